From an optimization exercise on the open Yosys and OpenROAD flow, aimed at small area and a short achievable clock period; shortcuts taken in it are not production practice.
RTL that was checked went through simulation tests only; none was proved equivalent to the original.
Order is by start time. A run may have started before the one above it ended, and the first run may already hold edits.
The series may have gaps, and a smaller design here may also do less where the tests do not look.
Function not checked in runs 3 to 6, 8, 10 to 14 and 21: the RTL went through the layout flow alone.
No activity file was given, so power comes from the tool's default toggle rates.

--- run.sh ---
#!/bin/bash
# synth_recipe.tcl (not shown) runs the flow's synth.tcl, then flattens the netlist and writes it again
# the make line also repeats each setting of config.mk as NAME=value (left out here)
make -C /OpenROAD-flow-scripts/flow DESIGN_CONFIG=/design/flow/config.mk WORK_HOME=/design/flow/orfs CLKGATE_MAP_FILE= SYNTH_SCRIPT=/design/flow/synth_recipe.tcl finish
--- config.mk ---
export PLATFORM = sky130hd
export DESIGN_NAME = wallaceMulTop
export DESIGN_NICKNAME = wallaceMulTop
export VERILOG_FILES = /design/flow/design.v
export SDC_FILE = /design/flow/constraint.sdc
export NUM_CORES = 4
export LEC_CHECK = 0
export ABC_CLOCK_PERIOD_IN_PS = 2500
export CAP_MARGIN = 20
export CORE_MARGIN = 2
export CORE_UTILIZATION = 60
export SETUP_SLACK_MARGIN = 1.5
export SLEW_MARGIN = 20
export SYNTH_HIERARCHICAL = 1
--- constraint.sdc ---
create_clock -name core_clock -period 4.3 [get_ports {clk}]
set_input_delay 0.8600 -clock core_clock [delete_from_list [all_inputs] [get_ports {clk}]]
set_output_delay 0.8600 -clock core_clock [all_outputs]
set_load 0.01 [all_outputs]
--- design.v ---
`timescale 1ns/1ps
package mulPkg;
	localparam int OpWidth   = 16;
	localparam int ProdWidth = 2 * OpWidth;
endpackage
`timescale 1ns/1ps
`timescale 1ns/1ps
module fullAdd (
	input  logic a,
	input  logic b,
	input  logic c,
	output logic s,
	output logic co
);
	assign s  = a ^ b ^ c;
	assign co = (a & b) | (a & c) | (b & c);
endmodule
module halfAdd (
	input  logic a,
	input  logic b,
	output logic s,
	output logic co
);
	assign s  = a ^ b;
	assign co = a & b;
endmodule
`timescale 1ns/1ps
`timescale 1ns/1ps
`timescale 1ns/1ps
`timescale 1ns/1ps
module wallaceMulTop (
	input  logic        clk,
	input  logic        arstN,
	input  logic        reqValid,
	input  logic [15:0] reqOpA,
	input  logic [15:0] reqOpB,
	output logic        respValid,
	output logic [31:0] respProduct
);
	logic        valid_q;
	logic        csValid_q;
	logic [15:0] opA_q;
	logic [7:0] one_q;
	logic [7:0] two_q;
	logic [7:0] neg_q;
	logic        top_q;
	logic [72:0] cs_d;
	logic [72:0] cs_q;
	logic [31:0] rowA;
	logic [31:0] rowB;
	logic [31:0] sum;
	logic [16:0] bx;
	assign bx = {reqOpB, 1'b0};
	logic [7:0] one_d;
	logic [7:0] two_d;
	logic [7:0] neg_d;
	always_comb begin
		for (int i = 0; i < 8; i++) begin
			one_d[i] = bx[2*i+1] ^ bx[2*i];
			two_d[i] = (bx[2*i+2] & ~bx[2*i+1] & ~bx[2*i]) | (~bx[2*i+2] & bx[2*i+1] & bx[2*i]);
			neg_d[i] = bx[2*i+2];
		end
	end
	always_ff @(posedge clk or negedge arstN) begin
		if (!arstN) begin
			valid_q   <= 1'b0;
			csValid_q <= 1'b0;
			respValid <= 1'b0;
		end else begin
			valid_q   <= reqValid;
			csValid_q <= valid_q;
			respValid <= csValid_q;
		end
	end
	always_ff @(posedge clk) begin
		opA_q <= reqOpA;
		one_q <= one_d;
		two_q <= two_d;
		neg_q <= neg_d;
		top_q <= reqOpB[15];
		cs_q        <= cs_d;
		respProduct <= sum;
	end
	logic pp0_0;
	logic pp0_1;
	logic pp0_2;
	logic pp0_3;
	logic pp0_4;
	logic pp0_5;
	logic pp0_6;
	logic pp0_7;
	logic pp0_8;
	logic pp0_9;
	logic pp0_10;
	logic pp0_11;
	logic pp0_12;
	logic pp0_13;
	logic pp0_14;
	logic pp0_15;
	logic pp0_16;
	logic pp1_0;
	logic pp1_1;
	logic pp1_2;
	logic pp1_3;
	logic pp1_4;
	logic pp1_5;
	logic pp1_6;
	logic pp1_7;
	logic pp1_8;
	logic pp1_9;
	logic pp1_10;
	logic pp1_11;
	logic pp1_12;
	logic pp1_13;
	logic pp1_14;
	logic pp1_15;
	logic pp1_16;
	logic pp2_0;
	logic pp2_1;
	logic pp2_2;
	logic pp2_3;
	logic pp2_4;
	logic pp2_5;
	logic pp2_6;
	logic pp2_7;
	logic pp2_8;
	logic pp2_9;
	logic pp2_10;
	logic pp2_11;
	logic pp2_12;
	logic pp2_13;
	logic pp2_14;
	logic pp2_15;
	logic pp2_16;
	logic pp3_0;
	logic pp3_1;
	logic pp3_2;
	logic pp3_3;
	logic pp3_4;
	logic pp3_5;
	logic pp3_6;
	logic pp3_7;
	logic pp3_8;
	logic pp3_9;
	logic pp3_10;
	logic pp3_11;
	logic pp3_12;
	logic pp3_13;
	logic pp3_14;
	logic pp3_15;
	logic pp3_16;
	logic pp4_0;
	logic pp4_1;
	logic pp4_2;
	logic pp4_3;
	logic pp4_4;
	logic pp4_5;
	logic pp4_6;
	logic pp4_7;
	logic pp4_8;
	logic pp4_9;
	logic pp4_10;
	logic pp4_11;
	logic pp4_12;
	logic pp4_13;
	logic pp4_14;
	logic pp4_15;
	logic pp4_16;
	logic pp5_0;
	logic pp5_1;
	logic pp5_2;
	logic pp5_3;
	logic pp5_4;
	logic pp5_5;
	logic pp5_6;
	logic pp5_7;
	logic pp5_8;
	logic pp5_9;
	logic pp5_10;
	logic pp5_11;
	logic pp5_12;
	logic pp5_13;
	logic pp5_14;
	logic pp5_15;
	logic pp5_16;
	logic pp6_0;
	logic pp6_1;
	logic pp6_2;
	logic pp6_3;
	logic pp6_4;
	logic pp6_5;
	logic pp6_6;
	logic pp6_7;
	logic pp6_8;
	logic pp6_9;
	logic pp6_10;
	logic pp6_11;
	logic pp6_12;
	logic pp6_13;
	logic pp6_14;
	logic pp6_15;
	logic pp6_16;
	logic pp7_0;
	logic pp7_1;
	logic pp7_2;
	logic pp7_3;
	logic pp7_4;
	logic pp7_5;
	logic pp7_6;
	logic pp7_7;
	logic pp7_8;
	logic pp7_9;
	logic pp7_10;
	logic pp7_11;
	logic pp7_12;
	logic pp7_13;
	logic pp7_14;
	logic pp7_15;
	logic pp7_16;
	logic pp8_0;
	logic pp8_1;
	logic pp8_2;
	logic pp8_3;
	logic pp8_4;
	logic pp8_5;
	logic pp8_6;
	logic pp8_7;
	logic pp8_8;
	logic pp8_9;
	logic pp8_10;
	logic pp8_11;
	logic pp8_12;
	logic pp8_13;
	logic pp8_14;
	logic pp8_15;
	assign pp0_0 = (one_q[0] & opA_q[0]) ^ neg_q[0];
	assign pp0_1 = ((one_q[0] & opA_q[1]) | (two_q[0] & opA_q[0])) ^ neg_q[0];
	assign pp0_2 = ((one_q[0] & opA_q[2]) | (two_q[0] & opA_q[1])) ^ neg_q[0];
	assign pp0_3 = ((one_q[0] & opA_q[3]) | (two_q[0] & opA_q[2])) ^ neg_q[0];
	assign pp0_4 = ((one_q[0] & opA_q[4]) | (two_q[0] & opA_q[3])) ^ neg_q[0];
	assign pp0_5 = ((one_q[0] & opA_q[5]) | (two_q[0] & opA_q[4])) ^ neg_q[0];
	assign pp0_6 = ((one_q[0] & opA_q[6]) | (two_q[0] & opA_q[5])) ^ neg_q[0];
	assign pp0_7 = ((one_q[0] & opA_q[7]) | (two_q[0] & opA_q[6])) ^ neg_q[0];
	assign pp0_8 = ((one_q[0] & opA_q[8]) | (two_q[0] & opA_q[7])) ^ neg_q[0];
	assign pp0_9 = ((one_q[0] & opA_q[9]) | (two_q[0] & opA_q[8])) ^ neg_q[0];
	assign pp0_10 = ((one_q[0] & opA_q[10]) | (two_q[0] & opA_q[9])) ^ neg_q[0];
	assign pp0_11 = ((one_q[0] & opA_q[11]) | (two_q[0] & opA_q[10])) ^ neg_q[0];
	assign pp0_12 = ((one_q[0] & opA_q[12]) | (two_q[0] & opA_q[11])) ^ neg_q[0];
	assign pp0_13 = ((one_q[0] & opA_q[13]) | (two_q[0] & opA_q[12])) ^ neg_q[0];
	assign pp0_14 = ((one_q[0] & opA_q[14]) | (two_q[0] & opA_q[13])) ^ neg_q[0];
	assign pp0_15 = ((one_q[0] & opA_q[15]) | (two_q[0] & opA_q[14])) ^ neg_q[0];
	assign pp0_16 = (two_q[0] & opA_q[15]) ^ neg_q[0];
	assign pp1_0 = (one_q[1] & opA_q[0]) ^ neg_q[1];
	assign pp1_1 = ((one_q[1] & opA_q[1]) | (two_q[1] & opA_q[0])) ^ neg_q[1];
	assign pp1_2 = ((one_q[1] & opA_q[2]) | (two_q[1] & opA_q[1])) ^ neg_q[1];
	assign pp1_3 = ((one_q[1] & opA_q[3]) | (two_q[1] & opA_q[2])) ^ neg_q[1];
	assign pp1_4 = ((one_q[1] & opA_q[4]) | (two_q[1] & opA_q[3])) ^ neg_q[1];
	assign pp1_5 = ((one_q[1] & opA_q[5]) | (two_q[1] & opA_q[4])) ^ neg_q[1];
	assign pp1_6 = ((one_q[1] & opA_q[6]) | (two_q[1] & opA_q[5])) ^ neg_q[1];
	assign pp1_7 = ((one_q[1] & opA_q[7]) | (two_q[1] & opA_q[6])) ^ neg_q[1];
	assign pp1_8 = ((one_q[1] & opA_q[8]) | (two_q[1] & opA_q[7])) ^ neg_q[1];
	assign pp1_9 = ((one_q[1] & opA_q[9]) | (two_q[1] & opA_q[8])) ^ neg_q[1];
	assign pp1_10 = ((one_q[1] & opA_q[10]) | (two_q[1] & opA_q[9])) ^ neg_q[1];
	assign pp1_11 = ((one_q[1] & opA_q[11]) | (two_q[1] & opA_q[10])) ^ neg_q[1];
	assign pp1_12 = ((one_q[1] & opA_q[12]) | (two_q[1] & opA_q[11])) ^ neg_q[1];
	assign pp1_13 = ((one_q[1] & opA_q[13]) | (two_q[1] & opA_q[12])) ^ neg_q[1];
	assign pp1_14 = ((one_q[1] & opA_q[14]) | (two_q[1] & opA_q[13])) ^ neg_q[1];
	assign pp1_15 = ((one_q[1] & opA_q[15]) | (two_q[1] & opA_q[14])) ^ neg_q[1];
	assign pp1_16 = (two_q[1] & opA_q[15]) ^ neg_q[1];
	assign pp2_0 = (one_q[2] & opA_q[0]) ^ neg_q[2];
	assign pp2_1 = ((one_q[2] & opA_q[1]) | (two_q[2] & opA_q[0])) ^ neg_q[2];
	assign pp2_2 = ((one_q[2] & opA_q[2]) | (two_q[2] & opA_q[1])) ^ neg_q[2];
	assign pp2_3 = ((one_q[2] & opA_q[3]) | (two_q[2] & opA_q[2])) ^ neg_q[2];
	assign pp2_4 = ((one_q[2] & opA_q[4]) | (two_q[2] & opA_q[3])) ^ neg_q[2];
	assign pp2_5 = ((one_q[2] & opA_q[5]) | (two_q[2] & opA_q[4])) ^ neg_q[2];
	assign pp2_6 = ((one_q[2] & opA_q[6]) | (two_q[2] & opA_q[5])) ^ neg_q[2];
	assign pp2_7 = ((one_q[2] & opA_q[7]) | (two_q[2] & opA_q[6])) ^ neg_q[2];
	assign pp2_8 = ((one_q[2] & opA_q[8]) | (two_q[2] & opA_q[7])) ^ neg_q[2];
	assign pp2_9 = ((one_q[2] & opA_q[9]) | (two_q[2] & opA_q[8])) ^ neg_q[2];
	assign pp2_10 = ((one_q[2] & opA_q[10]) | (two_q[2] & opA_q[9])) ^ neg_q[2];
	assign pp2_11 = ((one_q[2] & opA_q[11]) | (two_q[2] & opA_q[10])) ^ neg_q[2];
	assign pp2_12 = ((one_q[2] & opA_q[12]) | (two_q[2] & opA_q[11])) ^ neg_q[2];
	assign pp2_13 = ((one_q[2] & opA_q[13]) | (two_q[2] & opA_q[12])) ^ neg_q[2];
	assign pp2_14 = ((one_q[2] & opA_q[14]) | (two_q[2] & opA_q[13])) ^ neg_q[2];
	assign pp2_15 = ((one_q[2] & opA_q[15]) | (two_q[2] & opA_q[14])) ^ neg_q[2];
	assign pp2_16 = (two_q[2] & opA_q[15]) ^ neg_q[2];
	assign pp3_0 = (one_q[3] & opA_q[0]) ^ neg_q[3];
	assign pp3_1 = ((one_q[3] & opA_q[1]) | (two_q[3] & opA_q[0])) ^ neg_q[3];
	assign pp3_2 = ((one_q[3] & opA_q[2]) | (two_q[3] & opA_q[1])) ^ neg_q[3];
	assign pp3_3 = ((one_q[3] & opA_q[3]) | (two_q[3] & opA_q[2])) ^ neg_q[3];
	assign pp3_4 = ((one_q[3] & opA_q[4]) | (two_q[3] & opA_q[3])) ^ neg_q[3];
	assign pp3_5 = ((one_q[3] & opA_q[5]) | (two_q[3] & opA_q[4])) ^ neg_q[3];
	assign pp3_6 = ((one_q[3] & opA_q[6]) | (two_q[3] & opA_q[5])) ^ neg_q[3];
	assign pp3_7 = ((one_q[3] & opA_q[7]) | (two_q[3] & opA_q[6])) ^ neg_q[3];
	assign pp3_8 = ((one_q[3] & opA_q[8]) | (two_q[3] & opA_q[7])) ^ neg_q[3];
	assign pp3_9 = ((one_q[3] & opA_q[9]) | (two_q[3] & opA_q[8])) ^ neg_q[3];
	assign pp3_10 = ((one_q[3] & opA_q[10]) | (two_q[3] & opA_q[9])) ^ neg_q[3];
	assign pp3_11 = ((one_q[3] & opA_q[11]) | (two_q[3] & opA_q[10])) ^ neg_q[3];
	assign pp3_12 = ((one_q[3] & opA_q[12]) | (two_q[3] & opA_q[11])) ^ neg_q[3];
	assign pp3_13 = ((one_q[3] & opA_q[13]) | (two_q[3] & opA_q[12])) ^ neg_q[3];
	assign pp3_14 = ((one_q[3] & opA_q[14]) | (two_q[3] & opA_q[13])) ^ neg_q[3];
	assign pp3_15 = ((one_q[3] & opA_q[15]) | (two_q[3] & opA_q[14])) ^ neg_q[3];
	assign pp3_16 = (two_q[3] & opA_q[15]) ^ neg_q[3];
	assign pp4_0 = (one_q[4] & opA_q[0]) ^ neg_q[4];
	assign pp4_1 = ((one_q[4] & opA_q[1]) | (two_q[4] & opA_q[0])) ^ neg_q[4];
	assign pp4_2 = ((one_q[4] & opA_q[2]) | (two_q[4] & opA_q[1])) ^ neg_q[4];
	assign pp4_3 = ((one_q[4] & opA_q[3]) | (two_q[4] & opA_q[2])) ^ neg_q[4];
	assign pp4_4 = ((one_q[4] & opA_q[4]) | (two_q[4] & opA_q[3])) ^ neg_q[4];
	assign pp4_5 = ((one_q[4] & opA_q[5]) | (two_q[4] & opA_q[4])) ^ neg_q[4];
	assign pp4_6 = ((one_q[4] & opA_q[6]) | (two_q[4] & opA_q[5])) ^ neg_q[4];
	assign pp4_7 = ((one_q[4] & opA_q[7]) | (two_q[4] & opA_q[6])) ^ neg_q[4];
	assign pp4_8 = ((one_q[4] & opA_q[8]) | (two_q[4] & opA_q[7])) ^ neg_q[4];
	assign pp4_9 = ((one_q[4] & opA_q[9]) | (two_q[4] & opA_q[8])) ^ neg_q[4];
	assign pp4_10 = ((one_q[4] & opA_q[10]) | (two_q[4] & opA_q[9])) ^ neg_q[4];
	assign pp4_11 = ((one_q[4] & opA_q[11]) | (two_q[4] & opA_q[10])) ^ neg_q[4];
	assign pp4_12 = ((one_q[4] & opA_q[12]) | (two_q[4] & opA_q[11])) ^ neg_q[4];
	assign pp4_13 = ((one_q[4] & opA_q[13]) | (two_q[4] & opA_q[12])) ^ neg_q[4];
	assign pp4_14 = ((one_q[4] & opA_q[14]) | (two_q[4] & opA_q[13])) ^ neg_q[4];
	assign pp4_15 = ((one_q[4] & opA_q[15]) | (two_q[4] & opA_q[14])) ^ neg_q[4];
	assign pp4_16 = (two_q[4] & opA_q[15]) ^ neg_q[4];
	assign pp5_0 = (one_q[5] & opA_q[0]) ^ neg_q[5];
	assign pp5_1 = ((one_q[5] & opA_q[1]) | (two_q[5] & opA_q[0])) ^ neg_q[5];
	assign pp5_2 = ((one_q[5] & opA_q[2]) | (two_q[5] & opA_q[1])) ^ neg_q[5];
	assign pp5_3 = ((one_q[5] & opA_q[3]) | (two_q[5] & opA_q[2])) ^ neg_q[5];
	assign pp5_4 = ((one_q[5] & opA_q[4]) | (two_q[5] & opA_q[3])) ^ neg_q[5];
	assign pp5_5 = ((one_q[5] & opA_q[5]) | (two_q[5] & opA_q[4])) ^ neg_q[5];
	assign pp5_6 = ((one_q[5] & opA_q[6]) | (two_q[5] & opA_q[5])) ^ neg_q[5];
	assign pp5_7 = ((one_q[5] & opA_q[7]) | (two_q[5] & opA_q[6])) ^ neg_q[5];
	assign pp5_8 = ((one_q[5] & opA_q[8]) | (two_q[5] & opA_q[7])) ^ neg_q[5];
	assign pp5_9 = ((one_q[5] & opA_q[9]) | (two_q[5] & opA_q[8])) ^ neg_q[5];
	assign pp5_10 = ((one_q[5] & opA_q[10]) | (two_q[5] & opA_q[9])) ^ neg_q[5];
	assign pp5_11 = ((one_q[5] & opA_q[11]) | (two_q[5] & opA_q[10])) ^ neg_q[5];
	assign pp5_12 = ((one_q[5] & opA_q[12]) | (two_q[5] & opA_q[11])) ^ neg_q[5];
	assign pp5_13 = ((one_q[5] & opA_q[13]) | (two_q[5] & opA_q[12])) ^ neg_q[5];
	assign pp5_14 = ((one_q[5] & opA_q[14]) | (two_q[5] & opA_q[13])) ^ neg_q[5];
	assign pp5_15 = ((one_q[5] & opA_q[15]) | (two_q[5] & opA_q[14])) ^ neg_q[5];
	assign pp5_16 = (two_q[5] & opA_q[15]) ^ neg_q[5];
	assign pp6_0 = (one_q[6] & opA_q[0]) ^ neg_q[6];
	assign pp6_1 = ((one_q[6] & opA_q[1]) | (two_q[6] & opA_q[0])) ^ neg_q[6];
	assign pp6_2 = ((one_q[6] & opA_q[2]) | (two_q[6] & opA_q[1])) ^ neg_q[6];
	assign pp6_3 = ((one_q[6] & opA_q[3]) | (two_q[6] & opA_q[2])) ^ neg_q[6];
	assign pp6_4 = ((one_q[6] & opA_q[4]) | (two_q[6] & opA_q[3])) ^ neg_q[6];
	assign pp6_5 = ((one_q[6] & opA_q[5]) | (two_q[6] & opA_q[4])) ^ neg_q[6];
	assign pp6_6 = ((one_q[6] & opA_q[6]) | (two_q[6] & opA_q[5])) ^ neg_q[6];
	assign pp6_7 = ((one_q[6] & opA_q[7]) | (two_q[6] & opA_q[6])) ^ neg_q[6];
	assign pp6_8 = ((one_q[6] & opA_q[8]) | (two_q[6] & opA_q[7])) ^ neg_q[6];
	assign pp6_9 = ((one_q[6] & opA_q[9]) | (two_q[6] & opA_q[8])) ^ neg_q[6];
	assign pp6_10 = ((one_q[6] & opA_q[10]) | (two_q[6] & opA_q[9])) ^ neg_q[6];
	assign pp6_11 = ((one_q[6] & opA_q[11]) | (two_q[6] & opA_q[10])) ^ neg_q[6];
	assign pp6_12 = ((one_q[6] & opA_q[12]) | (two_q[6] & opA_q[11])) ^ neg_q[6];
	assign pp6_13 = ((one_q[6] & opA_q[13]) | (two_q[6] & opA_q[12])) ^ neg_q[6];
	assign pp6_14 = ((one_q[6] & opA_q[14]) | (two_q[6] & opA_q[13])) ^ neg_q[6];
	assign pp6_15 = ((one_q[6] & opA_q[15]) | (two_q[6] & opA_q[14])) ^ neg_q[6];
	assign pp6_16 = (two_q[6] & opA_q[15]) ^ neg_q[6];
	assign pp7_0 = (one_q[7] & opA_q[0]) ^ neg_q[7];
	assign pp7_1 = ((one_q[7] & opA_q[1]) | (two_q[7] & opA_q[0])) ^ neg_q[7];
	assign pp7_2 = ((one_q[7] & opA_q[2]) | (two_q[7] & opA_q[1])) ^ neg_q[7];
	assign pp7_3 = ((one_q[7] & opA_q[3]) | (two_q[7] & opA_q[2])) ^ neg_q[7];
	assign pp7_4 = ((one_q[7] & opA_q[4]) | (two_q[7] & opA_q[3])) ^ neg_q[7];
	assign pp7_5 = ((one_q[7] & opA_q[5]) | (two_q[7] & opA_q[4])) ^ neg_q[7];
	assign pp7_6 = ((one_q[7] & opA_q[6]) | (two_q[7] & opA_q[5])) ^ neg_q[7];
	assign pp7_7 = ((one_q[7] & opA_q[7]) | (two_q[7] & opA_q[6])) ^ neg_q[7];
	assign pp7_8 = ((one_q[7] & opA_q[8]) | (two_q[7] & opA_q[7])) ^ neg_q[7];
	assign pp7_9 = ((one_q[7] & opA_q[9]) | (two_q[7] & opA_q[8])) ^ neg_q[7];
	assign pp7_10 = ((one_q[7] & opA_q[10]) | (two_q[7] & opA_q[9])) ^ neg_q[7];
	assign pp7_11 = ((one_q[7] & opA_q[11]) | (two_q[7] & opA_q[10])) ^ neg_q[7];
	assign pp7_12 = ((one_q[7] & opA_q[12]) | (two_q[7] & opA_q[11])) ^ neg_q[7];
	assign pp7_13 = ((one_q[7] & opA_q[13]) | (two_q[7] & opA_q[12])) ^ neg_q[7];
	assign pp7_14 = ((one_q[7] & opA_q[14]) | (two_q[7] & opA_q[13])) ^ neg_q[7];
	assign pp7_15 = ((one_q[7] & opA_q[15]) | (two_q[7] & opA_q[14])) ^ neg_q[7];
	assign pp7_16 = (two_q[7] & opA_q[15]) ^ neg_q[7];
	assign pp8_0 = opA_q[0] & top_q;
	assign pp8_1 = opA_q[1] & top_q;
	assign pp8_2 = opA_q[2] & top_q;
	assign pp8_3 = opA_q[3] & top_q;
	assign pp8_4 = opA_q[4] & top_q;
	assign pp8_5 = opA_q[5] & top_q;
	assign pp8_6 = opA_q[6] & top_q;
	assign pp8_7 = opA_q[7] & top_q;
	assign pp8_8 = opA_q[8] & top_q;
	assign pp8_9 = opA_q[9] & top_q;
	assign pp8_10 = opA_q[10] & top_q;
	assign pp8_11 = opA_q[11] & top_q;
	assign pp8_12 = opA_q[12] & top_q;
	assign pp8_13 = opA_q[13] & top_q;
	assign pp8_14 = opA_q[14] & top_q;
	assign pp8_15 = opA_q[15] & top_q;
	logic xs1;
	logic xc2;
	logic xs3;
	logic xc4;
	logic xs5;
	logic xc6;
	logic xs7;
	logic xc8;
	logic xs9;
	logic xc10;
	logic xs11;
	logic xc12;
	logic xs13;
	logic xc14;
	logic xs15;
	logic xc16;
	logic xs17;
	logic xc18;
	logic xs19;
	logic xc20;
	logic xs21;
	logic xc22;
	logic xs23;
	logic xc24;
	logic xs25;
	logic xc26;
	logic xs27;
	logic xc28;
	logic xs29;
	logic xc30;
	logic xs31;
	logic xc32;
	logic xs33;
	logic xc34;
	logic xs35;
	logic xc36;
	logic xs37;
	logic xc38;
	logic xs39;
	logic xc40;
	logic xs41;
	logic xc42;
	logic xs43;
	logic xc44;
	logic xs45;
	logic xc46;
	logic xs47;
	logic xc48;
	logic xs49;
	logic xc50;
	logic xs51;
	logic xc52;
	logic xs53;
	logic xc54;
	logic xs55;
	logic xc56;
	logic xs57;
	logic xc58;
	logic xs59;
	logic xc60;
	logic xs61;
	logic xc62;
	logic xs63;
	logic xc64;
	logic xs65;
	logic xc66;
	logic xs67;
	logic xc68;
	logic xs69;
	logic xc70;
	logic xs71;
	logic xc72;
	logic xs73;
	logic xc74;
	logic xs75;
	logic xc76;
	logic xs77;
	logic xc78;
	logic xs79;
	logic xc80;
	logic xs81;
	logic xc82;
	logic xs83;
	logic xc84;
	logic xs85;
	logic xc86;
	logic xs87;
	logic xc88;
	logic xs89;
	logic xc90;
	logic xs91;
	logic xc92;
	logic xs93;
	logic xc94;
	logic xs95;
	logic xc96;
	logic xs97;
	logic xc98;
	logic xs99;
	logic xc100;
	logic xs101;
	logic xc102;
	logic xs103;
	logic xc104;
	logic xs105;
	logic xc106;
	logic xs107;
	logic xc108;
	logic xs109;
	logic xc110;
	logic xs111;
	logic xc112;
	logic xs113;
	logic xc114;
	logic xs115;
	logic xc116;
	logic xs117;
	logic xc118;
	logic xs119;
	logic xc120;
	logic xs121;
	logic xc122;
	logic xs123;
	logic xc124;
	logic xs125;
	logic xc126;
	logic xs127;
	logic xc128;
	logic xs129;
	logic xc130;
	logic xs131;
	logic xc132;
	logic xs133;
	logic xc134;
	logic xs135;
	logic xc136;
	logic xs137;
	logic xc138;
	logic xs139;
	logic xc140;
	logic xs141;
	logic xc142;
	logic xs143;
	logic xc144;
	logic xs145;
	logic xc146;
	logic xs147;
	logic xc148;
	logic xs149;
	logic xc150;
	logic xs151;
	logic xc152;
	logic xs153;
	logic xc154;
	logic xs155;
	logic xc156;
	logic xs157;
	logic xc158;
	logic xs159;
	logic xc160;
	logic xs161;
	logic xc162;
	logic xs163;
	logic xc164;
	logic xs165;
	logic xc166;
	logic xs167;
	logic xc168;
	logic xs169;
	logic xc170;
	logic xs171;
	logic xc172;
	logic xs173;
	logic xc174;
	logic xs175;
	logic xc176;
	logic xs177;
	logic xc178;
	logic xs179;
	logic xc180;
	logic xs181;
	logic xc182;
	logic xs183;
	logic xc184;
	logic xs185;
	logic xc186;
	logic xs187;
	logic xc188;
	logic xs189;
	logic xc190;
	logic xs191;
	logic xc192;
	logic xs193;
	logic xc194;
	logic xs195;
	logic xc196;
	logic xs197;
	logic xc198;
	logic xs199;
	logic xc200;
	logic xs201;
	logic xc202;
	logic xs203;
	logic xc204;
	logic xs205;
	logic xc206;
	logic xs207;
	logic xc208;
	logic xs209;
	logic xc210;
	logic xs211;
	logic xc212;
	logic xs213;
	logic xc214;
	logic xs215;
	logic xc216;
	logic xs217;
	logic xc218;
	logic xs219;
	logic xc220;
	logic xs221;
	logic xc222;
	logic xs223;
	logic xc224;
	logic xs225;
	logic xc226;
	halfAdd uxs1 (.a(neg_q[0]), .b(pp0_0), .s(xs1), .co(xc2));
	halfAdd uxs3 (.a(pp0_1), .b(xc2), .s(xs3), .co(xc4));
	fullAdd uxs5 (.a(neg_q[1]), .b(pp0_2), .c(pp1_0), .s(xs5), .co(xc6));
	halfAdd uxs7 (.a(xc4), .b(xs5), .s(xs7), .co(xc8));
	fullAdd uxs9 (.a(pp0_3), .b(pp1_1), .c(xc6), .s(xs9), .co(xc10));
	halfAdd uxs11 (.a(xc8), .b(xs9), .s(xs11), .co(xc12));
	fullAdd uxs13 (.a(neg_q[2]), .b(pp0_4), .c(pp1_2), .s(xs13), .co(xc14));
	fullAdd uxs15 (.a(pp2_0), .b(xs13), .c(xc10), .s(xs15), .co(xc16));
	fullAdd uxs17 (.a(pp0_5), .b(pp1_3), .c(pp2_1), .s(xs17), .co(xc18));
	halfAdd uxs19 (.a(xc14), .b(xs17), .s(xs19), .co(xc20));
	fullAdd uxs21 (.a(neg_q[3]), .b(pp0_6), .c(pp1_4), .s(xs21), .co(xc22));
	fullAdd uxs23 (.a(pp2_2), .b(pp3_0), .c(xc18), .s(xs23), .co(xc24));
	fullAdd uxs25 (.a(xs21), .b(xc20), .c(xs23), .s(xs25), .co(xc26));
	fullAdd uxs27 (.a(pp0_7), .b(pp1_5), .c(pp2_3), .s(xs27), .co(xc28));
	fullAdd uxs29 (.a(pp3_1), .b(xc22), .c(xs27), .s(xs29), .co(xc30));
	halfAdd uxs31 (.a(xc24), .b(xs29), .s(xs31), .co(xc32));
	fullAdd uxs33 (.a(neg_q[4]), .b(pp0_8), .c(pp1_6), .s(xs33), .co(xc34));
	fullAdd uxs35 (.a(pp2_4), .b(pp3_2), .c(pp4_0), .s(xs35), .co(xc36));
	fullAdd uxs37 (.a(xc28), .b(xs33), .c(xs35), .s(xs37), .co(xc38));
	halfAdd uxs39 (.a(xc30), .b(xs37), .s(xs39), .co(xc40));
	fullAdd uxs41 (.a(pp0_9), .b(pp1_7), .c(pp2_5), .s(xs41), .co(xc42));
	fullAdd uxs43 (.a(pp3_3), .b(pp4_1), .c(xc34), .s(xs43), .co(xc44));
	fullAdd uxs45 (.a(xc36), .b(xs41), .c(xc38), .s(xs45), .co(xc46));
	fullAdd uxs47 (.a(neg_q[5]), .b(pp0_10), .c(pp1_8), .s(xs47), .co(xc48));
	fullAdd uxs49 (.a(pp2_6), .b(pp3_4), .c(pp4_2), .s(xs49), .co(xc50));
	fullAdd uxs51 (.a(pp5_0), .b(xc42), .c(xs47), .s(xs51), .co(xc52));
	fullAdd uxs53 (.a(xs49), .b(xc44), .c(xs51), .s(xs53), .co(xc54));
	fullAdd uxs55 (.a(pp0_11), .b(pp1_9), .c(pp2_7), .s(xs55), .co(xc56));
	fullAdd uxs57 (.a(pp3_5), .b(pp4_3), .c(pp5_1), .s(xs57), .co(xc58));
	fullAdd uxs59 (.a(xc48), .b(xc50), .c(xs55), .s(xs59), .co(xc60));
	fullAdd uxs61 (.a(xs57), .b(xc52), .c(xs59), .s(xs61), .co(xc62));
	fullAdd uxs63 (.a(neg_q[6]), .b(pp0_12), .c(pp1_10), .s(xs63), .co(xc64));
	fullAdd uxs65 (.a(pp2_8), .b(pp3_6), .c(pp4_4), .s(xs65), .co(xc66));
	fullAdd uxs67 (.a(pp5_2), .b(pp6_0), .c(xc56), .s(xs67), .co(xc68));
	fullAdd uxs69 (.a(xc58), .b(xs63), .c(xs65), .s(xs69), .co(xc70));
	fullAdd uxs71 (.a(xc60), .b(xs67), .c(xs69), .s(xs71), .co(xc72));
	fullAdd uxs73 (.a(pp0_13), .b(pp1_11), .c(pp2_9), .s(xs73), .co(xc74));
	fullAdd uxs75 (.a(pp3_7), .b(pp4_5), .c(pp5_3), .s(xs75), .co(xc76));
	fullAdd uxs77 (.a(pp6_1), .b(xc64), .c(xc66), .s(xs77), .co(xc78));
	fullAdd uxs79 (.a(xs73), .b(xs75), .c(xc68), .s(xs79), .co(xc80));
	fullAdd uxs81 (.a(neg_q[7]), .b(pp0_14), .c(pp1_12), .s(xs81), .co(xc82));
	fullAdd uxs83 (.a(pp2_10), .b(pp3_8), .c(pp4_6), .s(xs83), .co(xc84));
	fullAdd uxs85 (.a(pp5_4), .b(pp6_2), .c(pp7_0), .s(xs85), .co(xc86));
	fullAdd uxs87 (.a(xc74), .b(xc76), .c(xs81), .s(xs87), .co(xc88));
	fullAdd uxs89 (.a(xs83), .b(xs85), .c(xc78), .s(xs89), .co(xc90));
	halfAdd uxs91 (.a(xs87), .b(xc80), .s(xs91), .co(xc92));
	fullAdd uxs93 (.a(pp0_15), .b(pp1_13), .c(pp2_11), .s(xs93), .co(xc94));
	fullAdd uxs95 (.a(pp3_9), .b(pp4_7), .c(pp5_5), .s(xs95), .co(xc96));
	fullAdd uxs97 (.a(pp6_3), .b(pp7_1), .c(xc82), .s(xs97), .co(xc98));
	fullAdd uxs99 (.a(xc84), .b(xc86), .c(xs93), .s(xs99), .co(xc100));
	fullAdd uxs101 (.a(xs95), .b(xc88), .c(xs97), .s(xs101), .co(xc102));
	fullAdd uxs103 (.a(pp8_0), .b(pp0_16), .c(pp1_14), .s(xs103), .co(xc104));
	fullAdd uxs105 (.a(pp2_12), .b(pp3_10), .c(pp4_8), .s(xs105), .co(xc106));
	fullAdd uxs107 (.a(pp5_6), .b(pp6_4), .c(pp7_2), .s(xs107), .co(xc108));
	fullAdd uxs109 (.a(xc94), .b(xc96), .c(xs103), .s(xs109), .co(xc110));
	fullAdd uxs111 (.a(xs105), .b(xs107), .c(xc98), .s(xs111), .co(xc112));
	fullAdd uxs113 (.a(neg_q[0]), .b(pp8_1), .c(pp1_15), .s(xs113), .co(xc114));
	fullAdd uxs115 (.a(pp2_13), .b(pp3_11), .c(pp4_9), .s(xs115), .co(xc116));
	fullAdd uxs117 (.a(pp5_7), .b(pp6_5), .c(pp7_3), .s(xs117), .co(xc118));
	fullAdd uxs119 (.a(xc104), .b(xc106), .c(xc108), .s(xs119), .co(xc120));
	fullAdd uxs121 (.a(xs113), .b(xs115), .c(xs117), .s(xs121), .co(xc122));
	fullAdd uxs123 (.a(xc110), .b(xs119), .c(xs121), .s(xs123), .co(xc124));
	fullAdd uxs125 (.a(neg_q[0]), .b(pp8_2), .c(pp1_16), .s(xs125), .co(xc126));
	fullAdd uxs127 (.a(pp2_14), .b(pp3_12), .c(pp4_10), .s(xs127), .co(xc128));
	fullAdd uxs129 (.a(pp5_8), .b(pp6_6), .c(pp7_4), .s(xs129), .co(xc130));
	fullAdd uxs131 (.a(xc114), .b(xc116), .c(xc118), .s(xs131), .co(xc132));
	fullAdd uxs133 (.a(xs125), .b(xs127), .c(xs129), .s(xs133), .co(xc134));
	fullAdd uxs135 (.a(xc120), .b(xc122), .c(xs131), .s(xs135), .co(xc136));
	fullAdd uxs137 (.a(~neg_q[0]), .b(~neg_q[1]), .c(pp8_3), .s(xs137), .co(xc138));
	fullAdd uxs139 (.a(pp2_15), .b(pp3_13), .c(pp4_11), .s(xs139), .co(xc140));
	fullAdd uxs141 (.a(pp5_9), .b(pp6_7), .c(pp7_5), .s(xs141), .co(xc142));
	fullAdd uxs143 (.a(xs137), .b(xc126), .c(xc128), .s(xs143), .co(xc144));
	fullAdd uxs145 (.a(xc130), .b(xs139), .c(xs141), .s(xs145), .co(xc146));
	fullAdd uxs147 (.a(xc132), .b(xc134), .c(xs143), .s(xs147), .co(xc148));
	assign xs149 = ~(pp8_4 ^ pp2_16);
	assign xc150 = pp8_4 | pp2_16;
	fullAdd uxs151 (.a(pp3_14), .b(pp4_12), .c(pp5_10), .s(xs151), .co(xc152));
	fullAdd uxs153 (.a(pp6_8), .b(pp7_6), .c(xc138), .s(xs153), .co(xc154));
	fullAdd uxs155 (.a(xs149), .b(xc140), .c(xc142), .s(xs155), .co(xc156));
	fullAdd uxs157 (.a(xs151), .b(xs153), .c(xc144), .s(xs157), .co(xc158));
	fullAdd uxs159 (.a(~neg_q[2]), .b(pp8_5), .c(pp3_15), .s(xs159), .co(xc160));
	fullAdd uxs161 (.a(pp4_13), .b(pp5_11), .c(pp6_9), .s(xs161), .co(xc162));
	fullAdd uxs163 (.a(pp7_7), .b(xc150), .c(xc152), .s(xs163), .co(xc164));
	fullAdd uxs165 (.a(xs159), .b(xs161), .c(xc154), .s(xs165), .co(xc166));
	fullAdd uxs167 (.a(xc156), .b(xs163), .c(xs165), .s(xs167), .co(xc168));
	assign xs169 = ~(pp8_6 ^ pp3_16);
	assign xc170 = pp8_6 | pp3_16;
	fullAdd uxs171 (.a(pp4_14), .b(pp5_12), .c(pp6_10), .s(xs171), .co(xc172));
	fullAdd uxs173 (.a(pp7_8), .b(xs169), .c(xc160), .s(xs173), .co(xc174));
	fullAdd uxs175 (.a(xc162), .b(xs171), .c(xc164), .s(xs175), .co(xc176));
	fullAdd uxs177 (.a(~neg_q[3]), .b(pp8_7), .c(pp4_15), .s(xs177), .co(xc178));
	fullAdd uxs179 (.a(pp5_13), .b(pp6_11), .c(pp7_9), .s(xs179), .co(xc180));
	fullAdd uxs181 (.a(xc170), .b(xc172), .c(xs177), .s(xs181), .co(xc182));
	fullAdd uxs183 (.a(xs179), .b(xc174), .c(xs181), .s(xs183), .co(xc184));
	assign xs185 = ~(pp8_8 ^ pp4_16);
	assign xc186 = pp8_8 | pp4_16;
	fullAdd uxs187 (.a(pp5_14), .b(pp6_12), .c(pp7_10), .s(xs187), .co(xc188));
	fullAdd uxs189 (.a(xs185), .b(xc178), .c(xc180), .s(xs189), .co(xc190));
	fullAdd uxs191 (.a(xs187), .b(xc182), .c(xs189), .s(xs191), .co(xc192));
	fullAdd uxs193 (.a(~neg_q[4]), .b(pp8_9), .c(pp5_15), .s(xs193), .co(xc194));
	fullAdd uxs195 (.a(pp6_13), .b(pp7_11), .c(xc186), .s(xs195), .co(xc196));
	fullAdd uxs197 (.a(xc188), .b(xs193), .c(xs195), .s(xs197), .co(xc198));
	assign xs199 = ~(pp8_10 ^ pp5_16);
	assign xc200 = pp8_10 | pp5_16;
	fullAdd uxs201 (.a(pp6_14), .b(pp7_12), .c(xs199), .s(xs201), .co(xc202));
	fullAdd uxs203 (.a(xc194), .b(xc196), .c(xs201), .s(xs203), .co(xc204));
	fullAdd uxs205 (.a(~neg_q[5]), .b(pp8_11), .c(pp6_15), .s(xs205), .co(xc206));
	fullAdd uxs207 (.a(pp7_13), .b(xc200), .c(xs205), .s(xs207), .co(xc208));
	halfAdd uxs209 (.a(xc202), .b(xs207), .s(xs209), .co(xc210));
	assign xs211 = ~(pp8_12 ^ pp6_16);
	assign xc212 = pp8_12 | pp6_16;
	fullAdd uxs213 (.a(pp7_14), .b(xs211), .c(xc206), .s(xs213), .co(xc214));
	halfAdd uxs215 (.a(xc208), .b(xs213), .s(xs215), .co(xc216));
	fullAdd uxs217 (.a(~neg_q[6]), .b(pp8_13), .c(pp7_15), .s(xs217), .co(xc218));
	fullAdd uxs219 (.a(xc212), .b(xs217), .c(xc214), .s(xs219), .co(xc220));
	assign xs221 = ~(pp8_14 ^ pp7_16);
	assign xc222 = pp8_14 | pp7_16;
	halfAdd uxs223 (.a(xs221), .b(xc218), .s(xs223), .co(xc224));
	fullAdd uxs225 (.a(~neg_q[7]), .b(pp8_15), .c(xc222), .s(xs225), .co(xc226));
	assign cs_d[0] = xs1;  
	assign cs_d[1] = xs3;  
	assign cs_d[2] = xs7;  
	assign cs_d[3] = xs11;  
	assign cs_d[4] = xc12;  
	assign cs_d[5] = xs15;  
	assign cs_d[6] = xs19;  
	assign cs_d[7] = xc16;  
	assign cs_d[8] = xs25;  
	assign cs_d[9] = xc26;  
	assign cs_d[10] = xs31;  
	assign cs_d[11] = xc32;  
	assign cs_d[12] = xs39;  
	assign cs_d[13] = xs43;  
	assign cs_d[14] = xc40;  
	assign cs_d[15] = xs45;  
	assign cs_d[16] = xc46;  
	assign cs_d[17] = xs53;  
	assign cs_d[18] = xc54;  
	assign cs_d[19] = xs61;  
	assign cs_d[20] = xc62;  
	assign cs_d[21] = xs71;  
	assign cs_d[22] = xc70;  
	assign cs_d[23] = xs77;  
	assign cs_d[24] = xs79;  
	assign cs_d[25] = xc72;  
	assign cs_d[26] = xs89;  
	assign cs_d[27] = xs91;  
	assign cs_d[28] = xs99;  
	assign cs_d[29] = xc90;  
	assign cs_d[30] = xs101;  
	assign cs_d[31] = xc92;  
	assign cs_d[32] = xc100;  
	assign cs_d[33] = xs109;  
	assign cs_d[34] = xc102;  
	assign cs_d[35] = xs111;  
	assign cs_d[36] = xc112;  
	assign cs_d[37] = xs123;  
	assign cs_d[38] = xs133;  
	assign cs_d[39] = xc124;  
	assign cs_d[40] = xs135;  
	assign cs_d[41] = xs145;  
	assign cs_d[42] = xc136;  
	assign cs_d[43] = xs147;  
	assign cs_d[44] = xc146;  
	assign cs_d[45] = xs155;  
	assign cs_d[46] = xc148;  
	assign cs_d[47] = xs157;  
	assign cs_d[48] = xc158;  
	assign cs_d[49] = xs167;  
	assign cs_d[50] = xs173;  
	assign cs_d[51] = xc166;  
	assign cs_d[52] = xs175;  
	assign cs_d[53] = xc168;  
	assign cs_d[54] = xc176;  
	assign cs_d[55] = xs183;  
	assign cs_d[56] = xc184;  
	assign cs_d[57] = xs191;  
	assign cs_d[58] = xc190;  
	assign cs_d[59] = xs197;  
	assign cs_d[60] = xc192;  
	assign cs_d[61] = xc198;  
	assign cs_d[62] = xs203;  
	assign cs_d[63] = xc204;  
	assign cs_d[64] = xs209;  
	assign cs_d[65] = xs215;  
	assign cs_d[66] = xc210;  
	assign cs_d[67] = xc216;  
	assign cs_d[68] = xs219;  
	assign cs_d[69] = xs223;  
	assign cs_d[70] = xc220;  
	assign cs_d[71] = xc224;  
	assign cs_d[72] = xs225;  
	logic ys227;
	logic yc228;
	logic ys229;
	logic yc230;
	logic ys231;
	logic yc232;
	logic ys233;
	logic yc234;
	logic ys235;
	logic yc236;
	logic ys237;
	logic yc238;
	logic ys239;
	logic yc240;
	logic ys241;
	logic yc242;
	logic ys243;
	logic yc244;
	logic ys245;
	logic yc246;
	logic ys247;
	logic yc248;
	logic ys249;
	logic yc250;
	logic ys251;
	logic yc252;
	logic ys253;
	logic yc254;
	logic ys255;
	logic yc256;
	logic ys257;
	logic yc258;
	logic ys259;
	logic yc260;
	logic ys261;
	logic yc262;
	logic ys263;
	logic yc264;
	logic ys265;
	logic yc266;
	logic ys267;
	logic yc268;
	logic ys269;
	logic yc270;
	logic ys271;
	logic yc272;
	logic ys273;
	logic yc274;
	logic ys275;
	logic yc276;
	logic ys277;
	logic yc278;
	logic ys279;
	logic yc280;
	logic ys281;
	logic yc282;
	fullAdd uys227 (.a(cs_q[13]), .b(cs_q[14]), .c(cs_q[15]), .s(ys227), .co(yc228));
	fullAdd uys229 (.a(cs_q[16]), .b(cs_q[17]), .c(yc228), .s(ys229), .co(yc230));
	halfAdd uys231 (.a(cs_q[18]), .b(cs_q[19]), .s(ys231), .co(yc232));
	fullAdd uys233 (.a(cs_q[20]), .b(cs_q[21]), .c(yc232), .s(ys233), .co(yc234));
	fullAdd uys235 (.a(cs_q[22]), .b(cs_q[23]), .c(cs_q[24]), .s(ys235), .co(yc236));
	halfAdd uys237 (.a(cs_q[25]), .b(ys235), .s(ys237), .co(yc238));
	fullAdd uys239 (.a(cs_q[26]), .b(cs_q[27]), .c(yc236), .s(ys239), .co(yc240));
	fullAdd uys241 (.a(cs_q[28]), .b(cs_q[29]), .c(cs_q[30]), .s(ys241), .co(yc242));
	halfAdd uys243 (.a(cs_q[31]), .b(ys241), .s(ys243), .co(yc244));
	fullAdd uys245 (.a(cs_q[32]), .b(cs_q[33]), .c(cs_q[34]), .s(ys245), .co(yc246));
	fullAdd uys247 (.a(cs_q[35]), .b(yc242), .c(ys245), .s(ys247), .co(yc248));
	fullAdd uys249 (.a(cs_q[36]), .b(cs_q[37]), .c(yc246), .s(ys249), .co(yc250));
	fullAdd uys251 (.a(cs_q[38]), .b(cs_q[39]), .c(cs_q[40]), .s(ys251), .co(yc252));
	fullAdd uys253 (.a(cs_q[41]), .b(cs_q[42]), .c(cs_q[43]), .s(ys253), .co(yc254));
	fullAdd uys255 (.a(cs_q[44]), .b(cs_q[45]), .c(cs_q[46]), .s(ys255), .co(yc256));
	fullAdd uys257 (.a(cs_q[47]), .b(yc254), .c(ys255), .s(ys257), .co(yc258));
	fullAdd uys259 (.a(cs_q[48]), .b(cs_q[49]), .c(yc256), .s(ys259), .co(yc260));
	fullAdd uys261 (.a(cs_q[50]), .b(cs_q[51]), .c(cs_q[52]), .s(ys261), .co(yc262));
	halfAdd uys263 (.a(cs_q[53]), .b(ys261), .s(ys263), .co(yc264));
	fullAdd uys265 (.a(cs_q[54]), .b(cs_q[55]), .c(yc262), .s(ys265), .co(yc266));
	halfAdd uys267 (.a(cs_q[56]), .b(cs_q[57]), .s(ys267), .co(yc268));
	fullAdd uys269 (.a(cs_q[58]), .b(cs_q[59]), .c(cs_q[60]), .s(ys269), .co(yc270));
	fullAdd uys271 (.a(cs_q[61]), .b(cs_q[62]), .c(yc270), .s(ys271), .co(yc272));
	halfAdd uys273 (.a(cs_q[63]), .b(cs_q[64]), .s(ys273), .co(yc274));
	fullAdd uys275 (.a(cs_q[65]), .b(cs_q[66]), .c(yc274), .s(ys275), .co(yc276));
	halfAdd uys277 (.a(cs_q[67]), .b(cs_q[68]), .s(ys277), .co(yc278));
	fullAdd uys279 (.a(cs_q[69]), .b(cs_q[70]), .c(yc278), .s(ys279), .co(yc280));
	halfAdd uys281 (.a(cs_q[71]), .b(cs_q[72]), .s(ys281), .co(yc282));
	assign rowA[0] = cs_q[0];
	assign rowB[0] = 1'b0;
	assign rowA[1] = cs_q[1];
	assign rowB[1] = 1'b0;
	assign rowA[2] = cs_q[2];
	assign rowB[2] = 1'b0;
	assign rowA[3] = cs_q[3];
	assign rowB[3] = 1'b0;
	assign rowA[4] = cs_q[4];
	assign rowB[4] = cs_q[5];
	assign rowA[5] = cs_q[6];
	assign rowB[5] = cs_q[7];
	assign rowA[6] = cs_q[8];
	assign rowB[6] = 1'b0;
	assign rowA[7] = cs_q[9];
	assign rowB[7] = cs_q[10];
	assign rowA[8] = cs_q[11];
	assign rowB[8] = cs_q[12];
	assign rowA[9] = ys227;
	assign rowB[9] = 1'b0;
	assign rowA[10] = ys229;
	assign rowB[10] = 1'b0;
	assign rowA[11] = ys231;
	assign rowB[11] = yc230;
	assign rowA[12] = ys233;
	assign rowB[12] = 1'b0;
	assign rowA[13] = yc234;
	assign rowB[13] = ys237;
	assign rowA[14] = yc238;
	assign rowB[14] = ys239;
	assign rowA[15] = yc240;
	assign rowB[15] = ys243;
	assign rowA[16] = yc244;
	assign rowB[16] = ys247;
	assign rowA[17] = yc248;
	assign rowB[17] = ys249;
	assign rowA[18] = ys251;
	assign rowB[18] = yc250;
	assign rowA[19] = yc252;
	assign rowB[19] = ys253;
	assign rowA[20] = ys257;
	assign rowB[20] = 1'b0;
	assign rowA[21] = yc258;
	assign rowB[21] = ys259;
	assign rowA[22] = yc260;
	assign rowB[22] = ys263;
	assign rowA[23] = yc264;
	assign rowB[23] = ys265;
	assign rowA[24] = ys267;
	assign rowB[24] = yc266;
	assign rowA[25] = yc268;
	assign rowB[25] = ys269;
	assign rowA[26] = ys271;
	assign rowB[26] = 1'b0;
	assign rowA[27] = ys273;
	assign rowB[27] = yc272;
	assign rowA[28] = ys275;
	assign rowB[28] = 1'b0;
	assign rowA[29] = ys277;
	assign rowB[29] = yc276;
	assign rowA[30] = ys279;
	assign rowB[30] = 1'b0;
	assign rowA[31] = ys281;
	assign rowB[31] = yc280;
	assign sum = rowA + rowB;
endmodule
==> metrics.md, run 1 <==
| Metric | Value |
|---|---|
| CTS Buf Count | 17 |
| Antenna violations before repair | 0 |
| Clk root buf | clkbuf_16 |
| Total negative slack | 0 ns |
| Max Freq | 0.3563 GHz |
| Post-synth top cells | xnor2_1 (156), dfxtp_1 (145), a22oi_1 (120), fa_1 (117), clkbuf_1 (74) |
| Sink Count | 148 |
| Tmin final | 2.806 ns |
| Via count | 6715 |
| Startpoint types | register |
| Yosys reg bits | 148 |
| Max-cap violations | 0 |
| Final hold vios | 0 |
| Core area | 15830 um^2 |
| Crit path kind | reg -> reg |
| Total iterations of the first detailed-routing run | 6 |
| Post-CTS Hold Fix Bufs | 0 |
| Sequential area share after synthesis | 0.3071 |
| Reg2reg setup slack | 1.49 ns |
| WP data arrival | 3.12 ns |
| Worst-path fanout max | 7 |
| Vias per inst | 5.958 |
| Vias in the first global route | 6953 |
| Post-synth top area share | 0.2994 |
| Cell with the most instances after synthesis | xnor2_1 |
| CTS Buffer Depth | 2 |
| Hold slack | 0.3275 ns |
| Slew HR | 0.6058 |
| Skew-Pair Late Insertion Delay | 0.43 ns |
| Primary FF master, synth | dfxtp_1 |
| Number of synthesized flops with an enable pin | 0 |
| 1st-iter DRT viols | 562 |
| RSZ-0062 raised after global routing | true |
| Status | timing/DRC/antenna clean |
| CTS H-tree lvls | 4 |
| Synth unique cells | 50 |
| Synth warn | 7 |
| Top post-synthesis cells by area | dfxtp_1 (30%), fa_1 (24%), xnor2_1 (14%), a22oi_1 (9.3%), ha_1 (5.7%) |
| Synth Instances | 880 |
| Slew Viols, Final | 0 |
| # port buffers | 67 |
| Final period utilization | 0.6527 |
| HPWL Detailed | 15.68 mm |
| Async S/R FF share, synth | 0.02027 |
| Layout cell share with drive strength beyond 1 | 0.1625 |
| Net count, final | 1094 |
| Mapped Area | 9697 um^2 |
| Worst-margin pin slew | 0.5913 ns |
| # diodes | 0 |
| Detailed-route DRC error count | 0 |
| GPL Wtd Cong | 0.9076 |
| Largest net degree at the start of global routing | 22 |
| Die width | 131.1 um |
| First-pass GRT wire length | 36.54 mm |
| Initial Utilization | 0.6126 |
| # IOs | 68 |
| HP Class | reg -> reg |
| Final Setup Violations | 0 |
| Clk_skew | 0.01675 ns |
| Required time of the worst setup path | 4.61 ns |
| GRT Residual Overflow | 0 |
| Worst-path clk slew | 0.07 ns |
| Die height | 131.1 um |
| Slowest Stage Delay on Critical Path | 0.57 ns |
| Delay-heaviest family, CP | adder cells |
| DIE AREA | 17190 um^2 |
| Area leader, netlist | dfxtp_1 |
| FP Rows | 46 |
| Setup crit end kind | register |
| CP Cell Sequence | fa_1 -> fa_2 -> ha_4 -> and2_4 -> nand3_2 -> or3_4 -> a21oi_2 -> nor2_1 -> xnor2_1 |
| Routed WL | 22.76 mm |
| Routed Antenna Nets | 0 |
| Total track usage | 0.2695 |
| Syn Area/Cell | 11.02 um^2 |
| Worst path slowest cell | fa_1 |
| Area delta synth->final | 18.28% |
| WL per Instance | 20.19 um |
| TritonCTS clock tree | done |
| Buf+Inv Stages, Crit Path | 0 |
[modules after synthesis, one instance, submodules excluded]
| module | times used | cell area [um^2] | flip-flops and latches |
|---|---|---|---|
| fullAdd | 116 | 20.02 | 0 |
| wallaceMulTop | 1 | 7137 | 148 |
| halfAdd | 19 | 12.51 | 0 |
[worst paths after layout]
path                       cells past startpoint     start         endpoint
hold reg to reg                                0   cs_q[1]   respProduct[1]
min in group asynchronous                      1     arstN          valid_q
hold / removal                                 0   cs_q[1]   respProduct[1]
max in group asynchronous                      1     arstN        respValid
setup / recovery                               9  cs_q[34]  respProduct[21]
setup reg to reg                               9  cs_q[34]  respProduct[21]
[final cells by class]
type,count,area (um^2)
clock buffers,17,425.4
flip-flops and latches,148,3030
multi-input cells,621,6625
fillers,1120,4358
clock inverters,15,203.9
well taps,216,270.3
inverters,22,82.58
repair buffers,88,832.0
[worst register-to-register path: stages, from the launching register on]
cell     delay, ns
dfxtp_2       0.32
fa_1          0.57
fa_2          0.47
ha_4          0.33
and2_4        0.16
nand3_2       0.09
or3_4         0.42
a21oi_2       0.13
nor2_1        0.07
xnor2_1       0.13
[flip-flops by register name, summed over array words and instances (netlist names)]
name,flops
cs_q,73
respProduct,32
opA_q,16
neg_q,8
one_q,8
two_q,8
csValid_q,1
respValid,1
valid_q,1
[placed cells by master, fill, tap and decap left out, drive strengths merged, types with 3 or more instances in the layout]
master,n
xor2,13
fa,117
dfrtp,3
a21oi,16
nand2b,9
clkdlybuf4s50,67
inv,31
o21ai,18
a2111oi,3
dfxtp,145
ha,44
buf,21
or2,3
a211oi,3
a22oi,120
nand3b,7
clkbuf,17
and2,15
a31oi,5
nor2,9
nand3,11
nor2b,3
nand2,37
xnor2,156
nand4,8
[logic make-up after synthesis]
logic type,count (synthesis),share of synthesized area
AOI/OAI and AO/OA,184,0.1392
xor gates and xnor gates,169,0.1526
adders and majority gates,161,0.2983
buffers and inverters,111,0.04465
DFF,148,0.3071
muxes,1,0.001032
and+or+nand+nor,106,0.05703
[layer usage]
metal | global-route usage | wire length [um] | up-vias
met1 | 0.3690 | 9856 | 3342
met3 | 0.05440 | 1712 | 36
met5 | 0 | 0 | -
met2 | 0.4322 | 10770 | 323
li1 | - | - | 3014
met4 | 0.09118 | 414 | 0
[through the flow]
| stage | std cells | instance area (um^2) | utilization | setup slack, ns |
|---|---|---|---|---|
| after floorplan | 880 | 9702 | - | 1.502 |
| after global placement | 1081 | 10340 | 0.6533 | 1.219 |
| after detailed placement | 1081 | 10340 | 0.6533 | 1.230 |
| after CTS | 1121 | 11220 | 0.7087 | 1.497 |
| after global routing | 1127 | 11470 | 0.7247 | 1.430 |
| final | 1127 | 11470 | 0.7247 | 1.494 |
[what timing repair did]
action                                  in CTS  in global routing
setup buffers                                8                  6
endpoints found under the setup margin      24                 28
pin swaps                                    9                 20
gates resized for setup                     53                 55
Power of run 1 is not shown: the default activity estimate is doubtful for this run.
==> inputs of run 2 (changes only) <==
--- a/config.mk
+++ b/config.mk
@@ -10,5 +10,4 @@
 export CORE_MARGIN = 2
 export CORE_UTILIZATION = 60
-export SETUP_SLACK_MARGIN = 1.5
 export SLEW_MARGIN = 20
 export SYNTH_HIERARCHICAL = 1
==> metrics.md, run 2 <==
| Metric | Value |
|---|---|
| Status | timing/DRC/antenna clean (unchanged) |
| Net count, final | 1080 (was 1094) |
| CTS Buf Count | 17 (unchanged) |
| Min setup slack post-route | 1.172 ns (was 1.494 ns) |
| CTS resizes | 0 (was 53) |
| Final Setup Violations | 0 (unchanged) |
| # IOs | 68 (unchanged) |
| Tmin final | 3.128 ns (was 2.806 ns) |
| Detailed-route DRC error count | 0 (unchanged) |
| Clk_skew | 0.01049 ns (was 0.01675 ns) |
| HP Class | reg -> reg (unchanged) |
| Critical Path Start | cs_q[22] (was cs_q[34]) |
| Async S/R FF share, synth | 0.02027 (unchanged) |
| Synth unique cells | 50 (unchanged) |
| Worst path slowest cell | a211oi_1 (was fa_1) |
| Area delta synth->final | 12.93% (was 18.28%) |
| Routed WL | 21.79 mm (was 22.76 mm) |
| Sink Count | 148 (unchanged) |
| Crit path to | respProduct[28] (was respProduct[21]) |
| Largest register FFs | 73 (unchanged) |
| Total iterations of the first detailed-routing run | 5 (was 6) |
| Commonest non-fill, non-tap cells in the layout | xnor2_1 (156), dfxtp_1 (144), a22oi_1 (120) (was xnor2_1 (156), a22oi_1 (120), fa_1 (112)) |
| First-pass GRT wire length | 35.65 mm (was 36.54 mm) |
| Worst-margin pin slew | 1.072 ns (was 0.5913 ns) |
| Max Freq | 0.3197 GHz (was 0.3563 GHz) |
| Worst slack at placement | 1.205 ns (was 1.230 ns) |
| Reg-to-reg startpoint | cs_q[22] (was cs_q[34]) |
| R2r worst-path depth | 9 (unchanged) |
| Post-synth top cells | xnor2_1 (156), dfxtp_1 (145), a22oi_1 (120), fa_1 (117), clkbuf_1 (74) (unchanged) |
| Antenna violations before repair | 1 (was 0) |
| HPWL Detailed | 15.94 mm (was 15.68 mm) |
| Vias in the first global route | 6910 (was 6953) |
| # port buffers | 67 (unchanged) |
| RSZ-0062 raised after global routing | false (was true) |
| Startpoint types | register (unchanged) |
| CP Cell Sequence | fa_1 -> fa_1 -> ha_1 -> a21oi_1 -> a21boi_0 -> a211oi_1 -> o41ai_2 -> a21oi_1 -> xnor2_1 (was fa_1 -> fa_2 -> ha_4 -> and2_4 -> nand3_2 -> or3_4 -> a21oi_2 -> nor2_1 -> xnor2_1) |
| Worst-path fanout max | 6 (was 7) |
| Most flops, register | cs_q (unchanged) |
| 1st-iter DRT viols | 569 (was 562) |
| GPL Wtd Cong | 0.9110 (was 0.9076) |
| # diodes | 0 (unchanged) |
| Post-CTS Hold Fix Bufs | 0 (unchanged) |
| WP data arrival | 3.48 ns (was 3.12 ns) |
| Clk root buf | clkbuf_16 (unchanged) |
| Capture point of the worst reg-to-reg path | respProduct[28] (was respProduct[21]) |
| Core area | 15830 um^2 (unchanged) |
| GRT Residual Overflow | 0 (unchanged) |
| Slew HR | 0.2846 (was 0.6058) |
| Setup crit end kind | register (unchanged) |
| Total track usage | 0.2626 (was 0.2695) |
| Die width | 131.1 um (unchanged) |
| Reg2reg setup slack | 1.17 ns (was 1.49 ns) |
| Yosys reg bits | 148 (unchanged) |
| Required time of the worst setup path | 4.65 ns (was 4.61 ns) |
| WL per Instance | 19.58 um (was 20.19 um) |
| Placed Area | 10340 um^2 (unchanged) |
| Slew Viols, Final | 0 (unchanged) |
| Via count | 6632 (was 6715) |
| CTS H-tree lvls | 4 (unchanged) |
| FP Rows | 46 (unchanged) |
| Crit path kind | reg -> reg (unchanged) |
| TritonCTS clock tree | done (unchanged) |
| Max-cap violations | 0 (unchanged) |
| Number of synthesized flops with an enable pin | 0 (unchanged) |
| Vias per inst | 5.959 (was 5.958) |
| Syn Area/Cell | 11.02 um^2 (unchanged) |
| Sequential area share after synthesis | 0.3071 (unchanged) |
| Filler instances | 1162 (was 1120) |
| Post-CTS Setup Inserts | 0 (was 8) |
| Die height | 131.1 um (unchanged) |
| Multi-input gate area | 6286 um^2 (was 6625 um^2) |
| Final hold vios | 0 (unchanged) |
| Hold slack | 0.3295 ns (was 0.3275 ns) |
| Routed Antenna Nets | 0 (unchanged) |
| Mapped Area | 9697 um^2 (unchanged) |
| Post-synth top area share | 0.2994 (unchanged) |
| Area leader, netlist | dfxtp_1 (unchanged) |
| CTS Buffer Depth | 2 (unchanged) |
| Worst-path clk slew | 0.07 ns (about the same) |
| Cell with the most instances after synthesis | xnor2_1 (unchanged) |
| Design area | 10950 um^2 (was 11470 um^2) |
| Initial Utilization | 0.6126 (unchanged) |
| Top post-synthesis cells by area | dfxtp_1 (30%), fa_1 (24%), xnor2_1 (14%), a22oi_1 (9.3%), ha_1 (5.7%) (unchanged) |
| Biggest regs | cs_q x73, respProduct x32, opA_q x16 (unchanged) |
| Hold_sp | cs_q[2] (was cs_q[1]) |
| DIE AREA | 17190 um^2 (unchanged) |
| Slowest Stage Delay on Critical Path | 0.58 ns (was 0.57 ns) |
| Largest net degree at the start of global routing | 22 (unchanged) |
| Total negative slack | 0 ns (unchanged) |
| FF/Latch Area | 2979 um^2 (was 3030 um^2) |
| Synth Instances | 880 (unchanged) |
| Synth warn | 7 (unchanged) |
| Primary FF master, synth | dfxtp_1 (unchanged) |
| Layout cell share with drive strength beyond 1 | 0.05797 (was 0.1625) |
| Final period utilization | 0.7273 (was 0.6527) |
| Skew-Pair Late Insertion Delay | 0.42 ns (was 0.43 ns) |
| Commonest non-fill, non-tap cell in the layout | xnor2_1 (unchanged) |
## run 2: cell counts after synthesis
No cell type changed its count.
## run 2: Yosys stat by module, one instance, submodules excluded
module | cell area, um^2 | copies in the design | flops+latches
halfAdd | 12.51 | 19 | 0
fullAdd | 20.02 | 116 | 0
wallaceMulTop | 7137 | 1 | 148
## run 2: worst min path at each step
stage                     end  depth (start not counted)
2_1_floorplan  respProduct[0]                          0
3_3_place_gp   respProduct[2]                          0
3_5_place_dp   respProduct[3]                          0
4_1_cts        respProduct[2]                          0
5_1_grt        respProduct[2]                          0
6_report       respProduct[2]                          0
## run 2: area by class of cell
cell class	count	area share
multi-input combinational	621	0.5740
sequential	148	0.2721
timing repair buffer	74	0.06604
clock buffer	17	0.03885
tap	216	0.02468
clock inverter	15	0.01680
inverter	22	0.007541
## run 2: kinds of logic after synthesis
kind of cell    count (synthesis)  synth area share
flops                         148            0.3071
simple gates                  106           0.05703
compound gates                184            0.1392
mux                             1          0.001032
fa+ha+maj                     161            0.2983
buf+inv                       111           0.04465
xor+xnor                      169            0.1526
## run 2: routing by layer
layer  GRT usage  wire length, um  part of all wire
met5           0                0                 0
met4      0.1027              433             0.020
met3     0.05787             1831             0.084
met2      0.4091            10040              0.46
met1      0.3614             9487              0.44
## run 2: through the flow
step,instances,utilization
after detailed placement,1081,0.6533
after CTS,1113,0.6918
after global placement,1081,0.6533
final,1113,0.6919
after global routing,1113,0.6919
after floorplan,880,-
## run 2: critical path, delay by kind of cell (launching register included)
family,cells,cell delay (ns)
flip-flops,1,0.32
AO/OA/AOI/OAI,5,1.35
XOR/XNOR,1,0.12
adder cells (fa/ha/maj),3,1.25
Power of run 2 is not shown: the default activity estimate is doubtful for this run.
==> inputs of run 3 (changes only) <==
--- a/design.v
+++ b/design.v
@@ -49,5 +49,11 @@
 	logic [31:0] rowA;
 	logic [31:0] rowB;
-	logic [31:0] sum;
+	logic [18:0] lo;
+	logic [13:0] hi0;
+	logic [13:0] hi1;
+	logic [17:0] lo_q;
+	logic        c_q;
+	logic [13:0] hi0_q;
+	logic [13:0] hi1_q;
 	logic [16:0] bx;
 	assign bx = {reqOpB, 1'b0};
@@ -80,5 +86,8 @@
 		top_q <= reqOpB[15];
 		cs_q        <= cs_d;
-		respProduct <= sum;
+		lo_q        <= lo[17:0];
+		c_q         <= lo[18];
+		hi0_q       <= hi0;
+		hi1_q       <= hi1;
 	end
 	logic pp0_0;
@@ -952,4 +961,7 @@
 	assign rowA[31] = ys281;
 	assign rowB[31] = yc280;
-	assign sum = rowA + rowB;
+	assign lo  = {1'b0, rowA[17:0]} + {1'b0, rowB[17:0]};
+	assign hi0 = rowA[31:18] + rowB[31:18];
+	assign hi1 = rowA[31:18] + rowB[31:18] + 1'b1;
+	assign respProduct = {c_q ? hi1_q : hi0_q, lo_q};
 endmodule
--- a/config.mk
+++ b/config.mk
@@ -10,4 +10,5 @@
 export CORE_MARGIN = 2
 export CORE_UTILIZATION = 60
+export SETUP_SLACK_MARGIN = 1.5
 export SLEW_MARGIN = 20
 export SYNTH_HIERARCHICAL = 1
==> metrics.md, run 3 <==
| Metric | Value |
|---|---|
| Status | timing/DRC/antenna clean (unchanged) |
| Cell with the most instances after synthesis | xnor2_1 (unchanged) |
| Slowest Stage Delay on Critical Path | 0.54 ns (was 0.58 ns) |
| R2r worst-path depth | 10 (was 9) |
| Yosys reg bits | 163 (was 148) |
| Layout cell share with drive strength beyond 1 | 0.1442 (was 0.05797) |
| Synth unique cells | 49 (was 50) |
| Hold Path Stages | 0 (unchanged) |
| Synth warn | 7 (unchanged) |
| Net count, final | 1114 (was 1080) |
| Max-cap violations | 0 (unchanged) |
| WL per Instance | 18.95 um (was 19.58 um) |
| Top post-synthesis cells by area | dfxtp_1 (31%), fa_1 (23%), xnor2_1 (14%), a22oi_1 (8.9%), ha_1 (5.5%) (was dfxtp_1 (30%), fa_1 (24%), xnor2_1 (14%), a22oi_1 (9.3%), ha_1 (5.7%)) |
| Clk_skew | 0.009709 ns (was 0.01049 ns) |
| Slew HR | 0.5044 (was 0.2846) |
| Hold slack | 0.3316 ns (was 0.3295 ns) |
| Placed Cells | 1112 (was 1081) |
| First-pass GRT wire length | 36.03 mm (was 35.65 mm) |
| HP Class | reg -> reg (unchanged) |
| CTS Buffer Depth | 2 (unchanged) |
| DIE AREA | 18030 um^2 (was 17190 um^2) |
| Worst-margin pin slew | 0.7423 ns (was 1.072 ns) |
| 1st-iter DRT viols | 610 (was 569) |
| Total track usage | 0.2576 (was 0.2626) |
| Primary FF master, synth | dfxtp_1 (unchanged) |
| Worst-path fanout max | 4 (was 6) |
| Tmin final | 2.962 ns (was 3.128 ns) |
| TritonCTS clock tree | done (unchanged) |
| Area leader, netlist | dfxtp_1 (unchanged) |
| Post-synth top cells | xnor2_1 (162), dfxtp_1 (160), a22oi_1 (121), fa_1 (118), clkbuf_1 (81) (was xnor2_1 (156), dfxtp_1 (145), a22oi_1 (120), fa_1 (117), clkbuf_1 (74)) |
| Crit path to | hi1_q[13] (was respProduct[28]) |
| Commonest non-fill, non-tap cells in the layout | xnor2_1 (159), a22oi_1 (120), dfxtp_1 (120) (was xnor2_1 (156), dfxtp_1 (144), a22oi_1 (120)) |
| GRT Residual Overflow | 0 (unchanged) |
| Total iterations of the first detailed-routing run | 5 (unchanged) |
| Syn Area/Cell | 11.28 um^2 (was 11.02 um^2) |
| Largest register FFs | 73 (unchanged) |
| Async S/R FF share, synth | 0.01840 (was 0.02027) |
| Number of synthesized flops with an enable pin | 0 (unchanged) |
| FP Rows | 47 (was 46) |
| Filler instances | 1216 (was 1162) |
| Clk root buf | clkbuf_16 (unchanged) |
| Worst path slowest cell | fa_1 (was a211oi_1) |
| CTS Buf Count | 17 (unchanged) |
| Final hold vios | 0 (unchanged) |
| Startpoint types | register (unchanged) |
| Biggest regs | cs_q x73, lo_q x18, opA_q x16 (was cs_q x73, respProduct x32, opA_q x16) |
| Required time of the worst setup path | 4.61 ns (was 4.65 ns) |
| Min setup slack post-route | 1.338 ns (was 1.172 ns) |
| Reg-to-reg startpoint | cs_q[52] (was cs_q[22]) |
| Detailed-route DRC error count | 0 (unchanged) |
| # diodes | 0 (unchanged) |
| HPWL Detailed | 15.47 mm (was 15.94 mm) |
| Final period utilization | 0.6889 (was 0.7273) |
| Sink Count | 163 (was 148) |
| Routed WL | 21.77 mm (was 21.79 mm) |
| GPL Wtd Cong | 0.8819 (was 0.9110) |
| Via count | 6668 (was 6632) |
| Total negative slack | 0 ns (unchanged) |
| Most flops, register | cs_q (unchanged) |
| Synth Instances | 903 (was 880) |
| Die width | 134.3 um (was 131.1 um) |
| CTS H-tree lvls | 4 (unchanged) |
| Antenna violations before repair | 0 (was 1) |
| Core area | 16580 um^2 (was 15830 um^2) |
| Capture point of the worst reg-to-reg path | hi1_q[13] (was respProduct[28]) |
| Critical Path Start | cs_q[52] (was cs_q[22]) |
| Worst slack at placement | 1.159 ns (was 1.205 ns) |
| Die height | 134.3 um (was 131.1 um) |
| Skew-Pair Late Insertion Delay | 0.43 ns (was 0.42 ns) |
| Commonest non-fill, non-tap cell in the layout | xnor2_1 (unchanged) |
| Slew Viols, Final | 0 (unchanged) |
| Initial Utilization | 0.6141 (was 0.6126) |
| Routed Antenna Nets | 0 (unchanged) |
| Post-CTS Hold Fix Bufs | 0 (unchanged) |
| Area delta synth->final | 14.90% (was 12.93%) |
| Vias per inst | 5.803 (was 5.959) |
| Sequential area share after synthesis | 0.3219 (was 0.3071) |
| WP data arrival | 3.27 ns (was 3.48 ns) |
| Setup crit end kind | register (unchanged) |
| Worst-path clk slew | 0.06 ns (was 0.07 ns) |
| RSZ-0062 raised after global routing | true (was false) |
| Max Freq | 0.3376 GHz (was 0.3197 GHz) |
| Largest net degree at the start of global routing | 20 (was 22) |
| # port buffers | 67 (unchanged) |
| Reg2reg setup slack | 1.34 ns (was 1.17 ns) |
| Post-synth top area share | 0.3145 (was 0.2994) |
| Crit path kind | reg -> reg (unchanged) |
| # IOs | 68 (unchanged) |
| CP Cell Sequence | fa_2 -> fa_1 -> ha_4 -> and4_4 -> a221oi_4 -> mux2_4 -> o211ai_4 -> and2b_2 -> nand4_1 -> xnor2_1 (was fa_1 -> fa_1 -> ha_1 -> a21oi_1 -> a21boi_0 -> a211oi_1 -> o41ai_2 -> a21oi_1 -> xnor2_1) |
| Non-Filler Instances | 1149 (was 1113) |
| Vias in the first global route | 6880 (was 6910) |
| Final Setup Violations | 0 (unchanged) |
| Mapped Area | 10180 um^2 (was 9697 um^2) |
==> run 3: routing by layer <==
metal,share of wire,wire length [um],up-vias,GRT usage
met5,0,0,-,0
met4,0.014,301,0,0.07076
met3,0.073,1586,33,0.05896
met2,0.45,9873,277,0.3863
met1,0.46,10010,3307,0.3780
li1,-,-,3051,-
==> run 3: how the worst min path moves through the flow <==
| stage | slack [ns] | start | to |
|---|---|---|---|
| finish | 0.33 | cs_q[2] | lo_q[2] |
| global route | 0.34 | cs_q[2] | lo_q[2] |
| CTS | 0.34 | cs_q[2] | lo_q[2] |
| detailed placement | 0.32 | cs_q[1] | lo_q[1] |
| global placement | 0.31 | cs_q[3] | lo_q[3] |
| floorplan | 0.31 | cs_q[0] | lo_q[0] |
==> run 3: per-stage QoR <==
step,utilization,cell area (um^2)
floorplan,-,10220
global placement,0.6564,10890
detailed placement,0.6564,10890
CTS,0.7005,11620
finish,0.7056,11700
global route,0.7056,11700
==> run 3: cells by family (layout without fill, tap and decap cells) <==
group | count (synthesis) | count (layout) | synth area share
xor gates and xnor gates | 180 | 180 | 0.1563
AOI/OAI and AO/OA | 168 | 168 | 0.1227
adders and majority gates | 163 | 163 | 0.2873
DFF | 163 | 163 | 0.3219
buffers and inverters | 117 | 143 | 0.04398
and+or+nand+nor | 97 | 97 | 0.05087
muxes | 15 | 15 | 0.01695
==> run 3: critical path, delay by kind of cell (launching register included) <==
family / cells / cell delay (ns)
simple gates: 3 / 0.53
fa+ha+maj: 3 / 1.14
xor+xnor: 1 / 0.06
compound gates: 2 / 0.44
mux: 1 / 0.36
flops: 1 / 0.32
==> run 3: modules after synthesis (local to each module, per instance) <==
module,copies in the design,flops+latches,cells inside,cell area (um^2)
fullAdd,116,0,1,20.02
halfAdd,19,0,1,12.51
wallaceMulTop,1,163,768,7624
==> run 3: final cells by class <==
type | count | area, um^2 | share of cell area
Clock buffer | 21 | 480.5 | 0.04106
Clock inverter | 11 | 140.1 | 0.01198
Inverter | 31 | 116.4 | 0.009944
Multi-Input combinational cell | 623 | 6590 | 0.5632
Sequential cell | 163 | 3331 | 0.2846
Tap cell | 220 | 275.3 | 0.02352
Timing Repair Buffer | 80 | 768.2 | 0.06565
==> run 3: repair_timing <==
item | CTS | global route
setup buffers | 4 | 1
pin swaps | 6 | 3
resized for setup | 33 | 29
endpoints found under the setup margin | 41 | 28
Power of run 3 is not shown: the default activity estimate is doubtful for this run.
==> inputs of run 4 (changes only) <==
==> design.v (replaced) <==
`timescale 1ns/1ps
package mulPkg;
	localparam int OpWidth   = 16;
	localparam int ProdWidth = 2 * OpWidth;
endpackage
`timescale 1ns/1ps
`timescale 1ns/1ps
module fullAdd (
	input  logic a,
	input  logic b,
	input  logic c,
	output logic s,
	output logic co
);
	assign s  = a ^ b ^ c;
	assign co = (a & b) | (a & c) | (b & c);
endmodule
module halfAdd (
	input  logic a,
	input  logic b,
	output logic s,
	output logic co
);
	assign s  = a ^ b;
	assign co = a & b;
endmodule
`timescale 1ns/1ps
`timescale 1ns/1ps
`timescale 1ns/1ps
`timescale 1ns/1ps
module wallaceMulTop (
	input  logic        clk,
	input  logic        arstN,
	input  logic        reqValid,
	input  logic [15:0] reqOpA,
	input  logic [15:0] reqOpB,
	output logic        respValid,
	output logic [31:0] respProduct
);
	logic        valid1_q;
	logic        valid2_q;
	logic [124:0] s1_d;
	logic [124:0] s1_q;
	logic [51:0] s2_d;
	logic [51:0] s2_q;
	logic [31:0] rowA;
	logic [31:0] rowB;
	logic [31:0] sum;
	always_ff @(posedge clk or negedge arstN) begin
		if (!arstN) begin
			valid1_q  <= 1'b0;
			valid2_q  <= 1'b0;
			respValid <= 1'b0;
		end else begin
			valid1_q  <= reqValid;
			valid2_q  <= valid1_q;
			respValid <= valid2_q;
		end
	end
	always_ff @(posedge clk) begin
		s1_q        <= s1_d;
		s2_q        <= s2_d;
		respProduct <= sum;
	end
	logic [16:0] bx;
	logic [7:0]  one;
	logic [7:0]  two;
	logic [7:0]  neg;
	assign bx = {reqOpB, 1'b0};
	always_comb begin
		for (int i = 0; i < 8; i++) begin
			one[i] = bx[2*i+1] ^ bx[2*i];
			two[i] = (bx[2*i+2] & ~bx[2*i+1] & ~bx[2*i]) | (~bx[2*i+2] & bx[2*i+1] & bx[2*i]);
			neg[i] = bx[2*i+2];
		end
	end
	logic pp0_0;
	logic pp0_1;
	logic pp0_2;
	logic pp0_3;
	logic pp0_4;
	logic pp0_5;
	logic pp0_6;
	logic pp0_7;
	logic pp0_8;
	logic pp0_9;
	logic pp0_10;
	logic pp0_11;
	logic pp0_12;
	logic pp0_13;
	logic pp0_14;
	logic pp0_15;
	logic pp0_16;
	logic pp1_0;
	logic pp1_1;
	logic pp1_2;
	logic pp1_3;
	logic pp1_4;
	logic pp1_5;
	logic pp1_6;
	logic pp1_7;
	logic pp1_8;
	logic pp1_9;
	logic pp1_10;
	logic pp1_11;
	logic pp1_12;
	logic pp1_13;
	logic pp1_14;
	logic pp1_15;
	logic pp1_16;
	logic pp2_0;
	logic pp2_1;
	logic pp2_2;
	logic pp2_3;
	logic pp2_4;
	logic pp2_5;
	logic pp2_6;
	logic pp2_7;
	logic pp2_8;
	logic pp2_9;
	logic pp2_10;
	logic pp2_11;
	logic pp2_12;
	logic pp2_13;
	logic pp2_14;
	logic pp2_15;
	logic pp2_16;
	logic pp3_0;
	logic pp3_1;
	logic pp3_2;
	logic pp3_3;
	logic pp3_4;
	logic pp3_5;
	logic pp3_6;
	logic pp3_7;
	logic pp3_8;
	logic pp3_9;
	logic pp3_10;
	logic pp3_11;
	logic pp3_12;
	logic pp3_13;
	logic pp3_14;
	logic pp3_15;
	logic pp3_16;
	logic pp4_0;
	logic pp4_1;
	logic pp4_2;
	logic pp4_3;
	logic pp4_4;
	logic pp4_5;
	logic pp4_6;
	logic pp4_7;
	logic pp4_8;
	logic pp4_9;
	logic pp4_10;
	logic pp4_11;
	logic pp4_12;
	logic pp4_13;
	logic pp4_14;
	logic pp4_15;
	logic pp4_16;
	logic pp5_0;
	logic pp5_1;
	logic pp5_2;
	logic pp5_3;
	logic pp5_4;
	logic pp5_5;
	logic pp5_6;
	logic pp5_7;
	logic pp5_8;
	logic pp5_9;
	logic pp5_10;
	logic pp5_11;
	logic pp5_12;
	logic pp5_13;
	logic pp5_14;
	logic pp5_15;
	logic pp5_16;
	logic pp6_0;
	logic pp6_1;
	logic pp6_2;
	logic pp6_3;
	logic pp6_4;
	logic pp6_5;
	logic pp6_6;
	logic pp6_7;
	logic pp6_8;
	logic pp6_9;
	logic pp6_10;
	logic pp6_11;
	logic pp6_12;
	logic pp6_13;
	logic pp6_14;
	logic pp6_15;
	logic pp6_16;
	logic pp7_0;
	logic pp7_1;
	logic pp7_2;
	logic pp7_3;
	logic pp7_4;
	logic pp7_5;
	logic pp7_6;
	logic pp7_7;
	logic pp7_8;
	logic pp7_9;
	logic pp7_10;
	logic pp7_11;
	logic pp7_12;
	logic pp7_13;
	logic pp7_14;
	logic pp7_15;
	logic pp7_16;
	logic pp8_0;
	logic pp8_1;
	logic pp8_2;
	logic pp8_3;
	logic pp8_4;
	logic pp8_5;
	logic pp8_6;
	logic pp8_7;
	logic pp8_8;
	logic pp8_9;
	logic pp8_10;
	logic pp8_11;
	logic pp8_12;
	logic pp8_13;
	logic pp8_14;
	logic pp8_15;
	assign pp0_0 = (one[0] & reqOpA[0]) ^ neg[0];
	assign pp0_1 = ((one[0] & reqOpA[1]) | (two[0] & reqOpA[0])) ^ neg[0];
	assign pp0_2 = ((one[0] & reqOpA[2]) | (two[0] & reqOpA[1])) ^ neg[0];
	assign pp0_3 = ((one[0] & reqOpA[3]) | (two[0] & reqOpA[2])) ^ neg[0];
	assign pp0_4 = ((one[0] & reqOpA[4]) | (two[0] & reqOpA[3])) ^ neg[0];
	assign pp0_5 = ((one[0] & reqOpA[5]) | (two[0] & reqOpA[4])) ^ neg[0];
	assign pp0_6 = ((one[0] & reqOpA[6]) | (two[0] & reqOpA[5])) ^ neg[0];
	assign pp0_7 = ((one[0] & reqOpA[7]) | (two[0] & reqOpA[6])) ^ neg[0];
	assign pp0_8 = ((one[0] & reqOpA[8]) | (two[0] & reqOpA[7])) ^ neg[0];
	assign pp0_9 = ((one[0] & reqOpA[9]) | (two[0] & reqOpA[8])) ^ neg[0];
	assign pp0_10 = ((one[0] & reqOpA[10]) | (two[0] & reqOpA[9])) ^ neg[0];
	assign pp0_11 = ((one[0] & reqOpA[11]) | (two[0] & reqOpA[10])) ^ neg[0];
	assign pp0_12 = ((one[0] & reqOpA[12]) | (two[0] & reqOpA[11])) ^ neg[0];
	assign pp0_13 = ((one[0] & reqOpA[13]) | (two[0] & reqOpA[12])) ^ neg[0];
	assign pp0_14 = ((one[0] & reqOpA[14]) | (two[0] & reqOpA[13])) ^ neg[0];
	assign pp0_15 = ((one[0] & reqOpA[15]) | (two[0] & reqOpA[14])) ^ neg[0];
	assign pp0_16 = (two[0] & reqOpA[15]) ^ neg[0];
	assign pp1_0 = (one[1] & reqOpA[0]) ^ neg[1];
	assign pp1_1 = ((one[1] & reqOpA[1]) | (two[1] & reqOpA[0])) ^ neg[1];
	assign pp1_2 = ((one[1] & reqOpA[2]) | (two[1] & reqOpA[1])) ^ neg[1];
	assign pp1_3 = ((one[1] & reqOpA[3]) | (two[1] & reqOpA[2])) ^ neg[1];
	assign pp1_4 = ((one[1] & reqOpA[4]) | (two[1] & reqOpA[3])) ^ neg[1];
	assign pp1_5 = ((one[1] & reqOpA[5]) | (two[1] & reqOpA[4])) ^ neg[1];
	assign pp1_6 = ((one[1] & reqOpA[6]) | (two[1] & reqOpA[5])) ^ neg[1];
	assign pp1_7 = ((one[1] & reqOpA[7]) | (two[1] & reqOpA[6])) ^ neg[1];
	assign pp1_8 = ((one[1] & reqOpA[8]) | (two[1] & reqOpA[7])) ^ neg[1];
	assign pp1_9 = ((one[1] & reqOpA[9]) | (two[1] & reqOpA[8])) ^ neg[1];
	assign pp1_10 = ((one[1] & reqOpA[10]) | (two[1] & reqOpA[9])) ^ neg[1];
	assign pp1_11 = ((one[1] & reqOpA[11]) | (two[1] & reqOpA[10])) ^ neg[1];
	assign pp1_12 = ((one[1] & reqOpA[12]) | (two[1] & reqOpA[11])) ^ neg[1];
	assign pp1_13 = ((one[1] & reqOpA[13]) | (two[1] & reqOpA[12])) ^ neg[1];
	assign pp1_14 = ((one[1] & reqOpA[14]) | (two[1] & reqOpA[13])) ^ neg[1];
	assign pp1_15 = ((one[1] & reqOpA[15]) | (two[1] & reqOpA[14])) ^ neg[1];
	assign pp1_16 = (two[1] & reqOpA[15]) ^ neg[1];
	assign pp2_0 = (one[2] & reqOpA[0]) ^ neg[2];
	assign pp2_1 = ((one[2] & reqOpA[1]) | (two[2] & reqOpA[0])) ^ neg[2];
	assign pp2_2 = ((one[2] & reqOpA[2]) | (two[2] & reqOpA[1])) ^ neg[2];
	assign pp2_3 = ((one[2] & reqOpA[3]) | (two[2] & reqOpA[2])) ^ neg[2];
	assign pp2_4 = ((one[2] & reqOpA[4]) | (two[2] & reqOpA[3])) ^ neg[2];
	assign pp2_5 = ((one[2] & reqOpA[5]) | (two[2] & reqOpA[4])) ^ neg[2];
	assign pp2_6 = ((one[2] & reqOpA[6]) | (two[2] & reqOpA[5])) ^ neg[2];
	assign pp2_7 = ((one[2] & reqOpA[7]) | (two[2] & reqOpA[6])) ^ neg[2];
	assign pp2_8 = ((one[2] & reqOpA[8]) | (two[2] & reqOpA[7])) ^ neg[2];
	assign pp2_9 = ((one[2] & reqOpA[9]) | (two[2] & reqOpA[8])) ^ neg[2];
	assign pp2_10 = ((one[2] & reqOpA[10]) | (two[2] & reqOpA[9])) ^ neg[2];
	assign pp2_11 = ((one[2] & reqOpA[11]) | (two[2] & reqOpA[10])) ^ neg[2];
	assign pp2_12 = ((one[2] & reqOpA[12]) | (two[2] & reqOpA[11])) ^ neg[2];
	assign pp2_13 = ((one[2] & reqOpA[13]) | (two[2] & reqOpA[12])) ^ neg[2];
	assign pp2_14 = ((one[2] & reqOpA[14]) | (two[2] & reqOpA[13])) ^ neg[2];
	assign pp2_15 = ((one[2] & reqOpA[15]) | (two[2] & reqOpA[14])) ^ neg[2];
	assign pp2_16 = (two[2] & reqOpA[15]) ^ neg[2];
	assign pp3_0 = (one[3] & reqOpA[0]) ^ neg[3];
	assign pp3_1 = ((one[3] & reqOpA[1]) | (two[3] & reqOpA[0])) ^ neg[3];
	assign pp3_2 = ((one[3] & reqOpA[2]) | (two[3] & reqOpA[1])) ^ neg[3];
	assign pp3_3 = ((one[3] & reqOpA[3]) | (two[3] & reqOpA[2])) ^ neg[3];
	assign pp3_4 = ((one[3] & reqOpA[4]) | (two[3] & reqOpA[3])) ^ neg[3];
	assign pp3_5 = ((one[3] & reqOpA[5]) | (two[3] & reqOpA[4])) ^ neg[3];
	assign pp3_6 = ((one[3] & reqOpA[6]) | (two[3] & reqOpA[5])) ^ neg[3];
	assign pp3_7 = ((one[3] & reqOpA[7]) | (two[3] & reqOpA[6])) ^ neg[3];
	assign pp3_8 = ((one[3] & reqOpA[8]) | (two[3] & reqOpA[7])) ^ neg[3];
	assign pp3_9 = ((one[3] & reqOpA[9]) | (two[3] & reqOpA[8])) ^ neg[3];
	assign pp3_10 = ((one[3] & reqOpA[10]) | (two[3] & reqOpA[9])) ^ neg[3];
	assign pp3_11 = ((one[3] & reqOpA[11]) | (two[3] & reqOpA[10])) ^ neg[3];
	assign pp3_12 = ((one[3] & reqOpA[12]) | (two[3] & reqOpA[11])) ^ neg[3];
	assign pp3_13 = ((one[3] & reqOpA[13]) | (two[3] & reqOpA[12])) ^ neg[3];
	assign pp3_14 = ((one[3] & reqOpA[14]) | (two[3] & reqOpA[13])) ^ neg[3];
	assign pp3_15 = ((one[3] & reqOpA[15]) | (two[3] & reqOpA[14])) ^ neg[3];
	assign pp3_16 = (two[3] & reqOpA[15]) ^ neg[3];
	assign pp4_0 = (one[4] & reqOpA[0]) ^ neg[4];
	assign pp4_1 = ((one[4] & reqOpA[1]) | (two[4] & reqOpA[0])) ^ neg[4];
	assign pp4_2 = ((one[4] & reqOpA[2]) | (two[4] & reqOpA[1])) ^ neg[4];
	assign pp4_3 = ((one[4] & reqOpA[3]) | (two[4] & reqOpA[2])) ^ neg[4];
	assign pp4_4 = ((one[4] & reqOpA[4]) | (two[4] & reqOpA[3])) ^ neg[4];
	assign pp4_5 = ((one[4] & reqOpA[5]) | (two[4] & reqOpA[4])) ^ neg[4];
	assign pp4_6 = ((one[4] & reqOpA[6]) | (two[4] & reqOpA[5])) ^ neg[4];
	assign pp4_7 = ((one[4] & reqOpA[7]) | (two[4] & reqOpA[6])) ^ neg[4];
	assign pp4_8 = ((one[4] & reqOpA[8]) | (two[4] & reqOpA[7])) ^ neg[4];
	assign pp4_9 = ((one[4] & reqOpA[9]) | (two[4] & reqOpA[8])) ^ neg[4];
	assign pp4_10 = ((one[4] & reqOpA[10]) | (two[4] & reqOpA[9])) ^ neg[4];
	assign pp4_11 = ((one[4] & reqOpA[11]) | (two[4] & reqOpA[10])) ^ neg[4];
	assign pp4_12 = ((one[4] & reqOpA[12]) | (two[4] & reqOpA[11])) ^ neg[4];
	assign pp4_13 = ((one[4] & reqOpA[13]) | (two[4] & reqOpA[12])) ^ neg[4];
	assign pp4_14 = ((one[4] & reqOpA[14]) | (two[4] & reqOpA[13])) ^ neg[4];
	assign pp4_15 = ((one[4] & reqOpA[15]) | (two[4] & reqOpA[14])) ^ neg[4];
	assign pp4_16 = (two[4] & reqOpA[15]) ^ neg[4];
	assign pp5_0 = (one[5] & reqOpA[0]) ^ neg[5];
	assign pp5_1 = ((one[5] & reqOpA[1]) | (two[5] & reqOpA[0])) ^ neg[5];
	assign pp5_2 = ((one[5] & reqOpA[2]) | (two[5] & reqOpA[1])) ^ neg[5];
	assign pp5_3 = ((one[5] & reqOpA[3]) | (two[5] & reqOpA[2])) ^ neg[5];
	assign pp5_4 = ((one[5] & reqOpA[4]) | (two[5] & reqOpA[3])) ^ neg[5];
	assign pp5_5 = ((one[5] & reqOpA[5]) | (two[5] & reqOpA[4])) ^ neg[5];
	assign pp5_6 = ((one[5] & reqOpA[6]) | (two[5] & reqOpA[5])) ^ neg[5];
	assign pp5_7 = ((one[5] & reqOpA[7]) | (two[5] & reqOpA[6])) ^ neg[5];
	assign pp5_8 = ((one[5] & reqOpA[8]) | (two[5] & reqOpA[7])) ^ neg[5];
	assign pp5_9 = ((one[5] & reqOpA[9]) | (two[5] & reqOpA[8])) ^ neg[5];
	assign pp5_10 = ((one[5] & reqOpA[10]) | (two[5] & reqOpA[9])) ^ neg[5];
	assign pp5_11 = ((one[5] & reqOpA[11]) | (two[5] & reqOpA[10])) ^ neg[5];
	assign pp5_12 = ((one[5] & reqOpA[12]) | (two[5] & reqOpA[11])) ^ neg[5];
	assign pp5_13 = ((one[5] & reqOpA[13]) | (two[5] & reqOpA[12])) ^ neg[5];
	assign pp5_14 = ((one[5] & reqOpA[14]) | (two[5] & reqOpA[13])) ^ neg[5];
	assign pp5_15 = ((one[5] & reqOpA[15]) | (two[5] & reqOpA[14])) ^ neg[5];
	assign pp5_16 = (two[5] & reqOpA[15]) ^ neg[5];
	assign pp6_0 = (one[6] & reqOpA[0]) ^ neg[6];
	assign pp6_1 = ((one[6] & reqOpA[1]) | (two[6] & reqOpA[0])) ^ neg[6];
	assign pp6_2 = ((one[6] & reqOpA[2]) | (two[6] & reqOpA[1])) ^ neg[6];
	assign pp6_3 = ((one[6] & reqOpA[3]) | (two[6] & reqOpA[2])) ^ neg[6];
	assign pp6_4 = ((one[6] & reqOpA[4]) | (two[6] & reqOpA[3])) ^ neg[6];
	assign pp6_5 = ((one[6] & reqOpA[5]) | (two[6] & reqOpA[4])) ^ neg[6];
	assign pp6_6 = ((one[6] & reqOpA[6]) | (two[6] & reqOpA[5])) ^ neg[6];
	assign pp6_7 = ((one[6] & reqOpA[7]) | (two[6] & reqOpA[6])) ^ neg[6];
	assign pp6_8 = ((one[6] & reqOpA[8]) | (two[6] & reqOpA[7])) ^ neg[6];
	assign pp6_9 = ((one[6] & reqOpA[9]) | (two[6] & reqOpA[8])) ^ neg[6];
	assign pp6_10 = ((one[6] & reqOpA[10]) | (two[6] & reqOpA[9])) ^ neg[6];
	assign pp6_11 = ((one[6] & reqOpA[11]) | (two[6] & reqOpA[10])) ^ neg[6];
	assign pp6_12 = ((one[6] & reqOpA[12]) | (two[6] & reqOpA[11])) ^ neg[6];
	assign pp6_13 = ((one[6] & reqOpA[13]) | (two[6] & reqOpA[12])) ^ neg[6];
	assign pp6_14 = ((one[6] & reqOpA[14]) | (two[6] & reqOpA[13])) ^ neg[6];
	assign pp6_15 = ((one[6] & reqOpA[15]) | (two[6] & reqOpA[14])) ^ neg[6];
	assign pp6_16 = (two[6] & reqOpA[15]) ^ neg[6];
	assign pp7_0 = (one[7] & reqOpA[0]) ^ neg[7];
	assign pp7_1 = ((one[7] & reqOpA[1]) | (two[7] & reqOpA[0])) ^ neg[7];
	assign pp7_2 = ((one[7] & reqOpA[2]) | (two[7] & reqOpA[1])) ^ neg[7];
	assign pp7_3 = ((one[7] & reqOpA[3]) | (two[7] & reqOpA[2])) ^ neg[7];
	assign pp7_4 = ((one[7] & reqOpA[4]) | (two[7] & reqOpA[3])) ^ neg[7];
	assign pp7_5 = ((one[7] & reqOpA[5]) | (two[7] & reqOpA[4])) ^ neg[7];
	assign pp7_6 = ((one[7] & reqOpA[6]) | (two[7] & reqOpA[5])) ^ neg[7];
	assign pp7_7 = ((one[7] & reqOpA[7]) | (two[7] & reqOpA[6])) ^ neg[7];
	assign pp7_8 = ((one[7] & reqOpA[8]) | (two[7] & reqOpA[7])) ^ neg[7];
	assign pp7_9 = ((one[7] & reqOpA[9]) | (two[7] & reqOpA[8])) ^ neg[7];
	assign pp7_10 = ((one[7] & reqOpA[10]) | (two[7] & reqOpA[9])) ^ neg[7];
	assign pp7_11 = ((one[7] & reqOpA[11]) | (two[7] & reqOpA[10])) ^ neg[7];
	assign pp7_12 = ((one[7] & reqOpA[12]) | (two[7] & reqOpA[11])) ^ neg[7];
	assign pp7_13 = ((one[7] & reqOpA[13]) | (two[7] & reqOpA[12])) ^ neg[7];
	assign pp7_14 = ((one[7] & reqOpA[14]) | (two[7] & reqOpA[13])) ^ neg[7];
	assign pp7_15 = ((one[7] & reqOpA[15]) | (two[7] & reqOpA[14])) ^ neg[7];
	assign pp7_16 = (two[7] & reqOpA[15]) ^ neg[7];
	assign pp8_0 = reqOpA[0] & reqOpB[15];
	assign pp8_1 = reqOpA[1] & reqOpB[15];
	assign pp8_2 = reqOpA[2] & reqOpB[15];
	assign pp8_3 = reqOpA[3] & reqOpB[15];
	assign pp8_4 = reqOpA[4] & reqOpB[15];
	assign pp8_5 = reqOpA[5] & reqOpB[15];
	assign pp8_6 = reqOpA[6] & reqOpB[15];
	assign pp8_7 = reqOpA[7] & reqOpB[15];
	assign pp8_8 = reqOpA[8] & reqOpB[15];
	assign pp8_9 = reqOpA[9] & reqOpB[15];
	assign pp8_10 = reqOpA[10] & reqOpB[15];
	assign pp8_11 = reqOpA[11] & reqOpB[15];
	assign pp8_12 = reqOpA[12] & reqOpB[15];
	assign pp8_13 = reqOpA[13] & reqOpB[15];
	assign pp8_14 = reqOpA[14] & reqOpB[15];
	assign pp8_15 = reqOpA[15] & reqOpB[15];
	logic xs1;
	logic xc2;
	logic xs3;
	logic xc4;
	logic xs5;
	logic xc6;
	logic xs7;
	logic xc8;
	logic xs9;
	logic xc10;
	logic xs11;
	logic xc12;
	logic xs13;
	logic xc14;
	logic xs15;
	logic xc16;
	logic xs17;
	logic xc18;
	logic xs19;
	logic xc20;
	logic xs21;
	logic xc22;
	logic xs23;
	logic xc24;
	logic xs25;
	logic xc26;
	logic xs27;
	logic xc28;
	logic xs29;
	logic xc30;
	logic xs31;
	logic xc32;
	logic xs33;
	logic xc34;
	logic xs35;
	logic xc36;
	logic xs37;
	logic xc38;
	logic xs39;
	logic xc40;
	logic xs41;
	logic xc42;
	logic xs43;
	logic xc44;
	logic xs45;
	logic xc46;
	logic xs47;
	logic xc48;
	logic xs49;
	logic xc50;
	logic xs51;
	logic xc52;
	logic xs53;
	logic xc54;
	logic xs55;
	logic xc56;
	logic xs57;
	logic xc58;
	logic xs59;
	logic xc60;
	logic xs61;
	logic xc62;
	logic xs63;
	logic xc64;
	logic xs65;
	logic xc66;
	logic xs67;
	logic xc68;
	logic xs69;
	logic xc70;
	logic xs71;
	logic xc72;
	logic xs73;
	logic xc74;
	logic xs75;
	logic xc76;
	logic xs77;
	logic xc78;
	logic xs79;
	logic xc80;
	logic xs81;
	logic xc82;
	logic xs83;
	logic xc84;
	logic xs85;
	logic xc86;
	logic xs87;
	logic xc88;
	logic xs89;
	logic xc90;
	logic xs91;
	logic xc92;
	logic xs93;
	logic xc94;
	logic xs95;
	logic xc96;
	logic xs97;
	logic xc98;
	logic xs99;
	logic xc100;
	logic xs101;
	logic xc102;
	logic xs103;
	logic xc104;
	logic xs105;
	logic xc106;
	logic xs107;
	logic xc108;
	logic xs109;
	logic xc110;
	logic xs111;
	logic xc112;
	halfAdd uxs1 (.a(neg[0]), .b(pp0_0), .s(xs1), .co(xc2));
	halfAdd uxs3 (.a(pp0_1), .b(xc2), .s(xs3), .co(xc4));
	fullAdd uxs5 (.a(neg[1]), .b(pp0_2), .c(pp1_0), .s(xs5), .co(xc6));
	halfAdd uxs7 (.a(pp0_3), .b(pp1_1), .s(xs7), .co(xc8));
	fullAdd uxs9 (.a(neg[2]), .b(pp0_4), .c(pp1_2), .s(xs9), .co(xc10));
	halfAdd uxs11 (.a(pp2_0), .b(xc8), .s(xs11), .co(xc12));
	fullAdd uxs13 (.a(pp0_5), .b(pp1_3), .c(pp2_1), .s(xs13), .co(xc14));
	fullAdd uxs15 (.a(neg[3]), .b(pp0_6), .c(pp1_4), .s(xs15), .co(xc16));
	fullAdd uxs17 (.a(pp0_7), .b(pp1_5), .c(pp2_3), .s(xs17), .co(xc18));
	fullAdd uxs19 (.a(neg[4]), .b(pp0_8), .c(pp1_6), .s(xs19), .co(xc20));
	fullAdd uxs21 (.a(pp2_4), .b(pp3_2), .c(pp4_0), .s(xs21), .co(xc22));
	fullAdd uxs23 (.a(pp0_9), .b(pp1_7), .c(pp2_5), .s(xs23), .co(xc24));
	fullAdd uxs25 (.a(neg[5]), .b(pp0_10), .c(pp1_8), .s(xs25), .co(xc26));
	fullAdd uxs27 (.a(pp2_6), .b(pp3_4), .c(pp4_2), .s(xs27), .co(xc28));
	fullAdd uxs29 (.a(pp0_11), .b(pp1_9), .c(pp2_7), .s(xs29), .co(xc30));
	fullAdd uxs31 (.a(pp3_5), .b(pp4_3), .c(pp5_1), .s(xs31), .co(xc32));
	fullAdd uxs33 (.a(neg[6]), .b(pp0_12), .c(pp1_10), .s(xs33), .co(xc34));
	fullAdd uxs35 (.a(pp2_8), .b(pp3_6), .c(pp4_4), .s(xs35), .co(xc36));
	fullAdd uxs37 (.a(pp0_13), .b(pp1_11), .c(pp2_9), .s(xs37), .co(xc38));
	fullAdd uxs39 (.a(pp3_7), .b(pp4_5), .c(pp5_3), .s(xs39), .co(xc40));
	fullAdd uxs41 (.a(neg[7]), .b(pp0_14), .c(pp1_12), .s(xs41), .co(xc42));
	fullAdd uxs43 (.a(pp2_10), .b(pp3_8), .c(pp4_6), .s(xs43), .co(xc44));
	fullAdd uxs45 (.a(pp5_4), .b(pp6_2), .c(pp7_0), .s(xs45), .co(xc46));
	fullAdd uxs47 (.a(pp0_15), .b(pp1_13), .c(pp2_11), .s(xs47), .co(xc48));
	fullAdd uxs49 (.a(pp3_9), .b(pp4_7), .c(pp5_5), .s(xs49), .co(xc50));
	fullAdd uxs51 (.a(pp8_0), .b(pp0_16), .c(pp1_14), .s(xs51), .co(xc52));
	fullAdd uxs53 (.a(pp2_12), .b(pp3_10), .c(pp4_8), .s(xs53), .co(xc54));
	fullAdd uxs55 (.a(pp5_6), .b(pp6_4), .c(pp7_2), .s(xs55), .co(xc56));
	fullAdd uxs57 (.a(pp8_1), .b(neg[0]), .c(pp1_15), .s(xs57), .co(xc58));
	fullAdd uxs59 (.a(pp2_13), .b(pp3_11), .c(pp4_9), .s(xs59), .co(xc60));
	fullAdd uxs61 (.a(pp5_7), .b(pp6_5), .c(pp7_3), .s(xs61), .co(xc62));
	fullAdd uxs63 (.a(pp8_2), .b(neg[0]), .c(pp1_16), .s(xs63), .co(xc64));
	fullAdd uxs65 (.a(pp2_14), .b(pp3_12), .c(pp4_10), .s(xs65), .co(xc66));
	fullAdd uxs67 (.a(pp5_8), .b(pp6_6), .c(pp7_4), .s(xs67), .co(xc68));
	fullAdd uxs69 (.a(pp8_3), .b(~neg[0]), .c(~neg[1]), .s(xs69), .co(xc70));
	fullAdd uxs71 (.a(pp2_15), .b(pp3_13), .c(pp4_11), .s(xs71), .co(xc72));
	fullAdd uxs73 (.a(pp5_9), .b(pp6_7), .c(pp7_5), .s(xs73), .co(xc74));
	assign xs75 = ~(pp8_4 ^ xc70);
	assign xc76 = pp8_4 | xc70;
	fullAdd uxs77 (.a(pp2_16), .b(pp3_14), .c(pp4_12), .s(xs77), .co(xc78));
	fullAdd uxs79 (.a(pp5_10), .b(pp6_8), .c(pp7_6), .s(xs79), .co(xc80));
	fullAdd uxs81 (.a(pp8_5), .b(~neg[2]), .c(pp3_15), .s(xs81), .co(xc82));
	fullAdd uxs83 (.a(pp4_13), .b(pp5_11), .c(pp6_9), .s(xs83), .co(xc84));
	assign xs85 = ~(pp8_6 ^ pp3_16);
	assign xc86 = pp8_6 | pp3_16;
	fullAdd uxs87 (.a(pp4_14), .b(pp5_12), .c(pp6_10), .s(xs87), .co(xc88));
	fullAdd uxs89 (.a(pp8_7), .b(~neg[3]), .c(pp4_15), .s(xs89), .co(xc90));
	fullAdd uxs91 (.a(pp5_13), .b(pp6_11), .c(pp7_9), .s(xs91), .co(xc92));
	assign xs93 = ~(pp8_8 ^ pp4_16);
	assign xc94 = pp8_8 | pp4_16;
	fullAdd uxs95 (.a(pp5_14), .b(pp6_12), .c(pp7_10), .s(xs95), .co(xc96));
	fullAdd uxs97 (.a(pp8_9), .b(~neg[4]), .c(pp5_15), .s(xs97), .co(xc98));
	assign xs99 = ~(pp8_10 ^ pp5_16);
	assign xc100 = pp8_10 | pp5_16;
	fullAdd uxs101 (.a(pp8_11), .b(~neg[5]), .c(pp6_15), .s(xs101), .co(xc102));
	halfAdd uxs103 (.a(pp7_13), .b(xc100), .s(xs103), .co(xc104));
	assign xs105 = ~(pp8_12 ^ pp6_16);
	assign xc106 = pp8_12 | pp6_16;
	fullAdd uxs107 (.a(pp8_13), .b(~neg[6]), .c(pp7_15), .s(xs107), .co(xc108));
	assign xs109 = ~(pp8_14 ^ pp7_16);
	assign xc110 = pp8_14 | pp7_16;
	halfAdd uxs111 (.a(pp8_15), .b(~neg[7]), .s(xs111), .co(xc112));
	assign s1_d[0] = xs1;  
	assign s1_d[1] = xs3;  
	assign s1_d[2] = xc4;  
	assign s1_d[3] = xs5;  
	assign s1_d[4] = xs7;  
	assign s1_d[5] = xc6;  
	assign s1_d[6] = xs9;  
	assign s1_d[7] = xs11;  
	assign s1_d[8] = xc10;  
	assign s1_d[9] = xc12;  
	assign s1_d[10] = xs13;  
	assign s1_d[11] = pp2_2;  
	assign s1_d[12] = pp3_0;  
	assign s1_d[13] = xc14;  
	assign s1_d[14] = xs15;  
	assign s1_d[15] = pp3_1;  
	assign s1_d[16] = xc16;  
	assign s1_d[17] = xs17;  
	assign s1_d[18] = xc18;  
	assign s1_d[19] = xs19;  
	assign s1_d[20] = xs21;  
	assign s1_d[21] = pp3_3;  
	assign s1_d[22] = pp4_1;  
	assign s1_d[23] = xc20;  
	assign s1_d[24] = xc22;  
	assign s1_d[25] = xs23;  
	assign s1_d[26] = pp5_0;  
	assign s1_d[27] = xc24;  
	assign s1_d[28] = xs25;  
	assign s1_d[29] = xs27;  
	assign s1_d[30] = xc26;  
	assign s1_d[31] = xc28;  
	assign s1_d[32] = xs29;  
	assign s1_d[33] = xs31;  
	assign s1_d[34] = pp5_2;  
	assign s1_d[35] = pp6_0;  
	assign s1_d[36] = xc30;  
	assign s1_d[37] = xc32;  
	assign s1_d[38] = xs33;  
	assign s1_d[39] = xs35;  
	assign s1_d[40] = pp6_1;  
	assign s1_d[41] = xc34;  
	assign s1_d[42] = xc36;  
	assign s1_d[43] = xs37;  
	assign s1_d[44] = xs39;  
	assign s1_d[45] = xc38;  
	assign s1_d[46] = xc40;  
	assign s1_d[47] = xs41;  
	assign s1_d[48] = xs43;  
	assign s1_d[49] = xs45;  
	assign s1_d[50] = pp6_3;  
	assign s1_d[51] = pp7_1;  
	assign s1_d[52] = xc42;  
	assign s1_d[53] = xc44;  
	assign s1_d[54] = xc46;  
	assign s1_d[55] = xs47;  
	assign s1_d[56] = xs49;  
	assign s1_d[57] = xc48;  
	assign s1_d[58] = xc50;  
	assign s1_d[59] = xs51;  
	assign s1_d[60] = xs53;  
	assign s1_d[61] = xs55;  
	assign s1_d[62] = xc52;  
	assign s1_d[63] = xc54;  
	assign s1_d[64] = xc56;  
	assign s1_d[65] = xs57;  
	assign s1_d[66] = xs59;  
	assign s1_d[67] = xs61;  
	assign s1_d[68] = xc58;  
	assign s1_d[69] = xc60;  
	assign s1_d[70] = xc62;  
	assign s1_d[71] = xs63;  
	assign s1_d[72] = xs65;  
	assign s1_d[73] = xs67;  
	assign s1_d[74] = xs69;  
	assign s1_d[75] = xc64;  
	assign s1_d[76] = xc66;  
	assign s1_d[77] = xc68;  
	assign s1_d[78] = xs71;  
	assign s1_d[79] = xs73;  
	assign s1_d[80] = xs75;  
	assign s1_d[81] = xc72;  
	assign s1_d[82] = xc74;  
	assign s1_d[83] = xs77;  
	assign s1_d[84] = xs79;  
	assign s1_d[85] = pp7_7;  
	assign s1_d[86] = xc76;  
	assign s1_d[87] = xc78;  
	assign s1_d[88] = xc80;  
	assign s1_d[89] = xs81;  
	assign s1_d[90] = xs83;  
	assign s1_d[91] = pp7_8;  
	assign s1_d[92] = xs85;  
	assign s1_d[93] = xc82;  
	assign s1_d[94] = xc84;  
	assign s1_d[95] = xs87;  
	assign s1_d[96] = xc86;  
	assign s1_d[97] = xc88;  
	assign s1_d[98] = xs89;  
	assign s1_d[99] = xs91;  
	assign s1_d[100] = xs93;  
	assign s1_d[101] = xc90;  
	assign s1_d[102] = xc92;  
	assign s1_d[103] = xs95;  
	assign s1_d[104] = pp6_13;  
	assign s1_d[105] = pp7_11;  
	assign s1_d[106] = xc94;  
	assign s1_d[107] = xc96;  
	assign s1_d[108] = xs97;  
	assign s1_d[109] = pp6_14;  
	assign s1_d[110] = pp7_12;  
	assign s1_d[111] = xs99;  
	assign s1_d[112] = xc98;  
	assign s1_d[113] = xs101;  
	assign s1_d[114] = xs103;  
	assign s1_d[115] = pp7_14;  
	assign s1_d[116] = xs105;  
	assign s1_d[117] = xc102;  
	assign s1_d[118] = xc104;  
	assign s1_d[119] = xc106;  
	assign s1_d[120] = xs107;  
	assign s1_d[121] = xs109;  
	assign s1_d[122] = xc108;  
	assign s1_d[123] = xs111;  
	assign s1_d[124] = xc110;  
	logic ys113;
	logic yc114;
	logic ys115;
	logic yc116;
	logic ys117;
	logic yc118;
	logic ys119;
	logic yc120;
	logic ys121;
	logic yc122;
	logic ys123;
	logic yc124;
	logic ys125;
	logic yc126;
	logic ys127;
	logic yc128;
	logic ys129;
	logic yc130;
	logic ys131;
	logic yc132;
	logic ys133;
	logic yc134;
	logic ys135;
	logic yc136;
	logic ys137;
	logic yc138;
	logic ys139;
	logic yc140;
	logic ys141;
	logic yc142;
	logic ys143;
	logic yc144;
	logic ys145;
	logic yc146;
	logic ys147;
	logic yc148;
	logic ys149;
	logic yc150;
	logic ys151;
	logic yc152;
	logic ys153;
	logic yc154;
	logic ys155;
	logic yc156;
	logic ys157;
	logic yc158;
	logic ys159;
	logic yc160;
	logic ys161;
	logic yc162;
	logic ys163;
	logic yc164;
	logic ys165;
	logic yc166;
	logic ys167;
	logic yc168;
	logic ys169;
	logic yc170;
	logic ys171;
	logic yc172;
	logic ys173;
	logic yc174;
	logic ys175;
	logic yc176;
	logic ys177;
	logic yc178;
	logic ys179;
	logic yc180;
	logic ys181;
	logic yc182;
	logic ys183;
	logic yc184;
	logic ys185;
	logic yc186;
	logic ys187;
	logic yc188;
	logic ys189;
	logic yc190;
	logic ys191;
	logic yc192;
	logic ys193;
	logic yc194;
	logic ys195;
	logic yc196;
	logic ys197;
	logic yc198;
	logic ys199;
	logic yc200;
	logic ys201;
	logic yc202;
	logic ys203;
	logic yc204;
	logic ys205;
	logic yc206;
	logic ys207;
	logic yc208;
	logic ys209;
	logic yc210;
	logic ys211;
	logic yc212;
	logic ys213;
	logic yc214;
	logic ys215;
	logic yc216;
	logic ys217;
	logic yc218;
	logic ys219;
	logic yc220;
	logic ys221;
	logic yc222;
	logic ys223;
	logic yc224;
	logic ys225;
	logic yc226;
	logic ys227;
	logic yc228;
	logic ys229;
	logic yc230;
	logic ys231;
	logic yc232;
	logic ys233;
	logic yc234;
	logic ys235;
	logic yc236;
	logic ys237;
	logic yc238;
	logic ys239;
	logic yc240;
	logic ys241;
	logic yc242;
	logic ys243;
	logic yc244;
	logic ys245;
	logic yc246;
	logic ys247;
	logic yc248;
	logic ys249;
	logic yc250;
	logic ys251;
	logic yc252;
	logic ys253;
	logic yc254;
	logic ys255;
	logic yc256;
	logic ys257;
	logic yc258;
	logic ys259;
	logic yc260;
	logic ys261;
	logic yc262;
	logic ys263;
	logic yc264;
	logic ys265;
	logic yc266;
	logic ys267;
	logic yc268;
	logic ys269;
	logic yc270;
	logic ys271;
	logic yc272;
	logic ys273;
	logic yc274;
	logic ys275;
	logic yc276;
	logic ys277;
	logic yc278;
	logic ys279;
	logic yc280;
	halfAdd uys113 (.a(s1_q[2]), .b(s1_q[3]), .s(ys113), .co(yc114));
	fullAdd uys115 (.a(s1_q[4]), .b(s1_q[5]), .c(yc114), .s(ys115), .co(yc116));
	fullAdd uys117 (.a(s1_q[6]), .b(s1_q[7]), .c(yc116), .s(ys117), .co(yc118));
	fullAdd uys119 (.a(s1_q[8]), .b(s1_q[9]), .c(s1_q[10]), .s(ys119), .co(yc120));
	halfAdd uys121 (.a(ys119), .b(yc118), .s(ys121), .co(yc122));
	fullAdd uys123 (.a(s1_q[11]), .b(s1_q[12]), .c(s1_q[13]), .s(ys123), .co(yc124));
	fullAdd uys125 (.a(s1_q[14]), .b(yc120), .c(ys123), .s(ys125), .co(yc126));
	halfAdd uys127 (.a(ys125), .b(yc122), .s(ys127), .co(yc128));
	fullAdd uys129 (.a(s1_q[15]), .b(s1_q[16]), .c(s1_q[17]), .s(ys129), .co(yc130));
	fullAdd uys131 (.a(yc124), .b(ys129), .c(yc126), .s(ys131), .co(yc132));
	fullAdd uys133 (.a(s1_q[18]), .b(s1_q[19]), .c(s1_q[20]), .s(ys133), .co(yc134));
	fullAdd uys135 (.a(yc130), .b(ys133), .c(yc132), .s(ys135), .co(yc136));
	fullAdd uys137 (.a(s1_q[21]), .b(s1_q[22]), .c(s1_q[23]), .s(ys137), .co(yc138));
	fullAdd uys139 (.a(s1_q[24]), .b(s1_q[25]), .c(yc134), .s(ys139), .co(yc140));
	halfAdd uys141 (.a(ys137), .b(ys139), .s(ys141), .co(yc142));
	fullAdd uys143 (.a(s1_q[26]), .b(s1_q[27]), .c(s1_q[28]), .s(ys143), .co(yc144));
	fullAdd uys145 (.a(s1_q[29]), .b(yc138), .c(ys143), .s(ys145), .co(yc146));
	fullAdd uys147 (.a(yc140), .b(ys145), .c(yc142), .s(ys147), .co(yc148));
	fullAdd uys149 (.a(s1_q[30]), .b(s1_q[31]), .c(s1_q[32]), .s(ys149), .co(yc150));
	fullAdd uys151 (.a(s1_q[33]), .b(yc144), .c(ys149), .s(ys151), .co(yc152));
	halfAdd uys153 (.a(yc146), .b(ys151), .s(ys153), .co(yc154));
	fullAdd uys155 (.a(s1_q[34]), .b(s1_q[35]), .c(s1_q[36]), .s(ys155), .co(yc156));
	fullAdd uys157 (.a(s1_q[37]), .b(s1_q[38]), .c(s1_q[39]), .s(ys157), .co(yc158));
	fullAdd uys159 (.a(yc150), .b(ys155), .c(ys157), .s(ys159), .co(yc160));
	fullAdd uys161 (.a(yc152), .b(ys159), .c(yc154), .s(ys161), .co(yc162));
	fullAdd uys163 (.a(s1_q[40]), .b(s1_q[41]), .c(s1_q[42]), .s(ys163), .co(yc164));
	fullAdd uys165 (.a(s1_q[43]), .b(s1_q[44]), .c(yc156), .s(ys165), .co(yc166));
	fullAdd uys167 (.a(yc158), .b(ys163), .c(yc160), .s(ys167), .co(yc168));
	halfAdd uys169 (.a(ys165), .b(ys167), .s(ys169), .co(yc170));
	fullAdd uys171 (.a(s1_q[45]), .b(s1_q[46]), .c(s1_q[47]), .s(ys171), .co(yc172));
	fullAdd uys173 (.a(s1_q[48]), .b(s1_q[49]), .c(yc164), .s(ys173), .co(yc174));
	fullAdd uys175 (.a(ys171), .b(yc166), .c(ys173), .s(ys175), .co(yc176));
	halfAdd uys177 (.a(yc168), .b(ys175), .s(ys177), .co(yc178));
	fullAdd uys179 (.a(s1_q[50]), .b(s1_q[51]), .c(s1_q[52]), .s(ys179), .co(yc180));
	fullAdd uys181 (.a(s1_q[53]), .b(s1_q[54]), .c(s1_q[55]), .s(ys181), .co(yc182));
	fullAdd uys183 (.a(s1_q[56]), .b(yc172), .c(ys179), .s(ys183), .co(yc184));
	fullAdd uys185 (.a(ys181), .b(yc174), .c(ys183), .s(ys185), .co(yc186));
	fullAdd uys187 (.a(s1_q[57]), .b(s1_q[58]), .c(s1_q[59]), .s(ys187), .co(yc188));
	fullAdd uys189 (.a(s1_q[60]), .b(s1_q[61]), .c(yc180), .s(ys189), .co(yc190));
	fullAdd uys191 (.a(yc182), .b(ys187), .c(yc184), .s(ys191), .co(yc192));
	halfAdd uys193 (.a(ys189), .b(yc186), .s(ys193), .co(yc194));
	fullAdd uys195 (.a(s1_q[62]), .b(s1_q[63]), .c(s1_q[64]), .s(ys195), .co(yc196));
	fullAdd uys197 (.a(s1_q[65]), .b(s1_q[66]), .c(s1_q[67]), .s(ys197), .co(yc198));
	fullAdd uys199 (.a(yc188), .b(ys195), .c(ys197), .s(ys199), .co(yc200));
	fullAdd uys201 (.a(yc190), .b(ys199), .c(yc192), .s(ys201), .co(yc202));
	fullAdd uys203 (.a(s1_q[68]), .b(s1_q[69]), .c(s1_q[70]), .s(ys203), .co(yc204));
	fullAdd uys205 (.a(s1_q[71]), .b(s1_q[72]), .c(s1_q[73]), .s(ys205), .co(yc206));
	fullAdd uys207 (.a(yc196), .b(yc198), .c(ys203), .s(ys207), .co(yc208));
	fullAdd uys209 (.a(ys205), .b(yc200), .c(ys207), .s(ys209), .co(yc210));
	fullAdd uys211 (.a(s1_q[74]), .b(s1_q[75]), .c(s1_q[76]), .s(ys211), .co(yc212));
	fullAdd uys213 (.a(s1_q[77]), .b(s1_q[78]), .c(s1_q[79]), .s(ys213), .co(yc214));
	fullAdd uys215 (.a(yc204), .b(yc206), .c(ys211), .s(ys215), .co(yc216));
	fullAdd uys217 (.a(ys213), .b(yc208), .c(ys215), .s(ys217), .co(yc218));
	fullAdd uys219 (.a(s1_q[80]), .b(s1_q[81]), .c(s1_q[82]), .s(ys219), .co(yc220));
	fullAdd uys221 (.a(s1_q[83]), .b(s1_q[84]), .c(yc212), .s(ys221), .co(yc222));
	fullAdd uys223 (.a(yc214), .b(ys219), .c(yc216), .s(ys223), .co(yc224));
	halfAdd uys225 (.a(ys221), .b(yc218), .s(ys225), .co(yc226));
	fullAdd uys227 (.a(s1_q[85]), .b(s1_q[86]), .c(s1_q[87]), .s(ys227), .co(yc228));
	fullAdd uys229 (.a(s1_q[88]), .b(s1_q[89]), .c(s1_q[90]), .s(ys229), .co(yc230));
	fullAdd uys231 (.a(yc220), .b(ys227), .c(ys229), .s(ys231), .co(yc232));
	fullAdd uys233 (.a(yc222), .b(ys231), .c(yc224), .s(ys233), .co(yc234));
	fullAdd uys235 (.a(s1_q[91]), .b(s1_q[92]), .c(s1_q[93]), .s(ys235), .co(yc236));
	fullAdd uys237 (.a(s1_q[94]), .b(s1_q[95]), .c(yc228), .s(ys237), .co(yc238));
	fullAdd uys239 (.a(yc230), .b(ys235), .c(yc232), .s(ys239), .co(yc240));
	halfAdd uys241 (.a(ys237), .b(ys239), .s(ys241), .co(yc242));
	fullAdd uys243 (.a(s1_q[96]), .b(s1_q[97]), .c(s1_q[98]), .s(ys243), .co(yc244));
	fullAdd uys245 (.a(s1_q[99]), .b(yc236), .c(ys243), .s(ys245), .co(yc246));
	fullAdd uys247 (.a(yc238), .b(ys245), .c(yc240), .s(ys247), .co(yc248));
	fullAdd uys249 (.a(s1_q[100]), .b(s1_q[101]), .c(s1_q[102]), .s(ys249), .co(yc250));
	fullAdd uys251 (.a(s1_q[103]), .b(yc244), .c(ys249), .s(ys251), .co(yc252));
	halfAdd uys253 (.a(yc246), .b(ys251), .s(ys253), .co(yc254));
	fullAdd uys255 (.a(s1_q[104]), .b(s1_q[105]), .c(s1_q[106]), .s(ys255), .co(yc256));
	fullAdd uys257 (.a(s1_q[107]), .b(s1_q[108]), .c(yc250), .s(ys257), .co(yc258));
	fullAdd uys259 (.a(ys255), .b(yc252), .c(ys257), .s(ys259), .co(yc260));
	fullAdd uys261 (.a(s1_q[109]), .b(s1_q[110]), .c(s1_q[111]), .s(ys261), .co(yc262));
	fullAdd uys263 (.a(s1_q[112]), .b(yc256), .c(ys261), .s(ys263), .co(yc264));
	fullAdd uys265 (.a(yc258), .b(ys263), .c(yc260), .s(ys265), .co(yc266));
	fullAdd uys267 (.a(s1_q[113]), .b(s1_q[114]), .c(yc262), .s(ys267), .co(yc268));
	halfAdd uys269 (.a(yc264), .b(ys267), .s(ys269), .co(yc270));
	fullAdd uys271 (.a(s1_q[115]), .b(s1_q[116]), .c(s1_q[117]), .s(ys271), .co(yc272));
	fullAdd uys273 (.a(s1_q[118]), .b(ys271), .c(yc268), .s(ys273), .co(yc274));
	fullAdd uys275 (.a(s1_q[119]), .b(s1_q[120]), .c(yc272), .s(ys275), .co(yc276));
	fullAdd uys277 (.a(s1_q[121]), .b(s1_q[122]), .c(yc276), .s(ys277), .co(yc278));
	fullAdd uys279 (.a(s1_q[123]), .b(s1_q[124]), .c(yc278), .s(ys279), .co(yc280));
	assign s2_d[0] = s1_q[0];  
	assign s2_d[1] = s1_q[1];  
	assign s2_d[2] = ys113;  
	assign s2_d[3] = ys115;  
	assign s2_d[4] = ys117;  
	assign s2_d[5] = ys121;  
	assign s2_d[6] = ys127;  
	assign s2_d[7] = ys131;  
	assign s2_d[8] = yc128;  
	assign s2_d[9] = ys135;  
	assign s2_d[10] = ys141;  
	assign s2_d[11] = yc136;  
	assign s2_d[12] = ys147;  
	assign s2_d[13] = ys153;  
	assign s2_d[14] = yc148;  
	assign s2_d[15] = ys161;  
	assign s2_d[16] = yc162;  
	assign s2_d[17] = ys169;  
	assign s2_d[18] = yc170;  
	assign s2_d[19] = ys177;  
	assign s2_d[20] = yc176;  
	assign s2_d[21] = ys185;  
	assign s2_d[22] = yc178;  
	assign s2_d[23] = ys191;  
	assign s2_d[24] = ys193;  
	assign s2_d[25] = yc194;  
	assign s2_d[26] = ys201;  
	assign s2_d[27] = ys209;  
	assign s2_d[28] = yc202;  
	assign s2_d[29] = yc210;  
	assign s2_d[30] = ys217;  
	assign s2_d[31] = ys223;  
	assign s2_d[32] = ys225;  
	assign s2_d[33] = yc226;  
	assign s2_d[34] = ys233;  
	assign s2_d[35] = yc234;  
	assign s2_d[36] = ys241;  
	assign s2_d[37] = yc242;  
	assign s2_d[38] = ys247;  
	assign s2_d[39] = ys253;  
	assign s2_d[40] = yc248;  
	assign s2_d[41] = yc254;  
	assign s2_d[42] = ys259;  
	assign s2_d[43] = ys265;  
	assign s2_d[44] = ys269;  
	assign s2_d[45] = yc266;  
	assign s2_d[46] = yc270;  
	assign s2_d[47] = ys273;  
	assign s2_d[48] = ys275;  
	assign s2_d[49] = yc274;  
	assign s2_d[50] = ys277;  
	assign s2_d[51] = ys279;  
	logic zs281;
	logic zc282;
	logic zs283;
	logic zc284;
	logic zs285;
	logic zc286;
	logic zs287;
	logic zc288;
	logic zs289;
	logic zc290;
	logic zs291;
	logic zc292;
	logic zs293;
	logic zc294;
	logic zs295;
	logic zc296;
	logic zs297;
	logic zc298;
	logic zs299;
	logic zc300;
	logic zs301;
	logic zc302;
	halfAdd uzs281 (.a(s2_q[20]), .b(s2_q[21]), .s(zs281), .co(zc282));
	halfAdd uzs283 (.a(s2_q[23]), .b(s2_q[24]), .s(zs283), .co(zc284));
	halfAdd uzs285 (.a(s2_q[25]), .b(s2_q[26]), .s(zs285), .co(zc286));
	halfAdd uzs287 (.a(s2_q[27]), .b(s2_q[28]), .s(zs287), .co(zc288));
	halfAdd uzs289 (.a(s2_q[29]), .b(s2_q[30]), .s(zs289), .co(zc290));
	halfAdd uzs291 (.a(s2_q[31]), .b(s2_q[32]), .s(zs291), .co(zc292));
	halfAdd uzs293 (.a(s2_q[33]), .b(s2_q[34]), .s(zs293), .co(zc294));
	halfAdd uzs295 (.a(s2_q[35]), .b(s2_q[36]), .s(zs295), .co(zc296));
	halfAdd uzs297 (.a(s2_q[37]), .b(s2_q[38]), .s(zs297), .co(zc298));
	halfAdd uzs299 (.a(s2_q[39]), .b(s2_q[40]), .s(zs299), .co(zc300));
	halfAdd uzs301 (.a(s2_q[41]), .b(s2_q[42]), .s(zs301), .co(zc302));
	assign rowA[0] = s2_q[0];
	assign rowB[0] = 1'b0;
	assign rowA[1] = s2_q[1];
	assign rowB[1] = 1'b0;
	assign rowA[2] = s2_q[2];
	assign rowB[2] = 1'b0;
	assign rowA[3] = s2_q[3];
	assign rowB[3] = 1'b0;
	assign rowA[4] = s2_q[4];
	assign rowB[4] = 1'b0;
	assign rowA[5] = s2_q[5];
	assign rowB[5] = 1'b0;
	assign rowA[6] = s2_q[6];
	assign rowB[6] = 1'b0;
	assign rowA[7] = s2_q[7];
	assign rowB[7] = s2_q[8];
	assign rowA[8] = s2_q[9];
	assign rowB[8] = 1'b0;
	assign rowA[9] = s2_q[10];
	assign rowB[9] = s2_q[11];
	assign rowA[10] = s2_q[12];
	assign rowB[10] = 1'b0;
	assign rowA[11] = s2_q[13];
	assign rowB[11] = s2_q[14];
	assign rowA[12] = s2_q[15];
	assign rowB[12] = 1'b0;
	assign rowA[13] = s2_q[16];
	assign rowB[13] = s2_q[17];
	assign rowA[14] = s2_q[18];
	assign rowB[14] = s2_q[19];
	assign rowA[15] = s2_q[22];
	assign rowB[15] = zs281;
	assign rowA[16] = zc282;
	assign rowB[16] = zs283;
	assign rowA[17] = zc284;
	assign rowB[17] = zs285;
	assign rowA[18] = zc286;
	assign rowB[18] = zs287;
	assign rowA[19] = zc288;
	assign rowB[19] = zs289;
	assign rowA[20] = zc290;
	assign rowB[20] = zs291;
	assign rowA[21] = zc292;
	assign rowB[21] = zs293;
	assign rowA[22] = zc294;
	assign rowB[22] = zs295;
	assign rowA[23] = zc296;
	assign rowB[23] = zs297;
	assign rowA[24] = zc298;
	assign rowB[24] = zs299;
	assign rowA[25] = zc300;
	assign rowB[25] = zs301;
	assign rowA[26] = s2_q[43];
	assign rowB[26] = zc302;
	assign rowA[27] = s2_q[44];
	assign rowB[27] = s2_q[45];
	assign rowA[28] = s2_q[46];
	assign rowB[28] = s2_q[47];
	assign rowA[29] = s2_q[48];
	assign rowB[29] = s2_q[49];
	assign rowA[30] = s2_q[50];
	assign rowB[30] = 1'b0;
	assign rowA[31] = s2_q[51];
	assign rowB[31] = 1'b0;
	assign sum = rowA + rowB;
endmodule
==> metrics.md, run 4 <==
| Metric | Value |
|---|---|
| # IOs | 68 (unchanged) |
| Slowest Stage Delay on Critical Path | 0.64 ns (was 0.54 ns) |
| Routed Antenna Nets | 0 (unchanged) |
| Cell with the most instances after synthesis | nand2_1 (was xnor2_1) |
| Leak | 6.038 nW |
| Startpoint types | input pin (was register) |
| Post-synth top area share | 0.3232 (was 0.3145) |
| Area delta synth->final | 14.01% (was 14.90%) |
| Global route hottest layer | met2 (unchanged) |
| GPL Wtd Cong | 0.9446 (was 0.8819) |
| Reg-to-reg startpoint | s2_q[23] (was cs_q[52]) |
| Worst-path fanout max | 9 (was 4) |
| Total iterations of the first detailed-routing run | 6 (was 5) |
| Primary FF master, synth | dfxtp_1 (unchanged) |
| HP Class | reg -> reg (unchanged) |
| Sequential area share after synthesis | 0.3290 (was 0.3219) |
| FP Rows | 53 (was 47) |
| HPWL Detailed | 24.72 mm (was 15.47 mm) |
| Commonest non-fill, non-tap cell in the layout | nand2_1 (was xnor2_1) |
| Top post-synthesis cells by area | dfxtp_1 (32%), fa_1 (18%), a21oi_1 (6.7%), nand2_1 (6.5%), ha_1 (5.4%) (was dfxtp_1 (31%), fa_1 (23%), xnor2_1 (14%), a22oi_1 (8.9%), ha_1 (5.5%)) |
| CP Cell Sequence | clkdlybuf4s50_1 -> and2_1 -> nand2_1 -> a21oi_1 -> nor2_1 -> a221oi_1 -> fa_1 (was fa_2 -> fa_1 -> ha_4 -> and4_4 -> a221oi_4 -> mux2_4 -> o211ai_4 -> and2b_2 -> nand4_1 -> xnor2_1) |
| Buf+Inv Stages, Crit Path | 1 (was 0) |
| Core area | 21090 um^2 (was 16580 um^2) |
| 1st-iter DRT viols | 898 (was 610) |
| Via count | 10570 (was 6668) |
| Total power | 9.178 mW |
| Async S/R FF share, synth | 0.01415 (was 0.01840) |
| Total track usage | 0.3102 (was 0.2576) |
| Synth unique cells | 50 (was 49) |
| Setup crit end kind | register (unchanged) |
| Total negative slack | 0 ns (unchanged) |
| CTS Buffer Depth | 3 (was 2) |
| Layout cell share with drive strength beyond 1 | 0.08814 (was 0.1442) |
| Final period utilization | 0.6420 (was 0.6889) |
| Peak VDD IR | 324.5 uV |
| Post-synth top cells | nand2_1 (223), dfxtp_1 (209), a21oi_1 (174), clkbuf_1 (118), fa_1 (116) (was xnor2_1 (162), dfxtp_1 (160), a22oi_1 (121), fa_1 (118), clkbuf_1 (81)) |
| Skew-Pair Late Insertion Delay | 0.51 ns (was 0.43 ns) |
| Largest register FFs | 125 (was 73) |
| Most flops, register | s1_q (was cs_q) |
| Number of synthesized flops with an enable pin | 0 (unchanged) |
| WP data arrival | 3.15 ns (was 3.27 ns) |
| Synth warn | 7 (unchanged) |
| RSZ-0062 raised after global routing | true (unchanged) |
| Yosys reg bits | 212 (was 163) |
| Delay-heaviest family, CP | buffers and inverters (was adder cells) |
| Final Setup Violations | 0 (unchanged) |
| Die height | 150.9 um (was 134.3 um) |
| Hold_sp | s2_q[0] (was cs_q[2]) |
| Required time of the worst setup path | 4.69 ns (was 4.61 ns) |
| Worst-margin pin slew | 0.9504 ns (was 0.7423 ns) |
| First-pass GRT wire length | 54.49 mm (was 36.03 mm) |
| Vias in the first global route | 9814 (was 6880) |
| Die width | 150.9 um (was 134.3 um) |
| Tmin final | 2.761 ns (was 2.962 ns) |
| CTS Buf Count | 23 (was 17) |
| Slew Viols, Final | 0 (unchanged) |
| Net count, final | 1665 (was 1114) |
| Crit path kind | in -> reg (was reg -> reg) |
| Initial Utilization | 0.6138 (was 0.6141) |
| Clk_skew | 0.01962 ns (was 0.009709 ns) |
| Synth Instances | 1447 (was 903) |
| PwrDens | 621.9 nW/um^2 |
| Clk root buf | clkbuf_16 (unchanged) |
| Commonest non-fill, non-tap cells in the layout | nand2_1 (222), dfxtp_1 (209), a21oi_1 (174) (was xnor2_1 (159), a22oi_1 (120), dfxtp_1 (120)) |
| Status | timing/DRC/antenna clean (unchanged) |
| Largest net degree at the start of global routing | 46 (was 20) |
| Max-cap violations | 0 (unchanged) |
| Antenna violations before repair | 1 (was 0) |
| Final hold vios | 0 (unchanged) |
| Biggest regs | s1_q x125, s2_q x52, respProduct x32 (was cs_q x73, lo_q x18, opA_q x16) |
| Worst-path clk slew | 0.06 ns (about the same) |
| WL per Instance | 19.78 um (was 18.95 um) |
| Routing usage on met3 | 0.06145 (was 0.05896) |
| Sink Count | 212 (was 163) |
| CTS H-tree lvls | 1 (was 4) |
| # port buffers | 67 (unchanged) |
| Met1 GRT Util | 0.4514 (was 0.3780) |
| Detailed-route DRC error count | 0 (unchanged) |
| Met2 Resource Use GR | 0.4698 (was 0.3863) |
| Filler instances | 1622 (was 1216) |
| Mapped Area | 12940 um^2 (was 10180 um^2) |
| DIE AREA | 22760 um^2 (was 18030 um^2) |
| Slew HR | 0.3664 (was 0.5044) |
| Critical Path Start | reqOpB[8] (was cs_q[52]) |
| Worst path slowest cell | clkdlybuf4s50_1 (was fa_1) |
| Max Freq | 0.3622 GHz (was 0.3376 GHz) |
| Syn Area/Cell | 8.945 um^2 (was 11.28 um^2) |
| GRT Residual Overflow | 0 (unchanged) |
| TritonCTS clock tree | done (unchanged) |
| Vias per inst | 6.034 (was 5.803) |
| Routed WL | 34.64 mm (was 21.77 mm) |
| Post-CTS Hold Fix Bufs | 0 (unchanged) |
| Area leader, netlist | dfxtp_1 (unchanged) |
==> run 4: what timing repair did <==
| action | 4_1_cts | 5_1_grt |
|---|---|---|
| setup buffers | 0 | 0 |
| setup endpoints to repair | 42 | 41 |
| gates resized for setup | 19 | 27 |
| cloned | 0 | 0 |
==> run 4: cell type report <==
class	instances	area, um^2	share of cell area
diodes	1	2.502	0.0001696
clock buffers	30	663.1	0.04494
clock inverters	12	147.6	0.01001
inverters	31	116.4	0.007885
multi-input cells	1063	8109	0.5495
flip-flops and latches	212	4259	0.2886
well taps	275	344.1	0.02332
repair buffers	127	1115	0.07555
==> run 4: Yosys stat by module, one instance, submodules excluded <==
module | area (um^2) | times used | flip-flops and latches
halfAdd | 12.51 | 29 | 0
fullAdd | 20.02 | 116 | 0
wallaceMulTop | 10260 | 1 | 212
==> run 4: stage by stage <==
| stage | hold slack (ns) | cell area, um^2 | std cells | utilization | setup WS (ns) |
|---|---|---|---|---|---|
| after floorplan | 0.3096 | 12940 | 1447 | - | 1.651 |
| after global placement | 0.3103 | 13880 | 1708 | 0.6581 | 0.7515 |
| after CTS | 0.3268 | 14680 | 1750 | 0.6962 | 1.500 |
| after global routing | 0.3283 | 14760 | 1751 | 0.6998 | 1.440 |
| after detailed placement | 0.3121 | 13880 | 1708 | 0.6581 | 0.7181 |
| final | 0.3259 | 14760 | 1751 | 0.6998 | 1.539 |
==> run 4: cell families (layout without fill, tap and decap cells) <==
family          count (synthesis)  after routing  synth area share
simple gates                  428            428            0.1438
xor+xnor                       35             35           0.02368
fa+ha+maj                     208            208            0.2614
flops                         212            212            0.3290
other cells                     0              1                 0
mux                             9              9          0.006960
compound gates                383            383            0.1850
buf+inv                       172            200           0.05007
==> run 4: report_power, final <==
| part | leakage [nW] | switching, mW | total, mW | internal [mW] |
|---|---|---|---|---|
| clock | 0.398 | 0.803 | 2.08 | 1.27 |
| combinational | 3.84 | 2.26 | 4.14 | 1.88 |
| sequential | 1.80 | 0.294 | 2.97 | 2.67 |
| total | 6.04 | 3.36 | 9.18 | 5.82 |
==> run 4: layer usage <==
metal	wire, um	part of all wire	up-vias
met1	14920	0.43	5004
met3	3559	0.10	65
li1	-	-	4979
met4	916	0.026	0
met2	15240	0.44	518
met5	0	0	-
==> run 4: path summary, 6_finish.rpt <==
kind                            cells past startpoint         endpoint  slack (ns)
worst max-delay path                                7         s1_q[56]        1.54
worst min-delay path                                0   respProduct[0]        0.33
worst max register to register                      8  respProduct[29]        1.67
worst min register to register                      0   respProduct[0]        0.33
max in group asynchronous                           1         valid1_q        3.63
min in group asynchronous                           1        respValid        0.53
==> inputs of run 5 (changes only) <==
==> design.v (replaced) <==
`timescale 1ns/1ps
package mulPkg;
	localparam int OpWidth   = 16;
	localparam int ProdWidth = 2 * OpWidth;
endpackage
`timescale 1ns/1ps
`timescale 1ns/1ps
module fullAdd (
	input  logic a,
	input  logic b,
	input  logic c,
	output logic s,
	output logic co
);
	assign s  = a ^ b ^ c;
	assign co = (a & b) | (a & c) | (b & c);
endmodule
module halfAdd (
	input  logic a,
	input  logic b,
	output logic s,
	output logic co
);
	assign s  = a ^ b;
	assign co = a & b;
endmodule
`timescale 1ns/1ps
`timescale 1ns/1ps
`timescale 1ns/1ps
`timescale 1ns/1ps
module wallaceMulTop (
	input  logic        clk,
	input  logic        arstN,
	input  logic        reqValid,
	input  logic [15:0] reqOpA,
	input  logic [15:0] reqOpB,
	output logic        respValid,
	output logic [31:0] respProduct
);
	logic        valid1_q;
	logic        valid2_q;
	logic [93:0] s1_d;
	logic [93:0] s1_q;
	logic [49:0] s2_d;
	logic [49:0] s2_q;
	logic [31:0] rowA;
	logic [31:0] rowB;
	logic [31:0] sum;
	always_ff @(posedge clk or negedge arstN) begin
		if (!arstN) begin
			valid1_q  <= 1'b0;
			valid2_q  <= 1'b0;
			respValid <= 1'b0;
		end else begin
			valid1_q  <= reqValid;
			valid2_q  <= valid1_q;
			respValid <= valid2_q;
		end
	end
	always_ff @(posedge clk) begin
		s1_q        <= s1_d;
		s2_q        <= s2_d;
		respProduct <= sum;
	end
	logic [16:0] bx;
	logic [7:0]  one;
	logic [7:0]  two;
	logic [7:0]  neg;
	assign bx = {reqOpB, 1'b0};
	always_comb begin
		for (int i = 0; i < 8; i++) begin
			one[i] = bx[2*i+1] ^ bx[2*i];
			two[i] = (bx[2*i+2] & ~bx[2*i+1] & ~bx[2*i]) | (~bx[2*i+2] & bx[2*i+1] & bx[2*i]);
			neg[i] = bx[2*i+2];
		end
	end
	logic pp0_0;
	logic pp0_1;
	logic pp0_2;
	logic pp0_3;
	logic pp0_4;
	logic pp0_5;
	logic pp0_6;
	logic pp0_7;
	logic pp0_8;
	logic pp0_9;
	logic pp0_10;
	logic pp0_11;
	logic pp0_12;
	logic pp0_13;
	logic pp0_14;
	logic pp0_15;
	logic pp0_16;
	logic pp1_0;
	logic pp1_1;
	logic pp1_2;
	logic pp1_3;
	logic pp1_4;
	logic pp1_5;
	logic pp1_6;
	logic pp1_7;
	logic pp1_8;
	logic pp1_9;
	logic pp1_10;
	logic pp1_11;
	logic pp1_12;
	logic pp1_13;
	logic pp1_14;
	logic pp1_15;
	logic pp1_16;
	logic pp2_0;
	logic pp2_1;
	logic pp2_2;
	logic pp2_3;
	logic pp2_4;
	logic pp2_5;
	logic pp2_6;
	logic pp2_7;
	logic pp2_8;
	logic pp2_9;
	logic pp2_10;
	logic pp2_11;
	logic pp2_12;
	logic pp2_13;
	logic pp2_14;
	logic pp2_15;
	logic pp2_16;
	logic pp3_0;
	logic pp3_1;
	logic pp3_2;
	logic pp3_3;
	logic pp3_4;
	logic pp3_5;
	logic pp3_6;
	logic pp3_7;
	logic pp3_8;
	logic pp3_9;
	logic pp3_10;
	logic pp3_11;
	logic pp3_12;
	logic pp3_13;
	logic pp3_14;
	logic pp3_15;
	logic pp3_16;
	logic pp4_0;
	logic pp4_1;
	logic pp4_2;
	logic pp4_3;
	logic pp4_4;
	logic pp4_5;
	logic pp4_6;
	logic pp4_7;
	logic pp4_8;
	logic pp4_9;
	logic pp4_10;
	logic pp4_11;
	logic pp4_12;
	logic pp4_13;
	logic pp4_14;
	logic pp4_15;
	logic pp4_16;
	logic pp5_0;
	logic pp5_1;
	logic pp5_2;
	logic pp5_3;
	logic pp5_4;
	logic pp5_5;
	logic pp5_6;
	logic pp5_7;
	logic pp5_8;
	logic pp5_9;
	logic pp5_10;
	logic pp5_11;
	logic pp5_12;
	logic pp5_13;
	logic pp5_14;
	logic pp5_15;
	logic pp5_16;
	logic pp6_0;
	logic pp6_1;
	logic pp6_2;
	logic pp6_3;
	logic pp6_4;
	logic pp6_5;
	logic pp6_6;
	logic pp6_7;
	logic pp6_8;
	logic pp6_9;
	logic pp6_10;
	logic pp6_11;
	logic pp6_12;
	logic pp6_13;
	logic pp6_14;
	logic pp6_15;
	logic pp6_16;
	logic pp7_0;
	logic pp7_1;
	logic pp7_2;
	logic pp7_3;
	logic pp7_4;
	logic pp7_5;
	logic pp7_6;
	logic pp7_7;
	logic pp7_8;
	logic pp7_9;
	logic pp7_10;
	logic pp7_11;
	logic pp7_12;
	logic pp7_13;
	logic pp7_14;
	logic pp7_15;
	logic pp7_16;
	logic pp8_0;
	logic pp8_1;
	logic pp8_2;
	logic pp8_3;
	logic pp8_4;
	logic pp8_5;
	logic pp8_6;
	logic pp8_7;
	logic pp8_8;
	logic pp8_9;
	logic pp8_10;
	logic pp8_11;
	logic pp8_12;
	logic pp8_13;
	logic pp8_14;
	logic pp8_15;
	assign pp0_0 = (one[0] & reqOpA[0]) ^ neg[0];
	assign pp0_1 = ((one[0] & reqOpA[1]) | (two[0] & reqOpA[0])) ^ neg[0];
	assign pp0_2 = ((one[0] & reqOpA[2]) | (two[0] & reqOpA[1])) ^ neg[0];
	assign pp0_3 = ((one[0] & reqOpA[3]) | (two[0] & reqOpA[2])) ^ neg[0];
	assign pp0_4 = ((one[0] & reqOpA[4]) | (two[0] & reqOpA[3])) ^ neg[0];
	assign pp0_5 = ((one[0] & reqOpA[5]) | (two[0] & reqOpA[4])) ^ neg[0];
	assign pp0_6 = ((one[0] & reqOpA[6]) | (two[0] & reqOpA[5])) ^ neg[0];
	assign pp0_7 = ((one[0] & reqOpA[7]) | (two[0] & reqOpA[6])) ^ neg[0];
	assign pp0_8 = ((one[0] & reqOpA[8]) | (two[0] & reqOpA[7])) ^ neg[0];
	assign pp0_9 = ((one[0] & reqOpA[9]) | (two[0] & reqOpA[8])) ^ neg[0];
	assign pp0_10 = ((one[0] & reqOpA[10]) | (two[0] & reqOpA[9])) ^ neg[0];
	assign pp0_11 = ((one[0] & reqOpA[11]) | (two[0] & reqOpA[10])) ^ neg[0];
	assign pp0_12 = ((one[0] & reqOpA[12]) | (two[0] & reqOpA[11])) ^ neg[0];
	assign pp0_13 = ((one[0] & reqOpA[13]) | (two[0] & reqOpA[12])) ^ neg[0];
	assign pp0_14 = ((one[0] & reqOpA[14]) | (two[0] & reqOpA[13])) ^ neg[0];
	assign pp0_15 = ((one[0] & reqOpA[15]) | (two[0] & reqOpA[14])) ^ neg[0];
	assign pp0_16 = (two[0] & reqOpA[15]) ^ neg[0];
	assign pp1_0 = (one[1] & reqOpA[0]) ^ neg[1];
	assign pp1_1 = ((one[1] & reqOpA[1]) | (two[1] & reqOpA[0])) ^ neg[1];
	assign pp1_2 = ((one[1] & reqOpA[2]) | (two[1] & reqOpA[1])) ^ neg[1];
	assign pp1_3 = ((one[1] & reqOpA[3]) | (two[1] & reqOpA[2])) ^ neg[1];
	assign pp1_4 = ((one[1] & reqOpA[4]) | (two[1] & reqOpA[3])) ^ neg[1];
	assign pp1_5 = ((one[1] & reqOpA[5]) | (two[1] & reqOpA[4])) ^ neg[1];
	assign pp1_6 = ((one[1] & reqOpA[6]) | (two[1] & reqOpA[5])) ^ neg[1];
	assign pp1_7 = ((one[1] & reqOpA[7]) | (two[1] & reqOpA[6])) ^ neg[1];
	assign pp1_8 = ((one[1] & reqOpA[8]) | (two[1] & reqOpA[7])) ^ neg[1];
	assign pp1_9 = ((one[1] & reqOpA[9]) | (two[1] & reqOpA[8])) ^ neg[1];
	assign pp1_10 = ((one[1] & reqOpA[10]) | (two[1] & reqOpA[9])) ^ neg[1];
	assign pp1_11 = ((one[1] & reqOpA[11]) | (two[1] & reqOpA[10])) ^ neg[1];
	assign pp1_12 = ((one[1] & reqOpA[12]) | (two[1] & reqOpA[11])) ^ neg[1];
	assign pp1_13 = ((one[1] & reqOpA[13]) | (two[1] & reqOpA[12])) ^ neg[1];
	assign pp1_14 = ((one[1] & reqOpA[14]) | (two[1] & reqOpA[13])) ^ neg[1];
	assign pp1_15 = ((one[1] & reqOpA[15]) | (two[1] & reqOpA[14])) ^ neg[1];
	assign pp1_16 = (two[1] & reqOpA[15]) ^ neg[1];
	assign pp2_0 = (one[2] & reqOpA[0]) ^ neg[2];
	assign pp2_1 = ((one[2] & reqOpA[1]) | (two[2] & reqOpA[0])) ^ neg[2];
	assign pp2_2 = ((one[2] & reqOpA[2]) | (two[2] & reqOpA[1])) ^ neg[2];
	assign pp2_3 = ((one[2] & reqOpA[3]) | (two[2] & reqOpA[2])) ^ neg[2];
	assign pp2_4 = ((one[2] & reqOpA[4]) | (two[2] & reqOpA[3])) ^ neg[2];
	assign pp2_5 = ((one[2] & reqOpA[5]) | (two[2] & reqOpA[4])) ^ neg[2];
	assign pp2_6 = ((one[2] & reqOpA[6]) | (two[2] & reqOpA[5])) ^ neg[2];
	assign pp2_7 = ((one[2] & reqOpA[7]) | (two[2] & reqOpA[6])) ^ neg[2];
	assign pp2_8 = ((one[2] & reqOpA[8]) | (two[2] & reqOpA[7])) ^ neg[2];
	assign pp2_9 = ((one[2] & reqOpA[9]) | (two[2] & reqOpA[8])) ^ neg[2];
	assign pp2_10 = ((one[2] & reqOpA[10]) | (two[2] & reqOpA[9])) ^ neg[2];
	assign pp2_11 = ((one[2] & reqOpA[11]) | (two[2] & reqOpA[10])) ^ neg[2];
	assign pp2_12 = ((one[2] & reqOpA[12]) | (two[2] & reqOpA[11])) ^ neg[2];
	assign pp2_13 = ((one[2] & reqOpA[13]) | (two[2] & reqOpA[12])) ^ neg[2];
	assign pp2_14 = ((one[2] & reqOpA[14]) | (two[2] & reqOpA[13])) ^ neg[2];
	assign pp2_15 = ((one[2] & reqOpA[15]) | (two[2] & reqOpA[14])) ^ neg[2];
	assign pp2_16 = (two[2] & reqOpA[15]) ^ neg[2];
	assign pp3_0 = (one[3] & reqOpA[0]) ^ neg[3];
	assign pp3_1 = ((one[3] & reqOpA[1]) | (two[3] & reqOpA[0])) ^ neg[3];
	assign pp3_2 = ((one[3] & reqOpA[2]) | (two[3] & reqOpA[1])) ^ neg[3];
	assign pp3_3 = ((one[3] & reqOpA[3]) | (two[3] & reqOpA[2])) ^ neg[3];
	assign pp3_4 = ((one[3] & reqOpA[4]) | (two[3] & reqOpA[3])) ^ neg[3];
	assign pp3_5 = ((one[3] & reqOpA[5]) | (two[3] & reqOpA[4])) ^ neg[3];
	assign pp3_6 = ((one[3] & reqOpA[6]) | (two[3] & reqOpA[5])) ^ neg[3];
	assign pp3_7 = ((one[3] & reqOpA[7]) | (two[3] & reqOpA[6])) ^ neg[3];
	assign pp3_8 = ((one[3] & reqOpA[8]) | (two[3] & reqOpA[7])) ^ neg[3];
	assign pp3_9 = ((one[3] & reqOpA[9]) | (two[3] & reqOpA[8])) ^ neg[3];
	assign pp3_10 = ((one[3] & reqOpA[10]) | (two[3] & reqOpA[9])) ^ neg[3];
	assign pp3_11 = ((one[3] & reqOpA[11]) | (two[3] & reqOpA[10])) ^ neg[3];
	assign pp3_12 = ((one[3] & reqOpA[12]) | (two[3] & reqOpA[11])) ^ neg[3];
	assign pp3_13 = ((one[3] & reqOpA[13]) | (two[3] & reqOpA[12])) ^ neg[3];
	assign pp3_14 = ((one[3] & reqOpA[14]) | (two[3] & reqOpA[13])) ^ neg[3];
	assign pp3_15 = ((one[3] & reqOpA[15]) | (two[3] & reqOpA[14])) ^ neg[3];
	assign pp3_16 = (two[3] & reqOpA[15]) ^ neg[3];
	assign pp4_0 = (one[4] & reqOpA[0]) ^ neg[4];
	assign pp4_1 = ((one[4] & reqOpA[1]) | (two[4] & reqOpA[0])) ^ neg[4];
	assign pp4_2 = ((one[4] & reqOpA[2]) | (two[4] & reqOpA[1])) ^ neg[4];
	assign pp4_3 = ((one[4] & reqOpA[3]) | (two[4] & reqOpA[2])) ^ neg[4];
	assign pp4_4 = ((one[4] & reqOpA[4]) | (two[4] & reqOpA[3])) ^ neg[4];
	assign pp4_5 = ((one[4] & reqOpA[5]) | (two[4] & reqOpA[4])) ^ neg[4];
	assign pp4_6 = ((one[4] & reqOpA[6]) | (two[4] & reqOpA[5])) ^ neg[4];
	assign pp4_7 = ((one[4] & reqOpA[7]) | (two[4] & reqOpA[6])) ^ neg[4];
	assign pp4_8 = ((one[4] & reqOpA[8]) | (two[4] & reqOpA[7])) ^ neg[4];
	assign pp4_9 = ((one[4] & reqOpA[9]) | (two[4] & reqOpA[8])) ^ neg[4];
	assign pp4_10 = ((one[4] & reqOpA[10]) | (two[4] & reqOpA[9])) ^ neg[4];
	assign pp4_11 = ((one[4] & reqOpA[11]) | (two[4] & reqOpA[10])) ^ neg[4];
	assign pp4_12 = ((one[4] & reqOpA[12]) | (two[4] & reqOpA[11])) ^ neg[4];
	assign pp4_13 = ((one[4] & reqOpA[13]) | (two[4] & reqOpA[12])) ^ neg[4];
	assign pp4_14 = ((one[4] & reqOpA[14]) | (two[4] & reqOpA[13])) ^ neg[4];
	assign pp4_15 = ((one[4] & reqOpA[15]) | (two[4] & reqOpA[14])) ^ neg[4];
	assign pp4_16 = (two[4] & reqOpA[15]) ^ neg[4];
	assign pp5_0 = (one[5] & reqOpA[0]) ^ neg[5];
	assign pp5_1 = ((one[5] & reqOpA[1]) | (two[5] & reqOpA[0])) ^ neg[5];
	assign pp5_2 = ((one[5] & reqOpA[2]) | (two[5] & reqOpA[1])) ^ neg[5];
	assign pp5_3 = ((one[5] & reqOpA[3]) | (two[5] & reqOpA[2])) ^ neg[5];
	assign pp5_4 = ((one[5] & reqOpA[4]) | (two[5] & reqOpA[3])) ^ neg[5];
	assign pp5_5 = ((one[5] & reqOpA[5]) | (two[5] & reqOpA[4])) ^ neg[5];
	assign pp5_6 = ((one[5] & reqOpA[6]) | (two[5] & reqOpA[5])) ^ neg[5];
	assign pp5_7 = ((one[5] & reqOpA[7]) | (two[5] & reqOpA[6])) ^ neg[5];
	assign pp5_8 = ((one[5] & reqOpA[8]) | (two[5] & reqOpA[7])) ^ neg[5];
	assign pp5_9 = ((one[5] & reqOpA[9]) | (two[5] & reqOpA[8])) ^ neg[5];
	assign pp5_10 = ((one[5] & reqOpA[10]) | (two[5] & reqOpA[9])) ^ neg[5];
	assign pp5_11 = ((one[5] & reqOpA[11]) | (two[5] & reqOpA[10])) ^ neg[5];
	assign pp5_12 = ((one[5] & reqOpA[12]) | (two[5] & reqOpA[11])) ^ neg[5];
	assign pp5_13 = ((one[5] & reqOpA[13]) | (two[5] & reqOpA[12])) ^ neg[5];
	assign pp5_14 = ((one[5] & reqOpA[14]) | (two[5] & reqOpA[13])) ^ neg[5];
	assign pp5_15 = ((one[5] & reqOpA[15]) | (two[5] & reqOpA[14])) ^ neg[5];
	assign pp5_16 = (two[5] & reqOpA[15]) ^ neg[5];
	assign pp6_0 = (one[6] & reqOpA[0]) ^ neg[6];
	assign pp6_1 = ((one[6] & reqOpA[1]) | (two[6] & reqOpA[0])) ^ neg[6];
	assign pp6_2 = ((one[6] & reqOpA[2]) | (two[6] & reqOpA[1])) ^ neg[6];
	assign pp6_3 = ((one[6] & reqOpA[3]) | (two[6] & reqOpA[2])) ^ neg[6];
	assign pp6_4 = ((one[6] & reqOpA[4]) | (two[6] & reqOpA[3])) ^ neg[6];
	assign pp6_5 = ((one[6] & reqOpA[5]) | (two[6] & reqOpA[4])) ^ neg[6];
	assign pp6_6 = ((one[6] & reqOpA[6]) | (two[6] & reqOpA[5])) ^ neg[6];
	assign pp6_7 = ((one[6] & reqOpA[7]) | (two[6] & reqOpA[6])) ^ neg[6];
	assign pp6_8 = ((one[6] & reqOpA[8]) | (two[6] & reqOpA[7])) ^ neg[6];
	assign pp6_9 = ((one[6] & reqOpA[9]) | (two[6] & reqOpA[8])) ^ neg[6];
	assign pp6_10 = ((one[6] & reqOpA[10]) | (two[6] & reqOpA[9])) ^ neg[6];
	assign pp6_11 = ((one[6] & reqOpA[11]) | (two[6] & reqOpA[10])) ^ neg[6];
	assign pp6_12 = ((one[6] & reqOpA[12]) | (two[6] & reqOpA[11])) ^ neg[6];
	assign pp6_13 = ((one[6] & reqOpA[13]) | (two[6] & reqOpA[12])) ^ neg[6];
	assign pp6_14 = ((one[6] & reqOpA[14]) | (two[6] & reqOpA[13])) ^ neg[6];
	assign pp6_15 = ((one[6] & reqOpA[15]) | (two[6] & reqOpA[14])) ^ neg[6];
	assign pp6_16 = (two[6] & reqOpA[15]) ^ neg[6];
	assign pp7_0 = (one[7] & reqOpA[0]) ^ neg[7];
	assign pp7_1 = ((one[7] & reqOpA[1]) | (two[7] & reqOpA[0])) ^ neg[7];
	assign pp7_2 = ((one[7] & reqOpA[2]) | (two[7] & reqOpA[1])) ^ neg[7];
	assign pp7_3 = ((one[7] & reqOpA[3]) | (two[7] & reqOpA[2])) ^ neg[7];
	assign pp7_4 = ((one[7] & reqOpA[4]) | (two[7] & reqOpA[3])) ^ neg[7];
	assign pp7_5 = ((one[7] & reqOpA[5]) | (two[7] & reqOpA[4])) ^ neg[7];
	assign pp7_6 = ((one[7] & reqOpA[6]) | (two[7] & reqOpA[5])) ^ neg[7];
	assign pp7_7 = ((one[7] & reqOpA[7]) | (two[7] & reqOpA[6])) ^ neg[7];
	assign pp7_8 = ((one[7] & reqOpA[8]) | (two[7] & reqOpA[7])) ^ neg[7];
	assign pp7_9 = ((one[7] & reqOpA[9]) | (two[7] & reqOpA[8])) ^ neg[7];
	assign pp7_10 = ((one[7] & reqOpA[10]) | (two[7] & reqOpA[9])) ^ neg[7];
	assign pp7_11 = ((one[7] & reqOpA[11]) | (two[7] & reqOpA[10])) ^ neg[7];
	assign pp7_12 = ((one[7] & reqOpA[12]) | (two[7] & reqOpA[11])) ^ neg[7];
	assign pp7_13 = ((one[7] & reqOpA[13]) | (two[7] & reqOpA[12])) ^ neg[7];
	assign pp7_14 = ((one[7] & reqOpA[14]) | (two[7] & reqOpA[13])) ^ neg[7];
	assign pp7_15 = ((one[7] & reqOpA[15]) | (two[7] & reqOpA[14])) ^ neg[7];
	assign pp7_16 = (two[7] & reqOpA[15]) ^ neg[7];
	assign pp8_0 = reqOpA[0] & reqOpB[15];
	assign pp8_1 = reqOpA[1] & reqOpB[15];
	assign pp8_2 = reqOpA[2] & reqOpB[15];
	assign pp8_3 = reqOpA[3] & reqOpB[15];
	assign pp8_4 = reqOpA[4] & reqOpB[15];
	assign pp8_5 = reqOpA[5] & reqOpB[15];
	assign pp8_6 = reqOpA[6] & reqOpB[15];
	assign pp8_7 = reqOpA[7] & reqOpB[15];
	assign pp8_8 = reqOpA[8] & reqOpB[15];
	assign pp8_9 = reqOpA[9] & reqOpB[15];
	assign pp8_10 = reqOpA[10] & reqOpB[15];
	assign pp8_11 = reqOpA[11] & reqOpB[15];
	assign pp8_12 = reqOpA[12] & reqOpB[15];
	assign pp8_13 = reqOpA[13] & reqOpB[15];
	assign pp8_14 = reqOpA[14] & reqOpB[15];
	assign pp8_15 = reqOpA[15] & reqOpB[15];
	logic xs1;
	logic xc2;
	logic xs3;
	logic xc4;
	logic xs5;
	logic xc6;
	logic xs7;
	logic xc8;
	logic xs9;
	logic xc10;
	logic xs11;
	logic xc12;
	logic xs13;
	logic xc14;
	logic xs15;
	logic xc16;
	logic xs17;
	logic xc18;
	logic xs19;
	logic xc20;
	logic xs21;
	logic xc22;
	logic xs23;
	logic xc24;
	logic xs25;
	logic xc26;
	logic xs27;
	logic xc28;
	logic xs29;
	logic xc30;
	logic xs31;
	logic xc32;
	logic xs33;
	logic xc34;
	logic xs35;
	logic xc36;
	logic xs37;
	logic xc38;
	logic xs39;
	logic xc40;
	logic xs41;
	logic xc42;
	logic xs43;
	logic xc44;
	logic xs45;
	logic xc46;
	logic xs47;
	logic xc48;
	logic xs49;
	logic xc50;
	logic xs51;
	logic xc52;
	logic xs53;
	logic xc54;
	logic xs55;
	logic xc56;
	logic xs57;
	logic xc58;
	logic xs59;
	logic xc60;
	logic xs61;
	logic xc62;
	logic xs63;
	logic xc64;
	logic xs65;
	logic xc66;
	logic xs67;
	logic xc68;
	logic xs69;
	logic xc70;
	logic xs71;
	logic xc72;
	logic xs73;
	logic xc74;
	logic xs75;
	logic xc76;
	logic xs77;
	logic xc78;
	logic xs79;
	logic xc80;
	logic xs81;
	logic xc82;
	logic xs83;
	logic xc84;
	logic xs85;
	logic xc86;
	logic xs87;
	logic xc88;
	logic xs89;
	logic xc90;
	logic xs91;
	logic xc92;
	logic xs93;
	logic xc94;
	logic xs95;
	logic xc96;
	logic xs97;
	logic xc98;
	logic xs99;
	logic xc100;
	logic xs101;
	logic xc102;
	logic xs103;
	logic xc104;
	logic xs105;
	logic xc106;
	logic xs107;
	logic xc108;
	logic xs109;
	logic xc110;
	logic xs111;
	logic xc112;
	logic xs113;
	logic xc114;
	logic xs115;
	logic xc116;
	logic xs117;
	logic xc118;
	logic xs119;
	logic xc120;
	logic xs121;
	logic xc122;
	logic xs123;
	logic xc124;
	logic xs125;
	logic xc126;
	logic xs127;
	logic xc128;
	logic xs129;
	logic xc130;
	logic xs131;
	logic xc132;
	logic xs133;
	logic xc134;
	logic xs135;
	logic xc136;
	logic xs137;
	logic xc138;
	logic xs139;
	logic xc140;
	logic xs141;
	logic xc142;
	logic xs143;
	logic xc144;
	logic xs145;
	logic xc146;
	logic xs147;
	logic xc148;
	logic xs149;
	logic xc150;
	logic xs151;
	logic xc152;
	logic xs153;
	logic xc154;
	logic xs155;
	logic xc156;
	logic xs157;
	logic xc158;
	logic xs159;
	logic xc160;
	logic xs161;
	logic xc162;
	logic xs163;
	logic xc164;
	logic xs165;
	logic xc166;
	logic xs167;
	logic xc168;
	logic xs169;
	logic xc170;
	logic xs171;
	logic xc172;
	logic xs173;
	logic xc174;
	logic xs175;
	logic xc176;
	logic xs177;
	logic xc178;
	halfAdd uxs1 (.a(neg[0]), .b(pp0_0), .s(xs1), .co(xc2));
	halfAdd uxs3 (.a(pp0_1), .b(xc2), .s(xs3), .co(xc4));
	fullAdd uxs5 (.a(neg[1]), .b(pp0_2), .c(pp1_0), .s(xs5), .co(xc6));
	halfAdd uxs7 (.a(xc4), .b(xs5), .s(xs7), .co(xc8));
	fullAdd uxs9 (.a(pp0_3), .b(pp1_1), .c(xc6), .s(xs9), .co(xc10));
	fullAdd uxs11 (.a(neg[2]), .b(pp0_4), .c(pp1_2), .s(xs11), .co(xc12));
	halfAdd uxs13 (.a(pp2_0), .b(xs11), .s(xs13), .co(xc14));
	fullAdd uxs15 (.a(pp0_5), .b(pp1_3), .c(pp2_1), .s(xs15), .co(xc16));
	halfAdd uxs17 (.a(xc12), .b(xs15), .s(xs17), .co(xc18));
	fullAdd uxs19 (.a(neg[3]), .b(pp0_6), .c(pp1_4), .s(xs19), .co(xc20));
	fullAdd uxs21 (.a(pp2_2), .b(pp3_0), .c(xc16), .s(xs21), .co(xc22));
	fullAdd uxs23 (.a(pp0_7), .b(pp1_5), .c(pp2_3), .s(xs23), .co(xc24));
	fullAdd uxs25 (.a(pp3_1), .b(xc20), .c(xs23), .s(xs25), .co(xc26));
	fullAdd uxs27 (.a(neg[4]), .b(pp0_8), .c(pp1_6), .s(xs27), .co(xc28));
	fullAdd uxs29 (.a(pp2_4), .b(pp3_2), .c(pp4_0), .s(xs29), .co(xc30));
	fullAdd uxs31 (.a(xc24), .b(xs27), .c(xs29), .s(xs31), .co(xc32));
	fullAdd uxs33 (.a(pp0_9), .b(pp1_7), .c(pp2_5), .s(xs33), .co(xc34));
	fullAdd uxs35 (.a(pp3_3), .b(pp4_1), .c(xc28), .s(xs35), .co(xc36));
	fullAdd uxs37 (.a(neg[5]), .b(pp0_10), .c(pp1_8), .s(xs37), .co(xc38));
	fullAdd uxs39 (.a(pp2_6), .b(pp3_4), .c(pp4_2), .s(xs39), .co(xc40));
	fullAdd uxs41 (.a(pp5_0), .b(xc34), .c(xs37), .s(xs41), .co(xc42));
	fullAdd uxs43 (.a(pp0_11), .b(pp1_9), .c(pp2_7), .s(xs43), .co(xc44));
	fullAdd uxs45 (.a(pp3_5), .b(pp4_3), .c(pp5_1), .s(xs45), .co(xc46));
	fullAdd uxs47 (.a(xc38), .b(xc40), .c(xs43), .s(xs47), .co(xc48));
	fullAdd uxs49 (.a(neg[6]), .b(pp0_12), .c(pp1_10), .s(xs49), .co(xc50));
	fullAdd uxs51 (.a(pp2_8), .b(pp3_6), .c(pp4_4), .s(xs51), .co(xc52));
	fullAdd uxs53 (.a(pp5_2), .b(pp6_0), .c(xc44), .s(xs53), .co(xc54));
	fullAdd uxs55 (.a(xc46), .b(xs49), .c(xs51), .s(xs55), .co(xc56));
	fullAdd uxs57 (.a(pp0_13), .b(pp1_11), .c(pp2_9), .s(xs57), .co(xc58));
	fullAdd uxs59 (.a(pp3_7), .b(pp4_5), .c(pp5_3), .s(xs59), .co(xc60));
	fullAdd uxs61 (.a(pp6_1), .b(xc50), .c(xc52), .s(xs61), .co(xc62));
	fullAdd uxs63 (.a(neg[7]), .b(pp0_14), .c(pp1_12), .s(xs63), .co(xc64));
	fullAdd uxs65 (.a(pp2_10), .b(pp3_8), .c(pp4_6), .s(xs65), .co(xc66));
	fullAdd uxs67 (.a(pp5_4), .b(pp6_2), .c(pp7_0), .s(xs67), .co(xc68));
	fullAdd uxs69 (.a(xc58), .b(xc60), .c(xs63), .s(xs69), .co(xc70));
	fullAdd uxs71 (.a(pp0_15), .b(pp1_13), .c(pp2_11), .s(xs71), .co(xc72));
	fullAdd uxs73 (.a(pp3_9), .b(pp4_7), .c(pp5_5), .s(xs73), .co(xc74));
	fullAdd uxs75 (.a(pp6_3), .b(pp7_1), .c(xc64), .s(xs75), .co(xc76));
	fullAdd uxs77 (.a(xc66), .b(xc68), .c(xs71), .s(xs77), .co(xc78));
	fullAdd uxs79 (.a(pp8_0), .b(pp0_16), .c(pp1_14), .s(xs79), .co(xc80));
	fullAdd uxs81 (.a(pp2_12), .b(pp3_10), .c(pp4_8), .s(xs81), .co(xc82));
	fullAdd uxs83 (.a(pp5_6), .b(pp6_4), .c(pp7_2), .s(xs83), .co(xc84));
	fullAdd uxs85 (.a(xc72), .b(xc74), .c(xs79), .s(xs85), .co(xc86));
	fullAdd uxs87 (.a(pp8_1), .b(neg[0]), .c(pp1_15), .s(xs87), .co(xc88));
	fullAdd uxs89 (.a(pp2_13), .b(pp3_11), .c(pp4_9), .s(xs89), .co(xc90));
	fullAdd uxs91 (.a(pp5_7), .b(pp6_5), .c(pp7_3), .s(xs91), .co(xc92));
	fullAdd uxs93 (.a(xc80), .b(xc82), .c(xc84), .s(xs93), .co(xc94));
	fullAdd uxs95 (.a(xs87), .b(xs89), .c(xs91), .s(xs95), .co(xc96));
	fullAdd uxs97 (.a(pp8_2), .b(neg[0]), .c(pp1_16), .s(xs97), .co(xc98));
	fullAdd uxs99 (.a(pp2_14), .b(pp3_12), .c(pp4_10), .s(xs99), .co(xc100));
	fullAdd uxs101 (.a(pp5_8), .b(pp6_6), .c(pp7_4), .s(xs101), .co(xc102));
	fullAdd uxs103 (.a(xc88), .b(xc90), .c(xc92), .s(xs103), .co(xc104));
	fullAdd uxs105 (.a(xs97), .b(xs99), .c(xs101), .s(xs105), .co(xc106));
	fullAdd uxs107 (.a(pp8_3), .b(~neg[0]), .c(~neg[1]), .s(xs107), .co(xc108));
	fullAdd uxs109 (.a(pp2_15), .b(pp3_13), .c(pp4_11), .s(xs109), .co(xc110));
	fullAdd uxs111 (.a(pp5_9), .b(pp6_7), .c(pp7_5), .s(xs111), .co(xc112));
	fullAdd uxs113 (.a(xs107), .b(xc98), .c(xc100), .s(xs113), .co(xc114));
	fullAdd uxs115 (.a(xc102), .b(xs109), .c(xs111), .s(xs115), .co(xc116));
	assign xs117 = ~(pp8_4 ^ xc108);
	assign xc118 = pp8_4 | xc108;
	fullAdd uxs119 (.a(pp2_16), .b(pp3_14), .c(pp4_12), .s(xs119), .co(xc120));
	fullAdd uxs121 (.a(pp5_10), .b(pp6_8), .c(pp7_6), .s(xs121), .co(xc122));
	fullAdd uxs123 (.a(xs117), .b(xc110), .c(xc112), .s(xs123), .co(xc124));
	fullAdd uxs125 (.a(pp8_5), .b(~neg[2]), .c(pp3_15), .s(xs125), .co(xc126));
	fullAdd uxs127 (.a(pp4_13), .b(pp5_11), .c(pp6_9), .s(xs127), .co(xc128));
	fullAdd uxs129 (.a(pp7_7), .b(xc118), .c(xc120), .s(xs129), .co(xc130));
	fullAdd uxs131 (.a(xc122), .b(xs125), .c(xs127), .s(xs131), .co(xc132));
	assign xs133 = ~(pp8_6 ^ pp3_16);
	assign xc134 = pp8_6 | pp3_16;
	fullAdd uxs135 (.a(pp4_14), .b(pp5_12), .c(pp6_10), .s(xs135), .co(xc136));
	fullAdd uxs137 (.a(pp7_8), .b(xs133), .c(xc126), .s(xs137), .co(xc138));
	fullAdd uxs139 (.a(pp8_7), .b(~neg[3]), .c(pp4_15), .s(xs139), .co(xc140));
	fullAdd uxs141 (.a(pp5_13), .b(pp6_11), .c(pp7_9), .s(xs141), .co(xc142));
	fullAdd uxs143 (.a(xc134), .b(xc136), .c(xs139), .s(xs143), .co(xc144));
	assign xs145 = ~(pp8_8 ^ pp4_16);
	assign xc146 = pp8_8 | pp4_16;
	fullAdd uxs147 (.a(pp5_14), .b(pp6_12), .c(pp7_10), .s(xs147), .co(xc148));
	fullAdd uxs149 (.a(xs145), .b(xc140), .c(xc142), .s(xs149), .co(xc150));
	fullAdd uxs151 (.a(pp8_9), .b(~neg[4]), .c(pp5_15), .s(xs151), .co(xc152));
	fullAdd uxs153 (.a(pp6_13), .b(pp7_11), .c(xc146), .s(xs153), .co(xc154));
	assign xs155 = ~(pp8_10 ^ pp5_16);
	assign xc156 = pp8_10 | pp5_16;
	fullAdd uxs157 (.a(pp6_14), .b(pp7_12), .c(xs155), .s(xs157), .co(xc158));
	halfAdd uxs159 (.a(xc152), .b(xc154), .s(xs159), .co(xc160));
	fullAdd uxs161 (.a(pp8_11), .b(~neg[5]), .c(pp6_15), .s(xs161), .co(xc162));
	fullAdd uxs163 (.a(pp7_13), .b(xc156), .c(xs161), .s(xs163), .co(xc164));
	assign xs165 = ~(pp8_12 ^ pp6_16);
	assign xc166 = pp8_12 | pp6_16;
	fullAdd uxs167 (.a(pp7_14), .b(xs165), .c(xc162), .s(xs167), .co(xc168));
	fullAdd uxs169 (.a(pp8_13), .b(~neg[6]), .c(pp7_15), .s(xs169), .co(xc170));
	halfAdd uxs171 (.a(xc166), .b(xs169), .s(xs171), .co(xc172));
	assign xs173 = ~(pp8_14 ^ pp7_16);
	assign xc174 = pp8_14 | pp7_16;
	halfAdd uxs175 (.a(xs173), .b(xc170), .s(xs175), .co(xc176));
	fullAdd uxs177 (.a(pp8_15), .b(~neg[7]), .c(xc174), .s(xs177), .co(xc178));
	assign s1_d[0] = xs1;  
	assign s1_d[1] = xs3;  
	assign s1_d[2] = xs7;  
	assign s1_d[3] = xc8;  
	assign s1_d[4] = xs9;  
	assign s1_d[5] = xc10;  
	assign s1_d[6] = xs13;  
	assign s1_d[7] = xc14;  
	assign s1_d[8] = xs17;  
	assign s1_d[9] = xs19;  
	assign s1_d[10] = xc18;  
	assign s1_d[11] = xs21;  
	assign s1_d[12] = xc22;  
	assign s1_d[13] = xs25;  
	assign s1_d[14] = xc26;  
	assign s1_d[15] = xs31;  
	assign s1_d[16] = xc30;  
	assign s1_d[17] = xs33;  
	assign s1_d[18] = xc32;  
	assign s1_d[19] = xs35;  
	assign s1_d[20] = xs39;  
	assign s1_d[21] = xc36;  
	assign s1_d[22] = xs41;  
	assign s1_d[23] = xs45;  
	assign s1_d[24] = xc42;  
	assign s1_d[25] = xs47;  
	assign s1_d[26] = xc48;  
	assign s1_d[27] = xs53;  
	assign s1_d[28] = xs55;  
	assign s1_d[29] = xs57;  
	assign s1_d[30] = xs59;  
	assign s1_d[31] = xc54;  
	assign s1_d[32] = xc56;  
	assign s1_d[33] = xs61;  
	assign s1_d[34] = xs65;  
	assign s1_d[35] = xs67;  
	assign s1_d[36] = xc62;  
	assign s1_d[37] = xs69;  
	assign s1_d[38] = xs73;  
	assign s1_d[39] = xc70;  
	assign s1_d[40] = xs75;  
	assign s1_d[41] = xs77;  
	assign s1_d[42] = xs81;  
	assign s1_d[43] = xs83;  
	assign s1_d[44] = xc76;  
	assign s1_d[45] = xc78;  
	assign s1_d[46] = xs85;  
	assign s1_d[47] = xc86;  
	assign s1_d[48] = xs93;  
	assign s1_d[49] = xs95;  
	assign s1_d[50] = xc94;  
	assign s1_d[51] = xc96;  
	assign s1_d[52] = xs103;  
	assign s1_d[53] = xs105;  
	assign s1_d[54] = xc104;  
	assign s1_d[55] = xc106;  
	assign s1_d[56] = xs113;  
	assign s1_d[57] = xs115;  
	assign s1_d[58] = xs119;  
	assign s1_d[59] = xs121;  
	assign s1_d[60] = xc114;  
	assign s1_d[61] = xc116;  
	assign s1_d[62] = xs123;  
	assign s1_d[63] = xc124;  
	assign s1_d[64] = xs129;  
	assign s1_d[65] = xs131;  
	assign s1_d[66] = xc128;  
	assign s1_d[67] = xs135;  
	assign s1_d[68] = xc130;  
	assign s1_d[69] = xc132;  
	assign s1_d[70] = xs137;  
	assign s1_d[71] = xs141;  
	assign s1_d[72] = xc138;  
	assign s1_d[73] = xs143;  
	assign s1_d[74] = xs147;  
	assign s1_d[75] = xc144;  
	assign s1_d[76] = xs149;  
	assign s1_d[77] = xc148;  
	assign s1_d[78] = xs151;  
	assign s1_d[79] = xs153;  
	assign s1_d[80] = xc150;  
	assign s1_d[81] = xs157;  
	assign s1_d[82] = xs159;  
	assign s1_d[83] = xc158;  
	assign s1_d[84] = xc160;  
	assign s1_d[85] = xs163;  
	assign s1_d[86] = xc164;  
	assign s1_d[87] = xs167;  
	assign s1_d[88] = xc168;  
	assign s1_d[89] = xs171;  
	assign s1_d[90] = xs175;  
	assign s1_d[91] = xc172;  
	assign s1_d[92] = xc176;  
	assign s1_d[93] = xs177;  
	logic ys179;
	logic yc180;
	logic ys181;
	logic yc182;
	logic ys183;
	logic yc184;
	logic ys185;
	logic yc186;
	logic ys187;
	logic yc188;
	logic ys189;
	logic yc190;
	logic ys191;
	logic yc192;
	logic ys193;
	logic yc194;
	logic ys195;
	logic yc196;
	logic ys197;
	logic yc198;
	logic ys199;
	logic yc200;
	logic ys201;
	logic yc202;
	logic ys203;
	logic yc204;
	logic ys205;
	logic yc206;
	logic ys207;
	logic yc208;
	logic ys209;
	logic yc210;
	logic ys211;
	logic yc212;
	logic ys213;
	logic yc214;
	logic ys215;
	logic yc216;
	logic ys217;
	logic yc218;
	logic ys219;
	logic yc220;
	logic ys221;
	logic yc222;
	logic ys223;
	logic yc224;
	logic ys225;
	logic yc226;
	logic ys227;
	logic yc228;
	logic ys229;
	logic yc230;
	logic ys231;
	logic yc232;
	logic ys233;
	logic yc234;
	logic ys235;
	logic yc236;
	logic ys237;
	logic yc238;
	logic ys239;
	logic yc240;
	logic ys241;
	logic yc242;
	logic ys243;
	logic yc244;
	logic ys245;
	logic yc246;
	logic ys247;
	logic yc248;
	logic ys249;
	logic yc250;
	logic ys251;
	logic yc252;
	logic ys253;
	logic yc254;
	logic ys255;
	logic yc256;
	logic ys257;
	logic yc258;
	logic ys259;
	logic yc260;
	logic ys261;
	logic yc262;
	logic ys263;
	logic yc264;
	logic ys265;
	logic yc266;
	logic ys267;
	logic yc268;
	logic ys269;
	logic yc270;
	logic ys271;
	logic yc272;
	logic ys273;
	logic yc274;
	logic ys275;
	logic yc276;
	logic ys277;
	logic yc278;
	logic ys279;
	logic yc280;
	logic ys281;
	logic yc282;
	logic ys283;
	logic yc284;
	halfAdd uys179 (.a(s1_q[3]), .b(s1_q[4]), .s(ys179), .co(yc180));
	fullAdd uys181 (.a(s1_q[5]), .b(s1_q[6]), .c(yc180), .s(ys181), .co(yc182));
	fullAdd uys183 (.a(s1_q[7]), .b(s1_q[8]), .c(yc182), .s(ys183), .co(yc184));
	fullAdd uys185 (.a(s1_q[9]), .b(s1_q[10]), .c(s1_q[11]), .s(ys185), .co(yc186));
	halfAdd uys187 (.a(ys185), .b(yc184), .s(ys187), .co(yc188));
	fullAdd uys189 (.a(s1_q[12]), .b(s1_q[13]), .c(yc186), .s(ys189), .co(yc190));
	fullAdd uys191 (.a(s1_q[14]), .b(s1_q[15]), .c(yc190), .s(ys191), .co(yc192));
	fullAdd uys193 (.a(s1_q[16]), .b(s1_q[17]), .c(s1_q[18]), .s(ys193), .co(yc194));
	halfAdd uys195 (.a(s1_q[19]), .b(ys193), .s(ys195), .co(yc196));
	fullAdd uys197 (.a(s1_q[20]), .b(s1_q[21]), .c(s1_q[22]), .s(ys197), .co(yc198));
	fullAdd uys199 (.a(yc194), .b(ys197), .c(yc196), .s(ys199), .co(yc200));
	fullAdd uys201 (.a(s1_q[23]), .b(s1_q[24]), .c(s1_q[25]), .s(ys201), .co(yc202));
	halfAdd uys203 (.a(yc198), .b(ys201), .s(ys203), .co(yc204));
	fullAdd uys205 (.a(s1_q[26]), .b(s1_q[27]), .c(s1_q[28]), .s(ys205), .co(yc206));
	fullAdd uys207 (.a(yc202), .b(ys205), .c(yc204), .s(ys207), .co(yc208));
	fullAdd uys209 (.a(s1_q[29]), .b(s1_q[30]), .c(s1_q[31]), .s(ys209), .co(yc210));
	fullAdd uys211 (.a(s1_q[32]), .b(s1_q[33]), .c(yc206), .s(ys211), .co(yc212));
	halfAdd uys213 (.a(ys209), .b(ys211), .s(ys213), .co(yc214));
	fullAdd uys215 (.a(s1_q[34]), .b(s1_q[35]), .c(s1_q[36]), .s(ys215), .co(yc216));
	fullAdd uys217 (.a(s1_q[37]), .b(yc210), .c(ys215), .s(ys217), .co(yc218));
	halfAdd uys219 (.a(yc212), .b(ys217), .s(ys219), .co(yc220));
	fullAdd uys221 (.a(s1_q[38]), .b(s1_q[39]), .c(s1_q[40]), .s(ys221), .co(yc222));
	fullAdd uys223 (.a(s1_q[41]), .b(yc216), .c(ys221), .s(ys223), .co(yc224));
	halfAdd uys225 (.a(yc218), .b(ys223), .s(ys225), .co(yc226));
	fullAdd uys227 (.a(s1_q[42]), .b(s1_q[43]), .c(s1_q[44]), .s(ys227), .co(yc228));
	fullAdd uys229 (.a(s1_q[45]), .b(s1_q[46]), .c(yc222), .s(ys229), .co(yc230));
	fullAdd uys231 (.a(ys227), .b(yc224), .c(ys229), .s(ys231), .co(yc232));
	fullAdd uys233 (.a(s1_q[47]), .b(s1_q[48]), .c(s1_q[49]), .s(ys233), .co(yc234));
	fullAdd uys235 (.a(yc228), .b(ys233), .c(yc230), .s(ys235), .co(yc236));
	fullAdd uys237 (.a(s1_q[50]), .b(s1_q[51]), .c(s1_q[52]), .s(ys237), .co(yc238));
	fullAdd uys239 (.a(s1_q[53]), .b(yc234), .c(ys237), .s(ys239), .co(yc240));
	fullAdd uys241 (.a(s1_q[54]), .b(s1_q[55]), .c(s1_q[56]), .s(ys241), .co(yc242));
	fullAdd uys243 (.a(s1_q[57]), .b(yc238), .c(ys241), .s(ys243), .co(yc244));
	fullAdd uys245 (.a(s1_q[58]), .b(s1_q[59]), .c(s1_q[60]), .s(ys245), .co(yc246));
	fullAdd uys247 (.a(s1_q[61]), .b(s1_q[62]), .c(yc242), .s(ys247), .co(yc248));
	fullAdd uys249 (.a(ys245), .b(yc244), .c(ys247), .s(ys249), .co(yc250));
	fullAdd uys251 (.a(s1_q[63]), .b(s1_q[64]), .c(s1_q[65]), .s(ys251), .co(yc252));
	fullAdd uys253 (.a(yc246), .b(ys251), .c(yc248), .s(ys253), .co(yc254));
	fullAdd uys255 (.a(s1_q[66]), .b(s1_q[67]), .c(s1_q[68]), .s(ys255), .co(yc256));
	fullAdd uys257 (.a(s1_q[69]), .b(s1_q[70]), .c(yc252), .s(ys257), .co(yc258));
	halfAdd uys259 (.a(ys255), .b(ys257), .s(ys259), .co(yc260));
	fullAdd uys261 (.a(s1_q[71]), .b(s1_q[72]), .c(s1_q[73]), .s(ys261), .co(yc262));
	fullAdd uys263 (.a(yc256), .b(ys261), .c(yc258), .s(ys263), .co(yc264));
	fullAdd uys265 (.a(s1_q[74]), .b(s1_q[75]), .c(s1_q[76]), .s(ys265), .co(yc266));
	halfAdd uys267 (.a(yc262), .b(ys265), .s(ys267), .co(yc268));
	fullAdd uys269 (.a(s1_q[77]), .b(s1_q[78]), .c(s1_q[79]), .s(ys269), .co(yc270));
	fullAdd uys271 (.a(s1_q[80]), .b(yc266), .c(ys269), .s(ys271), .co(yc272));
	fullAdd uys273 (.a(s1_q[81]), .b(s1_q[82]), .c(yc270), .s(ys273), .co(yc274));
	fullAdd uys275 (.a(s1_q[83]), .b(s1_q[84]), .c(s1_q[85]), .s(ys275), .co(yc276));
	fullAdd uys277 (.a(s1_q[86]), .b(s1_q[87]), .c(yc276), .s(ys277), .co(yc278));
	fullAdd uys279 (.a(s1_q[88]), .b(s1_q[89]), .c(yc278), .s(ys279), .co(yc280));
	halfAdd uys281 (.a(s1_q[90]), .b(s1_q[91]), .s(ys281), .co(yc282));
	fullAdd uys283 (.a(s1_q[92]), .b(s1_q[93]), .c(yc282), .s(ys283), .co(yc284));
	assign s2_d[0] = s1_q[0];  
	assign s2_d[1] = s1_q[1];  
	assign s2_d[2] = s1_q[2];  
	assign s2_d[3] = ys179;  
	assign s2_d[4] = ys181;  
	assign s2_d[5] = ys183;  
	assign s2_d[6] = ys187;  
	assign s2_d[7] = ys189;  
	assign s2_d[8] = yc188;  
	assign s2_d[9] = ys191;  
	assign s2_d[10] = ys195;  
	assign s2_d[11] = yc192;  
	assign s2_d[12] = ys199;  
	assign s2_d[13] = ys203;  
	assign s2_d[14] = yc200;  
	assign s2_d[15] = ys207;  
	assign s2_d[16] = yc208;  
	assign s2_d[17] = ys213;  
	assign s2_d[18] = yc214;  
	assign s2_d[19] = ys219;  
	assign s2_d[20] = yc220;  
	assign s2_d[21] = ys225;  
	assign s2_d[22] = yc226;  
	assign s2_d[23] = ys231;  
	assign s2_d[24] = yc232;  
	assign s2_d[25] = ys235;  
	assign s2_d[26] = ys239;  
	assign s2_d[27] = yc236;  
	assign s2_d[28] = yc240;  
	assign s2_d[29] = ys243;  
	assign s2_d[30] = ys249;  
	assign s2_d[31] = yc250;  
	assign s2_d[32] = ys253;  
	assign s2_d[33] = yc254;  
	assign s2_d[34] = ys259;  
	assign s2_d[35] = yc260;  
	assign s2_d[36] = ys263;  
	assign s2_d[37] = ys267;  
	assign s2_d[38] = yc264;  
	assign s2_d[39] = yc268;  
	assign s2_d[40] = ys271;  
	assign s2_d[41] = yc272;  
	assign s2_d[42] = ys273;  
	assign s2_d[43] = ys275;  
	assign s2_d[44] = yc274;  
	assign s2_d[45] = ys277;  
	assign s2_d[46] = ys279;  
	assign s2_d[47] = ys281;  
	assign s2_d[48] = yc280;  
	assign s2_d[49] = ys283;  
	assign rowA[0] = s2_q[0];
	assign rowB[0] = 1'b0;
	assign rowA[1] = s2_q[1];
	assign rowB[1] = 1'b0;
	assign rowA[2] = s2_q[2];
	assign rowB[2] = 1'b0;
	assign rowA[3] = s2_q[3];
	assign rowB[3] = 1'b0;
	assign rowA[4] = s2_q[4];
	assign rowB[4] = 1'b0;
	assign rowA[5] = s2_q[5];
	assign rowB[5] = 1'b0;
	assign rowA[6] = s2_q[6];
	assign rowB[6] = 1'b0;
	assign rowA[7] = s2_q[7];
	assign rowB[7] = s2_q[8];
	assign rowA[8] = s2_q[9];
	assign rowB[8] = 1'b0;
	assign rowA[9] = s2_q[10];
	assign rowB[9] = s2_q[11];
	assign rowA[10] = s2_q[12];
	assign rowB[10] = 1'b0;
	assign rowA[11] = s2_q[13];
	assign rowB[11] = s2_q[14];
	assign rowA[12] = s2_q[15];
	assign rowB[12] = 1'b0;
	assign rowA[13] = s2_q[16];
	assign rowB[13] = s2_q[17];
	assign rowA[14] = s2_q[18];
	assign rowB[14] = s2_q[19];
	assign rowA[15] = s2_q[20];
	assign rowB[15] = s2_q[21];
	assign rowA[16] = s2_q[22];
	assign rowB[16] = s2_q[23];
	assign rowA[17] = s2_q[24];
	assign rowB[17] = s2_q[25];
	assign rowA[18] = s2_q[26];
	assign rowB[18] = s2_q[27];
	assign rowA[19] = s2_q[28];
	assign rowB[19] = s2_q[29];
	assign rowA[20] = s2_q[30];
	assign rowB[20] = 1'b0;
	assign rowA[21] = s2_q[31];
	assign rowB[21] = s2_q[32];
	assign rowA[22] = s2_q[33];
	assign rowB[22] = s2_q[34];
	assign rowA[23] = s2_q[35];
	assign rowB[23] = s2_q[36];
	assign rowA[24] = s2_q[37];
	assign rowB[24] = s2_q[38];
	assign rowA[25] = s2_q[39];
	assign rowB[25] = s2_q[40];
	assign rowA[26] = s2_q[41];
	assign rowB[26] = s2_q[42];
	assign rowA[27] = s2_q[43];
	assign rowB[27] = s2_q[44];
	assign rowA[28] = s2_q[45];
	assign rowB[28] = 1'b0;
	assign rowA[29] = s2_q[46];
	assign rowB[29] = 1'b0;
	assign rowA[30] = s2_q[47];
	assign rowB[30] = s2_q[48];
	assign rowA[31] = s2_q[49];
	assign rowB[31] = 1'b0;
	assign sum = rowA + rowB;
endmodule
==> metrics.md, run 5 <==
| Metric | Value |
|---|---|
| Hold Path Stages | 0 (unchanged) |
| Async S/R FF share, synth | 0.01676 (was 0.01415) |
| R2r worst-path depth | 7 (was 8) |
| Startpoint types | input pin (unchanged) |
| Total iterations of the first detailed-routing run | 7 (was 6) |
| Synth unique cells | 48 (was 50) |
| Largest net degree at the start of global routing | 37 (was 46) |
| Synth warn | 7 (unchanged) |
| Worst-margin pin slew | 0.6568 ns (was 0.9504 ns) |
| Max-cap violations | 0 (unchanged) |
| Filler instances | 1482 (was 1622) |
| Required time of the worst setup path | 4.61 ns (was 4.69 ns) |
| Area delta synth->final | 17.61% (was 14.01%) |
| Sink Count | 179 (was 212) |
| Vias in the first global route | 9845 (was 9814) |
| Worst-path fanout max | 21 (was 9) |
| Hold_sp | s2_q[3] (was s2_q[0]) |
| # IOs | 68 (unchanged) |
| Total track usage | 0.3375 (was 0.3102) |
| HPWL Detailed | 24.71 mm (was 24.72 mm) |
| DIE AREA | 21180 um^2 (was 22760 um^2) |
| Non-Filler Instances | 1685 (was 1751) |
| Reg2reg setup slack | 1.80 ns (was 1.67 ns) |
| RSZ-0062 raised after global routing | true (unchanged) |
| Net count, final | 1602 (was 1665) |
| PwrDens | 567.7 nW/um^2 (was 621.9 nW/um^2) |
| Max Freq | 0.3620 GHz (was 0.3622 GHz) |
| Layout cell share with drive strength beyond 1 | 0.1501 (was 0.08814) |
| Post-synth top cells | nand2_1 (214), dfxtp_1 (176), a21oi_1 (173), clkbuf_1 (120), fa_1 (118) (was nand2_1 (223), dfxtp_1 (209), a21oi_1 (174), clkbuf_1 (118), fa_1 (116)) |
| Largest register FFs | 94 (was 125) |
| Crit path kind | in -> reg (unchanged) |
| Post-layout util | 0.7217 (was 0.6998) |
| Synth Instances | 1383 (was 1447) |
| Cell with the most instances after synthesis | nand2_1 (unchanged) |
| Initial Utilization | 0.6136 (was 0.6138) |
| Total negative slack | 0 ns (unchanged) |
| Commonest non-fill, non-tap cells in the layout | nand2_1 (207), dfxtp_1 (176), a21oi_1 (168) (was nand2_1 (222), dfxtp_1 (209), a21oi_1 (174)) |
| Core area | 19590 um^2 (was 21090 um^2) |
| Capture point of the worst reg-to-reg path | respProduct[28] (was respProduct[29]) |
| Clk_skew | 0.01516 ns (was 0.01962 ns) |
| Final Setup Violations | 0 (unchanged) |
| Post-CTS Hold Fix Bufs | 0 (unchanged) |
| HP Class | reg -> reg (unchanged) |
| Top post-synthesis cells by area | dfxtp_1 (29%), fa_1 (20%), a21oi_1 (7.2%), nand2_1 (6.7%), a221oi_1 (5.1%) (was dfxtp_1 (32%), fa_1 (18%), a21oi_1 (6.7%), nand2_1 (6.5%), ha_1 (5.4%)) |
| Syn Area/Cell | 8.691 um^2 (was 8.945 um^2) |
| Antenna violations before repair | 2 (was 1) |
| Hold slack | 0.3265 ns (was 0.3259 ns) |
| WL per Instance | 21.47 um (was 19.78 um) |
| CTS Buffer Depth | 2 (was 3) |
| Yosys reg bits | 179 (was 212) |
| Skew-Pair Late Insertion Delay | 0.43 ns (was 0.51 ns) |
| Mapped Area | 12020 um^2 (was 12940 um^2) |
| Slew HR | 0.5621 (was 0.3664) |
| WP data arrival | 3.07 ns (was 3.15 ns) |
| Vias per inst | 6.248 (was 6.034) |
| Die width | 145.5 um (was 150.9 um) |
| GRT Residual Overflow | 0 (unchanged) |
| Reg-to-reg startpoint | s2_q[20] (was s2_q[23]) |
| Routed WL | 36.18 mm (was 34.64 mm) |
| FP Rows | 51 (was 53) |
| # port buffers | 67 (unchanged) |
| Slew Viols, Final | 0 (unchanged) |
| Final hold vios | 0 (unchanged) |
| Routed Antenna Nets | 0 (unchanged) |
| Status | timing/DRC/antenna clean (unchanged) |
| 1st-iter DRT viols | 1026 (was 898) |
| Worst-path clk slew | 0.07 ns (was 0.06 ns) |
| Die height | 145.5 um (was 150.9 um) |
| CTS H-tree lvls | 4 (was 1) |
| Placed Cells | 1644 (was 1708) |
| Via count | 10530 (was 10570) |
| Design area | 14140 um^2 (was 14760 um^2) |
| CTS Buf Count | 17 (was 23) |
| Peak VDD IR | 291.3 uV (was 324.5 uV) |
| Clk root buf | clkbuf_16 (unchanged) |
| Sequential area share after synthesis | 0.2994 (was 0.3290) |
| Final period utilization | 0.6424 (was 0.6420) |
| Area leader, netlist | dfxtp_1 (unchanged) |
| GPL Wtd Cong | 0.9661 (was 0.9446) |
| Detailed-route DRC error count | 0 (unchanged) |
| Hold Path Sink | respProduct[3] (was respProduct[0]) |
| Number of synthesized flops with an enable pin | 0 (unchanged) |
| Primary FF master, synth | dfxtp_1 (unchanged) |
| Leak | 5.709 nW (was 6.038 nW) |
| Biggest regs | s1_q x94, s2_q x50, respProduct x32 (was s1_q x125, s2_q x52, respProduct x32) |
| Post-synth top area share | 0.2931 (was 0.3232) |
| TritonCTS clock tree | done (unchanged) |
| Commonest non-fill, non-tap cell in the layout | nand2_1 (unchanged) |
| Tmin final | 2.762 ns (was 2.761 ns) |
| Placed Area | 13250 um^2 (was 13880 um^2) |
| Setup crit end kind | register (unchanged) |
| Most flops, register | s1_q (unchanged) |
| First-pass GRT wire length | 55.68 mm (was 54.49 mm) |
==> run 5: power breakdown <==
| part | switching, mW | internal (mW) | leakage, nW | total (mW) |
|---|---|---|---|---|
| logic | 2.05 | 1.74 | 3.92 | 3.79 |
| registers | 0.328 | 2.41 | 1.52 | 2.74 |
| clock network | 0.724 | 0.772 | 0.268 | 1.50 |
| total | 3.11 | 4.92 | 5.71 | 8.03 |
==> run 5: cell families after synthesis <==
kind of cell	Yosys count	synth area share
buf+inv	165	0.05153
mux	10	0.008432
compound gates	374	0.1920
simple gates	426	0.1541
fa+ha+maj	197	0.2713
xor+xnor	32	0.02332
flops	179	0.2994
==> run 5: cell type report <==
class                   count  area [um^2]  share of cell area
multi-input cells        1039         8122              0.5745
flip-flops and latches    179         3598              0.2545
repair buffers            143         1406             0.09948
clock buffers              18        429.2             0.03036
well taps                 265        331.6             0.02345
clock inverters            14        150.1             0.01062
inverters                  26        97.59            0.006903
diodes                      1        2.502           0.0001770
==> run 5: worst max-delay path by stage <==
stage	start	end	slack [ns]	cells past startpoint
3_3_place_gp	reqOpB[11]	s1_q[41]	0.53	6
6_report	reqOpB[3]	s1_q[28]	1.54	7
5_1_grt	reqOpB[5]	s1_q[57]	1.48	9
3_5_place_dp	reqOpB[11]	s1_q[41]	0.49	6
2_1_floorplan	reqOpB[14]	s1_q[53]	1.46	8
4_1_cts	reqOpB[6]	s1_q[49]	1.50	8
==> run 5: critical path, stage by stage <==
cell and delay [ns]:
clkdlybuf4s15_2 0.28, buf_6 0.21, maj3_1 0.35, o22ai_1 0.21, a21oi_2 0.09, fa_2 0.64, fa_1 0.42
==> run 5: what timing repair did <==
item | CTS | global route
cloned | 3 | 3
pin swaps | 2 | 2
hold endpoints to repair | 0 | 0
gates resized for setup | 95 | 55
setup buffers | 1 | 1
endpoints found under the setup margin | 86 | 38
==> run 5: per-layer routing <==
layer,global-route usage,part of all wire,vias to the layer above
met2,0.5332,0.46,610
met5,0,0,-
met3,0.06332,0.11,80
met1,0.4740,0.40,5048
li1,-,-,4790
met4,0.1093,0.027,0
==> run 5: per-module statistics from Yosys, one instance, submodules excluded <==
module         area [um^2]  times used  flops+latches  cells
fullAdd              20.02         118              0      1
wallaceMulTop         9433           1            179   1247
halfAdd              12.51          18              0      1
==> run 5: per-stage QoR <==
step	total power, mW	setup slack, ns
final	8.026	1.538
after global routing	8.588	1.476
after CTS	8.017	1.499
after detailed placement	6.361	0.4917
after global placement	6.200	0.5329
after floorplan	5.115	1.464
==> inputs of run 6 (changes only) <==
==> design.v: back to that of run 4 <==
==> flow/run.sh (new file) <==
#!/bin/bash
# The standard layout (standard.sh, unchanged synthesis) with two changes:
# the port buffers are plain buf_2 cells instead of the delay buffers that
# buffer_ports picks by default, and the clock tree is built from clkbuf_4 and
# clkbuf_8 cells without dummy loads.
set -euo pipefail
export BUFFER_PORTS_ARGS="-buffer_cell sky130_fd_sc_hd__buf_2"
export CTS_ARGS="-sink_clustering_enable -repair_clock_nets -buf_list {sky130_fd_sc_hd__clkbuf_4 sky130_fd_sc_hd__clkbuf_8} -dont_use_dummy_load"
bash standard.sh > standard.log 2>&1
==> standard.sh (new file) <==
#!/bin/bash
# synth_recipe.tcl (not shown) runs the flow's synth.tcl, then flattens the netlist and writes it again
# the make line also repeats each setting of config.mk as NAME=value (left out here)
make -C /OpenROAD-flow-scripts/flow DESIGN_CONFIG=/design/flow/config.mk WORK_HOME=/design/flow/orfs CLKGATE_MAP_FILE= SYNTH_SCRIPT=/design/flow/synth_recipe.tcl "${@:-finish}"
removed: run.sh
==> metrics.md, run 6 <==
| Metric | Value |
|---|---|
| Status | timing/DRC/antenna clean (unchanged) |
| WP data arrival | 3.05 ns (was 3.07 ns) |
| Primary FF master, synth | dfxtp_1 (unchanged) |
| Antenna violations before repair | 0 (was 2) |
| # IOs | 68 (unchanged) |
| Yosys reg bits | 212 (was 179) |
| Top post-synthesis cells by area | dfxtp_1 (32%), fa_1 (18%), a21oi_1 (6.7%), nand2_1 (6.5%), ha_1 (5.4%) (was dfxtp_1 (29%), fa_1 (20%), a21oi_1 (7.2%), nand2_1 (6.7%), a221oi_1 (5.1%)) |
| Capture point of the worst reg-to-reg path | respProduct[29] (was respProduct[28]) |
| Net count, final | 1628 (was 1602) |
| R2r worst-path depth | 8 (was 7) |
| Total iterations of the first detailed-routing run | 5 (was 7) |
| Slew Viols, Final | 0 (unchanged) |
| Syn Area/Cell | 8.945 um^2 (was 8.691 um^2) |
| Multi-input gate area | 8044 um^2 (was 8122 um^2) |
| Layout cell share with drive strength beyond 1 | 0.08739 (was 0.1501) |
| Peak VDD IR | 237.5 uV (was 291.3 uV) |
| Post-layout util | 0.6482 (was 0.7217) |
| Detailed-route DRC error count | 0 (unchanged) |
| CTS H-tree lvls | 2 (was 4) |
| Max Freq | 0.3767 GHz (was 0.3620 GHz) |
| FF/Latch Area | 4259 um^2 (was 3598 um^2) |
| Most flops, register | s1_q (unchanged) |
| PwrDens | 605.7 nW/um^2 (was 567.7 nW/um^2) |
| Largest net degree at the start of global routing | 44 (was 37) |
| Core area | 21090 um^2 (was 19590 um^2) |
| Area leader, netlist | dfxtp_1 (unchanged) |
| Worst-path clk slew | 0.05 ns (was 0.07 ns) |
| Global route hottest layer | met1 (was met2) |
| Initial Utilization | 0.6138 (was 0.6136) |
| RSZ-0062 raised after global routing | false (was true) |
| First-pass GRT wire length | 51.81 mm (was 55.68 mm) |
| Final period utilization | 0.6174 (was 0.6424) |
| Clk_skew | 0.04575 ns (was 0.01516 ns) |
| Slew HR | 0.2966 (was 0.5621) |
| Routing usage on met3 | 0.05723 (was 0.06332) |
| Die width | 150.9 um (was 145.5 um) |
| Largest register FFs | 125 (was 94) |
| Async S/R FF share, synth | 0.01415 (was 0.01676) |
| Mapped Area | 12940 um^2 (was 12020 um^2) |
| HP Class | in -> async (was reg -> reg) |
| Sequential area share after synthesis | 0.3290 (was 0.2994) |
| Area delta synth->final | 5.607% (was 17.61%) |
| CTS Buffer Depth | 3 (was 2) |
| # diodes | 0 (was 1) |
| Crit path to | respProduct[29] (was s1_q[28]) |
| DIE AREA | 22760 um^2 (was 21180 um^2) |
| Met2 Resource Use GR | 0.4423 (was 0.5332) |
| Total track usage | 0.2958 (was 0.3375) |
| Final Setup Violations | 0 (unchanged) |
| Startpoint types | register (was input pin) |
| WL per Instance | 19.55 um (was 21.47 um) |
| GPL Wtd Cong | 0.8903 (was 0.9661) |
| Vias in the first global route | 9184 (was 9845) |
| Placed Cells | 1658 (was 1644) |
| GRT Residual Overflow | 0 (unchanged) |
| Non-Filler Instances | 1694 (was 1685) |
| 1st-iter DRT viols | 1030 (was 1026) |
| Synth warn | 7 (unchanged) |
| Routed Antenna Nets | 0 (unchanged) |
| Number of synthesized flops with an enable pin | 0 (unchanged) |
| Max-cap violations | 0 (unchanged) |
| CTS Buf Count | 36 (was 17) |
| Sink Count | 212 (was 179) |
| # port buffers | 67 (unchanged) |
| Post-synth top cells | nand2_1 (223), dfxtp_1 (209), a21oi_1 (174), clkbuf_1 (118), fa_1 (116) (was nand2_1 (214), dfxtp_1 (176), a21oi_1 (173), clkbuf_1 (120), fa_1 (118)) |
| Commonest non-fill, non-tap cells in the layout | nand2_1 (223), dfxtp_1 (209), a21oi_1 (174) (was nand2_1 (207), dfxtp_1 (176), a21oi_1 (168)) |
| Total negative slack | 0 ns (unchanged) |
| Vias per inst | 6.043 (was 6.248) |
| Worst-path fanout max | 6 (was 21) |
| Routed WL | 33.12 mm (was 36.18 mm) |
| Synth unique cells | 50 (was 48) |
| Post-synth top area share | 0.3232 (was 0.2931) |
| CTS resizes | 0 (was 95) |
| Synth Instances | 1447 (was 1383) |
| Hold slack | 0.1276 ns (was 0.3265 ns) |
| TritonCTS clock tree | done (unchanged) |
| Reg-to-reg startpoint | s2_q[23] (was s2_q[20]) |
| Final hold vios | 0 (unchanged) |
| FP Rows | 53 (was 51) |
| Required time of the worst setup path | 4.69 ns (was 4.61 ns) |
| Cell with the most instances after synthesis | nand2_1 (unchanged) |
| Via count | 10240 (was 10530) |
| Filler instances | 1806 (was 1482) |
| HPWL Detailed | 22.77 mm (was 24.71 mm) |
| Total power | 8.279 mW (was 8.026 mW) |
| Setup crit end kind | register (unchanged) |
| Die height | 150.9 um (was 145.5 um) |
| Leak | 5.591 nW (was 5.709 nW) |
| Met1 GRT Util | 0.4499 (was 0.4740) |
| Crit path kind | reg -> reg (was in -> reg) |
| Post-CTS Hold Fix Bufs | 0 (unchanged) |
| Reg2reg setup slack | 1.65 ns (was 1.80 ns) |
| Post-CTS Setup Inserts | 0 (was 1) |
| Clk root buf | clkbuf_8 (was clkbuf_16) |
| Worst-margin pin slew | 1.051 ns (was 0.6568 ns) |
| Skew-Pair Late Insertion Delay | 0.52 ns (was 0.43 ns) |
| Biggest regs | s1_q x125, s2_q x52, respProduct x32 (was s1_q x94, s2_q x50, respProduct x32) |
| Tmin final | 2.655 ns (was 2.762 ns) |
| Critical Path Start | s2_q[23] (was reqOpB[3]) |
| Commonest non-fill, non-tap cell in the layout | nand2_1 (unchanged) |
-- run 6: area by class of cell --
| class | instances | area share |
|---|---|---|
| flip-flops and latches | 212 | 0.3116 |
| repair buffers | 77 | 0.03002 |
| multi-input cells | 1063 | 0.5885 |
| inverters | 31 | 0.008513 |
| clock buffers | 36 | 0.03625 |
| well taps | 275 | 0.02517 |
-- run 6: routing by layer --
layer | share of wire | wire length [um] | vias up
li1 | - | - | 4874
met1 | 0.45 | 14750 | 4803
met2 | 0.43 | 14340 | 517
met5 | 0 | 0 | -
met3 | 0.11 | 3519 | 43
met4 | 0.015 | 511 | 0
-- run 6: power breakdown --
part | total (mW) | switching [mW] | internal [mW]
registers | 2.99 | 0.312 | 2.67
clock network | 1.44 | 0.697 | 0.739
logic | 3.86 | 2.19 | 1.67
total | 8.28 | 3.20 | 5.08
-- run 6: worst min-delay path by stage --
stage	startpoint	end
final	arstN	valid1_q
after global routing	arstN	valid2_q
after CTS	arstN	valid1_q
after detailed placement	s2_q[5]	respProduct[5]
after global placement	s2_q[3]	respProduct[3]
after floorplan	s2_q[0]	respProduct[0]
-- run 6: modules after synthesis, one instance, submodules excluded --
module / cells inside / flops+latches / cell area [um^2]
fullAdd: 1 / 0 / 20.02
halfAdd: 1 / 0 / 12.51
wallaceMulTop: 1302 / 212 / 10260
-- run 6: cells by family (layout without fill, tap and decap cells) --
| family | count (synthesis) | count (layout) | synth area share |
|---|---|---|---|
| AND/OR/NAND/NOR | 428 | 428 | 0.1438 |
| XOR/XNOR | 35 | 35 | 0.02368 |
| multiplexers | 9 | 9 | 0.006960 |
| AO/OA/AOI/OAI | 383 | 383 | 0.1850 |
| buffers and inverters | 172 | 144 | 0.05007 |
| adder cells (fa/ha/maj) | 208 | 208 | 0.2614 |
| flip-flops | 212 | 212 | 0.3290 |
-- run 6: per-stage QoR --
stage | instance area [um^2] | setup slack [ns]
after floorplan | 12940 | 1.651
after CTS | 13660 | 1.649
after global routing | 13670 | 1.532
after global placement | 13170 | 1.282
final | 13670 | 1.645
after detailed placement | 13170 | 1.234
-- run 6: worst max-delay path: stages, from the launching register on --
cell and delay [ns]:
dfxtp_1 0.30, ha_1 0.28, ha_1 0.37, a211oi_2 0.24
o211ai_2 0.15, a41oi_2 0.36, o41ai_2 0.16, or4_1 0.51
and4_1 0.16
==> inputs of run 7 (changes only) <==
==> design.v: back to that of run 1 <==
--- a/config.mk
+++ b/config.mk
@@ -10,5 +10,5 @@
 export CORE_MARGIN = 2
 export CORE_UTILIZATION = 60
-export SETUP_SLACK_MARGIN = 1.5
+export SETUP_SLACK_MARGIN = 1.9
 export SLEW_MARGIN = 20
 export SYNTH_HIERARCHICAL = 1
==> metrics.md, run 7 <==
| Metric | Value |
|---|---|
| Status | timing/DRC/antenna clean (unchanged) |
| Vias per inst | 6.307 (was 6.043) |
| Total iterations of the first detailed-routing run | 5 (unchanged) |
| Synth unique cells | 50 (unchanged) |
| Mapped Area | 9697 um^2 (was 12940 um^2) |
| Setup crit end kind | register (unchanged) |
| CTS Buf Count | 17 (was 36) |
| Sink Count | 148 (was 212) |
| Synth Instances | 880 (was 1447) |
| CTS H-tree lvls | 4 (was 2) |
| Clk_skew | 0.03534 ns (was 0.04575 ns) |
| Top post-synthesis cells by area | dfxtp_1 (30%), fa_1 (24%), xnor2_1 (14%), a22oi_1 (9.3%), ha_1 (5.7%) (was dfxtp_1 (32%), fa_1 (18%), a21oi_1 (6.7%), nand2_1 (6.5%), ha_1 (5.4%)) |
| Required time of the worst setup path | 4.62 ns (was 4.69 ns) |
| Tmin final | 2.768 ns (was 2.655 ns) |
| Vias in the first global route | 7210 (was 9184) |
| Antenna violations before repair | 1 (was 0) |
| WP data arrival | 3.09 ns (was 3.05 ns) |
| Largest net degree at the start of global routing | 20 (was 44) |
| GRT Residual Overflow | 0 (unchanged) |
| Slew Viols, Final | 0 (unchanged) |
| Worst-path clk slew | 0.10 ns (was 0.05 ns) |
| Die height | 131.1 um (was 150.9 um) |
| TritonCTS clock tree | done (unchanged) |
| Final period utilization | 0.6437 (was 0.6174) |
| Clk root buf | clkbuf_8 (unchanged) |
| Area leader, netlist | dfxtp_1 (unchanged) |
| Number of synthesized flops with an enable pin | 0 (unchanged) |
| Max-cap violations | 0 (unchanged) |
| DIE AREA | 17190 um^2 (was 22760 um^2) |
| Via count | 7840 (was 10240) |
| Net count, final | 1225 (was 1628) |
| FP Rows | 46 (was 53) |
| Layout cell share with drive strength beyond 1 | 0.4528 (was 0.08739) |
| Multi-input gate area | 7286 um^2 (was 8044 um^2) |
| Post-layout util | 0.8039 (was 0.6482) |
| Worst-path fanout max | 5 (was 6) |
| Commonest non-fill, non-tap cells in the layout | xnor2_1 (134), buf_4 (124), dfxtp_1 (99) (was nand2_1 (223), dfxtp_1 (209), a21oi_1 (174)) |
| Hold slack | 0.1669 ns (was 0.1276 ns) |
| Global route hottest layer | met2 (was met1) |
| Yosys reg bits | 148 (was 212) |
| HP Class | in -> async (unchanged) |
| Skew-Pair Late Insertion Delay | 0.46 ns (was 0.52 ns) |
| Worst-margin pin slew | 0.7483 ns (was 1.051 ns) |
| Final Setup Violations | 0 (unchanged) |
| GPL Wtd Cong | 0.8930 (was 0.8903) |
| Worst slack at placement | 1.284 ns (was 1.234 ns) |
| Min setup slack post-route | 1.532 ns (was 1.645 ns) |
| Async S/R FF share, synth | 0.02027 (was 0.01415) |
| # IOs | 68 (unchanged) |
| Cell with the most instances after synthesis | xnor2_1 (was nand2_1) |
| Routed Antenna Nets | 0 (unchanged) |
| Startpoint types | register (unchanged) |
| Commonest non-fill, non-tap cell in the layout | xnor2_1 (was nand2_1) |
| Detailed-route DRC error count | 0 (unchanged) |
| # diodes | 0 (unchanged) |
| # port buffers | 67 (unchanged) |
| Crit path kind | reg -> reg (unchanged) |
| Post-synth top area share | 0.2994 (was 0.3232) |
| Total track usage | 0.2805 (was 0.2958) |
| Area delta synth->final | 31.21% (was 5.607%) |
| Filler instances | 851 (was 1806) |
| Met2 Resource Use GR | 0.4374 (was 0.4423) |
| Routing usage on met3 | 0.06250 (was 0.05723) |
| Met1 GRT Util | 0.3939 (was 0.4499) |
| FF/Latch Area | 3131 um^2 (was 4259 um^2) |
| HPWL Detailed | 15.97 mm (was 22.77 mm) |
| Synth warn | 7 (unchanged) |
| Syn Area/Cell | 11.02 um^2 (was 8.945 um^2) |
| Max Freq | 0.3613 GHz (was 0.3767 GHz) |
| Biggest regs | cs_q x73, respProduct x32, opA_q x16 (was s1_q x125, s2_q x52, respProduct x32) |
| First-pass GRT wire length | 37.81 mm (was 51.81 mm) |
| Most flops, register | cs_q (was s1_q) |
| CTS Buffer Depth | 2 (was 3) |
| Core area | 15830 um^2 (was 21090 um^2) |
| WL per Instance | 23.96 um (was 19.55 um) |
| RSZ-0062 raised after global routing | true (was false) |
| Primary FF master, synth | dfxtp_1 (unchanged) |
| Slew HR | 0.4959 (was 0.2966) |
| Routed WL | 29.78 mm (was 33.12 mm) |
| Die width | 131.1 um (was 150.9 um) |
| Largest register FFs | 73 (was 125) |
| Sequential area share after synthesis | 0.3071 (was 0.3290) |
| Post-synth top cells | xnor2_1 (156), dfxtp_1 (145), a22oi_1 (120), fa_1 (117), clkbuf_1 (74) (was nand2_1 (223), dfxtp_1 (209), a21oi_1 (174), clkbuf_1 (118), fa_1 (116)) |
| Final hold vios | 0 (unchanged) |
| Initial Utilization | 0.6126 (was 0.6138) |
| 1st-iter DRT viols | 887 (was 1030) |
| Total negative slack | 0 ns (unchanged) |
-- run 7: Yosys stat by module (local to each module, per instance) --
module / cell area, um^2 / copies in the design
fullAdd: 20.02 / 116
halfAdd: 12.51 / 19
wallaceMulTop: 7137 / 1
-- run 7: logic make-up after synthesis --
family	count (synthesis)	synth area share
mux	1	0.001032
compound gates	184	0.1392
simple gates	106	0.05703
flops	148	0.3071
buf+inv	111	0.04465
xor+xnor	169	0.1526
fa+ha+maj	161	0.2983
-- run 7: critical path, stage by stage, from the launching register on --
cell and delay [ns]:
dfxtp_2 0.33, fa_1 0.55, fa_2 0.47, ha_4 0.32, and2_4 0.16, nand3_2 0.09
or3_4 0.38, a21oi_2 0.15, nor2_1 0.06, xnor2_1 0.14
-- run 7: metal layers --
layer,wire length (um),up-vias
met3,3241,163
met1,11480,3829
met2,13480,586
met5,15,-
li1,-,3260
met4,1566,2
-- run 7: final timing paths --
| path | from | to | slack [ns] | cells after the start |
|---|---|---|---|---|
| worst max-delay path | cs_q[32] | respProduct[21] | 1.53 | 9 |
| worst min-delay path | arstN | respValid | 0.17 | 1 |
| worst max register to register | cs_q[32] | respProduct[21] | 1.53 | 9 |
| worst min register to register | cs_q[3] | respProduct[3] | 0.33 | 0 |
| max in group asynchronous | arstN | csValid_q | 4.03 | 1 |
| min in group core_clock | cs_q[3] | respProduct[3] | 0.33 | 0 |
-- run 7: repair_timing --
action,in CTS,in global routing
hold endpoints to repair,0,0
setup buffers,54,92
cloned,0,0
hold buffers,0,0
gates resized for setup,105,161
pin swaps,14,81
endpoints found under the setup margin,78,39
-- run 7: final cells by class --
cell class,instances,share of cell area
Multi-Input combinational cell,621,0.5726
Sequential cell,148,0.2460
Timing Repair Buffer,219,0.1352
Tap cell,216,0.02124
Clock buffer,17,0.01839
Inverter,22,0.006490
-- run 7: per-stage QoR --
step / instances / cell area, um^2
2_1_floorplan: 880 / 10360
3_3_place_gp: 1080 / 10280
3_5_place_dp: 1080 / 10280
4_1_cts: 1151 / 11280
5_1_grt: 1243 / 12720
6_report: 1243 / 12720
Power of run 7 is not shown: the default activity estimate is doubtful for this run.
==> inputs of run 8 (changes only) <==
==> design.v: back to that of run 4 <==
--- a/config.mk
+++ b/config.mk
@@ -10,5 +10,5 @@
 export CORE_MARGIN = 2
 export CORE_UTILIZATION = 60
-export SETUP_SLACK_MARGIN = 1.9
+export SETUP_SLACK_MARGIN = 2.1
 export SLEW_MARGIN = 20
 export SYNTH_HIERARCHICAL = 1
==> metrics.md, run 8 <==
| Metric | Value |
|---|---|
| Via count | 10550 (was 7840) |
| WP data arrival | 2.66 ns (was 3.09 ns) |
| Core area | 21090 um^2 (was 15830 um^2) |
| Compound-Gate Fraction of Synth Area | 0.1850 (was 0.1392) |
| TritonCTS clock tree | done (unchanged) |
| Required time of the worst setup path | 4.68 ns (was 4.62 ns) |
| Sink Count | 212 (was 148) |
| Worst-path clk slew | 0.05 ns (was 0.10 ns) |
| Capture point of the worst reg-to-reg path | respProduct[29] (was respProduct[21]) |
| Vias per inst | 6.146 (was 6.307) |
| Skew-Pair Late Insertion Delay | 0.54 ns (was 0.46 ns) |
| Tmin final | 2.277 ns (was 2.768 ns) |
| GRT Residual Overflow | 0 (unchanged) |
| # IOs | 68 (unchanged) |
| Area delta synth->final | 13.63% (was 31.21%) |
| GPL Wtd Cong | 0.9079 (was 0.8930) |
| Final period utilization | 0.5294 (was 0.6437) |
| Delay-heaviest family, CP | compound AO/OA/AOI/OAI gates (was adder cells) |
| Setup crit end kind | register (unchanged) |
| Antenna violations before repair | 1 (unchanged) |
| Buf+Inv Stages, Crit Path | 0 (unchanged) |
| Reg2reg setup slack | 2.02 ns (was 1.53 ns) |
| Number of synthesized flops with an enable pin | 0 (unchanged) |
| Slowest Stage Delay on Critical Path | 0.39 ns (was 0.55 ns) |
| Status | timing/DRC/antenna clean (unchanged) |
| # port buffers | 67 (unchanged) |
| Leak | 5.919 nW |
| RSZ-0062 raised after global routing | true (unchanged) |
| Sequential area share after synthesis | 0.3290 (was 0.3071) |
| Max Freq | 0.4393 GHz (was 0.3613 GHz) |
| CP Depth | 8 (was 9) |
| Post-synthesis simple-gate area fraction | 0.1438 (was 0.05703) |
| Largest net degree at the start of global routing | 44 (was 20) |
| CTS H-tree lvls | 2 (was 4) |
| Min setup slack post-route | 2.023 ns (was 1.532 ns) |
| Routed WL | 35.30 mm (was 29.78 mm) |
| Critical Path Start | s2_q[24] (was cs_q[32]) |
| Detailed-route DRC error count | 0 (unchanged) |
| Largest register FFs | 125 (was 73) |
| Worst slack at placement | 1.248 ns (was 1.284 ns) |
| Die width | 150.9 um (was 131.1 um) |
| Mapped Area | 12940 um^2 (was 9697 um^2) |
| Post-synth top area share | 0.3232 (was 0.2994) |
| Total track usage | 0.3102 (was 0.2805) |
| Commonest non-fill, non-tap cells in the layout | nand2_1 (216), dfxtp_1 (201), a21oi_1 (170) (was xnor2_1 (134), buf_4 (124), dfxtp_1 (99)) |
| 1st-iter DRT viols | 910 (was 887) |
| Commonest non-fill, non-tap cell in the layout | nand2_1 (was xnor2_1) |
| Cell with the most instances after synthesis | nand2_1 (was xnor2_1) |
| Layout cell share with drive strength beyond 1 | 0.1958 (was 0.4528) |
| Synth unique cells | 50 (unchanged) |
| WL per Instance | 20.57 um (was 23.96 um) |
| Max-cap violations | 0 (unchanged) |
| CTS Buffer Depth | 3 (was 2) |
| Synth Instances | 1447 (was 880) |
| Filler instances | 1664 (was 851) |
| R2r worst-path depth | 8 (was 9) |
| Initial Utilization | 0.6138 (was 0.6126) |
| Post-synth top cells | nand2_1 (223), dfxtp_1 (209), a21oi_1 (174), clkbuf_1 (118), fa_1 (116) (was xnor2_1 (156), dfxtp_1 (145), a22oi_1 (120), fa_1 (117), clkbuf_1 (74)) |
| Startpoint types | register (unchanged) |
| Post-synthesis adder-cell area fraction | 0.2614 (was 0.2983) |
| Biggest regs | s1_q x125, s2_q x52, respProduct x32 (was cs_q x73, respProduct x32, opA_q x16) |
| First-pass GRT wire length | 53.68 mm (was 37.81 mm) |
| Worst-margin pin slew | 0.8217 ns (was 0.7483 ns) |
| Crit path to | respProduct[29] (was respProduct[21]) |
| FP Rows | 53 (was 46) |
| HPWL Detailed | 23.99 mm (was 15.97 mm) |
| XOR/XNOR Fraction of Synth Area | 0.02368 (was 0.1526) |
| Largest family of logic cells by synthesized area | adder cells (unchanged) |
| Total negative slack | 0 ns (unchanged) |
| DIE AREA | 22760 um^2 (was 17190 um^2) |
| Routed Antenna Nets | 0 (unchanged) |
| Die height | 150.9 um (was 131.1 um) |
| Primary FF master, synth | dfxtp_1 (unchanged) |
| Crit path kind | reg -> reg (unchanged) |
| Net count, final | 1649 (was 1225) |
| Clk root buf | clkbuf_8 (unchanged) |
| CP Cell Sequence | ha_4 -> ha_4 -> a211oi_2 -> o211ai_2 -> a41oi_4 -> o41ai_2 -> or4_1 -> and4_1 (was fa_1 -> fa_2 -> ha_4 -> and2_4 -> nand3_2 -> or3_4 -> a21oi_2 -> nor2_1 -> xnor2_1) |
| Final hold vios | 0 (unchanged) |
| Area leader, netlist | dfxtp_1 (unchanged) |
| Yosys reg bits | 212 (was 148) |
| Slew Viols, Final | 0 (unchanged) |
| Worst-path fanout max | 4 (was 5) |
| Reg-to-reg startpoint | s2_q[24] (was cs_q[32]) |
| Final Setup Violations | 0 (unchanged) |
| HP Class | in -> async (unchanged) |
| Vias in the first global route | 9770 (was 7210) |
| Total power | 9.054 mW |
| Clk_skew | 0.04942 ns (was 0.03534 ns) |
| Syn Area/Cell | 8.945 um^2 (was 11.02 um^2) |
| PwrDens | 615.6 nW/um^2 |
| CTS Buf Count | 37 (was 17) |
| Async S/R FF share, synth | 0.01415 (was 0.02027) |
| Total iterations of the first detailed-routing run | 6 (was 5) |
| Worst path slowest cell | or4_1 (was fa_1) |
| CP most frequent cell | ha_4 |
| Top post-synthesis cells by area | dfxtp_1 (32%), fa_1 (18%), a21oi_1 (6.7%), nand2_1 (6.5%), ha_1 (5.4%) (was dfxtp_1 (30%), fa_1 (24%), xnor2_1 (14%), a22oi_1 (9.3%), ha_1 (5.7%)) |
| Slew HR | 0.4522 (was 0.4959) |
| Peak VDD IR | 374.4 uV |
| Multiplexer share of the synthesized area | 0.006960 (was 0.001032) |
| Synth warn | 7 (unchanged) |
| Most flops, register | s1_q (was cs_q) |
==> run 8: worst min-delay path by stage <==
stage / start / endpoint / slack [ns] / depth (start not counted)
final: arstN / valid2_q / 0.15 / 1
after global routing: arstN / respValid / 0.13 / 1
after CTS: arstN / valid2_q / 0.12 / 1
after detailed placement: s2_q[3] / respProduct[3] / 0.31 / 0
after global placement: s2_q[0] / respProduct[0] / 0.31 / 0
after floorplan: s2_q[0] / respProduct[0] / 0.31 / 0
==> run 8: per-layer routing <==
layer  vias up  routed length, um  global-route usage
met5         -                  0                   0
met2       526              15240              0.4595
met1      4993              15280              0.4375
met4         0               1225              0.1159
met3        94               3557             0.08283
li1       4933                  -                   -
==> run 8: final cells by class <==
cell class                      count  area [um^2]  share of cell area
Tap cell                          275        344.1             0.02339
Inverter                           31        117.6            0.007997
Timing Repair Buffer               97        671.9             0.04568
Multi-Input combinational cell   1063         8788              0.5975
Sequential cell                   212         4274              0.2906
Antenna cell                        1        2.502           0.0001701
Clock buffer                       37        509.2             0.03462
==> run 8: Yosys stat by module, one instance, submodules excluded <==
module	copies in the design	cells	flip-flops and latches	cell area [um^2]
wallaceMulTop	1	1302	212	10260
fullAdd	116	1	0	20.02
halfAdd	29	1	0	12.51
==> run 8: kinds of logic after synthesis <==
kind of cell | Yosys count
DFF | 212
and+or+nand+nor | 428
AOI/OAI and AO/OA | 383
muxes | 9
xor gates and xnor gates | 35
adders and majority gates | 208
buffers and inverters | 172
==> run 8: repair_timing <==
action,4_1_cts,5_1_grt
hold buffers,0,0
endpoints found under the setup margin,96,67
resized for setup,41,70
pin swaps,11,12
gates cloned,0,0
setup buffers,3,12
==> run 8: where the power goes <==
| group | leakage, nW | switching (mW) | internal, mW |
|---|---|---|---|
| sequential | 1.80 | 0.329 | 2.68 |
| combinational | 3.86 | 2.49 | 2.08 |
| clock | 0.266 | 0.715 | 0.758 |
| total | 5.92 | 3.53 | 5.52 |
==> run 8: stage by stage <==
step             util  hold WS, ns  std cells  area, um^2
2_1_floorplan       -       0.3096       1447       13990
3_3_place_gp   0.6491       0.3104       1663       13690
3_5_place_dp   0.6491       0.3121       1663       13690
4_1_cts        0.6810       0.1244       1703       14360
5_1_grt        0.6973       0.1322       1715       14710
6_report       0.6975       0.1526       1716       14710
==> inputs of run 9 (changes only) <==
==> design.v: back to that of run 1 <==
--- a/config.mk
+++ b/config.mk
@@ -10,5 +10,5 @@
 export CORE_MARGIN = 2
 export CORE_UTILIZATION = 60
-export SETUP_SLACK_MARGIN = 2.1
+export SETUP_SLACK_MARGIN = 1.5
 export SLEW_MARGIN = 20
 export SYNTH_HIERARCHICAL = 1
==> metrics.md, run 9 <==
| Metric | Value |
|---|---|
| WL per Instance | 19.71 um (was 20.57 um) |
| Largest net degree at the start of global routing | 22 (was 44) |
| CTS Buffer Depth | 2 (was 3) |
| Biggest regs | cs_q x73, respProduct x32, opA_q x16 (was s1_q x125, s2_q x52, respProduct x32) |
| Layout cell share with drive strength beyond 1 | 0.2128 (was 0.1958) |
| Reg-to-reg startpoint | cs_q[32] (was s2_q[24]) |
| Setup crit end kind | register (unchanged) |
| Placed Area | 10000 um^2 (was 13690 um^2) |
| First-pass GRT wire length | 35.17 mm (was 53.68 mm) |
| # diodes | 0 (was 1) |
| Yosys reg bits | 148 (was 212) |
| Detailed-route DRC error count | 0 (unchanged) |
| Startpoint types | register (unchanged) |
| # IOs | 68 (unchanged) |
| Design area | 10660 um^2 (was 14710 um^2) |
| Vias per inst | 5.934 (was 6.146) |
| Synth warn | 7 (unchanged) |
| Tmin final | 2.821 ns (was 2.277 ns) |
| Top post-synthesis cells by area | dfxtp_1 (30%), fa_1 (24%), xnor2_1 (14%), a22oi_1 (9.3%), ha_1 (5.7%) (was dfxtp_1 (32%), fa_1 (18%), a21oi_1 (6.7%), nand2_1 (6.5%), ha_1 (5.4%)) |
| # port buffers | 67 (unchanged) |
| Cell with the most instances after synthesis | xnor2_1 (was nand2_1) |
| Sink Count | 148 (was 212) |
| Die width | 131.1 um (was 150.9 um) |
| Post-synth top area share | 0.2994 (was 0.3232) |
| Capture point of the worst reg-to-reg path | respProduct[29] (unchanged) |
| Total negative slack | 0 ns (unchanged) |
| Final hold vios | 0 (unchanged) |
| Routed WL | 21.86 mm (was 35.30 mm) |
| Worst-margin pin slew | 0.5844 ns (was 0.8217 ns) |
| FP Rows | 46 (was 53) |
| Synth unique cells | 50 (unchanged) |
| Slew HR | 0.6063 (was 0.4522) |
| GPL Wtd Cong | 0.8880 (was 0.9079) |
| Mapped Area | 9697 um^2 (was 12940 um^2) |
| Antenna violations before repair | 0 (was 1) |
| Worst-path clk slew | 0.09 ns (was 0.05 ns) |
| Clk_skew | 0.03322 ns (was 0.04942 ns) |
| Synth Instances | 880 (was 1447) |
| Filler instances | 1214 (was 1664) |
| Total iterations of the first detailed-routing run | 6 (unchanged) |
| CTS Buf Count | 17 (was 37) |
| CTS H-tree lvls | 4 (was 2) |
| Placed Cells | 1081 (was 1663) |
| Via count | 6581 (was 10550) |
| Routed Antenna Nets | 0 (unchanged) |
| Worst-path fanout max | 7 (was 4) |
| Commonest non-fill, non-tap cells in the layout | xnor2_1 (156), a22oi_1 (120), fa_1 (112) (was nand2_1 (216), dfxtp_1 (201), a21oi_1 (170)) |
| Initial Utilization | 0.6126 (was 0.6138) |
| GRT Residual Overflow | 0 (unchanged) |
| Commonest non-fill, non-tap cell in the layout | xnor2_1 (was nand2_1) |
| R2r worst-path depth | 8 (unchanged) |
| 1st-iter DRT viols | 680 (was 910) |
| WP data arrival | 3.15 ns (was 2.66 ns) |
| Max-cap violations | 0 (unchanged) |
| Required time of the worst setup path | 4.63 ns (was 4.68 ns) |
| Crit path kind | reg -> reg (unchanged) |
| Slew Viols, Final | 0 (unchanged) |
| Status | timing/DRC/antenna clean (unchanged) |
| Area leader, netlist | dfxtp_1 (unchanged) |
| Hold slack | 0.1818 ns (was 0.1526 ns) |
| Clk root buf | clkbuf_8 (unchanged) |
| Area delta synth->final | 9.897% (was 13.63%) |
| Vias in the first global route | 6618 (was 9770) |
| Largest register FFs | 73 (was 125) |
| Post-synth top cells | xnor2_1 (156), dfxtp_1 (145), a22oi_1 (120), fa_1 (117), clkbuf_1 (74) (was nand2_1 (223), dfxtp_1 (209), a21oi_1 (174), clkbuf_1 (118), fa_1 (116)) |
| Final Setup Violations | 0 (unchanged) |
| Net count, final | 1091 (was 1649) |
| Die height | 131.1 um (was 150.9 um) |
| Number of synthesized flops with an enable pin | 0 (unchanged) |
| Async S/R FF share, synth | 0.02027 (was 0.01415) |
| Skew-Pair Late Insertion Delay | 0.45 ns (was 0.54 ns) |
| Final period utilization | 0.6561 (was 0.5294) |
| Total track usage | 0.2602 (was 0.3102) |
| Syn Area/Cell | 11.02 um^2 (was 8.945 um^2) |
| Non-Filler Instances | 1109 (was 1716) |
| TritonCTS clock tree | done (unchanged) |
| Most flops, register | cs_q (was s1_q) |
| Sequential area share after synthesis | 0.3071 (was 0.3290) |
| Primary FF master, synth | dfxtp_1 (unchanged) |
| RSZ-0062 raised after global routing | true (unchanged) |
| Max Freq | 0.3544 GHz (was 0.4393 GHz) |
| DIE AREA | 17190 um^2 (was 22760 um^2) |
| HPWL Detailed | 15.75 mm (was 23.99 mm) |
| Core area | 15830 um^2 (was 21090 um^2) |
| HP Class | in -> async (unchanged) |
| Reg2reg setup slack | 1.48 ns (was 2.02 ns) |
run 9: cells by family after synthesis:
logic type	count (synthesis)	synth area share
buf+inv	111	0.04465
compound gates	184	0.1392
fa+ha+maj	161	0.2983
xor+xnor	169	0.1526
flops	148	0.3071
mux	1	0.001032
simple gates	106	0.05703
run 9: worst max-delay path by stage:
stage	startpoint	endpoint	cells past startpoint
6_report	cs_q[32]	respProduct[29]	8
5_1_grt	cs_q[22]	respProduct[21]	9
4_1_cts	opA_q[12]	cs_q[49]	5
3_5_place_dp	neg_q[1]	cs_q[49]	5
3_3_place_gp	neg_q[1]	cs_q[49]	5
2_1_floorplan	neg_q[0]	cs_q[49]	7
run 9: per-stage QoR:
step	util	setup WS [ns]
after floorplan	-	1.502
after global placement	0.6321	1.290
after detailed placement	0.6321	1.239
after CTS	0.6618	1.494
after global routing	0.6733	1.397
final	0.6733	1.479
run 9: metal layers:
metal  part of all wire  global-route usage
met5                  0                   0
met3              0.083             0.06057
met1               0.44              0.3713
met2               0.45              0.3918
met4              0.025             0.09179
run 9: modules after synthesis, one instance, submodules excluded:
| module | cells inside | times used | area (um^2) |
|---|---|---|---|
| wallaceMulTop | 745 | 1 | 7137 |
| fullAdd | 1 | 116 | 20.02 |
| halfAdd | 1 | 19 | 12.51 |
run 9: area by class of cell:
cell class / count / area [um^2] / share of cell area
inverters: 22 / 82.58 / 0.007749
clock buffers: 17 / 234.0 / 0.02196
well taps: 216 / 270.3 / 0.02536
repair buffers: 85 / 474.2 / 0.04450
multi-input cells: 621 / 6565 / 0.6161
flip-flops and latches: 148 / 3030 / 0.2844
run 9: timing repair:
item / 4_1_cts / 5_1_grt
pin swaps: 11 / 18
hold buffers: 0 / 0
setup endpoints to repair: 21 / 37
setup buffers: 6 / 5
resized for setup: 45 / 52
run 9: critical path: stages, from the launching register on:
cell and delay (ns):
dfxtp_1 0.33, fa_1 0.55, fa_1 0.46, ha_4 0.33, and3_1 0.28, nand4_1 0.24
a31oi_1 0.27, o21ai_1 0.10, xnor2_1 0.14
Power of run 9 is not shown: the default activity estimate is doubtful for this run.
--- run 10: outline of the changes from run 9 ---
design.v: 955 -> 1098 lines; modules unchanged: 2
  boothEnc: new, 10 lines
  boothSel: new, 10 lines
  wallaceMulTop: edited, 925 -> 1048 lines, shown in part
==> module boothEnc as of run 10 <==
module boothEnc (
	input  logic [2:0] b,
	output logic       one,
	output logic       two,
	output logic       neg
);
	assign one = b[1] ^ b[0];
	assign two = (b[2] & ~b[1] & ~b[0]) | (~b[2] & b[1] & b[0]);
	assign neg = b[2];
endmodule
==> module boothSel as of run 10 <==
module boothSel (
	input  logic one,
	input  logic two,
	input  logic neg,
	input  logic a,
	input  logic aLow,
	output logic pp
);
	assign pp = ((one & a) | (two & aLow)) ^ neg;
endmodule
==> module wallaceMulTop, changes in run 10, first 74 of 1314 lines <==
@@ -8,48 +8,37 @@
 	output logic [31:0] respProduct
 );
-	logic        valid_q;
-	logic        csValid_q;
-	logic [15:0] opA_q;
-	logic [7:0] one_q;
-	logic [7:0] two_q;
-	logic [7:0] neg_q;
-	logic        top_q;
-	logic [72:0] cs_d;
-	logic [72:0] cs_q;
+	logic        valid1_q;
+	logic        valid2_q;
+	logic [124:0] s1_d;
+	logic [124:0] s1_q;
+	logic [51:0] s2_d;
+	logic [51:0] s2_q;
 	logic [31:0] rowA;
 	logic [31:0] rowB;
 	logic [31:0] sum;
-	logic [16:0] bx;
-	assign bx = {reqOpB, 1'b0};
-	logic [7:0] one_d;
-	logic [7:0] two_d;
-	logic [7:0] neg_d;
-	always_comb begin
-		for (int i = 0; i < 8; i++) begin
-			one_d[i] = bx[2*i+1] ^ bx[2*i];
-			two_d[i] = (bx[2*i+2] & ~bx[2*i+1] & ~bx[2*i]) | (~bx[2*i+2] & bx[2*i+1] & bx[2*i]);
-			neg_d[i] = bx[2*i+2];
-		end
-	end
 	always_ff @(posedge clk or negedge arstN) begin
 		if (!arstN) begin
-			valid_q   <= 1'b0;
-			csValid_q <= 1'b0;
+			valid1_q  <= 1'b0;
+			valid2_q  <= 1'b0;
 			respValid <= 1'b0;
 		end else begin
-			valid_q   <= reqValid;
-			csValid_q <= valid_q;
-			respValid <= csValid_q;
+			valid1_q  <= reqValid;
+			valid2_q  <= valid1_q;
+			respValid <= valid2_q;
 		end
 	end
 	always_ff @(posedge clk) begin
-		opA_q <= reqOpA;
-		one_q <= one_d;
-		two_q <= two_d;
-		neg_q <= neg_d;
-		top_q <= reqOpB[15];
-		cs_q        <= cs_d;
+		s1_q        <= s1_d;
+		s2_q        <= s2_d;
 		respProduct <= sum;
 	end
+	logic [16:0] bx;
+	logic [7:0]  one;
+	logic [7:0]  two;
+	logic [7:0]  neg;
+	assign bx = {reqOpB, 1'b0};
+	for (genvar i = 0; i < 8; i++) begin : gEnc
+		boothEnc uEnc (.b(bx[2*i+2:2*i]), .one(one[i]), .two(two[i]), .neg(neg[i]));
+	end
 	logic pp0_0;
 	logic pp0_1;
@@ -204,156 +193,156 @@
 	logic pp8_14;
 	logic pp8_15;
-	assign pp0_0 = (one_q[0] & opA_q[0]) ^ neg_q[0];
--- a/config.mk
+++ b/config.mk
@@ -10,5 +10,5 @@
 export CORE_MARGIN = 2
 export CORE_UTILIZATION = 60
-export SETUP_SLACK_MARGIN = 1.5
+export SETUP_SLACK_MARGIN = 2.1
 export SLEW_MARGIN = 20
 export SYNTH_HIERARCHICAL = 1
==> metrics.md, run 10 <==
| Metric | Value |
|---|---|
| Status | timing/DRC/antenna clean (unchanged) |
| Final Setup Violations | 0 (unchanged) |
| Area delta synth->final | 21.48% (was 9.897%) |
| Initial Utilization | 0.6125 (was 0.6126) |
| Clk root buf | clkbuf_8 (unchanged) |
| Max Freq | 0.4408 GHz (was 0.3544 GHz) |
| Startpoint types | register (unchanged) |
| Die width | 142.2 um (was 131.1 um) |
| Vias in the first global route | 8009 (was 6618) |
| Total iterations of the first detailed-routing run | 5 (was 6) |
| Hold slack | 0.1275 ns (was 0.1818 ns) |
| Vias per inst | 5.821 (was 5.934) |
| Commonest non-fill, non-tap cells in the layout | dfxtp_1 (206), xnor2_1 (145), a22oi_2 (136) (was xnor2_1 (156), a22oi_1 (120), fa_1 (112)) |
| Slew Viols, Final | 0 (unchanged) |
| HPWL Detailed | 17.73 mm (was 15.75 mm) |
| Antenna violations before repair | 1 (was 0) |
| Final period utilization | 0.5275 (was 0.6561) |
| R2r worst-path depth | 9 (was 8) |
| # port buffers | 67 (unchanged) |
| Most flops, register | s1_q (was cs_q) |
| Cell with the most instances after synthesis | dfxtp_1 (was xnor2_1) |
| HP Class | in -> async (unchanged) |
| Die height | 142.2 um (was 131.1 um) |
| Primary FF master, synth | dfxtp_1 (unchanged) |
| 1st-iter DRT viols | 395 (was 680) |
| Area leader, netlist | dfxtp_1 (unchanged) |
| Async S/R FF share, synth | 0.01415 (was 0.02027) |
| DIE AREA | 20220 um^2 (was 17190 um^2) |
| Post-synth top cells | dfxtp_1 (209), xnor2_1 (148), a22oi_2 (136), fa_1 (116), ha_1 (56) (was xnor2_1 (156), dfxtp_1 (145), a22oi_1 (120), fa_1 (117), clkbuf_1 (74)) |
| GPL Wtd Cong | 0.8284 (was 0.8880) |
| Setup crit end kind | register (unchanged) |
| Layout cell share with drive strength beyond 1 | 0.3698 (was 0.2128) |
| Worst-path fanout max | 3 (was 7) |
| Post-synth top area share | 0.3652 (was 0.2994) |
| Routed WL | 27.98 mm (was 21.86 mm) |
| Tmin final | 2.268 ns (was 2.821 ns) |
| Leak | 5.389 nW |
| Syn Area/Cell | 13.29 um^2 (was 11.02 um^2) |
| Via count | 7427 (was 6581) |
| Sink Count | 212 (was 148) |
| PwrDens | 685.9 nW/um^2 |
| Post-layout util | 0.7441 (was 0.6733) |
| First-pass GRT wire length | 42.91 mm (was 35.17 mm) |
| Synth unique cells | 43 (was 50) |
| Largest net degree at the start of global routing | 28 (was 22) |
| Final hold vios | 0 (unchanged) |
| Max-cap violations | 0 (unchanged) |
| FP Rows | 50 (was 46) |
| Detailed-route DRC error count | 0 (unchanged) |
| Net count, final | 1250 (was 1091) |
| Number of synthesized flops with an enable pin | 0 (unchanged) |
| Worst-margin pin slew | 0.6708 ns (was 0.5844 ns) |
| Skew-Pair Late Insertion Delay | 0.52 ns (was 0.45 ns) |
| Total track usage | 0.2797 (was 0.2602) |
| WL per Instance | 21.93 um (was 19.71 um) |
| GRT Residual Overflow | 0 (unchanged) |
| TritonCTS clock tree | done (unchanged) |
| Core area | 18710 um^2 (was 15830 um^2) |
| RSZ-0062 raised after global routing | true (unchanged) |
| Top post-synthesis cells by area | dfxtp_1 (37%), fa_1 (20%), a22oi_2 (15%), xnor2_1 (11%), ha_1 (6.1%) (was dfxtp_1 (30%), fa_1 (24%), xnor2_1 (14%), a22oi_1 (9.3%), ha_1 (5.7%)) |
| Clk_skew | 0.03635 ns (was 0.03322 ns) |
| Sequential area share after synthesis | 0.3717 (was 0.3071) |
| Slew HR | 0.5528 (was 0.6063) |
| Mapped Area | 11460 um^2 (was 9697 um^2) |
| Post-CTS Hold Fix Bufs | 0 (unchanged) |
| Biggest regs | s1_q x125, s2_q x52, respProduct x32 (was cs_q x73, respProduct x32, opA_q x16) |
| WP data arrival | 2.66 ns (was 3.15 ns) |
| CTS Buf Count | 36 (was 17) |
| Routed Antenna Nets | 0 (unchanged) |
| Reg2reg setup slack | 2.03 ns (was 1.48 ns) |
| Worst-path clk slew | 0.06 ns (was 0.09 ns) |
| Commonest non-fill, non-tap cell in the layout | dfxtp_1 (was xnor2_1) |
| Synth Instances | 862 (was 880) |
| Total negative slack | 0 ns (unchanged) |
| Synth warn | 7 (unchanged) |
| # IOs | 68 (unchanged) |
| Required time of the worst setup path | 4.69 ns (was 4.63 ns) |
| Largest register FFs | 125 (was 73) |
| Peak VDD IR | 458.9 uV |
| CTS H-tree lvls | 2 (was 4) |
| Yosys reg bits | 212 (was 148) |
| CTS Buffer Depth | 3 (was 2) |
| Crit path kind | reg -> reg (unchanged) |
-- run 10: logic make-up after synthesis --
family,after synthesis,synth area share
simple gates,68,0.02927
flops,212,0.3717
fa+ha+maj,172,0.2638
compound gates,201,0.1910
buf+inv,41,0.01616
other cells,1,0.0003273
xor+xnor,167,0.1277
-- run 10: timing repair --
action                     4_1_cts  5_1_grt
setup endpoints to repair      118       61
resized for setup               18       48
pin swaps                       19       17
gates cloned                     0        1
setup buffers                   56        5
-- run 10: final timing paths --
path	startpoint	endpoint
max	s2_q[24]	respProduct[30]
min	arstN	valid2_q
min reg2reg	s2_q[4]	respProduct[4]
min in group core_clock	s2_q[4]	respProduct[4]
max in group asynchronous	arstN	valid1_q
max reg2reg	s2_q[24]	respProduct[30]
-- run 10: through the flow --
| step | setup WS (ns) | std cells | power, mW | instance area (um^2) |
|---|---|---|---|---|
| after floorplan | 1.941 | 880 | 6.171 | 11830 |
| after global placement | 0.9656 | 1177 | 7.314 | 12440 |
| after detailed placement | 0.9116 | 1177 | 7.467 | 12440 |
| after CTS | 1.988 | 1269 | 9.154 | 13620 |
| after global routing | 1.933 | 1275 | 10.35 | 13920 |
| final | 2.032 | 1276 | 9.546 | 13920 |
-- run 10: power breakdown --
group | internal (mW) | switching, mW | total [mW] | leakage [nW]
Combinational | 2.32 | 2.64 | 4.96 | 3.33
Clock | 0.739 | 0.700 | 1.44 | 0.259
Sequential | 2.81 | 0.340 | 3.15 | 1.80
Total | 5.87 | 3.68 | 9.55 | 5.39
-- run 10: critical path, cell delays in order (launching register included) --
cell     delay (ns)
dfxtp_2        0.32
ha_4           0.24
ha_4           0.24
and2_4         0.17
a221o_1        0.32
a21o_1         0.21
a21oi_4        0.19
o22a_4         0.19
a31oi_4        0.09
xor2_1         0.18
-- run 10: layout make-up --
class / count / area (um^2)
inverters: 30 / 112.6
fillers: 1241 / 4787
flip-flops and latches: 212 / 4263
diodes: 1 / 2.502
multi-input cells: 627 / 7596
well taps: 234 / 292.8
repair buffers: 136 / 1156
clock buffers: 36 / 495.5
-- run 10: per-layer routing --
layer | share of wire | vias to the layer above | wire length [um] | global-route usage
li1 | - | 3327 | - | -
met1 | 0.43 | 3720 | 12130 | 0.3857
met2 | 0.46 | 318 | 12930 | 0.4381
met3 | 0.078 | 62 | 2189 | 0.06057
met4 | 0.026 | 0 | 735 | 0.1026
met5 | 0 | - | 0 | 0
-- run 10: per-module statistics from Yosys, one instance, submodules excluded --
module,area (um^2),flip-flops and latches,copies in the design,cells
boothEnc,38.79,0,8,5
boothSel,21.27,0,136,2
fullAdd,20.02,0,116,1
halfAdd,12.51,0,29,1
wallaceMulTop,5569,212,1,405
==> inputs of run 11 (changes only) <==
--- a/design.v
+++ b/design.v
@@ -243,5 +243,5 @@
 	logic pp8_14;
 	logic pp8_15;
-	boothSel upp0_0 (.one(one[0]), .two(two[0]), .neg(neg[0]), .a(reqOpA[0]), .aLow(1'b0), .pp(pp0_0));
+	assign pp0_0 = (one[0] & reqOpA[0]) ^ neg[0];
 	boothSel upp0_1 (.one(one[0]), .two(two[0]), .neg(neg[0]), .a(reqOpA[1]), .aLow(reqOpA[0]), .pp(pp0_1));
 	boothSel upp0_2 (.one(one[0]), .two(two[0]), .neg(neg[0]), .a(reqOpA[2]), .aLow(reqOpA[1]), .pp(pp0_2));
@@ -259,6 +259,6 @@
 	boothSel upp0_14 (.one(one[0]), .two(two[0]), .neg(neg[0]), .a(reqOpA[14]), .aLow(reqOpA[13]), .pp(pp0_14));
 	boothSel upp0_15 (.one(one[0]), .two(two[0]), .neg(neg[0]), .a(reqOpA[15]), .aLow(reqOpA[14]), .pp(pp0_15));
-	boothSel upp0_16 (.one(one[0]), .two(two[0]), .neg(neg[0]), .a(1'b0), .aLow(reqOpA[15]), .pp(pp0_16));
-	boothSel upp1_0 (.one(one[1]), .two(two[1]), .neg(neg[1]), .a(reqOpA[0]), .aLow(1'b0), .pp(pp1_0));
+	assign pp0_16 = (two[0] & reqOpA[15]) ^ neg[0];
+	assign pp1_0 = (one[1] & reqOpA[0]) ^ neg[1];
 	boothSel upp1_1 (.one(one[1]), .two(two[1]), .neg(neg[1]), .a(reqOpA[1]), .aLow(reqOpA[0]), .pp(pp1_1));
 	boothSel upp1_2 (.one(one[1]), .two(two[1]), .neg(neg[1]), .a(reqOpA[2]), .aLow(reqOpA[1]), .pp(pp1_2));
@@ -276,6 +276,6 @@
 	boothSel upp1_14 (.one(one[1]), .two(two[1]), .neg(neg[1]), .a(reqOpA[14]), .aLow(reqOpA[13]), .pp(pp1_14));
 	boothSel upp1_15 (.one(one[1]), .two(two[1]), .neg(neg[1]), .a(reqOpA[15]), .aLow(reqOpA[14]), .pp(pp1_15));
-	boothSel upp1_16 (.one(one[1]), .two(two[1]), .neg(neg[1]), .a(1'b0), .aLow(reqOpA[15]), .pp(pp1_16));
-	boothSel upp2_0 (.one(one[2]), .two(two[2]), .neg(neg[2]), .a(reqOpA[0]), .aLow(1'b0), .pp(pp2_0));
+	assign pp1_16 = (two[1] & reqOpA[15]) ^ neg[1];
+	assign pp2_0 = (one[2] & reqOpA[0]) ^ neg[2];
 	boothSel upp2_1 (.one(one[2]), .two(two[2]), .neg(neg[2]), .a(reqOpA[1]), .aLow(reqOpA[0]), .pp(pp2_1));
 	boothSel upp2_2 (.one(one[2]), .two(two[2]), .neg(neg[2]), .a(reqOpA[2]), .aLow(reqOpA[1]), .pp(pp2_2));
@@ -293,6 +293,6 @@
 	boothSel upp2_14 (.one(one[2]), .two(two[2]), .neg(neg[2]), .a(reqOpA[14]), .aLow(reqOpA[13]), .pp(pp2_14));
 	boothSel upp2_15 (.one(one[2]), .two(two[2]), .neg(neg[2]), .a(reqOpA[15]), .aLow(reqOpA[14]), .pp(pp2_15));
-	boothSel upp2_16 (.one(one[2]), .two(two[2]), .neg(neg[2]), .a(1'b0), .aLow(reqOpA[15]), .pp(pp2_16));
-	boothSel upp3_0 (.one(one[3]), .two(two[3]), .neg(neg[3]), .a(reqOpA[0]), .aLow(1'b0), .pp(pp3_0));
+	assign pp2_16 = (two[2] & reqOpA[15]) ^ neg[2];
+	assign pp3_0 = (one[3] & reqOpA[0]) ^ neg[3];
 	boothSel upp3_1 (.one(one[3]), .two(two[3]), .neg(neg[3]), .a(reqOpA[1]), .aLow(reqOpA[0]), .pp(pp3_1));
 	boothSel upp3_2 (.one(one[3]), .two(two[3]), .neg(neg[3]), .a(reqOpA[2]), .aLow(reqOpA[1]), .pp(pp3_2));
@@ -310,6 +310,6 @@
 	boothSel upp3_14 (.one(one[3]), .two(two[3]), .neg(neg[3]), .a(reqOpA[14]), .aLow(reqOpA[13]), .pp(pp3_14));
 	boothSel upp3_15 (.one(one[3]), .two(two[3]), .neg(neg[3]), .a(reqOpA[15]), .aLow(reqOpA[14]), .pp(pp3_15));
-	boothSel upp3_16 (.one(one[3]), .two(two[3]), .neg(neg[3]), .a(1'b0), .aLow(reqOpA[15]), .pp(pp3_16));
-	boothSel upp4_0 (.one(one[4]), .two(two[4]), .neg(neg[4]), .a(reqOpA[0]), .aLow(1'b0), .pp(pp4_0));
+	assign pp3_16 = (two[3] & reqOpA[15]) ^ neg[3];
+	assign pp4_0 = (one[4] & reqOpA[0]) ^ neg[4];
 	boothSel upp4_1 (.one(one[4]), .two(two[4]), .neg(neg[4]), .a(reqOpA[1]), .aLow(reqOpA[0]), .pp(pp4_1));
 	boothSel upp4_2 (.one(one[4]), .two(two[4]), .neg(neg[4]), .a(reqOpA[2]), .aLow(reqOpA[1]), .pp(pp4_2));
@@ -327,6 +327,6 @@
 	boothSel upp4_14 (.one(one[4]), .two(two[4]), .neg(neg[4]), .a(reqOpA[14]), .aLow(reqOpA[13]), .pp(pp4_14));
 	boothSel upp4_15 (.one(one[4]), .two(two[4]), .neg(neg[4]), .a(reqOpA[15]), .aLow(reqOpA[14]), .pp(pp4_15));
-	boothSel upp4_16 (.one(one[4]), .two(two[4]), .neg(neg[4]), .a(1'b0), .aLow(reqOpA[15]), .pp(pp4_16));
-	boothSel upp5_0 (.one(one[5]), .two(two[5]), .neg(neg[5]), .a(reqOpA[0]), .aLow(1'b0), .pp(pp5_0));
+	assign pp4_16 = (two[4] & reqOpA[15]) ^ neg[4];
+	assign pp5_0 = (one[5] & reqOpA[0]) ^ neg[5];
 	boothSel upp5_1 (.one(one[5]), .two(two[5]), .neg(neg[5]), .a(reqOpA[1]), .aLow(reqOpA[0]), .pp(pp5_1));
 	boothSel upp5_2 (.one(one[5]), .two(two[5]), .neg(neg[5]), .a(reqOpA[2]), .aLow(reqOpA[1]), .pp(pp5_2));
@@ -344,6 +344,6 @@
 	boothSel upp5_14 (.one(one[5]), .two(two[5]), .neg(neg[5]), .a(reqOpA[14]), .aLow(reqOpA[13]), .pp(pp5_14));
 	boothSel upp5_15 (.one(one[5]), .two(two[5]), .neg(neg[5]), .a(reqOpA[15]), .aLow(reqOpA[14]), .pp(pp5_15));
-	boothSel upp5_16 (.one(one[5]), .two(two[5]), .neg(neg[5]), .a(1'b0), .aLow(reqOpA[15]), .pp(pp5_16));
-	boothSel upp6_0 (.one(one[6]), .two(two[6]), .neg(neg[6]), .a(reqOpA[0]), .aLow(1'b0), .pp(pp6_0));
+	assign pp5_16 = (two[5] & reqOpA[15]) ^ neg[5];
+	assign pp6_0 = (one[6] & reqOpA[0]) ^ neg[6];
 	boothSel upp6_1 (.one(one[6]), .two(two[6]), .neg(neg[6]), .a(reqOpA[1]), .aLow(reqOpA[0]), .pp(pp6_1));
 	boothSel upp6_2 (.one(one[6]), .two(two[6]), .neg(neg[6]), .a(reqOpA[2]), .aLow(reqOpA[1]), .pp(pp6_2));
@@ -361,6 +361,6 @@
 	boothSel upp6_14 (.one(one[6]), .two(two[6]), .neg(neg[6]), .a(reqOpA[14]), .aLow(reqOpA[13]), .pp(pp6_14));
 	boothSel upp6_15 (.one(one[6]), .two(two[6]), .neg(neg[6]), .a(reqOpA[15]), .aLow(reqOpA[14]), .pp(pp6_15));
-	boothSel upp6_16 (.one(one[6]), .two(two[6]), .neg(neg[6]), .a(1'b0), .aLow(reqOpA[15]), .pp(pp6_16));
-	boothSel upp7_0 (.one(one[7]), .two(two[7]), .neg(neg[7]), .a(reqOpA[0]), .aLow(1'b0), .pp(pp7_0));
+	assign pp6_16 = (two[6] & reqOpA[15]) ^ neg[6];
+	assign pp7_0 = (one[7] & reqOpA[0]) ^ neg[7];
 	boothSel upp7_1 (.one(one[7]), .two(two[7]), .neg(neg[7]), .a(reqOpA[1]), .aLow(reqOpA[0]), .pp(pp7_1));
 	boothSel upp7_2 (.one(one[7]), .two(two[7]), .neg(neg[7]), .a(reqOpA[2]), .aLow(reqOpA[1]), .pp(pp7_2));
@@ -378,5 +378,5 @@
 	boothSel upp7_14 (.one(one[7]), .two(two[7]), .neg(neg[7]), .a(reqOpA[14]), .aLow(reqOpA[13]), .pp(pp7_14));
 	boothSel upp7_15 (.one(one[7]), .two(two[7]), .neg(neg[7]), .a(reqOpA[15]), .aLow(reqOpA[14]), .pp(pp7_15));
-	boothSel upp7_16 (.one(one[7]), .two(two[7]), .neg(neg[7]), .a(1'b0), .aLow(reqOpA[15]), .pp(pp7_16));
+	assign pp7_16 = (two[7] & reqOpA[15]) ^ neg[7];
 	assign pp8_0 = reqOpA[0] & reqOpB[15];
 	assign pp8_1 = reqOpA[1] & reqOpB[15];
==> flow/run.sh (replaced) <==
#!/bin/bash
# The standard layout (standard.sh, unchanged synthesis) with two changes:
# the port buffers are plain buf_2 cells instead of the delay buffers that
# buffer_ports picks by default, and the clock tree is built from clkbuf_8 cells without dummy loads.
set -euo pipefail
export BUFFER_PORTS_ARGS="-buffer_cell sky130_fd_sc_hd__buf_2"
export CTS_ARGS="-sink_clustering_enable -repair_clock_nets -buf_list sky130_fd_sc_hd__clkbuf_8 -dont_use_dummy_load"
bash standard.sh > standard.log 2>&1
--- a/config.mk
+++ b/config.mk
@@ -6,4 +6,5 @@
 export NUM_CORES = 4
 export LEC_CHECK = 0
+export ABC_AREA = 1
 export ABC_CLOCK_PERIOD_IN_PS = 2500
 export CAP_MARGIN = 20
==> metrics.md, run 11 <==
| Metric | Value |
|---|---|
| Post-synth top cells | nand2_1 (776), inv_1 (245), dfxtp_1 (209), nand3_1 (156), fa_1 (116) (was dfxtp_1 (209), xnor2_1 (148), a22oi_2 (136), fa_1 (116), ha_1 (56)) |
| Net count, final | 1996 (was 1250) |
| Worst-path fanout max | 1 (was 3) |
| CP Cell Sequence | fa_2 -> fa_1 -> fa_2 -> fa_1 (was ha_4 -> ha_4 -> and2_4 -> a221o_1 -> a21o_1 -> a21oi_4 -> o22a_4 -> a31oi_4 -> xor2_1) |
| Routed WL | 31.98 mm (was 27.98 mm) |
| Biggest regs | s1_q x125, s2_q x52, respProduct x32 (unchanged) |
| Worst-path clk slew | 0.05 ns (was 0.06 ns) |
| Largest register FFs | 125 (unchanged) |
| Syn Area/Cell | 7.525 um^2 (was 13.29 um^2) |
| Tmin final | 2.186 ns (was 2.268 ns) |
| Core area | 20890 um^2 (was 18710 um^2) |
| Initial Utilization | 0.6059 (was 0.6125) |
| Die width | 149.2 um (was 142.2 um) |
| Yosys reg bits | 212 (unchanged) |
| Area delta synth->final | 11.72% (was 21.48%) |
| Delay-heaviest family, CP | adder cells (was compound AO/OA/AOI/OAI gates) |
| Synth Instances | 1682 (was 862) |
| CTS Buffer Depth | 3 (unchanged) |
| FP Rows | 53 (was 50) |
| Async S/R FF share, synth | 0.01415 (unchanged) |
| GRT Residual Overflow | 0 (unchanged) |
| Total track usage | 0.2996 (was 0.2797) |
| Total negative slack | 0 ns (unchanged) |
| Worst-margin pin slew | 0.5553 ns (was 0.6708 ns) |
| TritonCTS clock tree | done (unchanged) |
| Skew-Pair Late Insertion Delay | 0.53 ns (was 0.52 ns) |
| Top post-synthesis cells by area | dfxtp_1 (33%), nand2_1 (23%), fa_1 (18%), inv_1 (7.3%), nand3_1 (6.2%) (was dfxtp_1 (37%), fa_1 (20%), a22oi_2 (15%), xnor2_1 (11%), ha_1 (6.1%)) |
| Routed Antenna Nets | 0 (unchanged) |
| Commonest non-fill, non-tap cells in the layout | nand2_1 (768), inv_1 (245), dfxtp_1 (207) (was dfxtp_1 (206), xnor2_1 (145), a22oi_2 (136)) |
| Synth unique cells | 23 (was 43) |
| Worst path slowest cell | fa_1 (was dfxtp_2) |
| WL per Instance | 15.50 um (was 21.93 um) |
| Vias per inst | 5.151 (was 5.821) |
| Via count | 10630 (was 7427) |
| Layout cell share with drive strength beyond 1 | 0.08954 (was 0.3698) |
| Vias in the first global route | 10110 (was 8009) |
| Comb pwr share | 0.490 (was 0.520) |
| Sequential area share after synthesis | 0.3365 (was 0.3717) |
| Post-synth top area share | 0.3306 (was 0.3652) |
| Slowest Stage Delay on Critical Path | 0.50 ns (was 0.32 ns) |
| Placed Area | 13390 um^2 (was 12440 um^2) |
| Internal power | 5.144 mW (was 5.870 mW) |
| Post-layout util | 0.6770 (was 0.7441) |
| Mapped Area | 12660 um^2 (was 11460 um^2) |
| Area leader, netlist | dfxtp_1 (unchanged) |
| Worst slack at placement | 1.146 ns (was 0.9116 ns) |
| Placed Cells | 2022 (was 1177) |
| # IOs | 68 (unchanged) |
| Hold slack | 0.1387 ns (was 0.1275 ns) |
| Post-CTS Hold Fix Bufs | 0 (unchanged) |
| Startpoint types | register (unchanged) |
| Sink Count | 212 (unchanged) |
| Commonest non-fill, non-tap cell in the layout | nand2_1 (was dfxtp_1) |
| # port buffers | 67 (unchanged) |
| Number of synthesized flops with an enable pin | 0 (unchanged) |
| Synth warn | 7 (unchanged) |
| Crit path kind | reg -> reg (unchanged) |
| Slew HR | 0.6292 (was 0.5528) |
| Total iterations of the first detailed-routing run | 7 (was 5) |
| Final period utilization | 0.5084 (was 0.5275) |
| Primary FF master, synth | dfxtp_1 (unchanged) |
| Max Freq | 0.4575 GHz (was 0.4408 GHz) |
| Die height | 149.2 um (was 142.2 um) |
| Required time of the worst setup path | 4.68 ns (was 4.69 ns) |
| First-pass GRT wire length | 50.96 mm (was 42.91 mm) |
| Clock power frac | 0.168 (was 0.151) |
| HP Class | in -> async (unchanged) |
| Buf+Inv Stages, Crit Path | 0 (unchanged) |
| Final hold vios | 0 (unchanged) |
| Total power | 8.810 mW (was 9.546 mW) |
| Status | timing/DRC/antenna clean (unchanged) |
| GPL Wtd Cong | 0.8530 (was 0.8284) |
| Antenna violations before repair | 1 (unchanged) |
| CTS H-tree lvls | 2 (unchanged) |
| Setup crit end kind | register (unchanged) |
| Peak VDD IR | 238.3 uV (was 458.9 uV) |
| PwrDens | 623.0 nW/um^2 (was 685.9 nW/um^2) |
| Seq pwr share | 0.342 (was 0.330) |
| CTS Buf Count | 37 (was 36) |
| Design area | 14140 um^2 (was 13920 um^2) |
| Cell with the most instances after synthesis | nand2_1 (was dfxtp_1) |
| Slew Viols, Final | 0 (unchanged) |
| 1st-iter DRT viols | 650 (was 395) |
| Leak | 7.899 nW (was 5.389 nW) |
| Sw power | 3.665 mW (was 3.676 mW) |
| Clk_skew | 0.04103 ns (was 0.03635 ns) |
| Final Setup Violations | 0 (unchanged) |
| Min setup slack post-route | 2.114 ns (was 2.032 ns) |
| Largest net degree at the start of global routing | 39 (was 28) |
| Max-cap violations | 0 (unchanged) |
| Clk root buf | clkbuf_8 (unchanged) |
| WP data arrival | 2.57 ns (was 2.66 ns) |
| HPWL Detailed | 23.28 mm (was 17.73 mm) |
| Non-Filler Instances | 2063 (was 1276) |
| RSZ-0062 raised after global routing | true (unchanged) |
| Net Sw Frac | 0.4161 (was 0.3851) |
| Detailed-route DRC error count | 0 (unchanged) |
| Most flops, register | s1_q (unchanged) |
| DIE AREA | 22270 um^2 (was 20220 um^2) |
run 11: changes by cell type in the layout (fill, tap and decap cells not counted), moves of 14 or more:
cell,before,now
buf_4,47,8
conb_1,19,3
a22oi_2,136,0
nor2_1,7,33
xnor2_1,145,2
buf_12,20,3
nand3_1,6,156
nand2_2,0,14
xor2_1,11,26
nand2_1,25,768
inv_1,29,245
run 11: cell type report:
class                      count  area [um^2]
clock buffer                  37        509.2
tap                          275        344.1
multi-input combinational   1215         7624
timing repair buffer          78        480.5
fill                        1805         6748
sequential                   212         4262
antenna                        1        2.502
inverter                     245        919.6
run 11: Yosys stat by module, one instance, submodules excluded:
| module | times used | area, um^2 |
|---|---|---|
| halfAdd | 29 | 12.51 |
| wallaceMulTop | 1 | 6339 |
| boothEnc | 8 | 41.29 |
| fullAdd | 116 | 20.02 |
| boothSel | 120 | 27.53 |
run 11: what timing repair did:
action	in CTS	in global routing
resized for setup	22	17
setup endpoints to repair	86	73
setup buffers	0	3
pin swaps	1	7
run 11: worst paths after layout:
kind | from | end | slack [ns] | depth (start not counted)
worst max-delay path | s1_q[100] | s2_q[43] | 2.11 | 4
worst min-delay path | arstN | valid1_q | 0.14 | 1
worst max register to register | s1_q[100] | s2_q[43] | 2.11 | 4
worst min register to register | s1_q[0] | s2_q[0] | 0.33 | 0
max in group asynchronous | arstN | respValid | 4.05 | 1
min in group core_clock | s1_q[0] | s2_q[0] | 0.33 | 0
run 11: cells by family (layout without fill, tap and decap cells):
group	count (synthesis)	in the layout	share of synthesized area
flops	212	212	0.3365
compound gates	13	13	0.005437
fa+ha+maj	172	172	0.2388
buf+inv	257	360	0.07859
xor+xnor	36	36	0.02491
other cells	1	4	0.0002963
simple gates	991	991	0.3154
run 11: power groups by stage:
| stage | Clock [mW] | Sequential, mW | Combinational [mW] |
|---|---|---|---|
| 6_report | 1.48 | 3.01 | 4.32 |
| 5_1_grt | 1.60 | 3.07 | 4.93 |
| 4_1_cts | 1.52 | 3.02 | 4.31 |
| 3_5_place_dp | 0 | 3.05 | 4.26 |
| 3_3_place_gp | 0 | 3.04 | 4.15 |
| 2_1_floorplan | 0 | 3.03 | 2.90 |
run 11: metal layers:
metal / track usage / routed length, um / vias up
li1: - / - / 5272
met1: 0.4099 / 13910 / 4866
met2: 0.4841 / 14410 / 411
met3: 0.04740 / 2601 / 77
met4: 0.1110 / 1052 / 0
met5: 0 / 0 / -
==> inputs of run 12 (changes only) <==
--- a/config.mk
+++ b/config.mk
@@ -6,5 +6,4 @@
 export NUM_CORES = 4
 export LEC_CHECK = 0
-export ABC_AREA = 1
 export ABC_CLOCK_PERIOD_IN_PS = 2500
 export CAP_MARGIN = 20
==> metrics.md, run 12 <==
| Metric | Value |
|---|---|
| Async S/R FF share, synth | 0.01415 (unchanged) |
| Syn Area/Cell | 13.26 um^2 (was 7.525 um^2) |
| Final hold vios | 0 (unchanged) |
| Reg2reg setup slack | 2.12 ns (was 2.11 ns) |
| Slew Viols, Final | 0 (unchanged) |
| Total iterations of the first detailed-routing run | 4 (was 7) |
| Worst slack at placement | 0.9877 ns (was 1.146 ns) |
| CTS Buf Count | 37 (unchanged) |
| GPL Wtd Cong | 0.8599 (was 0.8530) |
| Routed WL | 25.99 mm (was 31.98 mm) |
| Startpoint types | register (unchanged) |
| Via count | 7045 (was 10630) |
| First-pass GRT wire length | 40.94 mm (was 50.96 mm) |
| Most flops, register | s1_q (unchanged) |
| Clk_skew | 0.02190 ns (was 0.04103 ns) |
| Worst-path fanout max | 3 (was 1) |
| Post-synth top cells | dfxtp_1 (209), xnor2_1 (150), a22oi_2 (120), fa_1 (116), ha_1 (56) (was nand2_1 (776), inv_1 (245), dfxtp_1 (209), nand3_1 (156), fa_1 (116)) |
| R2r worst-path depth | 9 (was 4) |
| Synth Instances | 849 (was 1682) |
| Yosys reg bits | 212 (unchanged) |
| Mapped Area | 11260 um^2 (was 12660 um^2) |
| Tmin final | 2.184 ns (was 2.186 ns) |
| 1st-iter DRT viols | 301 (was 650) |
| Clk root buf | clkbuf_8 (unchanged) |
| Largest register FFs | 125 (unchanged) |
| Layout cell share with drive strength beyond 1 | 0.3377 (was 0.08954) |
| Post-synth top area share | 0.3716 (was 0.3306) |
| Routed Antenna Nets | 0 (unchanged) |
| Synth unique cells | 40 (was 23) |
| Area leader, netlist | dfxtp_1 (unchanged) |
| PwrDens | 689.5 nW/um^2 (was 623.0 nW/um^2) |
| Primary FF master, synth | dfxtp_1 (unchanged) |
| Capture point of the worst reg-to-reg path | respProduct[25] (was s2_q[43]) |
| HPWL Detailed | 17.71 mm (was 23.28 mm) |
| CTS H-tree lvls | 2 (unchanged) |
| Sequential area share after synthesis | 0.3782 (was 0.3365) |
| # port buffers | 67 (unchanged) |
| # IOs | 68 (unchanged) |
| Antenna violations before repair | 0 (was 1) |
| WP data arrival | 2.63 ns (was 2.57 ns) |
| Synth warn | 7 (unchanged) |
| Min setup slack post-route | 2.116 ns (was 2.114 ns) |
| Sink Count | 212 (unchanged) |
| Required time of the worst setup path | 4.74 ns (was 4.68 ns) |
| Top post-synthesis cells by area | dfxtp_1 (37%), fa_1 (21%), a22oi_2 (13%), xnor2_1 (12%), ha_1 (6.2%) (was dfxtp_1 (33%), nand2_1 (23%), fa_1 (18%), inv_1 (7.3%), nand3_1 (6.2%)) |
| Total track usage | 0.2697 (was 0.2996) |
| Area delta synth->final | 18.67% (was 11.72%) |
| Max-cap violations | 0 (unchanged) |
| WL per Instance | 21.36 um (was 15.50 um) |
| Vias in the first global route | 7480 (was 10110) |
| Worst-margin pin slew | 0.6108 ns (was 0.5553 ns) |
| Crit path kind | reg -> reg (unchanged) |
| Final Setup Violations | 0 (unchanged) |
| Status | timing/DRC/antenna clean (unchanged) |
| Reg-to-reg startpoint | s2_q[20] (was s1_q[100]) |
| Cell with the most instances after synthesis | dfxtp_1 (was nand2_1) |
| GRT Residual Overflow | 0 (unchanged) |
| Biggest regs | s1_q x125, s2_q x52, respProduct x32 (unchanged) |
| Detailed-route DRC error count | 0 (unchanged) |
| CTS Buffer Depth | 3 (unchanged) |
| FP Rows | 50 (was 53) |
| Vias per inst | 5.789 (was 5.151) |
| Total power | 9.213 mW (was 8.810 mW) |
| Post-CTS Hold Fix Bufs | 0 (unchanged) |
| CP Cell Sequence | ha_4 -> ha_4 -> a21o_1 -> a21oi_4 -> a21boi_4 -> o21ai_2 -> a31o_1 -> a221oi_2 -> xnor2_1 (was fa_2 -> fa_1 -> fa_2 -> fa_1) |
| Number of synthesized flops with an enable pin | 0 (unchanged) |
| TritonCTS clock tree | done (unchanged) |
| Worst path slowest cell | dfxtp_2 (was fa_1) |
| Peak VDD IR | 340.7 uV (was 238.3 uV) |
| DIE AREA | 19880 um^2 (was 22270 um^2) |
| Die width | 141.0 um (was 149.2 um) |
| CP most frequent cell | ha_4 |
| Initial Utilization | 0.6061 (was 0.6059) |
| # diodes | 0 (was 1) |
| Commonest non-fill, non-tap cells in the layout | dfxtp_1 (207), xnor2_1 (149), a22oi_2 (120) (was nand2_1 (768), inv_1 (245), dfxtp_1 (207)) |
| Leak | 5.152 nW (was 7.899 nW) |
| HP Class | in -> async (unchanged) |
| Net count, final | 1192 (was 1996) |
| Total negative slack | 0 ns (unchanged) |
| RSZ-0062 raised after global routing | true (unchanged) |
| Setup crit end kind | register (unchanged) |
| Slew HR | 0.5928 (was 0.6292) |
| Max Freq | 0.4578 GHz (was 0.4575 GHz) |
| Slowest Stage Delay on Critical Path | 0.33 ns (was 0.50 ns) |
| Die height | 141.0 um (was 149.2 um) |
| Largest net degree at the start of global routing | 34 (was 39) |
| Core area | 18580 um^2 (was 20890 um^2) |
| Final period utilization | 0.5080 (was 0.5084) |
| Commonest non-fill, non-tap cell in the layout | dfxtp_1 (was nand2_1) |
| Worst-path clk slew | 0.05 ns (about the same) |
| Skew-Pair Late Insertion Delay | 0.51 ns (was 0.53 ns) |
## run 12: worst max-delay path, delay by kind of cell, from the launching register on
family	cells	cell delay, ns
xor gates and xnor gates	1	0.15
adders and majority gates	2	0.45
DFF	1	0.33
AOI/OAI and AO/OA	6	1.20
## run 12: through the flow
step	area (um^2)	cells	util	hold WS (ns)
2_1_floorplan	11540	851	-	0.3096
3_3_place_gp	12140	1146	0.6533	0.3098
3_5_place_dp	12140	1146	0.6533	0.3128
4_1_cts	13200	1215	0.7102	0.1035
5_1_grt	13360	1217	0.7192	0.1108
6_report	13360	1217	0.7192	0.1275
## run 12: per-module statistics from Yosys (local to each module, per instance)
module,flip-flops and latches,cells
halfAdd,0,1
wallaceMulTop,212,424
boothEnc,0,5
fullAdd,0,1
boothSel,0,2
## run 12: final cells by class
class                   instances  area [um^2]
flip-flops and latches        212         4262
inverters                      21        78.83
repair buffers                106        858.3
fillers                      1283         5218
clock buffers                  37        509.2
well taps                     234        292.8
multi-input cells             607         7362
## run 12: layer usage
layer / part of all wire / up-vias / routed length, um / global-route usage
met5: 0 / - / 0 / 0
met4: 0.014 / 0 / 365 / 0.06316
met3: 0.058 / 39 / 1502 / 0.04620
met2: 0.48 / 254 / 12440 / 0.4406
met1: 0.45 / 3563 / 11690 / 0.3806
li1: - / 3189 / - / -
## run 12: report_power, final
group | switching (mW) | total (mW) | internal (mW)
sequential | 0.350 | 3.14 | 2.79
clock | 0.710 | 1.47 | 0.759
combinational | 2.40 | 4.60 | 2.20
## run 12: cells by family after synthesis
family          synth area share
compound gates            0.1752
xor+xnor                  0.1291
fa+ha+maj                 0.2684
buf+inv                  0.01333
flops                     0.3782
other cells            0.0003330
simple gates             0.03533
## run 12: timing repair
action	4_1_cts	5_1_grt
setup buffers	32	2
pin swaps	25	5
gates resized for setup	31	27
endpoints found under the setup margin	115	43
## run 12: how the worst max path moves through the flow
stage	startpoint	endpoint	slack, ns	depth (start not counted)
after floorplan	reqOpB[6]	s1_q[20]	1.98	5
after global placement	reqOpB[7]	s1_q[66]	1.05	6
after detailed placement	reqOpB[7]	s1_q[60]	0.99	6
after CTS	s1_q[100]	s2_q[43]	2.10	4
after global routing	s2_q[11]	respProduct[26]	2.05	8
final	s2_q[20]	respProduct[25]	2.12	9
--- run 13: outline of the changes from run 12 ---
design.v: 1098 -> 1028 lines; modules unchanged: 3
  wallaceMulTop: edited, 1048 -> 988 lines, shown in part
  removed: boothSel
==> module wallaceMulTop, changes in run 13, first 29 of 1130 lines <==
@@ -10,8 +10,8 @@
 	logic        valid1_q;
 	logic        valid2_q;
-	logic [124:0] s1_d;
-	logic [124:0] s1_q;
-	logic [51:0] s2_d;
-	logic [51:0] s2_q;
+	logic [93:0] s1_d;
+	logic [93:0] s1_q;
+	logic [49:0] s2_d;
+	logic [49:0] s2_q;
 	logic [31:0] rowA;
 	logic [31:0] rowB;
@@ -194,138 +194,138 @@
 	logic pp8_15;
 	assign pp0_0 = (one[0] & reqOpA[0]) ^ neg[0];
-	boothSel upp0_1 (.one(one[0]), .two(two[0]), .neg(neg[0]), .a(reqOpA[1]), .aLow(reqOpA[0]), .pp(pp0_1));
-	boothSel upp0_2 (.one(one[0]), .two(two[0]), .neg(neg[0]), .a(reqOpA[2]), .aLow(reqOpA[1]), .pp(pp0_2));
-	boothSel upp0_3 (.one(one[0]), .two(two[0]), .neg(neg[0]), .a(reqOpA[3]), .aLow(reqOpA[2]), .pp(pp0_3));
-	boothSel upp0_4 (.one(one[0]), .two(two[0]), .neg(neg[0]), .a(reqOpA[4]), .aLow(reqOpA[3]), .pp(pp0_4));
-	boothSel upp0_5 (.one(one[0]), .two(two[0]), .neg(neg[0]), .a(reqOpA[5]), .aLow(reqOpA[4]), .pp(pp0_5));
-	boothSel upp0_6 (.one(one[0]), .two(two[0]), .neg(neg[0]), .a(reqOpA[6]), .aLow(reqOpA[5]), .pp(pp0_6));
-	boothSel upp0_7 (.one(one[0]), .two(two[0]), .neg(neg[0]), .a(reqOpA[7]), .aLow(reqOpA[6]), .pp(pp0_7));
-	boothSel upp0_8 (.one(one[0]), .two(two[0]), .neg(neg[0]), .a(reqOpA[8]), .aLow(reqOpA[7]), .pp(pp0_8));
-	boothSel upp0_9 (.one(one[0]), .two(two[0]), .neg(neg[0]), .a(reqOpA[9]), .aLow(reqOpA[8]), .pp(pp0_9));
-	boothSel upp0_10 (.one(one[0]), .two(two[0]), .neg(neg[0]), .a(reqOpA[10]), .aLow(reqOpA[9]), .pp(pp0_10));
-	boothSel upp0_11 (.one(one[0]), .two(two[0]), .neg(neg[0]), .a(reqOpA[11]), .aLow(reqOpA[10]), .pp(pp0_11));
-	boothSel upp0_12 (.one(one[0]), .two(two[0]), .neg(neg[0]), .a(reqOpA[12]), .aLow(reqOpA[11]), .pp(pp0_12));
-	boothSel upp0_13 (.one(one[0]), .two(two[0]), .neg(neg[0]), .a(reqOpA[13]), .aLow(reqOpA[12]), .pp(pp0_13));
--- a/flow/run.sh
+++ b/flow/run.sh
@@ -5,4 +5,4 @@
 set -euo pipefail
 export BUFFER_PORTS_ARGS="-buffer_cell sky130_fd_sc_hd__buf_2"
-export CTS_ARGS="-sink_clustering_enable -repair_clock_nets -buf_list sky130_fd_sc_hd__clkbuf_8 -dont_use_dummy_load"
+export CTS_ARGS="-sink_clustering_enable -repair_clock_nets -buf_list sky130_fd_sc_hd__clkbuf_8 -dont_use_dummy_load -sink_clustering_size 20 -sink_clustering_max_diameter 100"
 bash standard.sh > standard.log 2>&1
==> metrics.md, run 13 <==
| Metric | Value |
|---|---|
| Largest net degree at the start of global routing | 26 (was 34) |
| Post-synth top area share | 0.3437 (was 0.3716) |
| CP most frequent cell | fa_2 (was ha_4) |
| Top post-synthesis cells by area | dfxtp_1 (34%), fa_1 (23%), xnor2_1 (13%), a22oi_1 (8.8%), ha_1 (5.2%) (was dfxtp_1 (37%), fa_1 (21%), a22oi_2 (13%), xnor2_1 (12%), ha_1 (6.2%)) |
| # diodes | 0 (unchanged) |
| GPL Wtd Cong | 0.8692 (was 0.8599) |
| Leak | 5.254 nW (was 5.152 nW) |
| Worst-path fanout max | 12 (was 3) |
| Syn Area/Cell | 11.34 um^2 (was 13.26 um^2) |
| HPWL Detailed | 17.05 mm (was 17.71 mm) |
| Reg-to-reg startpoint | s2_q[18] (was s2_q[20]) |
| Routed WL | 26.36 mm (was 25.99 mm) |
| Primary FF master, synth | dfxtp_1 (unchanged) |
| Max Freq | 0.3994 GHz (was 0.4578 GHz) |
| Die height | 134.7 um (was 141.0 um) |
| Yosys reg bits | 179 (was 212) |
| Worst-margin pin slew | 0.6301 ns (was 0.6108 ns) |
| Total negative slack | 0 ns (unchanged) |
| CTS H-tree lvls | 4 (was 2) |
| Largest register FFs | 94 (was 125) |
| # IOs | 68 (unchanged) |
| Core area | 16640 um^2 (was 18580 um^2) |
| Crit path kind | in -> reg (was reg -> reg) |
| Area leader, netlist | dfxtp_1 (unchanged) |
| Total iterations of the first detailed-routing run | 5 (was 4) |
| Worst-path clk slew | 0.09 ns (was 0.05 ns) |
| Layout cell share with drive strength beyond 1 | 0.4203 (was 0.3377) |
| Cell with the most instances after synthesis | dfxtp_1 (unchanged) |
| Post-synth top cells | dfxtp_1 (176), xnor2_1 (147), a22oi_1 (120), fa_1 (118), clkbuf_1 (80) (was dfxtp_1 (209), xnor2_1 (150), a22oi_2 (120), fa_1 (116), ha_1 (56)) |
| Mapped Area | 10250 um^2 (was 11260 um^2) |
| WP data arrival | 2.91 ns (was 2.63 ns) |
| Setup crit end kind | register (unchanged) |
| Skew-Pair Late Insertion Delay | 0.47 ns (was 0.51 ns) |
| PwrDens | 618.9 nW/um^2 (was 689.5 nW/um^2) |
| Capture point of the worst reg-to-reg path | respProduct[28] (was respProduct[25]) |
| Commonest non-fill, non-tap cell in the layout | dfxtp_1 (unchanged) |
| TritonCTS clock tree | done (unchanged) |
| Detailed-route DRC error count | 0 (unchanged) |
| Sequential area share after synthesis | 0.3510 (was 0.3782) |
| R2r worst-path depth | 7 (was 9) |
| Status | timing/DRC/antenna clean (unchanged) |
| Slew Viols, Final | 0 (unchanged) |
| Antenna violations before repair | 0 (unchanged) |
| Vias per inst | 6.007 (was 5.789) |
| Total track usage | 0.2911 (was 0.2697) |
| Most flops, register | s1_q (unchanged) |
| Tmin final | 2.504 ns (was 2.184 ns) |
| Worst path slowest cell | fa_2 (was dfxtp_2) |
| Via count | 7310 (was 7045) |
| RSZ-0062 raised after global routing | true (unchanged) |
| Initial Utilization | 0.6160 (was 0.6061) |
| Startpoint types | input pin (was register) |
| Filler instances | 1008 (was 1283) |
| Commonest non-fill, non-tap cells in the layout | dfxtp_1 (173), xnor2_1 (107), a22oi_1 (63) (was dfxtp_1 (207), xnor2_1 (149), a22oi_2 (120)) |
| Final hold vios | 0 (unchanged) |
| Reg2reg setup slack | 2.09 ns (was 2.12 ns) |
| CTS Buf Count | 17 (was 37) |
| Routed Antenna Nets | 0 (unchanged) |
| Slowest Stage Delay on Critical Path | 0.54 ns (was 0.33 ns) |
| FP Rows | 47 (was 50) |
| Vias in the first global route | 7665 (was 7480) |
| Clk root buf | clkbuf_8 (unchanged) |
| Slew HR | 0.5800 (was 0.5928) |
| Post-layout util | 0.7929 (was 0.7192) |
| Clk_skew | 0.02849 ns (was 0.02190 ns) |
| Biggest regs | s1_q x94, s2_q x50, respProduct x32 (was s1_q x125, s2_q x52, respProduct x32) |
| Synth Instances | 904 (was 849) |
| Final period utilization | 0.5822 (was 0.5080) |
| HP Class | in -> async (unchanged) |
| GRT Residual Overflow | 0 (unchanged) |
| Number of synthesized flops with an enable pin | 0 (unchanged) |
| Die width | 134.7 um (was 141.0 um) |
| DIE AREA | 18150 um^2 (was 19880 um^2) |
| Sink Count | 179 (was 212) |
| Area delta synth->final | 28.73% (was 18.67%) |
| Async S/R FF share, synth | 0.01676 (was 0.01415) |
| Required time of the worst setup path | 4.70 ns (was 4.74 ns) |
| Critical Path Start | reqOpB[2] (was s2_q[20]) |
| First-pass GRT wire length | 40.16 mm (was 40.94 mm) |
| Final Setup Violations | 0 (unchanged) |
| Max-cap violations | 0 (unchanged) |
| WL per Instance | 21.66 um (was 21.36 um) |
| 1st-iter DRT viols | 495 (was 301) |
| Synth warn | 7 (unchanged) |
| Net count, final | 1195 (was 1192) |
| Peak VDD IR | 405.2 uV (was 340.7 uV) |
| # port buffers | 67 (unchanged) |
| CTS Buffer Depth | 2 (was 3) |
| Synth unique cells | 46 (was 40) |
| CP Cell Sequence | buf_8 -> nand2b_4 -> o22ai_4 -> buf_12 -> buf_4 -> a22oi_2 -> xnor2_1 -> fa_2 -> fa_2 (was ha_4 -> ha_4 -> a21o_1 -> a21oi_4 -> a21boi_4 -> o21ai_2 -> a31o_1 -> a221oi_2 -> xnor2_1) |
==> run 13: changes by cell type in the layout (fill, tap and decap cells not counted), sizes merged, moves of 3 or more <==
cell / delta
dfxtp: -33
buf: +59
clkbuf: -20
nand3: -3
o21a: -3
nor2: +11
nand2: +3
a21o: -4
xnor2: -3
ha: -13
inv: +4
o31a: +3
a211oi: -4
==> run 13: Yosys stat by module (local to each module, per instance) <==
module	copies in the design	cells inside	area [um^2]
boothEnc	8	5	38.79
fullAdd	118	1	20.02
halfAdd	18	1	12.51
wallaceMulTop	1	728	7353
==> run 13: logic make-up after synthesis <==
| kind of cell | after synthesis | share of synthesized area |
|---|---|---|
| xor gates and xnor gates | 161 | 0.1376 |
| AOI/OAI and AO/OA | 184 | 0.1346 |
| other | 1 | 0.0003658 |
| DFF | 179 | 0.3510 |
| and+or+nand+nor | 100 | 0.04626 |
| muxes | 1 | 0.001098 |
| buffers and inverters | 117 | 0.04614 |
| adders and majority gates | 161 | 0.2829 |
==> run 13: report_power, final <==
group | switching, mW | total (mW) | internal (mW)
clock network | 0.518 | 0.868 | 0.350
registers | 0.364 | 2.88 | 2.51
logic | 2.31 | 4.42 | 2.12
total | 3.19 | 8.17 | 4.98
==> run 13: cell type report <==
| class | count | area, um^2 | area share |
|---|---|---|---|
| well taps | 220 | 275.3 | 0.02086 |
| repair buffers | 166 | 1584 | 0.1200 |
| flip-flops and latches | 179 | 3602 | 0.2730 |
| clock buffers | 17 | 234.0 | 0.01773 |
| inverters | 25 | 93.84 | 0.007111 |
| multi-input cells | 610 | 7407 | 0.5613 |
==> run 13: metal layers <==
| metal | global-route usage | vias to the layer above | wire [um] |
|---|---|---|---|
| met5 | 0 | - | 0 |
| met4 | 0.1012 | 0 | 679 |
| met3 | 0.06907 | 62 | 2033 |
| met2 | 0.4679 | 334 | 12720 |
| met1 | 0.3898 | 3703 | 10920 |
| li1 | - | 3211 | - |
==> run 13: how the worst max path moves through the flow <==
stage                                  to  slack (ns)  cells after the start
after CTS                 respProduct[28]        1.89                      7
after detailed placement         s1_q[57]        0.73                      8
after global routing             s1_q[28]        1.78                      8
final                            s1_q[25]        1.80                      9
after global placement           s1_q[57]        0.76                      8
after floorplan                  s1_q[28]        1.55                      8
==> run 13: stage by stage <==
| step | setup slack, ns | hold slack, ns | power (mW) | std cells | area [um^2] |
|---|---|---|---|---|---|
| finish | 1.796 | 0.1698 | 8.168 | 1217 | 13200 |
| global route | 1.776 | 0.1437 | 8.845 | 1217 | 13200 |
| CTS | 1.889 | 0.1443 | 7.858 | 1191 | 12530 |
| detailed placement | 0.7266 | 0.3121 | 6.665 | 1125 | 11070 |
| global placement | 0.7574 | 0.3097 | 6.413 | 1125 | 11070 |
| floorplan | 1.554 | 0.3096 | 5.521 | 906 | 11070 |
==> run 13: what timing repair did <==
action                     4_1_cts  5_1_grt
hold endpoints to repair         0        0
resized for setup              154       92
cloned                           6        2
setup buffers                   43       24
hold buffers                     0        0
pin swaps                       96       64
setup endpoints to repair      102       77
==> run 13: worst max-delay path, delay by kind of cell <==
family          cells  cell delay [ns]
compound gates      2             0.27
buf+inv             3             0.39
fa+ha+maj           2             1.03
simple gates        1             0.14
xor+xnor            1             0.20
--- run 14: outline of the changes from run 13 ---
design.v: 1028 -> 1088 lines; modules unchanged: 3
  wallaceMulTop: edited, 988 -> 1048 lines, shown in part
==> module wallaceMulTop, changes in run 14, first 89 of 871 lines <==
@@ -10,8 +10,8 @@
 	logic        valid1_q;
 	logic        valid2_q;
-	logic [93:0] s1_d;
-	logic [93:0] s1_q;
-	logic [49:0] s2_d;
-	logic [49:0] s2_q;
+	logic [124:0] s1_d;
+	logic [124:0] s1_q;
+	logic [51:0] s2_d;
+	logic [51:0] s2_q;
 	logic [31:0] rowA;
 	logic [31:0] rowB;
@@ -457,259 +457,257 @@
 	logic xs111;
 	logic xc112;
-	logic xs113;
-	logic xc114;
-	logic xs115;
-	logic xc116;
-	logic xs117;
-	logic xc118;
-	logic xs119;
-	logic xc120;
-	logic xs121;
-	logic xc122;
-	logic xs123;
-	logic xc124;
-	logic xs125;
-	logic xc126;
-	logic xs127;
-	logic xc128;
-	logic xs129;
-	logic xc130;
-	logic xs131;
-	logic xc132;
-	logic xs133;
-	logic xc134;
-	logic xs135;
-	logic xc136;
-	logic xs137;
-	logic xc138;
-	logic xs139;
-	logic xc140;
-	logic xs141;
-	logic xc142;
-	logic xs143;
-	logic xc144;
-	logic xs145;
-	logic xc146;
-	logic xs147;
-	logic xc148;
-	logic xs149;
-	logic xc150;
-	logic xs151;
-	logic xc152;
-	logic xs153;
-	logic xc154;
-	logic xs155;
-	logic xc156;
-	logic xs157;
-	logic xc158;
-	logic xs159;
-	logic xc160;
-	logic xs161;
-	logic xc162;
-	logic xs163;
-	logic xc164;
-	logic xs165;
-	logic xc166;
-	logic xs167;
-	logic xc168;
-	logic xs169;
-	logic xc170;
-	logic xs171;
-	logic xc172;
-	logic xs173;
-	logic xc174;
-	logic xs175;
-	logic xc176;
-	logic xs177;
-	logic xc178;
 	halfAdd uxs1 (.a(neg[0]), .b(pp0_0), .s(xs1), .co(xc2));
 	halfAdd uxs3 (.a(pp0_1), .b(xc2), .s(xs3), .co(xc4));
 	fullAdd uxs5 (.a(neg[1]), .b(pp0_2), .c(pp1_0), .s(xs5), .co(xc6));
-	halfAdd uxs7 (.a(xc4), .b(xs5), .s(xs7), .co(xc8));
-	fullAdd uxs9 (.a(pp0_3), .b(pp1_1), .c(xc6), .s(xs9), .co(xc10));
-	fullAdd uxs11 (.a(neg[2]), .b(pp0_4), .c(pp1_2), .s(xs11), .co(xc12));
-	halfAdd uxs13 (.a(pp2_0), .b(xs11), .s(xs13), .co(xc14));
--- a/flow/run.sh
+++ b/flow/run.sh
@@ -5,4 +5,4 @@
 set -euo pipefail
 export BUFFER_PORTS_ARGS="-buffer_cell sky130_fd_sc_hd__buf_2"
-export CTS_ARGS="-sink_clustering_enable -repair_clock_nets -buf_list sky130_fd_sc_hd__clkbuf_8 -dont_use_dummy_load -sink_clustering_size 20 -sink_clustering_max_diameter 100"
+export CTS_ARGS="-sink_clustering_enable -repair_clock_nets -buf_list sky130_fd_sc_hd__clkbuf_8 -dont_use_dummy_load -sink_clustering_size 14 -sink_clustering_max_diameter 100"
 bash standard.sh > standard.log 2>&1
==> metrics.md, run 14 <==
| Metric | Value |
|---|---|
| Status | timing/DRC/antenna clean (unchanged) |
| WL per Instance | 20.20 um (was 21.66 um) |
| Biggest regs | s1_q x125, s2_q x52, respProduct x32 (was s1_q x94, s2_q x50, respProduct x32) |
| Slowest Stage Delay on Critical Path | 0.36 ns (was 0.54 ns) |
| Net count, final | 1222 (was 1195) |
| Clk root buf | clkbuf_8 (unchanged) |
| Mapped Area | 11130 um^2 (was 10250 um^2) |
| Final Setup Violations | 0 (unchanged) |
| Routed wl met3 | 1.931 mm (was 2.033 mm) |
| Layout cell share with drive strength beyond 1 | 0.2103 (was 0.4203) |
| CTS H-tree lvls | 1 (was 4) |
| Cell with the most instances after synthesis | dfxtp_1 (unchanged) |
| Yosys reg bits | 212 (was 179) |
| Detailed-route DRC error count | 0 (unchanged) |
| Sink Count | 212 (was 179) |
| RSZ-0062 raised after global routing | true (unchanged) |
| Core area | 18090 um^2 (was 16640 um^2) |
| Routed Antenna Nets | 0 (unchanged) |
| Total track usage | 0.2585 (was 0.2911) |
| Vias per inst | 5.882 (was 6.007) |
| Commonest non-fill, non-tap cell in the layout | dfxtp_1 (unchanged) |
| Non-Filler Instances | 1242 (was 1217) |
| Clk_skew | 0.04592 ns (was 0.02849 ns) |
| Leak | 5.098 nW (was 5.254 nW) |
| Die width | 140.2 um (was 134.7 um) |
| Vias in the first global route | 7443 (was 7665) |
| Die height | 140.2 um (was 134.7 um) |
| Top post-synthesis cells by area | dfxtp_1 (38%), fa_1 (21%), xnor2_1 (12%), a22oi_1 (8.1%), ha_1 (6.3%) (was dfxtp_1 (34%), fa_1 (23%), xnor2_1 (13%), a22oi_1 (8.8%), ha_1 (5.2%)) |
| Worst-path clk slew | 0.09 ns (about the same) |
| Max-cap violations | 0 (unchanged) |
| Hold slack | 0.1197 ns (was 0.1698 ns) |
| Sequential area share after synthesis | 0.3827 (was 0.3510) |
| M1 WL | 11.08 mm (was 10.92 mm) |
| Final hold vios | 0 (unchanged) |
| Top layer in use | met4 (unchanged) |
| Crit path kind | reg -> reg (was in -> reg) |
| Synth warn | 7 (unchanged) |
| HPWL Detailed | 17.23 mm (was 17.05 mm) |
| Number of synthesized flops with an enable pin | 0 (unchanged) |
| # IOs | 68 (unchanged) |
| Tmin final | 2.384 ns (was 2.504 ns) |
| Async S/R FF share, synth | 0.01415 (was 0.01676) |
| Skew-Pair Late Insertion Delay | 0.50 ns (was 0.47 ns) |
| CP Cell Sequence | ha_4 -> ha_4 -> a211oi_2 -> o211ai_1 -> a41oi_4 -> buf_4 -> o21ai_2 -> a221oi_2 -> xnor2_1 (was buf_8 -> nand2b_4 -> o22ai_4 -> buf_12 -> buf_4 -> a22oi_2 -> xnor2_1 -> fa_2 -> fa_2) |
| Worst path slowest cell | a41oi_4 (was fa_2) |
| Largest net degree at the start of global routing | 35 (was 26) |
| Worst-path fanout max | 3 (was 12) |
| Via count | 7306 (was 7310) |
| Largest register FFs | 125 (was 94) |
| Metal2 WL | 11.52 mm (was 12.72 mm) |
| TritonCTS clock tree | done (unchanged) |
| DIE AREA | 19650 um^2 (was 18150 um^2) |
| Routed WL | 25.09 mm (was 26.36 mm) |
| # port buffers | 67 (unchanged) |
| Max Freq | 0.4195 GHz (was 0.3994 GHz) |
| # diodes | 0 (unchanged) |
| First-pass GRT wire length | 39.85 mm (was 40.16 mm) |
| Design area | 12580 um^2 (was 13200 um^2) |
| R2r worst-path depth | 9 (was 7) |
| GPL Wtd Cong | 0.8571 (was 0.8692) |
| Synth unique cells | 43 (was 46) |
| Post-synth top cells | dfxtp_1 (209), xnor2_1 (149), a22oi_1 (120), fa_1 (116), clkbuf_1 (83) (was dfxtp_1 (176), xnor2_1 (147), a22oi_1 (120), fa_1 (118), clkbuf_1 (80)) |
| HP Class | in -> async (unchanged) |
| Most flops, register | s1_q (unchanged) |
| Syn Area/Cell | 11.51 um^2 (was 11.34 um^2) |
| Area leader, netlist | dfxtp_1 (unchanged) |
| Final period utilization | 0.5544 (was 0.5822) |
| Placed Area | 11610 um^2 (was 11070 um^2) |
| Filler instances | 1369 (was 1008) |
| PwrDens | 721.4 nW/um^2 (was 618.9 nW/um^2) |
| CTS Buf Count | 19 (was 17) |
| Initial Utilization | 0.6153 (was 0.6160) |
| Synth Instances | 967 (was 904) |
| Slew Viols, Final | 0 (unchanged) |
| Area delta synth->final | 13.09% (was 28.73%) |
| CTS Buffer Depth | 3 (was 2) |
| Placed Cells | 1185 (was 1125) |
| Post-synth top area share | 0.3760 (was 0.3437) |
| Setup crit end kind | register (unchanged) |
| CP most frequent cell | ha_4 (was fa_2) |
| Antenna violations before repair | 0 (unchanged) |
| Primary FF master, synth | dfxtp_1 (unchanged) |
| FP Rows | 49 (was 47) |
| Post-CTS Hold Fix Bufs | 0 (unchanged) |
| 1st-iter DRT viols | 617 (was 495) |
| Required time of the worst setup path | 4.75 ns (was 4.70 ns) |
| Total power | 9.079 mW (was 8.168 mW) |
| Total negative slack | 0 ns (unchanged) |
| WP data arrival | 2.84 ns (was 2.91 ns) |
| Total iterations of the first detailed-routing run | 5 (unchanged) |
| Commonest non-fill, non-tap cells in the layout | dfxtp_1 (206), xnor2_1 (145), a22oi_1 (111) (was dfxtp_1 (173), xnor2_1 (107), a22oi_1 (63)) |
| GRT Residual Overflow | 0 (unchanged) |
| Peak VDD IR | 332.4 uV (was 405.2 uV) |
| Startpoint types | register (was input pin) |
[run 14: modules after synthesis, one instance, submodules excluded]
module / copies in the design / flip-flops and latches / cells / cell area (um^2)
halfAdd: 29 / 0 / 1 / 12.51
fullAdd: 116 / 0 / 1 / 20.02
wallaceMulTop: 1 / 212 / 782 / 8133
boothEnc: 8 / 0 / 5 / 38.79
[run 14: cell families (layout without fill, tap and decap cells)]
kind of cell | after synthesis | count (layout) | share of synthesized area
flops | 212 | 212 | 0.3827
other cells | 1 | 3 | 0.0003370
fa+ha+maj | 172 | 172 | 0.2716
compound gates | 193 | 193 | 0.1282
xor+xnor | 164 | 164 | 0.1291
simple gates | 102 | 102 | 0.04385
buf+inv | 123 | 167 | 0.04419
[run 14: metal layers]
layer | vias up | track usage
li1 | 3318 | -
met1 | 3634 | 0.3745
met2 | 303 | 0.4167
met3 | 51 | 0.03761
met4 | 0 | 0.05954
met5 | - | 0
[run 14: final timing paths]
check / start / end / slack (ns)
max in group asynchronous: arstN / valid2_q / 4.08
min in group core_clock: s2_q[0] / respProduct[0] / 0.28
worst max-delay path: s2_q[24] / respProduct[25] / 1.92
worst min register to register: s2_q[0] / respProduct[0] / 0.28
worst max register to register: s2_q[24] / respProduct[25] / 1.92
worst min-delay path: arstN / valid1_q / 0.12
[run 14: area by class of cell]
class                           instances  area, um^2  share of cell area
Multi-Input combinational cell        634        6820              0.5420
Sequential cell                       212        4263              0.3387
Timing Repair Buffer                  118       840.8             0.06681
Tap cell                              229       286.5             0.02277
Clock buffer                           19       261.5             0.02078
Inverter                               30       112.6            0.008948
[run 14: timing repair]
action | in CTS | in global routing
cloned | 0 | 0
setup buffers | 33 | 5
gates resized for setup | 34 | 46
endpoints found under the hold margin | 0 | 0
pin swaps | 15 | 11
endpoints found under the setup margin | 127 | 66
[run 14: power breakdown]
group | total, mW | switching (mW) | internal [mW]
sequential | 3.14 | 0.356 | 2.79
clock | 1.02 | 0.619 | 0.396
combinational | 4.92 | 2.59 | 2.33
total | 9.08 | 3.56 | 5.52
[run 14: worst max-delay path, delay by kind of cell, from the launching register on]
family	cells	cell delay (ns)
compound gates	5	1.16
xor+xnor	1	0.14
buf+inv	1	0.19
flops	1	0.34
fa+ha+maj	2	0.49
[run 14: per-stage QoR]
stage,util,worst slack [ns]
finish,0.6958,1.916
global route,0.6958,1.852
CTS,0.6824,1.896
detailed placement,0.6420,0.8400
global placement,0.6420,0.9189
floorplan,-,2.030
==> inputs of run 15 (changes only) <==
--- a/design.v
+++ b/design.v
@@ -52,6 +52,6 @@
 	logic [124:0] s1_d;
 	logic [124:0] s1_q;
-	logic [51:0] s2_d;
-	logic [51:0] s2_q;
+	logic [49:0] s2_d;
+	logic [49:0] s2_q;
 	logic [31:0] rowA;
 	logic [31:0] rowB;
@@ -852,4 +852,8 @@
 	logic ys279;
 	logic yc280;
+	logic ys281;
+	logic yc282;
+	logic ys283;
+	logic yc284;
 	halfAdd uys113 (.a(s1_q[2]), .b(s1_q[3]), .s(ys113), .co(yc114));
 	fullAdd uys115 (.a(s1_q[4]), .b(s1_q[5]), .c(yc114), .s(ys115), .co(yc116));
@@ -862,78 +866,80 @@
 	fullAdd uys129 (.a(s1_q[15]), .b(s1_q[16]), .c(s1_q[17]), .s(ys129), .co(yc130));
 	fullAdd uys131 (.a(yc124), .b(ys129), .c(yc126), .s(ys131), .co(yc132));
-	fullAdd uys133 (.a(s1_q[18]), .b(s1_q[19]), .c(s1_q[20]), .s(ys133), .co(yc134));
-	fullAdd uys135 (.a(yc130), .b(ys133), .c(yc132), .s(ys135), .co(yc136));
-	fullAdd uys137 (.a(s1_q[21]), .b(s1_q[22]), .c(s1_q[23]), .s(ys137), .co(yc138));
-	fullAdd uys139 (.a(s1_q[24]), .b(s1_q[25]), .c(yc134), .s(ys139), .co(yc140));
-	halfAdd uys141 (.a(ys137), .b(ys139), .s(ys141), .co(yc142));
-	fullAdd uys143 (.a(s1_q[26]), .b(s1_q[27]), .c(s1_q[28]), .s(ys143), .co(yc144));
-	fullAdd uys145 (.a(s1_q[29]), .b(yc138), .c(ys143), .s(ys145), .co(yc146));
-	fullAdd uys147 (.a(yc140), .b(ys145), .c(yc142), .s(ys147), .co(yc148));
-	fullAdd uys149 (.a(s1_q[30]), .b(s1_q[31]), .c(s1_q[32]), .s(ys149), .co(yc150));
-	fullAdd uys151 (.a(s1_q[33]), .b(yc144), .c(ys149), .s(ys151), .co(yc152));
-	halfAdd uys153 (.a(yc146), .b(ys151), .s(ys153), .co(yc154));
-	fullAdd uys155 (.a(s1_q[34]), .b(s1_q[35]), .c(s1_q[36]), .s(ys155), .co(yc156));
-	fullAdd uys157 (.a(s1_q[37]), .b(s1_q[38]), .c(s1_q[39]), .s(ys157), .co(yc158));
-	fullAdd uys159 (.a(yc150), .b(ys155), .c(ys157), .s(ys159), .co(yc160));
-	fullAdd uys161 (.a(yc152), .b(ys159), .c(yc154), .s(ys161), .co(yc162));
-	fullAdd uys163 (.a(s1_q[40]), .b(s1_q[41]), .c(s1_q[42]), .s(ys163), .co(yc164));
-	fullAdd uys165 (.a(s1_q[43]), .b(s1_q[44]), .c(yc156), .s(ys165), .co(yc166));
-	fullAdd uys167 (.a(yc158), .b(ys163), .c(yc160), .s(ys167), .co(yc168));
-	halfAdd uys169 (.a(ys165), .b(ys167), .s(ys169), .co(yc170));
-	fullAdd uys171 (.a(s1_q[45]), .b(s1_q[46]), .c(s1_q[47]), .s(ys171), .co(yc172));
-	fullAdd uys173 (.a(s1_q[48]), .b(s1_q[49]), .c(yc164), .s(ys173), .co(yc174));
-	fullAdd uys175 (.a(ys171), .b(yc166), .c(ys173), .s(ys175), .co(yc176));
-	halfAdd uys177 (.a(yc168), .b(ys175), .s(ys177), .co(yc178));
-	fullAdd uys179 (.a(s1_q[50]), .b(s1_q[51]), .c(s1_q[52]), .s(ys179), .co(yc180));
-	fullAdd uys181 (.a(s1_q[53]), .b(s1_q[54]), .c(s1_q[55]), .s(ys181), .co(yc182));
-	fullAdd uys183 (.a(s1_q[56]), .b(yc172), .c(ys179), .s(ys183), .co(yc184));
-	fullAdd uys185 (.a(ys181), .b(yc174), .c(ys183), .s(ys185), .co(yc186));
-	fullAdd uys187 (.a(s1_q[57]), .b(s1_q[58]), .c(s1_q[59]), .s(ys187), .co(yc188));
-	fullAdd uys189 (.a(s1_q[60]), .b(s1_q[61]), .c(yc180), .s(ys189), .co(yc190));
-	fullAdd uys191 (.a(yc182), .b(ys187), .c(yc184), .s(ys191), .co(yc192));
-	halfAdd uys193 (.a(ys189), .b(yc186), .s(ys193), .co(yc194));
-	fullAdd uys195 (.a(s1_q[62]), .b(s1_q[63]), .c(s1_q[64]), .s(ys195), .co(yc196));
-	fullAdd uys197 (.a(s1_q[65]), .b(s1_q[66]), .c(s1_q[67]), .s(ys197), .co(yc198));
-	fullAdd uys199 (.a(yc188), .b(ys195), .c(ys197), .s(ys199), .co(yc200));
-	fullAdd uys201 (.a(yc190), .b(ys199), .c(yc192), .s(ys201), .co(yc202));
-	fullAdd uys203 (.a(s1_q[68]), .b(s1_q[69]), .c(s1_q[70]), .s(ys203), .co(yc204));
-	fullAdd uys205 (.a(s1_q[71]), .b(s1_q[72]), .c(s1_q[73]), .s(ys205), .co(yc206));
-	fullAdd uys207 (.a(yc196), .b(yc198), .c(ys203), .s(ys207), .co(yc208));
-	fullAdd uys209 (.a(ys205), .b(yc200), .c(ys207), .s(ys209), .co(yc210));
-	fullAdd uys211 (.a(s1_q[74]), .b(s1_q[75]), .c(s1_q[76]), .s(ys211), .co(yc212));
-	fullAdd uys213 (.a(s1_q[77]), .b(s1_q[78]), .c(s1_q[79]), .s(ys213), .co(yc214));
-	fullAdd uys215 (.a(yc204), .b(yc206), .c(ys211), .s(ys215), .co(yc216));
-	fullAdd uys217 (.a(ys213), .b(yc208), .c(ys215), .s(ys217), .co(yc218));
-	fullAdd uys219 (.a(s1_q[80]), .b(s1_q[81]), .c(s1_q[82]), .s(ys219), .co(yc220));
-	fullAdd uys221 (.a(s1_q[83]), .b(s1_q[84]), .c(yc212), .s(ys221), .co(yc222));
-	fullAdd uys223 (.a(yc214), .b(ys219), .c(yc216), .s(ys223), .co(yc224));
-	halfAdd uys225 (.a(ys221), .b(yc218), .s(ys225), .co(yc226));
-	fullAdd uys227 (.a(s1_q[85]), .b(s1_q[86]), .c(s1_q[87]), .s(ys227), .co(yc228));
-	fullAdd uys229 (.a(s1_q[88]), .b(s1_q[89]), .c(s1_q[90]), .s(ys229), .co(yc230));
-	fullAdd uys231 (.a(yc220), .b(ys227), .c(ys229), .s(ys231), .co(yc232));
-	fullAdd uys233 (.a(yc222), .b(ys231), .c(yc224), .s(ys233), .co(yc234));
-	fullAdd uys235 (.a(s1_q[91]), .b(s1_q[92]), .c(s1_q[93]), .s(ys235), .co(yc236));
-	fullAdd uys237 (.a(s1_q[94]), .b(s1_q[95]), .c(yc228), .s(ys237), .co(yc238));
-	fullAdd uys239 (.a(yc230), .b(ys235), .c(yc232), .s(ys239), .co(yc240));
-	halfAdd uys241 (.a(ys237), .b(ys239), .s(ys241), .co(yc242));
-	fullAdd uys243 (.a(s1_q[96]), .b(s1_q[97]), .c(s1_q[98]), .s(ys243), .co(yc244));
-	fullAdd uys245 (.a(s1_q[99]), .b(yc236), .c(ys243), .s(ys245), .co(yc246));
-	fullAdd uys247 (.a(yc238), .b(ys245), .c(yc240), .s(ys247), .co(yc248));
-	fullAdd uys249 (.a(s1_q[100]), .b(s1_q[101]), .c(s1_q[102]), .s(ys249), .co(yc250));
-	fullAdd uys251 (.a(s1_q[103]), .b(yc244), .c(ys249), .s(ys251), .co(yc252));
-	halfAdd uys253 (.a(yc246), .b(ys251), .s(ys253), .co(yc254));
-	fullAdd uys255 (.a(s1_q[104]), .b(s1_q[105]), .c(s1_q[106]), .s(ys255), .co(yc256));
-	fullAdd uys257 (.a(s1_q[107]), .b(s1_q[108]), .c(yc250), .s(ys257), .co(yc258));
-	fullAdd uys259 (.a(ys255), .b(yc252), .c(ys257), .s(ys259), .co(yc260));
-	fullAdd uys261 (.a(s1_q[109]), .b(s1_q[110]), .c(s1_q[111]), .s(ys261), .co(yc262));
-	fullAdd uys263 (.a(s1_q[112]), .b(yc256), .c(ys261), .s(ys263), .co(yc264));
-	fullAdd uys265 (.a(yc258), .b(ys263), .c(yc260), .s(ys265), .co(yc266));
-	fullAdd uys267 (.a(s1_q[113]), .b(s1_q[114]), .c(yc262), .s(ys267), .co(yc268));
-	halfAdd uys269 (.a(yc264), .b(ys267), .s(ys269), .co(yc270));
-	fullAdd uys271 (.a(s1_q[115]), .b(s1_q[116]), .c(s1_q[117]), .s(ys271), .co(yc272));
-	fullAdd uys273 (.a(s1_q[118]), .b(ys271), .c(yc268), .s(ys273), .co(yc274));
-	fullAdd uys275 (.a(s1_q[119]), .b(s1_q[120]), .c(yc272), .s(ys275), .co(yc276));
-	fullAdd uys277 (.a(s1_q[121]), .b(s1_q[122]), .c(yc276), .s(ys277), .co(yc278));
-	fullAdd uys279 (.a(s1_q[123]), .b(s1_q[124]), .c(yc278), .s(ys279), .co(yc280));
+	halfAdd uys133 (.a(ys131), .b(yc128), .s(ys133), .co(yc134));
+	fullAdd uys135 (.a(s1_q[18]), .b(s1_q[19]), .c(s1_q[20]), .s(ys135), .co(yc136));
+	fullAdd uys137 (.a(yc130), .b(ys135), .c(yc132), .s(ys137), .co(yc138));
+	fullAdd uys139 (.a(s1_q[21]), .b(s1_q[22]), .c(s1_q[23]), .s(ys139), .co(yc140));
+	fullAdd uys141 (.a(s1_q[24]), .b(s1_q[25]), .c(yc136), .s(ys141), .co(yc142));
+	halfAdd uys143 (.a(ys139), .b(ys141), .s(ys143), .co(yc144));
+	fullAdd uys145 (.a(s1_q[26]), .b(s1_q[27]), .c(s1_q[28]), .s(ys145), .co(yc146));
+	fullAdd uys147 (.a(s1_q[29]), .b(yc140), .c(ys145), .s(ys147), .co(yc148));
+	fullAdd uys149 (.a(yc142), .b(ys147), .c(yc144), .s(ys149), .co(yc150));
+	fullAdd uys151 (.a(s1_q[30]), .b(s1_q[31]), .c(s1_q[32]), .s(ys151), .co(yc152));
+	fullAdd uys153 (.a(s1_q[33]), .b(yc146), .c(ys151), .s(ys153), .co(yc154));
+	halfAdd uys155 (.a(yc148), .b(ys153), .s(ys155), .co(yc156));
+	fullAdd uys157 (.a(s1_q[34]), .b(s1_q[35]), .c(s1_q[36]), .s(ys157), .co(yc158));
+	fullAdd uys159 (.a(s1_q[37]), .b(s1_q[38]), .c(s1_q[39]), .s(ys159), .co(yc160));
+	fullAdd uys161 (.a(yc152), .b(ys157), .c(ys159), .s(ys161), .co(yc162));
+	fullAdd uys163 (.a(yc154), .b(ys161), .c(yc156), .s(ys163), .co(yc164));
+	fullAdd uys165 (.a(s1_q[40]), .b(s1_q[41]), .c(s1_q[42]), .s(ys165), .co(yc166));
+	fullAdd uys167 (.a(s1_q[43]), .b(s1_q[44]), .c(yc158), .s(ys167), .co(yc168));
+	fullAdd uys169 (.a(yc160), .b(ys165), .c(yc162), .s(ys169), .co(yc170));
+	halfAdd uys171 (.a(ys167), .b(ys169), .s(ys171), .co(yc172));
+	fullAdd uys173 (.a(s1_q[45]), .b(s1_q[46]), .c(s1_q[47]), .s(ys173), .co(yc174));
+	fullAdd uys175 (.a(s1_q[48]), .b(s1_q[49]), .c(yc166), .s(ys175), .co(yc176));
+	fullAdd uys177 (.a(ys173), .b(yc168), .c(ys175), .s(ys177), .co(yc178));
+	halfAdd uys179 (.a(yc170), .b(ys177), .s(ys179), .co(yc180));
+	fullAdd uys181 (.a(s1_q[50]), .b(s1_q[51]), .c(s1_q[52]), .s(ys181), .co(yc182));
+	fullAdd uys183 (.a(s1_q[53]), .b(s1_q[54]), .c(s1_q[55]), .s(ys183), .co(yc184));
+	fullAdd uys185 (.a(s1_q[56]), .b(yc174), .c(ys181), .s(ys185), .co(yc186));
+	fullAdd uys187 (.a(ys183), .b(yc176), .c(ys185), .s(ys187), .co(yc188));
+	halfAdd uys189 (.a(yc178), .b(ys187), .s(ys189), .co(yc190));
+	fullAdd uys191 (.a(s1_q[57]), .b(s1_q[58]), .c(s1_q[59]), .s(ys191), .co(yc192));
+	fullAdd uys193 (.a(s1_q[60]), .b(s1_q[61]), .c(yc182), .s(ys193), .co(yc194));
+	fullAdd uys195 (.a(yc184), .b(ys191), .c(yc186), .s(ys195), .co(yc196));
+	fullAdd uys197 (.a(ys193), .b(yc188), .c(ys195), .s(ys197), .co(yc198));
+	fullAdd uys199 (.a(s1_q[62]), .b(s1_q[63]), .c(s1_q[64]), .s(ys199), .co(yc200));
+	fullAdd uys201 (.a(s1_q[65]), .b(s1_q[66]), .c(s1_q[67]), .s(ys201), .co(yc202));
+	fullAdd uys203 (.a(yc192), .b(ys199), .c(ys201), .s(ys203), .co(yc204));
+	fullAdd uys205 (.a(yc194), .b(ys203), .c(yc196), .s(ys205), .co(yc206));
+	fullAdd uys207 (.a(s1_q[68]), .b(s1_q[69]), .c(s1_q[70]), .s(ys207), .co(yc208));
+	fullAdd uys209 (.a(s1_q[71]), .b(s1_q[72]), .c(s1_q[73]), .s(ys209), .co(yc210));
+	fullAdd uys211 (.a(yc200), .b(yc202), .c(ys207), .s(ys211), .co(yc212));
+	fullAdd uys213 (.a(ys209), .b(yc204), .c(ys211), .s(ys213), .co(yc214));
+	fullAdd uys215 (.a(s1_q[74]), .b(s1_q[75]), .c(s1_q[76]), .s(ys215), .co(yc216));
+	fullAdd uys217 (.a(s1_q[77]), .b(s1_q[78]), .c(s1_q[79]), .s(ys217), .co(yc218));
+	fullAdd uys219 (.a(yc208), .b(yc210), .c(ys215), .s(ys219), .co(yc220));
+	fullAdd uys221 (.a(ys217), .b(yc212), .c(ys219), .s(ys221), .co(yc222));
+	fullAdd uys223 (.a(s1_q[80]), .b(s1_q[81]), .c(s1_q[82]), .s(ys223), .co(yc224));
+	fullAdd uys225 (.a(s1_q[83]), .b(s1_q[84]), .c(yc216), .s(ys225), .co(yc226));
+	fullAdd uys227 (.a(yc218), .b(ys223), .c(yc220), .s(ys227), .co(yc228));
+	fullAdd uys229 (.a(ys225), .b(yc222), .c(ys227), .s(ys229), .co(yc230));
+	fullAdd uys231 (.a(s1_q[85]), .b(s1_q[86]), .c(s1_q[87]), .s(ys231), .co(yc232));
+	fullAdd uys233 (.a(s1_q[88]), .b(s1_q[89]), .c(s1_q[90]), .s(ys233), .co(yc234));
+	fullAdd uys235 (.a(yc224), .b(ys231), .c(ys233), .s(ys235), .co(yc236));
+	fullAdd uys237 (.a(yc226), .b(ys235), .c(yc228), .s(ys237), .co(yc238));
+	fullAdd uys239 (.a(s1_q[91]), .b(s1_q[92]), .c(s1_q[93]), .s(ys239), .co(yc240));
+	fullAdd uys241 (.a(s1_q[94]), .b(s1_q[95]), .c(yc232), .s(ys241), .co(yc242));
+	fullAdd uys243 (.a(yc234), .b(ys239), .c(yc236), .s(ys243), .co(yc244));
+	halfAdd uys245 (.a(ys241), .b(ys243), .s(ys245), .co(yc246));
+	fullAdd uys247 (.a(s1_q[96]), .b(s1_q[97]), .c(s1_q[98]), .s(ys247), .co(yc248));
+	fullAdd uys249 (.a(s1_q[99]), .b(yc240), .c(ys247), .s(ys249), .co(yc250));
+	fullAdd uys251 (.a(yc242), .b(ys249), .c(yc244), .s(ys251), .co(yc252));
+	fullAdd uys253 (.a(s1_q[100]), .b(s1_q[101]), .c(s1_q[102]), .s(ys253), .co(yc254));
+	fullAdd uys255 (.a(s1_q[103]), .b(yc248), .c(ys253), .s(ys255), .co(yc256));
+	halfAdd uys257 (.a(yc250), .b(ys255), .s(ys257), .co(yc258));
+	fullAdd uys259 (.a(s1_q[104]), .b(s1_q[105]), .c(s1_q[106]), .s(ys259), .co(yc260));
+	fullAdd uys261 (.a(s1_q[107]), .b(s1_q[108]), .c(yc254), .s(ys261), .co(yc262));
+	fullAdd uys263 (.a(ys259), .b(yc256), .c(ys261), .s(ys263), .co(yc264));
+	fullAdd uys265 (.a(s1_q[109]), .b(s1_q[110]), .c(s1_q[111]), .s(ys265), .co(yc266));
+	fullAdd uys267 (.a(s1_q[112]), .b(yc260), .c(ys265), .s(ys267), .co(yc268));
+	fullAdd uys269 (.a(yc262), .b(ys267), .c(yc264), .s(ys269), .co(yc270));
+	fullAdd uys271 (.a(s1_q[113]), .b(s1_q[114]), .c(yc266), .s(ys271), .co(yc272));
+	halfAdd uys273 (.a(yc268), .b(ys271), .s(ys273), .co(yc274));
+	fullAdd uys275 (.a(s1_q[115]), .b(s1_q[116]), .c(s1_q[117]), .s(ys275), .co(yc276));
+	fullAdd uys277 (.a(s1_q[118]), .b(ys275), .c(yc272), .s(ys277), .co(yc278));
+	fullAdd uys279 (.a(s1_q[119]), .b(s1_q[120]), .c(yc276), .s(ys279), .co(yc280));
+	fullAdd uys281 (.a(s1_q[121]), .b(s1_q[122]), .c(yc280), .s(ys281), .co(yc282));
+	fullAdd uys283 (.a(s1_q[123]), .b(s1_q[124]), .c(yc282), .s(ys283), .co(yc284));
 	assign s2_d[0] = s1_q[0];  
 	assign s2_d[1] = s1_q[1];  
@@ -943,82 +949,47 @@
 	assign s2_d[5] = ys121;  
 	assign s2_d[6] = ys127;  
-	assign s2_d[7] = ys131;  
-	assign s2_d[8] = yc128;  
-	assign s2_d[9] = ys135;  
-	assign s2_d[10] = ys141;  
-	assign s2_d[11] = yc136;  
-	assign s2_d[12] = ys147;  
-	assign s2_d[13] = ys153;  
-	assign s2_d[14] = yc148;  
-	assign s2_d[15] = ys161;  
-	assign s2_d[16] = yc162;  
-	assign s2_d[17] = ys169;  
-	assign s2_d[18] = yc170;  
-	assign s2_d[19] = ys177;  
-	assign s2_d[20] = yc176;  
-	assign s2_d[21] = ys185;  
-	assign s2_d[22] = yc178;  
-	assign s2_d[23] = ys191;  
-	assign s2_d[24] = ys193;  
-	assign s2_d[25] = yc194;  
-	assign s2_d[26] = ys201;  
-	assign s2_d[27] = ys209;  
-	assign s2_d[28] = yc202;  
-	assign s2_d[29] = yc210;  
-	assign s2_d[30] = ys217;  
-	assign s2_d[31] = ys223;  
-	assign s2_d[32] = ys225;  
-	assign s2_d[33] = yc226;  
-	assign s2_d[34] = ys233;  
-	assign s2_d[35] = yc234;  
-	assign s2_d[36] = ys241;  
-	assign s2_d[37] = yc242;  
-	assign s2_d[38] = ys247;  
-	assign s2_d[39] = ys253;  
-	assign s2_d[40] = yc248;  
-	assign s2_d[41] = yc254;  
-	assign s2_d[42] = ys259;  
-	assign s2_d[43] = ys265;  
-	assign s2_d[44] = ys269;  
-	assign s2_d[45] = yc266;  
-	assign s2_d[46] = yc270;  
-	assign s2_d[47] = ys273;  
-	assign s2_d[48] = ys275;  
-	assign s2_d[49] = yc274;  
-	assign s2_d[50] = ys277;  
-	assign s2_d[51] = ys279;  
-	logic zs281;
-	logic zc282;
-	logic zs283;
-	logic zc284;
-	logic zs285;
-	logic zc286;
-	logic zs287;
-	logic zc288;
-	logic zs289;
-	logic zc290;
-	logic zs291;
-	logic zc292;
-	logic zs293;
-	logic zc294;
-	logic zs295;
-	logic zc296;
-	logic zs297;
-	logic zc298;
-	logic zs299;
-	logic zc300;
-	logic zs301;
-	logic zc302;
-	halfAdd uzs281 (.a(s2_q[20]), .b(s2_q[21]), .s(zs281), .co(zc282));
-	halfAdd uzs283 (.a(s2_q[23]), .b(s2_q[24]), .s(zs283), .co(zc284));
-	halfAdd uzs285 (.a(s2_q[25]), .b(s2_q[26]), .s(zs285), .co(zc286));
-	halfAdd uzs287 (.a(s2_q[27]), .b(s2_q[28]), .s(zs287), .co(zc288));
-	halfAdd uzs289 (.a(s2_q[29]), .b(s2_q[30]), .s(zs289), .co(zc290));
-	halfAdd uzs291 (.a(s2_q[31]), .b(s2_q[32]), .s(zs291), .co(zc292));
-	halfAdd uzs293 (.a(s2_q[33]), .b(s2_q[34]), .s(zs293), .co(zc294));
-	halfAdd uzs295 (.a(s2_q[35]), .b(s2_q[36]), .s(zs295), .co(zc296));
-	halfAdd uzs297 (.a(s2_q[37]), .b(s2_q[38]), .s(zs297), .co(zc298));
-	halfAdd uzs299 (.a(s2_q[39]), .b(s2_q[40]), .s(zs299), .co(zc300));
-	halfAdd uzs301 (.a(s2_q[41]), .b(s2_q[42]), .s(zs301), .co(zc302));
+	assign s2_d[7] = ys133;  
+	assign s2_d[8] = yc134;  
+	assign s2_d[9] = ys137;  
+	assign s2_d[10] = ys143;  
+	assign s2_d[11] = yc138;  
+	assign s2_d[12] = ys149;  
+	assign s2_d[13] = ys155;  
+	assign s2_d[14] = yc150;  
+	assign s2_d[15] = ys163;  
+	assign s2_d[16] = yc164;  
+	assign s2_d[17] = ys171;  
+	assign s2_d[18] = yc172;  
+	assign s2_d[19] = ys179;  
+	assign s2_d[20] = yc180;  
+	assign s2_d[21] = ys189;  
+	assign s2_d[22] = yc190;  
+	assign s2_d[23] = ys197;  
+	assign s2_d[24] = yc198;  
+	assign s2_d[25] = ys205;  
+	assign s2_d[26] = ys213;  
+	assign s2_d[27] = yc206;  
+	assign s2_d[28] = yc214;  
+	assign s2_d[29] = ys221;  
+	assign s2_d[30] = ys229;  
+	assign s2_d[31] = yc230;  
+	assign s2_d[32] = ys237;  
+	assign s2_d[33] = yc238;  
+	assign s2_d[34] = ys245;  
+	assign s2_d[35] = yc246;  
+	assign s2_d[36] = ys251;  
+	assign s2_d[37] = ys257;  
+	assign s2_d[38] = yc252;  
+	assign s2_d[39] = yc258;  
+	assign s2_d[40] = ys263;  
+	assign s2_d[41] = ys269;  
+	assign s2_d[42] = ys273;  
+	assign s2_d[43] = yc270;  
+	assign s2_d[44] = yc274;  
+	assign s2_d[45] = ys277;  
+	assign s2_d[46] = ys279;  
+	assign s2_d[47] = yc278;  
+	assign s2_d[48] = ys281;  
+	assign s2_d[49] = ys283;  
 	assign rowA[0] = s2_q[0];
 	assign rowB[0] = 1'b0;
@@ -1036,7 +1007,7 @@
 	assign rowB[6] = 1'b0;
 	assign rowA[7] = s2_q[7];
-	assign rowB[7] = s2_q[8];
-	assign rowA[8] = s2_q[9];
-	assign rowB[8] = 1'b0;
+	assign rowB[7] = 1'b0;
+	assign rowA[8] = s2_q[8];
+	assign rowB[8] = s2_q[9];
 	assign rowA[9] = s2_q[10];
 	assign rowB[9] = s2_q[11];
@@ -1051,37 +1022,37 @@
 	assign rowA[14] = s2_q[18];
 	assign rowB[14] = s2_q[19];
-	assign rowA[15] = s2_q[22];
-	assign rowB[15] = zs281;
-	assign rowA[16] = zc282;
-	assign rowB[16] = zs283;
-	assign rowA[17] = zc284;
-	assign rowB[17] = zs285;
-	assign rowA[18] = zc286;
-	assign rowB[18] = zs287;
-	assign rowA[19] = zc288;
-	assign rowB[19] = zs289;
-	assign rowA[20] = zc290;
-	assign rowB[20] = zs291;
-	assign rowA[21] = zc292;
-	assign rowB[21] = zs293;
-	assign rowA[22] = zc294;
-	assign rowB[22] = zs295;
-	assign rowA[23] = zc296;
-	assign rowB[23] = zs297;
-	assign rowA[24] = zc298;
-	assign rowB[24] = zs299;
-	assign rowA[25] = zc300;
-	assign rowB[25] = zs301;
-	assign rowA[26] = s2_q[43];
-	assign rowB[26] = zc302;
-	assign rowA[27] = s2_q[44];
-	assign rowB[27] = s2_q[45];
-	assign rowA[28] = s2_q[46];
-	assign rowB[28] = s2_q[47];
-	assign rowA[29] = s2_q[48];
-	assign rowB[29] = s2_q[49];
-	assign rowA[30] = s2_q[50];
+	assign rowA[15] = s2_q[20];
+	assign rowB[15] = s2_q[21];
+	assign rowA[16] = s2_q[22];
+	assign rowB[16] = s2_q[23];
+	assign rowA[17] = s2_q[24];
+	assign rowB[17] = s2_q[25];
+	assign rowA[18] = s2_q[26];
+	assign rowB[18] = s2_q[27];
+	assign rowA[19] = s2_q[28];
+	assign rowB[19] = s2_q[29];
+	assign rowA[20] = s2_q[30];
+	assign rowB[20] = 1'b0;
+	assign rowA[21] = s2_q[31];
+	assign rowB[21] = s2_q[32];
+	assign rowA[22] = s2_q[33];
+	assign rowB[22] = s2_q[34];
+	assign rowA[23] = s2_q[35];
+	assign rowB[23] = s2_q[36];
+	assign rowA[24] = s2_q[37];
+	assign rowB[24] = s2_q[38];
+	assign rowA[25] = s2_q[39];
+	assign rowB[25] = s2_q[40];
+	assign rowA[26] = s2_q[41];
+	assign rowB[26] = 1'b0;
+	assign rowA[27] = s2_q[42];
+	assign rowB[27] = s2_q[43];
+	assign rowA[28] = s2_q[44];
+	assign rowB[28] = s2_q[45];
+	assign rowA[29] = s2_q[46];
+	assign rowB[29] = s2_q[47];
+	assign rowA[30] = s2_q[48];
 	assign rowB[30] = 1'b0;
-	assign rowA[31] = s2_q[51];
+	assign rowA[31] = s2_q[49];
 	assign rowB[31] = 1'b0;
 	assign sum = rowA + rowB;
==> metrics.md, run 15 <==
| Metric | Value |
|---|---|
| 1st-iter DRT viols | 458 (was 617) |
| Syn Area/Cell | 11.69 um^2 (was 11.51 um^2) |
| Status | timing/DRC/antenna clean (unchanged) |
| Area delta synth->final | 9.736% (was 13.09%) |
| Max Freq | 0.4452 GHz (was 0.4195 GHz) |
| # diodes | 0 (unchanged) |
| Design area | 12060 um^2 (was 12580 um^2) |
| HP Class | in -> async (unchanged) |
| Routed WL | 25.01 mm (was 25.09 mm) |
| TritonCTS clock tree | done (unchanged) |
| Post-synth top area share | 0.3771 (was 0.3760) |
| Peak VDD IR | 507.7 uV (was 332.4 uV) |
| Via count | 7089 (was 7306) |
| Final Setup Violations | 0 (unchanged) |
| PwrDens | 684.4 nW/um^2 (was 721.4 nW/um^2) |
| CTS Buffer Depth | 3 (unchanged) |
| HPWL Detailed | 17.39 mm (was 17.23 mm) |
| Biggest regs | s1_q x125, s2_q x50, respProduct x32 (was s1_q x125, s2_q x52, respProduct x32) |
| FP Rows | 49 (unchanged) |
| # IOs | 68 (unchanged) |
| Multi-input gate area | 6524 um^2 (was 6820 um^2) |
| Antenna violations before repair | 0 (unchanged) |
| Final period utilization | 0.5224 (was 0.5544) |
| Post-layout util | 0.6712 (was 0.6958) |
| Non-Filler Instances | 1196 (was 1242) |
| Area leader, netlist | dfxtp_1 (unchanged) |
| Yosys reg bits | 210 (was 212) |
| Commonest non-fill, non-tap cell in the layout | dfxtp_1 (unchanged) |
| Startpoint types | register (unchanged) |
| Layout cell share with drive strength beyond 1 | 0.1748 (was 0.2103) |
| Slew Viols, Final | 0 (unchanged) |
| Total track usage | 0.2570 (was 0.2585) |
| Sequential area share after synthesis | 0.3840 (was 0.3827) |
| Skew-Pair Late Insertion Delay | 0.52 ns (was 0.50 ns) |
| WL per Instance | 20.91 um (was 20.20 um) |
| Worst-path clk slew | 0.09 ns (about the same) |
| Clk root buf | clkbuf_8 (unchanged) |
| Number of synthesized flops with an enable pin | 0 (unchanged) |
| Clk_skew | 0.03687 ns (was 0.04592 ns) |
| DIE AREA | 19410 um^2 (was 19650 um^2) |
| Total negative slack | 0 ns (unchanged) |
| Vias in the first global route | 7420 (was 7443) |
| WP data arrival | 2.65 ns (was 2.84 ns) |
| Die height | 139.3 um (was 140.2 um) |
| CTS Buf Count | 18 (was 19) |
| Largest net degree at the start of global routing | 35 (unchanged) |
| Worst slack at placement | 0.8729 ns (was 0.8400 ns) |
| GRT Residual Overflow | 0 (unchanged) |
| Most flops, register | s1_q (unchanged) |
| Synth unique cells | 53 (was 43) |
| Setup crit end kind | register (unchanged) |
| Placed Area | 11420 um^2 (was 11610 um^2) |
| Total power | 8.252 mW (was 9.079 mW) |
| Sink Count | 210 (was 212) |
| Synth Instances | 940 (was 967) |
| # port buffers | 67 (unchanged) |
| Min setup slack post-route | 2.054 ns (was 1.916 ns) |
| Final hold vios | 0 (unchanged) |
| Worst-path fanout max | 1 (was 3) |
| Net count, final | 1165 (was 1222) |
| Largest register FFs | 125 (unchanged) |
| First-pass GRT wire length | 39.63 mm (was 39.85 mm) |
| Max-cap violations | 0 (unchanged) |
| Cell with the most instances after synthesis | dfxtp_1 (unchanged) |
| Synth warn | 7 (unchanged) |
| Post-synth top cells | dfxtp_1 (207), xnor2_1 (148), a22oi_1 (120), fa_1 (119), clkbuf_1 (74) (was dfxtp_1 (209), xnor2_1 (149), a22oi_1 (120), fa_1 (116), clkbuf_1 (83)) |
| FF/Latch Area | 4220 um^2 (was 4263 um^2) |
| Core area | 17960 um^2 (was 18090 um^2) |
| GPL Wtd Cong | 0.8602 (was 0.8571) |
| Mapped Area | 10990 um^2 (was 11130 um^2) |
| Post-CTS Hold Fix Bufs | 0 (unchanged) |
| Hold slack | 0.1340 ns (was 0.1197 ns) |
| Placed Cells | 1159 (was 1185) |
| Required time of the worst setup path | 4.71 ns (was 4.75 ns) |
| Filler instances | 1377 (was 1369) |
| CTS H-tree lvls | 1 (unchanged) |
| Die width | 139.3 um (was 140.2 um) |
| Vias per inst | 5.927 (was 5.882) |
| Detailed-route DRC error count | 0 (unchanged) |
| Top post-synthesis cells by area | dfxtp_1 (38%), fa_1 (22%), xnor2_1 (12%), a22oi_1 (8.2%), ha_1 (4.8%) (was dfxtp_1 (38%), fa_1 (21%), xnor2_1 (12%), a22oi_1 (8.1%), ha_1 (6.3%)) |
| Commonest non-fill, non-tap cells in the layout | dfxtp_1 (206), xnor2_1 (146), a22oi_1 (113) (was dfxtp_1 (206), xnor2_1 (145), a22oi_1 (111)) |
| Async S/R FF share, synth | 0.01429 (was 0.01415) |
| Tmin final | 2.246 ns (was 2.384 ns) |
| Leak | 4.793 nW (was 5.098 nW) |
| Crit path kind | reg -> reg (unchanged) |
| Total iterations of the first detailed-routing run | 4 (was 5) |
| Initial Utilization | 0.6117 (was 0.6153) |
| Routed Antenna Nets | 0 (unchanged) |
| Primary FF master, synth | dfxtp_1 (unchanged) |
| RSZ-0062 raised after global routing | true (unchanged) |
run 15: area by class of cell:
class	count	share of cell area
multi-input cells	615	0.5410
flip-flops and latches	210	0.3500
repair buffers	97	0.05624
well taps	229	0.02376
clock buffers	18	0.02055
inverters	27	0.008405
run 15: what timing repair did:
item,4_1_cts,5_1_grt
endpoints found under the setup margin,123,65
gates resized for setup,25,17
cloned,0,0
setup buffers,16,3
pin swaps,10,5
run 15: worst paths after layout:
path	from	to	slack (ns)	depth (start not counted)
worst max-delay path	s1_q[52]	s2_q[23]	2.05	4
worst min-delay path	arstN	respValid	0.13	1
worst max register to register	s1_q[52]	s2_q[23]	2.05	4
worst min register to register	s1_q[1]	s2_q[1]	0.33	0
max in group asynchronous	arstN	valid1_q	4.06	1
min in group core_clock	s1_q[1]	s2_q[1]	0.33	0
run 15: cells by family after synthesis:
group / share of synthesized area
compound gates: 0.1313
fa+ha+maj: 0.2646
mux: 0.0009110
buf+inv: 0.04361
flops: 0.3840
xor+xnor: 0.1299
simple gates: 0.04532
other cells: 0.0003413
run 15: power breakdown:
part | internal (mW) | switching, mW | total (mW)
logic | 1.89 | 2.27 | 4.16
registers | 2.75 | 0.356 | 3.11
clock network | 0.377 | 0.601 | 0.978
total | 5.03 | 3.23 | 8.25
run 15: Yosys stat by module (local to each module, per instance):
module         copies in the design  area [um^2]  cells  flops+latches
wallaceMulTop                     1         8090    764            210
boothEnc                          8        38.79      5              0
fullAdd                         118        20.02      1              0
halfAdd                          18        12.51      1              0
run 15: worst max-delay path, stage by stage (launching register included):
cell	delay (ns)
dfxtp_2	0.34
fa_1	0.56
fa_2	0.44
fa_2	0.36
fa_1	0.44
run 15: routing by layer:
metal / global-route usage / up-vias / share of wire
li1: - / 3180 / -
met1: 0.3697 / 3563 / 0.45
met2: 0.4076 / 299 / 0.46
met3: 0.04542 / 47 / 0.068
met4: 0.06592 / 0 / 0.020
met5: 0 / - / 0
==> inputs of run 16 (changes only) <==
--- a/config.mk
+++ b/config.mk
@@ -10,5 +10,5 @@
 export CORE_MARGIN = 2
 export CORE_UTILIZATION = 60
-export SETUP_SLACK_MARGIN = 2.1
+export SETUP_SLACK_MARGIN = 2.3
 export SLEW_MARGIN = 20
 export SYNTH_HIERARCHICAL = 1
==> metrics.md, run 16 <==
| Metric | Value |
|---|---|
| Total iterations of the first detailed-routing run | 5 (was 4) |
| Cell with the most instances after synthesis | dfxtp_1 (unchanged) |
| Total negative slack | 0 ns (unchanged) |
| Sink Count | 210 (unchanged) |
| Total track usage | 0.2622 (was 0.2570) |
| Clk_skew | 0.02846 ns (was 0.03687 ns) |
| Number of synthesized flops with an enable pin | 0 (unchanged) |
| Hold slack | 0.1335 ns (was 0.1340 ns) |
| Final period utilization | 0.5480 (was 0.5224) |
| Yosys reg bits | 210 (unchanged) |
| Sequential area share after synthesis | 0.3840 (unchanged) |
| GPL Wtd Cong | 0.8558 (was 0.8602) |
| Buf+Inv Stages, Crit Path | 0 (unchanged) |
| Worst-margin pin slew | 0.5268 ns |
| Final hold vios | 0 (unchanged) |
| Internal power | 5.381 mW (was 5.025 mW) |
| Syn Area/Cell | 11.69 um^2 (unchanged) |
| Layout cell share with drive strength beyond 1 | 0.3192 (was 0.1748) |
| TritonCTS clock tree | done (unchanged) |
| Initial Utilization | 0.6117 (unchanged) |
| FP Rows | 49 (unchanged) |
| Antenna violations before repair | 0 (unchanged) |
| Max-cap violations | 0 (unchanged) |
| Routed Antenna Nets | 0 (unchanged) |
| Slowest Stage Delay on Critical Path | 0.55 ns (was 0.56 ns) |
| Clock power frac | 0.111 (was 0.119) |
| Post-synth top cells | dfxtp_1 (207), xnor2_1 (148), a22oi_1 (120), fa_1 (119), clkbuf_1 (74) (unchanged) |
| Setup crit end kind | register (unchanged) |
| Commonest non-fill, non-tap cells in the layout | dfxtp_1 (192), xnor2_1 (131), a22oi_1 (87) (was dfxtp_1 (206), xnor2_1 (146), a22oi_1 (113)) |
| # IOs | 68 (unchanged) |
| Max Freq | 0.4244 GHz (was 0.4452 GHz) |
| Async S/R FF share, synth | 0.01429 (unchanged) |
| # port buffers | 67 (unchanged) |
| Post-layout util | 0.7286 (was 0.6712) |
| Synth Instances | 940 (unchanged) |
| CP Cell Sequence | fa_1 -> fa_2 -> fa_2 -> fa_2 (was fa_1 -> fa_2 -> fa_2 -> fa_1) |
| Placed Cells | 1165 (was 1159) |
| Peak VDD IR | 557.9 uV (was 507.7 uV) |
| Crit path kind | reg -> reg (unchanged) |
| Slew HR | 0.6488 |
| Most flops, register | s1_q (unchanged) |
| Die width | 139.3 um (unchanged) |
| PwrDens | 677.9 nW/um^2 (was 684.4 nW/um^2) |
| Leak | 5.115 nW (was 4.793 nW) |
| Required time of the worst setup path | 4.67 ns (was 4.71 ns) |
| Largest net degree at the start of global routing | 29 (was 35) |
| Clk root buf | clkbuf_8 (unchanged) |
| Post-CTS Hold Fix Bufs | 0 (unchanged) |
| Filler instances | 1206 (was 1377) |
| 1st-iter DRT viols | 473 (was 458) |
| GRT Residual Overflow | 0 (unchanged) |
| Comb pwr share | 0.535 (was 0.505) |
| Top post-synthesis cells by area | dfxtp_1 (38%), fa_1 (22%), xnor2_1 (12%), a22oi_1 (8.2%), ha_1 (4.8%) (unchanged) |
| WP data arrival | 2.73 ns (was 2.65 ns) |
| Synth warn | 7 (unchanged) |
| Tmin final | 2.356 ns (was 2.246 ns) |
| CTS Buf Count | 18 (unchanged) |
| Worst-path fanout max | 1 (unchanged) |
| Commonest non-fill, non-tap cell in the layout | dfxtp_1 (unchanged) |
| R2r worst-path depth | 4 (unchanged) |
| Detailed-route DRC error count | 0 (unchanged) |
| CTS Buffer Depth | 3 (unchanged) |
| Mapped Area | 10990 um^2 (unchanged) |
| Largest register FFs | 125 (unchanged) |
| CTS H-tree lvls | 1 (unchanged) |
| Status | timing/DRC/antenna clean (unchanged) |
| DIE AREA | 19410 um^2 (unchanged) |
| CP most frequent cell | fa_2 |
| Synth unique cells | 53 (unchanged) |
| Total power | 8.873 mW (was 8.252 mW) |
| Critical Path Start | s1_q[74] (was s1_q[52]) |
| Vias in the first global route | 7561 (was 7420) |
| Area delta synth->final | 19.12% (was 9.736%) |
| Seq pwr share | 0.354 (was 0.377) |
| RSZ-0062 raised after global routing | true (unchanged) |
| First-pass GRT wire length | 40.48 mm (was 39.63 mm) |
| Worst path slowest cell | fa_2 (was fa_1) |
| Area leader, netlist | dfxtp_1 (unchanged) |
| HPWL Detailed | 17.05 mm (was 17.39 mm) |
| Post-synth top area share | 0.3771 (unchanged) |
| CP Depth | 4 (unchanged) |
| Core area | 17960 um^2 (unchanged) |
| Skew-Pair Late Insertion Delay | 0.51 ns (was 0.52 ns) |
| Net count, final | 1191 (was 1165) |
| Routed WL | 26.54 mm (was 25.01 mm) |
| Worst-path clk slew | 0.09 ns (about the same) |
| Primary FF master, synth | dfxtp_1 (unchanged) |
| Slew Viols, Final | 0 (unchanged) |
| Biggest regs | s1_q x125, s2_q x50, respProduct x32 (unchanged) |
| WL per Instance | 21.71 um (was 20.91 um) |
| Startpoint types | register (unchanged) |
| Die height | 139.3 um (unchanged) |
| # diodes | 0 (unchanged) |
| Net Sw Frac | 0.3936 (was 0.3910) |
| Final Setup Violations | 0 (unchanged) |
| Delay-heaviest family, CP | adder cells (unchanged) |
| Vias per inst | 6.018 (was 5.927) |
| Non-Filler Instances | 1222 (was 1196) |
| Reg2reg setup slack | 1.94 ns (was 2.05 ns) |
| Sw power | 3.492 mW (was 3.227 mW) |
| HP Class | in -> async (unchanged) |
| Via count | 7354 (was 7089) |
| Reg-to-reg startpoint | s1_q[74] (was s1_q[52]) |
==> run 16: cell counts after synthesis <==
No cell type changed its count.
==> run 16: cells by family after synthesis <==
group / count (synthesis) / share of synthesized area
adders and majority gates: 161 / 0.2646
xor gates and xnor gates: 163 / 0.1299
buffers and inverters: 117 / 0.04361
DFF: 210 / 0.3840
other: 1 / 0.0003413
and+or+nand+nor: 101 / 0.04532
AOI/OAI and AO/OA: 186 / 0.1313
muxes: 1 / 0.0009110
==> run 16: repair_timing <==
item / CTS / global route
resized for setup: 90 / 54
endpoints found under the setup margin: 140 / 73
setup buffers: 16 / 17
pin swaps: 29 / 38
gates cloned: 2 / 4
==> run 16: metal layers <==
metal,wire length [um],GRT usage,vias up
met2,12330,0.4226,363
met3,1976,0.03441,59
met4,580,0.07549,0
met1,11650,0.3761,3682
li1,-,-,3250
met5,0,0,-
==> run 16: final cells by class <==
class                   instances  area [um^2]  area share
clock buffers                  18        247.7     0.01893
inverters                      27        103.9    0.007934
multi-input cells             615         7107      0.5430
flip-flops and latches        210         4238      0.3238
well taps                     229        286.5     0.02189
repair buffers                123         1106     0.08450
==> run 16: per-module statistics from Yosys, one instance, submodules excluded <==
module | cells inside | area, um^2
halfAdd | 1 | 12.51
boothEnc | 5 | 38.79
fullAdd | 1 | 20.02
wallaceMulTop | 764 | 8090
==> run 16: path summary, 6_finish.rpt <==
kind                            end
max reg2reg                s2_q[30]
min in group core_clock     s2_q[0]
min reg2reg                 s2_q[0]
max                        s2_q[30]
min                        valid1_q
max in group asynchronous  valid2_q
==> run 16: metrics by stage <==
stage               setup WS [ns]  instance area, um^2
floorplan                   2.033                11740
global placement           0.9119                11700
detailed placement         0.8308                11700
CTS                         1.958                12530
global route                1.914                13090
finish                      1.944                13090
==> run 16: power by group through the flow <==
stage                     clock network [mW]  logic, mW  registers, mW
final                                  0.984       4.75           3.14
after global routing                    1.07       5.29           3.21
after CTS                               1.02       4.42           3.12
after detailed placement                   0       4.11           3.14
after global placement                     0       3.96           3.12
after floorplan                            0       2.89           3.14
==> inputs of run 17 (changes only) <==
--- a/config.mk
+++ b/config.mk
@@ -10,5 +10,5 @@
 export CORE_MARGIN = 2
 export CORE_UTILIZATION = 60
-export SETUP_SLACK_MARGIN = 2.3
+export SETUP_SLACK_MARGIN = 1.9
 export SLEW_MARGIN = 20
 export SYNTH_HIERARCHICAL = 1
==> metrics.md, run 17 <==
| Metric | Value |
|---|---|
| HPWL Detailed | 17.21 mm (was 17.05 mm) |
| CP Cell Sequence | ha_1 -> fa_1 -> a311oi_1 -> nor4_2 -> o221ai_1 -> a21oi_2 -> xor2_1 (was fa_1 -> fa_2 -> fa_2 -> fa_2) |
| WL per Instance | 20.92 um (was 21.71 um) |
| Post-synth top cells | dfxtp_1 (207), xnor2_1 (148), a22oi_1 (120), fa_1 (119), clkbuf_1 (74) (unchanged) |
| # IOs | 68 (unchanged) |
| Leak | 4.713 nW (was 5.115 nW) |
| CTS Buffer Depth | 3 (unchanged) |
| PwrDens | 681.5 nW/um^2 (was 677.9 nW/um^2) |
| Routed Antenna Nets | 0 (unchanged) |
| # port buffers | 67 (unchanged) |
| Total negative slack | 0 ns (unchanged) |
| # diodes | 0 (unchanged) |
| Die height | 139.3 um (unchanged) |
| Peak VDD IR | 439.5 uV (was 557.9 uV) |
| Vias in the first global route | 7442 (was 7561) |
| Total track usage | 0.2594 (was 0.2622) |
| Detailed-route DRC error count | 0 (unchanged) |
| GPL Wtd Cong | 0.8321 (was 0.8558) |
| Commonest non-fill, non-tap cell in the layout | dfxtp_1 (unchanged) |
| Clk_skew | 0.01450 ns (was 0.02846 ns) |
| Net count, final | 1159 (was 1191) |
| Vias per inst | 5.913 (was 6.018) |
| Final Setup Violations | 0 (unchanged) |
| Syn Area/Cell | 11.69 um^2 (unchanged) |
| Yosys reg bits | 210 (unchanged) |
| Sink Count | 210 (unchanged) |
| CTS H-tree lvls | 1 (unchanged) |
| Synth unique cells | 53 (unchanged) |
| CTS Buf Count | 18 (unchanged) |
| First-pass GRT wire length | 39.73 mm (was 40.48 mm) |
| Via count | 7037 (was 7354) |
| Hold slack | 0.1182 ns (was 0.1335 ns) |
| Worst-path fanout max | 3 (was 1) |
| Biggest regs | s1_q x125, s2_q x50, respProduct x32 (unchanged) |
| GRT Residual Overflow | 0 (unchanged) |
| Total iterations of the first detailed-routing run | 5 (unchanged) |
| Sw power | 3.159 mW (was 3.492 mW) |
| Skew-Pair Late Insertion Delay | 0.52 ns (was 0.51 ns) |
| Worst-path clk slew | 0.09 ns (about the same) |
| Net Sw Frac | 0.3918 (was 0.3936) |
| Comb pwr share | 0.492 (was 0.535) |
| Die width | 139.3 um (unchanged) |
| Clk root buf | clkbuf_8 (unchanged) |
| Max-cap violations | 0 (unchanged) |
| Reg2reg setup slack | 1.93 ns (was 1.94 ns) |
| Primary FF master, synth | dfxtp_1 (unchanged) |
| Initial Utilization | 0.6117 (unchanged) |
| Placed Cells | 1159 (was 1165) |
| Routed WL | 24.89 mm (was 26.54 mm) |
| WP data arrival | 2.80 ns (was 2.73 ns) |
| Area leader, netlist | dfxtp_1 (unchanged) |
| TritonCTS clock tree | done (unchanged) |
| Slowest Stage Delay on Critical Path | 0.56 ns (was 0.55 ns) |
| Crit path kind | reg -> reg (unchanged) |
| Startpoint types | register (unchanged) |
| Sequential area share after synthesis | 0.3840 (unchanged) |
| Top post-synthesis cells by area | dfxtp_1 (38%), fa_1 (22%), xnor2_1 (12%), a22oi_1 (8.2%), ha_1 (4.8%) (unchanged) |
| Setup crit end kind | register (unchanged) |
| Layout cell share with drive strength beyond 1 | 0.1342 (was 0.3192) |
| Internal power | 4.903 mW (was 5.381 mW) |
| Post-synth top area share | 0.3771 (unchanged) |
| Tmin final | 2.367 ns (was 2.356 ns) |
| Async S/R FF share, synth | 0.01429 (unchanged) |
| Final period utilization | 0.5504 (was 0.5480) |
| Number of synthesized flops with an enable pin | 0 (unchanged) |
| Most flops, register | s1_q (unchanged) |
| Required time of the worst setup path | 4.74 ns (was 4.67 ns) |
| Worst-margin pin slew | 0.6292 ns (was 0.5268 ns) |
| Largest register FFs | 125 (unchanged) |
| Final hold vios | 0 (unchanged) |
| Commonest non-fill, non-tap cells in the layout | dfxtp_1 (207), xnor2_1 (148), a22oi_1 (120) (was dfxtp_1 (192), xnor2_1 (131), a22oi_1 (87)) |
| Worst path slowest cell | nor4_2 (was fa_2) |
| Slew HR | 0.5771 (was 0.6488) |
| Mapped Area | 10990 um^2 (unchanged) |
| Area delta synth->final | 7.652% (was 19.12%) |
| Antenna violations before repair | 0 (unchanged) |
| Max Freq | 0.4225 GHz (was 0.4244 GHz) |
| Non-Filler Instances | 1190 (was 1222) |
| Largest net degree at the start of global routing | 35 (was 29) |
| Core area | 17960 um^2 (unchanged) |
| FP Rows | 49 (unchanged) |
| RSZ-0062 raised after global routing | true (unchanged) |
| Synth Instances | 940 (unchanged) |
| Clock power frac | 0.123 (was 0.111) |
| 1st-iter DRT viols | 586 (was 473) |
| Cell with the most instances after synthesis | dfxtp_1 (unchanged) |
| Status | timing/DRC/antenna clean (unchanged) |
| Seq pwr share | 0.386 (was 0.354) |
| HP Class | in -> async (unchanged) |
| DIE AREA | 19410 um^2 (unchanged) |
| Synth warn | 7 (unchanged) |
| Slew Viols, Final | 0 (unchanged) |
run 17: layer usage:
layer  wire length [um]  vias to the layer above  global-route usage
met4                589                        0             0.08453
met2              11070                      318              0.3937
met1              10910                     3504              0.3701
met3               2315                       48             0.06297
met5                  0                        -                   0
li1                   -                     3167                   -
run 17: worst paths after layout:
| kind | startpoint | end | cells past startpoint |
|---|---|---|---|
| max | s2_q[9] | respProduct[28] | 7 |
| min | arstN | respValid | 1 |
| max reg2reg | s2_q[9] | respProduct[28] | 7 |
| min reg2reg | s2_q[7] | respProduct[7] | 0 |
| max in group asynchronous | arstN | valid2_q | 1 |
| min in group core_clock | s2_q[7] | respProduct[7] | 0 |
run 17: metrics by stage:
step | instance area, um^2 | total power, mW | utilization | setup slack, ns
floorplan | 11010 | 5.879 | - | 1.903
global placement | 11320 | 6.909 | 0.6303 | 0.9577
detailed placement | 11320 | 7.063 | 0.6303 | 0.8828
CTS | 11710 | 8.079 | 0.6517 | 1.905
global route | 11830 | 8.801 | 0.6585 | 1.866
finish | 11830 | 8.062 | 0.6585 | 1.933
run 17: kinds of logic after synthesis:
| group | synth area share |
|---|---|
| buffers and inverters | 0.04361 |
| muxes | 0.0009110 |
| other | 0.0003413 |
| xor gates and xnor gates | 0.1299 |
| and+or+nand+nor | 0.04532 |
| AOI/OAI and AO/OA | 0.1313 |
| adders and majority gates | 0.2646 |
| DFF | 0.3840 |
run 17: power by group through the flow:
stage	registers (mW)	clock network [mW]	logic, mW
after global routing	3.19	1.09	4.52
after floorplan	3.14	0	2.74
after detailed placement	3.16	0	3.90
after global placement	3.14	0	3.77
final	3.11	0.989	3.96
after CTS	3.12	1.02	3.94
run 17: final cells by class:
| type | count | area [um^2] |
|---|---|---|
| flip-flops and latches | 210 | 4219 |
| clock buffers | 18 | 247.7 |
| well taps | 229 | 286.5 |
| multi-input cells | 615 | 6369 |
| inverters | 27 | 101.3 |
| repair buffers | 91 | 605.6 |
| fillers | 1439 | 6135 |
run 17: Yosys stat by module, one instance, submodules excluded:
module / flops+latches / copies in the design
wallaceMulTop: 210 / 1
boothEnc: 0 / 8
fullAdd: 0 / 118
halfAdd: 0 / 18
run 17: critical path: cells and delay by family (launching register included):
family | cells | cell delay (ns)
DFF | 1 | 0.33
adders and majority gates | 2 | 0.53
and+or+nand+nor | 1 | 0.56
AOI/OAI and AO/OA | 3 | 0.71
xor gates and xnor gates | 1 | 0.15
run 17: repair_timing:
item	in CTS	in global routing
hold buffers	0	0
setup buffers	6	7
endpoints found under the setup margin	97	48
cloned	0	0
resized for setup	13	2
pin swaps	2	5
==> inputs of run 18 (changes only) <==
--- a/config.mk
+++ b/config.mk
@@ -9,6 +9,6 @@
 export CAP_MARGIN = 20
 export CORE_MARGIN = 2
-export CORE_UTILIZATION = 60
-export SETUP_SLACK_MARGIN = 1.9
+export CORE_UTILIZATION = 70
+export SETUP_SLACK_MARGIN = 2.1
 export SLEW_MARGIN = 20
 export SYNTH_HIERARCHICAL = 1
==> metrics.md, run 18 <==
| Metric | Value |
|---|---|
| Async S/R FF share, synth | 0.01429 (unchanged) |
| Leak | 4.792 nW (was 4.713 nW) |
| 1st-iter DRT viols | 578 (was 586) |
| Post-synth top cells | dfxtp_1 (207), xnor2_1 (148), a22oi_1 (120), fa_1 (119), clkbuf_1 (74) (unchanged) |
| # port buffers | 67 (unchanged) |
| Non-Filler Instances | 1178 (was 1190) |
| Required time of the worst setup path | 4.68 ns (was 4.74 ns) |
| Yosys reg bits | 210 (unchanged) |
| Initial Utilization | 0.7201 (was 0.6117) |
| Skew-Pair Late Insertion Delay | 0.52 ns (about the same) |
| Status | timing/DRC/antenna clean (unchanged) |
| GPL Wtd Cong | 0.8519 (was 0.8321) |
| FP Rows | 45 (was 49) |
| WP data arrival | 2.69 ns (was 2.80 ns) |
| Synth unique cells | 53 (unchanged) |
| Area leader, netlist | dfxtp_1 (unchanged) |
| Max Freq | 0.4329 GHz (was 0.4225 GHz) |
| Core area | 15260 um^2 (was 17960 um^2) |
| HP Class | in -> async (unchanged) |
| Primary FF master, synth | dfxtp_1 (unchanged) |
| Layout cell share with drive strength beyond 1 | 0.1861 (was 0.1342) |
| # IOs | 68 (unchanged) |
| Commonest non-fill, non-tap cells in the layout | dfxtp_1 (202), xnor2_1 (146), a22oi_1 (113) (was dfxtp_1 (207), xnor2_1 (148), a22oi_1 (120)) |
| Die width | 129.3 um (was 139.3 um) |
| Synth warn | 7 (unchanged) |
| RSZ-0062 raised after global routing | true (unchanged) |
| CTS H-tree lvls | 1 (unchanged) |
| Met1 GRT Util | 0.4397 (was 0.3701) |
| Peak VDD IR | 348.3 uV (was 439.5 uV) |
| Area delta synth->final | 9.930% (was 7.652%) |
| CTS Buf Count | 18 (unchanged) |
| Syn Area/Cell | 11.69 um^2 (unchanged) |
| Placed Cells | 1140 (was 1159) |
| Net count, final | 1165 (was 1159) |
| Commonest non-fill, non-tap cell in the layout | dfxtp_1 (unchanged) |
| Biggest regs | s1_q x125, s2_q x50, respProduct x32 (unchanged) |
| WL per Instance | 21.47 um (was 20.92 um) |
| Setup crit end kind | register (unchanged) |
| Total track usage | 0.3141 (was 0.2594) |
| GRT Residual Overflow | 0 (unchanged) |
| Top post-synthesis cells by area | dfxtp_1 (38%), fa_1 (22%), xnor2_1 (12%), a22oi_1 (8.2%), ha_1 (4.8%) (unchanged) |
| Routing usage on met3 | 0.05326 (was 0.06297) |
| Worst-path clk slew | 0.08 ns (was 0.09 ns) |
| Reg2reg setup slack | 1.99 ns (was 1.93 ns) |
| Routed WL | 25.29 mm (was 24.89 mm) |
| Worst-path fanout max | 1 (was 3) |
| Filler instances | 946 (was 1439) |
| Startpoint types | register (unchanged) |
| First-pass GRT wire length | 40.28 mm (was 39.73 mm) |
| Mapped Area | 10990 um^2 (unchanged) |
| Clk_skew | 0.01871 ns (was 0.01450 ns) |
| Total iterations of the first detailed-routing run | 5 (unchanged) |
| Antenna violations before repair | 0 (unchanged) |
| Die height | 129.3 um (was 139.3 um) |
| Final period utilization | 0.5373 (was 0.5504) |
| Vias in the first global route | 7627 (was 7442) |
| Reg-to-reg startpoint | s1_q[74] (was s2_q[9]) |
| Post-synth top area share | 0.3771 (unchanged) |
| Final Setup Violations | 0 (unchanged) |
| Number of synthesized flops with an enable pin | 0 (unchanged) |
| DIE AREA | 16720 um^2 (was 19410 um^2) |
| Largest register FFs | 125 (unchanged) |
| Synth Instances | 940 (unchanged) |
| Sequential area share after synthesis | 0.3840 (unchanged) |
| Via count | 7256 (was 7037) |
| Clk root buf | clkbuf_8 (unchanged) |
| Largest net degree at the start of global routing | 35 (unchanged) |
| Crit path kind | reg -> reg (unchanged) |
| Detailed-route DRC error count | 0 (unchanged) |
| Global route hottest layer | met2 (unchanged) |
| # diodes | 0 (unchanged) |
| Max-cap violations | 0 (unchanged) |
| Final hold vios | 0 (unchanged) |
| Most flops, register | s1_q (unchanged) |
| R2r worst-path depth | 4 (was 7) |
| HPWL Detailed | 17.44 mm (was 17.21 mm) |
| TritonCTS clock tree | done (unchanged) |
| Routed Antenna Nets | 0 (unchanged) |
| PwrDens | 692.3 nW/um^2 (was 681.5 nW/um^2) |
| Slew Viols, Final | 0 (unchanged) |
| Total negative slack | 0 ns (unchanged) |
| Capture point of the worst reg-to-reg path | s2_q[30] (was respProduct[28]) |
| Met2 Resource Use GR | 0.5108 (was 0.3937) |
| Post-layout util | 0.7916 (was 0.6585) |
| Tmin final | 2.310 ns (was 2.367 ns) |
| Cell with the most instances after synthesis | dfxtp_1 (unchanged) |
| CTS Buffer Depth | 3 (unchanged) |
| Sink Count | 210 (unchanged) |
| Vias per inst | 6.160 (was 5.913) |
run 18: cell counts after synthesis:
No cell type changed its count.
run 18: final cells by class:
type                            instances  area (um^2)  share of cell area
Timing Repair Buffer                   97        683.2             0.05656
Tap cell                              211        264.0             0.02186
Multi-Input combinational cell        615         6558              0.5429
Inverter                               27        101.3            0.008390
Sequential cell                       210         4225              0.3498
Clock buffer                           18        247.7             0.02051
run 18: power breakdown:
part	internal [mW]	switching [mW]	leakage (nW)
sequential	2.75	0.368	1.78
clock	0.377	0.609	0.129
combinational	1.93	2.32	2.88
total	5.06	3.30	4.79
run 18: stage by stage:
step	power, mW	instance area, um^2	hold WS, ns	setup WS, ns
3_3_place_gp	6.857	11390	0.3100	0.8727
6_report	8.362	12080	0.1356	1.990
2_1_floorplan	5.929	11330	0.3096	2.030
4_1_cts	8.229	11950	0.1126	2.016
5_1_grt	9.069	12080	0.1087	1.991
3_5_place_dp	7.167	11390	0.3121	0.8588
run 18: worst max-delay path: stages, from the launching register on:
cell and delay (ns):
dfxtp_2 0.33, fa_1 0.60, fa_2 0.47, fa_2 0.36
fa_1 0.44
run 18: layer usage:
layer | vias up | part of all wire
met5 | - | 0
met1 | 3617 | 0.41
met3 | 54 | 0.090
met2 | 391 | 0.47
met4 | 0 | 0.024
li1 | 3194 | -
run 18: repair_timing:
item / CTS / global route
setup endpoints to repair: 129 / 59
cloned: 0 / 0
gates resized for setup: 27 / 28
setup buffers: 17 / 3
pin swaps: 10 / 8
hold buffers: 0 / 0
run 18: worst max-delay path by stage:
| stage | start | endpoint | slack (ns) | depth (start not counted) |
|---|---|---|---|---|
| finish | s1_q[74] | s2_q[30] | 1.99 | 4 |
| global route | s1_q[74] | s2_q[30] | 1.99 | 4 |
| CTS | s1_q[74] | s2_q[30] | 2.02 | 4 |
| detailed placement | reqOpB[5] | s1_q[44] | 0.86 | 6 |
| global placement | reqOpB[5] | s1_q[44] | 0.87 | 6 |
| floorplan | reqOpB[14] | s1_q[61] | 2.03 | 7 |
run 18: cells by family after synthesis:
family	after synthesis	synth area share
AO/OA/AOI/OAI	186	0.1313
XOR/XNOR	163	0.1299
adder cells (fa/ha/maj)	161	0.2646
buffers and inverters	117	0.04361
flip-flops	210	0.3840
multiplexers	1	0.0009110
other	1	0.0003413
AND/OR/NAND/NOR	101	0.04532
run 18: modules after synthesis, one instance, submodules excluded:
| module | times used | cells inside |
|---|---|---|
| wallaceMulTop | 1 | 764 |
| boothEnc | 8 | 5 |
| fullAdd | 118 | 1 |
| halfAdd | 18 | 1 |
==> inputs of run 19 (changes only) <==
--- a/config.mk
+++ b/config.mk
@@ -6,8 +6,8 @@
 export NUM_CORES = 4
 export LEC_CHECK = 0
-export ABC_CLOCK_PERIOD_IN_PS = 2500
+export ABC_CLOCK_PERIOD_IN_PS = 1800
 export CAP_MARGIN = 20
 export CORE_MARGIN = 2
-export CORE_UTILIZATION = 70
+export CORE_UTILIZATION = 60
 export SETUP_SLACK_MARGIN = 2.1
 export SLEW_MARGIN = 20
==> metrics.md, run 19 <==
| Metric | Value |
|---|---|
| Net Sw Frac | 0.3910 (was 0.3945) |
| Post-synth top area share | 0.3771 (unchanged) |
| Syn Area/Cell | 11.69 um^2 (unchanged) |
| Final period utilization | 0.5224 (was 0.5373) |
| Peak VDD IR | 507.7 uV (was 348.3 uV) |
| Max-cap violations | 0 (unchanged) |
| Vias in the first global route | 7420 (was 7627) |
| Largest net degree at the start of global routing | 35 (unchanged) |
| Total track usage | 0.2570 (was 0.3141) |
| Detailed-route DRC error count | 0 (unchanged) |
| Non-Filler Instances | 1196 (was 1178) |
| Final Setup Violations | 0 (unchanged) |
| CTS Buffer Depth | 3 (unchanged) |
| CTS H-tree lvls | 1 (unchanged) |
| WL per Instance | 20.91 um (was 21.47 um) |
| # diodes | 0 (unchanged) |
| First-pass GRT wire length | 39.63 mm (was 40.28 mm) |
| CTS Buf Count | 18 (unchanged) |
| Vias per inst | 5.927 (was 6.160) |
| Mapped Area | 10990 um^2 (unchanged) |
| WP data arrival | 2.65 ns (was 2.69 ns) |
| Required time of the worst setup path | 4.71 ns (was 4.68 ns) |
| Status | timing/DRC/antenna clean (unchanged) |
| Area leader, netlist | dfxtp_1 (unchanged) |
| PwrDens | 684.4 nW/um^2 (was 692.3 nW/um^2) |
| Reg2reg setup slack | 2.05 ns (was 1.99 ns) |
| GPL Wtd Cong | 0.8602 (was 0.8519) |
| Buf+Inv Stages, Crit Path | 0 (unchanged) |
| Sw power | 3.227 mW (was 3.299 mW) |
| Primary FF master, synth | dfxtp_1 (unchanged) |
| # port buffers | 67 (unchanged) |
| GRT Residual Overflow | 0 (unchanged) |
| Reg-to-reg startpoint | s1_q[52] (was s1_q[74]) |
| Worst-path clk slew | 0.09 ns (was 0.08 ns) |
| Synth warn | 7 (unchanged) |
| Clk root buf | clkbuf_8 (unchanged) |
| Skew-Pair Late Insertion Delay | 0.52 ns (about the same) |
| Antenna violations before repair | 0 (unchanged) |
| Crit path kind | reg -> reg (unchanged) |
| Min setup slack post-route | 2.054 ns (was 1.990 ns) |
| Critical Path Start | s1_q[52] (was s1_q[74]) |
| Startpoint types | register (unchanged) |
| Worst path slowest cell | fa_1 (unchanged) |
| TritonCTS clock tree | done (unchanged) |
| Placed Cells | 1159 (was 1140) |
| Clock power frac | 0.119 (was 0.118) |
| Slew Viols, Final | 0 (unchanged) |
| Post-layout util | 0.6712 (was 0.7916) |
| Post-synth top cells | dfxtp_1 (207), xnor2_1 (148), a22oi_1 (120), fa_1 (119), clkbuf_1 (74) (unchanged) |
| Max Freq | 0.4452 GHz (was 0.4329 GHz) |
| Die width | 139.3 um (was 129.3 um) |
| Number of synthesized flops with an enable pin | 0 (unchanged) |
| Seq pwr share | 0.377 (was 0.373) |
| Via count | 7089 (was 7256) |
| Yosys reg bits | 210 (unchanged) |
| Synth Instances | 940 (unchanged) |
| Commonest non-fill, non-tap cells in the layout | dfxtp_1 (206), xnor2_1 (146), a22oi_1 (113) (was dfxtp_1 (202), xnor2_1 (146), a22oi_1 (113)) |
| Cell with the most instances after synthesis | dfxtp_1 (unchanged) |
| Async S/R FF share, synth | 0.01429 (unchanged) |
| Sink Count | 210 (unchanged) |
| Top post-synthesis cells by area | dfxtp_1 (38%), fa_1 (22%), xnor2_1 (12%), a22oi_1 (8.2%), ha_1 (4.8%) (unchanged) |
| 1st-iter DRT viols | 458 (was 578) |
| Layout cell share with drive strength beyond 1 | 0.1748 (was 0.1861) |
| Worst slack at placement | 0.8729 ns (was 0.8588 ns) |
| Die height | 139.3 um (was 129.3 um) |
| Leak | 4.793 nW (was 4.792 nW) |
| Core area | 17960 um^2 (was 15260 um^2) |
| Worst-path fanout max | 1 (unchanged) |
| # IOs | 68 (unchanged) |
| Sequential area share after synthesis | 0.3840 (unchanged) |
| Most flops, register | s1_q (unchanged) |
| CP Cell Sequence | fa_1 -> fa_2 -> fa_2 -> fa_1 (unchanged) |
| Internal power | 5.025 mW (was 5.064 mW) |
| Total iterations of the first detailed-routing run | 4 (was 5) |
| Tmin final | 2.246 ns (was 2.310 ns) |
| Clk_skew | 0.03687 ns (was 0.01871 ns) |
| Delay-heaviest family, CP | adder cells (unchanged) |
| Commonest non-fill, non-tap cell in the layout | dfxtp_1 (unchanged) |
| DIE AREA | 19410 um^2 (was 16720 um^2) |
| Total negative slack | 0 ns (unchanged) |
| Slowest Stage Delay on Critical Path | 0.56 ns (was 0.60 ns) |
| RSZ-0062 raised after global routing | true (unchanged) |
| Net count, final | 1165 (unchanged) |
| Routed Antenna Nets | 0 (unchanged) |
| Final hold vios | 0 (unchanged) |
| Routed WL | 25.01 mm (was 25.29 mm) |
| R2r worst-path depth | 4 (unchanged) |
| Capture point of the worst reg-to-reg path | s2_q[23] (was s2_q[30]) |
| HPWL Detailed | 17.39 mm (was 17.44 mm) |
| Setup crit end kind | register (unchanged) |
| FP Rows | 49 (was 45) |
| Largest register FFs | 125 (unchanged) |
| HP Class | in -> async (unchanged) |
| Comb pwr share | 0.505 (was 0.509) |
| Initial Utilization | 0.6117 (was 0.7201) |
| Synth unique cells | 53 (unchanged) |
| Area delta synth->final | 9.736% (was 9.930%) |
| Biggest regs | s1_q x125, s2_q x50, respProduct x32 (unchanged) |
==> run 19: power by group through the flow <==
stage                     registers [mW]  clock network (mW)  logic, mW
after floorplan                     3.14                   0       2.79
after global placement              3.13                   0       3.84
after detailed placement            3.16                   0       3.94
after CTS                           3.11                1.01       4.06
after global routing                3.17                1.07       4.70
final                               3.11               0.978       4.16
==> run 19: worst reg2reg max path, cell delays in order (launching register included) <==
cell     delay (ns)
dfxtp_2        0.34
fa_1           0.56
fa_2           0.45
fa_2           0.36
fa_1           0.44
==> run 19: timing repair <==
item	4_1_cts	5_1_grt
gates resized for setup	25	17
gates cloned	0	0
pin swaps	10	5
setup buffers	16	3
hold buffers	0	0
setup endpoints to repair	123	65
==> run 19: layout make-up <==
type / instances / area, um^2
multi-input cells: 615 / 6524
inverters: 27 / 101.3
well taps: 229 / 286.5
flip-flops and latches: 210 / 4220
fillers: 1377 / 5906
repair buffers: 97 / 678.2
clock buffers: 18 / 247.7
==> run 19: worst max path at each step <==
stage               end  slack (ns)  cells after the start
6_report       s2_q[23]        2.05                      4
5_1_grt        s2_q[23]        2.00                      4
4_1_cts        s2_q[23]        2.06                      4
3_5_place_dp   s1_q[39]        0.87                      6
3_3_place_gp   s1_q[44]        0.89                      6
2_1_floorplan  s1_q[61]        2.03                      7
==> run 19: through the flow <==
stage               total power [mW]  hold slack [ns]  instance area (um^2)
finish                         8.252           0.1340                 12060
global route                   8.939           0.1035                 12060
floorplan                      5.929           0.3096                 11330
CTS                            8.181          0.09464                 11970
detailed placement             7.097           0.3121                 11420
global placement               6.969           0.3095                 11420
==> run 19: Yosys stat by module, one instance, submodules excluded <==
module,cell area [um^2],flops+latches,cells inside,copies in the design
boothEnc,38.79,0,5,8
halfAdd,12.51,0,1,18
wallaceMulTop,8090,210,764,1
fullAdd,20.02,0,1,118
==> run 19: logic make-up after synthesis <==
kind of cell               after synthesis  synth area share
DFF                                    210            0.3840
AOI/OAI and AO/OA                      186            0.1313
adders and majority gates              161            0.2646
xor gates and xnor gates               163            0.1299
other                                    1         0.0003413
buffers and inverters                  117           0.04361
and+or+nand+nor                        101           0.04532
muxes                                    1         0.0009110
==> run 19: layer usage <==
metal	wire (um)	vias up	GRT usage
li1	-	3180	-
met1	11290	3563	0.3697
met2	11540	299	0.4076
met3	1688	47	0.04542
met4	488	0	0.06592
met5	0	-	0
==> inputs of run 20 (changes only) <==
--- a/flow/run.sh
+++ b/flow/run.sh
@@ -5,4 +5,4 @@
 set -euo pipefail
 export BUFFER_PORTS_ARGS="-buffer_cell sky130_fd_sc_hd__buf_2"
-export CTS_ARGS="-sink_clustering_enable -repair_clock_nets -buf_list sky130_fd_sc_hd__clkbuf_8 -dont_use_dummy_load -sink_clustering_size 14 -sink_clustering_max_diameter 100"
+export CTS_ARGS="-sink_clustering_enable -repair_clock_nets -buf_list sky130_fd_sc_hd__clkbuf_4 -dont_use_dummy_load -sink_clustering_size 10 -sink_clustering_max_diameter 60"
 bash standard.sh > standard.log 2>&1
--- a/config.mk
+++ b/config.mk
@@ -6,5 +6,5 @@
 export NUM_CORES = 4
 export LEC_CHECK = 0
-export ABC_CLOCK_PERIOD_IN_PS = 1800
+export ABC_CLOCK_PERIOD_IN_PS = 2500
 export CAP_MARGIN = 20
 export CORE_MARGIN = 2
==> metrics.md, run 20 <==
| Metric | Value |
|---|---|
| Synth Instances | 940 (unchanged) |
| Net count, final | 1172 (was 1165) |
| Final hold vios | 0 (unchanged) |
| Total negative slack | 0 ns (unchanged) |
| Startpoint types | register (unchanged) |
| Crit path kind | reg -> reg (unchanged) |
| Total track usage | 0.2587 (was 0.2570) |
| First-pass GRT wire length | 39.87 mm (was 39.63 mm) |
| Detailed-route DRC error count | 0 (unchanged) |
| Setup crit end kind | register (unchanged) |
| Sequential area share after synthesis | 0.3840 (unchanged) |
| FP Rows | 49 (unchanged) |
| WL per Instance | 20.93 um (was 20.91 um) |
| DIE AREA | 19410 um^2 (unchanged) |
| Primary FF master, synth | dfxtp_1 (unchanged) |
| Placed Cells | 1159 (unchanged) |
| Largest net degree at the start of global routing | 35 (unchanged) |
| Capture point of the worst reg-to-reg path | s2_q[23] (unchanged) |
| Sink Count | 210 (unchanged) |
| Synth warn | 7 (unchanged) |
| RSZ-0062 raised after global routing | true (unchanged) |
| HP Class | reg -> reg (was in -> async) |
| Mapped Area | 10990 um^2 (unchanged) |
| Max-cap violations | 0 (unchanged) |
| Worst slack at placement | 0.8729 ns (unchanged) |
| Critical Path Start | s1_q[50] (was s1_q[52]) |
| Placed Area | 11420 um^2 (unchanged) |
| TritonCTS clock tree | done (unchanged) |
| Layout cell share with drive strength beyond 1 | 0.1797 (was 0.1748) |
| Required time of the worst setup path | 4.85 ns (was 4.71 ns) |
| Worst-path clk slew | 0.11 ns (was 0.09 ns) |
| Final Setup Violations | 0 (unchanged) |
| Worst path slowest cell | fa_1 (unchanged) |
| Most flops, register | s1_q (unchanged) |
| Hold slack | 0.2585 ns (was 0.1340 ns) |
| Peak VDD IR | 498.4 uV (was 507.7 uV) |
| Leak | 4.771 nW (was 4.793 nW) |
| Tmin final | 2.242 ns (was 2.246 ns) |
| Status | timing/DRC/antenna clean (unchanged) |
| Vias per inst | 5.944 (was 5.927) |
| Post-synth top area share | 0.3771 (unchanged) |
| Post-synth top cells | dfxtp_1 (207), xnor2_1 (148), a22oi_1 (120), fa_1 (119), clkbuf_1 (74) (unchanged) |
| # port buffers | 67 (unchanged) |
| 1st-iter DRT viols | 403 (was 458) |
| Area leader, netlist | dfxtp_1 (unchanged) |
| Min setup slack post-route | 2.058 ns (was 2.054 ns) |
| Clk root buf | clkbuf_4 (was clkbuf_8) |
| Largest register FFs | 125 (unchanged) |
| Die width | 139.3 um (unchanged) |
| Async S/R FF share, synth | 0.01429 (unchanged) |
| # IOs | 68 (unchanged) |
| Yosys reg bits | 210 (unchanged) |
| Top post-synthesis cells by area | dfxtp_1 (38%), fa_1 (22%), xnor2_1 (12%), a22oi_1 (8.2%), ha_1 (4.8%) (unchanged) |
| Antenna violations before repair | 1 (was 0) |
| CP Cell Sequence | fa_1 -> fa_2 -> fa_2 -> fa_1 (unchanged) |
| Clk_skew | 0.08174 ns (was 0.03687 ns) |
| Worst-path fanout max | 1 (unchanged) |
| Slowest Stage Delay on Critical Path | 0.56 ns (about the same) |
| Biggest regs | s1_q x125, s2_q x50, respProduct x32 (unchanged) |
| Area delta synth->final | 9.029% (was 9.736%) |
| Commonest non-fill, non-tap cells in the layout | dfxtp_1 (205), xnor2_1 (146), a22oi_1 (113) (was dfxtp_1 (206), xnor2_1 (146), a22oi_1 (113)) |
| Reg-to-reg startpoint | s1_q[50] (was s1_q[52]) |
| GRT Residual Overflow | 0 (unchanged) |
| Vias in the first global route | 7461 (was 7420) |
| Core area | 17960 um^2 (unchanged) |
| GPL Wtd Cong | 0.8602 (unchanged) |
| R2r worst-path depth | 4 (unchanged) |
| Slew Viols, Final | 0 (unchanged) |
| Syn Area/Cell | 11.69 um^2 (unchanged) |
| PwrDens | 680.7 nW/um^2 (was 684.4 nW/um^2) |
| Skew-Pair Late Insertion Delay | 0.65 ns (was 0.52 ns) |
| Cell with the most instances after synthesis | dfxtp_1 (unchanged) |
| Synth unique cells | 53 (unchanged) |
| Via count | 7157 (was 7089) |
| Post-layout util | 0.6669 (was 0.6712) |
| CTS H-tree lvls | 1 (unchanged) |
| Initial Utilization | 0.6117 (unchanged) |
| Max Freq | 0.4460 GHz (was 0.4452 GHz) |
| Crit path to | s2_q[23] (unchanged) |
| Routed WL | 25.20 mm (was 25.01 mm) |
| CTS Buffer Depth | 3 (unchanged) |
| Commonest non-fill, non-tap cell in the layout | dfxtp_1 (unchanged) |
| Number of synthesized flops with an enable pin | 0 (unchanged) |
| Routed Antenna Nets | 0 (unchanged) |
| HPWL Detailed | 17.39 mm (unchanged) |
| CTS Buf Count | 25 (was 18) |
| WP data arrival | 2.79 ns (was 2.65 ns) |
| Design area | 11980 um^2 (was 12060 um^2) |
| Die height | 139.3 um (unchanged) |
| Total iterations of the first detailed-routing run | 5 (was 4) |
| Total power | 8.155 mW (was 8.252 mW) |
| Reg2reg setup slack | 2.06 ns (was 2.05 ns) |
| Non-Filler Instances | 1204 (was 1196) |
| Final period utilization | 0.5214 (was 0.5224) |
[run 20: how the worst min path moves through the flow]
stage | end | depth (start not counted) | start | slack, ns
finish | s2_q[1] | 0 | s1_q[1] | 0.26
detailed placement | respProduct[1] | 0 | s2_q[1] | 0.31
floorplan | respProduct[0] | 0 | s2_q[0] | 0.31
CTS | s2_q[1] | 0 | s1_q[1] | 0.26
global placement | respProduct[7] | 0 | s2_q[7] | 0.31
global route | s2_q[1] | 0 | s1_q[1] | 0.25
[run 20: cell families (layout without fill, tap and decap cells)]
family | after synthesis | count (layout) | share of synthesized area
mux | 1 | 1 | 0.0009110
flops | 210 | 210 | 0.3840
xor+xnor | 163 | 163 | 0.1299
other cells | 1 | 4 | 0.0003413
fa+ha+maj | 161 | 161 | 0.2646
simple gates | 101 | 101 | 0.04532
compound gates | 186 | 186 | 0.1313
buf+inv | 117 | 149 | 0.04361
[run 20: timing repair]
item                                    in CTS  in global routing
endpoints found under the setup margin     109                 43
gates cloned                                 0                  0
resized for setup                           22                 11
hold buffers                                 1                  0
setup buffers                               11                  7
hold endpoints to repair                     3                  0
pin swaps                                    8                  9
[run 20: worst max-delay path: cells and delay by family, from the launching register on]
family     cells  cell delay (ns)
fa+ha+maj      4             1.79
flops          1             0.34
[run 20: final cells by class]
class	count	area [um^2]
Antenna cell	1	2.502
Multi-Input combinational cell	615	6521
Tap cell	229	286.5
Inverter	27	101.3
Clock buffer	25	187.7
Timing Repair Buffer	97	659.4
Fill cell	1393	5983
Sequential cell	210	4222
[run 20: Yosys stat by module, one instance, submodules excluded]
| module | cells inside | copies in the design | area [um^2] | flops+latches |
|---|---|---|---|---|
| fullAdd | 1 | 118 | 20.02 | 0 |
| boothEnc | 5 | 8 | 38.79 | 0 |
| halfAdd | 1 | 18 | 12.51 | 0 |
| wallaceMulTop | 764 | 1 | 8090 | 210 |
[run 20: power by group]
part	internal (mW)	switching, mW
registers	2.75	0.357
logic	1.89	2.28
clock network	0.267	0.605
[run 20: routing by layer]
metal | vias up | share of wire | GRT usage
met5 | - | 0 | 0
met4 | 0 | 0.018 | 0.06645
met3 | 43 | 0.067 | 0.04886
met2 | 272 | 0.47 | 0.4120
met1 | 3638 | 0.45 | 0.3683
li1 | 3204 | - | -
==> inputs of run 21 (changes only) <==
--- a/design.v
+++ b/design.v
@@ -52,6 +52,6 @@
 	logic [124:0] s1_d;
 	logic [124:0] s1_q;
-	logic [49:0] s2_d;
-	logic [49:0] s2_q;
+	logic [44:0] s2_d;
+	logic [44:0] s2_q;
 	logic [31:0] rowA;
 	logic [31:0] rowB;
@@ -856,4 +856,6 @@
 	logic ys283;
 	logic yc284;
+	logic ys285;
+	logic yc286;
 	halfAdd uys113 (.a(s1_q[2]), .b(s1_q[3]), .s(ys113), .co(yc114));
 	fullAdd uys115 (.a(s1_q[4]), .b(s1_q[5]), .c(yc114), .s(ys115), .co(yc116));
@@ -869,77 +871,78 @@
 	fullAdd uys135 (.a(s1_q[18]), .b(s1_q[19]), .c(s1_q[20]), .s(ys135), .co(yc136));
 	fullAdd uys137 (.a(yc130), .b(ys135), .c(yc132), .s(ys137), .co(yc138));
-	fullAdd uys139 (.a(s1_q[21]), .b(s1_q[22]), .c(s1_q[23]), .s(ys139), .co(yc140));
-	fullAdd uys141 (.a(s1_q[24]), .b(s1_q[25]), .c(yc136), .s(ys141), .co(yc142));
-	halfAdd uys143 (.a(ys139), .b(ys141), .s(ys143), .co(yc144));
-	fullAdd uys145 (.a(s1_q[26]), .b(s1_q[27]), .c(s1_q[28]), .s(ys145), .co(yc146));
-	fullAdd uys147 (.a(s1_q[29]), .b(yc140), .c(ys145), .s(ys147), .co(yc148));
-	fullAdd uys149 (.a(yc142), .b(ys147), .c(yc144), .s(ys149), .co(yc150));
-	fullAdd uys151 (.a(s1_q[30]), .b(s1_q[31]), .c(s1_q[32]), .s(ys151), .co(yc152));
-	fullAdd uys153 (.a(s1_q[33]), .b(yc146), .c(ys151), .s(ys153), .co(yc154));
-	halfAdd uys155 (.a(yc148), .b(ys153), .s(ys155), .co(yc156));
-	fullAdd uys157 (.a(s1_q[34]), .b(s1_q[35]), .c(s1_q[36]), .s(ys157), .co(yc158));
-	fullAdd uys159 (.a(s1_q[37]), .b(s1_q[38]), .c(s1_q[39]), .s(ys159), .co(yc160));
-	fullAdd uys161 (.a(yc152), .b(ys157), .c(ys159), .s(ys161), .co(yc162));
-	fullAdd uys163 (.a(yc154), .b(ys161), .c(yc156), .s(ys163), .co(yc164));
-	fullAdd uys165 (.a(s1_q[40]), .b(s1_q[41]), .c(s1_q[42]), .s(ys165), .co(yc166));
-	fullAdd uys167 (.a(s1_q[43]), .b(s1_q[44]), .c(yc158), .s(ys167), .co(yc168));
-	fullAdd uys169 (.a(yc160), .b(ys165), .c(yc162), .s(ys169), .co(yc170));
-	halfAdd uys171 (.a(ys167), .b(ys169), .s(ys171), .co(yc172));
-	fullAdd uys173 (.a(s1_q[45]), .b(s1_q[46]), .c(s1_q[47]), .s(ys173), .co(yc174));
-	fullAdd uys175 (.a(s1_q[48]), .b(s1_q[49]), .c(yc166), .s(ys175), .co(yc176));
-	fullAdd uys177 (.a(ys173), .b(yc168), .c(ys175), .s(ys177), .co(yc178));
-	halfAdd uys179 (.a(yc170), .b(ys177), .s(ys179), .co(yc180));
-	fullAdd uys181 (.a(s1_q[50]), .b(s1_q[51]), .c(s1_q[52]), .s(ys181), .co(yc182));
-	fullAdd uys183 (.a(s1_q[53]), .b(s1_q[54]), .c(s1_q[55]), .s(ys183), .co(yc184));
-	fullAdd uys185 (.a(s1_q[56]), .b(yc174), .c(ys181), .s(ys185), .co(yc186));
-	fullAdd uys187 (.a(ys183), .b(yc176), .c(ys185), .s(ys187), .co(yc188));
-	halfAdd uys189 (.a(yc178), .b(ys187), .s(ys189), .co(yc190));
-	fullAdd uys191 (.a(s1_q[57]), .b(s1_q[58]), .c(s1_q[59]), .s(ys191), .co(yc192));
-	fullAdd uys193 (.a(s1_q[60]), .b(s1_q[61]), .c(yc182), .s(ys193), .co(yc194));
-	fullAdd uys195 (.a(yc184), .b(ys191), .c(yc186), .s(ys195), .co(yc196));
-	fullAdd uys197 (.a(ys193), .b(yc188), .c(ys195), .s(ys197), .co(yc198));
-	fullAdd uys199 (.a(s1_q[62]), .b(s1_q[63]), .c(s1_q[64]), .s(ys199), .co(yc200));
-	fullAdd uys201 (.a(s1_q[65]), .b(s1_q[66]), .c(s1_q[67]), .s(ys201), .co(yc202));
-	fullAdd uys203 (.a(yc192), .b(ys199), .c(ys201), .s(ys203), .co(yc204));
-	fullAdd uys205 (.a(yc194), .b(ys203), .c(yc196), .s(ys205), .co(yc206));
-	fullAdd uys207 (.a(s1_q[68]), .b(s1_q[69]), .c(s1_q[70]), .s(ys207), .co(yc208));
-	fullAdd uys209 (.a(s1_q[71]), .b(s1_q[72]), .c(s1_q[73]), .s(ys209), .co(yc210));
-	fullAdd uys211 (.a(yc200), .b(yc202), .c(ys207), .s(ys211), .co(yc212));
-	fullAdd uys213 (.a(ys209), .b(yc204), .c(ys211), .s(ys213), .co(yc214));
-	fullAdd uys215 (.a(s1_q[74]), .b(s1_q[75]), .c(s1_q[76]), .s(ys215), .co(yc216));
-	fullAdd uys217 (.a(s1_q[77]), .b(s1_q[78]), .c(s1_q[79]), .s(ys217), .co(yc218));
-	fullAdd uys219 (.a(yc208), .b(yc210), .c(ys215), .s(ys219), .co(yc220));
-	fullAdd uys221 (.a(ys217), .b(yc212), .c(ys219), .s(ys221), .co(yc222));
-	fullAdd uys223 (.a(s1_q[80]), .b(s1_q[81]), .c(s1_q[82]), .s(ys223), .co(yc224));
-	fullAdd uys225 (.a(s1_q[83]), .b(s1_q[84]), .c(yc216), .s(ys225), .co(yc226));
-	fullAdd uys227 (.a(yc218), .b(ys223), .c(yc220), .s(ys227), .co(yc228));
-	fullAdd uys229 (.a(ys225), .b(yc222), .c(ys227), .s(ys229), .co(yc230));
-	fullAdd uys231 (.a(s1_q[85]), .b(s1_q[86]), .c(s1_q[87]), .s(ys231), .co(yc232));
-	fullAdd uys233 (.a(s1_q[88]), .b(s1_q[89]), .c(s1_q[90]), .s(ys233), .co(yc234));
-	fullAdd uys235 (.a(yc224), .b(ys231), .c(ys233), .s(ys235), .co(yc236));
-	fullAdd uys237 (.a(yc226), .b(ys235), .c(yc228), .s(ys237), .co(yc238));
-	fullAdd uys239 (.a(s1_q[91]), .b(s1_q[92]), .c(s1_q[93]), .s(ys239), .co(yc240));
-	fullAdd uys241 (.a(s1_q[94]), .b(s1_q[95]), .c(yc232), .s(ys241), .co(yc242));
-	fullAdd uys243 (.a(yc234), .b(ys239), .c(yc236), .s(ys243), .co(yc244));
-	halfAdd uys245 (.a(ys241), .b(ys243), .s(ys245), .co(yc246));
-	fullAdd uys247 (.a(s1_q[96]), .b(s1_q[97]), .c(s1_q[98]), .s(ys247), .co(yc248));
-	fullAdd uys249 (.a(s1_q[99]), .b(yc240), .c(ys247), .s(ys249), .co(yc250));
-	fullAdd uys251 (.a(yc242), .b(ys249), .c(yc244), .s(ys251), .co(yc252));
-	fullAdd uys253 (.a(s1_q[100]), .b(s1_q[101]), .c(s1_q[102]), .s(ys253), .co(yc254));
-	fullAdd uys255 (.a(s1_q[103]), .b(yc248), .c(ys253), .s(ys255), .co(yc256));
-	halfAdd uys257 (.a(yc250), .b(ys255), .s(ys257), .co(yc258));
-	fullAdd uys259 (.a(s1_q[104]), .b(s1_q[105]), .c(s1_q[106]), .s(ys259), .co(yc260));
-	fullAdd uys261 (.a(s1_q[107]), .b(s1_q[108]), .c(yc254), .s(ys261), .co(yc262));
-	fullAdd uys263 (.a(ys259), .b(yc256), .c(ys261), .s(ys263), .co(yc264));
-	fullAdd uys265 (.a(s1_q[109]), .b(s1_q[110]), .c(s1_q[111]), .s(ys265), .co(yc266));
-	fullAdd uys267 (.a(s1_q[112]), .b(yc260), .c(ys265), .s(ys267), .co(yc268));
-	fullAdd uys269 (.a(yc262), .b(ys267), .c(yc264), .s(ys269), .co(yc270));
-	fullAdd uys271 (.a(s1_q[113]), .b(s1_q[114]), .c(yc266), .s(ys271), .co(yc272));
-	halfAdd uys273 (.a(yc268), .b(ys271), .s(ys273), .co(yc274));
-	fullAdd uys275 (.a(s1_q[115]), .b(s1_q[116]), .c(s1_q[117]), .s(ys275), .co(yc276));
-	fullAdd uys277 (.a(s1_q[118]), .b(ys275), .c(yc272), .s(ys277), .co(yc278));
-	fullAdd uys279 (.a(s1_q[119]), .b(s1_q[120]), .c(yc276), .s(ys279), .co(yc280));
-	fullAdd uys281 (.a(s1_q[121]), .b(s1_q[122]), .c(yc280), .s(ys281), .co(yc282));
-	fullAdd uys283 (.a(s1_q[123]), .b(s1_q[124]), .c(yc282), .s(ys283), .co(yc284));
+	halfAdd uys139 (.a(yc134), .b(ys137), .s(ys139), .co(yc140));
+	fullAdd uys141 (.a(s1_q[21]), .b(s1_q[22]), .c(s1_q[23]), .s(ys141), .co(yc142));
+	fullAdd uys143 (.a(s1_q[24]), .b(s1_q[25]), .c(yc136), .s(ys143), .co(yc144));
+	fullAdd uys145 (.a(ys141), .b(ys143), .c(yc138), .s(ys145), .co(yc146));
+	fullAdd uys147 (.a(s1_q[26]), .b(s1_q[27]), .c(s1_q[28]), .s(ys147), .co(yc148));
+	fullAdd uys149 (.a(s1_q[29]), .b(yc142), .c(ys147), .s(ys149), .co(yc150));
+	halfAdd uys151 (.a(yc144), .b(ys149), .s(ys151), .co(yc152));
+	fullAdd uys153 (.a(s1_q[30]), .b(s1_q[31]), .c(s1_q[32]), .s(ys153), .co(yc154));
+	fullAdd uys155 (.a(s1_q[33]), .b(yc148), .c(ys153), .s(ys155), .co(yc156));
+	fullAdd uys157 (.a(yc150), .b(ys155), .c(yc152), .s(ys157), .co(yc158));
+	fullAdd uys159 (.a(s1_q[34]), .b(s1_q[35]), .c(s1_q[36]), .s(ys159), .co(yc160));
+	fullAdd uys161 (.a(s1_q[37]), .b(s1_q[38]), .c(s1_q[39]), .s(ys161), .co(yc162));
+	fullAdd uys163 (.a(yc154), .b(ys159), .c(ys161), .s(ys163), .co(yc164));
+	fullAdd uys165 (.a(yc156), .b(ys163), .c(yc158), .s(ys165), .co(yc166));
+	fullAdd uys167 (.a(s1_q[40]), .b(s1_q[41]), .c(s1_q[42]), .s(ys167), .co(yc168));
+	fullAdd uys169 (.a(s1_q[43]), .b(s1_q[44]), .c(yc160), .s(ys169), .co(yc170));
+	fullAdd uys171 (.a(yc162), .b(ys167), .c(yc164), .s(ys171), .co(yc172));
+	halfAdd uys173 (.a(ys169), .b(ys171), .s(ys173), .co(yc174));
+	fullAdd uys175 (.a(s1_q[45]), .b(s1_q[46]), .c(s1_q[47]), .s(ys175), .co(yc176));
+	fullAdd uys177 (.a(s1_q[48]), .b(s1_q[49]), .c(yc168), .s(ys177), .co(yc178));
+	fullAdd uys179 (.a(ys175), .b(yc170), .c(ys177), .s(ys179), .co(yc180));
+	fullAdd uys181 (.a(yc172), .b(ys179), .c(yc174), .s(ys181), .co(yc182));
+	fullAdd uys183 (.a(s1_q[50]), .b(s1_q[51]), .c(s1_q[52]), .s(ys183), .co(yc184));
+	fullAdd uys185 (.a(s1_q[53]), .b(s1_q[54]), .c(s1_q[55]), .s(ys185), .co(yc186));
+	fullAdd uys187 (.a(s1_q[56]), .b(yc176), .c(ys183), .s(ys187), .co(yc188));
+	fullAdd uys189 (.a(ys185), .b(yc178), .c(ys187), .s(ys189), .co(yc190));
+	halfAdd uys191 (.a(yc180), .b(ys189), .s(ys191), .co(yc192));
+	fullAdd uys193 (.a(s1_q[57]), .b(s1_q[58]), .c(s1_q[59]), .s(ys193), .co(yc194));
+	fullAdd uys195 (.a(s1_q[60]), .b(s1_q[61]), .c(yc184), .s(ys195), .co(yc196));
+	fullAdd uys197 (.a(yc186), .b(ys193), .c(yc188), .s(ys197), .co(yc198));
+	fullAdd uys199 (.a(ys195), .b(yc190), .c(ys197), .s(ys199), .co(yc200));
+	fullAdd uys201 (.a(s1_q[62]), .b(s1_q[63]), .c(s1_q[64]), .s(ys201), .co(yc202));
+	fullAdd uys203 (.a(s1_q[65]), .b(s1_q[66]), .c(s1_q[67]), .s(ys203), .co(yc204));
+	fullAdd uys205 (.a(yc194), .b(ys201), .c(ys203), .s(ys205), .co(yc206));
+	fullAdd uys207 (.a(yc196), .b(ys205), .c(yc198), .s(ys207), .co(yc208));
+	fullAdd uys209 (.a(s1_q[68]), .b(s1_q[69]), .c(s1_q[70]), .s(ys209), .co(yc210));
+	fullAdd uys211 (.a(s1_q[71]), .b(s1_q[72]), .c(s1_q[73]), .s(ys211), .co(yc212));
+	fullAdd uys213 (.a(yc202), .b(yc204), .c(ys209), .s(ys213), .co(yc214));
+	fullAdd uys215 (.a(ys211), .b(yc206), .c(ys213), .s(ys215), .co(yc216));
+	fullAdd uys217 (.a(s1_q[74]), .b(s1_q[75]), .c(s1_q[76]), .s(ys217), .co(yc218));
+	fullAdd uys219 (.a(s1_q[77]), .b(s1_q[78]), .c(s1_q[79]), .s(ys219), .co(yc220));
+	fullAdd uys221 (.a(yc210), .b(yc212), .c(ys217), .s(ys221), .co(yc222));
+	fullAdd uys223 (.a(ys219), .b(yc214), .c(ys221), .s(ys223), .co(yc224));
+	fullAdd uys225 (.a(s1_q[80]), .b(s1_q[81]), .c(s1_q[82]), .s(ys225), .co(yc226));
+	fullAdd uys227 (.a(s1_q[83]), .b(s1_q[84]), .c(yc218), .s(ys227), .co(yc228));
+	fullAdd uys229 (.a(yc220), .b(ys225), .c(yc222), .s(ys229), .co(yc230));
+	fullAdd uys231 (.a(ys227), .b(yc224), .c(ys229), .s(ys231), .co(yc232));
+	fullAdd uys233 (.a(s1_q[85]), .b(s1_q[86]), .c(s1_q[87]), .s(ys233), .co(yc234));
+	fullAdd uys235 (.a(s1_q[88]), .b(s1_q[89]), .c(s1_q[90]), .s(ys235), .co(yc236));
+	fullAdd uys237 (.a(yc226), .b(ys233), .c(ys235), .s(ys237), .co(yc238));
+	fullAdd uys239 (.a(yc228), .b(ys237), .c(yc230), .s(ys239), .co(yc240));
+	fullAdd uys241 (.a(s1_q[91]), .b(s1_q[92]), .c(s1_q[93]), .s(ys241), .co(yc242));
+	fullAdd uys243 (.a(s1_q[94]), .b(s1_q[95]), .c(yc234), .s(ys243), .co(yc244));
+	fullAdd uys245 (.a(yc236), .b(ys241), .c(yc238), .s(ys245), .co(yc246));
+	fullAdd uys247 (.a(ys243), .b(ys245), .c(yc240), .s(ys247), .co(yc248));
+	fullAdd uys249 (.a(s1_q[96]), .b(s1_q[97]), .c(s1_q[98]), .s(ys249), .co(yc250));
+	fullAdd uys251 (.a(s1_q[99]), .b(yc242), .c(ys249), .s(ys251), .co(yc252));
+	fullAdd uys253 (.a(yc244), .b(ys251), .c(yc246), .s(ys253), .co(yc254));
+	fullAdd uys255 (.a(s1_q[100]), .b(s1_q[101]), .c(s1_q[102]), .s(ys255), .co(yc256));
+	fullAdd uys257 (.a(s1_q[103]), .b(yc250), .c(ys255), .s(ys257), .co(yc258));
+	fullAdd uys259 (.a(yc252), .b(ys257), .c(yc254), .s(ys259), .co(yc260));
+	fullAdd uys261 (.a(s1_q[104]), .b(s1_q[105]), .c(s1_q[106]), .s(ys261), .co(yc262));
+	fullAdd uys263 (.a(s1_q[107]), .b(s1_q[108]), .c(yc256), .s(ys263), .co(yc264));
+	fullAdd uys265 (.a(ys261), .b(yc258), .c(ys263), .s(ys265), .co(yc266));
+	fullAdd uys267 (.a(s1_q[109]), .b(s1_q[110]), .c(s1_q[111]), .s(ys267), .co(yc268));
+	fullAdd uys269 (.a(s1_q[112]), .b(yc262), .c(ys267), .s(ys269), .co(yc270));
+	fullAdd uys271 (.a(yc264), .b(ys269), .c(yc266), .s(ys271), .co(yc272));
+	fullAdd uys273 (.a(s1_q[113]), .b(s1_q[114]), .c(yc268), .s(ys273), .co(yc274));
+	fullAdd uys275 (.a(yc270), .b(ys273), .c(yc272), .s(ys275), .co(yc276));
+	fullAdd uys277 (.a(s1_q[115]), .b(s1_q[116]), .c(s1_q[117]), .s(ys277), .co(yc278));
+	fullAdd uys279 (.a(s1_q[118]), .b(ys277), .c(yc274), .s(ys279), .co(yc280));
+	fullAdd uys281 (.a(s1_q[119]), .b(s1_q[120]), .c(yc278), .s(ys281), .co(yc282));
+	fullAdd uys283 (.a(s1_q[121]), .b(s1_q[122]), .c(yc282), .s(ys283), .co(yc284));
+	fullAdd uys285 (.a(s1_q[123]), .b(s1_q[124]), .c(yc284), .s(ys285), .co(yc286));
 	assign s2_d[0] = s1_q[0];  
 	assign s2_d[1] = s1_q[1];  
@@ -950,46 +953,41 @@
 	assign s2_d[6] = ys127;  
 	assign s2_d[7] = ys133;  
-	assign s2_d[8] = yc134;  
-	assign s2_d[9] = ys137;  
-	assign s2_d[10] = ys143;  
-	assign s2_d[11] = yc138;  
-	assign s2_d[12] = ys149;  
-	assign s2_d[13] = ys155;  
-	assign s2_d[14] = yc150;  
-	assign s2_d[15] = ys163;  
-	assign s2_d[16] = yc164;  
-	assign s2_d[17] = ys171;  
-	assign s2_d[18] = yc172;  
-	assign s2_d[19] = ys179;  
-	assign s2_d[20] = yc180;  
-	assign s2_d[21] = ys189;  
-	assign s2_d[22] = yc190;  
-	assign s2_d[23] = ys197;  
-	assign s2_d[24] = yc198;  
-	assign s2_d[25] = ys205;  
-	assign s2_d[26] = ys213;  
-	assign s2_d[27] = yc206;  
-	assign s2_d[28] = yc214;  
-	assign s2_d[29] = ys221;  
-	assign s2_d[30] = ys229;  
-	assign s2_d[31] = yc230;  
-	assign s2_d[32] = ys237;  
-	assign s2_d[33] = yc238;  
-	assign s2_d[34] = ys245;  
-	assign s2_d[35] = yc246;  
-	assign s2_d[36] = ys251;  
-	assign s2_d[37] = ys257;  
-	assign s2_d[38] = yc252;  
-	assign s2_d[39] = yc258;  
-	assign s2_d[40] = ys263;  
-	assign s2_d[41] = ys269;  
-	assign s2_d[42] = ys273;  
-	assign s2_d[43] = yc270;  
-	assign s2_d[44] = yc274;  
-	assign s2_d[45] = ys277;  
-	assign s2_d[46] = ys279;  
-	assign s2_d[47] = yc278;  
-	assign s2_d[48] = ys281;  
-	assign s2_d[49] = ys283;  
+	assign s2_d[8] = ys139;  
+	assign s2_d[9] = yc140;  
+	assign s2_d[10] = ys145;  
+	assign s2_d[11] = ys151;  
+	assign s2_d[12] = yc146;  
+	assign s2_d[13] = ys157;  
+	assign s2_d[14] = ys165;  
+	assign s2_d[15] = ys173;  
+	assign s2_d[16] = yc166;  
+	assign s2_d[17] = ys181;  
+	assign s2_d[18] = ys191;  
+	assign s2_d[19] = yc182;  
+	assign s2_d[20] = yc192;  
+	assign s2_d[21] = ys199;  
+	assign s2_d[22] = yc200;  
+	assign s2_d[23] = ys207;  
+	assign s2_d[24] = ys215;  
+	assign s2_d[25] = yc208;  
+	assign s2_d[26] = yc216;  
+	assign s2_d[27] = ys223;  
+	assign s2_d[28] = ys231;  
+	assign s2_d[29] = yc232;  
+	assign s2_d[30] = ys239;  
+	assign s2_d[31] = ys247;  
+	assign s2_d[32] = ys253;  
+	assign s2_d[33] = yc248;  
+	assign s2_d[34] = ys259;  
+	assign s2_d[35] = ys265;  
+	assign s2_d[36] = yc260;  
+	assign s2_d[37] = ys271;  
+	assign s2_d[38] = ys275;  
+	assign s2_d[39] = ys279;  
+	assign s2_d[40] = yc276;  
+	assign s2_d[41] = ys281;  
+	assign s2_d[42] = yc280;  
+	assign s2_d[43] = ys283;  
+	assign s2_d[44] = ys285;  
 	assign rowA[0] = s2_q[0];
 	assign rowB[0] = 1'b0;
@@ -1009,50 +1007,50 @@
 	assign rowB[7] = 1'b0;
 	assign rowA[8] = s2_q[8];
-	assign rowB[8] = s2_q[9];
-	assign rowA[9] = s2_q[10];
-	assign rowB[9] = s2_q[11];
-	assign rowA[10] = s2_q[12];
-	assign rowB[10] = 1'b0;
+	assign rowB[8] = 1'b0;
+	assign rowA[9] = s2_q[9];
+	assign rowB[9] = s2_q[10];
+	assign rowA[10] = s2_q[11];
+	assign rowB[10] = s2_q[12];
 	assign rowA[11] = s2_q[13];
-	assign rowB[11] = s2_q[14];
-	assign rowA[12] = s2_q[15];
+	assign rowB[11] = 1'b0;
+	assign rowA[12] = s2_q[14];
 	assign rowB[12] = 1'b0;
-	assign rowA[13] = s2_q[16];
-	assign rowB[13] = s2_q[17];
-	assign rowA[14] = s2_q[18];
-	assign rowB[14] = s2_q[19];
-	assign rowA[15] = s2_q[20];
-	assign rowB[15] = s2_q[21];
-	assign rowA[16] = s2_q[22];
-	assign rowB[16] = s2_q[23];
-	assign rowA[17] = s2_q[24];
-	assign rowB[17] = s2_q[25];
-	assign rowA[18] = s2_q[26];
-	assign rowB[18] = s2_q[27];
-	assign rowA[19] = s2_q[28];
-	assign rowB[19] = s2_q[29];
-	assign rowA[20] = s2_q[30];
+	assign rowA[13] = s2_q[15];
+	assign rowB[13] = s2_q[16];
+	assign rowA[14] = s2_q[17];
+	assign rowB[14] = 1'b0;
+	assign rowA[15] = s2_q[18];
+	assign rowB[15] = s2_q[19];
+	assign rowA[16] = s2_q[20];
+	assign rowB[16] = s2_q[21];
+	assign rowA[17] = s2_q[22];
+	assign rowB[17] = s2_q[23];
+	assign rowA[18] = s2_q[24];
+	assign rowB[18] = s2_q[25];
+	assign rowA[19] = s2_q[26];
+	assign rowB[19] = s2_q[27];
+	assign rowA[20] = s2_q[28];
 	assign rowB[20] = 1'b0;
-	assign rowA[21] = s2_q[31];
-	assign rowB[21] = s2_q[32];
-	assign rowA[22] = s2_q[33];
-	assign rowB[22] = s2_q[34];
-	assign rowA[23] = s2_q[35];
-	assign rowB[23] = s2_q[36];
-	assign rowA[24] = s2_q[37];
-	assign rowB[24] = s2_q[38];
-	assign rowA[25] = s2_q[39];
-	assign rowB[25] = s2_q[40];
-	assign rowA[26] = s2_q[41];
+	assign rowA[21] = s2_q[29];
+	assign rowB[21] = s2_q[30];
+	assign rowA[22] = s2_q[31];
+	assign rowB[22] = 1'b0;
+	assign rowA[23] = s2_q[32];
+	assign rowB[23] = s2_q[33];
+	assign rowA[24] = s2_q[34];
+	assign rowB[24] = 1'b0;
+	assign rowA[25] = s2_q[35];
+	assign rowB[25] = s2_q[36];
+	assign rowA[26] = s2_q[37];
 	assign rowB[26] = 1'b0;
-	assign rowA[27] = s2_q[42];
-	assign rowB[27] = s2_q[43];
-	assign rowA[28] = s2_q[44];
-	assign rowB[28] = s2_q[45];
-	assign rowA[29] = s2_q[46];
-	assign rowB[29] = s2_q[47];
-	assign rowA[30] = s2_q[48];
+	assign rowA[27] = s2_q[38];
+	assign rowB[27] = 1'b0;
+	assign rowA[28] = s2_q[39];
+	assign rowB[28] = s2_q[40];
+	assign rowA[29] = s2_q[41];
+	assign rowB[29] = s2_q[42];
+	assign rowA[30] = s2_q[43];
 	assign rowB[30] = 1'b0;
-	assign rowA[31] = s2_q[49];
+	assign rowA[31] = s2_q[44];
 	assign rowB[31] = 1'b0;
 	assign sum = rowA + rowB;
--- a/flow/run.sh
+++ b/flow/run.sh
@@ -5,4 +5,4 @@
 set -euo pipefail
 export BUFFER_PORTS_ARGS="-buffer_cell sky130_fd_sc_hd__buf_2"
-export CTS_ARGS="-sink_clustering_enable -repair_clock_nets -buf_list sky130_fd_sc_hd__clkbuf_4 -dont_use_dummy_load -sink_clustering_size 10 -sink_clustering_max_diameter 60"
+export CTS_ARGS="-sink_clustering_enable -repair_clock_nets -buf_list sky130_fd_sc_hd__clkbuf_8 -dont_use_dummy_load -sink_clustering_size 14 -sink_clustering_max_diameter 100"
 bash standard.sh > standard.log 2>&1
==> metrics.md, run 21 <==
| Metric | Value |
|---|---|
| Min setup slack post-route | 1.767 ns (was 2.058 ns) |
| Synth Instances | 918 (was 940) |
| Design area | 12010 um^2 (was 11980 um^2) |
| WL per Instance | 20.79 um (was 20.93 um) |
| Filler instances | 1315 (was 1393) |
| Largest net degree at the start of global routing | 25 (was 35) |
| Clock power frac | 0.119 (was 0.107) |
| HPWL Detailed | 16.97 mm (was 17.39 mm) |
| Routed Antenna Nets | 0 (unchanged) |
| Total track usage | 0.2573 (was 0.2587) |
| Comb pwr share | 0.507 (was 0.512) |
| Vias per inst | 5.852 (was 5.944) |
| Reg2reg setup slack | 1.77 ns (was 2.06 ns) |
| Final hold vios | 0 (unchanged) |
| Initial Utilization | 0.6066 (was 0.6117) |
| Sequential area share after synthesis | 0.3819 (was 0.3840) |
| CTS Buf Count | 18 (was 25) |
| Synth unique cells | 54 (was 53) |
| Sw power | 3.158 mW (was 3.242 mW) |
| # port buffers | 67 (unchanged) |
| HP Class | in -> async (was reg -> reg) |
| Startpoint types | register (unchanged) |
| Tmin final | 2.533 ns (was 2.242 ns) |
| GPL Wtd Cong | 0.8423 (was 0.8602) |
| Detailed-route DRC error count | 0 (unchanged) |
| # diodes | 0 (was 1) |
| Layout cell share with drive strength beyond 1 | 0.2320 (was 0.1797) |
| WP data arrival | 2.98 ns (was 2.79 ns) |
| Final period utilization | 0.5891 (was 0.5214) |
| Post-synth top cells | dfxtp_1 (202), xnor2_1 (147), fa_1 (124), a22oi_1 (120), clkbuf_1 (74) (was dfxtp_1 (207), xnor2_1 (148), a22oi_1 (120), fa_1 (119), clkbuf_1 (74)) |
| Post-synthesis simple-gate area fraction | 0.04849 (was 0.04532) |
| First-pass GRT wire length | 39.30 mm (was 39.87 mm) |
| Post-synthesis adder-cell area fraction | 0.2684 (was 0.2646) |
| Net count, final | 1138 (was 1172) |
| Number of synthesized flops with an enable pin | 0 (unchanged) |
| Placed Cells | 1138 (was 1159) |
| R2r worst-path depth | 5 (was 4) |
| Synth warn | 7 (unchanged) |
| Status | timing/DRC/antenna clean (unchanged) |
| Hold slack | 0.1337 ns (was 0.2585 ns) |
| Sink Count | 205 (was 210) |
| Primary FF master, synth | dfxtp_1 (unchanged) |
| XOR/XNOR Fraction of Synth Area | 0.1291 (was 0.1299) |
| # IOs | 68 (unchanged) |
| Via count | 6864 (was 7157) |
| Clk_skew | 0.02849 ns (was 0.08174 ns) |
| FF/Latch Area | 4131 um^2 (was 4222 um^2) |
| Area leader, netlist | dfxtp_1 (unchanged) |
| 1st-iter DRT viols | 433 (was 403) |
| FP Rows | 49 (unchanged) |
| Worst-path clk slew | 0.10 ns (was 0.11 ns) |
| Mapped Area | 10790 um^2 (was 10990 um^2) |
| Seq pwr share | 0.375 (was 0.381) |
| Post-CTS Hold Fix Bufs | 0 (was 1) |
| Post-layout util | 0.6756 (was 0.6669) |
| Most flops, register | s1_q (unchanged) |
| CTS Buffer Depth | 3 (unchanged) |
| Worst-path fanout max | 1 (unchanged) |
| Setup crit end kind | register (unchanged) |
| Commonest non-fill, non-tap cells in the layout | dfxtp_1 (192), xnor2_1 (145), a22oi_1 (99) (was dfxtp_1 (205), xnor2_1 (146), a22oi_1 (113)) |
| Biggest regs | s1_q x125, s2_q x45, respProduct x32 (was s1_q x125, s2_q x50, respProduct x32) |
| Reg-to-reg startpoint | s1_q[11] (was s1_q[50]) |
| Top post-synthesis cells by area | dfxtp_1 (37%), fa_1 (23%), xnor2_1 (12%), a22oi_1 (8.4%), ha_1 (3.8%) (was dfxtp_1 (38%), fa_1 (22%), xnor2_1 (12%), a22oi_1 (8.2%), ha_1 (4.8%)) |
| Crit path kind | reg -> reg (unchanged) |
| Core area | 17780 um^2 (was 17960 um^2) |
| Cell with the most instances after synthesis | dfxtp_1 (unchanged) |
| Routed WL | 24.38 mm (was 25.20 mm) |
| Clk root buf | clkbuf_8 (was clkbuf_4) |
| Vias in the first global route | 7411 (was 7461) |
| Non-Filler Instances | 1173 (was 1204) |
| Async S/R FF share, synth | 0.01463 (was 0.01429) |
| CTS H-tree lvls | 1 (unchanged) |
| Final Setup Violations | 0 (unchanged) |
| Leak | 4.685 nW (was 4.771 nW) |
| Total negative slack | 0 ns (unchanged) |
| Multiplexer share of the synthesized area | 0 (was 0.0009110) |
| Placed Area | 11360 um^2 (was 11420 um^2) |
| Syn Area/Cell | 11.75 um^2 (was 11.69 um^2) |
| Compound-Gate Fraction of Synth Area | 0.1239 (was 0.1313) |
| Worst slack at placement | 1.014 ns (was 0.8729 ns) |
| RSZ-0062 raised after global routing | true (unchanged) |
| Peak VDD IR | 463.4 uV (was 498.4 uV) |
| GRT Residual Overflow | 0 (unchanged) |
| PwrDens | 678.5 nW/um^2 (was 680.7 nW/um^2) |
| Die height | 138.1 um (was 139.3 um) |
| Largest register FFs | 125 (unchanged) |
| Commonest non-fill, non-tap cell in the layout | dfxtp_1 (unchanged) |
| Slew Viols, Final | 0 (unchanged) |
| Internal power | 4.992 mW (was 4.913 mW) |
| Post-synth top area share | 0.3749 (was 0.3771) |
| Critical Path Start | s1_q[11] (was s1_q[50]) |
| Area delta synth->final | 11.37% (was 9.029%) |
| Die width | 138.1 um (was 139.3 um) |
| Skew-Pair Late Insertion Delay | 0.51 ns (was 0.65 ns) |
| Antenna violations before repair | 0 (was 1) |
| Max-cap violations | 0 (unchanged) |
| Total iterations of the first detailed-routing run | 5 (unchanged) |
| TritonCTS clock tree | done (unchanged) |
| Largest family of logic cells by synthesized area | adder cells (unchanged) |
| Total power | 8.149 mW (was 8.155 mW) |
| Yosys reg bits | 205 (was 210) |
| Required time of the worst setup path | 4.74 ns (was 4.85 ns) |
| DIE AREA | 19060 um^2 (was 19410 um^2) |
| Max Freq | 0.3947 GHz (was 0.4460 GHz) |
| Net Sw Frac | 0.3875 (was 0.3975) |
| Multi-input gate area | 6540 um^2 (was 6521 um^2) |
==> run 21: cell types whose count changed after synthesis, sizes merged, moves of 3 or more <==
cell    delta
a21oi      -9
ha         -9
nor2       -7
a31oi      +5
dfxtp      -5
fa         +5
buf        +4
a311oi     -3
nand3      +3
xor2       -3
==> run 21: modules after synthesis (local to each module, per instance) <==
module | times used | cells inside | flops+latches
wallaceMulTop | 1 | 741 | 205
halfAdd | 14 | 1 | 0
boothEnc | 8 | 5 | 0
fullAdd | 123 | 1 | 0
==> run 21: worst paths after layout <==
check | to
worst max-delay path | s2_q[10]
max in group asynchronous | respValid
min in group core_clock | s2_q[1]
worst max register to register | s2_q[10]
worst min-delay path | valid1_q
worst min register to register | s2_q[1]
==> run 21: area by class of cell <==
class                           count  area share
Clock buffer                       18     0.02063
Inverter                           28    0.008750
Multi-Input combinational cell    593      0.5445
Sequential cell                   205      0.3440
Tap cell                          229     0.02385
Timing Repair Buffer              100     0.05833
==> run 21: power by group through the flow <==
stage	clock network [mW]	registers [mW]	logic, mW
after detailed placement	0	3.09	3.96
after global placement	0	3.07	3.80
final	0.969	3.05	4.13
after CTS	1.00	3.05	4.07
after floorplan	0	3.06	2.82
after global routing	1.07	3.13	4.68
==> run 21: critical path: stages (launching register included) <==
cell and delay [ns]:
dfxtp_2 0.33, fa_1 0.50, fa_2 0.38, fa_2 0.38
fa_2 0.36, fa_2 0.52
==> run 21: cell families after synthesis <==
kind of cell,count (synthesis)
DFF,205
AOI/OAI and AO/OA,172
xor gates and xnor gates,159
adders and majority gates,157
buffers and inverters,122
and+or+nand+nor,102
other,1
==> run 21: repair_timing <==
item | 4_1_cts | 5_1_grt
gates resized for setup | 28 | 28
gates cloned | 0 | 1
setup endpoints to repair | 128 | 77
pin swaps | 13 | 8
setup buffers | 13 | 3
endpoints found under the hold margin | 0 | 0
==> run 21: per-layer routing <==
layer	vias to the layer above	routed length [um]	track usage
met2	259	11510	0.4153
met4	0	530	0.07411
li1	3097	-	-
met3	40	1533	0.03464
met5	-	0	0
met1	3468	10810	0.3687
==> inputs of run 22 (changes only) <==
==> design.v: back to that of run 15 <==
--- a/flow/run.sh
+++ b/flow/run.sh
@@ -5,4 +5,4 @@
 set -euo pipefail
 export BUFFER_PORTS_ARGS="-buffer_cell sky130_fd_sc_hd__buf_2"
-export CTS_ARGS="-sink_clustering_enable -repair_clock_nets -buf_list sky130_fd_sc_hd__clkbuf_8 -dont_use_dummy_load -sink_clustering_size 14 -sink_clustering_max_diameter 100"
+export CTS_ARGS="-sink_clustering_enable -repair_clock_nets -buf_list sky130_fd_sc_hd__clkbuf_4 -dont_use_dummy_load -sink_clustering_size 8 -sink_clustering_max_diameter 50"
 bash standard.sh > standard.log 2>&1
==> metrics.md, run 22 <==
| Metric | Value |
|---|---|
| Status | timing/DRC/antenna clean (unchanged) |
| Reg-to-reg startpoint | s1_q[52] (was s1_q[11]) |
| Sink Count | 210 (was 205) |
| Peak VDD IR | 517.7 uV (was 463.4 uV) |
| Delay-heaviest family, CP | adder cells (unchanged) |
| Mapped Area | 10990 um^2 (was 10790 um^2) |
| WL per Instance | 20.87 um (was 20.79 um) |
| Largest net degree at the start of global routing | 35 (was 25) |
| Final hold vios | 0 (unchanged) |
| Net Sw Frac | 0.3950 (was 0.3875) |
| Final Setup Violations | 0 (unchanged) |
| Required time of the worst setup path | 4.77 ns (was 4.74 ns) |
| Post-layout util | 0.6727 (was 0.6756) |
| Max-cap violations | 0 (unchanged) |
| Max Freq | 0.4462 GHz (was 0.3947 GHz) |
| Tmin final | 2.241 ns (was 2.533 ns) |
| Slew Viols, Final | 0 (unchanged) |
| Met2 Resource Use GR | 0.4102 (was 0.4153) |
| WP data arrival | 2.72 ns (was 2.98 ns) |
| Most flops, register | s1_q (unchanged) |
| Commonest non-fill, non-tap cell in the layout | dfxtp_1 (unchanged) |
| Met1 GRT Util | 0.3667 (was 0.3687) |
| CP Cell Sequence | fa_1 -> fa_2 -> fa_2 -> fa_1 (was fa_1 -> fa_2 -> fa_2 -> fa_2 -> fa_2) |
| Area delta synth->final | 9.975% (was 11.37%) |
| Area leader, netlist | dfxtp_1 (unchanged) |
| FP Rows | 49 (unchanged) |
| Hold_sp | s2_q[3] |
| Reg2reg setup slack | 2.06 ns (was 1.77 ns) |
| GRT Residual Overflow | 0 (unchanged) |
| Synth unique cells | 53 (was 54) |
| Layout cell share with drive strength beyond 1 | 0.1947 (was 0.2320) |
| Buf+Inv Stages, Crit Path | 0 (unchanged) |
| Commonest non-fill, non-tap cells in the layout | dfxtp_1 (202), xnor2_1 (146), a22oi_1 (113) (was dfxtp_1 (192), xnor2_1 (145), a22oi_1 (99)) |
| Cell with the most instances after synthesis | dfxtp_1 (unchanged) |
| Global route hottest layer | met2 (unchanged) |
| # port buffers | 67 (unchanged) |
| PwrDens | 686.2 nW/um^2 (was 678.5 nW/um^2) |
| Top post-synthesis cells by area | dfxtp_1 (38%), fa_1 (22%), xnor2_1 (12%), a22oi_1 (8.2%), ha_1 (4.8%) (was dfxtp_1 (37%), fa_1 (23%), xnor2_1 (12%), a22oi_1 (8.4%), ha_1 (3.8%)) |
| First-pass GRT wire length | 40.19 mm (was 39.30 mm) |
| TritonCTS clock tree | done (unchanged) |
| Internal power | 5.017 mW (was 4.992 mW) |
| R2r worst-path depth | 4 (was 5) |
| Crit path kind | reg -> reg (unchanged) |
| Number of synthesized flops with an enable pin | 0 (unchanged) |
| Setup crit end kind | register (unchanged) |
| Worst-path clk slew | 0.08 ns (was 0.10 ns) |
| Routing usage on met3 | 0.06056 (was 0.03464) |
| CTS Buffer Depth | 3 (unchanged) |
| GPL Wtd Cong | 0.8602 (was 0.8423) |
| Vias in the first global route | 7597 (was 7411) |
| Sw power | 3.275 mW (was 3.158 mW) |
| Synth Instances | 940 (was 918) |
| Largest register FFs | 125 (unchanged) |
| Post-synth top area share | 0.3771 (was 0.3749) |
| Die width | 139.3 um (was 138.1 um) |
| Post-synth top cells | dfxtp_1 (207), xnor2_1 (148), a22oi_1 (120), fa_1 (119), clkbuf_1 (74) (was dfxtp_1 (202), xnor2_1 (147), fa_1 (124), a22oi_1 (120), clkbuf_1 (74)) |
| Clk_skew | 0.05059 ns (was 0.02849 ns) |
| Comb pwr share | 0.503 (was 0.507) |
| Detailed-route DRC error count | 0 (unchanged) |
| Syn Area/Cell | 11.69 um^2 (was 11.75 um^2) |
| Total iterations of the first detailed-routing run | 5 (unchanged) |
| Antenna violations before repair | 0 (unchanged) |
| Hold Path Sink | respProduct[3] |
| Worst-path fanout max | 1 (unchanged) |
| 1st-iter DRT viols | 446 (was 433) |
| Die height | 139.3 um (was 138.1 um) |
| Total track usage | 0.2621 (was 0.2573) |
| Clock power frac | 0.121 (was 0.119) |
| Startpoint types | register (unchanged) |
| Initial Utilization | 0.6117 (was 0.6066) |
| Skew-Pair Late Insertion Delay | 0.61 ns (was 0.51 ns) |
| Biggest regs | s1_q x125, s2_q x50, respProduct x32 (was s1_q x125, s2_q x45, respProduct x32) |
| Async S/R FF share, synth | 0.01429 (was 0.01463) |
| Primary FF master, synth | dfxtp_1 (unchanged) |
| RSZ-0062 raised after global routing | true (unchanged) |
| Via count | 7203 (was 6864) |
| Final period utilization | 0.5212 (was 0.5891) |
| Yosys reg bits | 210 (was 205) |
| Synth warn | 7 (unchanged) |
| # diodes | 0 (unchanged) |
| Clk root buf | clkbuf_4 (was clkbuf_8) |
| Capture point of the worst reg-to-reg path | s2_q[23] (was s2_q[10]) |
| HPWL Detailed | 17.39 mm (was 16.97 mm) |
| DIE AREA | 19410 um^2 (was 19060 um^2) |
| Sequential area share after synthesis | 0.3840 (was 0.3819) |
| Routed WL | 25.35 mm (was 24.38 mm) |
| HP Class | reg -> reg (was in -> async) |
| Seq pwr share | 0.376 (was 0.375) |
| Net count, final | 1184 (was 1138) |
| Routed Antenna Nets | 0 (unchanged) |
| Hold Path Stages | 0 |
| CTS H-tree lvls | 2 (was 1) |
| Core area | 17960 um^2 (was 17780 um^2) |
| # IOs | 68 (unchanged) |
| Vias per inst | 5.928 (was 5.852) |
| CTS Buf Count | 34 (was 18) |
| Slowest Stage Delay on Critical Path | 0.56 ns (was 0.52 ns) |
| Leak | 4.829 nW (was 4.685 nW) |
| Worst path slowest cell | fa_1 (was fa_2) |
| Total negative slack | 0 ns (unchanged) |
==> run 22: cell types whose count changed after synthesis, sizes merged, moves of 5 or more <==
cell | before | now
a21oi | 9 | 18
a31oi | 7 | 2
dfxtp | 202 | 207
fa | 124 | 119
ha | 33 | 42
nor2 | 9 | 16
==> run 22: cells by family after synthesis <==
| family | count (synthesis) | synth area share |
|---|---|---|
| compound gates | 186 | 0.1313 |
| xor+xnor | 163 | 0.1299 |
| fa+ha+maj | 161 | 0.2646 |
| buf+inv | 117 | 0.04361 |
| flops | 210 | 0.3840 |
| mux | 1 | 0.0009110 |
| other cells | 1 | 0.0003413 |
| simple gates | 101 | 0.04532 |
==> run 22: layout make-up <==
cell class | instances | area, um^2
well taps | 229 | 286.5
multi-input cells | 615 | 6526
inverters | 27 | 101.3
flip-flops and latches | 210 | 4225
clock buffers | 34 | 255.2
fillers | 1394 | 5879
repair buffers | 100 | 689.4
==> run 22: metal layers <==
metal | up-vias | wire length (um) | part of all wire
li1 | 3229 | - | -
met1 | 3642 | 11180 | 0.44
met2 | 293 | 11760 | 0.46
met3 | 39 | 2012 | 0.079
met4 | 0 | 398 | 0.016
met5 | - | 0 | 0
==> run 22: metrics by stage <==
stage                     hold slack [ns]  cell area, um^2  instances  setup slack [ns]  power (mW)
final                              0.3306            12080       1215             2.059       8.292
after global placement             0.3095            11420       1159            0.8886       6.969
after global routing               0.3398            12080       1215             2.001       8.999
after floorplan                    0.3096            11330        942             2.030       5.929
after CTS                          0.3239            11990       1213             2.065       8.202
after detailed placement           0.3121            11420       1159            0.8729       7.097
==> run 22: worst max path at each step <==
stage	startpoint	endpoint	slack (ns)	cells after the start
3_3_place_gp	reqOpB[5]	s1_q[44]	0.89	6
2_1_floorplan	reqOpB[14]	s1_q[61]	2.03	7
5_1_grt	s1_q[52]	s2_q[23]	2.00	4
6_report	s1_q[52]	s2_q[23]	2.06	4
3_5_place_dp	reqOpB[5]	s1_q[39]	0.87	6
4_1_cts	s1_q[50]	s2_q[23]	2.07	4
==> run 22: repair_timing <==
action | CTS | global route
pin swaps | 9 | 7
endpoints found under the hold margin | 3 | 0
setup buffers | 19 | 2
hold buffers | 1 | 0
resized for setup | 22 | 18
setup endpoints to repair | 115 | 43
==> run 22: power groups by stage <==
stage	logic, mW	registers, mW	clock network (mW)
after global placement	3.84	3.13	0
after detailed placement	3.94	3.16	0
after CTS	4.04	3.11	1.04
after global routing	4.71	3.18	1.11
final	4.17	3.11	1.00
after floorplan	2.79	3.14	0
==> run 22: modules after synthesis (local to each module, per instance) <==
module | cells | flip-flops and latches
fullAdd | 1 | 0
boothEnc | 5 | 0
wallaceMulTop | 764 | 210
halfAdd | 1 | 0
==> inputs of run 23 (changes only) <==
--- a/flow/run.sh
+++ b/flow/run.sh
@@ -5,4 +5,4 @@
 set -euo pipefail
 export BUFFER_PORTS_ARGS="-buffer_cell sky130_fd_sc_hd__buf_2"
-export CTS_ARGS="-sink_clustering_enable -repair_clock_nets -buf_list sky130_fd_sc_hd__clkbuf_4 -dont_use_dummy_load -sink_clustering_size 8 -sink_clustering_max_diameter 50"
+export CTS_ARGS="-sink_clustering_enable -repair_clock_nets -buf_list sky130_fd_sc_hd__clkbuf_8 -dont_use_dummy_load -sink_clustering_size 14 -sink_clustering_max_diameter 100"
 bash standard.sh > standard.log 2>&1
--- a/config.mk
+++ b/config.mk
@@ -10,5 +10,5 @@
 export CORE_MARGIN = 2
 export CORE_UTILIZATION = 60
-export SETUP_SLACK_MARGIN = 2.1
+export SETUP_SLACK_MARGIN = 2.2
 export SLEW_MARGIN = 20
 export SYNTH_HIERARCHICAL = 1
==> metrics.md, run 23 <==
| Metric | Value |
|---|---|
| Status | timing/DRC/antenna clean (unchanged) |
| Largest register FFs | 125 (unchanged) |
| # IOs | 68 (unchanged) |
| Via count | 7033 (was 7203) |
| Post-synth top area share | 0.3771 (unchanged) |
| Synth unique cells | 53 (unchanged) |
| Async S/R FF share, synth | 0.01429 (unchanged) |
| PwrDens | 684.0 nW/um^2 (was 686.2 nW/um^2) |
| Final hold vios | 0 (unchanged) |
| Setup crit end kind | register (unchanged) |
| TritonCTS clock tree | done (unchanged) |
| Met1 GRT Util | 0.3640 (was 0.3667) |
| Peak VDD IR | 469.4 uV (was 517.7 uV) |
| Max-cap violations | 0 (unchanged) |
| Clk root buf | clkbuf_8 (was clkbuf_4) |
| Antenna violations before repair | 0 (unchanged) |
| RSZ-0062 raised after global routing | true (unchanged) |
| Synth Instances | 940 (unchanged) |
| Post-synth top cells | dfxtp_1 (207), xnor2_1 (148), a22oi_1 (120), fa_1 (119), clkbuf_1 (74) (unchanged) |
| Cell with the most instances after synthesis | dfxtp_1 (unchanged) |
| Core area | 17960 um^2 (unchanged) |
| Total iterations of the first detailed-routing run | 5 (unchanged) |
| Crit path kind | reg -> reg (unchanged) |
| WP data arrival | 2.80 ns (was 2.72 ns) |
| Clk_skew | 0.01586 ns (was 0.05059 ns) |
| Global route hottest layer | met2 (unchanged) |
| Biggest regs | s1_q x125, s2_q x50, respProduct x32 (unchanged) |
| Synth warn | 7 (unchanged) |
| Top post-synthesis cells by area | dfxtp_1 (38%), fa_1 (22%), xnor2_1 (12%), a22oi_1 (8.2%), ha_1 (4.8%) (unchanged) |
| Worst-path fanout max | 1 (unchanged) |
| Design area | 12290 um^2 (was 12080 um^2) |
| DIE AREA | 19410 um^2 (unchanged) |
| Initial Utilization | 0.6117 (unchanged) |
| Area delta synth->final | 11.82% (was 9.975%) |
| Met2 Resource Use GR | 0.3852 (was 0.4102) |
| CTS Buf Count | 18 (was 34) |
| CTS Buffer Depth | 3 (unchanged) |
| Most flops, register | s1_q (unchanged) |
| Commonest non-fill, non-tap cell in the layout | dfxtp_1 (unchanged) |
| Final period utilization | 0.5462 (was 0.5212) |
| HPWL Detailed | 16.91 mm (was 17.39 mm) |
| Max Freq | 0.4258 GHz (was 0.4462 GHz) |
| Slew HR | 0.6667 |
| Vias per inst | 5.866 (was 5.928) |
| Detailed-route DRC error count | 0 (unchanged) |
| Reg2reg setup slack | 1.95 ns (was 2.06 ns) |
| Syn Area/Cell | 11.69 um^2 (unchanged) |
| Tmin final | 2.349 ns (was 2.241 ns) |
| Yosys reg bits | 210 (unchanged) |
| Final Setup Violations | 0 (unchanged) |
| HP Class | in -> async (was reg -> reg) |
| Vias in the first global route | 7425 (was 7597) |
| Die width | 139.3 um (unchanged) |
| Startpoint types | register (unchanged) |
| Worst-path clk slew | 0.09 ns (was 0.08 ns) |
| Area leader, netlist | dfxtp_1 (unchanged) |
| Number of synthesized flops with an enable pin | 0 (unchanged) |
| Post-CTS Hold Fix Bufs | 0 (was 1) |
| Total track usage | 0.2549 (was 0.2621) |
| Routed Antenna Nets | 0 (unchanged) |
| Worst-margin pin slew | 0.5000 ns |
| GPL Wtd Cong | 0.8802 (was 0.8602) |
| Layout cell share with drive strength beyond 1 | 0.2165 (was 0.1947) |
| Die height | 139.3 um (unchanged) |
| WL per Instance | 20.58 um (was 20.87 um) |
| 1st-iter DRT viols | 605 (was 446) |
| # port buffers | 67 (unchanged) |
| FP Rows | 49 (unchanged) |
| # diodes | 0 (unchanged) |
| Skew-Pair Late Insertion Delay | 0.52 ns (was 0.61 ns) |
| CTS H-tree lvls | 1 (was 2) |
| Slew Viols, Final | 0 (unchanged) |
| Commonest non-fill, non-tap cells in the layout | dfxtp_1 (199), xnor2_1 (145), a22oi_1 (107) (was dfxtp_1 (202), xnor2_1 (146), a22oi_1 (113)) |
| Routed WL | 24.68 mm (was 25.35 mm) |
| Worst slack at placement | 0.7817 ns (was 0.8729 ns) |
| Leak | 4.830 nW (was 4.829 nW) |
| Net count, final | 1168 (was 1184) |
| Required time of the worst setup path | 4.75 ns (was 4.77 ns) |
| Sink Count | 210 (unchanged) |
| Primary FF master, synth | dfxtp_1 (unchanged) |
| Min setup slack post-route | 1.951 ns (was 2.059 ns) |
| First-pass GRT wire length | 39.33 mm (was 40.19 mm) |
| Largest net degree at the start of global routing | 35 (unchanged) |
| Total negative slack | 0 ns (unchanged) |
| Mapped Area | 10990 um^2 (unchanged) |
| Routing usage on met3 | 0.06813 (was 0.06056) |
| Sequential area share after synthesis | 0.3840 (unchanged) |
| Placed Area | 11480 um^2 (was 11420 um^2) |
| GRT Residual Overflow | 0 (unchanged) |
-- run 23: cell counts after synthesis --
No cell type changed its count.
-- run 23: critical path: stages (launching register included) --
cell and delay [ns]:
dfxtp_2 0.34, fa_1 0.60, fa_2 0.47, fa_2 0.36, fa_2 0.53
-- run 23: layout make-up --
type                    count  area [um^2]
multi-input cells         615         6670
fillers                  1337         5677
flip-flops and latches    210         4229
repair buffers            100        752.0
well taps                 229        286.5
clock buffers              18        247.7
inverters                  27        101.3
-- run 23: timing repair --
| action | in CTS | in global routing |
|---|---|---|
| setup endpoints to repair | 133 | 59 |
| setup buffers | 20 | 2 |
| gates resized for setup | 45 | 34 |
| pin swaps | 12 | 13 |
-- run 23: through the flow --
stage | power, mW | cells | hold slack [ns] | utilization
after floorplan | 5.968 | 942 | 0.3096 | -
after global placement | 6.956 | 1159 | 0.3113 | 0.6391
after detailed placement | 7.118 | 1159 | 0.3135 | 0.6391
after CTS | 8.281 | 1197 | 0.1089 | 0.6744
after global routing | 9.144 | 1199 | 0.1082 | 0.6840
final | 8.404 | 1199 | 0.1291 | 0.6840
-- run 23: cells by family (layout without fill, tap and decap cells) --
kind of cell | Yosys count | after routing | share of synthesized area
XOR/XNOR | 163 | 163 | 0.1299
AO/OA/AOI/OAI | 186 | 186 | 0.1313
AND/OR/NAND/NOR | 101 | 101 | 0.04532
flip-flops | 210 | 210 | 0.3840
multiplexers | 1 | 1 | 0.0009110
adder cells (fa/ha/maj) | 161 | 161 | 0.2646
buffers and inverters | 117 | 145 | 0.04361
other | 1 | 3 | 0.0003413
-- run 23: worst paths after layout --
path | from | to | cells after the start
min reg2reg | s2_q[6] | respProduct[6] | 0
max in group asynchronous | arstN | respValid | 1
min | arstN | valid2_q | 1
min in group core_clock | s2_q[6] | respProduct[6] | 0
max reg2reg | s1_q[76] | s2_q[30] | 4
max | s1_q[76] | s2_q[30] | 4
-- run 23: power by group --
| part | switching (mW) | leakage (nW) | internal, mW | total, mW |
|---|---|---|---|---|
| clock | 0.600 | 0.129 | 0.377 | 0.977 |
| combinational | 2.32 | 2.92 | 1.99 | 4.31 |
| sequential | 0.363 | 1.78 | 2.76 | 3.12 |
| total | 3.28 | 4.83 | 5.12 | 8.40 |
-- run 23: per-layer routing --
metal,wire length (um),vias up
met3,2317,45
li1,-,3193
met2,11100,350
met4,527,0
met1,10740,3445
met5,0,-
-- run 23: per-module statistics from Yosys, one instance, submodules excluded --
module | area [um^2] | flip-flops and latches | copies in the design | cells inside
boothEnc | 38.79 | 0 | 8 | 5
fullAdd | 20.02 | 0 | 118 | 1
halfAdd | 12.51 | 0 | 18 | 1
wallaceMulTop | 8090 | 210 | 1 | 764
==> inputs of run 24 (changes only) <==
--- a/config.mk
+++ b/config.mk
@@ -10,5 +10,5 @@
 export CORE_MARGIN = 2
 export CORE_UTILIZATION = 60
-export SETUP_SLACK_MARGIN = 2.2
+export SETUP_SLACK_MARGIN = 2.0
 export SLEW_MARGIN = 20
 export SYNTH_HIERARCHICAL = 1
==> metrics.md, run 24 <==
| Metric | Value |
|---|---|
| Status | timing/DRC/antenna clean (unchanged) |
| Die height | 139.3 um (unchanged) |
| Startpoint types | register (unchanged) |
| Slew HR | 0.6171 (was 0.6667) |
| Largest net degree at the start of global routing | 33 (was 35) |
| Area delta synth->final | 8.370% (was 11.82%) |
| Commonest non-fill, non-tap cell in the layout | dfxtp_1 (unchanged) |
| Layout cell share with drive strength beyond 1 | 0.1483 (was 0.2165) |
| Largest register FFs | 125 (unchanged) |
| Filler instances | 1428 (was 1337) |
| FP Rows | 49 (unchanged) |
| Vias per inst | 5.911 (was 5.866) |
| HPWL Detailed | 17.14 mm (was 16.91 mm) |
| Post-synth top cells | dfxtp_1 (207), xnor2_1 (148), a22oi_1 (120), fa_1 (119), clkbuf_1 (74) (unchanged) |
| Slowest Stage Delay on Critical Path | 0.40 ns (was 0.60 ns) |
| Net count, final | 1162 (was 1168) |
| Die width | 139.3 um (unchanged) |
| Max Freq | 0.4365 GHz (was 0.4258 GHz) |
| Yosys reg bits | 210 (unchanged) |
| Post-CTS Hold Fix Bufs | 0 (unchanged) |
| Clk_skew | 0.01481 ns (was 0.01586 ns) |
| CP most frequent cell | buf_4 (was fa_2) |
| Required time of the worst setup path | 4.70 ns (was 4.75 ns) |
| Async S/R FF share, synth | 0.01429 (unchanged) |
| WL per Instance | 20.68 um (was 20.58 um) |
| TritonCTS clock tree | done (unchanged) |
| Delay-heaviest family, CP | adder cells (unchanged) |
| Most flops, register | s1_q (unchanged) |
| GRT Residual Overflow | 0 (unchanged) |
| Clk root buf | clkbuf_8 (unchanged) |
| Sequential area share after synthesis | 0.3840 (unchanged) |
| HP Class | in -> async (unchanged) |
| # IOs | 68 (unchanged) |
| Via count | 7052 (was 7033) |
| WP data arrival | 2.69 ns (was 2.80 ns) |
| Crit path kind | reg -> reg (unchanged) |
| CP Cell Sequence | ha_1 -> fa_2 -> a311oi_2 -> nor4_2 -> buf_4 -> o41ai_2 -> buf_4 -> o21ai_1 -> xor2_1 (was fa_1 -> fa_2 -> fa_2 -> fa_2) |
| Worst slack at placement | 0.8785 ns (was 0.7817 ns) |
| Worst-path clk slew | 0.09 ns (about the same) |
| Worst-path fanout max | 3 (was 1) |
| Max-cap violations | 0 (unchanged) |
| Syn Area/Cell | 11.69 um^2 (unchanged) |
| FF/Latch Area | 4219 um^2 (was 4229 um^2) |
| Setup crit end kind | register (unchanged) |
| CTS Buffer Depth | 3 (unchanged) |
| Sink Count | 210 (unchanged) |
| Top post-synthesis cells by area | dfxtp_1 (38%), fa_1 (22%), xnor2_1 (12%), a22oi_1 (8.2%), ha_1 (4.8%) (unchanged) |
| Antenna violations before repair | 0 (unchanged) |
| Worst path slowest cell | fa_2 (was fa_1) |
| Total negative slack | 0 ns (unchanged) |
| Multi-input gate area | 6409 um^2 (was 6670 um^2) |
| Detailed-route DRC error count | 0 (unchanged) |
| Non-Filler Instances | 1193 (was 1199) |
| GPL Wtd Cong | 0.8570 (was 0.8802) |
| Primary FF master, synth | dfxtp_1 (unchanged) |
| Synth Instances | 940 (unchanged) |
| Core area | 17960 um^2 (unchanged) |
| Vias in the first global route | 7323 (was 7425) |
| Final period utilization | 0.5328 (was 0.5462) |
| # port buffers | 67 (unchanged) |
| Total power | 8.128 mW (was 8.404 mW) |
| Synth warn | 7 (unchanged) |
| Total iterations of the first detailed-routing run | 5 (unchanged) |
| Tmin final | 2.291 ns (was 2.349 ns) |
| RSZ-0062 raised after global routing | true (unchanged) |
| Peak VDD IR | 389.4 uV (was 469.4 uV) |
| Reg2reg setup slack | 2.01 ns (was 1.95 ns) |
| DIE AREA | 19410 um^2 (unchanged) |
| Post-layout util | 0.6629 (was 0.6840) |
| Area leader, netlist | dfxtp_1 (unchanged) |
| Worst-margin pin slew | 0.5743 ns (was 0.5000 ns) |
| Commonest non-fill, non-tap cells in the layout | dfxtp_1 (207), xnor2_1 (148), a22oi_1 (120) (was dfxtp_1 (199), xnor2_1 (145), a22oi_1 (107)) |
| Total track usage | 0.2555 (was 0.2549) |
| Routed WL | 24.68 mm (about the same) |
| Mapped Area | 10990 um^2 (unchanged) |
| Cell with the most instances after synthesis | dfxtp_1 (unchanged) |
| # diodes | 0 (unchanged) |
| Final hold vios | 0 (unchanged) |
| Synth unique cells | 53 (unchanged) |
| Placed Cells | 1158 (was 1159) |
| CTS Buf Count | 18 (unchanged) |
| Final Setup Violations | 0 (unchanged) |
| Min setup slack post-route | 2.009 ns (was 1.951 ns) |
| Initial Utilization | 0.6117 (unchanged) |
| Biggest regs | s1_q x125, s2_q x50, respProduct x32 (unchanged) |
| Leak | 4.727 nW (was 4.830 nW) |
| PwrDens | 682.6 nW/um^2 (was 684.0 nW/um^2) |
| First-pass GRT wire length | 39.38 mm (was 39.33 mm) |
| Skew-Pair Late Insertion Delay | 0.52 ns (about the same) |
| Number of synthesized flops with an enable pin | 0 (unchanged) |
| Slew Viols, Final | 0 (unchanged) |
| CTS H-tree lvls | 1 (unchanged) |
| Post-synth top area share | 0.3771 (unchanged) |
| Buf+Inv Stages, Crit Path | 2 (was 0) |
| Routed Antenna Nets | 0 (unchanged) |
| 1st-iter DRT viols | 457 (was 605) |
==> run 24: cell types whose count changed in the layout (fill, tap and decap cells not counted), sizes merged <==
| cell | before | now |
|---|---|---|
| buf | 100 | 94 |
==> run 24: per-layer routing <==
layer,global-route usage,wire (um),vias to the layer above
met5,0,0,-
met4,0.06911,560,0
met3,0.06676,2112,49
met2,0.3953,11080,307
met1,0.3608,10920,3519
li1,-,-,3177
==> run 24: area by class of cell <==
type,instances,share of cell area
clock buffers,18,0.02080
inverters,27,0.008511
multi-input cells,615,0.5382
flip-flops and latches,210,0.3543
well taps,229,0.02406
repair buffers,94,0.05411
==> run 24: power by group <==
part | internal, mW | leakage (nW) | switching, mW
combinational | 1.83 | 2.82 | 2.21
clock | 0.376 | 0.129 | 0.609
sequential | 2.75 | 1.78 | 0.353
total | 4.96 | 4.73 | 3.17
==> run 24: worst paths after layout <==
kind                               from         endpoint  cells past startpoint
worst max register to register  s2_q[8]  respProduct[26]                      9
worst min register to register  s2_q[7]   respProduct[7]                      0
min in group core_clock         s2_q[7]   respProduct[7]                      0
worst max-delay path            s2_q[8]  respProduct[26]                      9
worst min-delay path              arstN         valid1_q                      1
max in group asynchronous         arstN         valid2_q                      1
==> run 24: worst register-to-register path, delay by kind of cell, from the launching register on <==
family,cells,cell delay [ns]
adders and majority gates,2,0.67
DFF,1,0.31
buffers and inverters,2,0.35
and+or+nand+nor,1,0.09
xor gates and xnor gates,1,0.14
AOI/OAI and AO/OA,3,0.60
==> run 24: per-stage QoR <==
step                hold slack, ns  instance area, um^2
floorplan                   0.3096                11110
global placement            0.3101                11310
detailed placement          0.3121                11310
CTS                         0.1021                11860
global route                0.1060                11910
finish                      0.1193                11910
==> run 24: modules after synthesis (local to each module, per instance) <==
| module | cell area [um^2] | cells inside |
|---|---|---|
| fullAdd | 20.02 | 1 |
| wallaceMulTop | 8090 | 764 |
| boothEnc | 38.79 | 5 |
| halfAdd | 12.51 | 1 |
==> run 24: timing repair <==
item,in CTS,in global routing
gates resized for setup,16,11
hold endpoints to repair,0,0
setup endpoints to repair,102,11
pin swaps,7,2
cloned,0,0
setup buffers,16,1
==> run 24: kinds of logic (layout without fill, tap and decap cells) <==
family	count (synthesis)	after routing	synth area share
simple gates	101	101	0.04532
xor+xnor	163	163	0.1299
flops	210	210	0.3840
compound gates	186	186	0.1313
buf+inv	117	139	0.04361
mux	1	1	0.0009110
other cells	1	3	0.0003413
fa+ha+maj	161	161	0.2646
==> inputs of run 25 (changes only) <==
--- a/design.v
+++ b/design.v
@@ -52,6 +52,6 @@
 	logic [124:0] s1_d;
 	logic [124:0] s1_q;
-	logic [49:0] s2_d;
-	logic [49:0] s2_q;
+	logic [48:0] s2_d;
+	logic [48:0] s2_q;
 	logic [31:0] rowA;
 	logic [31:0] rowB;
@@ -491,197 +491,194 @@
 	logic xs105;
 	logic xc106;
-	logic xs107;
-	logic xc108;
-	logic xs109;
-	logic xc110;
-	logic xs111;
-	logic xc112;
 	halfAdd uxs1 (.a(neg[0]), .b(pp0_0), .s(xs1), .co(xc2));
-	halfAdd uxs3 (.a(pp0_1), .b(xc2), .s(xs3), .co(xc4));
-	fullAdd uxs5 (.a(neg[1]), .b(pp0_2), .c(pp1_0), .s(xs5), .co(xc6));
-	halfAdd uxs7 (.a(pp0_3), .b(pp1_1), .s(xs7), .co(xc8));
-	fullAdd uxs9 (.a(neg[2]), .b(pp0_4), .c(pp1_2), .s(xs9), .co(xc10));
-	halfAdd uxs11 (.a(pp2_0), .b(xc8), .s(xs11), .co(xc12));
-	fullAdd uxs13 (.a(pp0_5), .b(pp1_3), .c(pp2_1), .s(xs13), .co(xc14));
-	fullAdd uxs15 (.a(neg[3]), .b(pp0_6), .c(pp1_4), .s(xs15), .co(xc16));
-	fullAdd uxs17 (.a(pp0_7), .b(pp1_5), .c(pp2_3), .s(xs17), .co(xc18));
-	fullAdd uxs19 (.a(neg[4]), .b(pp0_8), .c(pp1_6), .s(xs19), .co(xc20));
-	fullAdd uxs21 (.a(pp2_4), .b(pp3_2), .c(pp4_0), .s(xs21), .co(xc22));
-	fullAdd uxs23 (.a(pp0_9), .b(pp1_7), .c(pp2_5), .s(xs23), .co(xc24));
-	fullAdd uxs25 (.a(neg[5]), .b(pp0_10), .c(pp1_8), .s(xs25), .co(xc26));
-	fullAdd uxs27 (.a(pp2_6), .b(pp3_4), .c(pp4_2), .s(xs27), .co(xc28));
-	fullAdd uxs29 (.a(pp0_11), .b(pp1_9), .c(pp2_7), .s(xs29), .co(xc30));
-	fullAdd uxs31 (.a(pp3_5), .b(pp4_3), .c(pp5_1), .s(xs31), .co(xc32));
-	fullAdd uxs33 (.a(neg[6]), .b(pp0_12), .c(pp1_10), .s(xs33), .co(xc34));
-	fullAdd uxs35 (.a(pp2_8), .b(pp3_6), .c(pp4_4), .s(xs35), .co(xc36));
-	fullAdd uxs37 (.a(pp0_13), .b(pp1_11), .c(pp2_9), .s(xs37), .co(xc38));
-	fullAdd uxs39 (.a(pp3_7), .b(pp4_5), .c(pp5_3), .s(xs39), .co(xc40));
-	fullAdd uxs41 (.a(neg[7]), .b(pp0_14), .c(pp1_12), .s(xs41), .co(xc42));
-	fullAdd uxs43 (.a(pp2_10), .b(pp3_8), .c(pp4_6), .s(xs43), .co(xc44));
-	fullAdd uxs45 (.a(pp5_4), .b(pp6_2), .c(pp7_0), .s(xs45), .co(xc46));
-	fullAdd uxs47 (.a(pp0_15), .b(pp1_13), .c(pp2_11), .s(xs47), .co(xc48));
-	fullAdd uxs49 (.a(pp3_9), .b(pp4_7), .c(pp5_5), .s(xs49), .co(xc50));
-	fullAdd uxs51 (.a(pp8_0), .b(pp0_16), .c(pp1_14), .s(xs51), .co(xc52));
-	fullAdd uxs53 (.a(pp2_12), .b(pp3_10), .c(pp4_8), .s(xs53), .co(xc54));
-	fullAdd uxs55 (.a(pp5_6), .b(pp6_4), .c(pp7_2), .s(xs55), .co(xc56));
-	fullAdd uxs57 (.a(pp8_1), .b(neg[0]), .c(pp1_15), .s(xs57), .co(xc58));
-	fullAdd uxs59 (.a(pp2_13), .b(pp3_11), .c(pp4_9), .s(xs59), .co(xc60));
-	fullAdd uxs61 (.a(pp5_7), .b(pp6_5), .c(pp7_3), .s(xs61), .co(xc62));
-	fullAdd uxs63 (.a(pp8_2), .b(neg[0]), .c(pp1_16), .s(xs63), .co(xc64));
-	fullAdd uxs65 (.a(pp2_14), .b(pp3_12), .c(pp4_10), .s(xs65), .co(xc66));
-	fullAdd uxs67 (.a(pp5_8), .b(pp6_6), .c(pp7_4), .s(xs67), .co(xc68));
-	fullAdd uxs69 (.a(pp8_3), .b(~neg[0]), .c(~neg[1]), .s(xs69), .co(xc70));
-	fullAdd uxs71 (.a(pp2_15), .b(pp3_13), .c(pp4_11), .s(xs71), .co(xc72));
-	fullAdd uxs73 (.a(pp5_9), .b(pp6_7), .c(pp7_5), .s(xs73), .co(xc74));
-	assign xs75 = ~(pp8_4 ^ xc70);
-	assign xc76 = pp8_4 | xc70;
-	fullAdd uxs77 (.a(pp2_16), .b(pp3_14), .c(pp4_12), .s(xs77), .co(xc78));
-	fullAdd uxs79 (.a(pp5_10), .b(pp6_8), .c(pp7_6), .s(xs79), .co(xc80));
-	fullAdd uxs81 (.a(pp8_5), .b(~neg[2]), .c(pp3_15), .s(xs81), .co(xc82));
-	fullAdd uxs83 (.a(pp4_13), .b(pp5_11), .c(pp6_9), .s(xs83), .co(xc84));
-	assign xs85 = ~(pp8_6 ^ pp3_16);
-	assign xc86 = pp8_6 | pp3_16;
-	fullAdd uxs87 (.a(pp4_14), .b(pp5_12), .c(pp6_10), .s(xs87), .co(xc88));
-	fullAdd uxs89 (.a(pp8_7), .b(~neg[3]), .c(pp4_15), .s(xs89), .co(xc90));
-	fullAdd uxs91 (.a(pp5_13), .b(pp6_11), .c(pp7_9), .s(xs91), .co(xc92));
-	assign xs93 = ~(pp8_8 ^ pp4_16);
-	assign xc94 = pp8_8 | pp4_16;
-	fullAdd uxs95 (.a(pp5_14), .b(pp6_12), .c(pp7_10), .s(xs95), .co(xc96));
-	fullAdd uxs97 (.a(pp8_9), .b(~neg[4]), .c(pp5_15), .s(xs97), .co(xc98));
-	assign xs99 = ~(pp8_10 ^ pp5_16);
-	assign xc100 = pp8_10 | pp5_16;
-	fullAdd uxs101 (.a(pp8_11), .b(~neg[5]), .c(pp6_15), .s(xs101), .co(xc102));
-	halfAdd uxs103 (.a(pp7_13), .b(xc100), .s(xs103), .co(xc104));
-	assign xs105 = ~(pp8_12 ^ pp6_16);
-	assign xc106 = pp8_12 | pp6_16;
-	fullAdd uxs107 (.a(pp8_13), .b(~neg[6]), .c(pp7_15), .s(xs107), .co(xc108));
-	assign xs109 = ~(pp8_14 ^ pp7_16);
-	assign xc110 = pp8_14 | pp7_16;
-	halfAdd uxs111 (.a(pp8_15), .b(~neg[7]), .s(xs111), .co(xc112));
+	fullAdd uxs3 (.a(neg[1]), .b(pp0_2), .c(pp1_0), .s(xs3), .co(xc4));
+	halfAdd uxs5 (.a(pp0_3), .b(pp1_1), .s(xs5), .co(xc6));
+	fullAdd uxs7 (.a(neg[2]), .b(pp0_4), .c(pp1_2), .s(xs7), .co(xc8));
+	fullAdd uxs9 (.a(pp0_5), .b(pp1_3), .c(pp2_1), .s(xs9), .co(xc10));
+	fullAdd uxs11 (.a(neg[3]), .b(pp0_6), .c(pp1_4), .s(xs11), .co(xc12));
+	fullAdd uxs13 (.a(pp0_7), .b(pp1_5), .c(pp2_3), .s(xs13), .co(xc14));
+	fullAdd uxs15 (.a(neg[4]), .b(pp0_8), .c(pp1_6), .s(xs15), .co(xc16));
+	fullAdd uxs17 (.a(pp2_4), .b(pp3_2), .c(pp4_0), .s(xs17), .co(xc18));
+	fullAdd uxs19 (.a(pp0_9), .b(pp1_7), .c(pp2_5), .s(xs19), .co(xc20));
+	fullAdd uxs21 (.a(neg[5]), .b(pp0_10), .c(pp1_8), .s(xs21), .co(xc22));
+	fullAdd uxs23 (.a(pp2_6), .b(pp3_4), .c(pp4_2), .s(xs23), .co(xc24));
+	fullAdd uxs25 (.a(pp0_11), .b(pp1_9), .c(pp2_7), .s(xs25), .co(xc26));
+	fullAdd uxs27 (.a(pp3_5), .b(pp4_3), .c(pp5_1), .s(xs27), .co(xc28));
+	fullAdd uxs29 (.a(neg[6]), .b(pp0_12), .c(pp1_10), .s(xs29), .co(xc30));
+	fullAdd uxs31 (.a(pp2_8), .b(pp3_6), .c(pp4_4), .s(xs31), .co(xc32));
+	fullAdd uxs33 (.a(pp0_13), .b(pp1_11), .c(pp2_9), .s(xs33), .co(xc34));
+	fullAdd uxs35 (.a(pp3_7), .b(pp4_5), .c(pp5_3), .s(xs35), .co(xc36));
+	fullAdd uxs37 (.a(neg[7]), .b(pp0_14), .c(pp1_12), .s(xs37), .co(xc38));
+	fullAdd uxs39 (.a(pp2_10), .b(pp3_8), .c(pp4_6), .s(xs39), .co(xc40));
+	fullAdd uxs41 (.a(pp5_4), .b(pp6_2), .c(pp7_0), .s(xs41), .co(xc42));
+	fullAdd uxs43 (.a(pp0_15), .b(pp1_13), .c(pp2_11), .s(xs43), .co(xc44));
+	fullAdd uxs45 (.a(pp3_9), .b(pp4_7), .c(pp5_5), .s(xs45), .co(xc46));
+	fullAdd uxs47 (.a(pp8_0), .b(pp0_16), .c(pp1_14), .s(xs47), .co(xc48));
+	fullAdd uxs49 (.a(pp2_12), .b(pp3_10), .c(pp4_8), .s(xs49), .co(xc50));
+	fullAdd uxs51 (.a(pp5_6), .b(pp6_4), .c(pp7_2), .s(xs51), .co(xc52));
+	fullAdd uxs53 (.a(pp8_1), .b(neg[0]), .c(pp1_15), .s(xs53), .co(xc54));
+	fullAdd uxs55 (.a(pp2_13), .b(pp3_11), .c(pp4_9), .s(xs55), .co(xc56));
+	fullAdd uxs57 (.a(pp5_7), .b(pp6_5), .c(pp7_3), .s(xs57), .co(xc58));
+	fullAdd uxs59 (.a(pp8_2), .b(neg[0]), .c(pp1_16), .s(xs59), .co(xc60));
+	fullAdd uxs61 (.a(pp2_14), .b(pp3_12), .c(pp4_10), .s(xs61), .co(xc62));
+	fullAdd uxs63 (.a(pp5_8), .b(pp6_6), .c(pp7_4), .s(xs63), .co(xc64));
+	fullAdd uxs65 (.a(pp8_3), .b(~neg[0]), .c(~neg[1]), .s(xs65), .co(xc66));
+	fullAdd uxs67 (.a(pp2_15), .b(pp3_13), .c(pp4_11), .s(xs67), .co(xc68));
+	fullAdd uxs69 (.a(pp5_9), .b(pp6_7), .c(pp7_5), .s(xs69), .co(xc70));
+	assign xs71 = ~(pp8_4 ^ xc66);
+	assign xc72 = pp8_4 | xc66;
+	fullAdd uxs73 (.a(pp2_16), .b(pp3_14), .c(pp4_12), .s(xs73), .co(xc74));
+	fullAdd uxs75 (.a(pp5_10), .b(pp6_8), .c(pp7_6), .s(xs75), .co(xc76));
+	fullAdd uxs77 (.a(pp8_5), .b(~neg[2]), .c(pp3_15), .s(xs77), .co(xc78));
+	fullAdd uxs79 (.a(pp4_13), .b(pp5_11), .c(pp6_9), .s(xs79), .co(xc80));
+	assign xs81 = ~(pp8_6 ^ pp3_16);
+	assign xc82 = pp8_6 | pp3_16;
+	fullAdd uxs83 (.a(pp4_14), .b(pp5_12), .c(pp6_10), .s(xs83), .co(xc84));
+	fullAdd uxs85 (.a(pp8_7), .b(~neg[3]), .c(pp4_15), .s(xs85), .co(xc86));
+	fullAdd uxs87 (.a(pp5_13), .b(pp6_11), .c(pp7_9), .s(xs87), .co(xc88));
+	assign xs89 = ~(pp8_8 ^ pp4_16);
+	assign xc90 = pp8_8 | pp4_16;
+	fullAdd uxs91 (.a(pp5_14), .b(pp6_12), .c(pp7_10), .s(xs91), .co(xc92));
+	fullAdd uxs93 (.a(pp8_9), .b(~neg[4]), .c(pp5_15), .s(xs93), .co(xc94));
+	assign xs95 = ~(pp8_10 ^ pp5_16);
+	assign xc96 = pp8_10 | pp5_16;
+	fullAdd uxs97 (.a(pp8_11), .b(~neg[5]), .c(pp6_15), .s(xs97), .co(xc98));
+	assign xs99 = ~(pp8_12 ^ pp6_16);
+	assign xc100 = pp8_12 | pp6_16;
+	fullAdd uxs101 (.a(pp8_13), .b(~neg[6]), .c(pp7_15), .s(xs101), .co(xc102));
+	assign xs103 = ~(pp8_14 ^ pp7_16);
+	assign xc104 = pp8_14 | pp7_16;
+	halfAdd uxs105 (.a(pp8_15), .b(~neg[7]), .s(xs105), .co(xc106));
 	assign s1_d[0] = xs1;  
-	assign s1_d[1] = xs3;  
-	assign s1_d[2] = xc4;  
-	assign s1_d[3] = xs5;  
-	assign s1_d[4] = xs7;  
-	assign s1_d[5] = xc6;  
-	assign s1_d[6] = xs9;  
-	assign s1_d[7] = xs11;  
-	assign s1_d[8] = xc10;  
-	assign s1_d[9] = xc12;  
-	assign s1_d[10] = xs13;  
+	assign s1_d[1] = pp0_1;  
+	assign s1_d[2] = xc2;  
+	assign s1_d[3] = xs3;  
+	assign s1_d[4] = xs5;  
+	assign s1_d[5] = xc4;  
+	assign s1_d[6] = pp2_0;  
+	assign s1_d[7] = xc6;  
+	assign s1_d[8] = xs7;  
+	assign s1_d[9] = xc8;  
+	assign s1_d[10] = xs9;  
 	assign s1_d[11] = pp2_2;  
 	assign s1_d[12] = pp3_0;  
-	assign s1_d[13] = xc14;  
-	assign s1_d[14] = xs15;  
+	assign s1_d[13] = xc10;  
+	assign s1_d[14] = xs11;  
 	assign s1_d[15] = pp3_1;  
-	assign s1_d[16] = xc16;  
-	assign s1_d[17] = xs17;  
-	assign s1_d[18] = xc18;  
-	assign s1_d[19] = xs19;  
-	assign s1_d[20] = xs21;  
+	assign s1_d[16] = xc12;  
+	assign s1_d[17] = xs13;  
+	assign s1_d[18] = xc14;  
+	assign s1_d[19] = xs15;  
+	assign s1_d[20] = xs17;  
 	assign s1_d[21] = pp3_3;  
 	assign s1_d[22] = pp4_1;  
-	assign s1_d[23] = xc20;  
-	assign s1_d[24] = xc22;  
-	assign s1_d[25] = xs23;  
+	assign s1_d[23] = xc16;  
+	assign s1_d[24] = xc18;  
+	assign s1_d[25] = xs19;  
 	assign s1_d[26] = pp5_0;  
-	assign s1_d[27] = xc24;  
-	assign s1_d[28] = xs25;  
-	assign s1_d[29] = xs27;  
-	assign s1_d[30] = xc26;  
-	assign s1_d[31] = xc28;  
-	assign s1_d[32] = xs29;  
-	assign s1_d[33] = xs31;  
+	assign s1_d[27] = xc20;  
+	assign s1_d[28] = xs21;  
+	assign s1_d[29] = xs23;  
+	assign s1_d[30] = xc22;  
+	assign s1_d[31] = xc24;  
+	assign s1_d[32] = xs25;  
+	assign s1_d[33] = xs27;  
 	assign s1_d[34] = pp5_2;  
 	assign s1_d[35] = pp6_0;  
-	assign s1_d[36] = xc30;  
-	assign s1_d[37] = xc32;  
-	assign s1_d[38] = xs33;  
-	assign s1_d[39] = xs35;  
+	assign s1_d[36] = xc26;  
+	assign s1_d[37] = xc28;  
+	assign s1_d[38] = xs29;  
+	assign s1_d[39] = xs31;  
 	assign s1_d[40] = pp6_1;  
-	assign s1_d[41] = xc34;  
-	assign s1_d[42] = xc36;  
-	assign s1_d[43] = xs37;  
-	assign s1_d[44] = xs39;  
-	assign s1_d[45] = xc38;  
-	assign s1_d[46] = xc40;  
-	assign s1_d[47] = xs41;  
-	assign s1_d[48] = xs43;  
-	assign s1_d[49] = xs45;  
+	assign s1_d[41] = xc30;  
+	assign s1_d[42] = xc32;  
+	assign s1_d[43] = xs33;  
+	assign s1_d[44] = xs35;  
+	assign s1_d[45] = xc34;  
+	assign s1_d[46] = xc36;  
+	assign s1_d[47] = xs37;  
+	assign s1_d[48] = xs39;  
+	assign s1_d[49] = xs41;  
 	assign s1_d[50] = pp6_3;  
 	assign s1_d[51] = pp7_1;  
-	assign s1_d[52] = xc42;  
-	assign s1_d[53] = xc44;  
-	assign s1_d[54] = xc46;  
-	assign s1_d[55] = xs47;  
-	assign s1_d[56] = xs49;  
-	assign s1_d[57] = xc48;  
-	assign s1_d[58] = xc50;  
-	assign s1_d[59] = xs51;  
-	assign s1_d[60] = xs53;  
-	assign s1_d[61] = xs55;  
-	assign s1_d[62] = xc52;  
-	assign s1_d[63] = xc54;  
-	assign s1_d[64] = xc56;  
-	assign s1_d[65] = xs57;  
-	assign s1_d[66] = xs59;  
-	assign s1_d[67] = xs61;  
-	assign s1_d[68] = xc58;  
-	assign s1_d[69] = xc60;  
-	assign s1_d[70] = xc62;  
-	assign s1_d[71] = xs63;  
-	assign s1_d[72] = xs65;  
-	assign s1_d[73] = xs67;  
-	assign s1_d[74] = xs69;  
-	assign s1_d[75] = xc64;  
-	assign s1_d[76] = xc66;  
-	assign s1_d[77] = xc68;  
-	assign s1_d[78] = xs71;  
-	assign s1_d[79] = xs73;  
-	assign s1_d[80] = xs75;  
-	assign s1_d[81] = xc72;  
-	assign s1_d[82] = xc74;  
-	assign s1_d[83] = xs77;  
-	assign s1_d[84] = xs79;  
+	assign s1_d[52] = xc38;  
+	assign s1_d[53] = xc40;  
+	assign s1_d[54] = xc42;  
+	assign s1_d[55] = xs43;  
+	assign s1_d[56] = xs45;  
+	assign s1_d[57] = xc44;  
+	assign s1_d[58] = xc46;  
+	assign s1_d[59] = xs47;  
+	assign s1_d[60] = xs49;  
+	assign s1_d[61] = xs51;  
+	assign s1_d[62] = xc48;  
+	assign s1_d[63] = xc50;  
+	assign s1_d[64] = xc52;  
+	assign s1_d[65] = xs53;  
+	assign s1_d[66] = xs55;  
+	assign s1_d[67] = xs57;  
+	assign s1_d[68] = xc54;  
+	assign s1_d[69] = xc56;  
+	assign s1_d[70] = xc58;  
+	assign s1_d[71] = xs59;  
+	assign s1_d[72] = xs61;  
+	assign s1_d[73] = xs63;  
+	assign s1_d[74] = xs65;  
+	assign s1_d[75] = xc60;  
+	assign s1_d[76] = xc62;  
+	assign s1_d[77] = xc64;  
+	assign s1_d[78] = xs67;  
+	assign s1_d[79] = xs69;  
+	assign s1_d[80] = xs71;  
+	assign s1_d[81] = xc68;  
+	assign s1_d[82] = xc70;  
+	assign s1_d[83] = xs73;  
+	assign s1_d[84] = xs75;  
 	assign s1_d[85] = pp7_7;  
-	assign s1_d[86] = xc76;  
-	assign s1_d[87] = xc78;  
-	assign s1_d[88] = xc80;  
-	assign s1_d[89] = xs81;  
-	assign s1_d[90] = xs83;  
+	assign s1_d[86] = xc72;  
+	assign s1_d[87] = xc74;  
+	assign s1_d[88] = xc76;  
+	assign s1_d[89] = xs77;  
+	assign s1_d[90] = xs79;  
 	assign s1_d[91] = pp7_8;  
-	assign s1_d[92] = xs85;  
-	assign s1_d[93] = xc82;  
-	assign s1_d[94] = xc84;  
-	assign s1_d[95] = xs87;  
-	assign s1_d[96] = xc86;  
-	assign s1_d[97] = xc88;  
-	assign s1_d[98] = xs89;  
-	assign s1_d[99] = xs91;  
-	assign s1_d[100] = xs93;  
-	assign s1_d[101] = xc90;  
-	assign s1_d[102] = xc92;  
-	assign s1_d[103] = xs95;  
+	assign s1_d[92] = xs81;  
+	assign s1_d[93] = xc78;  
+	assign s1_d[94] = xc80;  
+	assign s1_d[95] = xs83;  
+	assign s1_d[96] = xc82;  
+	assign s1_d[97] = xc84;  
+	assign s1_d[98] = xs85;  
+	assign s1_d[99] = xs87;  
+	assign s1_d[100] = xs89;  
+	assign s1_d[101] = xc86;  
+	assign s1_d[102] = xc88;  
+	assign s1_d[103] = xs91;  
 	assign s1_d[104] = pp6_13;  
 	assign s1_d[105] = pp7_11;  
-	assign s1_d[106] = xc94;  
-	assign s1_d[107] = xc96;  
-	assign s1_d[108] = xs97;  
+	assign s1_d[106] = xc90;  
+	assign s1_d[107] = xc92;  
+	assign s1_d[108] = xs93;  
 	assign s1_d[109] = pp6_14;  
 	assign s1_d[110] = pp7_12;  
-	assign s1_d[111] = xs99;  
-	assign s1_d[112] = xc98;  
-	assign s1_d[113] = xs101;  
-	assign s1_d[114] = xs103;  
-	assign s1_d[115] = pp7_14;  
-	assign s1_d[116] = xs105;  
-	assign s1_d[117] = xc102;  
-	assign s1_d[118] = xc104;  
-	assign s1_d[119] = xc106;  
-	assign s1_d[120] = xs107;  
-	assign s1_d[121] = xs109;  
-	assign s1_d[122] = xc108;  
-	assign s1_d[123] = xs111;  
-	assign s1_d[124] = xc110;  
+	assign s1_d[111] = xs95;  
+	assign s1_d[112] = xc94;  
+	assign s1_d[113] = pp7_13;  
+	assign s1_d[114] = xc96;  
+	assign s1_d[115] = xs97;  
+	assign s1_d[116] = pp7_14;  
+	assign s1_d[117] = xs99;  
+	assign s1_d[118] = xc98;  
+	assign s1_d[119] = xc100;  
+	assign s1_d[120] = xs101;  
+	assign s1_d[121] = xs103;  
+	assign s1_d[122] = xc102;  
+	assign s1_d[123] = xs105;  
+	assign s1_d[124] = xc104;  
+	logic ys107;
+	logic yc108;
+	logic ys109;
+	logic yc110;
+	logic ys111;
+	logic yc112;
 	logic ys113;
 	logic yc114;
@@ -852,144 +849,140 @@
 	logic ys279;
 	logic yc280;
-	logic ys281;
-	logic yc282;
-	logic ys283;
-	logic yc284;
-	halfAdd uys113 (.a(s1_q[2]), .b(s1_q[3]), .s(ys113), .co(yc114));
-	fullAdd uys115 (.a(s1_q[4]), .b(s1_q[5]), .c(yc114), .s(ys115), .co(yc116));
-	fullAdd uys117 (.a(s1_q[6]), .b(s1_q[7]), .c(yc116), .s(ys117), .co(yc118));
-	fullAdd uys119 (.a(s1_q[8]), .b(s1_q[9]), .c(s1_q[10]), .s(ys119), .co(yc120));
-	halfAdd uys121 (.a(ys119), .b(yc118), .s(ys121), .co(yc122));
-	fullAdd uys123 (.a(s1_q[11]), .b(s1_q[12]), .c(s1_q[13]), .s(ys123), .co(yc124));
-	fullAdd uys125 (.a(s1_q[14]), .b(yc120), .c(ys123), .s(ys125), .co(yc126));
-	halfAdd uys127 (.a(ys125), .b(yc122), .s(ys127), .co(yc128));
-	fullAdd uys129 (.a(s1_q[15]), .b(s1_q[16]), .c(s1_q[17]), .s(ys129), .co(yc130));
-	fullAdd uys131 (.a(yc124), .b(ys129), .c(yc126), .s(ys131), .co(yc132));
-	halfAdd uys133 (.a(ys131), .b(yc128), .s(ys133), .co(yc134));
-	fullAdd uys135 (.a(s1_q[18]), .b(s1_q[19]), .c(s1_q[20]), .s(ys135), .co(yc136));
-	fullAdd uys137 (.a(yc130), .b(ys135), .c(yc132), .s(ys137), .co(yc138));
-	fullAdd uys139 (.a(s1_q[21]), .b(s1_q[22]), .c(s1_q[23]), .s(ys139), .co(yc140));
-	fullAdd uys141 (.a(s1_q[24]), .b(s1_q[25]), .c(yc136), .s(ys141), .co(yc142));
-	halfAdd uys143 (.a(ys139), .b(ys141), .s(ys143), .co(yc144));
-	fullAdd uys145 (.a(s1_q[26]), .b(s1_q[27]), .c(s1_q[28]), .s(ys145), .co(yc146));
-	fullAdd uys147 (.a(s1_q[29]), .b(yc140), .c(ys145), .s(ys147), .co(yc148));
-	fullAdd uys149 (.a(yc142), .b(ys147), .c(yc144), .s(ys149), .co(yc150));
-	fullAdd uys151 (.a(s1_q[30]), .b(s1_q[31]), .c(s1_q[32]), .s(ys151), .co(yc152));
-	fullAdd uys153 (.a(s1_q[33]), .b(yc146), .c(ys151), .s(ys153), .co(yc154));
-	halfAdd uys155 (.a(yc148), .b(ys153), .s(ys155), .co(yc156));
-	fullAdd uys157 (.a(s1_q[34]), .b(s1_q[35]), .c(s1_q[36]), .s(ys157), .co(yc158));
-	fullAdd uys159 (.a(s1_q[37]), .b(s1_q[38]), .c(s1_q[39]), .s(ys159), .co(yc160));
-	fullAdd uys161 (.a(yc152), .b(ys157), .c(ys159), .s(ys161), .co(yc162));
-	fullAdd uys163 (.a(yc154), .b(ys161), .c(yc156), .s(ys163), .co(yc164));
-	fullAdd uys165 (.a(s1_q[40]), .b(s1_q[41]), .c(s1_q[42]), .s(ys165), .co(yc166));
-	fullAdd uys167 (.a(s1_q[43]), .b(s1_q[44]), .c(yc158), .s(ys167), .co(yc168));
-	fullAdd uys169 (.a(yc160), .b(ys165), .c(yc162), .s(ys169), .co(yc170));
-	halfAdd uys171 (.a(ys167), .b(ys169), .s(ys171), .co(yc172));
-	fullAdd uys173 (.a(s1_q[45]), .b(s1_q[46]), .c(s1_q[47]), .s(ys173), .co(yc174));
-	fullAdd uys175 (.a(s1_q[48]), .b(s1_q[49]), .c(yc166), .s(ys175), .co(yc176));
-	fullAdd uys177 (.a(ys173), .b(yc168), .c(ys175), .s(ys177), .co(yc178));
-	halfAdd uys179 (.a(yc170), .b(ys177), .s(ys179), .co(yc180));
-	fullAdd uys181 (.a(s1_q[50]), .b(s1_q[51]), .c(s1_q[52]), .s(ys181), .co(yc182));
-	fullAdd uys183 (.a(s1_q[53]), .b(s1_q[54]), .c(s1_q[55]), .s(ys183), .co(yc184));
-	fullAdd uys185 (.a(s1_q[56]), .b(yc174), .c(ys181), .s(ys185), .co(yc186));
-	fullAdd uys187 (.a(ys183), .b(yc176), .c(ys185), .s(ys187), .co(yc188));
-	halfAdd uys189 (.a(yc178), .b(ys187), .s(ys189), .co(yc190));
-	fullAdd uys191 (.a(s1_q[57]), .b(s1_q[58]), .c(s1_q[59]), .s(ys191), .co(yc192));
-	fullAdd uys193 (.a(s1_q[60]), .b(s1_q[61]), .c(yc182), .s(ys193), .co(yc194));
-	fullAdd uys195 (.a(yc184), .b(ys191), .c(yc186), .s(ys195), .co(yc196));
-	fullAdd uys197 (.a(ys193), .b(yc188), .c(ys195), .s(ys197), .co(yc198));
-	fullAdd uys199 (.a(s1_q[62]), .b(s1_q[63]), .c(s1_q[64]), .s(ys199), .co(yc200));
-	fullAdd uys201 (.a(s1_q[65]), .b(s1_q[66]), .c(s1_q[67]), .s(ys201), .co(yc202));
-	fullAdd uys203 (.a(yc192), .b(ys199), .c(ys201), .s(ys203), .co(yc204));
-	fullAdd uys205 (.a(yc194), .b(ys203), .c(yc196), .s(ys205), .co(yc206));
-	fullAdd uys207 (.a(s1_q[68]), .b(s1_q[69]), .c(s1_q[70]), .s(ys207), .co(yc208));
-	fullAdd uys209 (.a(s1_q[71]), .b(s1_q[72]), .c(s1_q[73]), .s(ys209), .co(yc210));
-	fullAdd uys211 (.a(yc200), .b(yc202), .c(ys207), .s(ys211), .co(yc212));
-	fullAdd uys213 (.a(ys209), .b(yc204), .c(ys211), .s(ys213), .co(yc214));
-	fullAdd uys215 (.a(s1_q[74]), .b(s1_q[75]), .c(s1_q[76]), .s(ys215), .co(yc216));
-	fullAdd uys217 (.a(s1_q[77]), .b(s1_q[78]), .c(s1_q[79]), .s(ys217), .co(yc218));
-	fullAdd uys219 (.a(yc208), .b(yc210), .c(ys215), .s(ys219), .co(yc220));
-	fullAdd uys221 (.a(ys217), .b(yc212), .c(ys219), .s(ys221), .co(yc222));
-	fullAdd uys223 (.a(s1_q[80]), .b(s1_q[81]), .c(s1_q[82]), .s(ys223), .co(yc224));
-	fullAdd uys225 (.a(s1_q[83]), .b(s1_q[84]), .c(yc216), .s(ys225), .co(yc226));
-	fullAdd uys227 (.a(yc218), .b(ys223), .c(yc220), .s(ys227), .co(yc228));
-	fullAdd uys229 (.a(ys225), .b(yc222), .c(ys227), .s(ys229), .co(yc230));
-	fullAdd uys231 (.a(s1_q[85]), .b(s1_q[86]), .c(s1_q[87]), .s(ys231), .co(yc232));
-	fullAdd uys233 (.a(s1_q[88]), .b(s1_q[89]), .c(s1_q[90]), .s(ys233), .co(yc234));
-	fullAdd uys235 (.a(yc224), .b(ys231), .c(ys233), .s(ys235), .co(yc236));
-	fullAdd uys237 (.a(yc226), .b(ys235), .c(yc228), .s(ys237), .co(yc238));
-	fullAdd uys239 (.a(s1_q[91]), .b(s1_q[92]), .c(s1_q[93]), .s(ys239), .co(yc240));
-	fullAdd uys241 (.a(s1_q[94]), .b(s1_q[95]), .c(yc232), .s(ys241), .co(yc242));
-	fullAdd uys243 (.a(yc234), .b(ys239), .c(yc236), .s(ys243), .co(yc244));
-	halfAdd uys245 (.a(ys241), .b(ys243), .s(ys245), .co(yc246));
-	fullAdd uys247 (.a(s1_q[96]), .b(s1_q[97]), .c(s1_q[98]), .s(ys247), .co(yc248));
-	fullAdd uys249 (.a(s1_q[99]), .b(yc240), .c(ys247), .s(ys249), .co(yc250));
-	fullAdd uys251 (.a(yc242), .b(ys249), .c(yc244), .s(ys251), .co(yc252));
-	fullAdd uys253 (.a(s1_q[100]), .b(s1_q[101]), .c(s1_q[102]), .s(ys253), .co(yc254));
-	fullAdd uys255 (.a(s1_q[103]), .b(yc248), .c(ys253), .s(ys255), .co(yc256));
-	halfAdd uys257 (.a(yc250), .b(ys255), .s(ys257), .co(yc258));
-	fullAdd uys259 (.a(s1_q[104]), .b(s1_q[105]), .c(s1_q[106]), .s(ys259), .co(yc260));
-	fullAdd uys261 (.a(s1_q[107]), .b(s1_q[108]), .c(yc254), .s(ys261), .co(yc262));
-	fullAdd uys263 (.a(ys259), .b(yc256), .c(ys261), .s(ys263), .co(yc264));
-	fullAdd uys265 (.a(s1_q[109]), .b(s1_q[110]), .c(s1_q[111]), .s(ys265), .co(yc266));
-	fullAdd uys267 (.a(s1_q[112]), .b(yc260), .c(ys265), .s(ys267), .co(yc268));
+	halfAdd uys107 (.a(s1_q[1]), .b(s1_q[2]), .s(ys107), .co(yc108));
+	halfAdd uys109 (.a(s1_q[3]), .b(yc108), .s(ys109), .co(yc110));
+	fullAdd uys111 (.a(s1_q[4]), .b(s1_q[5]), .c(yc110), .s(ys111), .co(yc112));
+	fullAdd uys113 (.a(s1_q[6]), .b(s1_q[7]), .c(s1_q[8]), .s(ys113), .co(yc114));
+	halfAdd uys115 (.a(ys113), .b(yc112), .s(ys115), .co(yc116));
+	fullAdd uys117 (.a(s1_q[9]), .b(s1_q[10]), .c(yc114), .s(ys117), .co(yc118));
+	halfAdd uys119 (.a(ys117), .b(yc116), .s(ys119), .co(yc120));
+	fullAdd uys121 (.a(s1_q[11]), .b(s1_q[12]), .c(s1_q[13]), .s(ys121), .co(yc122));
+	fullAdd uys123 (.a(s1_q[14]), .b(ys121), .c(yc118), .s(ys123), .co(yc124));
+	halfAdd uys125 (.a(ys123), .b(yc120), .s(ys125), .co(yc126));
+	fullAdd uys127 (.a(s1_q[15]), .b(s1_q[16]), .c(s1_q[17]), .s(ys127), .co(yc128));
+	fullAdd uys129 (.a(yc122), .b(ys127), .c(yc124), .s(ys129), .co(yc130));
+	fullAdd uys131 (.a(s1_q[18]), .b(s1_q[19]), .c(s1_q[20]), .s(ys131), .co(yc132));
+	halfAdd uys133 (.a(yc128), .b(ys131), .s(ys133), .co(yc134));
+	fullAdd uys135 (.a(s1_q[21]), .b(s1_q[22]), .c(s1_q[23]), .s(ys135), .co(yc136));
+	fullAdd uys137 (.a(s1_q[24]), .b(s1_q[25]), .c(yc132), .s(ys137), .co(yc138));
+	fullAdd uys139 (.a(ys135), .b(yc134), .c(ys137), .s(ys139), .co(yc140));
+	fullAdd uys141 (.a(s1_q[26]), .b(s1_q[27]), .c(s1_q[28]), .s(ys141), .co(yc142));
+	fullAdd uys143 (.a(s1_q[29]), .b(yc136), .c(ys141), .s(ys143), .co(yc144));
+	fullAdd uys145 (.a(yc138), .b(ys143), .c(yc140), .s(ys145), .co(yc146));
+	fullAdd uys147 (.a(s1_q[30]), .b(s1_q[31]), .c(s1_q[32]), .s(ys147), .co(yc148));
+	fullAdd uys149 (.a(s1_q[33]), .b(yc142), .c(ys147), .s(ys149), .co(yc150));
+	halfAdd uys151 (.a(yc144), .b(ys149), .s(ys151), .co(yc152));
+	fullAdd uys153 (.a(s1_q[34]), .b(s1_q[35]), .c(s1_q[36]), .s(ys153), .co(yc154));
+	fullAdd uys155 (.a(s1_q[37]), .b(s1_q[38]), .c(s1_q[39]), .s(ys155), .co(yc156));
+	fullAdd uys157 (.a(yc148), .b(ys153), .c(ys155), .s(ys157), .co(yc158));
+	fullAdd uys159 (.a(yc150), .b(ys157), .c(yc152), .s(ys159), .co(yc160));
+	fullAdd uys161 (.a(s1_q[40]), .b(s1_q[41]), .c(s1_q[42]), .s(ys161), .co(yc162));
+	fullAdd uys163 (.a(s1_q[43]), .b(s1_q[44]), .c(yc154), .s(ys163), .co(yc164));
+	fullAdd uys165 (.a(yc156), .b(ys161), .c(yc158), .s(ys165), .co(yc166));
+	halfAdd uys167 (.a(ys163), .b(ys165), .s(ys167), .co(yc168));
+	fullAdd uys169 (.a(s1_q[45]), .b(s1_q[46]), .c(s1_q[47]), .s(ys169), .co(yc170));
+	fullAdd uys171 (.a(s1_q[48]), .b(s1_q[49]), .c(yc162), .s(ys171), .co(yc172));
+	fullAdd uys173 (.a(ys169), .b(yc164), .c(ys171), .s(ys173), .co(yc174));
+	halfAdd uys175 (.a(yc166), .b(ys173), .s(ys175), .co(yc176));
+	fullAdd uys177 (.a(s1_q[50]), .b(s1_q[51]), .c(s1_q[52]), .s(ys177), .co(yc178));
+	fullAdd uys179 (.a(s1_q[53]), .b(s1_q[54]), .c(s1_q[55]), .s(ys179), .co(yc180));
+	fullAdd uys181 (.a(s1_q[56]), .b(yc170), .c(ys177), .s(ys181), .co(yc182));
+	fullAdd uys183 (.a(ys179), .b(yc172), .c(ys181), .s(ys183), .co(yc184));
+	halfAdd uys185 (.a(yc174), .b(ys183), .s(ys185), .co(yc186));
+	fullAdd uys187 (.a(s1_q[57]), .b(s1_q[58]), .c(s1_q[59]), .s(ys187), .co(yc188));
+	fullAdd uys189 (.a(s1_q[60]), .b(s1_q[61]), .c(yc178), .s(ys189), .co(yc190));
+	fullAdd uys191 (.a(yc180), .b(ys187), .c(yc182), .s(ys191), .co(yc192));
+	fullAdd uys193 (.a(ys189), .b(yc184), .c(ys191), .s(ys193), .co(yc194));
+	fullAdd uys195 (.a(s1_q[62]), .b(s1_q[63]), .c(s1_q[64]), .s(ys195), .co(yc196));
+	fullAdd uys197 (.a(s1_q[65]), .b(s1_q[66]), .c(s1_q[67]), .s(ys197), .co(yc198));
+	fullAdd uys199 (.a(yc188), .b(ys195), .c(ys197), .s(ys199), .co(yc200));
+	fullAdd uys201 (.a(yc190), .b(ys199), .c(yc192), .s(ys201), .co(yc202));
+	fullAdd uys203 (.a(s1_q[68]), .b(s1_q[69]), .c(s1_q[70]), .s(ys203), .co(yc204));
+	fullAdd uys205 (.a(s1_q[71]), .b(s1_q[72]), .c(s1_q[73]), .s(ys205), .co(yc206));
+	fullAdd uys207 (.a(yc196), .b(yc198), .c(ys203), .s(ys207), .co(yc208));
+	fullAdd uys209 (.a(ys205), .b(yc200), .c(ys207), .s(ys209), .co(yc210));
+	fullAdd uys211 (.a(s1_q[74]), .b(s1_q[75]), .c(s1_q[76]), .s(ys211), .co(yc212));
+	fullAdd uys213 (.a(s1_q[77]), .b(s1_q[78]), .c(s1_q[79]), .s(ys213), .co(yc214));
+	fullAdd uys215 (.a(yc204), .b(yc206), .c(ys211), .s(ys215), .co(yc216));
+	fullAdd uys217 (.a(ys213), .b(yc208), .c(ys215), .s(ys217), .co(yc218));
+	fullAdd uys219 (.a(s1_q[80]), .b(s1_q[81]), .c(s1_q[82]), .s(ys219), .co(yc220));
+	fullAdd uys221 (.a(s1_q[83]), .b(s1_q[84]), .c(yc212), .s(ys221), .co(yc222));
+	fullAdd uys223 (.a(yc214), .b(ys219), .c(yc216), .s(ys223), .co(yc224));
+	fullAdd uys225 (.a(ys221), .b(yc218), .c(ys223), .s(ys225), .co(yc226));
+	fullAdd uys227 (.a(s1_q[85]), .b(s1_q[86]), .c(s1_q[87]), .s(ys227), .co(yc228));
+	fullAdd uys229 (.a(s1_q[88]), .b(s1_q[89]), .c(s1_q[90]), .s(ys229), .co(yc230));
+	fullAdd uys231 (.a(yc220), .b(ys227), .c(ys229), .s(ys231), .co(yc232));
+	fullAdd uys233 (.a(yc222), .b(ys231), .c(yc224), .s(ys233), .co(yc234));
+	fullAdd uys235 (.a(s1_q[91]), .b(s1_q[92]), .c(s1_q[93]), .s(ys235), .co(yc236));
+	fullAdd uys237 (.a(s1_q[94]), .b(s1_q[95]), .c(yc228), .s(ys237), .co(yc238));
+	fullAdd uys239 (.a(yc230), .b(ys235), .c(yc232), .s(ys239), .co(yc240));
+	halfAdd uys241 (.a(ys237), .b(ys239), .s(ys241), .co(yc242));
+	fullAdd uys243 (.a(s1_q[96]), .b(s1_q[97]), .c(s1_q[98]), .s(ys243), .co(yc244));
+	fullAdd uys245 (.a(s1_q[99]), .b(yc236), .c(ys243), .s(ys245), .co(yc246));
+	fullAdd uys247 (.a(yc238), .b(ys245), .c(yc240), .s(ys247), .co(yc248));
+	fullAdd uys249 (.a(s1_q[100]), .b(s1_q[101]), .c(s1_q[102]), .s(ys249), .co(yc250));
+	fullAdd uys251 (.a(s1_q[103]), .b(yc244), .c(ys249), .s(ys251), .co(yc252));
+	halfAdd uys253 (.a(yc246), .b(ys251), .s(ys253), .co(yc254));
+	fullAdd uys255 (.a(s1_q[104]), .b(s1_q[105]), .c(s1_q[106]), .s(ys255), .co(yc256));
+	fullAdd uys257 (.a(s1_q[107]), .b(s1_q[108]), .c(yc250), .s(ys257), .co(yc258));
+	fullAdd uys259 (.a(ys255), .b(yc252), .c(ys257), .s(ys259), .co(yc260));
+	fullAdd uys261 (.a(s1_q[109]), .b(s1_q[110]), .c(s1_q[111]), .s(ys261), .co(yc262));
+	fullAdd uys263 (.a(s1_q[112]), .b(yc256), .c(ys261), .s(ys263), .co(yc264));
+	fullAdd uys265 (.a(yc258), .b(ys263), .c(yc260), .s(ys265), .co(yc266));
+	fullAdd uys267 (.a(s1_q[113]), .b(s1_q[114]), .c(s1_q[115]), .s(ys267), .co(yc268));
 	fullAdd uys269 (.a(yc262), .b(ys267), .c(yc264), .s(ys269), .co(yc270));
-	fullAdd uys271 (.a(s1_q[113]), .b(s1_q[114]), .c(yc266), .s(ys271), .co(yc272));
-	halfAdd uys273 (.a(yc268), .b(ys271), .s(ys273), .co(yc274));
-	fullAdd uys275 (.a(s1_q[115]), .b(s1_q[116]), .c(s1_q[117]), .s(ys275), .co(yc276));
-	fullAdd uys277 (.a(s1_q[118]), .b(ys275), .c(yc272), .s(ys277), .co(yc278));
-	fullAdd uys279 (.a(s1_q[119]), .b(s1_q[120]), .c(yc276), .s(ys279), .co(yc280));
-	fullAdd uys281 (.a(s1_q[121]), .b(s1_q[122]), .c(yc280), .s(ys281), .co(yc282));
-	fullAdd uys283 (.a(s1_q[123]), .b(s1_q[124]), .c(yc282), .s(ys283), .co(yc284));
+	fullAdd uys271 (.a(s1_q[116]), .b(s1_q[117]), .c(s1_q[118]), .s(ys271), .co(yc272));
+	fullAdd uys273 (.a(yc268), .b(ys271), .c(yc270), .s(ys273), .co(yc274));
+	fullAdd uys275 (.a(s1_q[119]), .b(s1_q[120]), .c(yc272), .s(ys275), .co(yc276));
+	fullAdd uys277 (.a(s1_q[121]), .b(s1_q[122]), .c(yc276), .s(ys277), .co(yc278));
+	fullAdd uys279 (.a(s1_q[123]), .b(s1_q[124]), .c(yc278), .s(ys279), .co(yc280));
 	assign s2_d[0] = s1_q[0];  
-	assign s2_d[1] = s1_q[1];  
-	assign s2_d[2] = ys113;  
-	assign s2_d[3] = ys115;  
-	assign s2_d[4] = ys117;  
-	assign s2_d[5] = ys121;  
-	assign s2_d[6] = ys127;  
-	assign s2_d[7] = ys133;  
-	assign s2_d[8] = yc134;  
-	assign s2_d[9] = ys137;  
-	assign s2_d[10] = ys143;  
-	assign s2_d[11] = yc138;  
-	assign s2_d[12] = ys149;  
-	assign s2_d[13] = ys155;  
-	assign s2_d[14] = yc150;  
-	assign s2_d[15] = ys163;  
-	assign s2_d[16] = yc164;  
-	assign s2_d[17] = ys171;  
-	assign s2_d[18] = yc172;  
-	assign s2_d[19] = ys179;  
-	assign s2_d[20] = yc180;  
-	assign s2_d[21] = ys189;  
-	assign s2_d[22] = yc190;  
-	assign s2_d[23] = ys197;  
-	assign s2_d[24] = yc198;  
-	assign s2_d[25] = ys205;  
-	assign s2_d[26] = ys213;  
-	assign s2_d[27] = yc206;  
-	assign s2_d[28] = yc214;  
-	assign s2_d[29] = ys221;  
-	assign s2_d[30] = ys229;  
-	assign s2_d[31] = yc230;  
-	assign s2_d[32] = ys237;  
-	assign s2_d[33] = yc238;  
-	assign s2_d[34] = ys245;  
-	assign s2_d[35] = yc246;  
-	assign s2_d[36] = ys251;  
-	assign s2_d[37] = ys257;  
-	assign s2_d[38] = yc252;  
-	assign s2_d[39] = yc258;  
-	assign s2_d[40] = ys263;  
-	assign s2_d[41] = ys269;  
-	assign s2_d[42] = ys273;  
-	assign s2_d[43] = yc270;  
-	assign s2_d[44] = yc274;  
-	assign s2_d[45] = ys277;  
-	assign s2_d[46] = ys279;  
-	assign s2_d[47] = yc278;  
-	assign s2_d[48] = ys281;  
-	assign s2_d[49] = ys283;  
+	assign s2_d[1] = ys107;  
+	assign s2_d[2] = ys109;  
+	assign s2_d[3] = ys111;  
+	assign s2_d[4] = ys115;  
+	assign s2_d[5] = ys119;  
+	assign s2_d[6] = ys125;  
+	assign s2_d[7] = yc126;  
+	assign s2_d[8] = ys129;  
+	assign s2_d[9] = ys133;  
+	assign s2_d[10] = yc130;  
+	assign s2_d[11] = ys139;  
+	assign s2_d[12] = ys145;  
+	assign s2_d[13] = ys151;  
+	assign s2_d[14] = yc146;  
+	assign s2_d[15] = ys159;  
+	assign s2_d[16] = yc160;  
+	assign s2_d[17] = ys167;  
+	assign s2_d[18] = yc168;  
+	assign s2_d[19] = ys175;  
+	assign s2_d[20] = yc176;  
+	assign s2_d[21] = ys185;  
+	assign s2_d[22] = yc186;  
+	assign s2_d[23] = ys193;  
+	assign s2_d[24] = yc194;  
+	assign s2_d[25] = ys201;  
+	assign s2_d[26] = ys209;  
+	assign s2_d[27] = yc202;  
+	assign s2_d[28] = yc210;  
+	assign s2_d[29] = ys217;  
+	assign s2_d[30] = ys225;  
+	assign s2_d[31] = yc226;  
+	assign s2_d[32] = ys233;  
+	assign s2_d[33] = yc234;  
+	assign s2_d[34] = ys241;  
+	assign s2_d[35] = yc242;  
+	assign s2_d[36] = ys247;  
+	assign s2_d[37] = ys253;  
+	assign s2_d[38] = yc248;  
+	assign s2_d[39] = yc254;  
+	assign s2_d[40] = ys259;  
+	assign s2_d[41] = ys265;  
+	assign s2_d[42] = ys269;  
+	assign s2_d[43] = yc266;  
+	assign s2_d[44] = ys273;  
+	assign s2_d[45] = ys275;  
+	assign s2_d[46] = yc274;  
+	assign s2_d[47] = ys277;  
+	assign s2_d[48] = ys279;  
 	assign rowA[0] = s2_q[0];
 	assign rowB[0] = 1'b0;
@@ -1007,9 +1000,9 @@
 	assign rowB[6] = 1'b0;
 	assign rowA[7] = s2_q[7];
-	assign rowB[7] = 1'b0;
-	assign rowA[8] = s2_q[8];
-	assign rowB[8] = s2_q[9];
-	assign rowA[9] = s2_q[10];
-	assign rowB[9] = s2_q[11];
+	assign rowB[7] = s2_q[8];
+	assign rowA[8] = s2_q[9];
+	assign rowB[8] = s2_q[10];
+	assign rowA[9] = s2_q[11];
+	assign rowB[9] = 1'b0;
 	assign rowA[10] = s2_q[12];
 	assign rowB[10] = 1'b0;
@@ -1049,10 +1042,10 @@
 	assign rowB[27] = s2_q[43];
 	assign rowA[28] = s2_q[44];
-	assign rowB[28] = s2_q[45];
-	assign rowA[29] = s2_q[46];
-	assign rowB[29] = s2_q[47];
-	assign rowA[30] = s2_q[48];
+	assign rowB[28] = 1'b0;
+	assign rowA[29] = s2_q[45];
+	assign rowB[29] = s2_q[46];
+	assign rowA[30] = s2_q[47];
 	assign rowB[30] = 1'b0;
-	assign rowA[31] = s2_q[49];
+	assign rowA[31] = s2_q[48];
 	assign rowB[31] = 1'b0;
 	assign sum = rowA + rowB;
--- a/config.mk
+++ b/config.mk
@@ -10,5 +10,5 @@
 export CORE_MARGIN = 2
 export CORE_UTILIZATION = 60
-export SETUP_SLACK_MARGIN = 2.0
+export SETUP_SLACK_MARGIN = 2.1
 export SLEW_MARGIN = 20
 export SYNTH_HIERARCHICAL = 1
==> metrics.md, run 25 <==
| Metric | Value |
|---|---|
| Skew-Pair Late Insertion Delay | 0.52 ns (about the same) |
| Detailed-route DRC error count | 0 (unchanged) |
| 1st-iter DRT viols | 512 (was 457) |
| Top post-synthesis cells by area | dfxtp_1 (38%), fa_1 (22%), xnor2_1 (12%), a22oi_1 (8.4%), ha_1 (4.4%) (was dfxtp_1 (38%), fa_1 (22%), xnor2_1 (12%), a22oi_1 (8.2%), ha_1 (4.8%)) |
| HP Class | in -> async (unchanged) |
| Antenna violations before repair | 0 (unchanged) |
| Clk_skew | 0.02920 ns (was 0.01481 ns) |
| CTS Buf Count | 18 (unchanged) |
| Largest register FFs | 125 (unchanged) |
| Worst slack at placement | 0.8083 ns (was 0.8785 ns) |
| Sequential area share after synthesis | 0.3899 (was 0.3840) |
| WL per Instance | 20.17 um (was 20.68 um) |
| DIE AREA | 19040 um^2 (was 19410 um^2) |
| First-pass GRT wire length | 37.77 mm (was 39.38 mm) |
| Leak | 4.694 nW (was 4.727 nW) |
| Total negative slack | 0 ns (unchanged) |
| CTS Buffer Depth | 3 (unchanged) |
| Final hold vios | 0 (unchanged) |
| Die height | 138.0 um (was 139.3 um) |
| PwrDens | 672.5 nW/um^2 (was 682.6 nW/um^2) |
| Max-cap violations | 0 (unchanged) |
| Final Setup Violations | 0 (unchanged) |
| Final period utilization | 0.5212 (was 0.5328) |
| Synth warn | 7 (unchanged) |
| Mapped Area | 10770 um^2 (was 10990 um^2) |
| Setup crit end kind | register (unchanged) |
| Post-synth top area share | 0.3829 (was 0.3771) |
| Routed Antenna Nets | 0 (unchanged) |
| Core area | 17420 um^2 (was 17960 um^2) |
| Clk root buf | clkbuf_8 (unchanged) |
| Yosys reg bits | 209 (was 210) |
| GPL Wtd Cong | 0.8799 (was 0.8570) |
| Syn Area/Cell | 11.76 um^2 (was 11.69 um^2) |
| # IOs | 68 (unchanged) |
| CTS H-tree lvls | 1 (unchanged) |
| Slew Viols, Final | 0 (unchanged) |
| Required time of the worst setup path | 4.70 ns (about the same) |
| Area delta synth->final | 10.35% (was 8.370%) |
| # port buffers | 67 (unchanged) |
| FP Rows | 48 (was 49) |
| Net count, final | 1138 (was 1162) |
| RSZ-0062 raised after global routing | true (unchanged) |
| TritonCTS clock tree | done (unchanged) |
| Async S/R FF share, synth | 0.01435 (was 0.01429) |
| Commonest non-fill, non-tap cells in the layout | dfxtp_1 (202), xnor2_1 (150), a22oi_1 (113) (was dfxtp_1 (207), xnor2_1 (148), a22oi_1 (120)) |
| Post-synth top cells | dfxtp_1 (206), xnor2_1 (152), a22oi_1 (121), fa_1 (120), clkbuf_1 (73) (was dfxtp_1 (207), xnor2_1 (148), a22oi_1 (120), fa_1 (119), clkbuf_1 (74)) |
| Largest net degree at the start of global routing | 35 (was 33) |
| Status | timing/DRC/antenna clean (unchanged) |
| Total power | 7.992 mW (was 8.128 mW) |
| Biggest regs | s1_q x125, s2_q x49, respProduct x32 (was s1_q x125, s2_q x50, respProduct x32) |
| Cell with the most instances after synthesis | dfxtp_1 (unchanged) |
| Vias per inst | 5.916 (was 5.911) |
| Peak VDD IR | 429.6 uV (was 389.4 uV) |
| WP data arrival | 2.65 ns (was 2.69 ns) |
| Worst-path clk slew | 0.09 ns (about the same) |
| Startpoint types | register (unchanged) |
| Routed WL | 23.56 mm (was 24.68 mm) |
| Initial Utilization | 0.6183 (was 0.6117) |
| HPWL Detailed | 16.41 mm (was 17.14 mm) |
| Area leader, netlist | dfxtp_1 (unchanged) |
| Number of synthesized flops with an enable pin | 0 (unchanged) |
| Worst-path fanout max | 1 (was 3) |
| Commonest non-fill, non-tap cell in the layout | dfxtp_1 (unchanged) |
| Primary FF master, synth | dfxtp_1 (unchanged) |
| Synth unique cells | 42 (was 53) |
| Vias in the first global route | 7196 (was 7323) |
| Min setup slack post-route | 2.059 ns (was 2.009 ns) |
| Via count | 6910 (was 7052) |
| Post-CTS Hold Fix Bufs | 0 (unchanged) |
| Total iterations of the first detailed-routing run | 5 (unchanged) |
| GRT Residual Overflow | 0 (unchanged) |
| Synth Instances | 916 (was 940) |
| Max Freq | 0.4462 GHz (was 0.4365 GHz) |
| Crit path kind | reg -> reg (unchanged) |
| Die width | 138.0 um (was 139.3 um) |
| Layout cell share with drive strength beyond 1 | 0.1845 (was 0.1483) |
| Sink Count | 209 (was 210) |
| Tmin final | 2.241 ns (was 2.291 ns) |
| Total track usage | 0.2600 (was 0.2555) |
| Most flops, register | s1_q (unchanged) |
| # diodes | 0 (unchanged) |
-- run 25: cell count changes in the layout (fill, tap and decap cells not counted), sizes merged, moves of 2 or more --
cell | previous run | this run
a21o | 5 | 0
nand2 | 45 | 40
a21oi | 18 | 14
buf | 94 | 98
ha | 42 | 38
nor2 | 16 | 12
xnor2 | 148 | 152
o21bai | 1 | 4
a311oi | 3 | 1
a31oi | 2 | 4
and2 | 10 | 12
nand3 | 3 | 5
xor2 | 15 | 13
-- run 25: per-module statistics from Yosys, one instance, submodules excluded --
module,flip-flops and latches,area (um^2),copies in the design,cells inside
fullAdd,0,20.02,119,1
wallaceMulTop,209,7889,1,742
halfAdd,0,12.51,15,1
boothEnc,0,38.79,8,5
-- run 25: repair_timing --
action / 4_1_cts / 5_1_grt
pin swaps: 10 / 13
setup buffers: 19 / 3
endpoints found under the setup margin: 117 / 51
resized for setup: 24 / 27
-- run 25: stage by stage --
stage	util	hold slack, ns	cells	instance area, um^2
final	0.6823	0.1118	1168	11880
after global routing	0.6823	0.09106	1168	11880
after floorplan	-	0.3096	918	11110
after detailed placement	0.6420	0.3147	1128	11180
after global placement	0.6420	0.3114	1128	11180
after CTS	0.6746	0.07817	1165	11750
-- run 25: layout make-up --
| cell class | instances | area [um^2] |
|---|---|---|
| clock buffer | 18 | 247.7 |
| sequential | 209 | 4204 |
| timing repair buffer | 98 | 690.7 |
| tap | 225 | 281.5 |
| fill | 1293 | 5533 |
| inverter | 27 | 101.3 |
| multi-input combinational | 591 | 6359 |
-- run 25: critical path, stage by stage, from the launching register on --
cell and delay, ns:
dfxtp_2 0.33, fa_1 0.54, fa_1 0.44, fa_2 0.36, fa_1 0.45
-- run 25: kinds of logic (layout without fill, tap and decap cells) --
logic type,Yosys count,in the layout,share of synthesized area
xor gates and xnor gates,165,165,0.1342
other,1,3,0.0003482
adders and majority gates,158,158,0.2672
and+or+nand+nor,88,88,0.03927
DFF,209,209,0.3899
buffers and inverters,118,143,0.04496
AOI/OAI and AO/OA,177,177,0.1241
-- run 25: routing by layer --
layer / global-route usage / vias up / wire [um]
met4: 0.07426 / 0 / 617
met5: 0 / - / 0
met2: 0.3922 / 327 / 10260
met3: 0.05702 / 51 / 1920
met1: 0.3802 / 3446 / 10750
li1: - / 3086 / -
-- run 25: power by group --
group / total (mW) / switching [mW] / internal, mW
clock: 0.976 / 0.599 / 0.377
combinational: 3.92 / 2.09 / 1.83
sequential: 3.10 / 0.360 / 2.74
total: 7.99 / 3.05 / 4.94
-- run 25: final timing paths --
check	from	to	slack [ns]	depth (start not counted)
hold / removal	arstN	valid1_q	0.11	1
setup reg to reg	s1_q[50]	s2_q[23]	2.06	4
min in group core_clock	s2_q[3]	respProduct[3]	0.34	0
setup / recovery	s1_q[50]	s2_q[23]	2.06	4
hold reg to reg	s2_q[3]	respProduct[3]	0.34	0
max in group asynchronous	arstN	respValid	4.09	1
==> inputs of run 26 (changes only) <==
--- a/flow/run.sh
+++ b/flow/run.sh
@@ -5,4 +5,4 @@
 set -euo pipefail
 export BUFFER_PORTS_ARGS="-buffer_cell sky130_fd_sc_hd__buf_2"
-export CTS_ARGS="-sink_clustering_enable -repair_clock_nets -buf_list sky130_fd_sc_hd__clkbuf_8 -dont_use_dummy_load -sink_clustering_size 14 -sink_clustering_max_diameter 100"
+export CTS_ARGS="-sink_clustering_enable -repair_clock_nets -buf_list sky130_fd_sc_hd__clkbuf_4 -dont_use_dummy_load -sink_clustering_size 8 -sink_clustering_max_diameter 50"
 bash standard.sh > standard.log 2>&1
==> metrics.md, run 26 <==
| Metric | Value |
|---|---|
| Status | timing/DRC/antenna clean (unchanged) |
| WL per Instance | 20.09 um (was 20.17 um) |
| Final hold vios | 0 (unchanged) |
| Final Setup Violations | 0 (unchanged) |
| Reg2reg setup slack | 2.06 ns (about the same) |
| Antenna violations before repair | 1 (was 0) |
| WP data arrival | 2.80 ns (was 2.65 ns) |
| Most flops, register | s1_q (unchanged) |
| Cell with the most instances after synthesis | dfxtp_1 (unchanged) |
| PwrDens | 669.3 nW/um^2 (was 672.5 nW/um^2) |
| RSZ-0062 raised after global routing | true (unchanged) |
| Async S/R FF share, synth | 0.01435 (unchanged) |
| Worst-path clk slew | 0.08 ns (was 0.09 ns) |
| FF/Latch Area | 4203 um^2 (was 4204 um^2) |
| Routed Antenna Nets | 0 (unchanged) |
| Hold_sp | reqValid |
| Design area | 11830 um^2 (was 11880 um^2) |
| Placed Area | 11180 um^2 (unchanged) |
| Total negative slack | 0 ns (unchanged) |
| Via count | 6949 (was 6910) |
| CTS Buffer Depth | 3 (unchanged) |
| Required time of the worst setup path | 4.86 ns (was 4.70 ns) |
| CTS Buf Count | 30 (was 18) |
| Largest net degree at the start of global routing | 35 (unchanged) |
| Core area | 17420 um^2 (unchanged) |
| Die width | 138.0 um (unchanged) |
| Worst-path fanout max | 1 (unchanged) |
| Capture point of the worst reg-to-reg path | s2_q[23] (unchanged) |
| HPWL Detailed | 16.41 mm (unchanged) |
| Syn Area/Cell | 11.76 um^2 (unchanged) |
| GRT Residual Overflow | 0 (unchanged) |
| Synth Instances | 916 (unchanged) |
| Post-synth top cells | dfxtp_1 (206), xnor2_1 (152), a22oi_1 (121), fa_1 (120), clkbuf_1 (73) (unchanged) |
| Skew-Pair Late Insertion Delay | 0.68 ns (was 0.52 ns) |
| Total power | 7.917 mW (was 7.992 mW) |
| Number of synthesized flops with an enable pin | 0 (unchanged) |
| Sink Count | 209 (unchanged) |
| Hold slack | 0.2884 ns (was 0.1118 ns) |
| Layout cell share with drive strength beyond 1 | 0.1847 (was 0.1845) |
| Synth warn | 7 (unchanged) |
| Mapped Area | 10770 um^2 (unchanged) |
| Initial Utilization | 0.6183 (unchanged) |
| Startpoint types | register (unchanged) |
| Commonest non-fill, non-tap cell in the layout | dfxtp_1 (unchanged) |
| 1st-iter DRT viols | 478 (was 512) |
| Detailed-route DRC error count | 0 (unchanged) |
| Sequential area share after synthesis | 0.3899 (unchanged) |
| Routed WL | 23.69 mm (was 23.56 mm) |
| Placed Cells | 1128 (unchanged) |
| Final period utilization | 0.5214 (was 0.5212) |
| Commonest non-fill, non-tap cells in the layout | dfxtp_1 (203), xnor2_1 (150), a22oi_1 (113) (was dfxtp_1 (202), xnor2_1 (150), a22oi_1 (113)) |
| Total iterations of the first detailed-routing run | 5 (unchanged) |
| Worst slack at placement | 0.8083 ns (unchanged) |
| Filler instances | 1326 (was 1293) |
| Biggest regs | s1_q x125, s2_q x49, respProduct x32 (unchanged) |
| Vias per inst | 5.894 (was 5.916) |
| Slowest Stage Delay on Critical Path | 0.54 ns (about the same) |
| Max-cap violations | 0 (unchanged) |
| Top post-synthesis cells by area | dfxtp_1 (38%), fa_1 (22%), xnor2_1 (12%), a22oi_1 (8.4%), ha_1 (4.4%) (unchanged) |
| Yosys reg bits | 209 (unchanged) |
| Hold Path Sink | valid1_q |
| HP Class | in -> reg (was in -> async) |
| Clk_skew | 0.07039 ns (was 0.02920 ns) |
| Post-synth top area share | 0.3829 (unchanged) |
| R2r worst-path depth | 4 (unchanged) |
| Area leader, netlist | dfxtp_1 (unchanged) |
| Area delta synth->final | 9.840% (was 10.35%) |
| # port buffers | 67 (unchanged) |
| Non-Filler Instances | 1179 (was 1168) |
| Die height | 138.0 um (unchanged) |
| FP Rows | 48 (unchanged) |
| Slew Viols, Final | 0 (unchanged) |
| TritonCTS clock tree | done (unchanged) |
| Tmin final | 2.242 ns (was 2.241 ns) |
| Synth unique cells | 42 (unchanged) |
| CP Cell Sequence | fa_1 -> fa_1 -> fa_2 -> fa_1 (unchanged) |
| CP most frequent cell | fa_1 (unchanged) |
| Primary FF master, synth | dfxtp_1 (unchanged) |
| Vias in the first global route | 7191 (was 7196) |
| Min setup slack post-route | 2.058 ns (was 2.059 ns) |
| Peak VDD IR | 519.3 uV (was 429.6 uV) |
| GPL Wtd Cong | 0.8799 (unchanged) |
| Setup crit end kind | register (unchanged) |
| Net count, final | 1148 (was 1138) |
| Leak | 4.692 nW (was 4.694 nW) |
| # IOs | 68 (unchanged) |
| Largest register FFs | 125 (unchanged) |
| Total track usage | 0.2587 (was 0.2600) |
| Clk root buf | clkbuf_4 (was clkbuf_8) |
| First-pass GRT wire length | 37.67 mm (was 37.77 mm) |
| Crit path kind | reg -> reg (unchanged) |
| CTS H-tree lvls | 1 (unchanged) |
| Hold Path Stages | 1 |
| DIE AREA | 19040 um^2 (unchanged) |
| Post-layout util | 0.6792 (was 0.6823) |
| Multi-input gate area | 6342 um^2 (was 6359 um^2) |
| Max Freq | 0.4460 GHz (was 0.4462 GHz) |
| Worst path slowest cell | fa_1 (unchanged) |
| Reg-to-reg startpoint | s1_q[50] (unchanged) |
[run 26: cell counts after synthesis]
No cell type changed its count.
[run 26: per-module statistics from Yosys, one instance, submodules excluded]
| module | copies in the design | cells inside | flops+latches | area [um^2] |
|---|---|---|---|---|
| boothEnc | 8 | 5 | 0 | 38.79 |
| fullAdd | 119 | 1 | 0 | 20.02 |
| halfAdd | 15 | 1 | 0 | 12.51 |
| wallaceMulTop | 1 | 742 | 209 | 7889 |
[run 26: what timing repair did]
item / CTS / global route
setup buffers: 7 / 12
setup endpoints to repair: 103 / 60
hold buffers: 1 / 0
gates resized for setup: 19 / 17
endpoints found under the hold margin: 3 / 0
pin swaps: 7 / 14
[run 26: final cells by class]
| type | count | area share |
|---|---|---|
| diodes | 1 | 0.0002116 |
| inverters | 27 | 0.008568 |
| well taps | 225 | 0.02380 |
| repair buffers | 96 | 0.05691 |
| flip-flops and latches | 209 | 0.3553 |
| clock buffers | 30 | 0.01904 |
| multi-input cells | 591 | 0.5362 |
[run 26: critical path: cells and delay by family (launching register included)]
family     cells  cell delay, ns
fa+ha+maj      4            1.79
flops          1            0.33
[run 26: power by group]
| group | switching (mW) | internal [mW] | leakage (nW) |
|---|---|---|---|
| sequential | 0.359 | 2.74 | 1.77 |
| combinational | 2.08 | 1.82 | 2.78 |
| clock | 0.601 | 0.318 | 0.138 |
[run 26: metal layers]
layer	vias to the layer above	global-route usage	wire [um]
li1	3113	-	-
met1	3448	0.3758	10460
met2	335	0.3856	10500
met3	53	0.06067	2130
met4	0	0.08333	595
met5	-	0	0
[run 26: worst max-delay path by stage]
stage	start	endpoint	depth (start not counted)
after floorplan	reqOpB[14]	s1_q[61]	7
after global placement	reqOpB[9]	s1_q[49]	6
after detailed placement	reqOpB[9]	s1_q[49]	6
after CTS	s1_q[50]	s2_q[23]	4
after global routing	s1_q[50]	s2_q[23]	4
final	s1_q[50]	s2_q[23]	4
[run 26: cells by family after synthesis]
group / count (synthesis) / share of synthesized area
buffers and inverters: 118 / 0.04496
XOR/XNOR: 165 / 0.1342
adder cells (fa/ha/maj): 158 / 0.2672
AO/OA/AOI/OAI: 177 / 0.1241
other: 1 / 0.0003482
flip-flops: 209 / 0.3899
AND/OR/NAND/NOR: 88 / 0.03927
==> inputs of run 27 (changes only) <==
--- a/config.mk
+++ b/config.mk
@@ -10,4 +10,5 @@
 export CORE_MARGIN = 2
 export CORE_UTILIZATION = 60
+export GPL_ROUTABILITY_DRIVEN = 0
 export SETUP_SLACK_MARGIN = 2.1
 export SLEW_MARGIN = 20
==> metrics.md, run 27 <==
| Metric | Value |
|---|---|
| Total power | 7.952 mW (was 7.917 mW) |
| Setup crit end kind | register (unchanged) |
| Max-cap violations | 0 (unchanged) |
| CTS H-tree lvls | 2 (was 1) |
| Core area | 17420 um^2 (unchanged) |
| Worst slack at placement | 0.9152 ns (was 0.8083 ns) |
| Cell with the most instances after synthesis | dfxtp_1 (unchanged) |
| First-pass GRT wire length | 37.47 mm (was 37.67 mm) |
| Crit path kind | reg -> reg (unchanged) |
| HPWL Detailed | 16.51 mm (was 16.41 mm) |
| Synth warn | 7 (unchanged) |
| Sequential area share after synthesis | 0.3899 (unchanged) |
| Leak | 4.675 nW (was 4.692 nW) |
| WL per Instance | 19.84 um (was 20.09 um) |
| Clk_skew | 0.08316 ns (was 0.07039 ns) |
| Area leader, netlist | dfxtp_1 (unchanged) |
| Number of synthesized flops with an enable pin | 0 (unchanged) |
| Syn Area/Cell | 11.76 um^2 (unchanged) |
| Net count, final | 1145 (was 1148) |
| CTS Buffer Depth | 3 (unchanged) |
| Total track usage | 0.2605 (was 0.2587) |
| Hold Path Stages | 0 (was 1) |
| Async S/R FF share, synth | 0.01435 (unchanged) |
| # port buffers | 67 (unchanged) |
| FP Rows | 48 (unchanged) |
| Antenna violations before repair | 1 (unchanged) |
| Area delta synth->final | 9.817% (was 9.840%) |
| Startpoint types | register (unchanged) |
| Post-synth top cells | dfxtp_1 (206), xnor2_1 (152), a22oi_1 (121), fa_1 (120), clkbuf_1 (73) (unchanged) |
| Detailed-route DRC error count | 0 (unchanged) |
| Peak VDD IR | 411.3 uV (was 519.3 uV) |
| Clk root buf | clkbuf_4 (unchanged) |
| TritonCTS clock tree | done (unchanged) |
| Worst-path clk slew | 0.09 ns (was 0.08 ns) |
| Non-Filler Instances | 1176 (was 1179) |
| Die height | 138.0 um (unchanged) |
| Die width | 138.0 um (unchanged) |
| Synth Instances | 916 (unchanged) |
| Vias per inst | 5.787 (was 5.894) |
| Most flops, register | s1_q (unchanged) |
| Max Freq | 0.4405 GHz (was 0.4460 GHz) |
| Mapped Area | 10770 um^2 (unchanged) |
| Min setup slack post-route | 2.030 ns (was 2.058 ns) |
| Commonest non-fill, non-tap cell in the layout | dfxtp_1 (unchanged) |
| Sink Count | 209 (unchanged) |
| Biggest regs | s1_q x125, s2_q x49, respProduct x32 (unchanged) |
| CTS Buf Count | 34 (was 30) |
| Largest net degree at the start of global routing | 35 (unchanged) |
| Routed WL | 23.33 mm (was 23.69 mm) |
| Top post-synthesis cells by area | dfxtp_1 (38%), fa_1 (22%), xnor2_1 (12%), a22oi_1 (8.4%), ha_1 (4.4%) (unchanged) |
| Total iterations of the first detailed-routing run | 5 (unchanged) |
| Post-synth top area share | 0.3829 (unchanged) |
| Required time of the worst setup path | 4.77 ns (was 4.86 ns) |
| Status | timing/DRC/antenna clean (unchanged) |
| R2r worst-path depth | 4 (unchanged) |
| RSZ-0062 raised after global routing | true (unchanged) |
| Final period utilization | 0.5279 (was 0.5214) |
| Worst-path fanout max | 1 (unchanged) |
| DIE AREA | 19040 um^2 (unchanged) |
| WP data arrival | 2.74 ns (was 2.80 ns) |
| Final Setup Violations | 0 (unchanged) |
| Yosys reg bits | 209 (unchanged) |
| Primary FF master, synth | dfxtp_1 (unchanged) |
| Placed Cells | 1128 (unchanged) |
| HP Class | reg -> reg (was in -> reg) |
| Tmin final | 2.270 ns (was 2.242 ns) |
| GRT Residual Overflow | 0 (unchanged) |
| Initial Utilization | 0.6183 (unchanged) |
| Vias in the first global route | 6959 (was 7191) |
| Layout cell share with drive strength beyond 1 | 0.1895 (was 0.1847) |
| # IOs | 68 (unchanged) |
| Routed Antenna Nets | 0 (unchanged) |
| 1st-iter DRT viols | 416 (was 478) |
| Via count | 6805 (was 6949) |
| Final hold vios | 0 (unchanged) |
| Commonest non-fill, non-tap cells in the layout | dfxtp_1 (199), xnor2_1 (150), a22oi_1 (113) (was dfxtp_1 (203), xnor2_1 (150), a22oi_1 (113)) |
| Slew Viols, Final | 0 (unchanged) |
| Largest register FFs | 125 (unchanged) |
| Synth unique cells | 42 (unchanged) |
| Skew-Pair Late Insertion Delay | 0.62 ns (was 0.68 ns) |
| Total negative slack | 0 ns (unchanged) |
| PwrDens | 672.4 nW/um^2 (was 669.3 nW/um^2) |
-- run 27: path summary, 6_finish.rpt --
check / to / slack (ns) / start
worst max-delay path: s2_q[30] / 2.03 / s1_q[74]
worst min-delay path: respProduct[3] / 0.32 / s2_q[3]
worst max register to register: s2_q[30] / 2.03 / s1_q[74]
worst min register to register: respProduct[3] / 0.32 / s2_q[3]
max in group asynchronous: valid2_q / 3.64 / arstN
min in group asynchronous: valid1_q / 0.56 / arstN
-- run 27: power breakdown --
| part | switching [mW] | internal [mW] | total, mW | leakage [nW] |
|---|---|---|---|---|
| clock | 0.624 | 0.365 | 0.989 | 0.156 |
| combinational | 2.08 | 1.78 | 3.87 | 2.75 |
| sequential | 0.358 | 2.74 | 3.10 | 1.77 |
| total | 3.07 | 4.89 | 7.95 | 4.67 |
-- run 27: worst max-delay path: stages, from the launching register on --
cell	delay, ns
dfxtp_2	0.33
fa_1	0.55
fa_2	0.45
fa_2	0.36
fa_1	0.44
-- run 27: layout make-up --
| type | count | area [um^2] |
|---|---|---|
| diodes | 1 | 2.502 |
| clock buffers | 34 | 255.2 |
| fillers | 1359 | 5590 |
| inverters | 27 | 101.3 |
| multi-input cells | 591 | 6357 |
| flip-flops and latches | 209 | 4208 |
| well taps | 225 | 281.5 |
| repair buffers | 89 | 620.6 |
-- run 27: cells by family (layout without fill, tap and decap cells) --
group           Yosys count  in the layout  share of synthesized area
simple gates             88             88                    0.03927
other cells               1              4                  0.0003482
xor+xnor                165            165                     0.1342
compound gates          177            177                     0.1241
flops                   209            209                     0.3899
fa+ha+maj               158            158                     0.2672
buf+inv                 118            150                    0.04496
-- run 27: what timing repair did --
action | in CTS | in global routing
resized for setup | 30 | 14
pin swaps | 17 | 11
hold endpoints to repair | 3 | 0
setup buffers | 7 | 5
setup endpoints to repair | 105 | 57
hold buffers | 1 | 0
-- run 27: stage by stage --
step / hold slack (ns) / cell area [um^2] / util
floorplan: 0.3096 / 11110 / -
finish: 0.3240 / 11830 / 0.6790
detailed placement: 0.3147 / 11180 / 0.6420
global placement: 0.3103 / 11180 / 0.6420
global route: 0.2891 / 11830 / 0.6790
CTS: 0.2915 / 11700 / 0.6717
-- run 27: routing by layer --
metal | up-vias | track usage | wire length (um)
li1 | 3101 | - | -
met1 | 3394 | 0.3753 | 10660
met2 | 269 | 0.3861 | 10370
met3 | 41 | 0.06762 | 1767
met4 | 0 | 0.08447 | 529
met5 | - | 0 | 0
-- run 27: Yosys stat by module (local to each module, per instance) --
| module | area (um^2) | flip-flops and latches | cells inside |
|---|---|---|---|
| fullAdd | 20.02 | 0 | 1 |
| wallaceMulTop | 7889 | 209 | 742 |
| halfAdd | 12.51 | 0 | 1 |
| boothEnc | 38.79 | 0 | 5 |
==> inputs of run 28 (changes only) <==
--- a/config.mk
+++ b/config.mk
@@ -10,5 +10,5 @@
 export CORE_MARGIN = 2
 export CORE_UTILIZATION = 60
-export GPL_ROUTABILITY_DRIVEN = 0
+export PLACE_DENSITY = 0.75
 export SETUP_SLACK_MARGIN = 2.1
 export SLEW_MARGIN = 20
==> metrics.md, run 28 <==
| Metric | Value |
|---|---|
| Routed wl met3 | 2.031 mm (was 1.767 mm) |
| Required time of the worst setup path | 4.82 ns (was 4.77 ns) |
| Final Setup Violations | 0 (unchanged) |
| Status | timing/DRC/antenna clean (unchanged) |
| CTS Buffer Depth | 3 (unchanged) |
| Synth unique cells | 42 (unchanged) |
| CP most frequent cell | fa_1 |
| Initial Utilization | 0.6183 (unchanged) |
| Slew Viols, Final | 0 (unchanged) |
| Primary FF master, synth | dfxtp_1 (unchanged) |
| FF/Latch Area | 4204 um^2 (was 4208 um^2) |
| Mapped Area | 10770 um^2 (unchanged) |
| Routed WL | 22.26 mm (was 23.33 mm) |
| Net count, final | 1148 (was 1145) |
| CTS Buf Count | 30 (was 34) |
| Via count | 6785 (was 6805) |
| Async S/R FF share, synth | 0.01435 (unchanged) |
| Post-synth top area share | 0.3829 (unchanged) |
| HP Class | reg -> reg (unchanged) |
| Largest register FFs | 125 (unchanged) |
| Leak | 4.697 nW (was 4.675 nW) |
| Final hold vios | 0 (unchanged) |
| Sink Count | 209 (unchanged) |
| Yosys reg bits | 209 (unchanged) |
| Number of synthesized flops with an enable pin | 0 (unchanged) |
| Antenna violations before repair | 1 (unchanged) |
| First-pass GRT wire length | 35.98 mm (was 37.47 mm) |
| PwrDens | 655.6 nW/um^2 (was 672.4 nW/um^2) |
| Tmin final | 2.244 ns (was 2.270 ns) |
| Area leader, netlist | dfxtp_1 (unchanged) |
| Detailed-route DRC error count | 0 (unchanged) |
| Max Freq | 0.4455 GHz (was 0.4405 GHz) |
| Die width | 138.0 um (unchanged) |
| Worst-path clk slew | 0.09 ns (about the same) |
| Top layer in use | met4 (unchanged) |
| Slowest Stage Delay on Critical Path | 0.51 ns (was 0.55 ns) |
| Sequential area share after synthesis | 0.3899 (unchanged) |
| Seq pwr share | 0.399 (was 0.389) |
| Vias per inst | 5.755 (was 5.787) |
| Most flops, register | s1_q (unchanged) |
| Placed Area | 11200 um^2 (was 11180 um^2) |
| WP data arrival | 2.76 ns (was 2.74 ns) |
| Crit path kind | reg -> reg (unchanged) |
| DIE AREA | 19040 um^2 (unchanged) |
| Clk_skew | 0.03857 ns (was 0.08316 ns) |
| Total track usage | 0.2470 (was 0.2605) |
| Worst path slowest cell | fa_1 (unchanged) |
| GRT Residual Overflow | 0 (unchanged) |
| Slew HR | 0.4350 |
| Clk root buf | clkbuf_4 (unchanged) |
| FP Rows | 48 (unchanged) |
| Core area | 17420 um^2 (unchanged) |
| Syn Area/Cell | 11.76 um^2 (unchanged) |
| Total negative slack | 0 ns (unchanged) |
| Startpoint types | register (unchanged) |
| Commonest non-fill, non-tap cells in the layout | dfxtp_1 (202), xnor2_1 (148), a22oi_1 (113) (was dfxtp_1 (199), xnor2_1 (150), a22oi_1 (113)) |
| Filler instances | 1390 (was 1359) |
| GPL Wtd Cong | 0.8764 |
| Routed Antenna Nets | 0 (unchanged) |
| Worst-path fanout max | 1 (unchanged) |
| Peak VDD IR | 351.1 uV (was 411.3 uV) |
| Multi-input gate area | 6339 um^2 (was 6357 um^2) |
| Internal power | 4.799 mW (was 4.886 mW) |
| 1st-iter DRT viols | 693 (was 416) |
| Commonest non-fill, non-tap cell in the layout | dfxtp_1 (unchanged) |
| Skew-Pair Late Insertion Delay | 0.65 ns (was 0.62 ns) |
| Setup crit end kind | register (unchanged) |
| Metal2 WL | 9.948 mm (was 10.37 mm) |
| CTS H-tree lvls | 1 (was 2) |
| Post-synth top cells | dfxtp_1 (206), xnor2_1 (152), a22oi_1 (121), fa_1 (120), clkbuf_1 (73) (unchanged) |
| HPWL Detailed | 15.71 mm (was 16.51 mm) |
| M1 WL | 9.925 mm (was 10.66 mm) |
| Max-cap violations | 0 (unchanged) |
| Clock power frac | 0.119 (was 0.124) |
| RSZ-0062 raised after global routing | true (unchanged) |
| Final period utilization | 0.5220 (was 0.5279) |
| Delay-heaviest family, CP | adder cells (unchanged) |
| Biggest regs | s1_q x125, s2_q x49, respProduct x32 (unchanged) |
| Net Sw Frac | 0.3799 (was 0.3856) |
| # IOs | 68 (unchanged) |
| Largest net degree at the start of global routing | 34 (was 35) |
| TritonCTS clock tree | done (unchanged) |
| Die height | 138.0 um (unchanged) |
| Sw power | 2.940 mW (was 3.066 mW) |
| Total iterations of the first detailed-routing run | 5 (unchanged) |
| Top post-synthesis cells by area | dfxtp_1 (38%), fa_1 (22%), xnor2_1 (12%), a22oi_1 (8.4%), ha_1 (4.4%) (unchanged) |
| Synth warn | 7 (unchanged) |
| Area delta synth->final | 9.620% (was 9.817%) |
| Buf+Inv Stages, Crit Path | 0 (unchanged) |
| CP Cell Sequence | fa_1 -> fa_1 -> fa_1 -> fa_1 (was fa_1 -> fa_2 -> fa_2 -> fa_1) |
| # port buffers | 67 (unchanged) |
| Design area | 11810 um^2 (was 11830 um^2) |
| Vias in the first global route | 6767 (was 6959) |
| WL per Instance | 18.88 um (was 19.84 um) |
| Layout cell share with drive strength beyond 1 | 0.1889 (was 0.1895) |
| Synth Instances | 916 (unchanged) |
| Cell with the most instances after synthesis | dfxtp_1 (unchanged) |
| Comb pwr share | 0.482 (was 0.486) |
| Worst-margin pin slew | 0.8468 ns |
[run 28: cell counts after synthesis]
No cell type changed its count.
[run 28: cell families after synthesis]
family,count (synthesis),share of synthesized area
AO/OA/AOI/OAI,177,0.1241
buffers and inverters,118,0.04496
adder cells (fa/ha/maj),158,0.2672
XOR/XNOR,165,0.1342
other,1,0.0003482
AND/OR/NAND/NOR,88,0.03927
flip-flops,209,0.3899
[run 28: layout make-up]
class | count | share of cell area
Sequential cell | 209 | 0.3561
Antenna cell | 1 | 0.0002120
Multi-Input combinational cell | 591 | 0.5369
Clock buffer | 30 | 0.01908
Tap cell | 225 | 0.02385
Inverter | 27 | 0.008585
Timing Repair Buffer | 96 | 0.05522
[run 28: Yosys stat by module (local to each module, per instance)]
| module | times used | area [um^2] | cells | flops+latches |
|---|---|---|---|---|
| boothEnc | 8 | 38.79 | 5 | 0 |
| halfAdd | 15 | 12.51 | 1 | 0 |
| wallaceMulTop | 1 | 7889 | 742 | 209 |
| fullAdd | 119 | 20.02 | 1 | 0 |
[run 28: repair_timing]
item,in CTS,in global routing
pin swaps,6,12
endpoints found under the setup margin,94,56
hold buffers,1,0
gates resized for setup,22,17
endpoints found under the hold margin,3,0
setup buffers,7,10
[run 28: final timing paths]
| kind | startpoint | slack (ns) | cells past startpoint | to |
|---|---|---|---|---|
| setup / recovery | s1_q[74] | 2.06 | 4 | s2_q[30] |
| hold / removal | s2_q[3] | 0.31 | 0 | respProduct[3] |
| setup reg to reg | s1_q[74] | 2.06 | 4 | s2_q[30] |
| hold reg to reg | s2_q[3] | 0.31 | 0 | respProduct[3] |
| max in group asynchronous | arstN | 3.64 | 2 | respValid |
| min in group asynchronous | arstN | 0.54 | 2 | valid1_q |
[run 28: layer usage]
metal	GRT usage	up-vias
met3	0.05811	31
met1	0.3662	3336
met5	0	-
met4	0.06349	0
met2	0.3677	308
li1	-	3110
[run 28: stage by stage]
step / power, mW / std cells / worst slack [ns] / hold WS [ns] / utilization
4_1_cts: 7.739 / 1168 / 2.068 / 0.2791 / 0.6673
2_1_floorplan: 5.736 / 918 / 2.030 / 0.3096 / -
3_5_place_dp: 6.748 / 1130 / 0.9104 / 0.3146 / 0.6432
6_report: 7.739 / 1179 / 2.056 / 0.3114 / 0.6778
3_3_place_gp: 6.579 / 1130 / 0.8518 / 0.3104 / 0.6432
5_1_grt: 8.497 / 1179 / 1.976 / 0.2733 / 0.6778
[run 28: power by group through the flow]
stage | registers, mW | clock network [mW] | logic, mW
floorplan | 3.11 | 0 | 2.62
global placement | 3.12 | 0 | 3.46
detailed placement | 3.13 | 0 | 3.62
CTS | 3.09 | 0.954 | 3.70
global route | 3.17 | 1.04 | 4.29
finish | 3.09 | 0.921 | 3.73

-- port drivers added, routing unchanged --
How much do the figures lean on ideal ports? The routed layouts below were timed once more, with nothing changed but the port constraints. Step 1 (the two cells are an assumption about what drives the block):
set clk [get_ports {clk}]
set_driving_cell -lib_cell sky130_fd_sc_hd__clkbuf_16 $clk
set_driving_cell -lib_cell sky130_fd_sc_hd__buf_2 [delete_from_list [all_inputs] $clk]
Step 2 times the ports against the registers' clock, not the clock port: input delays grow and output delays shrink by t, the midpoint of the rising clock arrivals with the driver on. Slacks: no drivers / after step 1 / after step 2; pairs: no drivers / after step 1.
| run | t (ns) | slack for setup (ns) | latest minus earliest clock arrival (ns) | slew at the worst register clock pin (ns) | worst slew at a driven data input, ns |
|---|---|---|---|---|---|
| run 1 | 0.470 | 1.494 / 1.494 / 1.494 | 0.016 / 0.017 | 0.07 / 0.07 | 0.03 |
| run 2 | 0.462 | 1.172 / 1.172 / 1.172 | 0.010 / 0.011 | 0.07 / 0.07 | 0.03 |
| run 3 | 0.468 | 1.338 / 1.338 / 1.338 | 0.010 / 0.010 | 0.06 / 0.06 | 0.04 |
| run 4 | 0.556 | 1.539 / 1.564 / 1.008 | 0.030 / 0.030 | 0.07 / 0.07 | 0.07 |
| run 5 | 0.473 | 1.538 / 1.555 / 1.082 | 0.018 / 0.018 | 0.08 / 0.08 | 0.09 |
| run 6 | 0.541 | 1.645 / 1.645 / 1.128 | 0.060 / 0.059 | 0.07 / 0.07 | 0.05 |
| run 7 | 0.486 | 1.532 / 1.532 / 1.532 | 0.039 / 0.039 | 0.10 / 0.10 | 0.04 |
| run 8 | 0.557 | 2.023 / 2.023 / 1.615 | 0.050 / 0.050 | 0.06 / 0.06 | 0.05 |
| run 9 | 0.477 | 1.479 / 1.479 / 1.479 | 0.033 / 0.033 | 0.09 / 0.09 | 0.03 |
| run 10 | 0.545 | 2.032 / 2.032 / 1.590 | 0.041 / 0.041 | 0.06 / 0.06 | 0.05 |
| run 11 | 0.552 | 2.114 / 2.114 / 1.624 | 0.043 / 0.043 | 0.06 / 0.06 | 0.04 |
| run 12 | 0.540 | 2.116 / 2.116 / 1.632 | 0.023 / 0.023 | 0.06 / 0.06 | 0.05 |
| run 13 | 0.492 | 1.796 / 1.695 / 1.203 | 0.032 / 0.031 | 0.10 / 0.10 | 0.16 |
| run 14 | 0.529 | 1.916 / 1.916 / 1.560 | 0.066 / 0.067 | 0.11 / 0.11 | 0.05 |
| run 15 | 0.540 | 2.054 / 2.054 / 1.651 | 0.039 / 0.038 | 0.10 / 0.10 | 0.05 |
| run 16 | 0.540 | 1.944 / 1.944 / 1.671 | 0.028 / 0.028 | 0.10 / 0.10 | 0.21 |
| run 17 | 0.551 | 1.933 / 1.933 / 1.495 | 0.019 / 0.018 | 0.10 / 0.10 | 0.03 |
| run 18 | 0.547 | 1.990 / 1.990 / 1.614 | 0.020 / 0.020 | 0.10 / 0.10 | 0.06 |
| run 19 | 0.540 | 2.054 / 2.054 / 1.651 | 0.039 / 0.038 | 0.10 / 0.10 | 0.05 |
| run 20 | 0.662 | 2.058 / 2.058 / 1.557 | 0.095 / 0.096 | 0.12 / 0.12 | 0.04 |
| run 21 | 0.544 | 1.767 / 1.767 / 1.612 | 0.029 / 0.029 | 0.10 / 0.10 | 0.04 |
| run 22 | 0.629 | 2.059 / 2.059 / 1.542 | 0.059 / 0.058 | 0.10 / 0.10 | 0.04 |
| run 23 | 0.548 | 1.951 / 1.951 / 1.690 | 0.022 / 0.022 | 0.09 / 0.09 | 0.06 |
| run 24 | 0.554 | 2.009 / 2.009 / 1.530 | 0.023 / 0.022 | 0.10 / 0.10 | 0.04 |
| run 25 | 0.544 | 2.059 / 2.059 / 1.668 | 0.033 / 0.034 | 0.10 / 0.10 | 0.05 |
| run 26 | 0.685 | 2.058 / 2.058 / 1.542 | 0.077 / 0.078 | 0.09 / 0.09 | 0.04 |
| run 27 | 0.615 | 2.030 / 2.030 / 1.579 | 0.083 / 0.083 | 0.10 / 0.10 | 0.03 |
| run 28 | 0.673 | 2.056 / 2.056 / 1.444 | 0.042 / 0.042 | 0.09 / 0.09 | 0.04 |
After both steps every run listed still meets setup and hold. The setup slack of run 28, which loses most, moves by 0.000 ns with the drivers and by -0.612 ns with both steps.
